This design comes from an exercise in tuning for small area, a short achievable clock period and few clock cycles on the open sky130 flow, not from production work.
Where RTL was checked, it was by simulation tests only, not by an equivalence proof against the original.
Order is by start time. A run may have started before the one above it ended, and the first run may already hold edits.
The series may have gaps, and a smaller design here may also do less where the tests do not look.
The RTL of runs 2 to 6, 20 and 24 was laid out without a check of its function.
Power and IR drop assume default switching activity.

==> flow/design.v <==
package vs_pkg;
    localparam logic VS_MODE_DOT = 1'b0;
    localparam logic VS_MODE_L2  = 1'b1;
    localparam int VS_LANES  = 4;
    localparam int VS_EW     = 8;
    localparam int VS_ACCW   = 32;
    localparam int VS_VID_W  = 10;
    localparam int VS_DIM_W  = 8;
    localparam int VS_ADDR_W = 12;
    localparam int VS_K      = 4;
    typedef enum logic [1:0] {
        ST_IDLE  = 2'd0,
        ST_RUN   = 2'd1,
        ST_DRAIN = 2'd2
    } vs_state_e;
    function automatic int lane_off(input int lane, input int ew, input bit hi);
        lane_off = (2 * lane + (hi ? 1 : 0)) * ew;
    endfunction
endpackage
module vs_topk_insert #(
    parameter int K     = 4,
    parameter int ACCW  = 32,
    parameter int VID_W = 10,
    parameter int CW    = $clog2(K + 1)
) (
    input  logic                   clk,
    input  logic                   reset_n,
    input  logic                   clr,
    input  logic                   ins_valid,
    input  logic signed [ACCW-1:0] ins_score,
    input  logic [VID_W-1:0]       ins_id,
    output logic [CW-1:0]          count,
    output logic [K*ACCW-1:0]      score_flat,
    output logic [K*VID_W-1:0]     id_flat
);
    logic signed [ACCW-1:0] score_q [K];
    logic signed [ACCW-1:0] score_d [K];
    logic [VID_W-1:0]       id_q    [K];
    logic [VID_W-1:0]       id_d    [K];
    logic [CW-1:0]          count_q;
    logic [CW-1:0]          count_d;
    logic                   found;
    int                     pos;
    always_comb begin
        for (int i = 0; i < K; i++) begin
            score_d[i] = score_q[i];
            id_d[i]    = id_q[i];
        end
        count_d = count_q;
        found   = 1'b0;
        pos     = 0;
        for (int i = 0; i < K; i++) begin
            if (!found && (i >= int'(count_q) || ins_score > score_q[i])) begin
                found = 1'b1;
                pos   = i;
            end
        end
        if (clr) begin
            for (int i = 0; i < K; i++) begin
                score_d[i] = '0;
                id_d[i]    = '0;
            end
            count_d = '0;
        end else if (ins_valid && found) begin
            for (int i = K - 1; i > 0; i--) begin
                if (i > pos) begin
                    score_d[i] = score_q[i-1];
                    id_d[i]    = id_q[i-1];
                end
            end
            score_d[pos] = ins_score;
            id_d[pos]    = ins_id;
            if (int'(count_q) < K) count_d = count_q + CW'(1);
        end
    end
    always_ff @(posedge clk) begin
        if (!reset_n) begin
            for (int i = 0; i < K; i++) begin
                score_q[i] <= '0;
                id_q[i]    <= '0;
            end
            count_q <= '0;
        end else begin
            for (int i = 0; i < K; i++) begin
                score_q[i] <= score_d[i];
                id_q[i]    <= id_d[i];
            end
            count_q <= count_d;
        end
    end
    always_comb begin
        for (int i = 0; i < K; i++) begin
            score_flat[i*ACCW +: ACCW] = score_q[i];
            id_flat[i*VID_W +: VID_W]  = id_q[i];
        end
    end
    assign count = count_q;
endmodule
import vs_pkg::*;
module vs_topk_core
#(
    parameter int LANES  = vs_pkg::VS_LANES,
    parameter int EW     = vs_pkg::VS_EW,
    parameter int ACCW   = vs_pkg::VS_ACCW,
    parameter int VID_W  = vs_pkg::VS_VID_W,
    parameter int DIM_W  = vs_pkg::VS_DIM_W,
    parameter int ADDR_W = vs_pkg::VS_ADDR_W,
    parameter int K      = vs_pkg::VS_K
) (
    input  logic                      clk,
    input  logic                      reset_n,
    input  logic                      start,
    input  logic                      mode,
    input  logic [ADDR_W-1:0]         base_addr,
    input  logic [VID_W-1:0]          vector_count,
    input  logic [DIM_W-1:0]          dim_words,
    output logic                      mem_rd_en,
    output logic [ADDR_W-1:0]         mem_addr,
    input  logic [2*LANES*EW-1:0]     mem_data,
    output logic                      busy,
    output logic                      done,
    output logic [$clog2(K+1)-1:0]    topk_count,
    output logic [K*ACCW-1:0]         topk_score,
    output logic [K*VID_W-1:0]        topk_id
);
    vs_pkg::vs_state_e      state_q, state_d;
    logic                   mode_q, mode_d;
    logic [VID_W-1:0]       cnt_q, cnt_d;
    logic [DIM_W-1:0]       dim_q, dim_d;
    logic [ADDR_W-1:0]      addr_q, addr_d;
    logic                   rd_en_q, rd_en_d;
    logic [DIM_W-1:0]       word_q, word_d;
    logic [VID_W-1:0]       vec_q, vec_d;
    logic                   busy_q, busy_d;
    logic                   done_q, done_d;
    logic                   clr;
    logic                   last_word, final_issue;
    logic                   p_valid_q, p_valid_d;
    logic                   p_first_q, p_first_d;
    logic                   p_last_q, p_last_d;
    logic                   p_final_q, p_final_d;
    logic [VID_W-1:0]       p_id_q, p_id_d;
    logic signed [ACCW-1:0] acc_q, acc_d;
    logic                   sc_valid_q, sc_valid_d;
    logic                   sc_final_q, sc_final_d;
    logic signed [ACCW-1:0] sc_score_q, sc_score_d;
    logic [VID_W-1:0]       sc_id_q, sc_id_d;
    logic signed [EW-1:0]     a, b;
    logic signed [EW:0]       diff;
    logic signed [2*EW-1:0]   prod;
    logic signed [2*EW+1:0]   sq;
    logic signed [ACCW-1:0]   term, word_sum;
    assign last_word   = (word_q == dim_q - DIM_W'(1));
    assign final_issue = last_word && (vec_q == cnt_q - VID_W'(1));
    always_comb begin
        state_d = state_q;
        mode_d  = mode_q;
        cnt_d   = cnt_q;
        dim_d   = dim_q;
        addr_d  = addr_q;
        rd_en_d = rd_en_q;
        word_d  = word_q;
        vec_d   = vec_q;
        busy_d  = busy_q;
        done_d  = 1'b0;
        clr     = 1'b0;
        case (state_q)
            ST_IDLE: begin
                if (start) begin
                    clr    = 1'b1;
                    mode_d = mode;
                    cnt_d  = vector_count;
                    dim_d  = dim_words;
                    if (vector_count == '0 || dim_words == '0) begin
                        done_d = 1'b1;
                    end else begin
                        state_d = ST_RUN;
                        busy_d  = 1'b1;
                        rd_en_d = 1'b1;
                        addr_d  = base_addr;
                        word_d  = '0;
                        vec_d   = '0;
                    end
                end
            end
            ST_RUN: begin
                addr_d = addr_q + ADDR_W'(1);
                if (last_word) begin
                    word_d = '0;
                    vec_d  = vec_q + VID_W'(1);
                end else begin
                    word_d = word_q + DIM_W'(1);
                end
                if (final_issue) begin
                    rd_en_d = 1'b0;
                    state_d = ST_DRAIN;
                end
            end
            ST_DRAIN: begin
                if (sc_valid_q && sc_final_q) begin
                    state_d = ST_IDLE;
                    busy_d  = 1'b0;
                    done_d  = 1'b1;
                end
            end
            default: state_d = ST_IDLE;
        endcase
    end
    always_comb begin
        word_sum = '0;
        a        = '0;
        b        = '0;
        diff     = '0;
        prod     = '0;
        sq       = '0;
        term     = '0;
        for (int l = 0; l < LANES; l++) begin
            a = mem_data[(2 * l) * EW +: EW];
            b = mem_data[(2 * l + 1) * EW +: EW];
            if (mode_q == VS_MODE_L2) begin
                diff = {a[EW-1], a} - {b[EW-1], b};
                sq   = diff * diff;
                term = -(ACCW'(sq));
            end else begin
                prod = a * b;
                term = ACCW'(prod);
            end
            word_sum = word_sum + term;
        end
    end
    always_comb begin
        p_valid_d  = (state_q == ST_RUN);
        p_first_d  = (word_q == '0);
        p_last_d   = last_word;
        p_final_d  = final_issue;
        p_id_d     = vec_q;
        acc_d      = acc_q;
        if (p_valid_q) acc_d = p_first_q ? word_sum : acc_q + word_sum;
        sc_valid_d = p_valid_q && p_last_q;
        sc_final_d = p_valid_q && p_final_q;
        sc_score_d = acc_d;
        sc_id_d    = p_id_q;
    end
    always_ff @(posedge clk) begin
        if (!reset_n) begin
            state_q    <= ST_IDLE;
            mode_q     <= 1'b0;
            cnt_q      <= '0;
            dim_q      <= '0;
            addr_q     <= '0;
            rd_en_q    <= 1'b0;
            word_q     <= '0;
            vec_q      <= '0;
            busy_q     <= 1'b0;
            done_q     <= 1'b0;
            p_valid_q  <= 1'b0;
            p_first_q  <= 1'b0;
            p_last_q   <= 1'b0;
            p_final_q  <= 1'b0;
            p_id_q     <= '0;
            acc_q      <= '0;
            sc_valid_q <= 1'b0;
            sc_final_q <= 1'b0;
            sc_score_q <= '0;
            sc_id_q    <= '0;
        end else begin
            state_q    <= state_d;
            mode_q     <= mode_d;
            cnt_q      <= cnt_d;
            dim_q      <= dim_d;
            addr_q     <= addr_d;
            rd_en_q    <= rd_en_d;
            word_q     <= word_d;
            vec_q      <= vec_d;
            busy_q     <= busy_d;
            done_q     <= done_d;
            p_valid_q  <= p_valid_d;
            p_first_q  <= p_first_d;
            p_last_q   <= p_last_d;
            p_final_q  <= p_final_d;
            p_id_q     <= p_id_d;
            acc_q      <= acc_d;
            sc_valid_q <= sc_valid_d;
            sc_final_q <= sc_final_d;
            sc_score_q <= sc_score_d;
            sc_id_q    <= sc_id_d;
        end
    end
    vs_topk_insert #(
        .K     (K),
        .ACCW  (ACCW),
        .VID_W (VID_W)
    ) u_insert (
        .clk        (clk),
        .reset_n    (reset_n),
        .clr        (clr),
        .ins_valid  (sc_valid_q),
        .ins_score  (sc_score_q),
        .ins_id     (sc_id_q),
        .count      (topk_count),
        .score_flat (topk_score),
        .id_flat    (topk_id)
    );
    assign mem_rd_en     = rd_en_q;
    assign mem_addr      = addr_q;
    assign busy          = busy_q;
    assign done          = done_q;
endmodule
==> flow/run.sh <==
#!/bin/bash
# synth_recipe.tcl (not shown) runs the flow's synth.tcl, then flattens the netlist and writes it again
# the make line also repeats each setting of config.mk as NAME=value (left out here)
make -C /OpenROAD-flow-scripts/flow DESIGN_CONFIG=/design/flow/config.mk WORK_HOME=/design/flow/orfs CLKGATE_MAP_FILE= SYNTH_SCRIPT=/design/flow/synth_recipe.tcl finish
==> flow/config.mk <==
export PLATFORM = sky130hd
export DESIGN_NAME = vs_topk_core
export DESIGN_NICKNAME = vs_topk_core
export VERILOG_FILES = /design/flow/design.v
export SDC_FILE = /design/flow/constraint.sdc
export NUM_CORES = 4
export LEC_CHECK = 0
export CAP_MARGIN = 20
export CORE_MARGIN = 2
export CORE_UTILIZATION = 40
export SLEW_MARGIN = 20
==> flow/constraint.sdc <==
create_clock -name core_clock -period 15.0 [get_ports {clk}]
set_input_delay 3.0000 -clock core_clock [delete_from_list [all_inputs] [get_ports {clk}]]
set_output_delay 3.0000 -clock core_clock [all_outputs]
set_load 0.01 [all_outputs]
==> impl_metrics.toml, run 1 <==
[run_status]
status = "no timing/DRC/antenna violations"

[die]
io_pins = 284
start_util_pct = 40.3
die_y_um = 343
die_x_um = 343
dieArea_um2 = 118000
core_um2 = 114000
fp-row-count = 124

[cts]
tritoncts = "done"
cts.sinks = 283
cts-hold-fix-buffers = 0
cts_buffers = 30
clk_latency_ps = 590
h-tree-depth = 1
clock_path_buffers = 3
root_buffer = "clkbuf_16"
path_clk_slew_ps = 60

[place]
place_congestion = 0.923
port_buffers = 283
post-dp-hpwl_um = 106000
place_ws_ps = -437

[logic_synthesis]
synth_common_cells = "1092 x inv_1, 613 x ha_1, 558 x fa_1"
ys.flop_type = "dfxtp_1"
syn_inst = 5426
synth_top_area_share_pct = 24.3
yosysSeqAreaShare_pct = 12.3
ys_seq_elements = 283
synth_edf_count = 0
yosysMostFrequentCell = "inv_1"
synth_area_leaders = "fa_1 24%, ha_1 17%, dfxtp_1 12%"
yosys.area.top_type = "fa_1"
syn-cell-area_um2 = 46000
yosysWarnings = 6
syn_avg_cell_area_um2 = 8.48
synth_nets = 6695
yosysUniqueCellTypes = 93
synthArstFlopShare_pct = 0

[setup_path]
worstRegToRegCells = 26
required_ps = 15530
r2r_end = "acc_q[31]"
critical_path_class = "in2reg"
cp_max_fo = 4
max_stage_delay_ps = 550
endpoint_kind = "flop"
crit_arrival_ps = 14990
start_kind = "input pin"
path_common_cell = "fa_1"
r2r-start = "mode_q"
cp_slowest_cell = "fa_1"
regToRegSetupSlack_ps = 6730

[sta]
max_freq_mhz = 69.2
timing.final.crit_share_pct = 96.4
hold_viol_final = 0
skew_ps = 19.1
setup_viol = 0
slew_headroom_pct = 25.7
fin_ws_ps = 541
drv_slew = 0
tightest_slew_ps = 1110
final.min_clock_period_ps = 14460

[route]
drt_drc_violations_left = 0
ant_nets = 0
via_per_inst = 5.12
vias = 38700
drt_iter0_drc = 1916
routedWlPerCell_um = 16.9
dr.pass1.iters = 5
routed_wl_um = 127000

[finish]
drive_gt1_share_pct = 10.5
nets = 7286
area_growth_pct = 19.0

[grt]
overflow = 0
grt_pass1_vias = 39400
grtUsageTotal_pct = 21.6
grt_first_pass_wirelength_um = 208000
antenna_found_initial = 0
grt_max_degree = 86

[min_path]
hp-class = "reg2reg"
hold_start = "p_id_q[5]"
min_path_cells = 1
min_to = "sc_id_q[5]"

[job]
drv_cap = 0
## stage by stage
stage	instances	TNS [ps]	util, %	hold WS (ps)	cell area, µm²
3_3_place_gp	7483	-383	46.8	413	53400
4_1_cts	7537	0	47.6	432	54400
6_report	7552	0	48.0	431	54800
2_1_floorplan	5426	0	-	412	46000
5_1_grt	7551	-24.6	48.0	447	54800
3_5_place_dp	7483	-437	46.8	418	53400
## metal layers
layer	wire [µm]	GRT usage (%)	share of wire, %
met2	63200	38.9	50
met1	56900	28.5	45
met3	4570	1.11	3.6
met5	0	0	0
met4	2780	4.36	2.2
## cell families after synthesis
logic type	share of synthesized area [%]
buffers and inverters	10.4
multiplexers	3.27
AND/OR/NAND/NOR	13.0
AO/OA/AOI/OAI	15.4
XOR/XNOR	4.63
adder cells (fa/ha/maj)	40.9
flip-flops	12.3
## worst max path at each step
stage	from	cells after the start	endpoint	slack (ps)
6_report	mem_data[0]	53	acc_q[31]	540
5_1_grt	mem_data[57]	53	acc_q[31]	-20
4_1_cts	mem_data[0]	57	acc_q[31]	130
3_5_place_dp	mem_data[0]	57	acc_q[31]	-440
3_3_place_gp	mem_data[57]	55	acc_q[31]	-380
2_1_floorplan	mem_data[16]	55	acc_q[31]	120
## timing repair
item | 4_1_cts | 5_1_grt
resized for setup | 0 | 85
setup endpoints to repair | 0 | 9
setup buffers | 0 | 13
## sequential cells by signal, indices dropped and copies added (netlist names)
register          cells
p_final_q             1
u_insert.id_q        40
cnt_q                10
word_q                8
done_q                1
sc_valid_q            1
u_insert.score_q    128
p_id_q               10
p_first_q             1
mode_q                1
acc_q                32
p_last_q              1
p_valid_q             1
rd_en_q               1
dim_q                 8
addr_q               12
u_insert.count_q      3
sc_final_q            1
state_q               2
vec_q                10
busy_q                1
sc_id_q              10
## worst max-delay path, delay by kind of cell
kind	cells	cell delay, ps
fa+ha+maj	12	4860
compound gates	18	2860
simple gates	10	2370
buf+inv	10	1240
mux	2	530
xor+xnor	1	140
## cells in the final DEF, fill, tap and decap left out, types with 8 or more instances in the layout
cell type / instances
a211oi_1: 77
o21ai_1: 24
nor2_2: 10
a221oi_1: 87
o22ai_1: 10
a21oi_2: 11
or2_2: 25
xor2_1: 70
fa_2: 8
a31oi_1: 33
clkdlybuf4s50_1: 281
and2_1: 107
o41ai_1: 44
or3_1: 29
nor2_1: 370
ha_1: 608
and3_1: 30
inv_1: 1089
a21o_1: 136
mux2i_1: 140
nand3_1: 48
buf_4: 442
nor4_1: 14
a21oi_1: 301
nand2_1: 303
fa_1: 550
nand2b_1: 124
o21bai_1: 21
nor3_1: 39
nand4_1: 44
xnor2_1: 166
dfxtp_1: 279
o31ai_1: 11
nor2b_1: 46
a211o_1: 8
clkbuf_16: 30
o211ai_1: 9
nor3b_1: 10
o21a_1: 34
o21ai_0: 167
## area by class of cell
| class | instances | area, µm² |
|---|---|---|
| Tap cell | 1512 | 1890 |
| Clock buffer | 44 | 873 |
| Multi-Input combinational cell | 3874 | 35900 |
| Timing Repair Buffer | 726 | 6170 |
| Clock inverter | 10 | 134 |
| Antenna cell | 1 | 2.50 |
| Fill cell | 11200 | 59400 |
| Sequential cell | 283 | 5680 |
| Inverter | 1102 | 4140 |
Testbench counts, summed over its fixed seeds: cycles 127,900.
Power of run 1 is left out: the tool's default activity adds up to more than one toggle a clock period on the data nets, which glitch-free logic cannot reach.
==> run 2, diff against run 1 <==
==> flow/design.v (replaced) <==
package vs_pkg;
    localparam logic VS_MODE_DOT = 1'b0;
    localparam logic VS_MODE_L2  = 1'b1;
    localparam int VS_LANES  = 4;
    localparam int VS_EW     = 8;
    localparam int VS_ACCW   = 32;
    localparam int VS_VID_W  = 10;
    localparam int VS_DIM_W  = 8;
    localparam int VS_ADDR_W = 12;
    localparam int VS_K      = 4;
    typedef enum logic [1:0] {
        ST_IDLE  = 2'd0,
        ST_RUN   = 2'd1,
        ST_DRAIN = 2'd2
    } vs_state_e;
    function automatic int lane_off(input int lane, input int ew, input bit hi);
        lane_off = (2 * lane + (hi ? 1 : 0)) * ew;
    endfunction
endpackage
module vs_topk_insert (
    input  logic               clk,
    input  logic               clr,
    input  logic               ins_valid,
    input  logic signed [26:0] ins_score,
    input  logic [9:0]         ins_id,
    output logic [2:0]         count,
    output logic [127:0]       score_flat,
    output logic [39:0]        id_flat
);
    logic signed [26:0] score_q [4];
    logic [9:0]         id_q    [4];
    logic [2:0]         count_q;
    logic [3:0]         take;
    wire signed [26:0] in_score = clr ? 27'sd0 : ins_score;
    wire [9:0]         in_id    = clr ? 10'd0  : ins_id;
    always_comb
        for (int i = 0; i < 4; i++)
            take[i] = (count_q <= 3'(i)) || (ins_score > score_q[i]);
    always_ff @(posedge clk) begin
        for (int i = 0; i < 4; i++) begin
            if (clr || (ins_valid && take[i])) begin
                if (i > 0 && !clr && take[(i > 0) ? i - 1 : 0]) begin
                    score_q[i] <= score_q[(i > 0) ? i - 1 : 0];
                    id_q[i]    <= id_q[(i > 0) ? i - 1 : 0];
                end else begin
                    score_q[i] <= in_score;
                    id_q[i]    <= in_id;
                end
            end
        end
        if (clr)
            count_q <= 3'd0;
        else if (ins_valid && count_q != 3'd4)
            count_q <= count_q + 3'd1;
    end
    always_comb
        for (int i = 0; i < 4; i++) begin
            score_flat[32*i +: 32] = {{5{score_q[i][26]}}, score_q[i]};
            id_flat[10*i +: 10]    = id_q[i];
        end
    assign count = count_q;
endmodule
module vs_topk_core (
    input  logic          clk,
    input  logic          reset_n,
    input  logic          start,
    input  logic          mode,
    input  logic [11:0]   base_addr,
    input  logic [9:0]    vector_count,
    input  logic [7:0]    dim_words,
    output logic          mem_rd_en,
    output logic [11:0]   mem_addr,
    input  logic [63:0]   mem_data,
    output logic          busy,
    output logic          done,
    output logic [2:0]    topk_count,
    output logic [127:0]  topk_score,
    output logic [39:0]   topk_id
);
    logic        busy_q, done_q, rd_q, mode_q, first_q;
    logic [11:0] addr_q;
    logic [7:0]  dim_q, wcnt_q;
    logic [9:0]  vrem_q;
    wire accept = start & ~busy_q;
    wire empty  = (vector_count == 10'd0) | (dim_words == 8'd0);
    wire eov    = (wcnt_q == 8'd1);
    wire fin    = eov & (vrem_q == 10'd1);
    logic f1_q, f2_q, f3_q;
    logic l1_q, l2_q, l3_q, l4_q;
    logic z1_q, z2_q, z3_q, z4_q;
    logic        clr_q, empty_q;
    always_ff @(posedge clk) begin
        if (!reset_n) begin
            busy_q  <= 1'b0;
            done_q  <= 1'b0;
            rd_q    <= 1'b0;
            clr_q   <= 1'b0;
            empty_q <= 1'b0;
            l1_q <= 1'b0; l2_q <= 1'b0; l3_q <= 1'b0; l4_q <= 1'b0;
            z1_q <= 1'b0; z2_q <= 1'b0; z3_q <= 1'b0; z4_q <= 1'b0;
        end else begin
            clr_q   <= accept;
            empty_q <= accept & empty;
            done_q  <= empty_q | z4_q;
            busy_q  <= busy_q ? ~(empty_q | z4_q) : start;
            rd_q    <= rd_q ? ~fin : (accept & ~empty);
            l1_q <= rd_q & eov; l2_q <= l1_q; l3_q <= l2_q; l4_q <= l3_q;
            z1_q <= rd_q & fin; z2_q <= z1_q; z3_q <= z2_q; z4_q <= z3_q;
        end
    end
    logic ldn_q, dot_q;
    always_ff @(posedge clk) begin
        if (!reset_n) ldn_q <= 1'b1;
        else          ldn_q <= rd_q ? fin : ~(accept & ~empty);
    end
    always_ff @(posedge clk) begin
        first_q <= ~rd_q | eov;
        f1_q <= first_q; f2_q <= f1_q; f3_q <= f2_q;
        if (!busy_q) begin
            mode_q <= mode;
            dot_q  <= ~mode;
        end
        if (ldn_q) begin
            addr_q <= base_addr;
            dim_q  <= dim_words;
            wcnt_q <= dim_words;
            vrem_q <= vector_count;
        end else begin
            addr_q <= addr_q + 12'd1;
            if (eov) begin
                wcnt_q <= dim_q;
                vrem_q <= vrem_q - 10'd1;
            end else begin
                wcnt_q <= wcnt_q - 8'd1;
            end
        end
    end
    assign mem_rd_en = rd_q;
    assign mem_addr  = addr_q;
    assign busy      = busy_q;
    assign done      = done_q;
    logic [31:0] pp_p;
    logic [31:0] pp_q;
    logic [3:0]  pp_r;
    always_ff @(posedge clk) begin
        for (int l = 0; l < 4; l++) begin
            logic [7:0] a, b;
            logic [8:0] x;
            a = mem_data[16*l +: 8];
            b = mem_data[16*l+8 +: 8];
            x = {a[7], a} - {b[7], b};
            pp_p[8*l +: 8] <= mode_q ? x[8:1] : a;
            pp_q[8*l +: 8] <= mode_q ? x[8:1] : b;
            pp_r[l]        <= mode_q & x[0];
        end
    end
    logic [19:0] tr1, tr2;
    vs_tree u_tree (.pp_p(pp_p), .pp_q(pp_q), .pp_r(pp_r), .tr1(tr1), .tr2(tr2));
    logic [19:0] r1_q, r2_q;
    always_ff @(posedge clk) begin
        r1_q <= tr1;
        r2_q <= tr2;
    end
    logic [26:0] acc_q;
    wire  [26:0] acc_base = f3_q ? 27'd0 : acc_q;
    wire  [26:0] e1 = dot_q ? {9'd0, r1_q[19:2]} : ~{7'd0, r1_q};
    wire  [26:0] e2 = dot_q ? {9'd0, r2_q[19:2]} : ~{7'd0, r2_q};
    wire  [26:0] acc_k = dot_q ? 27'h7FE0200 : 27'd522242;
    always_ff @(posedge clk)
        acc_q <= acc_base + e1 + e2 + acc_k;
    logic [9:0] idc_q;
    always_ff @(posedge clk)
        idc_q <= clr_q ? 10'd0 : idc_q + {9'd0, l4_q};
    vs_topk_insert u_insert (
        .clk        (clk),
        .clr        (clr_q),
        .ins_valid  (l4_q),
        .ins_score  (acc_q),
        .ins_id     (idc_q),
        .count      (topk_count),
        .score_flat (topk_score),
        .id_flat    (topk_id)
    );
endmodule
module vs_tree (
    input  logic [31:0] pp_p,
    input  logic [31:0] pp_q,
    input  logic [3:0]  pp_r,
    output logic [19:0] tr1,
    output logic [19:0] tr2
);
    wire t0 = pp_p[0] & pp_q[0];
    wire t1 = pp_p[0] & pp_q[1];
    wire t2 = pp_p[0] & pp_q[2];
    wire t3 = pp_p[0] & pp_q[3];
    wire t4 = pp_p[0] & pp_q[4];
    wire t5 = pp_p[0] & pp_q[5];
    wire t6 = pp_p[0] & pp_q[6];
    wire t7 = pp_p[1] & pp_q[0];
    wire t8 = pp_p[1] & pp_q[1];
    wire t9 = pp_p[1] & pp_q[2];
    wire t10 = pp_p[1] & pp_q[3];
    wire t11 = pp_p[1] & pp_q[4];
    wire t12 = pp_p[1] & pp_q[5];
    wire t13 = pp_p[1] & pp_q[6];
    wire t14 = pp_p[2] & pp_q[0];
    wire t15 = pp_p[2] & pp_q[1];
    wire t16 = pp_p[2] & pp_q[2];
    wire t17 = pp_p[2] & pp_q[3];
    wire t18 = pp_p[2] & pp_q[4];
    wire t19 = pp_p[2] & pp_q[5];
    wire t20 = pp_p[2] & pp_q[6];
    wire t21 = pp_p[3] & pp_q[0];
    wire t22 = pp_p[3] & pp_q[1];
    wire t23 = pp_p[3] & pp_q[2];
    wire t24 = pp_p[3] & pp_q[3];
    wire t25 = pp_p[3] & pp_q[4];
    wire t26 = pp_p[3] & pp_q[5];
    wire t27 = pp_p[3] & pp_q[6];
    wire t28 = pp_p[4] & pp_q[0];
    wire t29 = pp_p[4] & pp_q[1];
    wire t30 = pp_p[4] & pp_q[2];
    wire t31 = pp_p[4] & pp_q[3];
    wire t32 = pp_p[4] & pp_q[4];
    wire t33 = pp_p[4] & pp_q[5];
    wire t34 = pp_p[4] & pp_q[6];
    wire t35 = pp_p[5] & pp_q[0];
    wire t36 = pp_p[5] & pp_q[1];
    wire t37 = pp_p[5] & pp_q[2];
    wire t38 = pp_p[5] & pp_q[3];
    wire t39 = pp_p[5] & pp_q[4];
    wire t40 = pp_p[5] & pp_q[5];
    wire t41 = pp_p[5] & pp_q[6];
    wire t42 = pp_p[6] & pp_q[0];
    wire t43 = pp_p[6] & pp_q[1];
    wire t44 = pp_p[6] & pp_q[2];
    wire t45 = pp_p[6] & pp_q[3];
    wire t46 = pp_p[6] & pp_q[4];
    wire t47 = pp_p[6] & pp_q[5];
    wire t48 = pp_p[6] & pp_q[6];
    wire t49 = ~(pp_p[7] & pp_q[0]);
    wire t50 = ~(pp_p[7] & pp_q[1]);
    wire t51 = ~(pp_p[7] & pp_q[2]);
    wire t52 = ~(pp_p[7] & pp_q[3]);
    wire t53 = ~(pp_p[7] & pp_q[4]);
    wire t54 = ~(pp_p[7] & pp_q[5]);
    wire t55 = ~(pp_p[7] & pp_q[6]);
    wire t56 = ~(pp_q[7] & pp_p[0]);
    wire t57 = ~(pp_q[7] & pp_p[1]);
    wire t58 = ~(pp_q[7] & pp_p[2]);
    wire t59 = ~(pp_q[7] & pp_p[3]);
    wire t60 = ~(pp_q[7] & pp_p[4]);
    wire t61 = ~(pp_q[7] & pp_p[5]);
    wire t62 = ~(pp_q[7] & pp_p[6]);
    wire t63 = pp_p[7] & pp_q[7];
    wire t64 = pp_r[0] & pp_p[0];
    wire t65 = pp_r[0] & pp_p[1];
    wire t66 = pp_r[0] & pp_p[2];
    wire t67 = pp_r[0] & pp_p[3];
    wire t68 = pp_r[0] & pp_p[4];
    wire t69 = pp_r[0] & pp_p[5];
    wire t70 = pp_r[0] & pp_p[6];
    wire t71 = ~(pp_r[0] & pp_p[7]);
    wire t72 = pp_r[0];
    wire t73 = pp_p[8] & pp_q[8];
    wire t74 = pp_p[8] & pp_q[9];
    wire t75 = pp_p[8] & pp_q[10];
    wire t76 = pp_p[8] & pp_q[11];
    wire t77 = pp_p[8] & pp_q[12];
    wire t78 = pp_p[8] & pp_q[13];
    wire t79 = pp_p[8] & pp_q[14];
    wire t80 = pp_p[9] & pp_q[8];
    wire t81 = pp_p[9] & pp_q[9];
    wire t82 = pp_p[9] & pp_q[10];
    wire t83 = pp_p[9] & pp_q[11];
    wire t84 = pp_p[9] & pp_q[12];
    wire t85 = pp_p[9] & pp_q[13];
    wire t86 = pp_p[9] & pp_q[14];
    wire t87 = pp_p[10] & pp_q[8];
    wire t88 = pp_p[10] & pp_q[9];
    wire t89 = pp_p[10] & pp_q[10];
    wire t90 = pp_p[10] & pp_q[11];
    wire t91 = pp_p[10] & pp_q[12];
    wire t92 = pp_p[10] & pp_q[13];
    wire t93 = pp_p[10] & pp_q[14];
    wire t94 = pp_p[11] & pp_q[8];
    wire t95 = pp_p[11] & pp_q[9];
    wire t96 = pp_p[11] & pp_q[10];
    wire t97 = pp_p[11] & pp_q[11];
    wire t98 = pp_p[11] & pp_q[12];
    wire t99 = pp_p[11] & pp_q[13];
    wire t100 = pp_p[11] & pp_q[14];
    wire t101 = pp_p[12] & pp_q[8];
    wire t102 = pp_p[12] & pp_q[9];
    wire t103 = pp_p[12] & pp_q[10];
    wire t104 = pp_p[12] & pp_q[11];
    wire t105 = pp_p[12] & pp_q[12];
    wire t106 = pp_p[12] & pp_q[13];
    wire t107 = pp_p[12] & pp_q[14];
    wire t108 = pp_p[13] & pp_q[8];
    wire t109 = pp_p[13] & pp_q[9];
    wire t110 = pp_p[13] & pp_q[10];
    wire t111 = pp_p[13] & pp_q[11];
    wire t112 = pp_p[13] & pp_q[12];
    wire t113 = pp_p[13] & pp_q[13];
    wire t114 = pp_p[13] & pp_q[14];
    wire t115 = pp_p[14] & pp_q[8];
    wire t116 = pp_p[14] & pp_q[9];
    wire t117 = pp_p[14] & pp_q[10];
    wire t118 = pp_p[14] & pp_q[11];
    wire t119 = pp_p[14] & pp_q[12];
    wire t120 = pp_p[14] & pp_q[13];
    wire t121 = pp_p[14] & pp_q[14];
    wire t122 = ~(pp_p[15] & pp_q[8]);
    wire t123 = ~(pp_p[15] & pp_q[9]);
    wire t124 = ~(pp_p[15] & pp_q[10]);
    wire t125 = ~(pp_p[15] & pp_q[11]);
    wire t126 = ~(pp_p[15] & pp_q[12]);
    wire t127 = ~(pp_p[15] & pp_q[13]);
    wire t128 = ~(pp_p[15] & pp_q[14]);
    wire t129 = ~(pp_q[15] & pp_p[8]);
    wire t130 = ~(pp_q[15] & pp_p[9]);
    wire t131 = ~(pp_q[15] & pp_p[10]);
    wire t132 = ~(pp_q[15] & pp_p[11]);
    wire t133 = ~(pp_q[15] & pp_p[12]);
    wire t134 = ~(pp_q[15] & pp_p[13]);
    wire t135 = ~(pp_q[15] & pp_p[14]);
    wire t136 = pp_p[15] & pp_q[15];
    wire t137 = pp_r[1] & pp_p[8];
    wire t138 = pp_r[1] & pp_p[9];
    wire t139 = pp_r[1] & pp_p[10];
    wire t140 = pp_r[1] & pp_p[11];
    wire t141 = pp_r[1] & pp_p[12];
    wire t142 = pp_r[1] & pp_p[13];
    wire t143 = pp_r[1] & pp_p[14];
    wire t144 = ~(pp_r[1] & pp_p[15]);
    wire t145 = pp_r[1];
    wire t146 = pp_p[16] & pp_q[16];
    wire t147 = pp_p[16] & pp_q[17];
    wire t148 = pp_p[16] & pp_q[18];
    wire t149 = pp_p[16] & pp_q[19];
    wire t150 = pp_p[16] & pp_q[20];
    wire t151 = pp_p[16] & pp_q[21];
    wire t152 = pp_p[16] & pp_q[22];
    wire t153 = pp_p[17] & pp_q[16];
    wire t154 = pp_p[17] & pp_q[17];
    wire t155 = pp_p[17] & pp_q[18];
    wire t156 = pp_p[17] & pp_q[19];
    wire t157 = pp_p[17] & pp_q[20];
    wire t158 = pp_p[17] & pp_q[21];
    wire t159 = pp_p[17] & pp_q[22];
    wire t160 = pp_p[18] & pp_q[16];
    wire t161 = pp_p[18] & pp_q[17];
    wire t162 = pp_p[18] & pp_q[18];
    wire t163 = pp_p[18] & pp_q[19];
    wire t164 = pp_p[18] & pp_q[20];
    wire t165 = pp_p[18] & pp_q[21];
    wire t166 = pp_p[18] & pp_q[22];
    wire t167 = pp_p[19] & pp_q[16];
    wire t168 = pp_p[19] & pp_q[17];
    wire t169 = pp_p[19] & pp_q[18];
    wire t170 = pp_p[19] & pp_q[19];
    wire t171 = pp_p[19] & pp_q[20];
    wire t172 = pp_p[19] & pp_q[21];
    wire t173 = pp_p[19] & pp_q[22];
    wire t174 = pp_p[20] & pp_q[16];
    wire t175 = pp_p[20] & pp_q[17];
    wire t176 = pp_p[20] & pp_q[18];
    wire t177 = pp_p[20] & pp_q[19];
    wire t178 = pp_p[20] & pp_q[20];
    wire t179 = pp_p[20] & pp_q[21];
    wire t180 = pp_p[20] & pp_q[22];
    wire t181 = pp_p[21] & pp_q[16];
    wire t182 = pp_p[21] & pp_q[17];
    wire t183 = pp_p[21] & pp_q[18];
    wire t184 = pp_p[21] & pp_q[19];
    wire t185 = pp_p[21] & pp_q[20];
    wire t186 = pp_p[21] & pp_q[21];
    wire t187 = pp_p[21] & pp_q[22];
    wire t188 = pp_p[22] & pp_q[16];
    wire t189 = pp_p[22] & pp_q[17];
    wire t190 = pp_p[22] & pp_q[18];
    wire t191 = pp_p[22] & pp_q[19];
    wire t192 = pp_p[22] & pp_q[20];
    wire t193 = pp_p[22] & pp_q[21];
    wire t194 = pp_p[22] & pp_q[22];
    wire t195 = ~(pp_p[23] & pp_q[16]);
    wire t196 = ~(pp_p[23] & pp_q[17]);
    wire t197 = ~(pp_p[23] & pp_q[18]);
    wire t198 = ~(pp_p[23] & pp_q[19]);
    wire t199 = ~(pp_p[23] & pp_q[20]);
    wire t200 = ~(pp_p[23] & pp_q[21]);
    wire t201 = ~(pp_p[23] & pp_q[22]);
    wire t202 = ~(pp_q[23] & pp_p[16]);
    wire t203 = ~(pp_q[23] & pp_p[17]);
    wire t204 = ~(pp_q[23] & pp_p[18]);
    wire t205 = ~(pp_q[23] & pp_p[19]);
    wire t206 = ~(pp_q[23] & pp_p[20]);
    wire t207 = ~(pp_q[23] & pp_p[21]);
    wire t208 = ~(pp_q[23] & pp_p[22]);
    wire t209 = pp_p[23] & pp_q[23];
    wire t210 = pp_r[2] & pp_p[16];
    wire t211 = pp_r[2] & pp_p[17];
    wire t212 = pp_r[2] & pp_p[18];
    wire t213 = pp_r[2] & pp_p[19];
    wire t214 = pp_r[2] & pp_p[20];
    wire t215 = pp_r[2] & pp_p[21];
    wire t216 = pp_r[2] & pp_p[22];
    wire t217 = ~(pp_r[2] & pp_p[23]);
    wire t218 = pp_r[2];
    wire t219 = pp_p[24] & pp_q[24];
    wire t220 = pp_p[24] & pp_q[25];
    wire t221 = pp_p[24] & pp_q[26];
    wire t222 = pp_p[24] & pp_q[27];
    wire t223 = pp_p[24] & pp_q[28];
    wire t224 = pp_p[24] & pp_q[29];
    wire t225 = pp_p[24] & pp_q[30];
    wire t226 = pp_p[25] & pp_q[24];
    wire t227 = pp_p[25] & pp_q[25];
    wire t228 = pp_p[25] & pp_q[26];
    wire t229 = pp_p[25] & pp_q[27];
    wire t230 = pp_p[25] & pp_q[28];
    wire t231 = pp_p[25] & pp_q[29];
    wire t232 = pp_p[25] & pp_q[30];
    wire t233 = pp_p[26] & pp_q[24];
    wire t234 = pp_p[26] & pp_q[25];
    wire t235 = pp_p[26] & pp_q[26];
    wire t236 = pp_p[26] & pp_q[27];
    wire t237 = pp_p[26] & pp_q[28];
    wire t238 = pp_p[26] & pp_q[29];
    wire t239 = pp_p[26] & pp_q[30];
    wire t240 = pp_p[27] & pp_q[24];
    wire t241 = pp_p[27] & pp_q[25];
    wire t242 = pp_p[27] & pp_q[26];
    wire t243 = pp_p[27] & pp_q[27];
    wire t244 = pp_p[27] & pp_q[28];
    wire t245 = pp_p[27] & pp_q[29];
    wire t246 = pp_p[27] & pp_q[30];
    wire t247 = pp_p[28] & pp_q[24];
    wire t248 = pp_p[28] & pp_q[25];
    wire t249 = pp_p[28] & pp_q[26];
    wire t250 = pp_p[28] & pp_q[27];
    wire t251 = pp_p[28] & pp_q[28];
    wire t252 = pp_p[28] & pp_q[29];
    wire t253 = pp_p[28] & pp_q[30];
    wire t254 = pp_p[29] & pp_q[24];
    wire t255 = pp_p[29] & pp_q[25];
    wire t256 = pp_p[29] & pp_q[26];
    wire t257 = pp_p[29] & pp_q[27];
    wire t258 = pp_p[29] & pp_q[28];
    wire t259 = pp_p[29] & pp_q[29];
    wire t260 = pp_p[29] & pp_q[30];
    wire t261 = pp_p[30] & pp_q[24];
    wire t262 = pp_p[30] & pp_q[25];
    wire t263 = pp_p[30] & pp_q[26];
    wire t264 = pp_p[30] & pp_q[27];
    wire t265 = pp_p[30] & pp_q[28];
    wire t266 = pp_p[30] & pp_q[29];
    wire t267 = pp_p[30] & pp_q[30];
    wire t268 = ~(pp_p[31] & pp_q[24]);
    wire t269 = ~(pp_p[31] & pp_q[25]);
    wire t270 = ~(pp_p[31] & pp_q[26]);
    wire t271 = ~(pp_p[31] & pp_q[27]);
    wire t272 = ~(pp_p[31] & pp_q[28]);
    wire t273 = ~(pp_p[31] & pp_q[29]);
    wire t274 = ~(pp_p[31] & pp_q[30]);
    wire t275 = ~(pp_q[31] & pp_p[24]);
    wire t276 = ~(pp_q[31] & pp_p[25]);
    wire t277 = ~(pp_q[31] & pp_p[26]);
    wire t278 = ~(pp_q[31] & pp_p[27]);
    wire t279 = ~(pp_q[31] & pp_p[28]);
    wire t280 = ~(pp_q[31] & pp_p[29]);
    wire t281 = ~(pp_q[31] & pp_p[30]);
    wire t282 = pp_p[31] & pp_q[31];
    wire t283 = pp_r[3] & pp_p[24];
    wire t284 = pp_r[3] & pp_p[25];
    wire t285 = pp_r[3] & pp_p[26];
    wire t286 = pp_r[3] & pp_p[27];
    wire t287 = pp_r[3] & pp_p[28];
    wire t288 = pp_r[3] & pp_p[29];
    wire t289 = pp_r[3] & pp_p[30];
    wire t290 = ~(pp_r[3] & pp_p[31]);
    wire t291 = pp_r[3];
    wire t292 = t6 ^ t12 ^ t18;
    wire t293 = (t6 & t12) | (t6 & t18) | (t12 & t18);
    wire t294 = t24 ^ t30 ^ t36;
    wire t295 = (t24 & t30) | (t24 & t36) | (t30 & t36);
    wire t296 = t13 ^ t19 ^ t25;
    wire t297 = (t13 & t19) | (t13 & t25) | (t19 & t25);
    wire t298 = t31 ^ t37 ^ t43;
    wire t299 = (t31 & t37) | (t31 & t43) | (t37 & t43);
    wire t300 = t49 ^ t56 ^ t71;
    wire t301 = (t49 & t56) | (t49 & t71) | (t56 & t71);
    wire t302 = t86 ^ t92 ^ t98;
    wire t303 = (t86 & t92) | (t86 & t98) | (t92 & t98);
    wire t304 = t104 ^ t110 ^ t116;
    wire t305 = (t104 & t110) | (t104 & t116) | (t110 & t116);
    wire t306 = t20 ^ t26 ^ t32;
    wire t307 = (t20 & t26) | (t20 & t32) | (t26 & t32);
    wire t308 = t38 ^ t44 ^ t50;
    wire t309 = (t38 & t44) | (t38 & t50) | (t44 & t50);
    wire t310 = t57 ^ t93;
    wire t311 = t57 & t93;
    wire t312 = t3 ^ t9;
    wire t313 = t3 & t9;
    wire t314 = t4 ^ t10 ^ t16;
    wire t315 = (t4 & t10) | (t4 & t16) | (t10 & t16);
    wire t316 = t22 ^ t28 ^ t68;
    wire t317 = (t22 & t28) | (t22 & t68) | (t28 & t68);
    wire t318 = t77 ^ t83 ^ t89;
    wire t319 = (t77 & t83) | (t77 & t89) | (t83 & t89);
    wire t320 = t5 ^ t11 ^ t17;
    wire t321 = (t5 & t11) | (t5 & t17) | (t11 & t17);
    wire t322 = t23 ^ t29 ^ t35;
    wire t323 = (t23 & t29) | (t23 & t35) | (t29 & t35);
    wire t324 = t69 ^ t78 ^ t84;
    wire t325 = (t69 & t78) | (t69 & t84) | (t78 & t84);
    wire t326 = t90 ^ t96 ^ t102;
    wire t327 = (t90 & t96) | (t90 & t102) | (t96 & t102);
    wire t328 = t108 ^ t142 ^ t151;
    wire t329 = (t108 & t142) | (t108 & t151) | (t142 & t151);
    wire t330 = t157 ^ t163 ^ t169;
    wire t331 = (t157 & t163) | (t157 & t169) | (t163 & t169);
    wire t332 = t42 ^ t70 ^ t79;
    wire t333 = (t42 & t70) | (t42 & t79) | (t70 & t79);
    wire t334 = t85 ^ t91 ^ t97;
    wire t335 = (t85 & t91) | (t85 & t97) | (t91 & t97);
    wire t336 = t103 ^ t109 ^ t115;
    wire t337 = (t103 & t109) | (t103 & t115) | (t109 & t115);
    wire t338 = t143 ^ t152 ^ t158;
    wire t339 = (t143 & t152) | (t143 & t158) | (t152 & t158);
    wire t340 = t164 ^ t170 ^ t176;
    wire t341 = (t164 & t170) | (t164 & t176) | (t170 & t176);
    wire t342 = t182 ^ t188 ^ t216;
    wire t343 = (t182 & t188) | (t182 & t216) | (t188 & t216);
    wire t344 = t225 ^ t231 ^ t237;
    wire t345 = (t225 & t231) | (t225 & t237) | (t231 & t237);
    wire t346 = t243 ^ t249;
    wire t347 = t243 & t249;
    wire t348 = t122 ^ t129 ^ t144;
    wire t349 = (t122 & t129) | (t122 & t144) | (t129 & t144);
    wire t350 = t159 ^ t165 ^ t171;
    wire t351 = (t159 & t165) | (t159 & t171) | (t165 & t171);
    wire t352 = t177 ^ t183 ^ t189;
    wire t353 = (t177 & t183) | (t177 & t189) | (t183 & t189);
    wire t354 = t195 ^ t202 ^ t217;
    wire t355 = (t195 & t202) | (t195 & t217) | (t202 & t217);
    wire t356 = t232 ^ t238 ^ t244;
    wire t357 = (t232 & t238) | (t232 & t244) | (t238 & t244);
    wire t358 = t250 ^ t256 ^ t262;
    wire t359 = (t250 & t256) | (t250 & t262) | (t256 & t262);
    wire t360 = t268 ^ t275 ^ t290;
    wire t361 = (t268 & t275) | (t268 & t290) | (t275 & t290);
    wire t362 = t293 ^ t295 ^ t296;
    wire t363 = (t293 & t295) | (t293 & t296) | (t295 & t296);
    wire t364 = t298 ^ t300;
    wire t365 = t298 & t300;
    wire t366 = t99 ^ t105 ^ t111;
    wire t367 = (t99 & t105) | (t99 & t111) | (t105 & t111);
    wire t368 = t117 ^ t123 ^ t130;
    wire t369 = (t117 & t123) | (t117 & t130) | (t123 & t130);
    wire t370 = t166 ^ t172 ^ t178;
    wire t371 = (t166 & t172) | (t166 & t178) | (t172 & t178);
    wire t372 = t184 ^ t190 ^ t196;
    wire t373 = (t184 & t190) | (t184 & t196) | (t190 & t196);
    wire t374 = t203 ^ t239 ^ t245;
    wire t375 = (t203 & t239) | (t203 & t245) | (t239 & t245);
    wire t376 = t251 ^ t257 ^ t263;
    wire t377 = (t251 & t257) | (t251 & t263) | (t257 & t263);
    wire t378 = t269 ^ t276 ^ t297;
    wire t379 = (t269 & t276) | (t269 & t297) | (t276 & t297);
    wire t380 = t299 ^ t301 ^ t303;
    wire t381 = (t299 & t301) | (t299 & t303) | (t301 & t303);
    wire t382 = t305 ^ t306 ^ t308;
    wire t383 = (t305 & t306) | (t305 & t308) | (t306 & t308);
    wire t384 = t27 ^ t33 ^ t39;
    wire t385 = (t27 & t33) | (t27 & t39) | (t33 & t39);
    wire t386 = t45 ^ t51 ^ t58;
    wire t387 = (t45 & t51) | (t45 & t58) | (t51 & t58);
    wire t388 = t100 ^ t106 ^ t112;
    wire t389 = (t100 & t106) | (t100 & t112) | (t106 & t112);
    wire t390 = t118 ^ t124 ^ t131;
    wire t391 = (t118 & t124) | (t118 & t131) | (t124 & t131);
    wire t392 = t173 ^ t179 ^ t185;
    wire t393 = (t173 & t179) | (t173 & t185) | (t179 & t185);
    wire t394 = t191 ^ t197 ^ t204;
    wire t395 = (t191 & t197) | (t191 & t204) | (t197 & t204);
    wire t396 = t246 ^ t252 ^ t258;
    wire t397 = (t246 & t252) | (t246 & t258) | (t252 & t258);
    wire t398 = t264 ^ t270 ^ t277;
    wire t399 = (t264 & t270) | (t264 & t277) | (t270 & t277);
    wire t400 = t307 ^ t309;
    wire t401 = t307 & t309;
    wire t402 = t34 ^ t40 ^ t46;
    wire t403 = (t34 & t40) | (t34 & t46) | (t40 & t46);
    wire t404 = t52 ^ t59 ^ t107;
    wire t405 = (t52 & t59) | (t52 & t107) | (t59 & t107);
    wire t406 = t113 ^ t119 ^ t125;
    wire t407 = (t113 & t119) | (t113 & t125) | (t119 & t125);
    wire t408 = t132 ^ t180 ^ t186;
    wire t409 = (t132 & t180) | (t132 & t186) | (t180 & t186);
    wire t410 = t192 ^ t198 ^ t205;
    wire t411 = (t192 & t198) | (t192 & t205) | (t198 & t205);
    wire t412 = t41 ^ t47 ^ t53;
    wire t413 = (t41 & t47) | (t41 & t53) | (t47 & t53);
    wire t414 = t2 ^ t8 ^ t14;
    wire t415 = (t2 & t8) | (t2 & t14) | (t8 & t14);
    wire t416 = t66 ^ t75;
    wire t417 = t66 & t75;
    wire t418 = t15 ^ t21 ^ t67;
    wire t419 = (t15 & t21) | (t15 & t67) | (t21 & t67);
    wire t420 = t76 ^ t82 ^ t88;
    wire t421 = (t76 & t82) | (t76 & t88) | (t82 & t88);
    wire t422 = t94 ^ t140 ^ t149;
    wire t423 = (t94 & t140) | (t94 & t149) | (t140 & t149);
    wire t424 = t155 ^ t161 ^ t167;
    wire t425 = (t155 & t161) | (t155 & t167) | (t161 & t167);
    wire t426 = t95 ^ t101 ^ t141;
    wire t427 = (t95 & t101) | (t95 & t141) | (t101 & t141);
    wire t428 = t150 ^ t156 ^ t162;
    wire t429 = (t150 & t156) | (t150 & t162) | (t156 & t162);
    wire t430 = t168 ^ t174 ^ t214;
    wire t431 = (t168 & t174) | (t168 & t214) | (t174 & t214);
    wire t432 = t223 ^ t229 ^ t235;
    wire t433 = (t223 & t229) | (t223 & t235) | (t229 & t235);
    wire t434 = t241 ^ t247 ^ t287;
    wire t435 = (t241 & t247) | (t241 & t287) | (t247 & t287);
    wire t436 = t175 ^ t181 ^ t215;
    wire t437 = (t175 & t181) | (t175 & t215) | (t181 & t215);
    wire t438 = t224 ^ t230 ^ t236;
    wire t439 = (t224 & t230) | (t224 & t236) | (t230 & t236);
    wire t440 = t242 ^ t248 ^ t254;
    wire t441 = (t242 & t248) | (t242 & t254) | (t248 & t254);
    wire t442 = t288 ^ t315 ^ t317;
    wire t443 = (t288 & t315) | (t288 & t317) | (t315 & t317);
    wire t444 = t319 ^ t320 ^ t322;
    wire t445 = (t319 & t320) | (t319 & t322) | (t320 & t322);
    wire t446 = t324 ^ t326;
    wire t447 = t324 & t326;
    wire t448 = t255 ^ t261 ^ t289;
    wire t449 = (t255 & t261) | (t255 & t289) | (t261 & t289);
    wire t450 = t292 ^ t294 ^ t321;
    wire t451 = (t292 & t294) | (t292 & t321) | (t294 & t321);
    wire t452 = t323 ^ t325 ^ t327;
    wire t453 = (t323 & t325) | (t323 & t327) | (t325 & t327);
    wire t454 = t329 ^ t331 ^ t332;
    wire t455 = (t329 & t331) | (t329 & t332) | (t331 & t332);
    wire t456 = t334 ^ t336 ^ t338;
    wire t457 = (t334 & t336) | (t334 & t338) | (t336 & t338);
    wire t458 = t340 ^ t342 ^ t344;
    wire t459 = (t340 & t342) | (t340 & t344) | (t342 & t344);
    wire t460 = t302 ^ t304 ^ t333;
    wire t461 = (t302 & t304) | (t302 & t333) | (t304 & t333);
    wire t462 = t335 ^ t337 ^ t339;
    wire t463 = (t335 & t337) | (t335 & t339) | (t337 & t339);
    wire t464 = t341 ^ t343 ^ t345;
    wire t465 = (t341 & t343) | (t341 & t345) | (t343 & t345);
    wire t466 = t347 ^ t348 ^ t350;
    wire t467 = (t347 & t348) | (t347 & t350) | (t348 & t350);
    wire t468 = t352 ^ t354 ^ t356;
    wire t469 = (t352 & t354) | (t352 & t356) | (t354 & t356);
    wire t470 = t358 ^ t360 ^ t362;
    wire t471 = (t358 & t360) | (t358 & t362) | (t360 & t362);
    wire t472 = t310 ^ t349 ^ t351;
    wire t473 = (t310 & t349) | (t310 & t351) | (t349 & t351);
    wire t474 = t353 ^ t355 ^ t357;
    wire t475 = (t353 & t355) | (t353 & t357) | (t355 & t357);
    wire t476 = t359 ^ t361 ^ t363;
    wire t477 = (t359 & t361) | (t359 & t363) | (t361 & t363);
    wire t478 = t365 ^ t366 ^ t368;
    wire t479 = (t365 & t366) | (t365 & t368) | (t366 & t368);
    wire t480 = t370 ^ t372 ^ t374;
    wire t481 = (t370 & t372) | (t370 & t374) | (t372 & t374);
    wire t482 = t376 ^ t378 ^ t380;
    wire t483 = (t376 & t378) | (t376 & t380) | (t378 & t380);
    wire t484 = t311 ^ t367 ^ t369;
    wire t485 = (t311 & t367) | (t311 & t369) | (t367 & t369);
    wire t486 = t371 ^ t373 ^ t375;
    wire t487 = (t371 & t373) | (t371 & t375) | (t373 & t375);
    wire t488 = t377 ^ t379 ^ t381;
    wire t489 = (t377 & t379) | (t377 & t381) | (t379 & t381);
    wire t490 = t383 ^ t384 ^ t386;
    wire t491 = (t383 & t384) | (t383 & t386) | (t384 & t386);
    wire t492 = t388 ^ t390 ^ t392;
    wire t493 = (t388 & t390) | (t388 & t392) | (t390 & t392);
    wire t494 = t394 ^ t396 ^ t398;
    wire t495 = (t394 & t396) | (t394 & t398) | (t396 & t398);
    wire t496 = t253 ^ t259 ^ t265;
    wire t497 = (t253 & t259) | (t253 & t265) | (t259 & t265);
    wire t498 = t271 ^ t278 ^ t385;
    wire t499 = (t271 & t278) | (t271 & t385) | (t278 & t385);
    wire t500 = t387 ^ t389 ^ t391;
    wire t501 = (t387 & t389) | (t387 & t391) | (t389 & t391);
    wire t502 = t393 ^ t395 ^ t397;
    wire t503 = (t393 & t395) | (t393 & t397) | (t395 & t397);
    wire t504 = t399 ^ t401 ^ t402;
    wire t505 = (t399 & t401) | (t399 & t402) | (t401 & t402);
    wire t506 = t404 ^ t406 ^ t408;
    wire t507 = (t404 & t406) | (t404 & t408) | (t406 & t408);
    wire t508 = t60 ^ t114 ^ t120;
    wire t509 = (t60 & t114) | (t60 & t120) | (t114 & t120);
    wire t510 = t126 ^ t133 ^ t187;
    wire t511 = (t126 & t133) | (t126 & t187) | (t133 & t187);
    wire t512 = t193 ^ t199 ^ t206;
    wire t513 = (t193 & t199) | (t193 & t206) | (t199 & t206);
    wire t514 = t260 ^ t266 ^ t272;
    wire t515 = (t260 & t266) | (t260 & t272) | (t266 & t272);
    wire t516 = t279 ^ t403 ^ t405;
    wire t517 = (t279 & t403) | (t279 & t405) | (t403 & t405);
    wire t518 = t407 ^ t409 ^ t411;
    wire t519 = (t407 & t409) | (t407 & t411) | (t409 & t411);
    wire t520 = t48 ^ t54 ^ t61;
    wire t521 = (t48 & t54) | (t48 & t61) | (t54 & t61);
    wire t522 = t121 ^ t127 ^ t134;
    wire t523 = (t121 & t127) | (t121 & t134) | (t127 & t134);
    wire t524 = t194 ^ t200 ^ t207;
    wire t525 = (t194 & t200) | (t194 & t207) | (t200 & t207);
    wire t526 = t1 ^ t7 ^ t65;
    wire t527 = (t1 & t7) | (t1 & t65) | (t7 & t65);
    wire t528 = t74 ^ t80;
    wire t529 = t74 & t80;
    wire t530 = t81 ^ t87 ^ t139;
    wire t531 = (t81 & t87) | (t81 & t139) | (t87 & t139);
    wire t532 = t148 ^ t154 ^ t160;
    wire t533 = (t148 & t154) | (t148 & t160) | (t154 & t160);
    wire t534 = t212 ^ t221 ^ t227;
    wire t535 = (t212 & t221) | (t212 & t227) | (t221 & t227);
    wire t536 = t213 ^ t222 ^ t228;
    wire t537 = (t213 & t222) | (t213 & t228) | (t222 & t228);
    wire t538 = t234 ^ t240 ^ t286;
    wire t539 = (t234 & t240) | (t234 & t286) | (t240 & t286);
    wire t540 = t312 ^ t415 ^ t417;
    wire t541 = (t312 & t415) | (t312 & t417) | (t415 & t417);
    wire t542 = t418 ^ t420;
    wire t543 = t418 & t420;
    wire t544 = t313 ^ t314 ^ t316;
    wire t545 = (t313 & t314) | (t313 & t316) | (t314 & t316);
    wire t546 = t318 ^ t419 ^ t421;
    wire t547 = (t318 & t419) | (t318 & t421) | (t419 & t421);
    wire t548 = t423 ^ t425 ^ t426;
    wire t549 = (t423 & t425) | (t423 & t426) | (t425 & t426);
    wire t550 = t428 ^ t430 ^ t432;
    wire t551 = (t428 & t430) | (t428 & t432) | (t430 & t432);
    wire t552 = t328 ^ t330 ^ t427;
    wire t553 = (t328 & t330) | (t328 & t427) | (t330 & t427);
    wire t554 = t429 ^ t431 ^ t433;
    wire t555 = (t429 & t431) | (t429 & t433) | (t431 & t433);
    wire t556 = t435 ^ t436 ^ t438;
    wire t557 = (t435 & t436) | (t435 & t438) | (t436 & t438);
    wire t558 = t440 ^ t442 ^ t444;
    wire t559 = (t440 & t442) | (t440 & t444) | (t442 & t444);
    wire t560 = t346 ^ t437 ^ t439;
    wire t561 = (t346 & t437) | (t346 & t439) | (t437 & t439);
    wire t562 = t441 ^ t443 ^ t445;
    wire t563 = (t441 & t443) | (t441 & t445) | (t443 & t445);
    wire t564 = t447 ^ t448 ^ t450;
    wire t565 = (t447 & t448) | (t447 & t450) | (t448 & t450);
    wire t566 = t452 ^ t454 ^ t456;
    wire t567 = (t452 & t454) | (t452 & t456) | (t454 & t456);
    wire t568 = t364 ^ t449 ^ t451;
    wire t569 = (t364 & t449) | (t364 & t451) | (t449 & t451);
    wire t570 = t453 ^ t455 ^ t457;
    wire t571 = (t453 & t455) | (t453 & t457) | (t455 & t457);
    wire t572 = t459 ^ t460 ^ t462;
    wire t573 = (t459 & t460) | (t459 & t462) | (t460 & t462);
    wire t574 = t464 ^ t466 ^ t468;
    wire t575 = (t464 & t466) | (t464 & t468) | (t466 & t468);
    wire t576 = t382 ^ t461 ^ t463;
    wire t577 = (t382 & t461) | (t382 & t463) | (t461 & t463);
    wire t578 = t465 ^ t467 ^ t469;
    wire t579 = (t465 & t467) | (t465 & t469) | (t467 & t469);
    wire t580 = t471 ^ t472 ^ t474;
    wire t581 = (t471 & t472) | (t471 & t474) | (t472 & t474);
    wire t582 = t476 ^ t478 ^ t480;
    wire t583 = (t476 & t478) | (t476 & t480) | (t478 & t480);
    wire t584 = t400 ^ t473 ^ t475;
    wire t585 = (t400 & t473) | (t400 & t475) | (t473 & t475);
    wire t586 = t477 ^ t479 ^ t481;
    wire t587 = (t477 & t479) | (t477 & t481) | (t479 & t481);
    wire t588 = t483 ^ t484 ^ t486;
    wire t589 = (t483 & t484) | (t483 & t486) | (t484 & t486);
    wire t590 = t488 ^ t490 ^ t492;
    wire t591 = (t488 & t490) | (t488 & t492) | (t490 & t492);
    wire t592 = t410 ^ t485 ^ t487;
    wire t593 = (t410 & t485) | (t410 & t487) | (t485 & t487);
    wire t594 = t489 ^ t491 ^ t493;
    wire t595 = (t489 & t491) | (t489 & t493) | (t491 & t493);
    wire t596 = t495 ^ t496 ^ t498;
    wire t597 = (t495 & t496) | (t495 & t498) | (t496 & t498);
    wire t598 = t500 ^ t502 ^ t504;
    wire t599 = (t500 & t502) | (t500 & t504) | (t502 & t504);
    wire t600 = t412 ^ t497 ^ t499;
    wire t601 = (t412 & t497) | (t412 & t499) | (t497 & t499);
    wire t602 = t501 ^ t503 ^ t505;
    wire t603 = (t501 & t503) | (t501 & t505) | (t503 & t505);
    wire t604 = t507 ^ t508 ^ t510;
    wire t605 = (t507 & t508) | (t507 & t510) | (t508 & t510);
    wire t606 = t512 ^ t514 ^ t516;
    wire t607 = (t512 & t514) | (t512 & t516) | (t514 & t516);
    wire t608 = t267 ^ t273 ^ t280;
    wire t609 = (t267 & t273) | (t267 & t280) | (t273 & t280);
    wire t610 = t413 ^ t509 ^ t511;
    wire t611 = (t413 & t509) | (t413 & t511) | (t509 & t511);
    wire t612 = t513 ^ t515 ^ t517;
    wire t613 = (t513 & t515) | (t513 & t517) | (t515 & t517);
    wire t614 = t519 ^ t520 ^ t522;
    wire t615 = (t519 & t520) | (t519 & t522) | (t520 & t522);
    wire t616 = t55 ^ t62 ^ t128;
    wire t617 = (t55 & t62) | (t55 & t128) | (t62 & t128);
    wire t618 = t135 ^ t201 ^ t208;
    wire t619 = (t135 & t201) | (t135 & t208) | (t201 & t208);
    wire t620 = t274 ^ t281 ^ t521;
    wire t621 = (t274 & t281) | (t274 & t521) | (t281 & t521);
    wire t622 = t0 ^ t64 ^ t73;
    wire t623 = (t0 & t64) | (t0 & t73) | (t64 & t73);
    wire t624 = t138 ^ t147 ^ t153;
    wire t625 = (t138 & t147) | (t138 & t153) | (t147 & t153);
    wire t626 = t211 ^ t220 ^ t226;
    wire t627 = (t211 & t220) | (t211 & t226) | (t220 & t226);
    wire t628 = t233 ^ t285 ^ t414;
    wire t629 = (t233 & t285) | (t233 & t414) | (t285 & t414);
    wire t630 = t416 ^ t527 ^ t529;
    wire t631 = (t416 & t527) | (t416 & t529) | (t527 & t529);
    wire t632 = t530 ^ t532;
    wire t633 = t530 & t532;
    wire t634 = t422 ^ t424 ^ t531;
    wire t635 = (t422 & t424) | (t422 & t531) | (t424 & t531);
    wire t636 = t533 ^ t535 ^ t536;
    wire t637 = (t533 & t535) | (t533 & t536) | (t535 & t536);
    wire t638 = t538 ^ t540 ^ t542;
    wire t639 = (t538 & t540) | (t538 & t542) | (t540 & t542);
    wire t640 = t434 ^ t537 ^ t539;
    wire t641 = (t434 & t537) | (t434 & t539) | (t537 & t539);
    wire t642 = t541 ^ t543 ^ t544;
    wire t643 = (t541 & t543) | (t541 & t544) | (t543 & t544);
    wire t644 = t546 ^ t548 ^ t550;
    wire t645 = (t546 & t548) | (t546 & t550) | (t548 & t550);
    wire t646 = t446 ^ t545 ^ t547;
    wire t647 = (t446 & t545) | (t446 & t547) | (t545 & t547);
    wire t648 = t549 ^ t551 ^ t552;
    wire t649 = (t549 & t551) | (t549 & t552) | (t551 & t552);
    wire t650 = t554 ^ t556 ^ t558;
    wire t651 = (t554 & t556) | (t554 & t558) | (t556 & t558);
    wire t652 = t458 ^ t553 ^ t555;
    wire t653 = (t458 & t553) | (t458 & t555) | (t553 & t555);
    wire t654 = t557 ^ t559 ^ t560;
    wire t655 = (t557 & t559) | (t557 & t560) | (t559 & t560);
    wire t656 = t562 ^ t564 ^ t566;
    wire t657 = (t562 & t564) | (t562 & t566) | (t564 & t566);
    wire t658 = t470 ^ t561 ^ t563;
    wire t659 = (t470 & t561) | (t470 & t563) | (t561 & t563);
    wire t660 = t565 ^ t567 ^ t568;
    wire t661 = (t565 & t567) | (t565 & t568) | (t567 & t568);
    wire t662 = t570 ^ t572 ^ t574;
    wire t663 = (t570 & t572) | (t570 & t574) | (t572 & t574);
    wire t664 = t482 ^ t569 ^ t571;
    wire t665 = (t482 & t569) | (t482 & t571) | (t569 & t571);
    wire t666 = t573 ^ t575 ^ t576;
    wire t667 = (t573 & t575) | (t573 & t576) | (t575 & t576);
    wire t668 = t578 ^ t580 ^ t582;
    wire t669 = (t578 & t580) | (t578 & t582) | (t580 & t582);
    wire t670 = t494 ^ t577 ^ t579;
    wire t671 = (t494 & t577) | (t494 & t579) | (t577 & t579);
    wire t672 = t581 ^ t583 ^ t584;
    wire t673 = (t581 & t583) | (t581 & t584) | (t583 & t584);
    wire t674 = t586 ^ t588 ^ t590;
    wire t675 = (t586 & t588) | (t586 & t590) | (t588 & t590);
    wire t676 = t506 ^ t585 ^ t587;
    wire t677 = (t506 & t585) | (t506 & t587) | (t585 & t587);
    wire t678 = t589 ^ t591 ^ t592;
    wire t679 = (t589 & t591) | (t589 & t592) | (t591 & t592);
    wire t680 = t594 ^ t596 ^ t598;
    wire t681 = (t594 & t596) | (t594 & t598) | (t596 & t598);
    wire t682 = t518 ^ t593 ^ t595;
    wire t683 = (t518 & t593) | (t518 & t595) | (t593 & t595);
    wire t684 = t597 ^ t599 ^ t600;
    wire t685 = (t597 & t599) | (t597 & t600) | (t599 & t600);
    wire t686 = t602 ^ t604 ^ t606;
    wire t687 = (t602 & t604) | (t602 & t606) | (t604 & t606);
    wire t688 = t524 ^ t601 ^ t603;
    wire t689 = (t524 & t601) | (t524 & t603) | (t601 & t603);
    wire t690 = t605 ^ t607 ^ t608;
    wire t691 = (t605 & t607) | (t605 & t608) | (t607 & t608);
    wire t692 = t610 ^ t612 ^ t614;
    wire t693 = (t610 & t612) | (t610 & t614) | (t612 & t614);
    wire t694 = t523 ^ t525 ^ t609;
    wire t695 = (t523 & t525) | (t523 & t609) | (t525 & t609);
    wire t696 = t611 ^ t613 ^ t615;
    wire t697 = (t611 & t613) | (t611 & t615) | (t613 & t615);
    wire t698 = t616 ^ t618 ^ t620;
    wire t699 = (t616 & t618) | (t616 & t620) | (t618 & t620);
    wire t700 = t63 ^ t136 ^ t209;
    wire t701 = (t63 & t136) | (t63 & t209) | (t136 & t209);
    wire t702 = t282 ^ t617 ^ t619;
    wire t703 = (t282 & t617) | (t282 & t619) | (t617 & t619);
    wire t704 = t137 ^ t146 ^ t210;
    wire t705 = (t137 & t146) | (t137 & t210) | (t146 & t210);
    wire t706 = t284 ^ t526 ^ t528;
    wire t707 = (t284 & t526) | (t284 & t528) | (t526 & t528);
    wire t708 = t623 ^ t624;
    wire t709 = t623 & t624;
    wire t710 = t534 ^ t625 ^ t627;
    wire t711 = (t534 & t625) | (t534 & t627) | (t625 & t627);
    wire t712 = t628 ^ t630 ^ t632;
    wire t713 = (t628 & t630) | (t628 & t632) | (t630 & t632);
    wire t714 = t629 ^ t631 ^ t633;
    wire t715 = (t629 & t631) | (t629 & t633) | (t631 & t633);
    wire t716 = t634 ^ t636 ^ t638;
    wire t717 = (t634 & t636) | (t634 & t638) | (t636 & t638);
    wire t718 = t635 ^ t637 ^ t639;
    wire t719 = (t635 & t637) | (t635 & t639) | (t637 & t639);
    wire t720 = t640 ^ t642 ^ t644;
    wire t721 = (t640 & t642) | (t640 & t644) | (t642 & t644);
    wire t722 = t641 ^ t643 ^ t645;
    wire t723 = (t641 & t643) | (t641 & t645) | (t643 & t645);
    wire t724 = t646 ^ t648 ^ t650;
    wire t725 = (t646 & t648) | (t646 & t650) | (t648 & t650);
    wire t726 = t647 ^ t649 ^ t651;
    wire t727 = (t647 & t649) | (t647 & t651) | (t649 & t651);
    wire t728 = t652 ^ t654 ^ t656;
    wire t729 = (t652 & t654) | (t652 & t656) | (t654 & t656);
    wire t730 = t653 ^ t655 ^ t657;
    wire t731 = (t653 & t655) | (t653 & t657) | (t655 & t657);
    wire t732 = t658 ^ t660 ^ t662;
    wire t733 = (t658 & t660) | (t658 & t662) | (t660 & t662);
    wire t734 = t659 ^ t661 ^ t663;
    wire t735 = (t659 & t661) | (t659 & t663) | (t661 & t663);
    wire t736 = t664 ^ t666 ^ t668;
    wire t737 = (t664 & t666) | (t664 & t668) | (t666 & t668);
    wire t738 = t665 ^ t667 ^ t669;
    wire t739 = (t665 & t667) | (t665 & t669) | (t667 & t669);
    wire t740 = t670 ^ t672 ^ t674;
    wire t741 = (t670 & t672) | (t670 & t674) | (t672 & t674);
    wire t742 = t671 ^ t673 ^ t675;
    wire t743 = (t671 & t673) | (t671 & t675) | (t673 & t675);
    wire t744 = t676 ^ t678 ^ t680;
    wire t745 = (t676 & t678) | (t676 & t680) | (t678 & t680);
    wire t746 = t677 ^ t679 ^ t681;
    wire t747 = (t677 & t679) | (t677 & t681) | (t679 & t681);
    wire t748 = t682 ^ t684 ^ t686;
    wire t749 = (t682 & t684) | (t682 & t686) | (t684 & t686);
    wire t750 = t683 ^ t685 ^ t687;
    wire t751 = (t683 & t685) | (t683 & t687) | (t685 & t687);
    wire t752 = t688 ^ t690 ^ t692;
    wire t753 = (t688 & t690) | (t688 & t692) | (t690 & t692);
    wire t754 = t689 ^ t691 ^ t693;
    wire t755 = (t689 & t691) | (t689 & t693) | (t691 & t693);
    wire t756 = t694 ^ t696 ^ t698;
    wire t757 = (t694 & t696) | (t694 & t698) | (t696 & t698);
    wire t758 = t621 ^ t695 ^ t697;
    wire t759 = (t621 & t695) | (t621 & t697) | (t695 & t697);
    wire t760 = t699 ^ t700 ^ t702;
    wire t761 = (t699 & t700) | (t699 & t702) | (t700 & t702);
    wire t762 = t72 ^ t145;
    wire t763 = t72 & t145;
    wire t764 = t219 ^ t283;
    wire t765 = t219 & t283;
    wire t766 = t626 ^ t705 ^ t706;
    wire t767 = (t626 & t705) | (t626 & t706) | (t705 & t706);
    wire t768 = t707 ^ t709 ^ t710;
    wire t769 = (t707 & t709) | (t707 & t710) | (t709 & t710);
    wire t770 = t711 ^ t713 ^ t714;
    wire t771 = (t711 & t713) | (t711 & t714) | (t713 & t714);
    wire t772 = t715 ^ t717 ^ t718;
    wire t773 = (t715 & t717) | (t715 & t718) | (t717 & t718);
    wire t774 = t719 ^ t721 ^ t722;
    wire t775 = (t719 & t721) | (t719 & t722) | (t721 & t722);
    wire t776 = t723 ^ t725 ^ t726;
    wire t777 = (t723 & t725) | (t723 & t726) | (t725 & t726);
    wire t778 = t727 ^ t729 ^ t730;
    wire t779 = (t727 & t729) | (t727 & t730) | (t729 & t730);
    wire t780 = t731 ^ t733 ^ t734;
    wire t781 = (t731 & t733) | (t731 & t734) | (t733 & t734);
    wire t782 = t735 ^ t737 ^ t738;
    wire t783 = (t735 & t737) | (t735 & t738) | (t737 & t738);
    wire t784 = t739 ^ t741 ^ t742;
    wire t785 = (t739 & t741) | (t739 & t742) | (t741 & t742);
    wire t786 = t743 ^ t745 ^ t746;
    wire t787 = (t743 & t745) | (t743 & t746) | (t745 & t746);
    wire t788 = t747 ^ t749 ^ t750;
    wire t789 = (t747 & t749) | (t747 & t750) | (t749 & t750);
    wire t790 = t751 ^ t753 ^ t754;
    wire t791 = (t751 & t753) | (t751 & t754) | (t753 & t754);
    wire t792 = t755 ^ t757 ^ t758;
    wire t793 = (t755 & t757) | (t755 & t758) | (t757 & t758);
    wire t794 = t701 ^ t703 ^ t759;
    wire t795 = (t701 & t703) | (t701 & t759) | (t703 & t759);
    wire t796 = t218 ^ t291;
    wire t797 = t218 & t291;
    wire t798 = t622 ^ t704;
    wire t799 = t622 & t704;
    wire t800 = t708 ^ t765 ^ t766;
    wire t801 = (t708 & t765) | (t708 & t766) | (t765 & t766);
    wire t802 = t712 ^ t767 ^ t768;
    wire t803 = (t712 & t767) | (t712 & t768) | (t767 & t768);
    wire t804 = t716 ^ t769 ^ t770;
    wire t805 = (t716 & t769) | (t716 & t770) | (t769 & t770);
    wire t806 = t720 ^ t771 ^ t772;
    wire t807 = (t720 & t771) | (t720 & t772) | (t771 & t772);
    wire t808 = t724 ^ t773 ^ t774;
    wire t809 = (t724 & t773) | (t724 & t774) | (t773 & t774);
    wire t810 = t728 ^ t775 ^ t776;
    wire t811 = (t728 & t775) | (t728 & t776) | (t775 & t776);
    wire t812 = t732 ^ t777 ^ t778;
    wire t813 = (t732 & t777) | (t732 & t778) | (t777 & t778);
    wire t814 = t736 ^ t779 ^ t780;
    wire t815 = (t736 & t779) | (t736 & t780) | (t779 & t780);
    wire t816 = t740 ^ t781 ^ t782;
    wire t817 = (t740 & t781) | (t740 & t782) | (t781 & t782);
    wire t818 = t744 ^ t783 ^ t784;
    wire t819 = (t744 & t783) | (t744 & t784) | (t783 & t784);
    wire t820 = t748 ^ t785 ^ t786;
    wire t821 = (t748 & t785) | (t748 & t786) | (t785 & t786);
    wire t822 = t752 ^ t787 ^ t788;
    wire t823 = (t752 & t787) | (t752 & t788) | (t787 & t788);
    wire t824 = t756 ^ t789 ^ t790;
    wire t825 = (t756 & t789) | (t756 & t790) | (t789 & t790);
    wire t826 = t760 ^ t791 ^ t792;
    wire t827 = (t760 & t791) | (t760 & t792) | (t791 & t792);
    wire t828 = t761 ^ t793 ^ t794;
    wire t829 = (t761 & t793) | (t761 & t794) | (t793 & t794);
    assign tr1[0] = t762;
    assign tr2[0] = t796;
    assign tr1[1] = t763;
    assign tr2[1] = t797;
    assign tr1[2] = t764;
    assign tr2[2] = t798;
    assign tr1[3] = t799;
    assign tr2[3] = t800;
    assign tr1[4] = t801;
    assign tr2[4] = t802;
    assign tr1[5] = t803;
    assign tr2[5] = t804;
    assign tr1[6] = t805;
    assign tr2[6] = t806;
    assign tr1[7] = t807;
    assign tr2[7] = t808;
    assign tr1[8] = t809;
    assign tr2[8] = t810;
    assign tr1[9] = t811;
    assign tr2[9] = t812;
    assign tr1[10] = t813;
    assign tr2[10] = t814;
    assign tr1[11] = t815;
    assign tr2[11] = t816;
    assign tr1[12] = t817;
    assign tr2[12] = t818;
    assign tr1[13] = t819;
    assign tr2[13] = t820;
    assign tr1[14] = t821;
    assign tr2[14] = t822;
    assign tr1[15] = t823;
    assign tr2[15] = t824;
    assign tr1[16] = t825;
    assign tr2[16] = t826;
    assign tr1[17] = t827;
    assign tr2[17] = t828;
    assign tr1[18] = t795;
    assign tr2[18] = t829;
    assign tr1[19] = 1'b0;
    assign tr2[19] = 1'b0;
endmodule
==> impl_metrics.toml, run 2 <==
[run_status]
status = "no timing/DRC/antenna violations"

[finish]
layout_commonest_cell = "inv_1"
largest_reg_flops = 108
nFillCells = 6197
multi_input_area_um2 = 16400
seqCellArea_um2 = 8730
diodes = 0
top_register = "u_insert.score_q"
drive_gt1_share_pct = 2.99
area_growth_pct = 18.7
instances_no_fill = 3921
nets = 3604
top_regs = "u_insert.score_q: 108 flops, u_insert.id_q: 40 flops"
final_cell_mix = "478 x inv_1, 286 x fa_1, 283 x clkdlybuf4s50_1"
post-route-util_pct = 48.1

[sta]
rsz0062_at_grt = "false"
hold_viol_final = 0
setup_tns_ps = 0
max_freq_mhz = 181
fin_ws_ps = 9490
timing.final.crit_share_pct = 36.8
setup_viol = 0
drv_slew = 0
slew_headroom_pct = 33.8
tightest_slew_ps = 992
final.min_clock_period_ps = 5510
skew_ps = 32.5

[logic_synthesis]
synthArstFlopShare_pct = 0
synth_top_area_share_pct = 21.0
synth_edf_count = 168
synth_area_leaders = "fa_1 21%, edfxtp_1 18%, dfxtp_1 13%"
syn-cell-area_um2 = 27300
yosysMostFrequentCell = "inv_1"
synth_common_cells = "478 x inv_1, 286 x fa_1, 206 x ha_1"
yosys.area.top_type = "fa_1"
syn_inst = 2767
yosysSeqAreaShare_pct = 31.9
ys.flop_type = "dfxtp_1"
ys_seq_elements = 352
synth_nets = 3357
syn_avg_cell_area_um2 = 9.87
yosysWarnings = 4
yosysUniqueCellTypes = 62

[setup_path]
r2r_end = "acc_q[24]"
r2r-start = "dot_q"
worstRegToRegCells = 15
cp-endpoint = "acc_q[24]"
crit_arrival_ps = 5970
regToRegSetupSlack_ps = 9490
endpoint_kind = "flop"
cp-startpoint = "dot_q"
critical_path_class = "reg2reg"
start_kind = "flop"
cp_max_fo = 60
required_ps = 15460

[place]
port_buffers = 283
place_congestion = 0.953
dpl.cell_count = 3843
place_ws_ps = 9450
post-dp-hpwl_um = 61800

[grt]
grt_pass1_vias = 20900
grtUsageTotal_pct = 22.5
antenna_found_initial = 1
overflow = 0
grt_first_pass_wirelength_um = 121000
grt_max_degree = 110

[cts]
cts_buffers = 42
root_buffer = "clkbuf_16"
cts.repair.resized = 0
cts.sinks = 352
cts_setup_buffers = 0
h-tree-depth = 2
tritoncts = "done"
cts-hold-fix-buffers = 0
clock_path_buffers = 3
path_clk_slew_ps = 60
clk_latency_ps = 590

[route]
vias = 20200
ant_nets = 0
drt_drc_violations_left = 0
dr.pass1.iters = 5
via_per_inst = 5.14
drt_iter0_drc = 1207
routed_wl_um = 78600
routedWlPerCell_um = 20.0

[die]
dieArea_um2 = 70400
core_um2 = 67400
start_util_pct = 40.5
die_x_um = 265
io_pins = 284
fp-row-count = 95
die_y_um = 265

[power_and_ir_drop]
p_leak_nw = 15.2
pwr_density_cell_nw_per_um2 = 223
ir_drop_uv = 264

[min_path]
hp-class = "reg2reg"
min_path_cells = 0

[job]
drv_cap = 0
[run 2: routing by layer]
layer / share of wire, % / track usage (%) / wire length [µm]
met3: 5.4 / 3.13 / 4260
met5: 0.018 / 0 / 14
met1: 42 / 28.7 / 32800
met2: 49 / 38.6 / 38300
met4: 4.1 / 9.04 / 3210
[run 2: how the worst min path moves through the flow]
stage	from	endpoint	slack, ps
2_1_floorplan	first_q	f1_q	310
3_3_place_gp	first_q	f1_q	310
3_5_place_dp	f2_q	f3_q	310
4_1_cts	f2_q	f3_q	320
5_1_grt	first_q	f1_q	320
6_report	f2_q	f3_q	320
[run 2: cell type report]
class / instances / area share [%]
multi-input cells: 1845 / 50.5
clock inverters: 12 / 0.706
clock buffers: 66 / 3.99
inverters: 479 / 5.55
flip-flops and latches: 352 / 26.9
repair buffers: 294 / 8.99
well taps: 873 / 3.37
[run 2: metrics by stage]
stage	area [µm²]	power, mW	hold WS, ps
finish	32400	7.24	319
CTS	32400	7.31	322
global route	32400	8.03	323
global placement	30900	6.02	314
detailed placement	30900	6.17	313
floorplan	27300	4.56	310
[run 2: where the power goes]
part | switching (mW) | internal [mW] | total [mW] | leakage (nW)
Combinational | 2.51 | 1.99 | 4.50 | 11.3
Sequential | 0.332 | 1.30 | 1.63 | 3.13
Clock | 0.424 | 0.684 | 1.11 | 0.745
Total | 3.27 | 3.97 | 7.24 | 15.2
[run 2: logic make-up after synthesis]
kind of cell,synth area share (%)
XOR/XNOR,2.02
flip-flops,31.9
AND/OR/NAND/NOR,15.4
AO/OA/AOI/OAI,7.56
buffers and inverters,8.30
multiplexers,4.33
adder cells (fa/ha/maj),30.4
[run 2: worst max-delay path, stage by stage, from the launching register on]
cell	delay [ps]
edfxtp_1	330
buf_4	490
clkinv_1	890
o21ai_0	570
fa_1	490
fa_1	500
inv_1	50
ha_1	360
and3_1	230
o211ai_1	100
a21oi_1	290
nor2_1	120
o31ai_1	550
a21o_1	200
a21oi_1	70
xnor2_1	140
==> run 3, diff against run 2 <==
--- a/flow/design.v
+++ b/flow/design.v
@@ -160,4 +160,4 @@
     always_ff @(posedge clk) begin
-        r1_q <= tr1;
-        r2_q <= tr2;
+        r1_q <= dot_q ? {2'b00, tr1[19:2]} : ~tr1;
+        r2_q <= dot_q ? {2'b00, tr2[19:2]} : ~tr2;
     end
@@ -165,7 +165,5 @@
     wire  [26:0] acc_base = f3_q ? 27'd0 : acc_q;
-    wire  [26:0] e1 = dot_q ? {9'd0, r1_q[19:2]} : ~{7'd0, r1_q};
-    wire  [26:0] e2 = dot_q ? {9'd0, r2_q[19:2]} : ~{7'd0, r2_q};
-    wire  [26:0] acc_k = dot_q ? 27'h7FE0200 : 27'd522242;
+    wire  [26:0] acc_k = dot_q ? 27'h7FE0200 : 27'h7E7F802;
     always_ff @(posedge clk)
-        acc_q <= acc_base + e1 + e2 + acc_k;
+        acc_q <= acc_base + {7'd0, r1_q} + {7'd0, r2_q} + acc_k;
     logic [9:0] idc_q;
==> impl_metrics.toml, run 3 <==
[finish]
diodes = 0
finalInstanceArea_um2 = 32300
top_regs = "u_insert.score_q: 108 flops, u_insert.id_q: 40 flops"
largest_reg_flops = 108
final_cell_mix = "467 x inv_1, 287 x fa_1, 283 x clkdlybuf4s50_1"
area_growth_pct = 18.1
drive_gt1_share_pct = 4.34
layout_commonest_cell = "inv_1"
nets = 3579
top_register = "u_insert.score_q"

[logic_synthesis]
syn-cell-area_um2 = 27400
yosys.area.top_type = "fa_1"
yosysWarnings = 4
synth_top_area_share_pct = 21.0
synthArstFlopShare_pct = 0
ys_seq_elements = 353
synth_nets = 3324
yosysSeqAreaShare_pct = 32.0
ys.flop_type = "dfxtp_1"
syn_inst = 2732
synth_area_leaders = "fa_1 21%, edfxtp_1 18%, dfxtp_1 14%"
synth_common_cells = "467 x inv_1, 287 x fa_1, 233 x and2_1"
yosysUniqueCellTypes = 61
syn_avg_cell_area_um2 = 10.0
yosysMostFrequentCell = "inv_1"
synth_edf_count = 168

[sta]
final.min_clock_period_ps = 5020
skew_ps = 35.6
holdWs_ps = 325
timing.final.crit_share_pct = 33.5
rsz0062_at_grt = "false"
hold_viol_final = 0
setup_tns_ps = 0
fin_ws_ps = 9980
setup_viol = 0
slew_headroom_pct = 31.3
drv_slew = 0
tightest_slew_ps = 1030
max_freq_mhz = 199

[grt]
overflow = 0
antenna_found_initial = 2
grt_pass1_vias = 20600
grt_first_pass_wirelength_um = 114000
grt_max_degree = 89
grtUsageTotal_pct = 20.7

[setup_path]
endpoint_kind = "flop"
cp_slowest_cell = "fa_1"
cp_num_buf_inv = 3
start_kind = "flop"
cp_max_fo = 8
cp_cell_sequence = "nand2_1 -> fa_1 -> inv_1 -> fa_1 -> fa_1 -> fa_1 -> inv_1 -> fa_1 -> fa_1 -> inv_1 -> fa_1 -> fa_1 -> nor2_1 -> a21oi_1"
required_ps = 15420
max_stage_delay_ps = 550
crit_arrival_ps = 5440
path_common_cell = "fa_1"
r2r-start = "pp_q[6]"
cp-startpoint = "pp_q[6]"
crit_family = "adder cells"
critical_path_class = "reg2reg"

[run_status]
status = "no timing/DRC/antenna violations"

[route]
drt_drc_violations_left = 0
routedWlPerCell_um = 18.7
dr.pass1.iters = 5
ant_nets = 0
via_per_inst = 5.06
routed_wl_um = 72900
vias = 19700
drt_iter0_drc = 1251

[die]
core_um2 = 67500
die_x_um = 266
fp-row-count = 95
die_y_um = 266
dieArea_um2 = 70500
start_util_pct = 40.5
io_pins = 284

[place]
post-dp-hpwl_um = 57500
place_ws_ps = 9640
dpl_cell_area_um2 = 31000
port_buffers = 283
place_congestion = 0.904

[cts]
cts.repair.resized = 0
cts_buffers = 42
cts.sinks = 353
clk_latency_ps = 590
h-tree-depth = 2
cts-hold-fix-buffers = 0
clock_path_buffers = 3
tritoncts = "done"
path_clk_slew_ps = 60
root_buffer = "clkbuf_16"
cts_setup_buffers = 0

[job]
drv_cap = 0

[min_path]
hold_start = "f1_q"
hp-class = "reg2reg"
==> run 3: area by class of cell <==
type	count	area, µm²
Tap cell	873	1090
Clock inverter	24	223
Clock buffer	54	1140
Sequential cell	353	8750
Timing Repair Buffer	296	2930
Fill cell	6220	35200
Multi-Input combinational cell	1825	16400
Inverter	469	1760
==> run 3: layer usage <==
layer / wire length (µm) / GRT usage [%] / up-vias
li1: - / - / 9305
met1: 31800 / 27.7 / 9805
met2: 34500 / 34.0 / 508
met3: 4730 / 4.15 / 104
met4: 1900 / 6.18 / 0
met5: 0 / 0 / -
==> run 3: cell families (layout without fill, tap and decap cells) <==
kind of cell,Yosys count,in the layout,share of synthesized area (%)
simple gates,802,802,15.1
buf+inv,554,843,8.11
fa+ha+maj,494,494,30.4
flops,353,353,32.0
compound gates,338,338,7.56
mux,124,124,4.73
xor+xnor,67,67,2.14
==> run 3: worst paths after layout <==
check / end / slack (ps) / cells past startpoint
worst max-delay path: r2_q[9] / 9980 / 14
worst min-delay path: f2_q / 330 / 0
worst max register to register: r2_q[9] / 9980 / 14
worst min register to register: f2_q / 330 / 0
==> run 3: metrics by stage <==
step	std cells	utilization, %
global placement	3816	45.9
floorplan	2732	-
CTS	3894	47.9
global route	3894	47.9
detailed placement	3816	45.9
finish	3894	47.9
Power of run 3 is not shown: the default activity estimate is doubtful for this run.
==> run 4, diff against run 3 <==
--- a/flow/config.mk
+++ b/flow/config.mk
@@ -9,3 +9,3 @@
 export CORE_MARGIN = 2
-export CORE_UTILIZATION = 40
+export CORE_UTILIZATION = 65
 export SLEW_MARGIN = 20
==> impl_metrics.toml, run 4 <==
[run_status]
status = "no timing/DRC/antenna violations"

[grt]
grt_pass1_vias = 21200
grt_max_degree = 96
grt_first_pass_wirelength_um = 108000
overflow = 0
antenna_found_initial = 0
grtUsageTotal_pct = 31.4

[finish]
final_cell_mix = "467 x inv_1, 287 x fa_1, 283 x clkdlybuf4s50_1"
multi_input_area_um2 = 16400
post-route-util_pct = 76.1
drive_gt1_share_pct = 3.95
seqCellArea_um2 = 8750
instances_no_fill = 3554
area_growth_pct = 16.1
layout_commonest_cell = "inv_1"
top_register = "u_insert.score_q"
nFillCells = 2958
top_regs = "u_insert.score_q: 108 flops, u_insert.id_q: 40 flops"
diodes = 0
largest_reg_flops = 108
nets = 3577

[setup_path]
cp_cell_sequence = "nand2_1 -> fa_1 -> fa_1 -> inv_1 -> fa_1 -> fa_1 -> inv_1 -> fa_1 -> inv_1 -> fa_1 -> fa_1 -> fa_1 -> nor2_1 -> a21oi_1"
regToRegSetupSlack_ps = 9980
required_ps = 15440
worstRegToRegCells = 14
r2r-start = "pp_q[14]"
start_kind = "flop"
cp_max_fo = 8
cp_num_buf_inv = 3
path_common_cell = "fa_1"
max_stage_delay_ps = 580
critical_path_class = "reg2reg"
crit_arrival_ps = 5460
endpoint_kind = "flop"
r2r_end = "r2_q[10]"
cp_slowest_cell = "dfxtp_1"
crit_family = "adder cells"

[logic_synthesis]
synth_common_cells = "467 x inv_1, 287 x fa_1, 233 x and2_1"
syn_avg_cell_area_um2 = 10.0
yosysMostFrequentCell = "inv_1"
synth_area_leaders = "fa_1 21%, edfxtp_1 18%, dfxtp_1 14%"
synth_edf_count = 168
yosysWarnings = 4
synth_top_area_share_pct = 21.0
ys_seq_elements = 353
yosys.area.top_type = "fa_1"
ys.flop_type = "dfxtp_1"
yosysSeqAreaShare_pct = 32.0
yosysUniqueCellTypes = 61
synthArstFlopShare_pct = 0
synth_nets = 3324
syn-cell-area_um2 = 27400
syn_inst = 2732

[job]
drv_cap = 0

[route]
routed_wl_um = 67800
dr.pass1.iters = 7
routedWlPerCell_um = 19.1
drt_iter0_drc = 1201
vias = 20200
ant_nets = 0
drt_drc_violations_left = 0
via_per_inst = 5.68

[cts]
clk_latency_ps = 580
cts_setup_buffers = 0
cts.repair.resized = 0
root_buffer = "clkbuf_16"
clock_path_buffers = 3
path_clk_slew_ps = 60
cts.sinks = 353
h-tree-depth = 2
cts_buffers = 39
tritoncts = "done"
cts-hold-fix-buffers = 0

[min_path]
min_to = "f3_q"
hold_start = "f2_q"
hp-class = "reg2reg"
min_path_cells = 0

[die]
die_x_um = 209
io_pins = 284
core_um2 = 41800
start_util_pct = 65.6
die_y_um = 209
dieArea_um2 = 43800
fp-row-count = 75

[sta]
tightest_slew_ps = 988
rsz0062_at_grt = "false"
setup_tns_ps = 0
hold_viol_final = 0
slew_headroom_pct = 34.2
max_freq_mhz = 199
timing.final.crit_share_pct = 33.4
drv_slew = 0
skew_ps = 38.5
final.min_clock_period_ps = 5020
setup_viol = 0

[place]
post-dp-hpwl_um = 53100
dpl.cell_count = 3483
place_congestion = 0.940
port_buffers = 283
-- run 4: cell counts after synthesis --
Identical to the previous run, type by type.
-- run 4: cell families (layout without fill, tap and decap cells) --
group | Yosys count | after routing | share of synthesized area, %
AO/OA/AOI/OAI | 338 | 338 | 7.56
XOR/XNOR | 67 | 67 | 2.14
adder cells (fa/ha/maj) | 494 | 494 | 30.4
buffers and inverters | 554 | 837 | 8.11
flip-flops | 353 | 353 | 32.0
multiplexers | 124 | 124 | 4.73
AND/OR/NAND/NOR | 802 | 802 | 15.1
-- run 4: metrics by stage --
stage / worst slack (ps) / hold WS [ps] / instance area (µm²)
after global routing: 9850 / 337 / 31800
after global placement: 9690 / 310 / 30600
final: 9980 / 326 / 31800
after CTS: 10040 / 326 / 31800
after floorplan: 8600 / 310 / 27400
after detailed placement: 9620 / 312 / 30600
-- run 4: worst register-to-register path: cells and delay by family, from the launching register on --
family / cells / cell delay, ps
flops: 1 / 580
compound gates: 1 / 50
fa+ha+maj: 8 / 3800
buf+inv: 3 / 180
simple gates: 2 / 270
-- run 4: how the worst max path moves through the flow --
| stage | start | to | slack, ps | cells past startpoint |
|---|---|---|---|---|
| after floorplan | u_insert.score_q[3][4] | u_insert.id_q[3][0] | 8600 | 9 |
| after global placement | mem_data[48] | pp_q[31] | 9690 | 11 |
| after detailed placement | mem_data[16] | pp_q[15] | 9620 | 11 |
| after CTS | pp_q[14] | r2_q[10] | 10040 | 14 |
| after global routing | pp_q[14] | r2_q[10] | 9850 | 14 |
| final | pp_q[14] | r2_q[10] | 9980 | 14 |
-- run 4: per-layer routing --
layer,share of wire (%),track usage (%),wire length [µm]
met4,3.8,12.6,2600
met2,52,57.3,35000
met5,0,0,0
met1,39,37.5,26200
met3,6.0,4.39,4100
-- run 4: area by class of cell --
cell class	count	share of cell area, %
inverters	469	5.54
repair buffers	297	9.24
flip-flops and latches	353	27.5
well taps	539	2.12
clock inverters	20	0.602
clock buffers	51	3.24
multi-input cells	1825	51.7
Power of run 4 is not shown: the default activity estimate is doubtful for this run.
==> run 5, diff against run 4 <==
==> flow/flow/run.sh (new file) <==
#!/bin/bash
# Layout: the standard ORFS flow, with the port buffers inserted during
# placement made plain sky130_fd_sc_hd__buf_1 cells (buffer_ports' own
# choice is the slower, larger clkdlybuf4s50_1). Everything else is standard.
set -euo pipefail
bash standard.sh synth > make_synth.log 2>&1
bash standard.sh finish "BUFFER_PORTS_ARGS=-buffer_cell sky130_fd_sc_hd__buf_1" > make_finish.log 2>&1
==> flow/standard.sh (new file) <==
#!/bin/bash
# synth_recipe.tcl (not shown) runs the flow's synth.tcl, then flattens the netlist and writes it again
# the make line also repeats each setting of config.mk as NAME=value (left out here)
make -C /OpenROAD-flow-scripts/flow DESIGN_CONFIG=/design/flow/config.mk WORK_HOME=/design/flow/orfs CLKGATE_MAP_FILE= SYNTH_SCRIPT=/design/flow/synth_recipe.tcl "${@:-finish}"
--- a/flow/config.mk
+++ b/flow/config.mk
@@ -9,3 +9,3 @@
 export CORE_MARGIN = 2
-export CORE_UTILIZATION = 65
+export CORE_UTILIZATION = 40
 export SLEW_MARGIN = 20
removed: flow/run.sh
==> impl_metrics.toml, run 5 <==
[grt]
met2_usage_pct = 34.5
grtUsageTotal_pct = 20.5
grt_busiest_layer = "met2"
use_met3_pct = 4.19
met1_usage_pct = 26.4
overflow = 0
grt_max_degree = 74
grt_pass1_vias = 20500
grt_first_pass_wirelength_um = 113000
antenna_found_initial = 1

[sta]
max_freq_mhz = 202
tightest_slew_ps = 1020
setup_viol = 0
rsz0062_at_grt = "false"
skew_ps = 50.2
drv_slew = 0
hold_viol_final = 0
final.min_clock_period_ps = 4960
timing.final.crit_share_pct = 33.0
slew_headroom_pct = 32.3
fin_ws_ps = 10040
holdWs_ps = 325
setup_tns_ps = 0

[finish]
top_regs = "u_insert.score_q: 108 flops, u_insert.id_q: 40 flops"
largest_reg_flops = 108
top_register = "u_insert.score_q"
layout_commonest_cell = "inv_1"
nets = 3579
diodes = 0
final_cell_mix = "467 x inv_1, 287 x fa_1, 283 x buf_1"
drive_gt1_share_pct = 4.27
area_growth_pct = 11.9

[setup_path]
r2r-start = "pp_q[6]"
r2r_end = "r2_q[10]"
cp_max_fo = 8
endpoint_kind = "flop"
cp_cell_sequence = "nand2_1 -> fa_1 -> fa_1 -> inv_1 -> fa_1 -> fa_1 -> inv_1 -> fa_1 -> inv_1 -> fa_1 -> fa_1 -> fa_1 -> nor2_1 -> a21oi_1"
crit_family = "adder cells"
cp_num_buf_inv = 3
cp_slowest_cell = "fa_1"
critical_path_class = "reg2reg"
max_stage_delay_ps = 540
crit_arrival_ps = 5360
required_ps = 15410
worstRegToRegCells = 14
regToRegSetupSlack_ps = 10040
path_common_cell = "fa_1"
start_kind = "flop"

[cts]
path_clk_slew_ps = 60
tritoncts = "done"
h-tree-depth = 2
clock_path_buffers = 3
clk_latency_ps = 600
root_buffer = "clkbuf_16"
cts_setup_buffers = 0
cts.sinks = 353
cts.repair.resized = 0
cts_buffers = 42
cts-hold-fix-buffers = 0

[logic_synthesis]
yosysWarnings = 4
synth_common_cells = "467 x inv_1, 287 x fa_1, 233 x and2_1"
synthAdderAreaFrac_pct = 30.4
syn_avg_cell_area_um2 = 10.0
yosysUniqueCellTypes = 61
synth_area_leaders = "fa_1 21%, edfxtp_1 18%, dfxtp_1 14%"
synth_top_area_share_pct = 21.0
yosysMostFrequentCell = "inv_1"
synthSimpleGateAreaFrac_pct = 15.1
synth_comb_area_leader = "adder cells"
synthArstFlopShare_pct = 0
ys_seq_elements = 353
synth_compound_area_share_pct = 7.56
synth_edf_count = 168
syn_inst = 2732
yosysSeqAreaShare_pct = 32.0
ys.flop_type = "dfxtp_1"
synthMuxAreaShare_pct = 4.73
syn-cell-area_um2 = 27400
yosys.area_share.xor_xnor_pct = 2.14
yosys.area.top_type = "fa_1"
synth_nets = 3324

[min_path]
hold_start = "f1_q"
hp-class = "reg2reg"
min_path_cells = 0
min_to = "f2_q"

[die]
fp-row-count = 95
io_pins = 284
dieArea_um2 = 70500
die_x_um = 266
start_util_pct = 40.5
die_y_um = 266
core_um2 = 67500

[place]
place_ws_ps = 10000
place_congestion = 0.914
port_buffers = 283
post-dp-hpwl_um = 56900

[route]
dr.pass1.iters = 5
routedWlPerCell_um = 18.5
vias = 19700
routed_wl_um = 72200
drt_iter0_drc = 1180
ant_nets = 0
drt_drc_violations_left = 0
via_per_inst = 5.06

[run_status]
status = "no timing/DRC/antenna violations"

[job]
drv_cap = 0
-- run 5: cell counts after synthesis --
No cell type changed its count.
-- run 5: area by class of cell --
type | instances | area, µm²
Fill cell | 6456 | 36900
Timing Repair Buffer | 296 | 1160
Clock inverter | 14 | 163
Inverter | 469 | 1760
Sequential cell | 353 | 8750
Clock buffer | 64 | 1260
Tap cell | 873 | 1090
Multi-Input combinational cell | 1825 | 16400
-- run 5: per-stage QoR --
| step | std cells | utilization (%) | area [µm²] |
|---|---|---|---|
| after floorplan | 2732 | - | 27400 |
| after global placement | 3816 | 43.3 | 29200 |
| after detailed placement | 3816 | 43.3 | 29200 |
| after CTS | 3894 | 45.4 | 30600 |
| after global routing | 3894 | 45.4 | 30600 |
| final | 3894 | 45.4 | 30600 |
-- run 5: layer usage --
layer  up-vias  wire length [µm]
met5         -                 0
met4         0              2220
met3       127              4500
met2       571             34400
met1      9711             31100
li1       9313                 -
-- run 5: cell families after synthesis --
kind of cell,Yosys count
compound gates,338
simple gates,802
mux,124
fa+ha+maj,494
buf+inv,554
flops,353
xor+xnor,67
-- run 5: how the worst max path moves through the flow --
stage | cells after the start | from | slack, ps | to
floorplan | 9 | u_insert.score_q[3][4] | 8600 | u_insert.id_q[3][0]
global placement | 11 | mem_data[48] | 10060 | pp_q[31]
detailed placement | 11 | mem_data[9] | 10000 | pp_p[6]
CTS | 14 | pp_p[1] | 10050 | r2_q[10]
global route | 14 | pp_q[6] | 9870 | r2_q[10]
finish | 14 | pp_q[6] | 10040 | r2_q[10]
Power of run 5 is not shown: the default activity estimate is doubtful for this run.
==> run 6, diff against run 5 <==
==> flow/flow/run.sh (replaced) <==
#!/bin/bash
# Layout: the standard ORFS flow, with the port buffers inserted during
# placement made plain sky130_fd_sc_hd__buf_1 cells (buffer_ports' own
# choice is the slower, larger clkdlybuf4s50_1), and repair_timing asked for
# 10.5 ns of setup slack at the 15 ns clock. Everything else is standard.
set -euo pipefail
bash standard.sh synth > make_synth.log 2>&1
bash standard.sh finish "BUFFER_PORTS_ARGS=-buffer_cell sky130_fd_sc_hd__buf_1" SETUP_SLACK_MARGIN=10.5 > make_finish.log 2>&1
==> impl_metrics.toml, run 6 <==
[logic_synthesis]
synth_top_area_share_pct = 21.0
ys.flop_type = "dfxtp_1"
synthArstFlopShare_pct = 0
synth_nets = 3324
syn_inst = 2732
synth_edf_count = 168
ys_seq_elements = 353
yosysUniqueCellTypes = 61
synth_common_cells = "467 x inv_1, 287 x fa_1, 233 x and2_1"
yosys.area.top_type = "fa_1"
synth_area_leaders = "fa_1 21%, edfxtp_1 18%, dfxtp_1 14%"
yosysMostFrequentCell = "inv_1"
syn_avg_cell_area_um2 = 10.0
yosysSeqAreaShare_pct = 32.0
syn-cell-area_um2 = 27400
yosysWarnings = 4

[grt]
grt_first_pass_wirelength_um = 116000
grt_max_degree = 88
grtUsageTotal_pct = 21.0
overflow = 0
antenna_found_initial = 0
grt_pass1_vias = 20900

[route]
via_per_inst = 5.12
routed_wl_um = 74000
drt_iter0_drc = 1089
vias = 20000
drt_drc_violations_left = 0
ant_nets = 0
routedWlPerCell_um = 18.9
dr.pass1.iters = 5

[cts]
cts_buffers = 42
tritoncts = "done"
clk_latency_ps = 590
cts-hold-fix-buffers = 0
root_buffer = "clkbuf_16"
h-tree-depth = 2
cts.sinks = 353
clock_path_buffers = 3
path_clk_slew_ps = 60

[setup_path]
r2r-start = "pp_p[7]"
critical_path_class = "reg2reg"
r2r_end = "r2_q[10]"
crit_arrival_ps = 5080
worstRegToRegCells = 14
cp_max_fo = 8
endpoint_kind = "flop"
start_kind = "flop"
regToRegSetupSlack_ps = 10320
required_ps = 15400

[finish]
largest_reg_flops = 108
final_cell_mix = "457 x inv_1, 283 x buf_1, 249 x fa_1"
top_register = "u_insert.score_q"
drive_gt1_share_pct = 8.96
diodes = 0
top_regs = "u_insert.score_q: 108 flops, u_insert.id_q: 40 flops"
instances_no_fill = 3910
layout_commonest_cell = "inv_1"
nets = 3596
area_growth_pct = 13.5

[die]
io_pins = 284
core_um2 = 67500
die_x_um = 266
die_y_um = 266
start_util_pct = 40.5
dieArea_um2 = 70500
fp-row-count = 95

[run_status]
status = "no timing/DRC/antenna violations"

[job]
drv_cap = 0

[place]
place_congestion = 0.905
port_buffers = 283
dpl.cell_count = 3815
place_ws_ps = 10170
post-dp-hpwl_um = 57800

[sta]
hold_viol_final = 0
slew_headroom_pct = 34.1
timing.final.crit_share_pct = 31.2
tightest_slew_ps = 989
drv_slew = 0
skew_ps = 58.7
setup_tns_ps = 0
fin_ws_ps = 10320
final.min_clock_period_ps = 4680
setup_viol = 0
max_freq_mhz = 214
rsz0062_at_grt = "true"

[min_path]
hp-class = "reg2reg"
hold_start = "f2_q"
min_path_cells = 0
min_to = "f3_q"
run 6: changes by cell type in the layout (fill, tap and decap cells not counted), moves of 10 or more:
| cell | previous run | this run |
|---|---|---|
| buf_4 | 13 | 28 |
| dfxtp_1 | 183 | 124 |
| dfxtp_2 | 1 | 34 |
| dfxtp_4 | 1 | 27 |
| fa_1 | 287 | 249 |
| fa_2 | 0 | 38 |
| inv_1 | 467 | 457 |
| inv_2 | 1 | 11 |
run 6: what timing repair did:
item | 4_1_cts | 5_1_grt
pin swaps | 24 | 12
endpoints found under the setup margin | 17 | 18
hold endpoints to repair | 0 | 0
gates resized for setup | 102 | 35
setup buffers | 11 | 7
cloned | 0 | 0
run 6: kinds of logic after synthesis:
family                     after synthesis  synth area share [%]
and+or+nand+nor                        802                  15.1
buffers and inverters                  554                  8.11
adders and majority gates              494                  30.4
DFF                                    353                  32.0
AOI/OAI and AO/OA                      338                  7.56
muxes                                  124                  4.73
xor gates and xnor gates                67                  2.14
run 6: worst max path at each step:
stage                      start       end  slack [ps]  depth (start not counted)
finish                   pp_p[7]  r2_q[10]       10320                         14
global route             pp_q[6]   r2_q[9]       10180                         14
CTS                      pp_p[7]  r2_q[10]       10310                         14
detailed placement   mem_data[0]   pp_q[7]       10170                         11
global placement    mem_data[48]  pp_q[31]       10200                         11
floorplan           mem_data[41]  pp_p[22]       10500                         10
run 6: critical path, stage by stage, from the launching register on:
cell and delay [ps]:
dfxtp_4 370, and2_4 150, fa_2 400, fa_1 510, inv_1 50, fa_2 350, fa_1 550, inv_2 40
fa_2 530, inv_2 40, fa_2 340, fa_2 540, fa_2 440, nor2_1 110, a21oi_1 50
run 6: layout make-up:
class                      count  area (µm²)
clock buffer                  58        1210
clock inverter                19         214
fill                        6490       36500
inverter                     469        1760
multi-input combinational   1825       16600
sequential                   353        8890
tap                          873        1090
timing repair buffer         313        1290
run 6: stage by stage:
step	cell area [µm²]	hold slack (ps)	utilization [%]
4_1_cts	30900	325	45.8
2_1_floorplan	27400	310	-
6_report	31100	324	46.0
5_1_grt	31100	334	46.0
3_3_place_gp	29300	314	43.3
3_5_place_dp	29300	312	43.3
run 6: metal layers:
layer / track usage [%] / wire, µm / up-vias
li1: - / - / 9352
met1: 27.9 / 32300 / 10000
met2: 35.9 / 35800 / 536
met3: 3.11 / 4030 / 120
met4: 5.28 / 1840 / 0
met5: 0 / 0 / -
Power of run 6 is not shown: the default activity estimate is doubtful for this run.
==> run 7, diff against run 6 <==
--- a/flow/design.v
+++ b/flow/design.v
@@ -110,3 +110,3 @@
     end
-    logic ldn_q, dot_q;
+    logic ldn_q, dot_q, kl_q;
     always_ff @(posedge clk) begin
@@ -122,2 +122,4 @@
         end
+        if (!reset_n)     kl_q <= 1'b0;
+        else if (!busy_q) kl_q <= mode;
         if (ldn_q) begin
@@ -156,5 +158,5 @@
     end
-    logic [19:0] tr1, tr2;
-    vs_tree u_tree (.pp_p(pp_p), .pp_q(pp_q), .pp_r(pp_r), .tr1(tr1), .tr2(tr2));
-    logic [19:0] r1_q, r2_q;
+    logic [19:0] tr1, tr2, tr3;
+    vs_tree u_tree (.pp_p(pp_p), .pp_q(pp_q), .pp_r(pp_r), .tr1(tr1), .tr2(tr2), .tr3(tr3));
+    logic [19:0] r1_q, r2_q, r3_q;
     always_ff @(posedge clk) begin
@@ -162,8 +164,304 @@
         r2_q <= dot_q ? {2'b00, tr2[19:2]} : ~tr2;
+        r3_q <= dot_q ? {2'b00, tr3[19:2]} : ~tr3;
     end
     logic [26:0] acc_q;
-    wire  [26:0] acc_base = f3_q ? 27'd0 : acc_q;
-    wire  [26:0] acc_k = dot_q ? 27'h7FE0200 : 27'h7E7F802;
+    logic [26:0] sa1, sa2;
+    wire s0 = acc_q[0] & ~f3_q;
+    wire s1 = r1_q[0];
+    wire s2 = r2_q[0];
+    wire s3 = r3_q[0];
+    wire s4 = kl_q;
+    wire s5 = acc_q[1] & ~f3_q;
+    wire s6 = r1_q[1];
+    wire s7 = r2_q[1];
+    wire s8 = r3_q[1];
+    wire s9 = kl_q;
+    wire s10 = acc_q[2] & ~f3_q;
+    wire s11 = r1_q[2];
+    wire s12 = r2_q[2];
+    wire s13 = r3_q[2];
+    wire s14 = acc_q[3] & ~f3_q;
+    wire s15 = r1_q[3];
+    wire s16 = r2_q[3];
+    wire s17 = r3_q[3];
+    wire s18 = acc_q[4] & ~f3_q;
+    wire s19 = r1_q[4];
+    wire s20 = r2_q[4];
+    wire s21 = r3_q[4];
+    wire s22 = acc_q[5] & ~f3_q;
+    wire s23 = r1_q[5];
+    wire s24 = r2_q[5];
+    wire s25 = r3_q[5];
+    wire s26 = acc_q[6] & ~f3_q;
+    wire s27 = r1_q[6];
+    wire s28 = r2_q[6];
+    wire s29 = r3_q[6];
+    wire s30 = acc_q[7] & ~f3_q;
+    wire s31 = r1_q[7];
+    wire s32 = r2_q[7];
+    wire s33 = r3_q[7];
+    wire s34 = acc_q[8] & ~f3_q;
+    wire s35 = r1_q[8];
+    wire s36 = r2_q[8];
+    wire s37 = r3_q[8];
+    wire s38 = acc_q[9] & ~f3_q;
+    wire s39 = r1_q[9];
+    wire s40 = r2_q[9];
+    wire s41 = r3_q[9];
+    wire s42 = ~kl_q;
+    wire s43 = acc_q[10] & ~f3_q;
+    wire s44 = r1_q[10];
+    wire s45 = r2_q[10];
+    wire s46 = r3_q[10];
+    wire s47 = acc_q[11] & ~f3_q;
+    wire s48 = r1_q[11];
+    wire s49 = r2_q[11];
+    wire s50 = r3_q[11];
+    wire s51 = kl_q;
+    wire s52 = acc_q[12] & ~f3_q;
+    wire s53 = r1_q[12];
+    wire s54 = r2_q[12];
+    wire s55 = r3_q[12];
+    wire s56 = kl_q;
+    wire s57 = acc_q[13] & ~f3_q;
+    wire s58 = r1_q[13];
+    wire s59 = r2_q[13];
+    wire s60 = r3_q[13];
+    wire s61 = kl_q;
+    wire s62 = acc_q[14] & ~f3_q;
+    wire s63 = r1_q[14];
+    wire s64 = r2_q[14];
+    wire s65 = r3_q[14];
+    wire s66 = kl_q;
+    wire s67 = acc_q[15] & ~f3_q;
+    wire s68 = r1_q[15];
+    wire s69 = r2_q[15];
+    wire s70 = r3_q[15];
+    wire s71 = kl_q;
+    wire s72 = acc_q[16] & ~f3_q;
+    wire s73 = r1_q[16];
+    wire s74 = r2_q[16];
+    wire s75 = r3_q[16];
+    wire s76 = kl_q;
+    wire s77 = acc_q[17] & ~f3_q;
+    wire s78 = r1_q[17];
+    wire s79 = r2_q[17];
+    wire s80 = r3_q[17];
+    wire s81 = 1'b1;
+    wire s82 = acc_q[18] & ~f3_q;
+    wire s83 = r1_q[18];
+    wire s84 = r2_q[18];
+    wire s85 = r3_q[18];
+    wire s86 = 1'b1;
+    wire s87 = acc_q[19] & ~f3_q;
+    wire s88 = r1_q[19];
+    wire s89 = r2_q[19];
+    wire s90 = r3_q[19];
+    wire s91 = ~kl_q;
+    wire s92 = acc_q[20] & ~f3_q;
+    wire s93 = 1'b1;
+    wire s94 = acc_q[21] & ~f3_q;
+    wire s95 = ~kl_q;
+    wire s96 = acc_q[22] & ~f3_q;
+    wire s97 = 1'b1;
+    wire s98 = acc_q[23] & ~f3_q;
+    wire s99 = 1'b1;
+    wire s100 = acc_q[24] & ~f3_q;
+    wire s101 = 1'b1;
+    wire s102 = acc_q[25] & ~f3_q;
+    wire s103 = 1'b1;
+    wire s104 = acc_q[26] & ~f3_q;
+    wire s105 = 1'b1;
+    wire s106 = s0 ^ s1;
+    wire s107 = s0 & s1;
+    wire s108 = s5 ^ s6 ^ s7;
+    wire s109 = (s5 & s6) | (s5 & s7) | (s6 & s7);
+    wire s110 = s10 ^ s11;
+    wire s111 = s10 & s11;
+    wire s112 = s14 ^ s15;
+    wire s113 = s14 & s15;
+    wire s114 = s18 ^ s19;
+    wire s115 = s18 & s19;
+    wire s116 = s22 ^ s23;
+    wire s117 = s22 & s23;
+    wire s118 = s26 ^ s27;
+    wire s119 = s26 & s27;
+    wire s120 = s30 ^ s31;
+    wire s121 = s30 & s31;
+    wire s122 = s34 ^ s35;
+    wire s123 = s34 & s35;
+    wire s124 = s38 ^ s39 ^ s40;
+    wire s125 = (s38 & s39) | (s38 & s40) | (s39 & s40);
+    wire s126 = s43 ^ s44;
+    wire s127 = s43 & s44;
+    wire s128 = s47 ^ s48 ^ s49;
+    wire s129 = (s47 & s48) | (s47 & s49) | (s48 & s49);
+    wire s130 = s52 ^ s53 ^ s54;
+    wire s131 = (s52 & s53) | (s52 & s54) | (s53 & s54);
+    wire s132 = s57 ^ s58 ^ s59;
+    wire s133 = (s57 & s58) | (s57 & s59) | (s58 & s59);
+    wire s134 = s62 ^ s63 ^ s64;
+    wire s135 = (s62 & s63) | (s62 & s64) | (s63 & s64);
+    wire s136 = s67 ^ s68 ^ s69;
+    wire s137 = (s67 & s68) | (s67 & s69) | (s68 & s69);
+    wire s138 = s72 ^ s73 ^ s74;
+    wire s139 = (s72 & s73) | (s72 & s74) | (s73 & s74);
+    wire s140 = s77 ^ s78 ^ s79;
+    wire s141 = (s77 & s78) | (s77 & s79) | (s78 & s79);
+    wire s142 = s82 ^ s83 ^ s84;
+    wire s143 = (s82 & s83) | (s82 & s84) | (s83 & s84);
+    wire s144 = s87 ^ s88 ^ s89;
+    wire s145 = (s87 & s88) | (s87 & s89) | (s88 & s89);
+    wire s146 = s2 ^ s3;
+    wire s147 = s2 & s3;
+    wire s148 = s8 ^ s9 ^ s107;
+    wire s149 = (s8 & s9) | (s8 & s107) | (s9 & s107);
+    wire s150 = s12 ^ s13 ^ s109;
+    wire s151 = (s12 & s13) | (s12 & s109) | (s13 & s109);
+    wire s152 = s16 ^ s17 ^ s111;
+    wire s153 = (s16 & s17) | (s16 & s111) | (s17 & s111);
+    wire s154 = s20 ^ s21 ^ s113;
+    wire s155 = (s20 & s21) | (s20 & s113) | (s21 & s113);
+    wire s156 = s24 ^ s25 ^ s115;
+    wire s157 = (s24 & s25) | (s24 & s115) | (s25 & s115);
+    wire s158 = s28 ^ s29 ^ s117;
+    wire s159 = (s28 & s29) | (s28 & s117) | (s29 & s117);
+    wire s160 = s32 ^ s33 ^ s119;
+    wire s161 = (s32 & s33) | (s32 & s119) | (s33 & s119);
+    wire s162 = s36 ^ s37 ^ s121;
+    wire s163 = (s36 & s37) | (s36 & s121) | (s37 & s121);
+    wire s164 = s41 ^ s42 ^ s123;
+    wire s165 = (s41 & s42) | (s41 & s123) | (s42 & s123);
+    wire s166 = s45 ^ s46 ^ s125;
+    wire s167 = (s45 & s46) | (s45 & s125) | (s46 & s125);
+    wire s168 = s50 ^ s51 ^ s127;
+    wire s169 = (s50 & s51) | (s50 & s127) | (s51 & s127);
+    wire s170 = s55 ^ s56 ^ s129;
+    wire s171 = (s55 & s56) | (s55 & s129) | (s56 & s129);
+    wire s172 = s60 ^ s61 ^ s131;
+    wire s173 = (s60 & s61) | (s60 & s131) | (s61 & s131);
+    wire s174 = s65 ^ s66 ^ s133;
+    wire s175 = (s65 & s66) | (s65 & s133) | (s66 & s133);
+    wire s176 = s70 ^ s71 ^ s135;
+    wire s177 = (s70 & s71) | (s70 & s135) | (s71 & s135);
+    wire s178 = s75 ^ s76 ^ s137;
+    wire s179 = (s75 & s76) | (s75 & s137) | (s76 & s137);
+    wire s180 = s80 ^ s81 ^ s139;
+    wire s181 = (s80 & s81) | (s80 & s139) | (s81 & s139);
+    wire s182 = s85 ^ s86 ^ s141;
+    wire s183 = (s85 & s86) | (s85 & s141) | (s86 & s141);
+    wire s184 = s90 ^ s91 ^ s143;
+    wire s185 = (s90 & s91) | (s90 & s143) | (s91 & s143);
+    wire s186 = s92 ^ s93;
+    wire s187 = s92 & s93;
+    wire s188 = s4 ^ s106;
+    wire s189 = s4 & s106;
+    wire s190 = s108 ^ s147 ^ s148;
+    wire s191 = (s108 & s147) | (s108 & s148) | (s147 & s148);
+    wire s192 = s110 ^ s149 ^ s150;
+    wire s193 = (s110 & s149) | (s110 & s150) | (s149 & s150);
+    wire s194 = s112 ^ s151 ^ s152;
+    wire s195 = (s112 & s151) | (s112 & s152) | (s151 & s152);
+    wire s196 = s114 ^ s153 ^ s154;
+    wire s197 = (s114 & s153) | (s114 & s154) | (s153 & s154);
+    wire s198 = s116 ^ s155 ^ s156;
+    wire s199 = (s116 & s155) | (s116 & s156) | (s155 & s156);
+    wire s200 = s118 ^ s157 ^ s158;
+    wire s201 = (s118 & s157) | (s118 & s158) | (s157 & s158);
+    wire s202 = s120 ^ s159 ^ s160;
+    wire s203 = (s120 & s159) | (s120 & s160) | (s159 & s160);
+    wire s204 = s122 ^ s161 ^ s162;
+    wire s205 = (s122 & s161) | (s122 & s162) | (s161 & s162);
+    wire s206 = s124 ^ s163 ^ s164;
+    wire s207 = (s124 & s163) | (s124 & s164) | (s163 & s164);
+    wire s208 = s126 ^ s165 ^ s166;
+    wire s209 = (s126 & s165) | (s126 & s166) | (s165 & s166);
+    wire s210 = s128 ^ s167 ^ s168;
+    wire s211 = (s128 & s167) | (s128 & s168) | (s167 & s168);
+    wire s212 = s130 ^ s169 ^ s170;
+    wire s213 = (s130 & s169) | (s130 & s170) | (s169 & s170);
+    wire s214 = s132 ^ s171 ^ s172;
+    wire s215 = (s132 & s171) | (s132 & s172) | (s171 & s172);
+    wire s216 = s134 ^ s173 ^ s174;
+    wire s217 = (s134 & s173) | (s134 & s174) | (s173 & s174);
+    wire s218 = s136 ^ s175 ^ s176;
+    wire s219 = (s136 & s175) | (s136 & s176) | (s175 & s176);
+    wire s220 = s138 ^ s177 ^ s178;
+    wire s221 = (s138 & s177) | (s138 & s178) | (s177 & s178);
+    wire s222 = s140 ^ s179 ^ s180;
+    wire s223 = (s140 & s179) | (s140 & s180) | (s179 & s180);
+    wire s224 = s142 ^ s181 ^ s182;
+    wire s225 = (s142 & s181) | (s142 & s182) | (s181 & s182);
+    wire s226 = s144 ^ s183 ^ s184;
+    wire s227 = (s144 & s183) | (s144 & s184) | (s183 & s184);
+    wire s228 = s145 ^ s185 ^ s186;
+    wire s229 = (s145 & s185) | (s145 & s186) | (s185 & s186);
+    wire s230 = s94 ^ s95 ^ s187;
+    wire s231 = (s94 & s95) | (s94 & s187) | (s95 & s187);
+    wire s232 = s96 ^ s97;
+    wire s233 = s96 & s97;
+    wire s234 = s98 ^ s99;
+    wire s235 = s98 & s99;
+    wire s236 = s100 ^ s101;
+    wire s237 = s100 & s101;
+    wire s238 = s102 ^ s103;
+    wire s239 = s102 & s103;
+    wire s240 = s104 ^ s105;
+    wire s241 = s104 & s105;
+    assign sa1[0] = s146;
+    assign sa2[0] = s188;
+    assign sa1[1] = s189;
+    assign sa2[1] = s190;
+    assign sa1[2] = s191;
+    assign sa2[2] = s192;
+    assign sa1[3] = s193;
+    assign sa2[3] = s194;
+    assign sa1[4] = s195;
+    assign sa2[4] = s196;
+    assign sa1[5] = s197;
+    assign sa2[5] = s198;
+    assign sa1[6] = s199;
+    assign sa2[6] = s200;
+    assign sa1[7] = s201;
+    assign sa2[7] = s202;
+    assign sa1[8] = s203;
+    assign sa2[8] = s204;
+    assign sa1[9] = s205;
+    assign sa2[9] = s206;
+    assign sa1[10] = s207;
+    assign sa2[10] = s208;
+    assign sa1[11] = s209;
+    assign sa2[11] = s210;
+    assign sa1[12] = s211;
+    assign sa2[12] = s212;
+    assign sa1[13] = s213;
+    assign sa2[13] = s214;
+    assign sa1[14] = s215;
+    assign sa2[14] = s216;
+    assign sa1[15] = s217;
+    assign sa2[15] = s218;
+    assign sa1[16] = s219;
+    assign sa2[16] = s220;
+    assign sa1[17] = s221;
+    assign sa2[17] = s222;
+    assign sa1[18] = s223;
+    assign sa2[18] = s224;
+    assign sa1[19] = s225;
+    assign sa2[19] = s226;
+    assign sa1[20] = s227;
+    assign sa2[20] = s228;
+    assign sa1[21] = s229;
+    assign sa2[21] = s230;
+    assign sa1[22] = s231;
+    assign sa2[22] = s232;
+    assign sa1[23] = s233;
+    assign sa2[23] = s234;
+    assign sa1[24] = s235;
+    assign sa2[24] = s236;
+    assign sa1[25] = s237;
+    assign sa2[25] = s238;
+    assign sa1[26] = s239;
+    assign sa2[26] = s240;
     always_ff @(posedge clk)
-        acc_q <= acc_base + {7'd0, r1_q} + {7'd0, r2_q} + acc_k;
+        acc_q <= sa1 + sa2;
     logic [9:0] idc_q;
@@ -187,3 +485,4 @@
     output logic [19:0] tr1,
-    output logic [19:0] tr2
+    output logic [19:0] tr2,
+    output logic [19:0] tr3
 );
@@ -985,76 +1284,62 @@
     wire t795 = (t701 & t703) | (t701 & t759) | (t703 & t759);
-    wire t796 = t218 ^ t291;
-    wire t797 = t218 & t291;
-    wire t798 = t622 ^ t704;
-    wire t799 = t622 & t704;
-    wire t800 = t708 ^ t765 ^ t766;
-    wire t801 = (t708 & t765) | (t708 & t766) | (t765 & t766);
-    wire t802 = t712 ^ t767 ^ t768;
-    wire t803 = (t712 & t767) | (t712 & t768) | (t767 & t768);
-    wire t804 = t716 ^ t769 ^ t770;
-    wire t805 = (t716 & t769) | (t716 & t770) | (t769 & t770);
-    wire t806 = t720 ^ t771 ^ t772;
-    wire t807 = (t720 & t771) | (t720 & t772) | (t771 & t772);
-    wire t808 = t724 ^ t773 ^ t774;
-    wire t809 = (t724 & t773) | (t724 & t774) | (t773 & t774);
-    wire t810 = t728 ^ t775 ^ t776;
-    wire t811 = (t728 & t775) | (t728 & t776) | (t775 & t776);
-    wire t812 = t732 ^ t777 ^ t778;
-    wire t813 = (t732 & t777) | (t732 & t778) | (t777 & t778);
-    wire t814 = t736 ^ t779 ^ t780;
-    wire t815 = (t736 & t779) | (t736 & t780) | (t779 & t780);
-    wire t816 = t740 ^ t781 ^ t782;
-    wire t817 = (t740 & t781) | (t740 & t782) | (t781 & t782);
-    wire t818 = t744 ^ t783 ^ t784;
-    wire t819 = (t744 & t783) | (t744 & t784) | (t783 & t784);
-    wire t820 = t748 ^ t785 ^ t786;
-    wire t821 = (t748 & t785) | (t748 & t786) | (t785 & t786);
-    wire t822 = t752 ^ t787 ^ t788;
-    wire t823 = (t752 & t787) | (t752 & t788) | (t787 & t788);
-    wire t824 = t756 ^ t789 ^ t790;
-    wire t825 = (t756 & t789) | (t756 & t790) | (t789 & t790);
-    wire t826 = t760 ^ t791 ^ t792;
-    wire t827 = (t760 & t791) | (t760 & t792) | (t791 & t792);
-    wire t828 = t761 ^ t793 ^ t794;
-    wire t829 = (t761 & t793) | (t761 & t794) | (t793 & t794);
-    assign tr1[0] = t762;
-    assign tr2[0] = t796;
+    assign tr1[0] = t218;
+    assign tr2[0] = t291;
+    assign tr3[0] = t762;
     assign tr1[1] = t763;
-    assign tr2[1] = t797;
-    assign tr1[2] = t764;
-    assign tr2[2] = t798;
-    assign tr1[3] = t799;
-    assign tr2[3] = t800;
-    assign tr1[4] = t801;
-    assign tr2[4] = t802;
-    assign tr1[5] = t803;
-    assign tr2[5] = t804;
-    assign tr1[6] = t805;
-    assign tr2[6] = t806;
-    assign tr1[7] = t807;
-    assign tr2[7] = t808;
-    assign tr1[8] = t809;
-    assign tr2[8] = t810;
-    assign tr1[9] = t811;
-    assign tr2[9] = t812;
-    assign tr1[10] = t813;
-    assign tr2[10] = t814;
-    assign tr1[11] = t815;
-    assign tr2[11] = t816;
-    assign tr1[12] = t817;
-    assign tr2[12] = t818;
-    assign tr1[13] = t819;
-    assign tr2[13] = t820;
-    assign tr1[14] = t821;
-    assign tr2[14] = t822;
-    assign tr1[15] = t823;
-    assign tr2[15] = t824;
-    assign tr1[16] = t825;
-    assign tr2[16] = t826;
-    assign tr1[17] = t827;
-    assign tr2[17] = t828;
+    assign tr2[1] = 1'b0;
+    assign tr3[1] = 1'b0;
+    assign tr1[2] = t622;
+    assign tr2[2] = t704;
+    assign tr3[2] = t764;
+    assign tr1[3] = t708;
+    assign tr2[3] = t765;
+    assign tr3[3] = t766;
+    assign tr1[4] = t712;
+    assign tr2[4] = t767;
+    assign tr3[4] = t768;
+    assign tr1[5] = t716;
+    assign tr2[5] = t769;
+    assign tr3[5] = t770;
+    assign tr1[6] = t720;
+    assign tr2[6] = t771;
+    assign tr3[6] = t772;
+    assign tr1[7] = t724;
+    assign tr2[7] = t773;
+    assign tr3[7] = t774;
+    assign tr1[8] = t728;
+    assign tr2[8] = t775;
+    assign tr3[8] = t776;
+    assign tr1[9] = t732;
+    assign tr2[9] = t777;
+    assign tr3[9] = t778;
+    assign tr1[10] = t736;
+    assign tr2[10] = t779;
+    assign tr3[10] = t780;
+    assign tr1[11] = t740;
+    assign tr2[11] = t781;
+    assign tr3[11] = t782;
+    assign tr1[12] = t744;
+    assign tr2[12] = t783;
+    assign tr3[12] = t784;
+    assign tr1[13] = t748;
+    assign tr2[13] = t785;
+    assign tr3[13] = t786;
+    assign tr1[14] = t752;
+    assign tr2[14] = t787;
+    assign tr3[14] = t788;
+    assign tr1[15] = t756;
+    assign tr2[15] = t789;
+    assign tr3[15] = t790;
+    assign tr1[16] = t760;
+    assign tr2[16] = t791;
+    assign tr3[16] = t792;
+    assign tr1[17] = t761;
+    assign tr2[17] = t793;
+    assign tr3[17] = t794;
     assign tr1[18] = t795;
-    assign tr2[18] = t829;
+    assign tr2[18] = 1'b0;
+    assign tr3[18] = 1'b0;
     assign tr1[19] = 1'b0;
     assign tr2[19] = 1'b0;
+    assign tr3[19] = 1'b0;
 endmodule
==> flow/flow/run.sh (replaced) <==
#!/bin/bash
# Layout: the standard ORFS flow, with the port buffers inserted during
# placement made plain sky130_fd_sc_hd__buf_1 cells (buffer_ports' own
# choice is the slower, larger clkdlybuf4s50_1). Everything else is standard.
set -euo pipefail
bash standard.sh synth > make_synth.log 2>&1
bash standard.sh finish "BUFFER_PORTS_ARGS=-buffer_cell sky130_fd_sc_hd__buf_1" > make_finish.log 2>&1
==> impl_metrics.toml, run 7 <==
[sta]
skew_ps = 30.5
tightest_slew_ps = 997
slew_headroom_pct = 33.5
final.min_clock_period_ps = 4910
max_freq_mhz = 203
setup_viol = 0
drv_slew = 0
timing.final.crit_share_pct = 32.8
holdWs_ps = 330
rsz0062_at_grt = "false"
setup_tns_ps = 0
hold_viol_final = 0

[setup_path]
cp_max_fo = 27
cp_num_buf_inv = 1
max_stage_delay_ps = 610
required_ps = 15490
critical_path_class = "reg2reg"
regToRegSetupSlack_ps = 10090
r2r-start = "f3_q"
path_common_cell = "fa_1"
start_kind = "flop"
cp_cell_sequence = "nand2b_1 -> fa_1 -> fa_1 -> fa_1 -> inv_1 -> ha_1 -> a21o_1 -> a2111oi_0 -> nand3_1 -> o22a_1 -> a2111o_1 -> a31o_2 -> a21oi_1 -> xnor2_1"
cp_slowest_cell = "dfxtp_1"
endpoint_kind = "flop"
crit_family = "compound AO/OA/AOI/OAI gates"
crit_arrival_ps = 5400
r2r_end = "acc_q[23]"
worstRegToRegCells = 14

[cts]
cts-hold-fix-buffers = 0
cts_setup_buffers = 0
path_clk_slew_ps = 60
cts.sinks = 371
h-tree-depth = 2
cts_buffers = 44
tritoncts = "done"
root_buffer = "clkbuf_16"
cts.repair.resized = 0
clk_latency_ps = 580
clock_path_buffers = 3

[finish]
largest_reg_flops = 108
top_register = "u_insert.score_q"
nFillCells = 6789
post-route-util_pct = 45.4
area_growth_pct = 12.4
final_cell_mix = "544 x inv_1, 292 x fa_1, 283 x buf_1"
nets = 3692
layout_commonest_cell = "inv_1"
drive_gt1_share_pct = 3.67
instances_no_fill = 4076
top_regs = "u_insert.score_q: 108 flops, u_insert.id_q: 40 flops"

[logic_synthesis]
ys.flop_type = "dfxtp_1"
synthArstFlopShare_pct = 0
synth_edf_count = 168
synth_top_area_share_pct = 20.7
ys_seq_elements = 371
synth_common_cells = "544 x inv_1, 292 x fa_1, 228 x and2_1"
synth_area_leaders = "fa_1 21%, edfxtp_1 18%, dfxtp_1 14%"
synth_nets = 3436
syn-cell-area_um2 = 28200
yosysWarnings = 4
yosysMostFrequentCell = "inv_1"
yosys.area.top_type = "fa_1"
syn_inst = 2842
yosysUniqueCellTypes = 63
yosysSeqAreaShare_pct = 32.3
syn_avg_cell_area_um2 = 9.94

[die]
die_x_um = 270
io_pins = 284
start_util_pct = 40.4
core_um2 = 69900
dieArea_um2 = 72700
fp-row-count = 97
die_y_um = 270

[grt]
grtUsageTotal_pct = 19.6
overflow = 0
grt_first_pass_wirelength_um = 112000
grt_max_degree = 109
grt_pass1_vias = 20300
antenna_found_initial = 3

[route]
ant_nets = 0
drt_iter0_drc = 1189
drt_drc_violations_left = 0
via_per_inst = 4.86
vias = 19800
dr.pass1.iters = 7
routedWlPerCell_um = 17.1
routed_wl_um = 69700

[min_path]
min_to = "f1_q"
hold_start = "first_q"
hp-class = "reg2reg"
min_path_cells = 0

[place]
place_congestion = 0.882
post-dp-hpwl_um = 54900
port_buffers = 283
dpl.cell_count = 3992

[run_status]
status = "no timing/DRC/antenna violations"

[job]
drv_cap = 0
[run 7: changes by cell type after synthesis, sizes merged, moves of 20 or more]
cell | before | now
mux2i | 82 | 129
a21oi | 101 | 73
nand2 | 153 | 129
mux2 | 42 | 14
nand3b | 10 | 30
inv | 468 | 544
[run 7: final cells by class]
type | instances | area [µm²] | share of cell area, %
Tap cell | 940 | 1180 | 3.71
Clock buffer | 60 | 1270 | 4.01
Multi-Input combinational cell | 1841 | 16700 | 52.5
Clock inverter | 22 | 304 | 0.958
Timing Repair Buffer | 296 | 1160 | 3.66
Inverter | 544 | 2040 | 6.44
Antenna cell | 2 | 5.00 | 0.0158
Sequential cell | 371 | 9110 | 28.7
[run 7: worst max-delay path by stage]
stage          cells past startpoint  slack (ps)               startpoint                  end
2_1_floorplan                      9        8550  u_insert.score_q[3][12]  u_insert.id_q[3][0]
3_3_place_gp                      11        9990              mem_data[9]              pp_q[6]
3_5_place_dp                      11        9920              mem_data[9]              pp_q[6]
4_1_cts                           14       10100                     f3_q            acc_q[23]
5_1_grt                           15        9810                     f3_q            acc_q[26]
6_report                          14       10090                     f3_q            acc_q[23]
[run 7: routing by layer]
layer  vias up  track usage, %  routed length [µm]
met5         -               0                  12
met4         2            5.04                1560
met3        93            2.82                3250
met2       412            34.0               34200
met1      9670            25.5               30700
li1       9617               -                   -
[run 7: through the flow]
step,area [µm²],setup WS [ps]
5_1_grt,31700,9810
2_1_floorplan,28200,8550
3_3_place_gp,30100,9990
4_1_cts,31700,10100
6_report,31700,10090
3_5_place_dp,30100,9920
[run 7: worst reg2reg max path: cells and delay by family, from the launching register on]
kind            cells  cell delay, ps
xor+xnor            1             130
compound gates      6            1830
simple gates        2             480
fa+ha+maj           4            1760
flops               1             610
buf+inv             1              40
[run 7: cells by family (layout without fill, tap and decap cells)]
| group | Yosys count | in the layout | share of synthesized area [%] |
|---|---|---|---|
| fa+ha+maj | 496 | 496 | 29.7 |
| simple gates | 809 | 809 | 15.0 |
| xor+xnor | 58 | 58 | 1.80 |
| other cells | 0 | 2 | 0 |
| mux | 143 | 143 | 5.13 |
| flops | 371 | 371 | 32.3 |
| buf+inv | 630 | 922 | 8.85 |
| compound gates | 335 | 335 | 7.24 |
Testbench counts for the RTL of run 7, summed over its fixed seeds: cycles 128,284.
Power of run 7 is not shown: the default activity estimate is doubtful for this run.
==> run 8, diff against run 7 <==
==> flow/flow/run.sh (replaced) <==
#!/bin/bash
# Layout: the standard ORFS flow, with the port buffers inserted during
# placement made plain sky130_fd_sc_hd__buf_1 cells (buffer_ports' own
# choice is the slower, larger clkdlybuf4s50_1), and repair_timing asked for
# 11.0 ns of setup slack at the 15 ns clock. Everything else is standard.
set -euo pipefail
bash standard.sh synth > make_synth.log 2>&1
bash standard.sh finish "BUFFER_PORTS_ARGS=-buffer_cell sky130_fd_sc_hd__buf_1" SETUP_SLACK_MARGIN=11.0 > make_finish.log 2>&1
==> impl_metrics.toml, run 8 <==
[cts]
path_clk_slew_ps = 60
clock_path_buffers = 3
h-tree-depth = 2
cts_buffers = 44
tritoncts = "done"
root_buffer = "clkbuf_16"
cts.sinks = 371
clk_latency_ps = 610

[logic_synthesis]
ys.flop_type = "dfxtp_1"
syn_inst = 2842
synth_common_cells = "544 x inv_1, 292 x fa_1, 228 x and2_1"
synth_top_area_share_pct = 20.7
yosys.area.top_type = "fa_1"
syn_avg_cell_area_um2 = 9.94
yosysSeqAreaShare_pct = 32.3
synth_edf_count = 168
synthArstFlopShare_pct = 0
yosysMostFrequentCell = "inv_1"
synth_nets = 3436
synth_area_leaders = "fa_1 21%, edfxtp_1 18%, dfxtp_1 14%"
ys_seq_elements = 371
yosysWarnings = 4
syn-cell-area_um2 = 28200
yosysUniqueCellTypes = 63

[sta]
rsz0062_at_grt = "true"
setup_viol = 0
slew_headroom_pct = 29.7
hold_viol_final = 0
drv_slew = 0
setup_tns_ps = 0
max_freq_mhz = 233
timing.final.crit_share_pct = 28.7
skew_ps = 38.7
tightest_slew_ps = 1060
final.min_clock_period_ps = 4300

[job]
drv_cap = 0

[min_path]
hold_start = "first_q"
min_path_cells = 0
hp-class = "reg2reg"

[grt]
grt_max_degree = 100
grt_first_pass_wirelength_um = 118000
grtUsageTotal_pct = 20.6
antenna_found_initial = 1
overflow = 0
grt_pass1_vias = 21400

[setup_path]
endpoint_kind = "output pin"
crit_arrival_ps = 1300
start_kind = "flop"
cp-startpoint = "u_insert.score_q[0][26]"
critical_path_class = "reg2out"
required_ps = 12000
worstRegToRegCells = 13
regToRegSetupSlack_ps = 10830
r2r-start = "pp_p[1]"
cp_max_fo = 2

[die]
fp-row-count = 97
start_util_pct = 40.4
die_y_um = 270
die_x_um = 270
io_pins = 284
dieArea_um2 = 72700
core_um2 = 69900

[finish]
top_register = "u_insert.score_q"
nets = 3926
largest_reg_flops = 108
area_growth_pct = 25.5
multi_input_area_um2 = 17400
seqCellArea_um2 = 9340
final_cell_mix = "504 x inv_1, 237 x fa_1, 224 x buf_4"
diodes = 0
nFillCells = 6473
top_regs = "u_insert.score_q: 108 flops, u_insert.id_q: 40 flops"
layout_commonest_cell = "inv_1"
drive_gt1_share_pct = 24.3

[route]
dr.pass1.iters = 5
via_per_inst = 4.86
ant_nets = 0
routedWlPerCell_um = 17.6
drt_iter0_drc = 1072
vias = 20900
routed_wl_um = 75900
drt_drc_violations_left = 0

[place]
post-dp-hpwl_um = 55700
port_buffers = 283
place_congestion = 0.878

[run_status]
status = "no timing/DRC/antenna violations"
==> run 8: what timing repair did <==
| item | in CTS | in global routing |
|---|---|---|
| endpoints found under the setup margin | 252 | 271 |
| hold endpoints to repair | 0 | 0 |
| gates resized for setup | 380 | 236 |
| setup buffers | 159 | 77 |
| pin swaps | 114 | 71 |
| hold buffers | 0 | 0 |
==> run 8: final timing paths <==
check / end
hold / removal: f1_q
hold reg to reg: f1_q
setup / recovery: topk_score[26]
setup reg to reg: r3_q[9]
==> run 8: routing by layer <==
layer | wire length, µm | share of wire (%) | vias to the layer above | GRT usage, %
li1 | - | - | 10100 | -
met5 | 0 | 0 | - | 0
met2 | 36600 | 48 | 545 | 35.1
met3 | 4490 | 5.9 | 129 | 3.91
met1 | 32700 | 43 | 10200 | 26.4
met4 | 2130 | 2.8 | 0 | 6.30
==> run 8: critical path, cell delays in order, from the launching register on <==
cell and delay, ps:
edfxtp_1 400, buf_4 170, buf_6 120
==> run 8: final cells by class <==
class | instances | share of cell area, %
Multi-Input combinational cell | 1841 | 49.2
Inverter | 544 | 6.06
Tap cell | 940 | 3.32
Sequential cell | 371 | 26.4
Clock buffer | 57 | 3.47
Timing Repair Buffer | 530 | 10.4
Clock inverter | 25 | 1.19
==> run 8: metrics by stage <==
step	area [µm²]	hold WS, ps	util (%)	instances	setup WS [ps]
after global routing	35400	329	50.7	4308	10670
final	35400	308	50.7	4308	10700
after floorplan	28600	310	-	2842	10590
after detailed placement	30500	312	43.6	3990	10030
after global placement	30500	313	43.6	3990	10060
after CTS	34200	324	49.0	4231	10690
==> run 8: kinds of logic (layout without fill, tap and decap cells) <==
| group | count (synthesis) | count (layout) | synth area share (%) |
|---|---|---|---|
| flip-flops | 371 | 371 | 32.3 |
| multiplexers | 143 | 143 | 5.13 |
| AND/OR/NAND/NOR | 809 | 809 | 15.0 |
| adder cells (fa/ha/maj) | 496 | 496 | 29.7 |
| AO/OA/AOI/OAI | 335 | 335 | 7.24 |
| buffers and inverters | 630 | 1156 | 8.85 |
| XOR/XNOR | 58 | 58 | 1.80 |
Power of run 8 is not shown: the default activity estimate is doubtful for this run.
==> run 9, diff against run 8 <==
==> flow/flow/run.sh (replaced) <==
#!/bin/bash
# Layout: the standard ORFS flow, with the port buffers inserted during
# placement made plain sky130_fd_sc_hd__buf_1 cells (buffer_ports' own
# choice is the slower, larger clkdlybuf4s50_1), and repair_timing asked for
# 11.5 ns of setup slack at the 15 ns clock. Everything else is standard.
set -euo pipefail
bash standard.sh synth > make_synth.log 2>&1
bash standard.sh finish "BUFFER_PORTS_ARGS=-buffer_cell sky130_fd_sc_hd__buf_1" SETUP_SLACK_MARGIN=11.5 > make_finish.log 2>&1
==> impl_metrics.toml, run 9 <==
[setup_path]
crit_arrival_ps = 1270
cp_num_buf_inv = 1
start_kind = "flop"
required_ps = 12000
max_stage_delay_ps = 500
endpoint_kind = "output pin"
cp_max_fo = 3
crit_family = "flip-flops"
critical_path_class = "reg2out"
cp_cell_sequence = "clkbuf_2"
cp_slowest_cell = "edfxtp_1"

[cts]
root_buffer = "clkbuf_16"
clock_path_buffers = 3
cts.sinks = 371
path_clk_slew_ps = 60
cts-hold-fix-buffers = 0
h-tree-depth = 2
tritoncts = "done"
clk_latency_ps = 590
cts_buffers = 45

[logic_synthesis]
ys_seq_elements = 371
yosysSeqAreaShare_pct = 32.3
yosys.area.top_type = "fa_1"
synth_nets = 3436
syn-cell-area_um2 = 28200
yosys.area_share.xor_xnor_pct = 1.80
synth_edf_count = 168
synth_comb_area_leader = "adder cells"
yosysWarnings = 4
synthArstFlopShare_pct = 0
syn_avg_cell_area_um2 = 9.94
yosysUniqueCellTypes = 63
synthMuxAreaShare_pct = 5.13
synth_area_leaders = "fa_1 21%, edfxtp_1 18%, dfxtp_1 14%"
syn_inst = 2842
ys.flop_type = "dfxtp_1"
synth_top_area_share_pct = 20.7
yosysMostFrequentCell = "inv_1"
synth_compound_area_share_pct = 7.24
synth_common_cells = "544 x inv_1, 292 x fa_1, 228 x and2_1"
synthSimpleGateAreaFrac_pct = 15.0
synthAdderAreaFrac_pct = 29.7

[sta]
final.min_clock_period_ps = 4270
rsz0062_at_grt = "true"
skew_ps = 26.9
slew_headroom_pct = 30.1
drv_slew = 0
setup_tns_ps = 0
setup_viol = 0
tightest_slew_ps = 1050
max_freq_mhz = 234
timing.final.crit_share_pct = 28.5
hold_viol_final = 0

[grt]
grt_first_pass_wirelength_um = 120000
grtUsageTotal_pct = 20.9
grt_max_degree = 91
overflow = 0
grt_pass1_vias = 21800
antenna_found_initial = 1

[route]
dr.pass1.iters = 5
routed_wl_um = 77500
drt_iter0_drc = 913
routedWlPerCell_um = 17.8
drt_drc_violations_left = 0
vias = 21100
ant_nets = 0
via_per_inst = 4.87

[finish]
diodes = 0
multi_input_area_um2 = 17900
layout_commonest_cell = "inv_1"
drive_gt1_share_pct = 27.8
area_growth_pct = 28.2
finalInstanceArea_um2 = 36200
nets = 3965
seqCellArea_um2 = 9370
final_cell_mix = "488 x inv_1, 223 x buf_4, 209 x and2_1"
top_regs = "u_insert.score_q: 108 flops, u_insert.id_q: 40 flops"
top_register = "u_insert.score_q"
largest_reg_flops = 108
nFillCells = 6333

[die]
die_y_um = 270
die_x_um = 270
fp-row-count = 97
dieArea_um2 = 72700
io_pins = 284
core_um2 = 69900
start_util_pct = 40.4

[job]
drv_cap = 0

[place]
post-dp-hpwl_um = 55900
place_congestion = 0.908
dpl_cell_area_um2 = 30600
port_buffers = 283

[min_path]
hp-class = "reg2reg"

[run_status]
status = "no timing/DRC/antenna violations"
==> run 9: cell counts after synthesis <==
Identical to the previous run, type by type.
==> run 9: final cells by class <==
| cell class | count | area share, % |
|---|---|---|
| clock buffer | 65 | 3.51 |
| clock inverter | 16 | 0.397 |
| inverter | 544 | 5.93 |
| multi-input combinational | 1842 | 49.5 |
| sequential | 371 | 25.9 |
| tap | 940 | 3.25 |
| timing repair buffer | 567 | 11.6 |
==> run 9: final timing paths <==
kind	slack (ps)	endpoint	startpoint	cells after the start
max reg2reg	10890	r3_q[9]	pp_q[6]	13
min reg2reg	320	f1_q	first_q	0
min	320	f1_q	first_q	0
max	10730	topk_score[10]	u_insert.score_q[0][10]	1
==> run 9: routing by layer <==
layer	vias to the layer above	routed length (µm)	GRT usage, %
met5	-	0	0
met4	0	2420	6.70
met3	142	4180	3.67
met2	529	38100	36.2
met1	10300	32800	26.3
li1	10200	-	-
==> run 9: what timing repair did <==
action / in CTS / in global routing
endpoints found under the setup margin: 548 / 509
resized for setup: 529 / 257
pin swaps: 154 / 108
setup buffers: 203 / 71
cloned: 0 / 3
==> run 9: through the flow <==
step / worst slack [ps] / std cells / utilization [%] / hold slack [ps]
after floorplan: 10570 / 2842 / - / 309
after global placement: 10040 / 3987 / 43.8 / 313
after detailed placement: 10010 / 3987 / 43.8 / 312
after CTS: 10710 / 4271 / 49.9 / 311
after global routing: 10710 / 4345 / 51.8 / 334
final: 10730 / 4345 / 51.8 / 324
==> run 9: cell families after synthesis <==
family | Yosys count
compound gates | 335
xor+xnor | 58
fa+ha+maj | 496
buf+inv | 630
flops | 371
mux | 143
simple gates | 809
Power of run 9 is not shown: the default activity estimate is doubtful for this run.
==> run 10, diff against run 9 <==
==> flow/flow/run.sh (replaced) <==
#!/bin/bash
# Layout: the standard ORFS flow, with the port buffers inserted during
# placement made plain sky130_fd_sc_hd__buf_1 cells (buffer_ports' own
# choice is the slower, larger clkdlybuf4s50_1), and repair_timing asked for
# 10.5 ns of setup slack at the 15 ns clock. Everything else is standard.
set -euo pipefail
bash standard.sh synth > make_synth.log 2>&1
bash standard.sh finish "BUFFER_PORTS_ARGS=-buffer_cell sky130_fd_sc_hd__buf_1" SETUP_SLACK_MARGIN=10.5 > make_finish.log 2>&1
==> impl_metrics.toml, run 10 <==
[die]
dieArea_um2 = 72700
die_x_um = 270
die_y_um = 270
start_util_pct = 40.4
io_pins = 284
core_um2 = 69900
fp-row-count = 97

[finish]
largest_reg_flops = 108
area_growth_pct = 12.7
drive_gt1_share_pct = 4.88
top_regs = "u_insert.score_q: 108 flops, u_insert.id_q: 40 flops"
layout_commonest_cell = "inv_1"
nets = 3694
nFillCells = 6737
finalInstanceArea_um2 = 31800
seqCellArea_um2 = 9160
top_register = "u_insert.score_q"
multi_input_area_um2 = 16700
instances_no_fill = 4073
diodes = 0
final_cell_mix = "542 x inv_1, 288 x fa_1, 283 x buf_1"

[setup_path]
worstRegToRegCells = 11
critical_path_class = "reg2reg"
required_ps = 15450
r2r_end = "r3_q[13]"
crit_arrival_ps = 4790
r2r-start = "pp_q[0]"
start_kind = "flop"
regToRegSetupSlack_ps = 10660
cp_max_fo = 8
endpoint_kind = "flop"

[place]
dpl.cell_count = 3992
dpl_cell_area_um2 = 30200
post-dp-hpwl_um = 55300
place_congestion = 0.869
port_buffers = 283

[logic_synthesis]
synthArstFlopShare_pct = 0
syn_avg_cell_area_um2 = 9.94
syn_inst = 2842
yosys.area_share.xor_xnor_pct = 1.80
yosysUniqueCellTypes = 63
synthSimpleGateAreaFrac_pct = 15.0
yosysSeqAreaShare_pct = 32.3
syn-cell-area_um2 = 28200
ys.flop_type = "dfxtp_1"
synthAdderAreaFrac_pct = 29.7
yosys.area.top_type = "fa_1"
synth_area_leaders = "fa_1 21%, edfxtp_1 18%, dfxtp_1 14%"
synth_compound_area_share_pct = 7.24
yosysMostFrequentCell = "inv_1"
synthMuxAreaShare_pct = 5.13
synth_nets = 3436
synth_common_cells = "544 x inv_1, 292 x fa_1, 228 x and2_1"
synth_comb_area_leader = "adder cells"
synth_edf_count = 168
synth_top_area_share_pct = 20.7
ys_seq_elements = 371
yosysWarnings = 4

[sta]
skew_ps = 33.5
final.min_clock_period_ps = 4340
rsz0062_at_grt = "false"
hold_viol_final = 0
setup_viol = 0
max_freq_mhz = 230
slew_headroom_pct = 27.6
setup_tns_ps = 0
timing.final.crit_share_pct = 28.9
tightest_slew_ps = 1080
drv_slew = 0

[cts]
path_clk_slew_ps = 60
clock_path_buffers = 3
tritoncts = "done"
h-tree-depth = 2
clk_latency_ps = 590
cts_buffers = 44
cts-hold-fix-buffers = 0
cts.sinks = 371
root_buffer = "clkbuf_16"

[job]
drv_cap = 0

[route]
routed_wl_um = 70100
dr.pass1.iters = 7
vias = 19700
routedWlPerCell_um = 17.2
via_per_inst = 4.84
drt_drc_violations_left = 0
ant_nets = 0
drt_iter0_drc = 1126

[grt]
grtUsageTotal_pct = 19.7
antenna_found_initial = 1
grt_pass1_vias = 20500
grt_first_pass_wirelength_um = 113000
overflow = 0
grt_max_degree = 109

[run_status]
status = "no timing/DRC/antenna violations"

[min_path]
hp-class = "reg2reg"
hold_start = "f1_q"
min_to = "f2_q"
min_path_cells = 0
-- run 10: metal layers --
metal  global-route usage [%]  up-vias  part of all wire (%)
li1                         -     9611                     -
met1                     25.8     9603                    45
met5                        0        -                 0.019
met3                     3.57       94                   4.9
met4                     5.29        2                   2.5
met2                     33.4      400                    48
-- run 10: per-stage QoR --
| step | hold WS (ps) | utilization [%] | setup slack, ps |
|---|---|---|---|
| after global routing | 334 | 45.5 | 10510 |
| after floorplan | 310 | - | 10480 |
| final | 324 | 45.5 | 10660 |
| after detailed placement | 312 | 43.2 | 10140 |
| after CTS | 326 | 45.4 | 10460 |
| after global placement | 310 | 43.1 | 10190 |
-- run 10: logic make-up (layout without fill, tap and decap cells) --
logic type      Yosys count  count (layout)
flops                   371             371
fa+ha+maj               496             496
compound gates          335             335
buf+inv                 630             921
mux                     143             143
xor+xnor                 58              58
simple gates            809             809
-- run 10: worst max path at each step --
stage / from / endpoint / depth (start not counted)
3_5_place_dp: mem_data[25] / pp_q[14] / 11
2_1_floorplan: mem_data[16] / pp_p[15] / 10
3_3_place_gp: mem_data[9] / pp_q[6] / 11
6_report: pp_q[0] / r3_q[13] / 11
4_1_cts: f3_q / acc_q[23] / 15
5_1_grt: pp_p[13] / r3_q[13] / 13
-- run 10: layout make-up --
cell class | count | share of cell area [%]
multi-input combinational | 1841 | 52.6
sequential | 371 | 28.8
inverter | 544 | 6.43
clock buffer | 61 | 4.09
timing repair buffer | 298 | 3.77
tap | 940 | 3.70
clock inverter | 18 | 0.688
-- run 10: worst max-delay path, stage by stage (launching register included) --
cell,delay (ps)
dfxtp_2,380
and2_1,190
fa_1,440
fa_1,530
inv_1,50
fa_1,390
fa_1,580
inv_1,60
fa_1,410
fa_1,400
fa_1,510
mux2_2,270
-- run 10: repair_timing --
| action | 4_1_cts | 5_1_grt |
|---|---|---|
| pin swaps | 0 | 8 |
| setup endpoints to repair | 6 | 22 |
| setup buffers | 1 | 1 |
| resized for setup | 9 | 40 |
Power of run 10 is not shown: the default activity estimate is doubtful for this run.
==> run 11, diff against run 10 <==
--- a/flow/config.mk
+++ b/flow/config.mk
@@ -10,2 +10,3 @@
 export CORE_UTILIZATION = 40
+export CTS_BUF_LIST = sky130_fd_sc_hd__clkbuf_8
 export SLEW_MARGIN = 20
==> impl_metrics.toml, run 11 <==
[finish]
layout_commonest_cell = "inv_1"
drive_gt1_share_pct = 5.54
largest_reg_flops = 108
nFillCells = 6754
seqCellArea_um2 = 9150
final_cell_mix = "564 x inv_1, 289 x fa_1, 283 x buf_1"
area_growth_pct = 12.6
top_register = "u_insert.score_q"
nets = 3716
top_regs = "u_insert.score_q: 108 flops, u_insert.id_q: 40 flops"
multi_input_area_um2 = 16700

[sta]
setup_viol = 0
skew_ps = 46.7
hold_viol_final = 0
slew_headroom_pct = 28.9
setup_tns_ps = 0
drv_slew = 0
timing.final.crit_share_pct = 29.1
final.min_clock_period_ps = 4370
rsz0062_at_grt = "false"
tightest_slew_ps = 1060
max_freq_mhz = 229

[logic_synthesis]
syn_inst = 2842
synth_common_cells = "544 x inv_1, 292 x fa_1, 228 x and2_1"
yosysMostFrequentCell = "inv_1"
syn_avg_cell_area_um2 = 9.94
synth_top_area_share_pct = 20.7
yosysSeqAreaShare_pct = 32.3
synth_nets = 3436
synth_area_leaders = "fa_1 21%, edfxtp_1 18%, dfxtp_1 14%"
yosys.area.top_type = "fa_1"
yosysWarnings = 4
syn-cell-area_um2 = 28200
synth_edf_count = 168
yosysUniqueCellTypes = 63
ys.flop_type = "dfxtp_1"
synthArstFlopShare_pct = 0
ys_seq_elements = 371

[setup_path]
r2r-start = "pp_q[0]"
cp_slowest_cell = "edfxtp_1"
required_ps = 12000
crit_family = "flip-flops"
worstRegToRegCells = 11
cp-startpoint = "u_insert.score_q[0][26]"
cp_num_buf_inv = 1
regToRegSetupSlack_ps = 10660
r2r_end = "r3_q[13]"
max_stage_delay_ps = 550
endpoint_kind = "output pin"
cp_num_cells = 1
critical_path_class = "reg2out"
cp_max_fo = 8
cp_cell_sequence = "buf_1"
crit_arrival_ps = 1370
start_kind = "flop"

[cts]
cts.sinks = 371
h-tree-depth = 3
tritoncts = "done"
clk_latency_ps = 650
root_buffer = "clkbuf_8"
cts-hold-fix-buffers = 0
cts_buffers = 67
path_clk_slew_ps = 60
clock_path_buffers = 3

[route]
vias = 19900
dr.pass1.iters = 5
drt_drc_violations_left = 0
via_per_inst = 4.84
routed_wl_um = 70300
ant_nets = 0
drt_iter0_drc = 1109
routedWlPerCell_um = 17.1

[grt]
grt_pass1_vias = 20600
overflow = 0
grt_max_degree = 109
grtUsageTotal_pct = 19.8
antenna_found_initial = 2
grt_first_pass_wirelength_um = 113000

[min_path]
min_to = "f1_q"
min_path_cells = 0
hp-class = "reg2reg"
hold_start = "first_q"

[job]
drv_cap = 0

[die]
dieArea_um2 = 72700
die_x_um = 270
core_um2 = 69900
io_pins = 284
start_util_pct = 40.4
fp-row-count = 97
die_y_um = 270

[place]
port_buffers = 283
post-dp-hpwl_um = 55300
place_congestion = 0.869

[run_status]
status = "no timing/DRC/antenna violations"
[run 11: cell count changes in the layout (fill, tap and decap cells not counted), sizes merged]
| cell | change |
|---|---|
| buf | -1 |
| bufinv | +6 |
| clkbuf | +15 |
| clkinv | +1 |
| clkinvlp | +1 |
| diode | +1 |
| inv | +22 |
[run 11: per-layer routing]
| metal | vias to the layer above | global-route usage (%) | share of wire [%] |
|---|---|---|---|
| met5 | - | 0 | 0.018 |
| met4 | 2 | 6.07 | 2.7 |
| met3 | 113 | 3.33 | 5.2 |
| met2 | 469 | 33.6 | 48 |
| met1 | 9666 | 25.8 | 44 |
| li1 | 9684 | - | - |
[run 11: cell families (layout without fill, tap and decap cells)]
group	Yosys count	count (layout)	synth area share (%)
compound gates	335	335	7.24
xor+xnor	58	58	1.80
fa+ha+maj	496	496	29.7
buf+inv	630	965	8.85
flops	371	371	32.3
mux	143	143	5.13
other cells	0	1	0
simple gates	809	809	15.0
[run 11: how the worst max path moves through the flow]
stage / end / slack (ps)
5_1_grt: acc_q[23] / 10500
3_5_place_dp: pp_q[14] / 10140
3_3_place_gp: pp_q[6] / 10190
4_1_cts: r3_q[13] / 10500
2_1_floorplan: pp_p[15] / 10480
6_report: topk_score[30] / 10630
[run 11: timing repair]
action,4_1_cts,5_1_grt
gates resized for setup,8,34
setup buffers,1,0
pin swaps,0,3
setup endpoints to repair,6,17
[run 11: area by class of cell]
class / instances / share of cell area, %
inverters: 544 / 6.43
clock inverters: 48 / 1.40
repair buffers: 297 / 3.75
well taps: 940 / 3.70
diodes: 1 / 0.00787
flip-flops and latches: 371 / 28.8
multi-input cells: 1841 / 52.6
clock buffers: 76 / 3.29
[run 11: per-stage QoR]
| stage | setup slack (ps) | hold WS, ps | std cells | util [%] | area (µm²) |
|---|---|---|---|---|---|
| 6_report | 10630 | 325 | 4118 | 45.5 | 31800 |
| 2_1_floorplan | 10480 | 310 | 2842 | - | 28200 |
| 5_1_grt | 10500 | 343 | 4118 | 45.5 | 31800 |
| 3_3_place_gp | 10190 | 310 | 3991 | 43.1 | 30200 |
| 3_5_place_dp | 10140 | 312 | 3992 | 43.2 | 30200 |
| 4_1_cts | 10500 | 327 | 4117 | 45.4 | 31700 |
Power of run 11 is not shown: the default activity estimate is doubtful for this run.
==> run 12, diff against run 11 <==
--- a/flow/config.mk
+++ b/flow/config.mk
@@ -10,3 +10,3 @@
 export CORE_UTILIZATION = 40
-export CTS_BUF_LIST = sky130_fd_sc_hd__clkbuf_8
+export CTS_BUF_LIST = sky130_fd_sc_hd__clkbuf_4
 export SLEW_MARGIN = 20
==> impl_metrics.toml, run 12 <==
[die]
start_util_pct = 40.4
dieArea_um2 = 72700
die_x_um = 270
io_pins = 284
die_y_um = 270
core_um2 = 69900
fp-row-count = 97

[grt]
grtUsageTotal_pct = 20.1
grt_max_degree = 109
use_met3_pct = 3.78
overflow = 0
grt_busiest_layer = "met2"
met1_usage_pct = 25.7
grt_first_pass_wirelength_um = 115000
grt_pass1_vias = 21300
met2_usage_pct = 34.1
antenna_found_initial = 2

[cts]
clock_path_buffers = 3
cts.sinks = 371
clk_latency_ps = 880
root_buffer = "clkbuf_4"
path_clk_slew_ps = 70
tritoncts = "done"
cts_buffers = 102
h-tree-depth = 3

[logic_synthesis]
synthArstFlopShare_pct = 0
syn_avg_cell_area_um2 = 9.94
synth_top_area_share_pct = 20.7
synthMuxAreaShare_pct = 5.13
ys_seq_elements = 371
yosysUniqueCellTypes = 63
synthAdderAreaFrac_pct = 29.7
synth_comb_area_leader = "adder cells"
synth_common_cells = "544 x inv_1, 292 x fa_1, 228 x and2_1"
synth_edf_count = 168
ys.flop_type = "dfxtp_1"
synth_area_leaders = "fa_1 21%, edfxtp_1 18%, dfxtp_1 14%"
syn-cell-area_um2 = 28200
yosys.area.top_type = "fa_1"
yosysWarnings = 4
yosysMostFrequentCell = "inv_1"
synthSimpleGateAreaFrac_pct = 15.0
yosysSeqAreaShare_pct = 32.3
synth_nets = 3436
synth_compound_area_share_pct = 7.24
syn_inst = 2842
yosys.area_share.xor_xnor_pct = 1.80

[setup_path]
required_ps = 12000
crit_arrival_ps = 1550
start_kind = "flop"
endpoint_kind = "output pin"
max_stage_delay_ps = 380
cp_cell_sequence = "buf_6 -> buf_6"
r2r-start = "pp_q[0]"
r2r_end = "r3_q[13]"
critical_path_class = "reg2out"
regToRegSetupSlack_ps = 10670
cp_slowest_cell = "edfxtp_1"
cp_max_fo = 7
path_common_cell = "buf_6"
worstRegToRegCells = 11

[min_path]
min_to = "f2_q"
min_path_cells = 0
hp-class = "reg2reg"
hold_start = "f1_q"

[sta]
tightest_slew_ps = 1070
setup_viol = 0
timing.final.crit_share_pct = 30.3
fin_ws_ps = 10450
hold_viol_final = 0
final.min_clock_period_ps = 4550
max_freq_mhz = 220
rsz0062_at_grt = "true"
drv_slew = 0
skew_ps = 91.8
slew_headroom_pct = 28.4
setup_tns_ps = 0

[finish]
multi_input_area_um2 = 16700
drive_gt1_share_pct = 13.6
nFillCells = 6736
seqCellArea_um2 = 9170
nets = 3841
top_register = "u_insert.score_q"
area_growth_pct = 15.6
finalInstanceArea_um2 = 32600
layout_commonest_cell = "inv_1"
top_regs = "u_insert.score_q: 108 flops, u_insert.id_q: 40 flops"
final_cell_mix = "542 x inv_1, 289 x fa_1, 228 x and2_1"
largest_reg_flops = 108

[place]
port_buffers = 283
place_congestion = 0.869
post-dp-hpwl_um = 55300
place_ws_ps = 10140
dpl_cell_area_um2 = 30200

[route]
ant_nets = 0
routed_wl_um = 71700
routedWlPerCell_um = 16.8
vias = 20600
via_per_inst = 4.83
dr.pass1.iters = 5
drt_drc_violations_left = 0
drt_iter0_drc = 1106

[job]
drv_cap = 0

[run_status]
status = "no timing/DRC/antenna violations"
-- run 12: cell types whose count changed in the layout (fill, tap and decap cells not counted), sizes merged --
cell and change:
inv -22, clkinvlp -1, clkinv +13, buf +45
clkbuf +120, bufinv -8
-- run 12: repair_timing --
action                     4_1_cts  5_1_grt
hold buffers                     0        0
setup buffers                   59       32
pin swaps                        0        3
gates resized for setup         99      130
setup endpoints to repair      144      132
-- run 12: logic make-up (layout without fill, tap and decap cells) --
group,Yosys count,count (layout)
other,0,1
buffers and inverters,630,1112
XOR/XNOR,58,58
adder cells (fa/ha/maj),496,496
AO/OA/AOI/OAI,335,335
AND/OR/NAND/NOR,809,809
flip-flops,371,371
multiplexers,143,143
-- run 12: worst max-delay path by stage --
| stage | start | cells past startpoint | slack (ps) | end |
|---|---|---|---|---|
| 4_1_cts | u_insert.score_q[1][26] | 1 | 10330 | topk_score[61] |
| 3_5_place_dp | mem_data[25] | 11 | 10140 | pp_q[14] |
| 2_1_floorplan | mem_data[16] | 10 | 10480 | pp_p[15] |
| 3_3_place_gp | mem_data[9] | 11 | 10190 | pp_q[6] |
| 5_1_grt | u_insert.score_q[2][26] | 1 | 10340 | topk_score[94] |
| 6_report | u_insert.score_q[1][26] | 2 | 10450 | topk_score[58] |
-- run 12: layout make-up --
class,instances,share of cell area (%)
Multi-Input combinational cell,1841,51.3
Sequential cell,371,28.1
Timing Repair Buffer,387,6.73
Inverter,544,6.27
Tap cell,940,3.60
Clock buffer,151,3.47
Clock inverter,30,0.537
Antenna cell,1,0.00766
-- run 12: through the flow --
stage | instances | util, % | hold slack [ps]
floorplan | 2842 | - | 310
global placement | 3991 | 43.1 | 310
detailed placement | 3992 | 43.2 | 312
CTS | 4232 | 46.0 | 316
global route | 4265 | 46.7 | 318
finish | 4265 | 46.7 | 316
-- run 12: per-layer routing --
metal,vias to the layer above,part of all wire [%],wire [µm]
met5,-,0.018,13
met4,2,2.9,2110
met3,138,5.3,3790
met2,485,48,34500
met1,9990,44,31200
li1,9987,-,-
-- run 12: worst max-delay path: cells and delay by family, from the launching register on --
| family | cells | cell delay, ps |
|---|---|---|
| DFF | 1 | 380 |
| buffers and inverters | 2 | 280 |
Power of run 12 is not shown: the default activity estimate is doubtful for this run.
==> run 13, diff against run 12 <==
--- a/flow/config.mk
+++ b/flow/config.mk
@@ -9,4 +9,3 @@
 export CORE_MARGIN = 2
-export CORE_UTILIZATION = 40
-export CTS_BUF_LIST = sky130_fd_sc_hd__clkbuf_4
+export CORE_UTILIZATION = 60
 export SLEW_MARGIN = 20
==> impl_metrics.toml, run 13 <==
[place]
post-dp-hpwl_um = 55600
port_buffers = 283
place_congestion = 0.901

[grt]
grt_first_pass_wirelength_um = 115000
overflow = 0
antenna_found_initial = 1
grtUsageTotal_pct = 29.7
grt_pass1_vias = 21200
grt_max_degree = 109

[sta]
skew_ps = 23.0
tightest_slew_ps = 1030
hold_viol_final = 0
final.min_clock_period_ps = 4330
slew_headroom_pct = 31.6
setup_viol = 0
holdWs_ps = 327
setup_tns_ps = 0
drv_slew = 0
timing.final.crit_share_pct = 28.9
rsz0062_at_grt = "false"
max_freq_mhz = 231

[die]
die_y_um = 221
fp-row-count = 79
start_util_pct = 60.8
die_x_um = 221
dieArea_um2 = 48800
core_um2 = 46500
io_pins = 284

[route]
via_per_inst = 5.48
vias = 20500
dr.pass1.iters = 5
drt_drc_violations_left = 0
routedWlPerCell_um = 18.9
drt_iter0_drc = 1394
routed_wl_um = 70700
ant_nets = 0

[logic_synthesis]
synth_top_area_share_pct = 20.7
ys.flop_type = "dfxtp_1"
syn_inst = 2842
synth_nets = 3436
syn_avg_cell_area_um2 = 9.94
synthArstFlopShare_pct = 0
yosysSeqAreaShare_pct = 32.3
yosysWarnings = 4
synth_edf_count = 168
yosysMostFrequentCell = "inv_1"
yosys.area.top_type = "fa_1"
ys_seq_elements = 371
syn-cell-area_um2 = 28200
synth_area_leaders = "fa_1 21%, edfxtp_1 18%, dfxtp_1 14%"
yosysUniqueCellTypes = 63
synth_common_cells = "544 x inv_1, 292 x fa_1, 228 x and2_1"

[setup_path]
regToRegSetupSlack_ps = 10680
r2r-start = "pp_p[4]"
cp_max_fo = 2
start_kind = "input pin"
r2r_end = "r3_q[13]"
cp-startpoint = "mem_data[16]"
crit_arrival_ps = 4780
cp-endpoint = "pp_p[15]"
critical_path_class = "in2reg"
worstRegToRegCells = 10
required_ps = 15450
endpoint_kind = "flop"

[cts]
tritoncts = "done"
h-tree-depth = 2
clk_latency_ps = 580
cts.sinks = 371
path_clk_slew_ps = 60
cts-hold-fix-buffers = 0
cts_buffers = 43
root_buffer = "clkbuf_16"
clock_path_buffers = 3

[finish]
final_cell_mix = "543 x inv_1, 287 x fa_1, 283 x buf_1"
top_regs = "u_insert.score_q: 108 flops, u_insert.id_q: 40 flops"
top_register = "u_insert.score_q"
drive_gt1_share_pct = 4.63
largest_reg_flops = 108
layout_commonest_cell = "inv_1"
diodes = 0
multi_input_area_um2 = 16700
area_growth_pct = 10.9
nets = 3692
nFillCells = 3781
seqCellArea_um2 = 9170

[min_path]
hp-class = "reg2reg"

[run_status]
status = "no timing/DRC/antenna violations"

[job]
drv_cap = 0
==> run 13: cell counts after synthesis <==
No cell type changed its count.
==> run 13: cells by family after synthesis <==
group	share of synthesized area (%)
AND/OR/NAND/NOR	15.0
buffers and inverters	8.85
adder cells (fa/ha/maj)	29.7
flip-flops	32.3
AO/OA/AOI/OAI	7.24
multiplexers	5.13
XOR/XNOR	1.80
==> run 13: critical path, cell delays in order <==
cell,delay (ps)
buf_1,70
inv_1,50
ha_1,230
fa_1,430
nor2b_1,140
o21ai_0,130
a21boi_1,200
o21a_1,140
o21ai_0,120
a31oi_1,220
nor2_1,70
==> run 13: what timing repair did <==
item                                    CTS  global route
setup buffers                             0             1
pin swaps                                 0             3
gates resized for setup                   6            43
endpoints found under the setup margin   13            21
==> run 13: worst min-delay path by stage <==
| stage | from | end | depth (start not counted) |
|---|---|---|---|
| after floorplan | first_q | f1_q | 0 |
| after global placement | first_q | f1_q | 0 |
| after detailed placement | first_q | f1_q | 0 |
| after CTS | first_q | f1_q | 0 |
| after global routing | f2_q | f3_q | 0 |
| final | first_q | f1_q | 0 |
==> run 13: cell type report <==
cell class / instances / area share, %
clock buffers: 60 / 3.92
flip-flops and latches: 371 / 29.3
clock inverters: 18 / 0.671
multi-input cells: 1841 / 53.4
well taps: 607 / 2.43
inverters: 544 / 6.52
repair buffers: 297 / 3.82
==> run 13: through the flow <==
step	util, %	cell area (µm²)	worst slack (ps)	instances
final	67.4	31300	10670	3738
after global routing	67.4	31300	10500	3738
after CTS	67.2	31200	10510	3736
after detailed placement	64.1	29800	10080	3658
after global placement	64.0	29700	10150	3657
after floorplan	-	28200	10480	2842
==> run 13: layer usage <==
| metal | up-vias | GRT usage [%] | share of wire (%) |
|---|---|---|---|
| met4 | 0 | 9.74 | 3.2 |
| met5 | - | 0 | 0 |
| li1 | 9617 | - | - |
| met1 | 10000 | 42.2 | 44 |
| met2 | 689 | 46.1 | 45 |
| met3 | 131 | 5.46 | 7.4 |
Power of run 13 is not shown: the default activity estimate is doubtful for this run.
==> run 14, diff against run 13 <==
--- a/flow/config.mk
+++ b/flow/config.mk
@@ -9,3 +9,3 @@
 export CORE_MARGIN = 2
-export CORE_UTILIZATION = 60
+export CORE_UTILIZATION = 75
 export SLEW_MARGIN = 20
==> impl_metrics.toml, run 14 <==
[sta]
fin_ws_ps = 10640
drv_slew = 0
final.min_clock_period_ps = 4360
timing.final.crit_share_pct = 29.0
setup_tns_ps = 0
max_freq_mhz = 230
tightest_slew_ps = 1070
skew_ps = 14.7
hold_viol_final = 0
setup_viol = 0
slew_headroom_pct = 27.9
rsz0062_at_grt = "true"

[cts]
h-tree-depth = 2
cts_buffers = 41
path_clk_slew_ps = 60
tritoncts = "done"
cts-hold-fix-buffers = 0
root_buffer = "clkbuf_16"
cts.sinks = 371
clock_path_buffers = 3
clk_latency_ps = 580

[finish]
nFillCells = 2289
multi_input_area_um2 = 16700
final_cell_mix = "544 x inv_1, 290 x fa_1, 282 x buf_1"
nets = 3691
area_growth_pct = 10.1
diodes = 0
top_register = "u_insert.score_q"
top_regs = "u_insert.score_q: 108 flops, u_insert.id_q: 40 flops"
largest_reg_flops = 108
seqCellArea_um2 = 9160
drive_gt1_share_pct = 4.63
layout_commonest_cell = "inv_1"

[min_path]
hp-class = "reg2reg"

[die]
io_pins = 284
fp-row-count = 71
die_y_um = 198
dieArea_um2 = 39200
core_um2 = 37400
die_x_um = 198
start_util_pct = 75.5

[route]
routedWlPerCell_um = 19.5
ant_nets = 0
via_per_inst = 5.84
dr.pass1.iters = 8
drt_iter0_drc = 1747
vias = 21200
drt_drc_violations_left = 0
routed_wl_um = 71000

[setup_path]
endpoint_kind = "flop"
critical_path_class = "reg2reg"
start_kind = "flop"
required_ps = 15250
crit_arrival_ps = 4610
cp_max_fo = 38

[grt]
met1_usage_pct = 49.6
use_met3_pct = 7.85
antenna_found_initial = 2
grt_busiest_layer = "met2"
grtUsageTotal_pct = 37.5
met2_usage_pct = 60.6
grt_pass1_vias = 22200
grt_max_degree = 109
grt_first_pass_wirelength_um = 114000
overflow = 0

[logic_synthesis]
synthArstFlopShare_pct = 0
syn_inst = 2842
synth_top_area_share_pct = 20.7
yosys.area.top_type = "fa_1"
synth_nets = 3436
synth_common_cells = "544 x inv_1, 292 x fa_1, 228 x and2_1"
yosysWarnings = 4
yosysMostFrequentCell = "inv_1"
synth_edf_count = 168
yosysUniqueCellTypes = 63
yosysSeqAreaShare_pct = 32.3
ys_seq_elements = 371
syn_avg_cell_area_um2 = 9.94
syn-cell-area_um2 = 28200
synth_area_leaders = "fa_1 21%, edfxtp_1 18%, dfxtp_1 14%"
ys.flop_type = "dfxtp_1"

[place]
post-dp-hpwl_um = 54400
place_ws_ps = 10050
place_congestion = 0.920
port_buffers = 283

[run_status]
status = "no timing/DRC/antenna violations"

[job]
drv_cap = 0
run 14: cell counts after synthesis:
Identical to the previous run, type by type.
run 14: critical path: stages, from the launching register on:
cell	delay, ps
dfxtp_1	700
ha_1	250
nand4_1	160
nor4_1	790
o41a_1	370
a211o_1	130
a221o_2	130
buf_4	560
a21o_2	550
buf_4	380
run 14: area by class of cell:
type	count	share of cell area, %
multi-input cells	1841	53.7
inverters	544	6.57
repair buffers	298	3.87
clock inverters	15	0.362
well taps	511	2.06
flip-flops and latches	371	29.5
clock buffers	61	3.94
run 14: path summary, 6_finish.rpt:
path / startpoint / end / slack [ps] / depth (start not counted)
worst min-delay path: first_q / f1_q / 320 / 0
worst max register to register: acc_q[24] / u_insert.id_q[1][8] / 10640 / 9
worst min register to register: first_q / f1_q / 320 / 0
worst max-delay path: acc_q[24] / u_insert.id_q[1][8] / 10640 / 9
run 14: logic make-up (layout without fill, tap and decap cells):
group	count (synthesis)	after routing	share of synthesized area (%)
simple gates	809	809	15.0
buf+inv	630	918	8.85
fa+ha+maj	496	496	29.7
flops	371	371	32.3
compound gates	335	335	7.24
mux	143	143	5.13
xor+xnor	58	58	1.80
run 14: stage by stage:
stage,hold slack (ps),cells,instance area (µm²),util [%]
2_1_floorplan,310,2842,28200,-
3_5_place_dp,315,3562,29600,79.2
5_1_grt,328,3641,31100,83.1
4_1_cts,328,3638,31000,82.8
6_report,325,3641,31100,83.1
3_3_place_gp,311,3562,29600,79.2
run 14: repair_timing:
| item | CTS | global route |
|---|---|---|
| endpoints found under the setup margin | 14 | 43 |
| endpoints found under the hold margin | 0 | 0 |
| gates resized for setup | 8 | 40 |
| pin swaps | 0 | 5 |
| gates cloned | 0 | 0 |
| setup buffers | 0 | 2 |
run 14: metal layers:
layer | part of all wire (%) | up-vias
met1 | 39 | 10300
met5 | 0 | -
met4 | 4.0 | 0
met2 | 47 | 1082
met3 | 9.9 | 211
li1 | - | 9625
Power of run 14 is not shown: the default activity estimate is doubtful for this run.
==> run 15, diff against run 14 <==
--- a/flow/config.mk
+++ b/flow/config.mk
@@ -9,3 +9,5 @@
 export CORE_MARGIN = 2
-export CORE_UTILIZATION = 75
+export CORE_UTILIZATION = 60
+export CTS_CLUSTER_DIAMETER = 120
+export CTS_CLUSTER_SIZE = 20
 export SLEW_MARGIN = 20
==> impl_metrics.toml, run 15 <==
[place]
place_congestion = 0.901
port_buffers = 283
dpl_cell_area_um2 = 29800
dpl.cell_count = 3658
post-dp-hpwl_um = 55600

[setup_path]
critical_path_class = "reg2reg"
required_ps = 15480
r2r-start = "pp_q[5]"
cp_max_fo = 8
start_kind = "flop"
crit_arrival_ps = 4840
cp-startpoint = "pp_q[5]"
endpoint_kind = "flop"
worstRegToRegCells = 13

[route]
ant_nets = 0
drt_iter0_drc = 1433
routed_wl_um = 69800
routedWlPerCell_um = 18.9
via_per_inst = 5.47
drt_drc_violations_left = 0
dr.pass1.iters = 7
vias = 20200

[sta]
skew_ps = 34.4
timing.final.crit_share_pct = 29.1
setup_tns_ps = 0
drv_slew = 0
hold_viol_final = 0
tightest_slew_ps = 1030
final.min_clock_period_ps = 4370
max_freq_mhz = 229
setup_viol = 0
rsz0062_at_grt = "true"
slew_headroom_pct = 31.2

[logic_synthesis]
synth_common_cells = "544 x inv_1, 292 x fa_1, 228 x and2_1"
synthArstFlopShare_pct = 0
ys_seq_elements = 371
synthSimpleGateAreaFrac_pct = 15.0
syn_inst = 2842
synthMuxAreaShare_pct = 5.13
synth_nets = 3436
synth_edf_count = 168
yosysMostFrequentCell = "inv_1"
synth_area_leaders = "fa_1 21%, edfxtp_1 18%, dfxtp_1 14%"
synth_compound_area_share_pct = 7.24
synth_comb_area_leader = "adder cells"
synth_top_area_share_pct = 20.7
yosysUniqueCellTypes = 63
syn-cell-area_um2 = 28200
yosysWarnings = 4
yosys.area.top_type = "fa_1"
yosysSeqAreaShare_pct = 32.3
synthAdderAreaFrac_pct = 29.7
yosys.area_share.xor_xnor_pct = 1.80
syn_avg_cell_area_um2 = 9.94
ys.flop_type = "dfxtp_1"

[die]
dieArea_um2 = 48800
die_x_um = 221
core_um2 = 46500
die_y_um = 221
io_pins = 284
start_util_pct = 60.8
fp-row-count = 79

[finish]
finalInstanceArea_um2 = 30500
seqCellArea_um2 = 9160
instances_no_fill = 3698
top_register = "u_insert.score_q"
layout_commonest_cell = "inv_1"
multi_input_area_um2 = 16700
largest_reg_flops = 108
diodes = 0
area_growth_pct = 7.98
drive_gt1_share_pct = 3.36
top_regs = "u_insert.score_q: 108 flops, u_insert.id_q: 40 flops"
nets = 3671
nFillCells = 3864
final_cell_mix = "543 x inv_1, 289 x fa_1, 283 x buf_1"

[cts]
cts.sinks = 371
root_buffer = "clkbuf_16"
clk_latency_ps = 560
cts_buffers = 22
h-tree-depth = 1
clock_path_buffers = 3
tritoncts = "done"
path_clk_slew_ps = 80

[run_status]
status = "no timing/DRC/antenna violations"

[min_path]
min_path_cells = 0
hold_start = "first_q"
hp-class = "reg2reg"

[grt]
grtUsageTotal_pct = 29.0
grt_pass1_vias = 20900
grt_first_pass_wirelength_um = 113000
overflow = 0
grt_max_degree = 109
antenna_found_initial = 1

[job]
drv_cap = 0
[run 15: changes by cell type in the layout (fill, tap and decap cells not counted), moves of 3 or more]
cell | previous run | this run
clkbuf_16 | 43 | 23
a21boi_0 | 4 | 8
a21boi_1 | 9 | 5
clkbuf_1 | 10 | 14
clkbuf_8 | 9 | 0
dfxtp_2 | 22 | 25
o21ai_1 | 11 | 14
clkinv_2 | 5 | 0
[run 15: through the flow]
stage | setup slack, ps | hold slack (ps) | util (%)
2_1_floorplan | 10480 | 310 | -
3_3_place_gp | 10150 | 314 | 64.0
3_5_place_dp | 10080 | 315 | 64.1
4_1_cts | 10510 | 335 | 65.5
5_1_grt | 10410 | 355 | 65.6
6_report | 10630 | 333 | 65.6
[run 15: cell families after synthesis]
kind of cell	Yosys count
XOR/XNOR	58
flip-flops	371
multiplexers	143
AND/OR/NAND/NOR	809
AO/OA/AOI/OAI	335
buffers and inverters	630
adder cells (fa/ha/maj)	496
[run 15: final timing paths]
path | end | slack, ps
worst max register to register | r3_q[9] | 10630
worst min-delay path | f1_q | 330
worst max-delay path | r3_q[9] | 10630
worst min register to register | f1_q | 330
[run 15: critical path, stage by stage (launching register included)]
cell and delay [ps]:
dfxtp_2 470, nand2_1 110, fa_1 520, inv_1 50, fa_1 480, fa_1 420
fa_1 550, inv_1 50, fa_1 490, inv_1 50, fa_1 380, fa_1 540
nor2_1 50, a21oi_1 110
[run 15: area by class of cell]
cell class	instances	area share [%]
repair buffers	297	3.92
multi-input cells	1841	54.8
flip-flops and latches	371	30.0
inverters	544	6.70
clock inverters	1	0.0369
clock buffers	37	2.06
well taps	607	2.49
[run 15: repair_timing]
action	4_1_cts	5_1_grt
pin swaps	0	2
hold buffers	0	0
resized for setup	9	33
endpoints found under the setup margin	14	22
cloned	0	0
setup buffers	0	1
[run 15: layer usage]
metal	track usage [%]	vias to the layer above	wire length, µm
met5	0	-	0
met4	7.75	0	1960
met3	4.47	119	4520
met2	45.8	599	31600
met1	42.1	9940	31700
li1	-	9561	-
Power of run 15 is not shown: the default activity estimate is doubtful for this run.
==> run 16, diff against run 15 <==
==> flow/flow/run.sh (replaced) <==
#!/bin/bash
# Layout: the standard ORFS flow, with the port buffers inserted during
# placement made plain sky130_fd_sc_hd__buf_1 cells (buffer_ports' own
# choice is the slower, larger clkdlybuf4s50_1), and repair_timing asked for
# 10.7 ns of setup slack at the 15 ns clock. Everything else is standard.
set -euo pipefail
bash standard.sh synth > make_synth.log 2>&1
bash standard.sh finish "BUFFER_PORTS_ARGS=-buffer_cell sky130_fd_sc_hd__buf_1" SETUP_SLACK_MARGIN=10.7 > make_finish.log 2>&1
==> impl_metrics.toml, run 16 <==
[run_status]
status = "no timing/DRC/antenna violations"

[die]
start_util_pct = 60.8
die_x_um = 221
io_pins = 284
core_um2 = 46500
dieArea_um2 = 48800
fp-row-count = 79
die_y_um = 221

[logic_synthesis]
syn_avg_cell_area_um2 = 9.94
synth_common_cells = "544 x inv_1, 292 x fa_1, 228 x and2_1"
synth_top_area_share_pct = 20.7
synth_nets = 3436
synth_edf_count = 168
synth_area_leaders = "fa_1 21%, edfxtp_1 18%, dfxtp_1 14%"
ys_seq_elements = 371
yosys.area.top_type = "fa_1"
syn-cell-area_um2 = 28200
synthArstFlopShare_pct = 0
syn_inst = 2842
yosysUniqueCellTypes = 63
yosysSeqAreaShare_pct = 32.3
ys.flop_type = "dfxtp_1"
yosysWarnings = 4
yosysMostFrequentCell = "inv_1"

[cts]
path_clk_slew_ps = 80
clk_latency_ps = 560
h-tree-depth = 1
root_buffer = "clkbuf_16"
cts_buffers = 23
cts.sinks = 371
clock_path_buffers = 3
tritoncts = "done"

[finish]
largest_reg_flops = 108
final_cell_mix = "529 x inv_1, 275 x fa_1, 271 x buf_1"
top_regs = "u_insert.score_q: 108 flops, u_insert.id_q: 40 flops"
layout_commonest_cell = "inv_1"
drive_gt1_share_pct = 7.22
area_growth_pct = 10.8
nets = 3697
diodes = 0
top_register = "u_insert.score_q"
post-route-util_pct = 67.3

[grt]
grtUsageTotal_pct = 29.0
antenna_found_initial = 0
use_met3_pct = 4.26
overflow = 0
grt_pass1_vias = 21200
grt_first_pass_wirelength_um = 113000
grt_max_degree = 109
met1_usage_pct = 41.0
grt_busiest_layer = "met2"
met2_usage_pct = 47.2

[sta]
tightest_slew_ps = 1040
max_freq_mhz = 235
rsz0062_at_grt = "true"
drv_slew = 0
timing.final.crit_share_pct = 28.4
setup_tns_ps = 0
holdWs_ps = 330
final.min_clock_period_ps = 4260
setup_viol = 0
hold_viol_final = 0
slew_headroom_pct = 31.0
skew_ps = 33.7

[place]
post-dp-hpwl_um = 55500
place_congestion = 0.907
port_buffers = 283

[setup_path]
cp_num_buf_inv = 2
worstRegToRegCells = 17
max_stage_delay_ps = 260
cp_slowest_cell = "mux2i_1"
path_common_cell = "o21ai_1"
r2r_end = "acc_q[23]"
required_ps = 15390
regToRegSetupSlack_ps = 10780
cp_max_fo = 2
crit_family = "compound AO/OA/AOI/OAI gates"
critical_path_class = "in2reg"
endpoint_kind = "flop"
cp_cell_sequence = "clkbuf_4 -> inv_12 -> ha_4 -> nor2b_1 -> o21ai_1 -> a21boi_1 -> o21ai_1 -> a21boi_1 -> o21ai_1 -> mux2i_1 -> o211ai_1"
start_kind = "input pin"
crit_arrival_ps = 4650
cp-startpoint = "mem_data[57]"
r2r-start = "f3_q"

[route]
drt_drc_violations_left = 0
drt_iter0_drc = 1368
via_per_inst = 5.47
routed_wl_um = 70600
vias = 20400
routedWlPerCell_um = 18.9
ant_nets = 0
dr.pass1.iters = 5

[min_path]
hold_start = "f2_q"
min_to = "f3_q"
min_path_cells = 0
hp-class = "reg2reg"

[job]
drv_cap = 0
-- run 16: final cells by class --
cell class | instances | area [µm²]
fill | 3821 | 15200
clock inverter | 2 | 36.3
inverter | 544 | 2140
clock buffer | 37 | 628
tap | 607 | 759
timing repair buffer | 322 | 1430
multi-input combinational | 1841 | 17100
sequential | 371 | 9220
-- run 16: timing repair --
item,4_1_cts,5_1_grt
pin swaps,1,41
setup buffers,1,25
hold buffers,0,0
resized for setup,36,110
endpoints found under the setup margin,34,59
-- run 16: worst max path at each step --
stage	depth (start not counted)	slack (ps)	end
2_1_floorplan	10	10590	pp_q[14]
3_3_place_gp	11	10040	pp_q[6]
3_5_place_dp	11	9940	pp_q[6]
4_1_cts	14	10580	acc_q[23]
5_1_grt	15	10630	acc_q[23]
6_report	11	10740	pp_q[30]
-- run 16: worst reg2reg max path: stages (launching register included) --
cell      delay, ps
dfxtp_4         420
buf_6           170
buf_6           180
nor2b_1          70
ha_1            200
fa_1            480
inv_1            50
fa_1            540
inv_1            70
ha_4            260
o21a_1          200
o211ai_1        190
a31oi_1         100
o22a_2          280
a2111o_1        450
a31o_2          250
a21oi_2         140
xnor2_1         120
-- run 16: kinds of logic (layout without fill, tap and decap cells) --
group | count (synthesis) | in the layout | share of synthesized area, %
compound gates | 335 | 335 | 7.24
xor+xnor | 58 | 58 | 1.80
fa+ha+maj | 496 | 496 | 29.7
buf+inv | 630 | 905 | 8.85
flops | 371 | 371 | 32.3
mux | 143 | 143 | 5.13
simple gates | 809 | 809 | 15.0
-- run 16: stage by stage --
| step | std cells | setup slack, ps | area, µm² |
|---|---|---|---|
| final | 3724 | 10740 | 31300 |
| after global routing | 3724 | 10630 | 31300 |
| after CTS | 3699 | 10580 | 30700 |
| after detailed placement | 3659 | 9940 | 30000 |
| after global placement | 3658 | 10040 | 30000 |
| after floorplan | 2842 | 10590 | 28500 |
-- run 16: metal layers --
metal | wire, µm | share of wire (%)
met5 | 0 | 0
met4 | 2070 | 2.9
met3 | 4270 | 6.1
met2 | 32500 | 46
met1 | 31800 | 45
Power of run 16 is not shown: the default activity estimate is doubtful for this run.
==> run 17, diff against run 16 <==
==> flow/flow/run.sh (replaced) <==
#!/bin/bash
# Layout: the standard ORFS flow, with the port buffers inserted during
# placement made plain sky130_fd_sc_hd__buf_1 cells (buffer_ports' own
# choice is the slower, larger clkdlybuf4s50_1), and repair_timing asked for
# 10.9 ns of setup slack at the 15 ns clock. Everything else is standard.
set -euo pipefail
bash standard.sh synth > make_synth.log 2>&1
bash standard.sh finish "BUFFER_PORTS_ARGS=-buffer_cell sky130_fd_sc_hd__buf_1" SETUP_SLACK_MARGIN=10.9 > make_finish.log 2>&1
==> impl_metrics.toml, run 17 <==
[run_status]
status = "no timing/DRC/antenna violations"

[finish]
post-route-util_pct = 71.6
layout_commonest_cell = "inv_1"
area_growth_pct = 17.7
largest_reg_flops = 108
nets = 3858
final_cell_mix = "517 x inv_1, 262 x fa_1, 223 x and2_1"
drive_gt1_share_pct = 19.1
top_regs = "u_insert.score_q: 108 flops, u_insert.id_q: 40 flops"
top_register = "u_insert.score_q"

[sta]
rsz0062_at_grt = "true"
slew_headroom_pct = 43.1
tightest_slew_ps = 853
final.min_clock_period_ps = 4240
setup_tns_ps = 0
drv_slew = 0
setup_viol = 0
timing.final.crit_share_pct = 28.3
skew_ps = 17.7
hold_viol_final = 0
max_freq_mhz = 236

[setup_path]
cp_max_fo = 7
cp_slowest_cell = "edfxtp_1"
crit_arrival_ps = 1240
crit_family = "flip-flops"
max_stage_delay_ps = 510
required_ps = 12000
cp_cell_sequence = "clkbuf_2"
start_kind = "flop"
critical_path_class = "reg2out"
endpoint_kind = "output pin"
cp_num_buf_inv = 1

[grt]
grtUsageTotal_pct = 28.6
grt_first_pass_wirelength_um = 112000
grt_max_degree = 99
overflow = 0
antenna_found_initial = 2
grt_pass1_vias = 21700

[logic_synthesis]
yosysMostFrequentCell = "inv_1"
synth_area_leaders = "fa_1 21%, edfxtp_1 18%, dfxtp_1 14%"
synth_common_cells = "544 x inv_1, 292 x fa_1, 228 x and2_1"
ys_seq_elements = 371
synthArstFlopShare_pct = 0
ys.flop_type = "dfxtp_1"
syn_inst = 2842
synth_nets = 3436
synth_edf_count = 168
yosysWarnings = 4
yosysUniqueCellTypes = 63
syn-cell-area_um2 = 28200
yosysSeqAreaShare_pct = 32.3
synth_top_area_share_pct = 20.7
yosys.area.top_type = "fa_1"
syn_avg_cell_area_um2 = 9.94

[die]
fp-row-count = 79
core_um2 = 46500
die_y_um = 221
start_util_pct = 60.8
dieArea_um2 = 48800
io_pins = 284
die_x_um = 221

[cts]
root_buffer = "clkbuf_16"
cts.sinks = 371
path_clk_slew_ps = 80
cts-hold-fix-buffers = 0
clk_latency_ps = 570
tritoncts = "done"
h-tree-depth = 1
clock_path_buffers = 3
cts_buffers = 22

[route]
via_per_inst = 5.39
routed_wl_um = 71400
ant_nets = 0
dr.pass1.iters = 7
drt_iter0_drc = 1121
drt_drc_violations_left = 0
routedWlPerCell_um = 18.4
vias = 20900

[job]
drv_cap = 0

[place]
place_congestion = 0.916
port_buffers = 283
post-dp-hpwl_um = 54600

[min_path]
hp-class = "reg2reg"
-- run 17: cell count changes in the layout (fill, tap and decap cells not counted), sizes merged --
| cell | delta |
|---|---|
| buf | +86 |
| clkbuf | +74 |
| diode | +2 |
| inv | -1 |
| o21bai | +1 |
-- run 17: metal layers --
layer / wire (µm) / global-route usage, % / up-vias
met5: 0 / 0 / -
met3: 3210 / 3.73 / 171
met1: 28900 / 35.2 / 10300
met4: 2580 / 10.2 / 0
met2: 36700 / 51.7 / 546
li1: - / - / 9915
-- run 17: logic make-up (layout without fill, tap and decap cells) --
| group | count (synthesis) | count (layout) | synth area share (%) |
|---|---|---|---|
| compound gates | 335 | 336 | 7.24 |
| xor+xnor | 58 | 58 | 1.80 |
| fa+ha+maj | 496 | 496 | 29.7 |
| buf+inv | 630 | 1064 | 8.85 |
| flops | 371 | 371 | 32.3 |
| mux | 143 | 143 | 5.13 |
| other cells | 0 | 2 | 0 |
| simple gates | 809 | 809 | 15.0 |
-- run 17: path summary, 6_finish.rpt --
path / cells past startpoint / slack (ps) / start / end
setup / recovery: 1 / 10760 / u_insert.score_q[1][26] / topk_score[61]
hold / removal: 0 / 330 / f1_q / f2_q
setup reg to reg: 13 / 10810 / pp_p[3] / r3_q[9]
hold reg to reg: 0 / 330 / f1_q / f2_q
-- run 17: timing repair --
| action | 4_1_cts | 5_1_grt |
|---|---|---|
| setup buffers | 129 | 60 |
| setup endpoints to repair | 303 | 293 |
| cloned | 1 | 0 |
| pin swaps | 63 | 72 |
| gates resized for setup | 232 | 261 |
-- run 17: cell type report --
type                    instances  area (µm²)
multi-input cells            1842       17200
fillers                      3534       13200
flip-flops and latches        371        9320
repair buffers                483        3130
inverters                     544        2150
well taps                     607         759
clock buffers                  36         624
clock inverters                 1        11.3
diodes                          2        5.00
-- run 17: per-stage QoR --
stage                     cell area, µm²  setup slack [ps]  hold WS [ps]  instances
final                              33200             10760           333       3886
after CTS                          32100             10700           332       3823
after detailed placement           30000             10040           312       3656
after floorplan                    28600             10590           310       2842
after global routing               33200             10690           341       3886
after global placement             30000             10110           312       3656
Power of run 17 is not shown: the default activity estimate is doubtful for this run.
==> run 18, diff against run 17 <==
==> flow/flow/run.sh (replaced) <==
#!/bin/bash
# Layout: the standard ORFS flow with three changes:
#  1. after the standard synthesis, flow/polarity.py removes inverters around
#     the full adders (a full adder is self-dual, so each one may work on the
#     complemented values of its signals); registers are untouched;
#  2. the port buffers inserted during placement are sky130_fd_sc_hd__buf_1
#     (buffer_ports' own choice is the slower, larger clkdlybuf4s50_1);
#  3. repair_timing is asked for 10.5 ns of setup slack at the 15 ns clock.
set -euo pipefail
WH=$(grep -o 'WORK_HOME=[^ ]*' standard.sh | head -1 | cut -d= -f2)
RES="$WH/results/sky130hd/vs_topk_core/base"
bash standard.sh synth > make_synth.log 2>&1
cp "$RES/1_2_yosys.v" yosys_standard.v
python3 flow/polarity.py yosys_standard.v "$RES/1_2_yosys.v" > polarity.log 2>&1
bash standard.sh do-1_synth > make_synth_odb.log 2>&1
bash standard.sh finish "BUFFER_PORTS_ARGS=-buffer_cell sky130_fd_sc_hd__buf_1" SETUP_SLACK_MARGIN=10.5 > make_finish.log 2>&1
==> flow/flow/polarity.py (new file) <==
#!/usr/bin/env python3
"""Inverter minimisation on a mapped sky130 netlist (Yosys write_verilog form).

A full adder is self-dual: FA(~a, ~b, ~c) = (~cout, ~sum). This script picks,
for every sky130_fd_sc_hd__fa_1, whether it works on the true or complemented
values of its signals, so that as few inverters as possible are needed, then
rewrites the netlist: all plain inverters between cells are removed and one
inverter is added for each signal still needed in both polarities.
Registers and all other cells are left as they are.

usage: polarity.py IN.v OUT.v
"""
import re, sys

OUTPINS = {"X", "Y", "Q", "Q_N", "SUM", "COUT", "HI", "LO", "GCLK"}

def main(src, dst):
    lines = open(src).read().split("\n")
    # split into header (up to first cell), cells, trailer
    cells = []          # dict(type, name, pins: list[(pin, net)])
    out_lines = []      # template with placeholders for cells
    i = 0
    inst_start = re.compile(r"^\s*(sky130_fd_sc_hd__\w+)\s+(\S+)\s*\($")
    pin_re = re.compile(r"^\s*\.(\w+)\((.*)\),?$")
    ports = set()
    while i < len(lines):
        ln = lines[i]
        m = inst_start.match(ln)
        if m:
            typ, name = m.group(1), m.group(2)
            pins = []
            i += 1
            while not lines[i].strip().startswith(");"):
                pm = pin_re.match(lines[i])
                assert pm, lines[i]
                pins.append((pm.group(1), pm.group(2).strip()))
                i += 1
            cells.append({"type": typ, "name": name, "pins": pins})
            out_lines.append(("CELL", len(cells) - 1))
            i += 1
            continue
        pm = re.match(r"^\s*(input|output|inout)\s+(\[[^\]]*\]\s*)?(\S+);", ln)
        if pm:
            ports.add(pm.group(3))
        if re.match(r"^\s*assign\b", ln):
            raise SystemExit("assign statements not supported")
        out_lines.append(("TXT", ln))
        i += 1

    def base_name(net):
        n = net.strip()
        if n.startswith("\\"):
            n = n.split()[0]
        return re.sub(r"\[\d+\]$", "", n)

    def is_port(net):
        return base_name(net) in ports

    drv = {}
    for ci, c in enumerate(cells):
        for p, n in c["pins"]:
            if p in OUTPINS:
                drv[n] = (ci, p)

    def is_inv(c):
        return re.match(r"sky130_fd_sc_hd__(clk)?inv_\d+$", c["type"]) is not None

    # collapsible inverters: output not a port
    coll = set()
    for ci, c in enumerate(cells):
        if is_inv(c):
            y = dict(c["pins"])["Y"]
            if not is_port(y):
                coll.add(ci)

    memo = {}
    def base(net):
        if net in memo:
            return memo[net]
        d = drv.get(net)
        if d is not None and d[0] in coll:
            a = dict(cells[d[0]]["pins"])["A"]
            L, p = base(a)
            r = (L, p ^ 1)
        else:
            r = (net, 0)
        memo[net] = r
        return r

    isfa = [c["type"] == "sky130_fd_sc_hd__fa_1" for c in cells]
    flip = [0] * len(cells)
    # demands: list of (cell index or None for port, pin, L, p_raw)
    demands = {}   # L -> list of [ci, pin, praw]
    for ci, c in enumerate(cells):
        if ci in coll:
            continue
        for p, n in c["pins"]:
            if p in OUTPINS:
                continue
            if n.startswith("1'b"):
                continue
            L, pr = base(n)
            demands.setdefault(L, []).append([ci, p, pr])
    # output ports driven through collapsible inverters? (excluded by construction)
    # a net that is an output port is consumed in its own polarity
    for n in list(drv):
        if is_port(n):
            L, pr = base(n)
            demands.setdefault(L, []).append([None, None, pr])

    def avail(L):
        d = drv.get(L)
        if d is not None and isfa[d[0]]:
            return flip[d[0]]
        return 0

    def cost(L):
        av = avail(L)
        for ci, p, pr in demands.get(L, []):
            want = pr ^ (flip[ci] if ci is not None and isfa[ci] else 0)
            if want != av:
                return 1
        return 0

    fa_in = {ci: [base(n)[0] for p, n in cells[ci]["pins"] if p not in OUTPINS and not n.startswith("1'b")]
             for ci in range(len(cells)) if isfa[ci]}
    fa_out = {ci: [n for p, n in cells[ci]["pins"] if p in OUTPINS] for ci in fa_in}

    def total():
        return sum(cost(L) for L in demands)

    before = total()
    improved = True
    rounds = 0
    while improved and rounds < 50:
        improved = False
        rounds += 1
        for ci in fa_in:
            aff = set(fa_in[ci]) | set(fa_out[ci])
            c0 = sum(cost(L) for L in aff)
            flip[ci] ^= 1
            c1 = sum(cost(L) for L in aff)
            if c1 < c0:
                improved = True
            else:
                flip[ci] ^= 1
    after = total()

    # rewrite
    newinv = []
    compl = {}
    for L in demands:
        if cost(L):
            nn = f"_pol{len(compl)}_"
            compl[L] = nn
    def phys(L, want):
        if want == avail(L):
            return L
        return compl[L]
    newpins = {}
    for L, ds in demands.items():
        for ci, p, pr in ds:
            if ci is None:
                continue
            want = pr ^ (flip[ci] if isfa[ci] else 0)
            newpins[(ci, p)] = phys(L, want)
    out = []
    for kind, v in out_lines:
        if kind == "TXT":
            if v.strip() == "endmodule":
                for L, nn in compl.items():
                    out.append(f"  sky130_fd_sc_hd__inv_1 {nn}inv (")
                    out.append(f"    .A({L}{' ' if L.startswith(chr(92)) else ''}),")
                    out.append(f"    .Y({nn})")
                    out.append("  );")
            out.append(v)
            if re.match(r"^\s*wire\s", v) and not compl.get("__decl__"):
                pass
            continue
        ci = v
        if ci in coll:
            continue
        c = cells[ci]
        out.append(f"  {c['type']} {c['name']} (")
        pl = []
        for p, n in c["pins"]:
            n2 = newpins.get((ci, p), n)
            if n2.startswith("\\"):
                n2 += " "
            pl.append(f"    .{p}({n2})")
        out.append(",\n".join(pl))
        out.append("  );")
    # wire declarations for the new nets: after the module header's last wire
    txt = "\n".join(out)
    decl = "".join(f"  wire {nn};\n" for nn in compl.values())
    k = txt.index("  sky130_fd_sc_hd__")
    txt = txt[:k] + decl + txt[k:]
    open(dst, "w").write(txt)
    ninv0 = len(coll)
    print(f"polarity: {sum(isfa)} full adders, {sum(flip)} complemented; "
          f"inverters {ninv0} -> {len(compl)} (signal cost {before} -> {after})")

if __name__ == "__main__":
    main(sys.argv[1], sys.argv[2])
==> impl_metrics.toml, run 18 <==
[sta]
skew_ps = 18.2
hold_viol_final = 0
slew_headroom_pct = 34.4
holdWs_ps = 320
setup_tns_ps = 0
final.min_clock_period_ps = 4360
max_freq_mhz = 229
setup_viol = 0
tightest_slew_ps = 984
rsz0062_at_grt = "true"
fin_ws_ps = 10640
drv_slew = 0
timing.final.crit_share_pct = 29.1

[cts]
cts.sinks = 371
tritoncts = "done"
cts_buffers = 22
clock_path_buffers = 3
clk_latency_ps = 560
h-tree-depth = 1
root_buffer = "clkbuf_16"
path_clk_slew_ps = 90

[setup_path]
crit_arrival_ps = 4850
endpoint_kind = "flop"
cp_num_buf_inv = 2
max_stage_delay_ps = 570
required_ps = 15490
cp_cell_sequence = "buf_12 -> nand2b_1 -> inv_1 -> fa_1 -> fa_1 -> fa_1 -> ha_4 -> a21o_4 -> a2111oi_4 -> nand3_1 -> o22a_1 -> a2111o_1 -> a31o_2 -> a21oi_2 -> xnor2_1"
start_kind = "flop"
cp_max_fo = 14
path_common_cell = "fa_1"
critical_path_class = "reg2reg"
crit_family = "compound AO/OA/AOI/OAI gates"
cp_slowest_cell = "fa_1"

[logic_synthesis]
syn-cell-area_um2 = 27400
syn_avg_cell_area_um2 = 10.5
synth_nets = 3213
syn_inst = 2619
yosysWarnings = 4

[grt]
grt_max_degree = 109
overflow = 0
grt_pass1_vias = 19700
antenna_found_initial = 0
grt_first_pass_wirelength_um = 104000
grtUsageTotal_pct = 28.0

[die]
die_x_um = 218
io_pins = 284
die_y_um = 218
start_util_pct = 60.6
fp-row-count = 78
core_um2 = 45200
dieArea_um2 = 47400

[finish]
top_register = "u_insert.score_q"
top_regs = "u_insert.score_q: 108 flops, u_insert.id_q: 40 flops"
largest_reg_flops = 108
instances_no_fill = 3469
nets = 3449
layout_commonest_cell = "inv_1"
final_cell_mix = "321 x inv_1, 288 x fa_1, 283 x buf_1"
nFillCells = 3698
area_growth_pct = 8.50
multi_input_area_um2 = 16700
drive_gt1_share_pct = 3.52
seqCellArea_um2 = 9150

[route]
routed_wl_um = 66100
ant_nets = 0
via_per_inst = 5.55
routedWlPerCell_um = 19.1
drt_drc_violations_left = 0
dr.pass1.iters = 5
vias = 19200
drt_iter0_drc = 995

[place]
place_congestion = 0.957
port_buffers = 283
dpl.cell_count = 3429
post-dp-hpwl_um = 53600
place_ws_ps = 10120

[min_path]
hp-class = "reg2reg"

[job]
drv_cap = 0

[run_status]
status = "no timing/DRC/antenna violations"
-- run 18: changes by cell type in the layout (fill, tap and decap cells not counted), moves of 26 or more --
cell / delta
inv_1: -196
buf_4: -175
buf_1: +153
clkbuf_2: -86
dfxtp_1: +63
buf_6: -46
dfxtp_4: -39
o21ai_0: +32
fa_1: +26
fa_2: -26
-- run 18: stage by stage --
stage / util [%] / cell area, µm²
floorplan: - / 27400
global placement: 64.0 / 28900
detailed placement: 64.0 / 28900
CTS: 65.4 / 29600
global route: 65.8 / 29700
finish: 65.8 / 29700
-- run 18: routing by layer --
| metal | track usage [%] | share of wire [%] |
|---|---|---|
| met4 | 12.5 | 4.3 |
| met3 | 2.64 | 4.5 |
| met2 | 48.6 | 50 |
| met1 | 35.7 | 41 |
| met5 | 0 | 0 |
-- run 18: final timing paths --
check / startpoint / to / slack [ps] / cells past startpoint
setup / recovery: f3_q / acc_q[23] / 10640 / 15
hold / removal: f2_q / f3_q / 320 / 0
setup reg to reg: f3_q / acc_q[23] / 10640 / 15
hold reg to reg: f2_q / f3_q / 320 / 0
-- run 18: area by class of cell --
class	instances	share of cell area, %
repair buffers	298	4.12
diodes	1	0.00842
clock buffers	36	2.17
clock inverters	1	0.0253
flip-flops and latches	371	30.8
well taps	600	2.53
multi-input cells	1841	56.3
inverters	321	4.05
-- run 18: what timing repair did --
action,4_1_cts,5_1_grt
setup buffers,0,0
pin swaps,0,4
endpoints found under the setup margin,6,17
resized for setup,6,36
hold buffers,0,0
gates cloned,0,1
-- run 18: worst reg2reg max path: cells and delay by family (launching register included) --
family,cells,cell delay (ps)
compound gates,6,1660
fa+ha+maj,4,1650
flops,1,380
simple gates,2,270
buf+inv,2,200
xor+xnor,1,130
Power of run 18 is not shown: the default activity estimate is doubtful for this run.
==> run 19, diff against run 18 <==
--- a/flow/flow/run.sh
+++ b/flow/flow/run.sh
@@ -2,5 +2,6 @@
 # Layout: the standard ORFS flow with three changes:
-#  1. after the standard synthesis, flow/polarity.py removes inverters around
-#     the full adders (a full adder is self-dual, so each one may work on the
-#     complemented values of its signals); registers are untouched;
+#  1. after the standard synthesis, flow/polarity.py removes inverters by
+#     choosing the polarity of signals around full adders (self-dual), gates
+#     with a complementary twin (and2/nand2, ...) and xor2/xnor2;
+#     registers are untouched;
 #  2. the port buffers inserted during placement are sky130_fd_sc_hd__buf_1
==> flow/flow/polarity.py (replaced) <==
#!/usr/bin/env python3
"""Inverter minimisation on a mapped sky130 netlist (Yosys write_verilog form).

Chooses the polarity in which each signal is produced, to remove inverters:
  - sky130_fd_sc_hd__fa_1 is self-dual, FA(~a, ~b, ~c) = (~cout, ~sum), so a
    full adder may work on the complements of its input and output signals;
  - a gate with a complementary twin of the same pins and size _1
    (and2/nand2, a21o/a21oi, mux2/mux2i, ...) may produce the complement of
    its output by becoming the twin;
  - xor2/xnor2 take either polarity of each input and give either polarity
    of their output (xor2 <-> xnor2).
All inverters between cells are removed, then one sky130_fd_sc_hd__inv_1 is
added per signal still needed in the polarity it is not produced in. A
greedy search minimises inverter area plus the area of the chosen gates.
Registers, ports and every other cell are kept as they are.

usage: polarity.py IN.v OUT.v
"""
import re, sys

P = "sky130_fd_sc_hd__"
OUTPINS = {"X", "Y", "Q", "Q_N", "SUM", "COUT", "HI", "LO", "GCLK"}
INV_AREA = 3.7536
AREA = {"and2_1": 6.256, "nand2_1": 3.7536, "or2_1": 6.256, "nor2_1": 3.7536,
        "and3_1": 6.256, "nand3_1": 5.0048, "or3_1": 6.256, "nor3_1": 5.0048,
        "and4_1": 8.7584, "nand4_1": 6.256, "or4_1": 7.5072, "nor4_1": 6.256,
        "a21o_1": 7.5072, "a21oi_1": 5.0048, "o21a_1": 7.5072, "o21ai_0": 5.0048,
        "o21ai_1": 5.0048, "a22o_1": 8.7584, "a22oi_1": 7.5072, "a211o_1": 8.7584,
        "a211oi_1": 7.5072, "o211a_1": 10.0096, "o211ai_1": 7.5072, "a31o_1": 8.7584,
        "a31oi_1": 6.256, "o31a_1": 8.7584, "o31ai_1": 7.5072, "mux2_1": 11.2608,
        "mux2i_1": 10.0096, "and2b_1": 7.5072, "nand2b_1": 6.256, "or2b_1": 7.5072,
        "nor2b_1": 6.256, "a21bo_1": 10.0096, "a21boi_0": 7.5072, "o21ba_1": 10.0096,
        "o21bai_1": 7.5072, "and3b_1": 8.7584, "nand3b_1": 7.5072, "or3b_1": 8.7584,
        "nor3b_1": 7.5072, "and4b_1": 10.0096, "nand4b_1": 8.7584, "or4b_1": 10.0096,
        "nor4b_1": 8.7584, "o22a_1": 8.7584, "o22ai_1": 6.256}
PAIRS = [("and2_1", "nand2_1"), ("or2_1", "nor2_1"), ("and3_1", "nand3_1"),
         ("or3_1", "nor3_1"), ("and4_1", "nand4_1"), ("or4_1", "nor4_1"),
         ("a21o_1", "a21oi_1"), ("o21a_1", "o21ai_0"), ("a22o_1", "a22oi_1"),
         ("a211o_1", "a211oi_1"), ("o211a_1", "o211ai_1"), ("a31o_1", "a31oi_1"),
         ("o31a_1", "o31ai_1"), ("mux2_1", "mux2i_1"), ("and2b_1", "nand2b_1"),
         ("or2b_1", "nor2b_1"), ("a21bo_1", "a21boi_0"), ("o21ba_1", "o21bai_1"),
         ("and3b_1", "nand3b_1"), ("or3b_1", "nor3b_1"), ("and4b_1", "nand4b_1"),
         ("or4b_1", "nor4b_1"), ("o22a_1", "o22ai_1")]
TWIN = {}
for a, b in PAIRS:
    TWIN[a] = b
    TWIN[b] = a
TWIN["o21ai_1"] = "o21a_1"
XOR = {"xor2_1": 0, "xnor2_1": 1}
XOUT = {a for a, b in PAIRS} | {"xor2_1"}


def main(src, dst):
    lines = open(src).read().split("\n")
    cells, tmpl, ports = [], [], set()
    inst_start = re.compile(r"^\s*(sky130_fd_sc_hd__\w+)\s+(\S+)\s*\($")
    pin_re = re.compile(r"^\s*\.(\w+)\((.*)\),?$")
    i = 0
    while i < len(lines):
        ln = lines[i]
        m = inst_start.match(ln)
        if m:
            pins = []
            i += 1
            while not lines[i].strip().startswith(");"):
                pm = pin_re.match(lines[i])
                assert pm, lines[i]
                pins.append([pm.group(1), pm.group(2).strip()])
                i += 1
            cells.append({"type": m.group(1)[len(P):], "name": m.group(2), "pins": pins})
            tmpl.append(("CELL", len(cells) - 1))
            i += 1
            continue
        pm = re.match(r"^\s*(input|output|inout)\s+(\[[^\]]*\]\s*)?(\S+);", ln)
        if pm:
            ports.add(pm.group(3))
        if re.match(r"^\s*assign\b", ln):
            raise SystemExit("assign statements not supported")
        tmpl.append(("TXT", ln))
        i += 1

    def is_port(net):
        n = net.split()[0] if net.startswith("\\") else net
        return re.sub(r"\[\d+\]$", "", n) in ports

    drv = {}
    for ci, c in enumerate(cells):
        for p, n in c["pins"]:
            if p in OUTPINS:
                drv[n] = (ci, p)

    def is_inv(c):
        return re.match(r"(clk)?inv_\d+$", c["type"]) is not None

    coll = {ci for ci, c in enumerate(cells)
            if is_inv(c) and not is_port(dict(c["pins"])["Y"])}

    memo = {}
    def base(net):
        if net not in memo:
            d = drv.get(net)
            if d is not None and d[0] in coll:
                L, p = base(dict(cells[d[0]]["pins"])["A"])
                memo[net] = (L, p ^ 1)
            else:
                memo[net] = (net, 0)
        return memo[net]

    # kinds: 0 fixed, 1 full adder, 2 twin gate, 3 xor
    kind = [0] * len(cells)
    for ci, c in enumerate(cells):
        if ci in coll:
            continue
        outs = [n for p, n in c["pins"] if p in OUTPINS]
        if any(is_port(n) for n in outs):
            continue
        if c["type"] == "fa_1":
            kind[ci] = 1
        elif c["type"] in TWIN:
            kind[ci] = 2
        elif c["type"] in XOR:
            kind[ci] = 3
    flip = [0] * len(cells)

    demands = {}
    for ci, c in enumerate(cells):
        if ci in coll:
            continue
        for k, (p, n) in enumerate(c["pins"]):
            if p in OUTPINS or n.startswith("1'b"):
                continue
            L, pr = base(n)
            demands.setdefault(L, []).append((ci, k, pr))
    for n in drv:
        if is_port(n):
            L, pr = base(n)
            demands.setdefault(L, []).append((None, None, pr))

    def avail(L):
        d = drv.get(L)
        return flip[d[0]] if d is not None else 0

    def cost(L):
        av = avail(L)
        for ci, k, pr in demands.get(L, ()):
            if ci is not None and kind[ci] == 3:
                continue
            want = pr ^ (flip[ci] if ci is not None and kind[ci] == 1 else 0)
            if want != av:
                return INV_AREA
        return 0.0

    def gate_area(ci):
        if kind[ci] != 2:
            return 0.0
        t = cells[ci]["type"]
        return AREA[TWIN[t]] if flip[ci] else AREA[t]

    aff = {}
    for ci in range(len(cells)):
        if kind[ci] == 0:
            continue
        s = {n for p, n in cells[ci]["pins"] if p in OUTPINS}
        if kind[ci] == 1:
            s |= {base(n)[0] for p, n in cells[ci]["pins"]
                  if p not in OUTPINS and not n.startswith("1'b")}
        aff[ci] = s

    def total():
        return sum(cost(L) for L in demands) + sum(gate_area(ci) for ci in aff)

    before = total()
    import random
    rng = random.Random(1)
    keys = list(aff)
    def delta(ci):
        s_ = aff[ci]
        c0 = sum(cost(L) for L in s_) + gate_area(ci)
        flip[ci] ^= 1
        c1 = sum(cost(L) for L in s_) + gate_area(ci)
        flip[ci] ^= 1
        return c1 - c0
    cur = before
    best, bestflip = cur, list(flip)
    steps = 2000 * len(keys)
    for it in range(steps):
        temp = 4.0 * (1.0 - it / steps) + 0.01
        ci = rng.choice(keys)
        d = delta(ci)
        if d <= 0 or rng.random() < pow(2.718281828, -d / temp):
            flip[ci] ^= 1
            cur += d
            if cur < best - 1e-9:
                best, bestflip = cur, list(flip)
    flip[:] = bestflip
    for _ in range(30):
        changed = False
        for ci in keys:
            if delta(ci) < -1e-9:
                flip[ci] ^= 1
                changed = True
        if not changed:
            break
    after = total()

    compl = {}
    for L in demands:
        if cost(L):
            compl[L] = f"_pol{len(compl)}_"

    def phys(L, want):
        return L if want == avail(L) else compl[L]

    newpins = {}
    newtype = {}
    for L, ds in demands.items():
        for ci, k, pr in ds:
            if ci is None:
                continue
            if kind[ci] == 3:
                newpins[(ci, k)] = L
            else:
                want = pr ^ (flip[ci] if kind[ci] == 1 else 0)
                newpins[(ci, k)] = phys(L, want)
    for ci in aff:
        c = cells[ci]
        if kind[ci] == 2 and flip[ci]:
            newtype[ci] = TWIN[c["type"]]
        elif kind[ci] == 3:
            par = XOR[c["type"]] ^ flip[ci]
            for k, (p, n) in enumerate(c["pins"]):
                if p in OUTPINS or n.startswith("1'b"):
                    continue
                L, pr = base(n)
                par ^= pr ^ avail(L)
            newtype[ci] = "xnor2_1" if par else "xor2_1"

    def esc(n):
        return n + " " if n.startswith("\\") else n

    out = []
    for kd, v in tmpl:
        if kd == "TXT":
            if v.strip() == "endmodule":
                for L, nn in compl.items():
                    out.append(f"  {P}inv_1 {nn}inv (\n    .A({esc(L)}),\n    .Y({nn})\n  );")
            out.append(v)
            continue
        ci = v
        if ci in coll:
            continue
        c = cells[ci]
        t = newtype.get(ci, c["type"])
        pl = []
        for k, (p, n) in enumerate(c["pins"]):
            if p in ("X", "Y") and ci in newtype:
                p = "X" if t in XOUT else "Y"
            pl.append(f"    .{p}({esc(newpins.get((ci, k), n))})")
        out.append(f"  {P}{t} {c['name']} (\n" + ",\n".join(pl) + "\n  );")
    txt = "\n".join(out)
    k = txt.index("  " + P)
    txt = txt[:k] + "".join(f"  wire {nn};\n" for nn in compl.values()) + txt[k:]
    open(dst, "w").write(txt)
    nfa = sum(1 for ci in aff if kind[ci] == 1 and flip[ci])
    ntw = sum(1 for ci in aff if kind[ci] == 2 and flip[ci])
    print(f"polarity: {len(coll)} inverters -> {len(compl)}; {nfa} full adders complemented, "
          f"{ntw} gates swapped for their twin; area of inverters and twin gates "
          f"{before:.1f} -> {after:.1f} um2")


if __name__ == "__main__":
    main(sys.argv[1], sys.argv[2])
==> impl_metrics.toml, run 19 <==
[finish]
largest_reg_flops = 108
nFillCells = 3629
seqCellArea_um2 = 9150
top_register = "u_insert.score_q"
top_regs = "u_insert.score_q: 108 flops, u_insert.id_q: 40 flops"
multi_input_area_um2 = 16400
post-route-util_pct = 66.0
nets = 3408
area_growth_pct = 8.57
drive_gt1_share_pct = 3.86
diodes = 0
finalInstanceArea_um2 = 29200
layout_commonest_cell = "fa_1"
final_cell_mix = "291 x fa_1, 283 x buf_1, 279 x inv_1"

[die]
die_x_um = 216
die_y_um = 216
io_pins = 284
core_um2 = 44200
dieArea_um2 = 46500
fp-row-count = 77
start_util_pct = 60.8

[cts]
clk_latency_ps = 580
path_clk_slew_ps = 90
h-tree-depth = 1
cts-hold-fix-buffers = 0
cts_buffers = 22
clock_path_buffers = 3
cts.sinks = 371
root_buffer = "clkbuf_16"
tritoncts = "done"

[sta]
tightest_slew_ps = 1000
hold_viol_final = 0
setup_viol = 0
max_freq_mhz = 228
skew_ps = 28.1
drv_slew = 0
setup_tns_ps = 0
timing.final.crit_share_pct = 29.2
holdWs_ps = 342
slew_headroom_pct = 33.3
rsz0062_at_grt = "true"
final.min_clock_period_ps = 4380

[job]
drv_cap = 0

[logic_synthesis]
syn-cell-area_um2 = 26900
synth_nets = 3172
yosysWarnings = 4
syn_avg_cell_area_um2 = 10.4
syn_inst = 2578

[setup_path]
start_kind = "flop"
crit_arrival_ps = 4840
critical_path_class = "reg2reg"
max_stage_delay_ps = 550
cp_max_fo = 8
cp_slowest_cell = "fa_1"
cp_cell_sequence = "nand2_1 -> fa_1 -> inv_1 -> fa_1 -> fa_1 -> fa_1 -> fa_1 -> fa_1 -> fa_1 -> inv_1 -> mux2_2"
r2r_end = "r3_q[13]"
cp-startpoint = "pp_q[6]"
r2r-start = "pp_q[6]"
regToRegSetupSlack_ps = 10620
path_common_cell = "fa_1"
worstRegToRegCells = 11
cp-endpoint = "r3_q[13]"
endpoint_kind = "flop"
required_ps = 15460

[place]
dpl_cell_area_um2 = 28400
port_buffers = 283
post-dp-hpwl_um = 53200
place_congestion = 0.911

[route]
routedWlPerCell_um = 19.8
drt_drc_violations_left = 0
drt_iter0_drc = 1329
via_per_inst = 5.63
dr.pass1.iters = 5
routed_wl_um = 67600
ant_nets = 0
vias = 19200

[grt]
grt_first_pass_wirelength_um = 109000
grt_pass1_vias = 20100
antenna_found_initial = 1
grt_max_degree = 109
overflow = 0
grtUsageTotal_pct = 29.6

[min_path]
min_path_cells = 0
hp-class = "reg2reg"

[run_status]
status = "no timing/DRC/antenna violations"
run 19: through the flow:
step / instances / setup slack, ps
final: 3419 / 10620
after CTS: 3415 / 10480
after floorplan: 2578 / 10480
after global routing: 3419 / 10410
after detailed placement: 3378 / 10060
after global placement: 3378 / 10160
run 19: critical path: cells and delay by family, from the launching register on:
family        cells  cell delay, ps
simple gates      1             110
mux               1             260
buf+inv           2             180
fa+ha+maj         7            3280
flops             1             450
run 19: layout make-up:
| cell class | instances | area share (%) |
|---|---|---|
| tap | 592 | 2.54 |
| sequential | 371 | 31.3 |
| multi-input combinational | 1841 | 56.1 |
| clock buffer | 34 | 2.04 |
| clock inverter | 3 | 0.184 |
| inverter | 280 | 3.60 |
| timing repair buffer | 298 | 4.17 |
run 19: how the worst min path moves through the flow:
stage	from	endpoint	slack (ps)
final	f2_q	f3_q	340
after global routing	f1_q	f2_q	350
after CTS	f1_q	f2_q	350
after detailed placement	f2_q	f3_q	310
after global placement	f2_q	f3_q	310
after floorplan	first_q	f1_q	310
run 19: what timing repair did:
action | 4_1_cts | 5_1_grt
setup endpoints to repair | 6 | 55
gates cloned | 0 | 1
pin swaps | 0 | 7
resized for setup | 10 | 41
endpoints found under the hold margin | 0 | 0
setup buffers | 0 | 2
run 19: metal layers:
layer	track usage, %	part of all wire, %	routed length [µm]	up-vias
met5	0	0.019	13	-
met4	6.30	2.0	1330	2
met3	5.33	7.5	5090	93
met2	48.8	47	31600	607
met1	41.3	44	29600	9533
li1	-	-	-	9014
Power of run 19 is not shown: the default activity estimate is doubtful for this run.
==> run 20, diff against run 19 <==
--- a/flow/design.v
+++ b/flow/design.v
@@ -110,3 +110,3 @@
     end
-    logic ldn_q, dot_q, kl_q;
+    logic ldn_q, dot_q;
     always_ff @(posedge clk) begin
@@ -122,4 +122,2 @@
         end
-        if (!reset_n)     kl_q <= 1'b0;
-        else if (!busy_q) kl_q <= mode;
         if (ldn_q) begin
@@ -145,3 +143,3 @@
     logic [31:0] pp_q;
-    logic [3:0]  pp_r;
+    logic [3:0]  pp_r, pp_n;
     always_ff @(posedge clk) begin
@@ -154,4 +152,5 @@
             pp_p[8*l +: 8] <= mode_q ? x[8:1] : a;
-            pp_q[8*l +: 8] <= mode_q ? x[8:1] : b;
+            pp_q[8*l +: 8] <= mode_q ? ~x[8:1] : b;
             pp_r[l]        <= mode_q & x[0];
+            pp_n[l]        <= mode_q & ~x[0];
         end
@@ -159,8 +158,8 @@
     logic [19:0] tr1, tr2, tr3;
-    vs_tree u_tree (.pp_p(pp_p), .pp_q(pp_q), .pp_r(pp_r), .tr1(tr1), .tr2(tr2), .tr3(tr3));
+    vs_tree u_tree (.pp_p(pp_p), .pp_q(pp_q), .pp_r(pp_r), .pp_n(pp_n), .tr1(tr1), .tr2(tr2), .tr3(tr3));
     logic [19:0] r1_q, r2_q, r3_q;
     always_ff @(posedge clk) begin
-        r1_q <= dot_q ? {2'b00, tr1[19:2]} : ~tr1;
-        r2_q <= dot_q ? {2'b00, tr2[19:2]} : ~tr2;
-        r3_q <= dot_q ? {2'b00, tr3[19:2]} : ~tr3;
+        r1_q <= tr1;
+        r2_q <= tr2;
+        r3_q <= tr3;
     end
@@ -172,16 +171,16 @@
     wire s3 = r3_q[0];
-    wire s4 = kl_q;
-    wire s5 = acc_q[1] & ~f3_q;
-    wire s6 = r1_q[1];
-    wire s7 = r2_q[1];
-    wire s8 = r3_q[1];
-    wire s9 = kl_q;
-    wire s10 = acc_q[2] & ~f3_q;
-    wire s11 = r1_q[2];
-    wire s12 = r2_q[2];
-    wire s13 = r3_q[2];
-    wire s14 = acc_q[3] & ~f3_q;
-    wire s15 = r1_q[3];
-    wire s16 = r2_q[3];
-    wire s17 = r3_q[3];
+    wire s4 = acc_q[1] & ~f3_q;
+    wire s5 = r1_q[1];
+    wire s6 = r2_q[1];
+    wire s7 = r3_q[1];
+    wire s8 = acc_q[2] & ~f3_q;
+    wire s9 = r1_q[2];
+    wire s10 = r2_q[2];
+    wire s11 = r3_q[2];
+    wire s12 = 1'b1;
+    wire s13 = acc_q[3] & ~f3_q;
+    wire s14 = r1_q[3];
+    wire s15 = r2_q[3];
+    wire s16 = r3_q[3];
+    wire s17 = 1'b1;
     wire s18 = acc_q[4] & ~f3_q;
@@ -190,57 +189,57 @@
     wire s21 = r3_q[4];
-    wire s22 = acc_q[5] & ~f3_q;
-    wire s23 = r1_q[5];
-    wire s24 = r2_q[5];
-    wire s25 = r3_q[5];
-    wire s26 = acc_q[6] & ~f3_q;
-    wire s27 = r1_q[6];
-    wire s28 = r2_q[6];
-    wire s29 = r3_q[6];
-    wire s30 = acc_q[7] & ~f3_q;
-    wire s31 = r1_q[7];
-    wire s32 = r2_q[7];
-    wire s33 = r3_q[7];
-    wire s34 = acc_q[8] & ~f3_q;
-    wire s35 = r1_q[8];
-    wire s36 = r2_q[8];
-    wire s37 = r3_q[8];
-    wire s38 = acc_q[9] & ~f3_q;
-    wire s39 = r1_q[9];
-    wire s40 = r2_q[9];
-    wire s41 = r3_q[9];
-    wire s42 = ~kl_q;
-    wire s43 = acc_q[10] & ~f3_q;
-    wire s44 = r1_q[10];
-    wire s45 = r2_q[10];
-    wire s46 = r3_q[10];
-    wire s47 = acc_q[11] & ~f3_q;
-    wire s48 = r1_q[11];
-    wire s49 = r2_q[11];
-    wire s50 = r3_q[11];
-    wire s51 = kl_q;
-    wire s52 = acc_q[12] & ~f3_q;
-    wire s53 = r1_q[12];
-    wire s54 = r2_q[12];
-    wire s55 = r3_q[12];
-    wire s56 = kl_q;
-    wire s57 = acc_q[13] & ~f3_q;
-    wire s58 = r1_q[13];
-    wire s59 = r2_q[13];
-    wire s60 = r3_q[13];
-    wire s61 = kl_q;
-    wire s62 = acc_q[14] & ~f3_q;
-    wire s63 = r1_q[14];
-    wire s64 = r2_q[14];
-    wire s65 = r3_q[14];
-    wire s66 = kl_q;
-    wire s67 = acc_q[15] & ~f3_q;
-    wire s68 = r1_q[15];
-    wire s69 = r2_q[15];
-    wire s70 = r3_q[15];
-    wire s71 = kl_q;
-    wire s72 = acc_q[16] & ~f3_q;
-    wire s73 = r1_q[16];
-    wire s74 = r2_q[16];
-    wire s75 = r3_q[16];
-    wire s76 = kl_q;
+    wire s22 = 1'b1;
+    wire s23 = acc_q[5] & ~f3_q;
+    wire s24 = r1_q[5];
+    wire s25 = r2_q[5];
+    wire s26 = r3_q[5];
+    wire s27 = 1'b1;
+    wire s28 = acc_q[6] & ~f3_q;
+    wire s29 = r1_q[6];
+    wire s30 = r2_q[6];
+    wire s31 = r3_q[6];
+    wire s32 = 1'b1;
+    wire s33 = acc_q[7] & ~f3_q;
+    wire s34 = r1_q[7];
+    wire s35 = r2_q[7];
+    wire s36 = r3_q[7];
+    wire s37 = 1'b1;
+    wire s38 = acc_q[8] & ~f3_q;
+    wire s39 = r1_q[8];
+    wire s40 = r2_q[8];
+    wire s41 = r3_q[8];
+    wire s42 = 1'b1;
+    wire s43 = acc_q[9] & ~f3_q;
+    wire s44 = r1_q[9];
+    wire s45 = r2_q[9];
+    wire s46 = r3_q[9];
+    wire s47 = 1'b1;
+    wire s48 = acc_q[10] & ~f3_q;
+    wire s49 = r1_q[10];
+    wire s50 = r2_q[10];
+    wire s51 = r3_q[10];
+    wire s52 = 1'b1;
+    wire s53 = acc_q[11] & ~f3_q;
+    wire s54 = r1_q[11];
+    wire s55 = r2_q[11];
+    wire s56 = r3_q[11];
+    wire s57 = acc_q[12] & ~f3_q;
+    wire s58 = r1_q[12];
+    wire s59 = r2_q[12];
+    wire s60 = r3_q[12];
+    wire s61 = acc_q[13] & ~f3_q;
+    wire s62 = r1_q[13];
+    wire s63 = r2_q[13];
+    wire s64 = r3_q[13];
+    wire s65 = acc_q[14] & ~f3_q;
+    wire s66 = r1_q[14];
+    wire s67 = r2_q[14];
+    wire s68 = r3_q[14];
+    wire s69 = acc_q[15] & ~f3_q;
+    wire s70 = r1_q[15];
+    wire s71 = r2_q[15];
+    wire s72 = r3_q[15];
+    wire s73 = acc_q[16] & ~f3_q;
+    wire s74 = r1_q[16];
+    wire s75 = r2_q[16];
+    wire s76 = r3_q[16];
     wire s77 = acc_q[17] & ~f3_q;
@@ -249,111 +248,111 @@
     wire s80 = r3_q[17];
-    wire s81 = 1'b1;
-    wire s82 = acc_q[18] & ~f3_q;
-    wire s83 = r1_q[18];
-    wire s84 = r2_q[18];
-    wire s85 = r3_q[18];
-    wire s86 = 1'b1;
-    wire s87 = acc_q[19] & ~f3_q;
-    wire s88 = r1_q[19];
-    wire s89 = r2_q[19];
-    wire s90 = r3_q[19];
-    wire s91 = ~kl_q;
-    wire s92 = acc_q[20] & ~f3_q;
+    wire s81 = acc_q[18] & ~f3_q;
+    wire s82 = r1_q[18];
+    wire s83 = r2_q[18];
+    wire s84 = r3_q[18];
+    wire s85 = acc_q[19] & ~f3_q;
+    wire s86 = r1_q[19];
+    wire s87 = r2_q[19];
+    wire s88 = r3_q[19];
+    wire s89 = 1'b1;
+    wire s90 = acc_q[20] & ~f3_q;
+    wire s91 = 1'b1;
+    wire s92 = acc_q[21] & ~f3_q;
     wire s93 = 1'b1;
-    wire s94 = acc_q[21] & ~f3_q;
-    wire s95 = ~kl_q;
-    wire s96 = acc_q[22] & ~f3_q;
+    wire s94 = acc_q[22] & ~f3_q;
+    wire s95 = 1'b1;
+    wire s96 = acc_q[23] & ~f3_q;
     wire s97 = 1'b1;
-    wire s98 = acc_q[23] & ~f3_q;
+    wire s98 = acc_q[24] & ~f3_q;
     wire s99 = 1'b1;
-    wire s100 = acc_q[24] & ~f3_q;
+    wire s100 = acc_q[25] & ~f3_q;
     wire s101 = 1'b1;
-    wire s102 = acc_q[25] & ~f3_q;
+    wire s102 = acc_q[26] & ~f3_q;
     wire s103 = 1'b1;
-    wire s104 = acc_q[26] & ~f3_q;
-    wire s105 = 1'b1;
-    wire s106 = s0 ^ s1;
-    wire s107 = s0 & s1;
-    wire s108 = s5 ^ s6 ^ s7;
-    wire s109 = (s5 & s6) | (s5 & s7) | (s6 & s7);
-    wire s110 = s10 ^ s11;
-    wire s111 = s10 & s11;
-    wire s112 = s14 ^ s15;
-    wire s113 = s14 & s15;
-    wire s114 = s18 ^ s19;
-    wire s115 = s18 & s19;
-    wire s116 = s22 ^ s23;
-    wire s117 = s22 & s23;
-    wire s118 = s26 ^ s27;
-    wire s119 = s26 & s27;
-    wire s120 = s30 ^ s31;
-    wire s121 = s30 & s31;
-    wire s122 = s34 ^ s35;
-    wire s123 = s34 & s35;
-    wire s124 = s38 ^ s39 ^ s40;
-    wire s125 = (s38 & s39) | (s38 & s40) | (s39 & s40);
-    wire s126 = s43 ^ s44;
-    wire s127 = s43 & s44;
-    wire s128 = s47 ^ s48 ^ s49;
-    wire s129 = (s47 & s48) | (s47 & s49) | (s48 & s49);
-    wire s130 = s52 ^ s53 ^ s54;
-    wire s131 = (s52 & s53) | (s52 & s54) | (s53 & s54);
-    wire s132 = s57 ^ s58 ^ s59;
-    wire s133 = (s57 & s58) | (s57 & s59) | (s58 & s59);
-    wire s134 = s62 ^ s63 ^ s64;
-    wire s135 = (s62 & s63) | (s62 & s64) | (s63 & s64);
-    wire s136 = s67 ^ s68 ^ s69;
-    wire s137 = (s67 & s68) | (s67 & s69) | (s68 & s69);
-    wire s138 = s72 ^ s73 ^ s74;
-    wire s139 = (s72 & s73) | (s72 & s74) | (s73 & s74);
-    wire s140 = s77 ^ s78 ^ s79;
-    wire s141 = (s77 & s78) | (s77 & s79) | (s78 & s79);
-    wire s142 = s82 ^ s83 ^ s84;
-    wire s143 = (s82 & s83) | (s82 & s84) | (s83 & s84);
-    wire s144 = s87 ^ s88 ^ s89;
-    wire s145 = (s87 & s88) | (s87 & s89) | (s88 & s89);
-    wire s146 = s2 ^ s3;
-    wire s147 = s2 & s3;
-    wire s148 = s8 ^ s9 ^ s107;
-    wire s149 = (s8 & s9) | (s8 & s107) | (s9 & s107);
-    wire s150 = s12 ^ s13 ^ s109;
-    wire s151 = (s12 & s13) | (s12 & s109) | (s13 & s109);
-    wire s152 = s16 ^ s17 ^ s111;
-    wire s153 = (s16 & s17) | (s16 & s111) | (s17 & s111);
-    wire s154 = s20 ^ s21 ^ s113;
-    wire s155 = (s20 & s21) | (s20 & s113) | (s21 & s113);
-    wire s156 = s24 ^ s25 ^ s115;
-    wire s157 = (s24 & s25) | (s24 & s115) | (s25 & s115);
-    wire s158 = s28 ^ s29 ^ s117;
-    wire s159 = (s28 & s29) | (s28 & s117) | (s29 & s117);
-    wire s160 = s32 ^ s33 ^ s119;
-    wire s161 = (s32 & s33) | (s32 & s119) | (s33 & s119);
-    wire s162 = s36 ^ s37 ^ s121;
-    wire s163 = (s36 & s37) | (s36 & s121) | (s37 & s121);
-    wire s164 = s41 ^ s42 ^ s123;
-    wire s165 = (s41 & s42) | (s41 & s123) | (s42 & s123);
-    wire s166 = s45 ^ s46 ^ s125;
-    wire s167 = (s45 & s46) | (s45 & s125) | (s46 & s125);
-    wire s168 = s50 ^ s51 ^ s127;
-    wire s169 = (s50 & s51) | (s50 & s127) | (s51 & s127);
-    wire s170 = s55 ^ s56 ^ s129;
-    wire s171 = (s55 & s56) | (s55 & s129) | (s56 & s129);
-    wire s172 = s60 ^ s61 ^ s131;
-    wire s173 = (s60 & s61) | (s60 & s131) | (s61 & s131);
-    wire s174 = s65 ^ s66 ^ s133;
-    wire s175 = (s65 & s66) | (s65 & s133) | (s66 & s133);
-    wire s176 = s70 ^ s71 ^ s135;
-    wire s177 = (s70 & s71) | (s70 & s135) | (s71 & s135);
-    wire s178 = s75 ^ s76 ^ s137;
-    wire s179 = (s75 & s76) | (s75 & s137) | (s76 & s137);
-    wire s180 = s80 ^ s81 ^ s139;
-    wire s181 = (s80 & s81) | (s80 & s139) | (s81 & s139);
-    wire s182 = s85 ^ s86 ^ s141;
-    wire s183 = (s85 & s86) | (s85 & s141) | (s86 & s141);
-    wire s184 = s90 ^ s91 ^ s143;
-    wire s185 = (s90 & s91) | (s90 & s143) | (s91 & s143);
-    wire s186 = s92 ^ s93;
-    wire s187 = s92 & s93;
-    wire s188 = s4 ^ s106;
-    wire s189 = s4 & s106;
+    wire s104 = s8 ^ s9;
+    wire s105 = s8 & s9;
+    wire s106 = s13 ^ s14 ^ s15;
+    wire s107 = (s13 & s14) | (s13 & s15) | (s14 & s15);
+    wire s108 = s18 ^ s19 ^ s20;
+    wire s109 = (s18 & s19) | (s18 & s20) | (s19 & s20);
+    wire s110 = s23 ^ s24 ^ s25;
+    wire s111 = (s23 & s24) | (s23 & s25) | (s24 & s25);
+    wire s112 = s28 ^ s29 ^ s30;
+    wire s113 = (s28 & s29) | (s28 & s30) | (s29 & s30);
+    wire s114 = s33 ^ s34 ^ s35;
+    wire s115 = (s33 & s34) | (s33 & s35) | (s34 & s35);
+    wire s116 = s38 ^ s39 ^ s40;
+    wire s117 = (s38 & s39) | (s38 & s40) | (s39 & s40);
+    wire s118 = s43 ^ s44 ^ s45;
+    wire s119 = (s43 & s44) | (s43 & s45) | (s44 & s45);
+    wire s120 = s48 ^ s49 ^ s50;
+    wire s121 = (s48 & s49) | (s48 & s50) | (s49 & s50);
+    wire s122 = s53 ^ s54;
+    wire s123 = s53 & s54;
+    wire s124 = s57 ^ s58;
+    wire s125 = s57 & s58;
+    wire s126 = s61 ^ s62;
+    wire s127 = s61 & s62;
+    wire s128 = s65 ^ s66;
+    wire s129 = s65 & s66;
+    wire s130 = s69 ^ s70;
+    wire s131 = s69 & s70;
+    wire s132 = s73 ^ s74;
+    wire s133 = s73 & s74;
+    wire s134 = s77 ^ s78;
+    wire s135 = s77 & s78;
+    wire s136 = s81 ^ s82;
+    wire s137 = s81 & s82;
+    wire s138 = s85 ^ s86 ^ s87;
+    wire s139 = (s85 & s86) | (s85 & s87) | (s86 & s87);
+    wire s140 = s0 ^ s1;
+    wire s141 = s0 & s1;
+    wire s142 = s4 ^ s5 ^ s6;
+    wire s143 = (s4 & s5) | (s4 & s6) | (s5 & s6);
+    wire s144 = s10 ^ s11 ^ s12;
+    wire s145 = (s10 & s11) | (s10 & s12) | (s11 & s12);
+    wire s146 = s16 ^ s17 ^ s105;
+    wire s147 = (s16 & s17) | (s16 & s105) | (s17 & s105);
+    wire s148 = s21 ^ s22 ^ s107;
+    wire s149 = (s21 & s22) | (s21 & s107) | (s22 & s107);
+    wire s150 = s26 ^ s27 ^ s109;
+    wire s151 = (s26 & s27) | (s26 & s109) | (s27 & s109);
+    wire s152 = s31 ^ s32 ^ s111;
+    wire s153 = (s31 & s32) | (s31 & s111) | (s32 & s111);
+    wire s154 = s36 ^ s37 ^ s113;
+    wire s155 = (s36 & s37) | (s36 & s113) | (s37 & s113);
+    wire s156 = s41 ^ s42 ^ s115;
+    wire s157 = (s41 & s42) | (s41 & s115) | (s42 & s115);
+    wire s158 = s46 ^ s47 ^ s117;
+    wire s159 = (s46 & s47) | (s46 & s117) | (s47 & s117);
+    wire s160 = s51 ^ s52 ^ s119;
+    wire s161 = (s51 & s52) | (s51 & s119) | (s52 & s119);
+    wire s162 = s55 ^ s56 ^ s121;
+    wire s163 = (s55 & s56) | (s55 & s121) | (s56 & s121);
+    wire s164 = s59 ^ s60 ^ s123;
+    wire s165 = (s59 & s60) | (s59 & s123) | (s60 & s123);
+    wire s166 = s63 ^ s64 ^ s125;
+    wire s167 = (s63 & s64) | (s63 & s125) | (s64 & s125);
+    wire s168 = s67 ^ s68 ^ s127;
+    wire s169 = (s67 & s68) | (s67 & s127) | (s68 & s127);
+    wire s170 = s71 ^ s72 ^ s129;
+    wire s171 = (s71 & s72) | (s71 & s129) | (s72 & s129);
+    wire s172 = s75 ^ s76 ^ s131;
+    wire s173 = (s75 & s76) | (s75 & s131) | (s76 & s131);
+    wire s174 = s79 ^ s80 ^ s133;
+    wire s175 = (s79 & s80) | (s79 & s133) | (s80 & s133);
+    wire s176 = s83 ^ s84 ^ s135;
+    wire s177 = (s83 & s84) | (s83 & s135) | (s84 & s135);
+    wire s178 = s88 ^ s89 ^ s137;
+    wire s179 = (s88 & s89) | (s88 & s137) | (s89 & s137);
+    wire s180 = s90 ^ s91;
+    wire s181 = s90 & s91;
+    wire s182 = s2 ^ s3;
+    wire s183 = s2 & s3;
+    wire s184 = s7 ^ s141 ^ s142;
+    wire s185 = (s7 & s141) | (s7 & s142) | (s141 & s142);
+    wire s186 = s104 ^ s143 ^ s144;
+    wire s187 = (s104 & s143) | (s104 & s144) | (s143 & s144);
+    wire s188 = s106 ^ s145 ^ s146;
+    wire s189 = (s106 & s145) | (s106 & s146) | (s145 & s146);
     wire s190 = s108 ^ s147 ^ s148;
@@ -390,78 +389,73 @@
     wire s221 = (s138 & s177) | (s138 & s178) | (s177 & s178);
-    wire s222 = s140 ^ s179 ^ s180;
-    wire s223 = (s140 & s179) | (s140 & s180) | (s179 & s180);
-    wire s224 = s142 ^ s181 ^ s182;
-    wire s225 = (s142 & s181) | (s142 & s182) | (s181 & s182);
-    wire s226 = s144 ^ s183 ^ s184;
-    wire s227 = (s144 & s183) | (s144 & s184) | (s183 & s184);
-    wire s228 = s145 ^ s185 ^ s186;
-    wire s229 = (s145 & s185) | (s145 & s186) | (s185 & s186);
-    wire s230 = s94 ^ s95 ^ s187;
-    wire s231 = (s94 & s95) | (s94 & s187) | (s95 & s187);
-    wire s232 = s96 ^ s97;
-    wire s233 = s96 & s97;
-    wire s234 = s98 ^ s99;
-    wire s235 = s98 & s99;
-    wire s236 = s100 ^ s101;
-    wire s237 = s100 & s101;
-    wire s238 = s102 ^ s103;
-    wire s239 = s102 & s103;
-    wire s240 = s104 ^ s105;
-    wire s241 = s104 & s105;
-    assign sa1[0] = s146;
-    assign sa2[0] = s188;
-    assign sa1[1] = s189;
-    assign sa2[1] = s190;
-    assign sa1[2] = s191;
-    assign sa2[2] = s192;
-    assign sa1[3] = s193;
-    assign sa2[3] = s194;
-    assign sa1[4] = s195;
-    assign sa2[4] = s196;
-    assign sa1[5] = s197;
-    assign sa2[5] = s198;
-    assign sa1[6] = s199;
-    assign sa2[6] = s200;
-    assign sa1[7] = s201;
-    assign sa2[7] = s202;
-    assign sa1[8] = s203;
-    assign sa2[8] = s204;
-    assign sa1[9] = s205;
-    assign sa2[9] = s206;
-    assign sa1[10] = s207;
-    assign sa2[10] = s208;
-    assign sa1[11] = s209;
-    assign sa2[11] = s210;
-    assign sa1[12] = s211;
-    assign sa2[12] = s212;
-    assign sa1[13] = s213;
-    assign sa2[13] = s214;
-    assign sa1[14] = s215;
-    assign sa2[14] = s216;
-    assign sa1[15] = s217;
-    assign sa2[15] = s218;
-    assign sa1[16] = s219;
-    assign sa2[16] = s220;
-    assign sa1[17] = s221;
-    assign sa2[17] = s222;
-    assign sa1[18] = s223;
-    assign sa2[18] = s224;
-    assign sa1[19] = s225;
-    assign sa2[19] = s226;
-    assign sa1[20] = s227;
-    assign sa2[20] = s228;
-    assign sa1[21] = s229;
-    assign sa2[21] = s230;
-    assign sa1[22] = s231;
-    assign sa2[22] = s232;
-    assign sa1[23] = s233;
-    assign sa2[23] = s234;
-    assign sa1[24] = s235;
-    assign sa2[24] = s236;
-    assign sa1[25] = s237;
-    assign sa2[25] = s238;
-    assign sa1[26] = s239;
-    assign sa2[26] = s240;
+    wire s222 = s139 ^ s179 ^ s180;
+    wire s223 = (s139 & s179) | (s139 & s180) | (s179 & s180);
+    wire s224 = s92 ^ s93 ^ s181;
+    wire s225 = (s92 & s93) | (s92 & s181) | (s93 & s181);
+    wire s226 = s94 ^ s95;
+    wire s227 = s94 & s95;
+    wire s228 = s96 ^ s97;
+    wire s229 = s96 & s97;
+    wire s230 = s98 ^ s99;
+    wire s231 = s98 & s99;
+    wire s232 = s100 ^ s101;
+    wire s233 = s100 & s101;
+    wire s234 = s102 ^ s103;
+    wire s235 = s102 & s103;
+    assign sa1[0] = s140;
+    assign sa2[0] = s182;
+    assign sa1[1] = s183;
+    assign sa2[1] = s184;
+    assign sa1[2] = s185;
+    assign sa2[2] = s186;
+    assign sa1[3] = s187;
+    assign sa2[3] = s188;
+    assign sa1[4] = s189;
+    assign sa2[4] = s190;
+    assign sa1[5] = s191;
+    assign sa2[5] = s192;
+    assign sa1[6] = s193;
+    assign sa2[6] = s194;
+    assign sa1[7] = s195;
+    assign sa2[7] = s196;
+    assign sa1[8] = s197;
+    assign sa2[8] = s198;
+    assign sa1[9] = s199;
+    assign sa2[9] = s200;
+    assign sa1[10] = s201;
+    assign sa2[10] = s202;
+    assign sa1[11] = s203;
+    assign sa2[11] = s204;
+    assign sa1[12] = s205;
+    assign sa2[12] = s206;
+    assign sa1[13] = s207;
+    assign sa2[13] = s208;
+    assign sa1[14] = s209;
+    assign sa2[14] = s210;
+    assign sa1[15] = s211;
+    assign sa2[15] = s212;
+    assign sa1[16] = s213;
+    assign sa2[16] = s214;
+    assign sa1[17] = s215;
+    assign sa2[17] = s216;
+    assign sa1[18] = s217;
+    assign sa2[18] = s218;
+    assign sa1[19] = s219;
+    assign sa2[19] = s220;
+    assign sa1[20] = s221;
+    assign sa2[20] = s222;
+    assign sa1[21] = s223;
+    assign sa2[21] = s224;
+    assign sa1[22] = s225;
+    assign sa2[22] = s226;
+    assign sa1[23] = s227;
+    assign sa2[23] = s228;
+    assign sa1[24] = s229;
+    assign sa2[24] = s230;
+    assign sa1[25] = s231;
+    assign sa2[25] = s232;
+    assign sa1[26] = s233;
+    assign sa2[26] = s234;
     always_ff @(posedge clk)
         acc_q <= sa1 + sa2;
+    wire [26:0] score = dot_q ? {{2{acc_q[26]}}, acc_q[26:2]} : acc_q;
     logic [9:0] idc_q;
@@ -473,3 +467,3 @@
         .ins_valid  (l4_q),
-        .ins_score  (acc_q),
+        .ins_score  (score),
         .ins_id     (idc_q),
@@ -484,2 +478,3 @@
     input  logic [3:0]  pp_r,
+    input  logic [3:0]  pp_n,
     output logic [19:0] tr1,
@@ -552,11 +547,11 @@
     wire t63 = pp_p[7] & pp_q[7];
-    wire t64 = pp_r[0] & pp_p[0];
-    wire t65 = pp_r[0] & pp_p[1];
-    wire t66 = pp_r[0] & pp_p[2];
-    wire t67 = pp_r[0] & pp_p[3];
-    wire t68 = pp_r[0] & pp_p[4];
-    wire t69 = pp_r[0] & pp_p[5];
-    wire t70 = pp_r[0] & pp_p[6];
-    wire t71 = ~(pp_r[0] & pp_p[7]);
-    wire t72 = pp_r[0];
+    wire t64 = pp_n[0] & pp_p[0];
+    wire t65 = pp_n[0] & pp_p[1];
+    wire t66 = pp_n[0] & pp_p[2];
+    wire t67 = pp_n[0] & pp_p[3];
+    wire t68 = pp_n[0] & pp_p[4];
+    wire t69 = pp_n[0] & pp_p[5];
+    wire t70 = pp_n[0] & pp_p[6];
+    wire t71 = ~(pp_n[0] & pp_p[7]);
+    wire t72 = ~pp_r[0];
     wire t73 = pp_p[8] & pp_q[8];
@@ -625,11 +620,11 @@
     wire t136 = pp_p[15] & pp_q[15];
-    wire t137 = pp_r[1] & pp_p[8];
-    wire t138 = pp_r[1] & pp_p[9];
-    wire t139 = pp_r[1] & pp_p[10];
-    wire t140 = pp_r[1] & pp_p[11];
-    wire t141 = pp_r[1] & pp_p[12];
-    wire t142 = pp_r[1] & pp_p[13];
-    wire t143 = pp_r[1] & pp_p[14];
-    wire t144 = ~(pp_r[1] & pp_p[15]);
-    wire t145 = pp_r[1];
+    wire t137 = pp_n[1] & pp_p[8];
+    wire t138 = pp_n[1] & pp_p[9];
+    wire t139 = pp_n[1] & pp_p[10];
+    wire t140 = pp_n[1] & pp_p[11];
+    wire t141 = pp_n[1] & pp_p[12];
+    wire t142 = pp_n[1] & pp_p[13];
+    wire t143 = pp_n[1] & pp_p[14];
+    wire t144 = ~(pp_n[1] & pp_p[15]);
+    wire t145 = ~pp_r[1];
     wire t146 = pp_p[16] & pp_q[16];
@@ -698,11 +693,11 @@
     wire t209 = pp_p[23] & pp_q[23];
-    wire t210 = pp_r[2] & pp_p[16];
-    wire t211 = pp_r[2] & pp_p[17];
-    wire t212 = pp_r[2] & pp_p[18];
-    wire t213 = pp_r[2] & pp_p[19];
-    wire t214 = pp_r[2] & pp_p[20];
-    wire t215 = pp_r[2] & pp_p[21];
-    wire t216 = pp_r[2] & pp_p[22];
-    wire t217 = ~(pp_r[2] & pp_p[23]);
-    wire t218 = pp_r[2];
+    wire t210 = pp_n[2] & pp_p[16];
+    wire t211 = pp_n[2] & pp_p[17];
+    wire t212 = pp_n[2] & pp_p[18];
+    wire t213 = pp_n[2] & pp_p[19];
+    wire t214 = pp_n[2] & pp_p[20];
+    wire t215 = pp_n[2] & pp_p[21];
+    wire t216 = pp_n[2] & pp_p[22];
+    wire t217 = ~(pp_n[2] & pp_p[23]);
+    wire t218 = ~pp_r[2];
     wire t219 = pp_p[24] & pp_q[24];
@@ -771,11 +766,11 @@
     wire t282 = pp_p[31] & pp_q[31];
-    wire t283 = pp_r[3] & pp_p[24];
-    wire t284 = pp_r[3] & pp_p[25];
-    wire t285 = pp_r[3] & pp_p[26];
-    wire t286 = pp_r[3] & pp_p[27];
-    wire t287 = pp_r[3] & pp_p[28];
-    wire t288 = pp_r[3] & pp_p[29];
-    wire t289 = pp_r[3] & pp_p[30];
-    wire t290 = ~(pp_r[3] & pp_p[31]);
-    wire t291 = pp_r[3];
+    wire t283 = pp_n[3] & pp_p[24];
+    wire t284 = pp_n[3] & pp_p[25];
+    wire t285 = pp_n[3] & pp_p[26];
+    wire t286 = pp_n[3] & pp_p[27];
+    wire t287 = pp_n[3] & pp_p[28];
+    wire t288 = pp_n[3] & pp_p[29];
+    wire t289 = pp_n[3] & pp_p[30];
+    wire t290 = ~(pp_n[3] & pp_p[31]);
+    wire t291 = ~pp_r[3];
     wire t292 = t6 ^ t12 ^ t18;
==> impl_metrics.toml, run 20 <==
[die]
dieArea_um2 = 46800
die_y_um = 216
fp-row-count = 77
start_util_pct = 61.0
core_um2 = 44300
die_x_um = 216
io_pins = 284

[route]
drt_iter0_drc = 1385
via_per_inst = 5.70
routed_wl_um = 70000
dr.pass1.iters = 5
vias = 19600
ant_nets = 0
routedWlPerCell_um = 20.3
drt_drc_violations_left = 0

[cts]
tritoncts = "done"
h-tree-depth = 1
clk_latency_ps = 570
cts.sinks = 371
path_clk_slew_ps = 80
root_buffer = "clkbuf_16"
cts-hold-fix-buffers = 0
clock_path_buffers = 3
cts_buffers = 22

[logic_synthesis]
yosysWarnings = 4
syn-cell-area_um2 = 27000
synth_nets = 3200
syn_inst = 2611
syn_avg_cell_area_um2 = 10.4

[finish]
layout_commonest_cell = "inv_1"
nets = 3430
top_register = "u_insert.score_q"
final_cell_mix = "321 x inv_1, 292 x nand2_1, 275 x buf_1"
drive_gt1_share_pct = 6.83
area_growth_pct = 9.14
top_regs = "u_insert.score_q: 108 flops, u_insert.id_q: 40 flops"
diodes = 0
largest_reg_flops = 108

[min_path]
hp-class = "reg2reg"
hold_start = "f2_q"
min_to = "f3_q"
min_path_cells = 0

[setup_path]
cp_max_fo = 3
r2r_end = "acc_q[23]"
regToRegSetupSlack_ps = 10700
crit_arrival_ps = 4870
critical_path_class = "in2reg"
endpoint_kind = "flop"
worstRegToRegCells = 16
required_ps = 15460
start_kind = "input pin"
r2r-start = "f3_q"

[sta]
setup_viol = 0
timing.final.crit_share_pct = 29.4
final.min_clock_period_ps = 4410
rsz0062_at_grt = "false"
skew_ps = 25.1
slew_headroom_pct = 36.7
max_freq_mhz = 227
tightest_slew_ps = 949
setup_tns_ps = 0
hold_viol_final = 0
drv_slew = 0

[grt]
overflow = 0
grt_pass1_vias = 20000
grt_first_pass_wirelength_um = 108000
grt_max_degree = 108
antenna_found_initial = 0
grtUsageTotal_pct = 29.7

[place]
port_buffers = 283
place_congestion = 0.927
post-dp-hpwl_um = 54800

[job]
drv_cap = 0

[run_status]
status = "no timing/DRC/antenna violations"

[power_and_ir_drop]
p_leak_nw = 12.9
ir_drop_uv = 159
power.total_mw = 6.55
pwr_density_cell_nw_per_um2 = 222
run 20: final cells by class:
class / count / area, µm²
repair buffers: 301 / 1240
flip-flops and latches: 371 / 9110
well taps: 592 / 741
fillers: 3614 / 14800
clock buffers: 36 / 624
clock inverters: 1 / 11.3
inverters: 329 / 1330
multi-input cells: 1816 / 16500
run 20: worst max-delay path, cell delays in order:
cell and delay [ps]:
clkbuf_4 170, inv_16 40, ha_4 190, nor2b_1 120, o21ai_1 200, a21oi_2 100, o21ai_2 150, a21boi_1 90
o21a_1 200, or3_1 370, a31o_2 240
run 20: timing repair:
item	in CTS	in global routing
endpoints found under the hold margin	0	0
cloned	1	1
pin swaps	3	10
setup buffers	2	1
endpoints found under the setup margin	68	158
gates resized for setup	10	22
run 20: stage by stage:
stage	cells	hold WS [ps]	area, µm²	utilization (%)	setup WS, ps
after CTS	3444	336	29400	66.3	10500
after global routing	3446	347	29500	66.6	10510
after global placement	3403	311	28700	64.7	9780
after floorplan	2611	310	27200	-	10320
after detailed placement	3404	318	28700	64.8	9720
final	3446	333	29500	66.6	10590
run 20: per-layer routing:
metal / vias to the layer above / wire length (µm) / track usage (%)
met5: - / 0 / 0
met3: 148 / 4160 / 3.51
met1: 9727 / 29500 / 39.4
met2: 665 / 33900 / 51.2
met4: 0 / 2380 / 9.43
li1: 9103 / - / -
run 20: worst max-delay path by stage:
stage                            start        end
after floorplan           mem_data[57]   pp_p[30]
after global placement    mem_data[25]   pp_p[14]
after detailed placement  mem_data[57]   pp_p[30]
after CTS                 mem_data[57]   pp_p[30]
after global routing              f3_q  acc_q[23]
final                     mem_data[41]   pp_p[22]
run 20: report_power, final:
| part | leakage [nW] | total, mW | switching [mW] | internal (mW) |
|---|---|---|---|---|
| Combinational | 9.35 | 4.36 | 2.43 | 1.92 |
| Clock | 0.305 | 0.629 | 0.341 | 0.287 |
| Sequential | 3.29 | 1.56 | 0.207 | 1.36 |
==> run 21, diff against run 20 <==
==> flow/design.v: back to that of run 7 <==
--- a/flow/config.mk
+++ b/flow/config.mk
@@ -9,3 +9,3 @@
 export CORE_MARGIN = 2
-export CORE_UTILIZATION = 60
+export CORE_UTILIZATION = 70
 export CTS_CLUSTER_DIAMETER = 120
==> impl_metrics.toml, run 21 <==
[finish]
largest_reg_flops = 108
nFillCells = 2649
top_regs = "u_insert.score_q: 108 flops, u_insert.id_q: 40 flops"
final_cell_mix = "289 x fa_1, 283 x buf_1, 279 x inv_1"
area_growth_pct = 8.15
top_register = "u_insert.score_q"
nets = 3408
layout_commonest_cell = "fa_1"
drive_gt1_share_pct = 3.85

[cts]
root_buffer = "clkbuf_16"
path_clk_slew_ps = 90
clk_latency_ps = 570
cts_buffers = 22
clock_path_buffers = 3
tritoncts = "done"
cts-hold-fix-buffers = 0
cts.sinks = 371
h-tree-depth = 1

[route]
drt_iter0_drc = 1391
drt_drc_violations_left = 0
routedWlPerCell_um = 19.8
ant_nets = 0
dr.pass1.iters = 6
routed_wl_um = 66300
via_per_inst = 5.89
vias = 19700

[logic_synthesis]
syn_inst = 2578
synth_nets = 3172
syn_avg_cell_area_um2 = 10.4
syn-cell-area_um2 = 26900
yosysWarnings = 4

[die]
fp-row-count = 71
dieArea_um2 = 40000
die_x_um = 200
die_y_um = 200
io_pins = 284
start_util_pct = 71.2
core_um2 = 37800

[place]
post-dp-hpwl_um = 52200
port_buffers = 283
place_congestion = 0.923
place_ws_ps = 10100

[sta]
slew_headroom_pct = 29.8
timing.final.crit_share_pct = 29.4
max_freq_mhz = 226
setup_tns_ps = 0
final.min_clock_period_ps = 4420
tightest_slew_ps = 1050
hold_viol_final = 0
holdWs_ps = 340
setup_viol = 0
fin_ws_ps = 10580
drv_slew = 0
rsz0062_at_grt = "false"
skew_ps = 37.8

[min_path]
min_path_cells = 0
hp-class = "reg2reg"

[setup_path]
regToRegSetupSlack_ps = 10580
worstRegToRegCells = 14
critical_path_class = "reg2reg"
crit_arrival_ps = 4920
required_ps = 15510
endpoint_kind = "flop"
start_kind = "flop"
cp_max_fo = 14

[run_status]
status = "no timing/DRC/antenna violations"

[grt]
grt_pass1_vias = 20100
overflow = 0
grtUsageTotal_pct = 34.0
grt_first_pass_wirelength_um = 105000
antenna_found_initial = 2
grt_max_degree = 109

[job]
drv_cap = 0
-- run 21: stage by stage --
stage | cell area [µm²] | std cells | utilization [%]
CTS | 28900 | 3336 | 76.7
global route | 29100 | 3340 | 77.0
finish | 29100 | 3341 | 77.0
floorplan | 26900 | 2578 | -
detailed placement | 28300 | 3297 | 74.9
global placement | 28300 | 3297 | 74.9
-- run 21: worst max-delay path, stage by stage (launching register included) --
cell,delay (ps)
dfxtp_4,370
buf_12,130
and2b_1,200
fa_1,370
fa_1,470
fa_1,560
ha_2,310
a21o_1,230
a2111oi_4,280
nand3_1,140
o22a_2,300
a2111o_1,460
a31o_2,260
a21oi_2,140
xnor2_1,120
-- run 21: layout make-up --
type / instances / area, µm² / share of cell area, %
Inverter: 280 / 1050 / 3.61
Sequential cell: 371 / 9180 / 31.6
Timing Repair Buffer: 298 / 1200 / 4.14
Clock buffer: 36 / 603 / 2.07
Tap cell: 511 / 639 / 2.20
Clock inverter: 3 / 42.5 / 0.146
Antenna cell: 1 / 2.50 / 0.00860
Multi-Input combinational cell: 1841 / 16400 / 56.3
-- run 21: path summary, 6_finish.rpt --
kind	from	endpoint
worst max-delay path	f3_q	acc_q[23]
worst min-delay path	f2_q	f3_q
worst max register to register	f3_q	acc_q[23]
worst min register to register	f2_q	f3_q
-- run 21: layer usage --
| layer | up-vias | GRT usage (%) | part of all wire, % |
|---|---|---|---|
| li1 | 9020 | - | - |
| met2 | 874 | 55.1 | 47 |
| met1 | 9617 | 46.0 | 40 |
| met5 | - | 0 | 0.020 |
| met4 | 2 | 10.8 | 3.2 |
| met3 | 152 | 7.41 | 9.4 |
-- run 21: what timing repair did --
item                       CTS  global route
gates resized for setup     11            45
gates cloned                 0             1
pin swaps                    0             7
setup buffers                0             3
setup endpoints to repair    7            15
Testbench counts for the RTL of run 21, summed over its fixed seeds: cycles 128,284.
Power of run 21 is not shown: the default activity estimate is doubtful for this run.
==> run 22, diff against run 21 <==
--- a/flow/config.mk
+++ b/flow/config.mk
@@ -9,5 +9,6 @@
 export CORE_MARGIN = 2
-export CORE_UTILIZATION = 70
-export CTS_CLUSTER_DIAMETER = 120
-export CTS_CLUSTER_SIZE = 20
+export CORE_UTILIZATION = 60
+export CTS_BUF_LIST = sky130_fd_sc_hd__clkbuf_8
+export CTS_CLUSTER_DIAMETER = 100
+export CTS_CLUSTER_SIZE = 12
 export SLEW_MARGIN = 20
==> impl_metrics.toml, run 22 <==
[place]
place_congestion = 0.911
port_buffers = 283
dpl.cell_count = 3378
post-dp-hpwl_um = 53200

[sta]
tightest_slew_ps = 1050
holdWs_ps = 327
max_freq_mhz = 228
hold_viol_final = 0
timing.final.crit_share_pct = 29.2
skew_ps = 38.1
drv_slew = 0
rsz0062_at_grt = "true"
final.min_clock_period_ps = 4380
setup_viol = 0
setup_tns_ps = 0
slew_headroom_pct = 30.2

[cts]
path_clk_slew_ps = 100
cts-hold-fix-buffers = 0
h-tree-depth = 2
clock_path_buffers = 3
root_buffer = "clkbuf_8"
cts_buffers = 37
clk_latency_ps = 640
cts.sinks = 371
tritoncts = "done"

[route]
via_per_inst = 5.63
vias = 19400
routed_wl_um = 68000
routedWlPerCell_um = 19.8
dr.pass1.iters = 5
ant_nets = 0
drt_drc_violations_left = 0
drt_iter0_drc = 1387

[run_status]
status = "no timing/DRC/antenna violations"

[die]
dieArea_um2 = 46500
core_um2 = 44200
die_y_um = 216
io_pins = 284
die_x_um = 216
fp-row-count = 77
start_util_pct = 60.8

[finish]
layout_commonest_cell = "inv_1"
instances_no_fill = 3441
largest_reg_flops = 108
top_regs = "u_insert.score_q: 108 flops, u_insert.id_q: 40 flops"
drive_gt1_share_pct = 4.46
top_register = "u_insert.score_q"
diodes = 0
final_cell_mix = "298 x inv_1, 289 x fa_1, 283 x buf_1"
nets = 3421
area_growth_pct = 8.42

[setup_path]
cp_slowest_cell = "fa_1"
r2r_end = "r3_q[13]"
cp_num_buf_inv = 2
regToRegSetupSlack_ps = 10620
max_stage_delay_ps = 550
worstRegToRegCells = 11
path_common_cell = "fa_1"
crit_arrival_ps = 4890
crit_family = "adder cells"
cp-endpoint = "r3_q[13]"
cp_max_fo = 8
start_kind = "flop"
required_ps = 15520
endpoint_kind = "flop"
cp_num_cells = 11
critical_path_class = "reg2reg"
r2r-start = "pp_q[6]"
cp_cell_sequence = "nand2_1 -> fa_1 -> fa_1 -> inv_1 -> fa_1 -> fa_1 -> fa_1 -> fa_1 -> fa_1 -> inv_1 -> mux2_2"
cp-startpoint = "pp_q[6]"

[grt]
grt_max_degree = 109
antenna_found_initial = 1
grt_pass1_vias = 20200
grt_first_pass_wirelength_um = 109000
grtUsageTotal_pct = 29.9
overflow = 0

[logic_synthesis]
syn_inst = 2578
yosysWarnings = 4
syn_avg_cell_area_um2 = 10.4
syn-cell-area_um2 = 26900
synth_nets = 3172

[min_path]
hp-class = "reg2reg"

[job]
drv_cap = 0
-- run 22: changes by cell type in the layout (fill, tap and decap cells not counted), sizes merged --
cell      delta
inv         +21
buf          -2
clkbuf       +1
clkinv       -1
clkinvlp     +1
diode        -1
-- run 22: cell type report --
| cell class | instances | area [µm²] |
|---|---|---|
| clock buffer | 37 | 509 |
| clock inverter | 24 | 115 |
| fill | 3635 | 15100 |
| inverter | 280 | 1050 |
| multi-input combinational | 1841 | 16400 |
| sequential | 371 | 9160 |
| tap | 592 | 741 |
| timing repair buffer | 296 | 1190 |
-- run 22: what timing repair did --
item                                    in CTS  in global routing
gates cloned                                 0                  1
pin swaps                                    0                  6
endpoints found under the setup margin       8                 53
setup buffers                                0                  1
resized for setup                            9                 42
-- run 22: worst min path at each step --
stage | slack (ps) | cells past startpoint | end | start
global route | 330 | 0 | f3_q | f2_q
global placement | 310 | 0 | f3_q | f2_q
CTS | 330 | 0 | f3_q | f2_q
floorplan | 310 | 0 | f1_q | first_q
finish | 330 | 0 | f3_q | f2_q
detailed placement | 310 | 0 | f3_q | f2_q
-- run 22: routing by layer --
layer	global-route usage, %	wire [µm]	share of wire [%]	up-vias
met3	6.50	4970	7.3	99
li1	-	-	-	9043
met2	48.9	31800	47	599
met4	7.17	1340	2.0	2
met1	40.9	29900	44	9627
met5	0	16	0.024	-
-- run 22: worst register-to-register path, cell delays in order, from the launching register on --
cell and delay (ps):
dfxtp_2 450, nand2_1 120, fa_1 460, fa_1 430, inv_1 140, fa_1 450, fa_1 460, fa_1 440
fa_1 450, fa_1 550, inv_1 60, mux2_2 260
-- run 22: metrics by stage --
step                      worst slack (ps)  util, %  cell area [µm²]
final                                10620     65.9            29200
after global routing                 10400     65.9            29200
after CTS                            10450     65.6            29000
after detailed placement             10060     64.1            28400
after global placement               10160     64.1            28400
after floorplan                      10480        -            26900
Power of run 22 is not shown: the default activity estimate is doubtful for this run.
==> run 23, diff against run 22 <==
--- a/flow/flow/run.sh
+++ b/flow/flow/run.sh
@@ -8,3 +8,3 @@
 #     (buffer_ports' own choice is the slower, larger clkdlybuf4s50_1);
-#  3. repair_timing is asked for 10.5 ns of setup slack at the 15 ns clock.
+#  3. repair_timing is asked for 10.3 ns of setup slack at the 15 ns clock.
 set -euo pipefail
@@ -16,2 +16,2 @@
 bash standard.sh do-1_synth > make_synth_odb.log 2>&1
-bash standard.sh finish "BUFFER_PORTS_ARGS=-buffer_cell sky130_fd_sc_hd__buf_1" SETUP_SLACK_MARGIN=10.5 > make_finish.log 2>&1
+bash standard.sh finish "BUFFER_PORTS_ARGS=-buffer_cell sky130_fd_sc_hd__buf_1" SETUP_SLACK_MARGIN=10.3 > make_finish.log 2>&1
==> impl_metrics.toml, run 23 <==
[cts]
h-tree-depth = 2
root_buffer = "clkbuf_8"
path_clk_slew_ps = 90
cts.sinks = 371
tritoncts = "done"
clk_latency_ps = 640
clock_path_buffers = 3
cts_buffers = 37
cts_setup_buffers = 0

[sta]
rsz0062_at_grt = "true"
timing.final.crit_share_pct = 30.6
drv_slew = 0
setup_tns_ps = 0
final.min_clock_period_ps = 4590
fin_ws_ps = 10410
tightest_slew_ps = 1050
holdWs_ps = 330
hold_viol_final = 0
skew_ps = 36.3
slew_headroom_pct = 30.0
setup_viol = 0
max_freq_mhz = 218

[route]
routed_wl_um = 68900
routedWlPerCell_um = 20.0
dr.pass1.iters = 6
drt_iter0_drc = 1309
drt_drc_violations_left = 0
ant_nets = 0
via_per_inst = 5.64
vias = 19400

[logic_synthesis]
syn_inst = 2578
syn-cell-area_um2 = 26900
yosysWarnings = 4
syn_avg_cell_area_um2 = 10.4
synth_nets = 3172

[finish]
layout_commonest_cell = "inv_1"
nFillCells = 3665
instances_no_fill = 3442
area_growth_pct = 8.12
diodes = 0
final_cell_mix = "300 x inv_1, 292 x fa_1, 283 x buf_1"
top_regs = "u_insert.score_q: 108 flops, u_insert.id_q: 40 flops"
drive_gt1_share_pct = 3.86
nets = 3421
top_register = "u_insert.score_q"
largest_reg_flops = 108

[die]
io_pins = 284
die_x_um = 216
fp-row-count = 77
start_util_pct = 60.8
dieArea_um2 = 46500
core_um2 = 44200
die_y_um = 216

[setup_path]
r2r-start = "f3_q"
regToRegSetupSlack_ps = 10410
worstRegToRegCells = 14
cp_max_fo = 27
required_ps = 15520
critical_path_class = "reg2reg"
r2r_end = "acc_q[26]"
endpoint_kind = "flop"
start_kind = "flop"
crit_arrival_ps = 5110

[min_path]
min_to = "f1_q"
hp-class = "reg2reg"
min_path_cells = 0
hold_start = "first_q"

[grt]
grt_first_pass_wirelength_um = 110000
antenna_found_initial = 0
grt_pass1_vias = 20100
overflow = 0
grt_max_degree = 109
grtUsageTotal_pct = 30.3

[place]
place_congestion = 0.945
port_buffers = 283
post-dp-hpwl_um = 53900
place_ws_ps = 9770
dpl.cell_count = 3380

[job]
drv_cap = 0

[run_status]
status = "no timing/DRC/antenna violations"
[run 23: worst max-delay path by stage]
stage,startpoint,to,slack [ps],cells past startpoint
after global routing,f3_q,acc_q[26],10200,14
after floorplan,mem_data[16],pp_p[15],10390,10
after detailed placement,mem_data[25],pp_q[14],9770,11
after CTS,f3_q,acc_q[23],10320,14
final,f3_q,acc_q[26],10410,14
after global placement,mem_data[25],pp_q[14],9960,11
[run 23: stage by stage]
stage	area [µm²]	util, %
floorplan	26900	-
global placement	28400	64.2
detailed placement	28400	64.2
CTS	29000	65.6
global route	29100	65.8
finish	29100	65.8
[run 23: critical path, stage by stage, from the launching register on]
cell	delay, ps
dfxtp_1	360
buf_12	180
and2b_1	210
fa_1	370
fa_1	470
fa_1	500
ha_1	390
a211oi_1	130
o21ai_1	250
a41oi_2	250
o21ai_2	350
a21oi_1	200
nand3b_1	230
a311oi_1	430
xnor2_1	120
[run 23: what timing repair did]
item | in CTS | in global routing
endpoints found under the setup margin | 4 | 11
resized for setup | 3 | 31
pin swaps | 0 | 0
hold buffers | 0 | 0
endpoints found under the hold margin | 0 | 0
[run 23: area by class of cell]
type                    count  area [µm²]  area share (%)
multi-input cells        1841       16300            56.2
flip-flops and latches    371        9140            31.4
well taps                 592         741            2.55
clock inverters            25         128           0.439
clock buffers              37         509            1.75
repair buffers            296        1170            4.03
inverters                 280        1050            3.61
[run 23: per-layer routing]
layer	vias up	share of wire (%)	routed length [µm]	track usage, %
met3	130	8.1	5620	5.99
li1	9044	-	-	-
met5	-	0	0	0
met4	0	2.8	1940	9.22
met2	726	46	31600	48.3
met1	9530	43	29800	42.2
Power of run 23 is not shown: the default activity estimate is doubtful for this run.
==> run 24, diff against run 23 <==
==> flow/design.v: back to that of run 3 <==
--- a/flow/flow/run.sh
+++ b/flow/flow/run.sh
@@ -8,3 +8,3 @@
 #     (buffer_ports' own choice is the slower, larger clkdlybuf4s50_1);
-#  3. repair_timing is asked for 10.3 ns of setup slack at the 15 ns clock.
+#  3. repair_timing is asked for 10.5 ns of setup slack at the 15 ns clock.
 set -euo pipefail
@@ -16,2 +16,2 @@
 bash standard.sh do-1_synth > make_synth_odb.log 2>&1
-bash standard.sh finish "BUFFER_PORTS_ARGS=-buffer_cell sky130_fd_sc_hd__buf_1" SETUP_SLACK_MARGIN=10.3 > make_finish.log 2>&1
+bash standard.sh finish "BUFFER_PORTS_ARGS=-buffer_cell sky130_fd_sc_hd__buf_1" SETUP_SLACK_MARGIN=10.5 > make_finish.log 2>&1
==> impl_metrics.toml, run 24 <==
[run_status]
status = "no timing/DRC/antenna violations"

[setup_path]
start_kind = "flop"
cp_num_buf_inv = 0
crit_family = "adder cells"
regToRegSetupSlack_ps = 10510
cp_slowest_cell = "fa_2"
cp_max_fo = 6
worstRegToRegCells = 11
r2r-start = "pp_p[3]"
required_ps = 15490
crit_arrival_ps = 4980
max_stage_delay_ps = 570
critical_path_class = "reg2reg"
endpoint_kind = "flop"
r2r_end = "r2_q[9]"
cp_cell_sequence = "and2_4 -> fa_2 -> fa_2 -> fa_2 -> fa_2 -> fa_2 -> fa_2 -> fa_1 -> fa_1 -> nor2_1 -> a21oi_1"
path_common_cell = "fa_2"

[cts]
cts.sinks = 353
clock_path_buffers = 3
tritoncts = "done"
h-tree-depth = 2
root_buffer = "clkbuf_8"
cts_buffers = 35
clk_latency_ps = 640
path_clk_slew_ps = 80

[logic_synthesis]
syn-cell-area_um2 = 26300
synth_nets = 3128
yosysWarnings = 4
syn_inst = 2536
syn_avg_cell_area_um2 = 10.4

[route]
routed_wl_um = 66600
drt_drc_violations_left = 0
ant_nets = 0
dr.pass1.iters = 7
drt_iter0_drc = 1222
via_per_inst = 5.57
routedWlPerCell_um = 19.5
vias = 19000

[sta]
timing.final.crit_share_pct = 29.9
slew_headroom_pct = 26.6
max_freq_mhz = 223
setup_tns_ps = 0
rsz0062_at_grt = "true"
hold_viol_final = 0
skew_ps = 44.9
setup_viol = 0
drv_slew = 0
tightest_slew_ps = 1100
final.min_clock_period_ps = 4490

[job]
drv_cap = 0

[die]
core_um2 = 43200
fp-row-count = 76
dieArea_um2 = 45500
start_util_pct = 60.9
io_pins = 284
die_y_um = 213
die_x_um = 213

[min_path]
hp-class = "reg2reg"
min_path_cells = 0
min_to = "f3_q"
hold_start = "f2_q"

[finish]
top_register = "u_insert.score_q"
drive_gt1_share_pct = 8.73
nets = 3396
final_cell_mix = "292 x nand2_1, 290 x inv_1, 283 x buf_1"
largest_reg_flops = 108
area_growth_pct = 9.80
layout_commonest_cell = "nand2_1"
top_regs = "u_insert.score_q: 108 flops, u_insert.id_q: 40 flops"

[place]
place_congestion = 0.925
port_buffers = 283
post-dp-hpwl_um = 51800

[grt]
met2_usage_pct = 52.0
grtUsageTotal_pct = 29.6
grt_max_degree = 104
overflow = 0
grt_first_pass_wirelength_um = 103000
use_met3_pct = 4.66
met1_usage_pct = 36.3
grt_pass1_vias = 19300
grt_busiest_layer = "met2"
antenna_found_initial = 1
## run 24: layout make-up
type	instances	area, µm²
Sequential cell	353	8920
Timing Repair Buffer	316	1320
Tap cell	585	732
Clock buffer	38	523
Fill cell	3516	14300
Clock inverter	23	96.3
Inverter	273	1020
Multi-Input combinational cell	1825	16300
Antenna cell	1	2.50
## run 24: through the flow
stage | area [µm²] | hold WS [ps] | worst slack [ps] | utilization (%) | cells
5_1_grt | 28900 | 346 | 10390 | 66.9 | 3414
6_report | 28900 | 333 | 10510 | 66.9 | 3414
4_1_cts | 28700 | 332 | 10470 | 66.4 | 3404
3_5_place_dp | 27800 | 313 | 10180 | 64.5 | 3333
3_3_place_gp | 27800 | 311 | 10220 | 64.4 | 3332
2_1_floorplan | 26300 | 310 | 10500 | - | 2536
## run 24: routing by layer
| metal | vias to the layer above | part of all wire, % |
|---|---|---|
| li1 | 8923 | - |
| met1 | 9334 | 40 |
| met2 | 600 | 50 |
| met3 | 162 | 5.5 |
| met4 | 0 | 4.4 |
| met5 | - | 0 |
## run 24: worst max path at each step
stage / startpoint / endpoint / slack, ps / cells after the start
CTS: pp_q[4] / r2_q[9] / 10470 / 11
finish: pp_p[3] / r2_q[9] / 10510 / 11
detailed placement: mem_data[16] / pp_p[15] / 10180 / 11
floorplan: mem_data[41] / pp_p[22] / 10500 / 10
global placement: mem_data[16] / pp_p[15] / 10220 / 11
global route: pp_p[3] / r2_q[9] / 10390 / 11
## run 24: timing repair
item	CTS	global route
hold buffers	0	0
resized for setup	84	61
pin swaps	15	20
setup endpoints to repair	17	18
setup buffers	10	9
cloned	0	0
Power of run 24 is not shown: the default activity estimate is doubtful for this run.
==> run 25, diff against run 24 <==
==> flow/design.v: back to that of run 7 <==
--- a/flow/flow/run.sh
+++ b/flow/flow/run.sh
@@ -8,3 +8,3 @@
 #     (buffer_ports' own choice is the slower, larger clkdlybuf4s50_1);
-#  3. repair_timing is asked for 10.5 ns of setup slack at the 15 ns clock.
+#  3. repair_timing is asked for 10.8 ns of setup slack at the 15 ns clock.
 set -euo pipefail
@@ -16,2 +16,2 @@
 bash standard.sh do-1_synth > make_synth_odb.log 2>&1
-bash standard.sh finish "BUFFER_PORTS_ARGS=-buffer_cell sky130_fd_sc_hd__buf_1" SETUP_SLACK_MARGIN=10.5 > make_finish.log 2>&1
+bash standard.sh finish "BUFFER_PORTS_ARGS=-buffer_cell sky130_fd_sc_hd__buf_1" SETUP_SLACK_MARGIN=10.8 > make_finish.log 2>&1
==> impl_metrics.toml, run 25 <==
[setup_path]
required_ps = 12000
r2r_end = "r3_q[13]"
endpoint_kind = "output pin"
crit_family = "flip-flops"
worstRegToRegCells = 9
max_stage_delay_ps = 510
regToRegSetupSlack_ps = 10840
cp_cell_sequence = "clkbuf_2"
crit_arrival_ps = 1310
cp_num_buf_inv = 1
start_kind = "flop"
cp_max_fo = 7
r2r-start = "pp_p[21]"
critical_path_class = "reg2out"
cp_slowest_cell = "edfxtp_1"

[grt]
overflow = 0
grtUsageTotal_pct = 29.5
grt_pass1_vias = 20500
grt_max_degree = 109
antenna_found_initial = 1
grt_first_pass_wirelength_um = 108000

[route]
dr.pass1.iters = 5
routed_wl_um = 69100
via_per_inst = 5.54
vias = 19900
drt_iter0_drc = 1329
routedWlPerCell_um = 19.2
drt_drc_violations_left = 0
ant_nets = 0

[place]
place_congestion = 0.953
port_buffers = 283
dpl.cell_count = 3379
post-dp-hpwl_um = 52200

[min_path]
hold_start = "f2_q"
min_path_cells = 0
hp-class = "reg2reg"
min_to = "f3_q"

[cts]
clock_path_buffers = 3
tritoncts = "done"
path_clk_slew_ps = 90
h-tree-depth = 2
cts_buffers = 37
clk_latency_ps = 630
cts.sinks = 371
root_buffer = "clkbuf_8"

[finish]
final_cell_mix = "287 x inv_1, 274 x nand2_1, 259 x fa_1"
drive_gt1_share_pct = 17.8
area_growth_pct = 16.1
nets = 3578
layout_commonest_cell = "inv_1"
top_register = "u_insert.score_q"
instances_no_fill = 3600
top_regs = "u_insert.score_q: 108 flops, u_insert.id_q: 40 flops"
largest_reg_flops = 108
diodes = 0
nFillCells = 3417

[sta]
slew_headroom_pct = 38.7
timing.final.crit_share_pct = 28.7
drv_slew = 0
setup_viol = 0
rsz0062_at_grt = "true"
tightest_slew_ps = 917
setup_tns_ps = 0
hold_viol_final = 0
skew_ps = 32.9
max_freq_mhz = 232
final.min_clock_period_ps = 4310

[die]
core_um2 = 44200
fp-row-count = 77
start_util_pct = 60.8
die_x_um = 216
die_y_um = 216
dieArea_um2 = 46500
io_pins = 284

[logic_synthesis]
yosysWarnings = 4
syn_avg_cell_area_um2 = 10.4
synth_nets = 3172
syn_inst = 2578
syn-cell-area_um2 = 26900

[run_status]
status = "no timing/DRC/antenna violations"

[job]
drv_cap = 0
run 25: cell type report:
type	instances	area [µm²]	area share, %
Clock inverter	26	146	0.469
Timing Repair Buffer	453	2640	8.46
Inverter	280	1150	3.67
Sequential cell	371	9290	29.8
Tap cell	592	741	2.37
Multi-Input combinational cell	1841	16700	53.6
Clock buffer	37	509	1.63
run 25: per-layer routing:
layer	GRT usage (%)	up-vias	routed length [µm]
met5	0	-	12
met4	10.9	2	2480
met3	4.28	155	3930
met2	51.9	618	34600
met1	37.2	9795	28000
li1	-	9377	-
run 25: worst max path at each step:
stage / from / endpoint / slack, ps / depth (start not counted)
after CTS: u_insert.score_q[0][26] / topk_score[29] / 10660 / 1
final: u_insert.score_q[0][26] / topk_score[26] / 10690 / 1
after global placement: mem_data[9] / pp_q[6] / 10120 / 11
after detailed placement: mem_data[9] / pp_q[6] / 10040 / 11
after global routing: u_insert.score_q[0][26] / topk_score[26] / 10630 / 1
after floorplan: mem_data[25] / pp_q[14] / 10590 / 10
run 25: repair_timing:
item / 4_1_cts / 5_1_grt
setup buffers: 109 / 49
gates resized for setup: 134 / 207
hold buffers: 0 / 0
pin swaps: 11 / 63
setup endpoints to repair: 227 / 221
cloned: 0 / 0
run 25: stage by stage:
step / util, % / area (µm²) / setup WS, ps / hold WS [ps]
2_1_floorplan: - / 27200 / 10590 / 310
3_3_place_gp: 64.8 / 28600 / 10120 / 314
3_5_place_dp: 64.8 / 28600 / 10040 / 316
4_1_cts: 68.7 / 30400 / 10660 / 336
5_1_grt: 70.6 / 31200 / 10630 / 338
6_report: 70.6 / 31200 / 10690 / 332
Testbench counts for the RTL of run 25, summed over its fixed seeds: cycles 128,284.
Power of run 25 is not shown: the default activity estimate is doubtful for this run.
==> run 26, diff against run 25 <==
--- a/flow/flow/run.sh
+++ b/flow/flow/run.sh
@@ -8,3 +8,3 @@
 #     (buffer_ports' own choice is the slower, larger clkdlybuf4s50_1);
-#  3. repair_timing is asked for 10.8 ns of setup slack at the 15 ns clock.
+#  3. repair_timing is asked for 10.7 ns of setup slack at the 15 ns clock.
 set -euo pipefail
@@ -16,2 +16,2 @@
 bash standard.sh do-1_synth > make_synth_odb.log 2>&1
-bash standard.sh finish "BUFFER_PORTS_ARGS=-buffer_cell sky130_fd_sc_hd__buf_1" SETUP_SLACK_MARGIN=10.8 > make_finish.log 2>&1
+bash standard.sh finish "BUFFER_PORTS_ARGS=-buffer_cell sky130_fd_sc_hd__buf_1" SETUP_SLACK_MARGIN=10.7 > make_finish.log 2>&1
==> impl_metrics.toml, run 26 <==
[sta]
holdWs_ps = 330
tightest_slew_ps = 1030
setup_viol = 0
skew_ps = 31.7
slew_headroom_pct = 31.4
drv_slew = 0
timing.final.crit_share_pct = 28.9
final.min_clock_period_ps = 4330
setup_tns_ps = 0
rsz0062_at_grt = "true"
hold_viol_final = 0
max_freq_mhz = 231

[cts]
h-tree-depth = 2
clock_path_buffers = 3
clk_latency_ps = 630
cts-hold-fix-buffers = 0
root_buffer = "clkbuf_8"
cts.sinks = 371
tritoncts = "done"
path_clk_slew_ps = 90
cts_buffers = 37

[grt]
grt_busiest_layer = "met2"
grt_pass1_vias = 20200
grtUsageTotal_pct = 30.1
grt_first_pass_wirelength_um = 110000
overflow = 0
use_met3_pct = 5.68
met1_usage_pct = 40.7
antenna_found_initial = 1
met2_usage_pct = 48.8
grt_max_degree = 109

[finish]
drive_gt1_share_pct = 7.86
top_regs = "u_insert.score_q: 108 flops, u_insert.id_q: 40 flops"
largest_reg_flops = 108
nFillCells = 3557
top_register = "u_insert.score_q"
nets = 3445
multi_input_area_um2 = 16600
area_growth_pct = 10.8
diodes = 0
layout_commonest_cell = "inv_1"
post-route-util_pct = 67.4
final_cell_mix = "287 x inv_1, 275 x nand2_1, 273 x fa_1"
seqCellArea_um2 = 9230

[die]
core_um2 = 44200
io_pins = 284
die_y_um = 216
start_util_pct = 60.8
die_x_um = 216
fp-row-count = 77
dieArea_um2 = 46500

[setup_path]
required_ps = 12000
endpoint_kind = "output pin"
crit_arrival_ps = 1330
regToRegSetupSlack_ps = 10750
max_stage_delay_ps = 520
cp_cell_sequence = "clkbuf_2"
crit_family = "flip-flops"
r2r-start = "f3_q"
start_kind = "flop"
worstRegToRegCells = 14
critical_path_class = "reg2out"
cp_max_fo = 7
r2r_end = "acc_q[23]"
cp_num_buf_inv = 1
cp_slowest_cell = "edfxtp_1"

[logic_synthesis]
syn_avg_cell_area_um2 = 10.4
synth_nets = 3172
syn_inst = 2578
syn-cell-area_um2 = 26900
yosysWarnings = 4

[route]
via_per_inst = 5.62
drt_drc_violations_left = 0
ant_nets = 0
vias = 19500
routed_wl_um = 69000
dr.pass1.iters = 6
drt_iter0_drc = 1505
routedWlPerCell_um = 19.9

[place]
port_buffers = 283
post-dp-hpwl_um = 53400
place_congestion = 0.914

[min_path]
min_to = "f3_q"
hp-class = "reg2reg"
min_path_cells = 0
hold_start = "f2_q"

[job]
drv_cap = 0

[run_status]
status = "no timing/DRC/antenna violations"
-- run 26: cell count changes in the layout (fill, tap and decap cells not counted), sizes merged --
cell | before | now
buf | 360 | 307
inv | 303 | 302
clkinv | 0 | 1
bufinv | 1 | 0
clkbuf | 130 | 49
bufbuf | 0 | 1
-- run 26: final cells by class --
type                       count  share of cell area [%]
multi-input combinational   1841                    55.8
sequential                   371                    31.0
timing repair buffer         320                    4.78
inverter                     280                    3.85
tap                          592                    2.49
clock buffer                  37                    1.71
clock inverter                25                   0.391
-- run 26: how the worst max path moves through the flow --
stage | startpoint | depth (start not counted) | end | slack (ps)
final | u_insert.score_q[0][26] | 1 | topk_score[26] | 10670
after global routing | kl_q | 12 | acc_q[23] | 10590
after CTS | u_insert.score_q[0][26] | 1 | topk_score[26] | 10630
after detailed placement | mem_data[25] | 11 | pp_q[14] | 9970
after global placement | mem_data[9] | 11 | pp_q[6] | 10110
after floorplan | mem_data[25] | 10 | pp_q[14] | 10590
-- run 26: per-layer routing --
layer,up-vias,wire length [µm]
met2,680,32700
met5,-,11
met4,2,2080
met3,132,4720
li1,9103,-
met1,9558,29500
-- run 26: stage by stage --
stage	std cells	area, µm²	setup WS [ps]
after floorplan	2578	27200	10590
after global placement	3378	28600	10110
after detailed placement	3378	28600	9970
after CTS	3447	29500	10630
after global routing	3466	29800	10590
final	3466	29800	10670
-- run 26: repair_timing --
item,CTS,global route
gates cloned,1,0
gates resized for setup,70,60
setup buffers,6,18
pin swaps,10,20
endpoints found under the setup margin,55,100
Power of run 26 is not shown: the default activity estimate is doubtful for this run.
==> run 27, diff against run 26 <==
--- a/flow/design.v
+++ b/flow/design.v
@@ -38,13 +38,21 @@
             take[i] = (count_q <= 3'(i)) || (ins_score > score_q[i]);
-    always_ff @(posedge clk) begin
+    logic [3:0] sel_h, sel_s, sel_n;
+    always_comb
         for (int i = 0; i < 4; i++) begin
-            if (clr || (ins_valid && take[i])) begin
-                if (i > 0 && !clr && take[(i > 0) ? i - 1 : 0]) begin
-                    score_q[i] <= score_q[(i > 0) ? i - 1 : 0];
-                    id_q[i]    <= id_q[(i > 0) ? i - 1 : 0];
-                end else begin
-                    score_q[i] <= in_score;
-                    id_q[i]    <= in_id;
-                end
-            end
+            sel_s[i] = (i > 0) && !clr && ins_valid && take[(i > 0) ? i - 1 : 0];
+            sel_n[i] = (clr || (ins_valid && take[i])) && !sel_s[i];
+            sel_h[i] = !(clr || (ins_valid && take[i]));
+        end
+    always_ff @(posedge clk) begin
+        if (!sel_h[0]) begin
+            score_q[0] <= in_score;
+            id_q[0]    <= in_id;
+        end
+        for (int i = 1; i < 4; i++) begin
+            score_q[i] <= ({27{sel_h[i]}} & score_q[i])
+                        | ({27{sel_s[i]}} & score_q[i - 1])
+                        | ({27{sel_n[i]}} & in_score);
+            id_q[i]    <= ({10{sel_h[i]}} & id_q[i])
+                        | ({10{sel_s[i]}} & id_q[i - 1])
+                        | ({10{sel_n[i]}} & in_id);
         end
==> impl_metrics.toml, run 27 <==
[cts]
cts-hold-fix-buffers = 0
cts_buffers = 36
path_clk_slew_ps = 90
root_buffer = "clkbuf_8"
cts.sinks = 371
clock_path_buffers = 3
tritoncts = "done"
clk_latency_ps = 620
h-tree-depth = 2

[setup_path]
regToRegSetupSlack_ps = 10820
required_ps = 12000
crit_arrival_ps = 1260
worstRegToRegCells = 10
r2r-start = "pp_q[29]"
cp_cell_sequence = "clkbuf_2"
r2r_end = "r3_q[14]"
cp_max_fo = 7
critical_path_class = "reg2out"
max_stage_delay_ps = 470
cp_slowest_cell = "edfxtp_1"
cp_num_buf_inv = 1
crit_family = "flip-flops"
endpoint_kind = "output pin"
start_kind = "flop"

[die]
die_x_um = 214
die_y_um = 214
start_util_pct = 61.0
fp-row-count = 76
io_pins = 284
core_um2 = 43200
dieArea_um2 = 45600

[grt]
grt_first_pass_wirelength_um = 110000
met1_usage_pct = 38.1
antenna_found_initial = 1
overflow = 0
grt_pass1_vias = 20900
grtUsageTotal_pct = 30.9
met2_usage_pct = 54.7
use_met3_pct = 5.10
grt_max_degree = 98
grt_busiest_layer = "met2"

[min_path]
hold_start = "first_q"
min_path_cells = 0
hp-class = "reg2reg"
min_to = "f1_q"

[logic_synthesis]
yosysWarnings = 4
syn_avg_cell_area_um2 = 9.71
synth_nets = 3306
syn-cell-area_um2 = 26300
syn_inst = 2712

[route]
dr.pass1.iters = 5
via_per_inst = 5.73
drt_iter0_drc = 1295
vias = 20500
routedWlPerCell_um = 19.6
ant_nets = 0
drt_drc_violations_left = 0
routed_wl_um = 70100

[sta]
skew_ps = 21.4
final.min_clock_period_ps = 4260
tightest_slew_ps = 880
hold_viol_final = 0
drv_slew = 0
setup_tns_ps = 0
setup_viol = 0
max_freq_mhz = 235
timing.final.crit_share_pct = 28.4
slew_headroom_pct = 41.3
holdWs_ps = 333
rsz0062_at_grt = "true"

[finish]
final_cell_mix = "339 x nand2_1, 330 x inv_1, 277 x fa_1"
diodes = 0
top_register = "u_insert.score_q"
nets = 3561
top_regs = "u_insert.score_q: 108 flops, u_insert.id_q: 40 flops"
drive_gt1_share_pct = 7.74
layout_commonest_cell = "nand2_1"
area_growth_pct = 10.4
largest_reg_flops = 108

[place]
post-dp-hpwl_um = 54300
port_buffers = 283
place_congestion = 0.917

[job]
drv_cap = 0

[run_status]
status = "no timing/DRC/antenna violations"
[run 27: how the worst max path moves through the flow]
stage	slack, ps	from	to	cells after the start
3_3_place_gp	10110	mem_data[25]	pp_q[14]	11
2_1_floorplan	10570	mem_data[48]	pp_p[29]	10
5_1_grt	10630	f3_q	acc_q[23]	14
3_5_place_dp	10000	mem_data[57]	pp_q[30]	11
4_1_cts	10700	mem_data[25]	pp_q[14]	11
6_report	10740	u_insert.score_q[0][26]	topk_score[29]	1
[run 27: final cells by class]
| type | count | area (µm²) |
|---|---|---|
| Inverter | 323 | 1300 |
| Clock buffer | 36 | 495 |
| Tap cell | 585 | 732 |
| Clock inverter | 21 | 95.1 |
| Fill cell | 3561 | 14100 |
| Timing Repair Buffer | 320 | 1400 |
| Sequential cell | 371 | 8120 |
| Multi-Input combinational cell | 1915 | 16900 |
[run 27: per-layer routing]
layer / part of all wire [%] / wire length (µm) / vias to the layer above
met5: 0.019 / 13 / -
met4: 3.5 / 2450 / 2
met3: 6.7 / 4700 / 176
met2: 49 / 34400 / 735
met1: 41 / 28500 / 10000
li1: - / - / 9549
[run 27: metrics by stage]
step,setup WS [ps],area [µm²],instances,utilization (%)
finish,10740,29100,3571,67.3
global route,10630,29100,3571,67.3
CTS,10700,28800,3556,66.7
detailed placement,10000,28000,3492,64.9
global placement,10110,28000,3492,64.9
floorplan,10570,26600,2712,-
[run 27: what timing repair did]
action,CTS,global route
hold endpoints to repair,0,0
setup buffers,7,14
resized for setup,63,68
pin swaps,1,16
setup endpoints to repair,55,74
Testbench counts for the RTL of run 27, summed over its fixed seeds: cycles 128,284.
Power of run 27 is not shown: the default activity estimate is doubtful for this run.
==> run 28, diff against run 27 <==
--- a/flow/flow/run.sh
+++ b/flow/flow/run.sh
@@ -8,3 +8,3 @@
 #     (buffer_ports' own choice is the slower, larger clkdlybuf4s50_1);
-#  3. repair_timing is asked for 10.7 ns of setup slack at the 15 ns clock.
+#  3. repair_timing is asked for 10.6 ns of setup slack at the 15 ns clock.
 set -euo pipefail
@@ -16,2 +16,2 @@
 bash standard.sh do-1_synth > make_synth_odb.log 2>&1
-bash standard.sh finish "BUFFER_PORTS_ARGS=-buffer_cell sky130_fd_sc_hd__buf_1" SETUP_SLACK_MARGIN=10.7 > make_finish.log 2>&1
+bash standard.sh finish "BUFFER_PORTS_ARGS=-buffer_cell sky130_fd_sc_hd__buf_1" SETUP_SLACK_MARGIN=10.6 > make_finish.log 2>&1
==> impl_metrics.toml, run 28 <==
[run_status]
status = "no timing/DRC/antenna violations"

[logic_synthesis]
syn_inst = 2712
syn-cell-area_um2 = 26300
synth_nets = 3306
yosysWarnings = 4
syn_avg_cell_area_um2 = 9.71

[grt]
grtUsageTotal_pct = 30.9
grt_pass1_vias = 20600
antenna_found_initial = 0
overflow = 0
grt_max_degree = 102
grt_first_pass_wirelength_um = 109000

[route]
ant_nets = 0
routedWlPerCell_um = 19.5
drt_iter0_drc = 1511
via_per_inst = 5.73
vias = 20400
drt_drc_violations_left = 0
routed_wl_um = 69300
dr.pass1.iters = 6

[setup_path]
cp_cell_sequence = "buf_1"
crit_family = "flip-flops"
endpoint_kind = "output pin"
required_ps = 12000
cp_max_fo = 4
crit_arrival_ps = 1320
worstRegToRegCells = 11
cp_slowest_cell = "dfxtp_1"
critical_path_class = "reg2out"
cp_num_buf_inv = 1
max_stage_delay_ps = 500
cp_num_cells = 1
start_kind = "flop"

[finish]
top_regs = "u_insert.score_q: 108 flops, u_insert.id_q: 40 flops"
final_cell_mix = "341 x nand2_1, 332 x inv_1, 284 x fa_1"
diodes = 0
layout_commonest_cell = "nand2_1"
top_register = "u_insert.score_q"
drive_gt1_share_pct = 5.49
largest_reg_flops = 108
nets = 3543
area_growth_pct = 9.25

[sta]
setup_tns_ps = 0
drv_slew = 0
max_freq_mhz = 232
final.min_clock_period_ps = 4320
hold_viol_final = 0
skew_ps = 44.0
setup_viol = 0
tightest_slew_ps = 946
slew_headroom_pct = 36.9
timing.final.crit_share_pct = 28.8
rsz0062_at_grt = "true"

[cts]
cts.sinks = 371
path_clk_slew_ps = 90
h-tree-depth = 2
cts_buffers = 36
tritoncts = "done"
cts-hold-fix-buffers = 0
clk_latency_ps = 630
clock_path_buffers = 3
root_buffer = "clkbuf_8"

[die]
fp-row-count = 76
core_um2 = 43200
die_y_um = 214
io_pins = 284
start_util_pct = 61.0
die_x_um = 214
dieArea_um2 = 45600

[job]
drv_cap = 0

[min_path]
min_path_cells = 0
hp-class = "reg2reg"

[place]
port_buffers = 283
post-dp-hpwl_um = 53700
place_congestion = 0.939
## run 28: repair_timing
| action | in CTS | in global routing |
|---|---|---|
| endpoints found under the setup margin | 47 | 55 |
| pin swaps | 0 | 1 |
| setup buffers | 0 | 5 |
| resized for setup | 38 | 23 |
## run 28: worst paths after layout
kind                                         startpoint              to  slack, ps
worst max-delay path            u_insert.score_q[1][11]  topk_score[43]      10680
worst min-delay path                            first_q            f1_q        330
worst max register to register                  pp_q[3]        r3_q[13]      10690
worst min register to register                  first_q            f1_q        330
## run 28: routing by layer
layer	global-route usage, %	share of wire (%)	vias to the layer above
li1	-	-	9508
met1	38.7	41	9959
met2	53.0	48	734
met3	6.08	6.7	172
met4	11.9	3.8	0
met5	0	0	-
## run 28: final cells by class
| type | instances | area, µm² |
|---|---|---|
| clock buffer | 36 | 495 |
| clock inverter | 23 | 103 |
| fill | 3603 | 14400 |
| inverter | 323 | 1300 |
| multi-input combinational | 1915 | 16900 |
| sequential | 371 | 8060 |
| tap | 585 | 732 |
| timing repair buffer | 302 | 1220 |
## run 28: through the flow
| stage | hold WS, ps | util, % | area (µm²) | setup slack, ps | instances |
|---|---|---|---|---|---|
| floorplan | 310 | - | 26600 | 10570 | 2712 |
| global placement | 314 | 64.9 | 28000 | 9750 | 3491 |
| detailed placement | 315 | 64.9 | 28000 | 9630 | 3491 |
| CTS | 333 | 66.4 | 28700 | 10610 | 3550 |
| global route | 341 | 66.7 | 28800 | 10550 | 3555 |
| finish | 330 | 66.7 | 28800 | 10680 | 3555 |
Power of run 28 is not shown: the default activity estimate is doubtful for this run.
==> run 29, diff against run 28 <==
--- a/flow/flow/run.sh
+++ b/flow/flow/run.sh
@@ -8,3 +8,3 @@
 #     (buffer_ports' own choice is the slower, larger clkdlybuf4s50_1);
-#  3. repair_timing is asked for 10.6 ns of setup slack at the 15 ns clock.
+#  3. repair_timing is asked for 10.8 ns of setup slack at the 15 ns clock.
 set -euo pipefail
@@ -16,2 +16,2 @@
 bash standard.sh do-1_synth > make_synth_odb.log 2>&1
-bash standard.sh finish "BUFFER_PORTS_ARGS=-buffer_cell sky130_fd_sc_hd__buf_1" SETUP_SLACK_MARGIN=10.6 > make_finish.log 2>&1
+bash standard.sh finish "BUFFER_PORTS_ARGS=-buffer_cell sky130_fd_sc_hd__buf_1" SETUP_SLACK_MARGIN=10.8 > make_finish.log 2>&1
==> impl_metrics.toml, run 29 <==
[die]
core_um2 = 43200
dieArea_um2 = 45600
die_y_um = 214
start_util_pct = 61.0
io_pins = 284
fp-row-count = 76
die_x_um = 214

[min_path]
hp-class = "reg2reg"
min_to = "f3_q"
hold_start = "f2_q"
min_path_cells = 0

[finish]
drive_gt1_share_pct = 18.3
largest_reg_flops = 108
diodes = 0
nFillCells = 3423
top_register = "u_insert.score_q"
top_regs = "u_insert.score_q: 108 flops, u_insert.id_q: 40 flops"
area_growth_pct = 14.3
post-route-util_pct = 69.7
final_cell_mix = "339 x nand2_1, 330 x inv_1, 263 x fa_1"
nets = 3619
layout_commonest_cell = "nand2_1"

[sta]
skew_ps = 23.3
drv_slew = 0
hold_viol_final = 0
timing.final.crit_share_pct = 28.3
tightest_slew_ps = 1010
slew_headroom_pct = 32.5
setup_viol = 0
rsz0062_at_grt = "true"
max_freq_mhz = 235
setup_tns_ps = 0
final.min_clock_period_ps = 4250

[setup_path]
endpoint_kind = "output pin"
cp_max_fo = 7
cp_slowest_cell = "edfxtp_1"
r2r_end = "r3_q[10]"
r2r-start = "pp_q[14]"
required_ps = 12000
worstRegToRegCells = 11
crit_family = "flip-flops"
start_kind = "flop"
crit_arrival_ps = 1250
cp_num_buf_inv = 1
max_stage_delay_ps = 470
cp_cell_sequence = "buf_1"
critical_path_class = "reg2out"
regToRegSetupSlack_ps = 10880

[route]
ant_nets = 0
dr.pass1.iters = 5
vias = 20900
drt_drc_violations_left = 0
drt_iter0_drc = 1376
via_per_inst = 5.75
routed_wl_um = 72300
routedWlPerCell_um = 19.9

[grt]
grtUsageTotal_pct = 31.9
grt_pass1_vias = 21400
overflow = 0
antenna_found_initial = 0
grt_first_pass_wirelength_um = 112000
grt_max_degree = 106

[cts]
cts.sinks = 371
tritoncts = "done"
root_buffer = "clkbuf_8"
cts-hold-fix-buffers = 0
clk_latency_ps = 630
cts_buffers = 36
path_clk_slew_ps = 80
clock_path_buffers = 3
h-tree-depth = 2

[logic_synthesis]
yosysWarnings = 4
syn_avg_cell_area_um2 = 9.71
synth_nets = 3306
syn_inst = 2712
syn-cell-area_um2 = 26300

[run_status]
status = "no timing/DRC/antenna violations"

[job]
drv_cap = 0

[place]
post-dp-hpwl_um = 54700
port_buffers = 283
place_congestion = 0.941
run 29: worst max path at each step:
stage          cells past startpoint                    start  slack (ps)              to
6_report                           1  u_insert.score_q[0][26]       10750  topk_score[27]
5_1_grt                            1  u_insert.score_q[0][26]       10670  topk_score[30]
4_1_cts                           14                     f3_q       10690       acc_q[25]
3_5_place_dp                      11              mem_data[9]        9990         pp_q[6]
3_3_place_gp                      11              mem_data[9]       10080         pp_q[6]
2_1_floorplan                     10             mem_data[48]       10570        pp_p[29]
run 29: area by class of cell:
cell class / count / area [µm²] / area share [%]
tap: 585 / 732 / 2.43
multi-input combinational: 1915 / 17100 / 56.7
timing repair buffer: 378 / 2090 / 6.94
clock inverter: 24 / 106 / 0.353
clock buffer: 36 / 495 / 1.65
sequential: 371 / 8310 / 27.6
inverter: 323 / 1300 / 4.33
run 29: through the flow:
stage / hold WS [ps] / instances / instance area [µm²] / worst slack [ps]
floorplan: 310 / 2712 / 26600 / 10570
global placement: 311 / 3491 / 28000 / 10080
detailed placement: 315 / 3491 / 28000 / 9990
CTS: 346 / 3591 / 29300 / 10690
global route: 347 / 3632 / 30100 / 10670
finish: 342 / 3632 / 30100 / 10750
run 29: timing repair:
action | CTS | global route
setup buffers | 40 | 40
pin swaps | 7 | 50
gates cloned | 0 | 1
resized for setup | 231 | 225
endpoints found under the hold margin | 0 | 0
endpoints found under the setup margin | 209 | 193
run 29: routing by layer:
metal	vias to the layer above	global-route usage (%)	share of wire, %
met5	-	0	0
met4	0	14.4	4.6
met3	221	4.67	5.8
met2	771	55.6	49
met1	10200	39.3	40
li1	9672	-	-
Power of run 29 is not shown: the default activity estimate is doubtful for this run.
==> run 30, diff against run 29 <==
--- a/flow/design.v
+++ b/flow/design.v
@@ -37,3 +37,3 @@
         for (int i = 0; i < 4; i++)
-            take[i] = (count_q <= 3'(i)) || (ins_score > score_q[i]);
+            take[i] = (count_q <= 3'(i)) || (score_q[i] < ins_score);
     logic [3:0] sel_h, sel_s, sel_n;
--- a/flow/flow/run.sh
+++ b/flow/flow/run.sh
@@ -8,3 +8,3 @@
 #     (buffer_ports' own choice is the slower, larger clkdlybuf4s50_1);
-#  3. repair_timing is asked for 10.8 ns of setup slack at the 15 ns clock.
+#  3. repair_timing is asked for 10.7 ns of setup slack at the 15 ns clock.
 set -euo pipefail
@@ -16,2 +16,2 @@
 bash standard.sh do-1_synth > make_synth_odb.log 2>&1
-bash standard.sh finish "BUFFER_PORTS_ARGS=-buffer_cell sky130_fd_sc_hd__buf_1" SETUP_SLACK_MARGIN=10.8 > make_finish.log 2>&1
+bash standard.sh finish "BUFFER_PORTS_ARGS=-buffer_cell sky130_fd_sc_hd__buf_1" SETUP_SLACK_MARGIN=10.7 > make_finish.log 2>&1
==> impl_metrics.toml, run 30 <==
[sta]
setup_tns_ps = 0
hold_viol_final = 0
holdWs_ps = 333
tightest_slew_ps = 1080
final.min_clock_period_ps = 4330
timing.final.crit_share_pct = 28.9
max_freq_mhz = 231
rsz0062_at_grt = "true"
drv_slew = 0
setup_viol = 0
skew_ps = 46.7
slew_headroom_pct = 28.3

[finish]
nFillCells = 3489
area_growth_pct = 10.8
layout_commonest_cell = "nand2_1"
finalInstanceArea_um2 = 28500
largest_reg_flops = 108
post-route-util_pct = 67.5
top_regs = "u_insert.score_q: 108 flops, u_insert.id_q: 40 flops"
top_register = "u_insert.score_q"
final_cell_mix = "345 x nand2_1, 288 x fa_1, 258 x buf_1"
nets = 3408
drive_gt1_share_pct = 8.41

[grt]
antenna_found_initial = 2
grt_max_degree = 105
grt_first_pass_wirelength_um = 110000
grt_pass1_vias = 20300
grtUsageTotal_pct = 31.9
overflow = 0

[route]
vias = 20200
drt_drc_violations_left = 0
via_per_inst = 5.96
dr_wl_met3_um = 6540
routed_wl_um = 70200
dr.pass1.iters = 6
wl_met1_um = 29600
routedWlPerCell_um = 20.8
routed-wl-met2_um = 32100
drt_iter0_drc = 1691
highest-signal-layer = "met5"
ant_nets = 0

[place]
dpl_cell_area_um2 = 27300
post-dp-hpwl_um = 54300
place_congestion = 0.947
port_buffers = 283

[setup_path]
cp_cell_sequence = "clkbuf_2"
required_ps = 12000
start_kind = "flop"
critical_path_class = "reg2out"
cp_max_fo = 7
r2r-start = "pp_p[6]"
endpoint_kind = "output pin"
crit_arrival_ps = 1330
cp_slowest_cell = "edfxtp_1"
cp-startpoint = "u_insert.score_q[0][26]"
cp_num_buf_inv = 1
max_stage_delay_ps = 510
crit_family = "flip-flops"

[cts]
h-tree-depth = 2
cts_buffers = 37
cts.sinks = 371
clock_path_buffers = 3
clk_latency_ps = 640
tritoncts = "done"
root_buffer = "clkbuf_8"
path_clk_slew_ps = 100

[run_status]
status = "no timing/DRC/antenna violations"

[die]
start_util_pct = 61.0
core_um2 = 42100
dieArea_um2 = 44500
die_x_um = 211
io_pins = 284
fp-row-count = 75
die_y_um = 211

[logic_synthesis]
synth_nets = 3156
syn_inst = 2566
syn-cell-area_um2 = 25700
yosysWarnings = 4
syn_avg_cell_area_um2 = 10.0

[min_path]
hold_start = "f1_q"
hp-class = "reg2reg"

[job]
drv_cap = 0
==> run 30: cell types whose count changed in the layout (fill, tap and decap cells not counted), sizes merged, moves of 34 or more <==
cell / change
o221ai: -36
o21ai: -47
inv: -120
a22o: -36
and2: +59
nand2b: -65
o22ai: +39
nor2: +34
a221o: +73
clkbuf: -58
==> run 30: worst paths after layout <==
path,end,slack (ps),depth (start not counted)
worst max-delay path,topk_score[29],10670,1
worst min register to register,f2_q,330,0
worst max register to register,r3_q[13],10690,9
worst min-delay path,f2_q,330,0
==> run 30: per-layer routing <==
layer  global-route usage [%]  vias up
li1                         -     9225
met1                     44.0     9934
met2                     50.3      843
met3                     7.42      154
met4                     9.62        2
met5                        0        -
==> run 30: stage by stage <==
step	setup slack, ps	cells
2_1_floorplan	10530	2566
3_3_place_gp	9970	3295
3_5_place_dp	9890	3295
4_1_cts	10660	3360
5_1_grt	10590	3381
6_report	10670	3381
==> run 30: cell type report <==
type	count	area [µm²]	area share, %
Antenna cell	1	2.50	0.00879
Clock buffer	39	537	1.89
Clock inverter	23	97.6	0.343
Inverter	204	861	3.03
Multi-Input combinational cell	1887	16700	58.8
Sequential cell	371	8130	28.6
Tap cell	539	674	2.37
Timing Repair Buffer	317	1410	4.97
==> run 30: repair_timing <==
action | 4_1_cts | 5_1_grt
setup endpoints to repair | 90 | 100
hold buffers | 0 | 0
pin swaps | 4 | 12
setup buffers | 2 | 18
cloned | 1 | 1
resized for setup | 71 | 70
Testbench counts for the RTL of run 30, summed over its fixed seeds: cycles 128,284.
Power of run 30 is not shown: the default activity estimate is doubtful for this run.
==> run 31, diff against run 30 <==
--- a/flow/config.mk
+++ b/flow/config.mk
@@ -12,3 +12,3 @@
 export CTS_CLUSTER_DIAMETER = 100
-export CTS_CLUSTER_SIZE = 12
+export CTS_CLUSTER_SIZE = 16
 export SLEW_MARGIN = 20
==> impl_metrics.toml, run 31 <==
[finish]
final_cell_mix = "345 x nand2_1, 281 x fa_1, 223 x buf_1"
nets = 3424
top_regs = "u_insert.score_q: 108 flops, u_insert.id_q: 40 flops"
top_register = "u_insert.score_q"
area_growth_pct = 11.5
layout_commonest_cell = "nand2_1"
drive_gt1_share_pct = 11.7
nFillCells = 3502
largest_reg_flops = 108

[grt]
grt_first_pass_wirelength_um = 110000
grt_max_degree = 105
overflow = 0
grtUsageTotal_pct = 31.6
antenna_found_initial = 1
grt_pass1_vias = 20300

[place]
place_congestion = 0.947
port_buffers = 283
post-dp-hpwl_um = 54300

[setup_path]
r2r-start = "pp_q[3]"
r2r_end = "r3_q[13]"
crit_arrival_ps = 1360
crit_family = "flip-flops"
required_ps = 12000
worstRegToRegCells = 9
endpoint_kind = "output pin"
regToRegSetupSlack_ps = 10790
cp_slowest_cell = "edfxtp_1"
start_kind = "flop"
cp_cell_sequence = "clkbuf_2"
cp_max_fo = 7
cp_num_buf_inv = 1
critical_path_class = "reg2out"
max_stage_delay_ps = 520

[cts]
tritoncts = "done"
cts.sinks = 371
cts-hold-fix-buffers = 0
h-tree-depth = 1
clock_path_buffers = 3
root_buffer = "clkbuf_8"
cts_buffers = 27
path_clk_slew_ps = 120
clk_latency_ps = 670

[route]
routedWlPerCell_um = 20.6
via_per_inst = 5.96
routed-wl-met2_um = 32200
wl_met1_um = 30100
routed_wl_um = 70000
drt_iter0_drc = 1639
dr.pass1.iters = 6
highest-signal-layer = "met5"
drt_drc_violations_left = 0
ant_nets = 0
dr_wl_met3_um = 5790
vias = 20200

[logic_synthesis]
syn-cell-area_um2 = 25700
syn_inst = 2566
yosysWarnings = 4
syn_avg_cell_area_um2 = 10.0
synth_nets = 3156

[sta]
skew_ps = 52.7
slew_headroom_pct = 28.7
drv_slew = 0
setup_viol = 0
tightest_slew_ps = 1070
hold_viol_final = 0
max_freq_mhz = 229
final.min_clock_period_ps = 4360
timing.final.crit_share_pct = 29.1
setup_tns_ps = 0
rsz0062_at_grt = "true"

[die]
die_x_um = 211
dieArea_um2 = 44500
die_y_um = 211
core_um2 = 42100
fp-row-count = 75
start_util_pct = 61.0
io_pins = 284

[min_path]
min_path_cells = 0
hp-class = "reg2reg"
hold_start = "f1_q"
min_to = "f2_q"

[job]
drv_cap = 0

[run_status]
status = "no timing/DRC/antenna violations"
-- run 31: what timing repair did --
action / in CTS / in global routing
cloned: 1 / 1
setup endpoints to repair: 152 / 129
setup buffers: 22 / 24
pin swaps: 3 / 13
gates resized for setup: 124 / 119
-- run 31: cell type report --
type	instances	area [µm²]	share of cell area, %
antenna	1	2.50	0.00873
sequential	371	8210	28.6
clock inverter	19	87.6	0.306
clock buffer	28	385	1.34
inverter	204	861	3.00
timing repair buffer	343	1680	5.86
multi-input combinational	1887	16800	58.5
tap	539	674	2.35
-- run 31: routing by layer --
layer	vias up	global-route usage, %
li1	9252	-
met1	10100	43.9
met2	776	50.4
met3	122	6.30
met4	2	9.18
met5	-	0
-- run 31: metrics by stage --
stage	util, %	cell area [µm²]	hold slack [ps]	setup WS, ps	instances
after floorplan	-	26000	310	10530	2566
after global placement	64.8	27300	312	9970	3295
after detailed placement	64.8	27300	314	9890	3295
after CTS	66.9	28200	340	10610	3365
after global routing	68.0	28700	351	10580	3391
final	68.0	28700	336	10640	3392
-- run 31: worst max path at each step --
| stage | startpoint | end | slack, ps | cells past startpoint |
|---|---|---|---|---|
| 5_1_grt | u_insert.score_q[0][26] | topk_score[29] | 10580 | 1 |
| 3_5_place_dp | mem_data[57] | pp_q[30] | 9890 | 11 |
| 3_3_place_gp | mem_data[57] | pp_q[30] | 9970 | 11 |
| 2_1_floorplan | mem_data[9] | pp_q[6] | 10530 | 10 |
| 4_1_cts | u_insert.score_q[0][26] | topk_score[29] | 10610 | 1 |
| 6_report | u_insert.score_q[0][26] | topk_score[29] | 10640 | 1 |
-- run 31: worst register-to-register path, delay by kind of cell (launching register included) --
family / cells / cell delay (ps)
mux: 1 / 270
flops: 1 / 430
fa+ha+maj: 7 / 3310
simple gates: 1 / 110
Power of run 31 is not shown: the default activity estimate is doubtful for this run.
==> run 32, diff against run 31 <==
--- a/flow/flow/run.sh
+++ b/flow/flow/run.sh
@@ -8,3 +8,3 @@
 #     (buffer_ports' own choice is the slower, larger clkdlybuf4s50_1);
-#  3. repair_timing is asked for 10.7 ns of setup slack at the 15 ns clock.
+#  3. repair_timing is asked for 10.5 ns of setup slack at the 15 ns clock.
 set -euo pipefail
@@ -16,2 +16,2 @@
 bash standard.sh do-1_synth > make_synth_odb.log 2>&1
-bash standard.sh finish "BUFFER_PORTS_ARGS=-buffer_cell sky130_fd_sc_hd__buf_1" SETUP_SLACK_MARGIN=10.7 > make_finish.log 2>&1
+bash standard.sh finish "BUFFER_PORTS_ARGS=-buffer_cell sky130_fd_sc_hd__buf_1" SETUP_SLACK_MARGIN=10.5 > make_finish.log 2>&1
--- a/flow/config.mk
+++ b/flow/config.mk
@@ -12,3 +12,3 @@
 export CTS_CLUSTER_DIAMETER = 100
-export CTS_CLUSTER_SIZE = 16
+export CTS_CLUSTER_SIZE = 12
 export SLEW_MARGIN = 20
==> impl_metrics.toml, run 32 <==
[place]
port_buffers = 283
dpl.cell_count = 3296
post-dp-hpwl_um = 54600
place_congestion = 0.983

[route]
drt_iter0_drc = 1800
ant_nets = 0
routed_wl_um = 69400
drt_drc_violations_left = 0
routedWlPerCell_um = 20.6
vias = 19900
via_per_inst = 5.94
dr.pass1.iters = 6

[setup_path]
required_ps = 15490
max_stage_delay_ps = 560
worstRegToRegCells = 9
r2r_end = "r3_q[13]"
start_kind = "flop"
critical_path_class = "reg2reg"
cp_cell_sequence = "nand2_1 -> fa_1 -> fa_1 -> fa_1 -> fa_1 -> fa_1 -> fa_1 -> fa_1 -> mux2_2"
path_common_cell = "fa_1"
r2r-start = "pp_q[3]"
regToRegSetupSlack_ps = 10640
cp-endpoint = "r3_q[13]"
cp-startpoint = "pp_q[3]"
cp_slowest_cell = "fa_1"
crit_arrival_ps = 4850
endpoint_kind = "flop"
cp_max_fo = 8

[cts]
path_clk_slew_ps = 80
cts.sinks = 371
cts_setup_buffers = 0
h-tree-depth = 2
tritoncts = "done"
cts-hold-fix-buffers = 0
clock_path_buffers = 3
root_buffer = "clkbuf_8"
clk_latency_ps = 640
cts_buffers = 37

[logic_synthesis]
syn_avg_cell_area_um2 = 10.0
synth_nets = 3156
yosysWarnings = 4
syn-cell-area_um2 = 25700
syn_inst = 2566

[die]
start_util_pct = 61.0
dieArea_um2 = 44500
core_um2 = 42100
die_x_um = 211
io_pins = 284
die_y_um = 211
fp-row-count = 75

[sta]
setup_tns_ps = 0
skew_ps = 63.2
final.min_clock_period_ps = 4360
drv_slew = 0
timing.final.crit_share_pct = 29.1
max_freq_mhz = 229
setup_viol = 0
hold_viol_final = 0
slew_headroom_pct = 24.7
tightest_slew_ps = 1130
rsz0062_at_grt = "true"

[run_status]
status = "no timing/DRC/antenna violations"

[finish]
area_growth_pct = 8.73
top_register = "u_insert.score_q"
nets = 3388
multi_input_area_um2 = 16600
layout_commonest_cell = "nand2_1"
seqCellArea_um2 = 8050
drive_gt1_share_pct = 4.93
final_cell_mix = "345 x nand2_1, 288 x fa_1, 284 x dfxtp_1"
nFillCells = 3481
instances_no_fill = 3360
largest_reg_flops = 108
top_regs = "u_insert.score_q: 108 flops, u_insert.id_q: 40 flops"

[job]
drv_cap = 0

[grt]
grt_max_degree = 105
overflow = 0
grt_pass1_vias = 20400
antenna_found_initial = 0
grt_first_pass_wirelength_um = 111000
grtUsageTotal_pct = 32.1

[min_path]
hp-class = "reg2reg"
-- run 32: critical path: cells and delay by family (launching register included) --
family / cells / cell delay [ps]
muxes: 1 / 270
adders and majority gates: 7 / 3390
DFF: 1 / 470
and+or+nand+nor: 1 / 120
-- run 32: cell type report --
class,instances,share of cell area (%)
flip-flops and latches,371,28.8
diodes,1,0.00896
repair buffers,298,4.39
clock buffers,40,1.97
inverters,204,2.78
well taps,539,2.41
multi-input cells,1886,59.3
clock inverters,21,0.363
-- run 32: worst min path at each step --
stage	cells after the start	to	from
floorplan	0	f1_q	first_q
global placement	0	f1_q	first_q
detailed placement	0	f2_q	f1_q
CTS	0	f2_q	f1_q
global route	0	f3_q	f2_q
finish	0	f2_q	f1_q
-- run 32: metal layers --
metal,GRT usage [%],wire (µm)
met1,44.8,30200
met2,50.3,31200
met3,6.84,5970
met4,9.98,1990
met5,0,0
-- run 32: per-stage QoR --
step           area, µm²  util [%]  hold slack [ps]  setup WS [ps]
5_1_grt            27900      66.3              343          10450
4_1_cts            27800      66.0              332          10480
3_5_place_dp       27100      64.4              312          10010
6_report           27900      66.3              331          10640
3_3_place_gp       27100      64.4              311          10090
2_1_floorplan      25800         -              310          10510
-- run 32: repair_timing --
action                                 CTS  global route
pin swaps                                0             1
setup endpoints to repair                4            57
gates cloned                             0             1
resized for setup                       10            40
endpoints found under the hold margin    0             0
Power of run 32 is not shown: the default activity estimate is doubtful for this run.

==> re-timing with driven ports <==
In the flow no input, the clock included, has a driving cell. The finished layouts below were timed again as built, in two steps. Step 1: set_driving_cell puts a clkbuf_16 on clk and a buf_2 on each other input, an assumption about the parent block. Step 2 moves the port delays by t, midway between the first and last clock arrival at a register: inputs arrive t later, outputs are due t later. That takes back most of the time a late clock gives input paths. Three values: ideal ports, drivers, drivers and shift; two values: the first two.
| run | shift t [ns] | setup slack, ns | hold WS [ns] |
|---|---|---|---|
| run 1 | 0.629 | 0.541 / 0.564 / -0.065 | 0.431 / 0.431 / 0.431 |
| run 2 | 0.639 | 9.487 / 9.487 / 9.431 | 0.319 / 0.319 / 0.319 |
| run 3 | 0.625 | 9.982 / 9.982 / 9.607 | 0.325 / 0.325 / 0.325 |
| run 4 | 0.621 | 9.983 / 9.983 / 9.582 | 0.326 / 0.326 / 0.326 |
| run 5 | 0.626 | 10.043 / 10.043 / 9.998 | 0.325 / 0.325 / 0.325 |
| run 6 | 0.624 | 10.319 / 10.319 / 10.106 | 0.324 / 0.324 / 0.324 |
| run 7 | 0.628 | 10.085 / 10.085 / 9.889 | 0.330 / 0.330 / 0.330 |
| run 8 | 0.655 | 10.701 / 10.640 / 10.263 | 0.308 / 0.308 / 0.308 |
| run 9 | 0.640 | 10.731 / 10.670 / 10.267 | 0.324 / 0.324 / 0.324 |
| run 10 | 0.639 | 10.659 / 10.626 / 10.083 | 0.324 / 0.324 / 0.324 |
| run 11 | 0.680 | 10.629 / 10.573 / 10.119 | 0.325 / 0.325 / 0.325 |
| run 12 | 0.892 | 10.451 / 10.395 / 10.095 | 0.316 / 0.316 / 0.316 |
| run 13 | 0.627 | 10.667 / 10.647 / 10.074 | 0.327 / 0.327 / 0.327 |
| run 14 | 0.629 | 10.644 / 10.634 / 10.099 | 0.325 / 0.325 / 0.325 |
| run 15 | 0.609 | 10.634 / 10.629 / 10.097 | 0.333 / 0.333 / 0.333 |
| run 16 | 0.601 | 10.738 / 10.691 / 10.170 | 0.330 / 0.330 / 0.330 |
| run 17 | 0.615 | 10.756 / 10.696 / 10.238 | 0.333 / 0.333 / 0.333 |
| run 18 | 0.613 | 10.635 / 10.625 / 10.129 | 0.320 / 0.320 / 0.320 |
| run 19 | 0.621 | 10.616 / 10.616 / 10.086 | 0.342 / 0.342 / 0.342 |
| run 20 | 0.611 | 10.585 / 10.604 / 9.993 | 0.333 / 0.333 / 0.333 |
| run 21 | 0.611 | 10.584 / 10.584 / 10.055 | 0.340 / 0.340 / 0.340 |
| run 22 | 0.668 | 10.623 / 10.590 / 10.032 | 0.327 / 0.327 / 0.327 |
| run 23 | 0.677 | 10.406 / 10.406 / 9.877 | 0.330 / 0.330 / 0.330 |
| run 24 | 0.675 | 10.514 / 10.514 / 10.175 | 0.333 / 0.333 / 0.333 |
| run 25 | 0.669 | 10.693 / 10.636 / 10.229 | 0.332 / 0.332 / 0.332 |
| run 26 | 0.671 | 10.672 / 10.614 / 10.129 | 0.330 / 0.330 / 0.330 |
| run 27 | 0.668 | 10.744 / 10.688 / 10.118 | 0.333 / 0.333 / 0.333 |
| run 28 | 0.668 | 10.681 / 10.621 / 10.052 | 0.330 / 0.330 / 0.330 |
| run 29 | 0.680 | 10.749 / 10.692 / 10.195 | 0.342 / 0.342 / 0.342 |
| run 30 | 0.671 | 10.666 / 10.611 / 10.133 | 0.333 / 0.333 / 0.333 |
| run 31 | 0.694 | 10.638 / 10.584 / 10.131 | 0.336 / 0.336 / 0.336 |
| run 32 | 0.665 | 10.638 / 10.598 / 10.016 | 0.331 / 0.331 / 0.331 |
With both steps, setup timing fails in run 1, where it was met with ideal ports. The setup slack of run 28, which loses most, moves by -0.060 ns with the drivers and by -0.629 ns with both steps.
